This is an optimization exercise on Yosys and OpenROAD, whose aim is small area, a short achievable clock period and few clock cycles per item, not a production implementation. Where RTL was checked, it was by simulation tests only, not by an equivalence proof against the original. Order is by start time. A run may have started before the one above it ended, and the first run may already hold edits. The series may have gaps, and a smaller design here may also do less where the tests do not look. Function not checked in runs 2, 3, 7 to 10, 12, 13, 16, 17, 22 and 23: the RTL went through the layout flow alone. Power figures rest on the tool's default switching activity, not on a simulated workload.

===== constraint.sdc =====
create_clock -name core_clock -period 7.5 [get_ports {clk}]
set_input_delay 1.5000 -clock core_clock [delete_from_list [all_inputs] [get_ports {clk}]]
set_output_delay 1.5000 -clock core_clock [all_outputs]
set_load 0.01 [all_outputs]

===== design.v =====
`timescale 1ns / 1ps
`default_nettype none
package ccpt_pkg;
  localparam int NUM_TARGETS = 3;
  localparam int COLOR_W     = 8;
  localparam int POS_W       = 11;
  localparam int SQ_W        = 16;
  localparam int DSQ_W       = 18;
  localparam int THR_W       = 9;
  localparam int RGB_W       = 24;
  localparam int CFG_IDX_W   = 3;
  localparam int CFG_DATA_W  = 24;
  localparam int DEF_MAX_COLUMNS = 2048;
  localparam int DEF_MAX_ROWS    = 2048;
  localparam logic [SQ_W-1:0]  RESET_BEST_SQ = 16'd65025;
  localparam logic [RGB_W-1:0] RST_TARGET_ONE   = 24'hFF0000;
  localparam logic [RGB_W-1:0] RST_TARGET_TWO   = 24'h00FF00;
  localparam logic [RGB_W-1:0] RST_TARGET_THREE = 24'h0000FF;
  localparam int RST_THR_ONE   = 150;
  localparam int RST_THR_TWO   = 175;
  localparam int RST_THR_THREE = 150;
  typedef enum logic [CFG_IDX_W-1:0] {
    REG_TARGET_ONE      = 3'd0,
    REG_TARGET_TWO      = 3'd1,
    REG_TARGET_THREE    = 3'd2,
    REG_THRESHOLD_ONE   = 3'd3,
    REG_THRESHOLD_TWO   = 3'd4,
    REG_THRESHOLD_THREE = 3'd5
  } cfg_reg_t;
  typedef struct packed {
    logic [COLOR_W-1:0] pixel_red;
    logic [COLOR_W-1:0] pixel_green;
    logic [COLOR_W-1:0] pixel_blue;
    logic [POS_W-1:0]   column;
    logic [POS_W-1:0]   row;
    logic               first_of_frame;
    logic               last_of_frame;
  } pixel_t;
  typedef struct packed {
    logic [POS_W-1:0] one_column;
    logic [POS_W-1:0] one_row;
    logic [POS_W-1:0] two_column;
    logic [POS_W-1:0] two_row;
    logic [POS_W-1:0] three_column;
    logic [POS_W-1:0] three_row;
    logic             one_present;
    logic             two_present;
    logic             three_present;
  } result_t;
  typedef struct packed {
    logic [NUM_TARGETS-1:0][RGB_W-1:0] rgb;
    logic [NUM_TARGETS-1:0][DSQ_W-1:0] thr_sq;
  } target_cfg_t;
  typedef struct packed {
    logic [NUM_TARGETS-1:0][2:0][SQ_W-1:0] sq;
    logic [POS_W-1:0]                      column;
    logic [POS_W-1:0]                      row;
    logic                                  first;
    logic                                  last;
    logic                                  in_range;
  } dist_t;
endpackage
`default_nettype wire
`timescale 1ns / 1ps
`default_nettype none
import ccpt_pkg::*;
module ccpt_cfg (
  input  wire logic                             clk,
  input  wire logic                             rst_n,
  input  wire logic                             cfg_we,
  input  wire logic [ccpt_pkg::CFG_IDX_W-1:0]   cfg_idx,
  input  wire logic [ccpt_pkg::CFG_DATA_W-1:0]  cfg_wdata,
  output ccpt_pkg::target_cfg_t                 tcfg
);
  logic [NUM_TARGETS-1:0][RGB_W-1:0] rgb_r;
  logic [NUM_TARGETS-1:0][DSQ_W-1:0] thr_sq_r;
  logic [THR_W-1:0]                  thr;
  logic [DSQ_W-1:0]                  wr_sq;
  assign thr   = cfg_wdata[THR_W-1:0];
  assign wr_sq = DSQ_W'(thr) * DSQ_W'(thr);
  always_ff @(posedge clk) begin
    if (!rst_n) begin
      rgb_r[0]    <= RST_TARGET_ONE;
      rgb_r[1]    <= RST_TARGET_TWO;
      rgb_r[2]    <= RST_TARGET_THREE;
      thr_sq_r[0] <= DSQ_W'(RST_THR_ONE * RST_THR_ONE);
      thr_sq_r[1] <= DSQ_W'(RST_THR_TWO * RST_THR_TWO);
      thr_sq_r[2] <= DSQ_W'(RST_THR_THREE * RST_THR_THREE);
    end else if (cfg_we) begin
      case (cfg_idx)
        REG_TARGET_ONE:      rgb_r[0]    <= cfg_wdata[RGB_W-1:0];
        REG_TARGET_TWO:      rgb_r[1]    <= cfg_wdata[RGB_W-1:0];
        REG_TARGET_THREE:    rgb_r[2]    <= cfg_wdata[RGB_W-1:0];
        REG_THRESHOLD_ONE:   thr_sq_r[0] <= wr_sq;
        REG_THRESHOLD_TWO:   thr_sq_r[1] <= wr_sq;
        REG_THRESHOLD_THREE: thr_sq_r[2] <= wr_sq;
        default: ;
      endcase
    end
  end
  assign tcfg.rgb    = rgb_r;
  assign tcfg.thr_sq = thr_sq_r;
endmodule
`default_nettype wire
`timescale 1ns / 1ps
`default_nettype none
import ccpt_pkg::*;
module ccpt_dist #(
  parameter int MAX_COLUMNS = ccpt_pkg::DEF_MAX_COLUMNS,
  parameter int MAX_ROWS    = ccpt_pkg::DEF_MAX_ROWS
) (
  input  wire logic                  clk,
  input  wire logic                  rst_n,
  input  wire logic                  in_valid,
  output logic                       in_stall,
  input  wire ccpt_pkg::pixel_t      in_data,
  input  wire ccpt_pkg::target_cfg_t tcfg,
  input  wire logic                  hold,
  output logic                       s2_valid,
  output ccpt_pkg::dist_t            s2
);
  logic     s1_valid_r, s1_valid_nxt;
  ccpt_pkg::pixel_t   s1_r;
  logic     s2_valid_r, s2_valid_nxt;
  ccpt_pkg::dist_t    s2_r, s2_nxt;
  logic     accept;
  logic [NUM_TARGETS-1:0][2:0][SQ_W-1:0] sq_w;
  assign in_stall = hold & s1_valid_r;
  assign accept   = in_valid & ~in_stall;
  always_comb begin
    if (accept) begin
      s1_valid_nxt = 1'b1;
    end else if (!hold) begin
      s1_valid_nxt = 1'b0;
    end else begin
      s1_valid_nxt = s1_valid_r;
    end
    s2_valid_nxt = hold ? s2_valid_r : s1_valid_r;
  end
  for (genvar t = 0; t < NUM_TARGETS; t++) begin : g_tgt
    for (genvar c = 0; c < 3; c++) begin : g_ch
      logic [COLOR_W-1:0] pix, tgt, d;
      logic [SQ_W-1:0]    dw;
      assign pix = (c == 0) ? s1_r.pixel_red : (c == 1) ? s1_r.pixel_green : s1_r.pixel_blue;
      assign tgt = tcfg.rgb[t][(2-c)*COLOR_W +: COLOR_W];
      assign d   = (pix >= tgt) ? (pix - tgt) : (tgt - pix);
      assign dw  = {{(SQ_W-COLOR_W){1'b0}}, d};
      assign sq_w[t][c] = dw * dw;
    end
  end
  always_comb begin
    s2_nxt.sq       = sq_w;
    s2_nxt.column   = s1_r.column;
    s2_nxt.row      = s1_r.row;
    s2_nxt.first    = s1_r.first_of_frame;
    s2_nxt.last     = s1_r.last_of_frame;
    s2_nxt.in_range = (32'(s1_r.column) < MAX_COLUMNS) && (32'(s1_r.row) < MAX_ROWS);
  end
  always_ff @(posedge clk) begin
    if (!rst_n) begin
      s1_valid_r <= 1'b0;
      s2_valid_r <= 1'b0;
    end else begin
      s1_valid_r <= s1_valid_nxt;
      s2_valid_r <= s2_valid_nxt;
    end
  end
  always_ff @(posedge clk) begin
    if (accept) begin
      s1_r <= in_data;
    end
    if (!hold) begin
      s2_r <= s2_nxt;
    end
  end
  assign s2_valid = s2_valid_r;
  assign s2       = s2_r;
endmodule
`default_nettype wire
`timescale 1ns / 1ps
`default_nettype none
import ccpt_pkg::*;
module ccpt_track (
  input  wire logic                  clk,
  input  wire logic                  rst_n,
  input  wire logic                  s2_valid,
  input  wire ccpt_pkg::dist_t       s2,
  input  wire ccpt_pkg::target_cfg_t tcfg,
  output logic                       hold,
  output logic                       out_valid,
  input  wire logic                  out_stall,
  output ccpt_pkg::result_t          out_data
);
  logic [NUM_TARGETS-1:0][SQ_W-1:0]  best_sq_r, best_sq_nxt;
  logic [NUM_TARGETS-1:0][POS_W-1:0] col_r, col_nxt;
  logic [NUM_TARGETS-1:0][POS_W-1:0] row_r, row_nxt;
  logic [NUM_TARGETS-1:0]            flag_r, flag_nxt;
  logic [NUM_TARGETS-1:0][DSQ_W-1:0] dsq;
  logic                              out_valid_r, out_valid_nxt;
  ccpt_pkg::result_t                           out_r, out_nxt;
  logic                              out_free;
  logic                              upd;
  assign out_free = ~out_valid_r | ~out_stall;
  assign hold     = s2_valid & s2.last & ~out_free;
  assign upd      = s2_valid & ~hold;
  always_comb begin
    for (int t = 0; t < NUM_TARGETS; t++) begin
      dsq[t] = DSQ_W'(s2.sq[t][0]) + DSQ_W'(s2.sq[t][1]) + DSQ_W'(s2.sq[t][2]);
      best_sq_nxt[t] = s2.first ? RESET_BEST_SQ : best_sq_r[t];
      flag_nxt[t]    = s2.first ? 1'b0 : flag_r[t];
      col_nxt[t]     = col_r[t];
      row_nxt[t]     = row_r[t];
      if (s2.in_range) begin
        if (dsq[t] < DSQ_W'(best_sq_nxt[t])) begin
          best_sq_nxt[t] = dsq[t][SQ_W-1:0];
          col_nxt[t]     = s2.column;
          row_nxt[t]     = s2.row;
        end
        if (dsq[t] < tcfg.thr_sq[t]) begin
          flag_nxt[t] = 1'b1;
        end
      end
    end
  end
  always_comb begin
    out_nxt.one_column    = col_nxt[0];
    out_nxt.one_row       = row_nxt[0];
    out_nxt.two_column    = col_nxt[1];
    out_nxt.two_row       = row_nxt[1];
    out_nxt.three_column  = col_nxt[2];
    out_nxt.three_row     = row_nxt[2];
    out_nxt.one_present   = flag_nxt[0];
    out_nxt.two_present   = flag_nxt[1];
    out_nxt.three_present = flag_nxt[2];
    if (upd && s2.last) begin
      out_valid_nxt = 1'b1;
    end else if (!out_stall) begin
      out_valid_nxt = 1'b0;
    end else begin
      out_valid_nxt = out_valid_r;
    end
  end
  always_ff @(posedge clk) begin
    if (!rst_n) begin
      for (int t = 0; t < NUM_TARGETS; t++) begin
        best_sq_r[t] <= RESET_BEST_SQ;
        col_r[t]     <= '0;
        row_r[t]     <= '0;
        flag_r[t]    <= 1'b0;
      end
      out_valid_r <= 1'b0;
    end else begin
      if (upd) begin
        best_sq_r <= best_sq_nxt;
        col_r     <= col_nxt;
        row_r     <= row_nxt;
        flag_r    <= flag_nxt;
      end
      out_valid_r <= out_valid_nxt;
    end
  end
  always_ff @(posedge clk) begin
    if (upd && s2.last) begin
      out_r <= out_nxt;
    end
  end
  assign out_valid = out_valid_r;
  assign out_data  = out_r;
endmodule
`default_nettype wire
`timescale 1ns / 1ps
`default_nettype none
import ccpt_pkg::*;
module closest_colour_pixel_tracker #(
  parameter int MAX_COLUMNS = ccpt_pkg::DEF_MAX_COLUMNS,
  parameter int MAX_ROWS    = ccpt_pkg::DEF_MAX_ROWS
) (
  input  wire logic                             clk,
  input  wire logic                             rst_n,
  input  wire logic                             cfg_we,
  input  wire logic [ccpt_pkg::CFG_IDX_W-1:0]   cfg_idx,
  input  wire logic [ccpt_pkg::CFG_DATA_W-1:0]  cfg_wdata,
  input  wire logic                             in_valid,
  output logic                                  in_stall,
  input  wire ccpt_pkg::pixel_t                 in_data,
  output logic                                  out_valid,
  input  wire logic                             out_stall,
  output ccpt_pkg::result_t                     out_data
);
  ccpt_pkg::target_cfg_t tcfg;
  ccpt_pkg::dist_t       s2;
  logic        s2_valid;
  logic        hold;
  ccpt_cfg u_cfg (
    .clk       (clk),
    .rst_n     (rst_n),
    .cfg_we    (cfg_we),
    .cfg_idx   (cfg_idx),
    .cfg_wdata (cfg_wdata),
    .tcfg      (tcfg)
  );
  ccpt_dist #(
    .MAX_COLUMNS (MAX_COLUMNS),
    .MAX_ROWS    (MAX_ROWS)
  ) u_dist (
    .clk      (clk),
    .rst_n    (rst_n),
    .in_valid (in_valid),
    .in_stall (in_stall),
    .in_data  (in_data),
    .tcfg     (tcfg),
    .hold     (hold),
    .s2_valid (s2_valid),
    .s2       (s2)
  );
  ccpt_track u_track (
    .clk       (clk),
    .rst_n     (rst_n),
    .s2_valid  (s2_valid),
    .s2        (s2),
    .tcfg      (tcfg),
    .hold      (hold),
    .out_valid (out_valid),
    .out_stall (out_stall),
    .out_data  (out_data)
  );
endmodule
`default_nettype wire

===== run.sh =====
#!/bin/bash
# synth_recipe.tcl (not shown) runs the flow's synth.tcl, then flattens the netlist and writes it again
# the make line also repeats each setting of config.mk as NAME=value (left out here)
make -C /OpenROAD-flow-scripts/flow DESIGN_CONFIG=/design/flow/config.mk WORK_HOME=/design/flow/orfs CLKGATE_MAP_FILE= SYNTH_SCRIPT=/design/flow/synth_recipe.tcl finish

===== config.mk =====
export PLATFORM = sky130hd
export DESIGN_NAME = closest_colour_pixel_tracker
export DESIGN_NICKNAME = closest_colour_pixel_tracker
export VERILOG_FILES = /design/flow/design.v
export SDC_FILE = /design/flow/constraint.sdc
export NUM_CORES = 4
export LEC_CHECK = 0
export CAP_MARGIN = 20
export CORE_MARGIN = 2
export CORE_UTILIZATION = 40
export SLEW_MARGIN = 20

==> results of run 1 <==
## worst min path at each step
stage / startpoint / endpoint
2_1_floorplan: u_dist.s1_r[9]$_DFFE_PP_ / u_dist.s2_r[10]$_DFFE_PN_
3_3_place_gp: u_dist.s1_r[23]$_DFFE_PP_ / u_dist.s2_r[24]$_DFFE_PN_
3_5_place_dp: u_dist.s1_r[9]$_DFFE_PP_ / u_dist.s2_r[10]$_DFFE_PN_
4_1_cts: u_dist.s1_r[9]$_DFFE_PP_ / u_dist.s2_r[10]$_DFFE_PN_
5_1_grt: u_dist.s1_r[9]$_DFFE_PP_ / u_dist.s2_r[10]$_DFFE_PN_
6_report: u_dist.s1_r[9]$_DFFE_PP_ / u_dist.s2_r[10]$_DFFE_PN_
## cell families (layout without fill, tap and decap cells)
family | after synthesis | after routing | share of synthesized area
and+or+nand+nor | 1249 | 1249 | 0.122
adders and majority gates | 908 | 908 | 0.292
AOI/OAI and AO/OA | 829 | 829 | 0.122
buffers and inverters | 818 | 1067 | 0.0674
DFF | 519 | 519 | 0.285
xor gates and xnor gates | 280 | 281 | 0.0537
muxes | 262 | 262 | 0.0591
other | 0 | 1 | 0
## sequential cells by signal, indices dropped and copies added (netlist names)
signal / count
u_track.out_valid_r: 1
u_track.row_r: 33
u_dist.s1_r: 48
u_dist.s1_valid_r: 1
u_track.best_sq_r: 48
u_dist.s2_r: 159
u_track.out_r: 69
u_dist.s2_valid_r: 1
u_track.col_r: 33
u_cfg.rgb_r: 72
u_track.flag_r: 3
u_cfg.thr_sq_r: 51
## synth_stat cells, types with 80 or more instances
cell type | n | share of area
inv_1 | 683 | 0.055
nor2b_1 | 86 | 0.012
a21oi_1 | 203 | 0.022
nor2_1 | 416 | 0.034
dfxtp_1 | 243 | 0.11
clkbuf_1 | 96 | 0.0078
nand2_1 | 426 | 0.035
mux2i_1 | 180 | 0.039
fa_1 | 283 | 0.12
a21o_1 | 94 | 0.015
mux2_2 | 80 | 0.019
ha_1 | 625 | 0.17
xnor2_1 | 207 | 0.039
edfxtp_1 | 276 | 0.18
o21ai_0 | 124 | 0.013
## area by class of cell
class                   instances  share of cell area
multi-input cells            3529               0.576
flip-flops and latches        519               0.251
inverters                     684              0.0491
repair buffers                262              0.0448
well taps                    1512              0.0361
clock buffers                  94              0.0359
clock inverters                27             0.00711
diodes                          1           0.0000477
## layer usage
metal	vias up	track usage	routed length, um
li1	16812	-	-
met1	16433	0.252	51700
met2	629	0.332	54400
met3	148	0.0221	4470
met4	0	0.0591	3370
met5	-	0	0
## what timing repair did
item / 4_1_cts / 5_1_grt
pin swaps: 0 / 13
gates cloned: 0 / 1
endpoints found under the setup margin: 1 / 22
endpoints found under the hold margin: 0 / 0
setup buffers: 0 / 16
resized for setup: 1 / 48
## metrics by stage
step	hold WS [ns]	setup slack (ns)	area (um^2)	setup TNS [ns]	std cells
final	0.416	0.274	52400	0	6628
after global routing	0.426	-0.0357	52400	-0.167	6627
after CTS	0.416	0.108	52100	0	6610
after detailed placement	0.405	-0.0246	49800	-0.0246	6489
after global placement	0.405	0.148	49800	0	6489
after floorplan	0.400	0.398	46200	0	4865
==> reports/results.ini, run 1 <==
[placed_design]
dpl.hpwl_um=88000
routabilityCongestion=0.892
io_buffer_count=150

[global_route]
grt_pass1_wl_um=182000
grtUsageTotal=0.192
antenna_found_initial=3
grt_max_degree=99
grt_overflow_total=0
grt_pass1_vias=34401

[worst_setup_path]
r2r_start=u_dist.s1_r[32]$_DFFE_PP_
r2r_cells=29
crit_type=flop to flop
cpMostUsedCell=fa_1
worst-path-buf-inv=6
critPathLaunchType=flop
endpoint=u_dist.s2_r[150]$_DFFE_PN_
critical_path.top_delay_family=adder cells
required_ns=7.90
rr_endpoint=u_dist.s2_r[150]$_DFFE_PN_
path_max_fanout=5
crit_path_start=u_dist.s1_r[32]$_DFFE_PP_
reg2reg_slack_ns=0.27
cp_slowest_cell=fa_1
critPathMaxStageDelay_ns=0.54
worstSetupEndpointType=flop
critPathArrivalTime_ns=7.62
crit_cells=29

[layout]
fillCellCount=10877
fin_util=0.458
multi_input_area_um2=30200
drive_gt1_frac=0.0811
area_growth_pct=13.5
mostFrequentLayoutCells=inv_1, ha_1, nand2_1, nor2_1, fa_1
fin_nets=6050
regArea_um2=13200
final_common_cell=inv_1

[synth]
synthCells=4865
syn_area_per_cell_um2=9.50
synth-edff-count=276
ys_warn_count=3
seq_area_frac_synth=0.285
synth_seq_cells=519
ys.flop_type=edfxtp_1
ys_async_sr_fraction=0
synth_area_um2=46200
synthesis.nets=5853
synth.distinct_cells=91

[floorplan]
die_area_um2=118000
ios=151
die_h_um=344
die_x_um=344
initial_utilization=0.404
coreArea_um2=115000
rows=124

[clock_network]
clkLatencyLatePin_ns=0.65
clk_pin_slew_ns=0.06
tritoncts=done
cts_hold_buf=0
root_buffer=clkbuf_16
cts_made_buffers=66
cts-htree-levels=3
cts_max_path_buffers=3
cts.sinks=519

[sta]
fin_crit_sh=0.963
drv_slew=0
fin_crit_ns=7.23
hold_violations=0
fmax_ghz=0.138
clock_skew_ns=0.0418
worstMarginPinSlew_ns=1.03
setup_viol=0
relSlewSlack=0.314

[worst_hold_path]
hold_depth=0
hold_class=flop to flop

[route]
vias=34022
wl_um=114000
wl_per_cell_um=17.2
drtPass1Iterations=7
vias_per_cell=5.13
first_iter_violations=1677
ant_nets=0
remaining_drc_errors=0

[job]
cap_violations=0

[run_status]
status=complete, no violations

Testbench counts, summed over its fixed seeds: cycles 34,148, pixels 34,052.
Power of run 1 is not shown: default switching activity piles up to over one toggle a cycle in this logic, so the estimate is an artifact.
==> inputs of run 2 (changes only) <==
==> design.v (replaced) <==
`timescale 1ns / 1ps
`default_nettype none
module closest_colour_pixel_tracker (
  input  wire         clk,
  input  wire         rst_n,
  input  wire         cfg_we,
  input  wire  [2:0]  cfg_idx,
  input  wire  [23:0] cfg_wdata,
  input  wire         in_valid,
  output wire         in_stall,
  input  wire  [47:0] in_data,
  output wire         out_valid,
  input  wire         out_stall,
  output wire  [68:0] out_data
);
  reg  [23:0] tgn0, tgn1, tgn2;
  reg  [17:0] thr_sq0, thr_sq1, thr_sq2;
  reg  [8:0]  thr_r;
  reg  [17:0] thr_x;
  reg  [2:0]  thr_we1;
  wire [3:0]  wa = cfg_wdata[8:5];
  wire [4:0]  wb = cfg_wdata[4:0];
  wire [7:0]  wa2 = {4'd0, wa} * {4'd0, wa};
  wire [9:0]  wb2 = {5'd0, wb} * {5'd0, wb};
  wire p843 = thr_r[5] & thr_r[0];
  wire p844 = thr_r[5] & thr_r[1];
  wire p845 = thr_r[5] & thr_r[2];
  wire p846 = thr_r[5] & thr_r[3];
  wire p847 = thr_r[5] & thr_r[4];
  wire p848 = thr_r[6] & thr_r[0];
  wire p849 = thr_r[6] & thr_r[1];
  wire p850 = thr_r[6] & thr_r[2];
  wire p851 = thr_r[6] & thr_r[3];
  wire p852 = thr_r[6] & thr_r[4];
  wire p853 = thr_r[7] & thr_r[0];
  wire p854 = thr_r[7] & thr_r[1];
  wire p855 = thr_r[7] & thr_r[2];
  wire p856 = thr_r[7] & thr_r[3];
  wire p857 = thr_r[7] & thr_r[4];
  wire p858 = thr_r[8] & thr_r[0];
  wire p859 = thr_r[8] & thr_r[1];
  wire p860 = thr_r[8] & thr_r[2];
  wire p861 = thr_r[8] & thr_r[3];
  wire p862 = thr_r[8] & thr_r[4];
  wire fs20001, fc20001;
  ccpt_fa u_fa20001 (.a(thr_x[7]), .b(p844), .c(p848), .s(fs20001), .co(fc20001));
  wire fs20002, fc20002;
  ccpt_fa u_fa20002 (.a(thr_x[8]), .b(p845), .c(p849), .s(fs20002), .co(fc20002));
  wire fs20003, fc20003;
  ccpt_fa u_fa20003 (.a(p853), .b(fc20001), .c(fs20002), .s(fs20003), .co(fc20003));
  wire fs20004, fc20004;
  ccpt_fa u_fa20004 (.a(thr_x[9]), .b(p846), .c(p850), .s(fs20004), .co(fc20004));
  wire fs20005, fc20005;
  ccpt_fa u_fa20005 (.a(p854), .b(p858), .c(fc20002), .s(fs20005), .co(fc20005));
  wire fs20006, fc20006;
  ccpt_fa u_fa20006 (.a(fs20004), .b(fc20003), .c(fs20005), .s(fs20006), .co(fc20006));
  wire fs20007, fc20007;
  ccpt_fa u_fa20007 (.a(thr_x[10]), .b(p847), .c(p851), .s(fs20007), .co(fc20007));
  wire fs20008, fc20008;
  ccpt_fa u_fa20008 (.a(p855), .b(p859), .c(fc20004), .s(fs20008), .co(fc20008));
  wire fs20009, fc20009;
  ccpt_fa u_fa20009 (.a(fs20007), .b(fc20005), .c(fs20008), .s(fs20009), .co(fc20009));
  wire fs20010, fc20010;
  ccpt_fa u_fa20010 (.a(thr_x[11]), .b(p852), .c(p856), .s(fs20010), .co(fc20010));
  wire fs20011, fc20011;
  ccpt_fa u_fa20011 (.a(p860), .b(fc20007), .c(fs20010), .s(fs20011), .co(fc20011));
  wire fs20012, fc20012;
  ccpt_fa u_fa20012 (.a(fc20008), .b(fs20011), .c(fc20009), .s(fs20012), .co(fc20012));
  wire fs20013, fc20013;
  ccpt_fa u_fa20013 (.a(thr_x[12]), .b(p857), .c(p861), .s(fs20013), .co(fc20013));
  wire fs20014, fc20014;
  ccpt_fa u_fa20014 (.a(fc20010), .b(fs20013), .c(fc20011), .s(fs20014), .co(fc20014));
  wire fs20015, fc20015;
  ccpt_fa u_fa20015 (.a(thr_x[13]), .b(p862), .c(fc20013), .s(fs20015), .co(fc20015));
  wire [17:0] thr_sq_w = {thr_x[17], thr_x[16], thr_x[15], thr_x[14], fc20014, fc20012, fs20012, fc20006, fs20006, fs20003, fs20001, thr_x[6], thr_x[5], thr_x[4], thr_x[3], thr_x[2], thr_x[1], thr_x[0]} + {1'b0, 1'b0, 1'b0, fc20015, fs20015, fs20014, 1'b0, fs20009, 1'b0, 1'b0, 1'b0, p843, 1'b0, 1'b0, 1'b0, 1'b0, 1'b0, 1'b0};
  always @(posedge clk) begin
    if (!rst_n) begin
      tgn0 <= ~24'hFF0000;
      tgn1 <= ~24'h00FF00;
      tgn2 <= ~24'h0000FF;
      thr_sq0 <= 18'd22500;
      thr_sq1 <= 18'd30625;
      thr_sq2 <= 18'd22500;
      thr_we1 <= 3'b000;
    end else begin
      if (cfg_we && cfg_idx == 3'd0) tgn0 <= ~cfg_wdata;
      if (cfg_we && cfg_idx == 3'd1) tgn1 <= ~cfg_wdata;
      if (cfg_we && cfg_idx == 3'd2) tgn2 <= ~cfg_wdata;
      if (thr_we1[0]) thr_sq0 <= thr_sq_w;
      if (thr_we1[1]) thr_sq1 <= thr_sq_w;
      if (thr_we1[2]) thr_sq2 <= thr_sq_w;
      thr_we1 <= {cfg_we && cfg_idx == 3'd5, cfg_we && cfg_idx == 3'd4, cfg_we && cfg_idx == 3'd3};
    end
    thr_r <= cfg_wdata[8:0];
    thr_x <= {wa2, wb2};
  end
  reg         busy_r;
  reg         out_valid_r;
  wire        accept   = in_valid & ~busy_r;
  wire        handover = out_valid_r & ~out_stall;
  always @(posedge clk) begin
    if (!rst_n)                     busy_r <= 1'b0;
    else if (accept & in_data[0])   busy_r <= 1'b1;
    else if (handover)              busy_r <= 1'b0;
  end
  assign in_stall = busy_r;
  reg         s1_v, s2_v, s3_v;
  reg  [21:0] s1_pos, s2_pos, s3_pos;
  reg         s1_first, s2_first, s3_first;
  reg         s1_last, s2_last, s3_last;
  always @(posedge clk) begin
    if (!rst_n) begin
      s1_v <= 1'b0;
      s2_v <= 1'b0;
      s3_v <= 1'b0;
    end else begin
      s1_v <= accept;
      s2_v <= s1_v;
      s3_v <= s2_v;
    end
    s1_pos   <= in_data[23:2];
    s1_first <= in_data[1];
    s1_last  <= in_data[0];
    s2_pos   <= s1_pos;
    s2_first <= s1_first;
    s2_last  <= s1_last;
    s3_pos   <= s2_pos;
    s3_first <= s2_first;
    s3_last  <= s2_last;
  end
  wire g0 = in_data[40] & tgn0[16];
  wire g1 = in_data[41] & tgn0[17];
  wire g2 = in_data[42] & tgn0[18];
  wire g3 = in_data[43] & tgn0[19];
  wire g4 = in_data[44] & tgn0[20];
  wire g5 = in_data[45] & tgn0[21];
  wire g6 = in_data[46] & tgn0[22];
  wire g7 = in_data[47] & tgn0[23];
  wire q8 = in_data[40] ^ tgn0[16];
  wire q9 = in_data[41] ^ tgn0[17];
  wire q10 = in_data[42] ^ tgn0[18];
  wire q11 = in_data[43] ^ tgn0[19];
  wire q12 = in_data[44] ^ tgn0[20];
  wire q13 = in_data[45] ^ tgn0[21];
  wire q14 = in_data[46] ^ tgn0[22];
  wire q15 = in_data[47] ^ tgn0[23];
  wire g16 = g0 | (q8 & 1'b1);
  wire g17 = g1 | (q9 & g16);
  wire q18 = q9 & q8;
  wire g19 = g3 | (q11 & g2);
  wire q20 = q11 & q10;
  wire g21 = g5 | (q13 & g4);
  wire q22 = q13 & q12;
  wire g23 = g7 | (q15 & g6);
  wire q24 = q15 & q14;
  wire g25 = g2 | (q10 & g17);
  wire q26 = q10 & q18;
  wire g27 = g19 | (q20 & g17);
  wire q28 = q20 & q18;
  wire g29 = g6 | (q14 & g21);
  wire q30 = q14 & q22;
  wire g31 = g23 | (q24 & g21);
  wire q32 = q24 & q22;
  wire g33 = g4 | (q12 & g27);
  wire q34 = q12 & q28;
  wire g35 = g21 | (q22 & g27);
  wire q36 = q22 & q28;
  wire g37 = g29 | (q30 & g27);
  wire q38 = q30 & q28;
  wire g39 = g31 | (q32 & g27);
  wire q40 = q32 & q28;
  wire s41 = q8 ^ 1'b1;
  wire s42 = q9 ^ g16;
  wire s43 = q10 ^ g17;
  wire s44 = q11 ^ g25;
  wire s45 = q12 ^ g27;
  wire s46 = q13 ^ g33;
  wire s47 = q14 ^ g35;
  wire s48 = q15 ^ g37;
  wire g49 = in_data[32] & tgn0[8];
  wire g50 = in_data[33] & tgn0[9];
  wire g51 = in_data[34] & tgn0[10];
  wire g52 = in_data[35] & tgn0[11];
  wire g53 = in_data[36] & tgn0[12];
  wire g54 = in_data[37] & tgn0[13];
  wire g55 = in_data[38] & tgn0[14];
  wire g56 = in_data[39] & tgn0[15];
  wire q57 = in_data[32] ^ tgn0[8];
  wire q58 = in_data[33] ^ tgn0[9];
  wire q59 = in_data[34] ^ tgn0[10];
  wire q60 = in_data[35] ^ tgn0[11];
  wire q61 = in_data[36] ^ tgn0[12];
  wire q62 = in_data[37] ^ tgn0[13];
  wire q63 = in_data[38] ^ tgn0[14];
  wire q64 = in_data[39] ^ tgn0[15];
  wire g65 = g49 | (q57 & 1'b1);
  wire g66 = g50 | (q58 & g65);
  wire q67 = q58 & q57;
  wire g68 = g52 | (q60 & g51);
  wire q69 = q60 & q59;
  wire g70 = g54 | (q62 & g53);
  wire q71 = q62 & q61;
  wire g72 = g56 | (q64 & g55);
  wire q73 = q64 & q63;
  wire g74 = g51 | (q59 & g66);
  wire q75 = q59 & q67;
  wire g76 = g68 | (q69 & g66);
  wire q77 = q69 & q67;
  wire g78 = g55 | (q63 & g70);
  wire q79 = q63 & q71;
  wire g80 = g72 | (q73 & g70);
  wire q81 = q73 & q71;
  wire g82 = g53 | (q61 & g76);
  wire q83 = q61 & q77;
  wire g84 = g70 | (q71 & g76);
  wire q85 = q71 & q77;
  wire g86 = g78 | (q79 & g76);
  wire q87 = q79 & q77;
  wire g88 = g80 | (q81 & g76);
  wire q89 = q81 & q77;
  wire s90 = q57 ^ 1'b1;
  wire s91 = q58 ^ g65;
  wire s92 = q59 ^ g66;
  wire s93 = q60 ^ g74;
  wire s94 = q61 ^ g76;
  wire s95 = q62 ^ g82;
  wire s96 = q63 ^ g84;
  wire s97 = q64 ^ g86;
  wire g98 = in_data[24] & tgn0[0];
  wire g99 = in_data[25] & tgn0[1];
  wire g100 = in_data[26] & tgn0[2];
  wire g101 = in_data[27] & tgn0[3];
  wire g102 = in_data[28] & tgn0[4];
  wire g103 = in_data[29] & tgn0[5];
  wire g104 = in_data[30] & tgn0[6];
  wire g105 = in_data[31] & tgn0[7];
  wire q106 = in_data[24] ^ tgn0[0];
  wire q107 = in_data[25] ^ tgn0[1];
  wire q108 = in_data[26] ^ tgn0[2];
  wire q109 = in_data[27] ^ tgn0[3];
  wire q110 = in_data[28] ^ tgn0[4];
  wire q111 = in_data[29] ^ tgn0[5];
  wire q112 = in_data[30] ^ tgn0[6];
  wire q113 = in_data[31] ^ tgn0[7];
  wire g114 = g98 | (q106 & 1'b1);
  wire g115 = g99 | (q107 & g114);
  wire q116 = q107 & q106;
  wire g117 = g101 | (q109 & g100);
  wire q118 = q109 & q108;
  wire g119 = g103 | (q111 & g102);
  wire q120 = q111 & q110;
  wire g121 = g105 | (q113 & g104);
  wire q122 = q113 & q112;
  wire g123 = g100 | (q108 & g115);
  wire q124 = q108 & q116;
  wire g125 = g117 | (q118 & g115);
  wire q126 = q118 & q116;
  wire g127 = g104 | (q112 & g119);
  wire q128 = q112 & q120;
  wire g129 = g121 | (q122 & g119);
  wire q130 = q122 & q120;
  wire g131 = g102 | (q110 & g125);
  wire q132 = q110 & q126;
  wire g133 = g119 | (q120 & g125);
  wire q134 = q120 & q126;
  wire g135 = g127 | (q128 & g125);
  wire q136 = q128 & q126;
  wire g137 = g129 | (q130 & g125);
  wire q138 = q130 & q126;
  wire s139 = q106 ^ 1'b1;
  wire s140 = q107 ^ g114;
  wire s141 = q108 ^ g115;
  wire s142 = q109 ^ g123;
  wire s143 = q110 ^ g125;
  wire s144 = q111 ^ g131;
  wire s145 = q112 ^ g133;
  wire s146 = q113 ^ g135;
  wire g147 = in_data[40] & tgn1[16];
  wire g148 = in_data[41] & tgn1[17];
  wire g149 = in_data[42] & tgn1[18];
  wire g150 = in_data[43] & tgn1[19];
  wire g151 = in_data[44] & tgn1[20];
  wire g152 = in_data[45] & tgn1[21];
  wire g153 = in_data[46] & tgn1[22];
  wire g154 = in_data[47] & tgn1[23];
  wire q155 = in_data[40] ^ tgn1[16];
  wire q156 = in_data[41] ^ tgn1[17];
  wire q157 = in_data[42] ^ tgn1[18];
  wire q158 = in_data[43] ^ tgn1[19];
  wire q159 = in_data[44] ^ tgn1[20];
  wire q160 = in_data[45] ^ tgn1[21];
  wire q161 = in_data[46] ^ tgn1[22];
  wire q162 = in_data[47] ^ tgn1[23];
  wire g163 = g147 | (q155 & 1'b1);
  wire g164 = g148 | (q156 & g163);
  wire q165 = q156 & q155;
  wire g166 = g150 | (q158 & g149);
  wire q167 = q158 & q157;
  wire g168 = g152 | (q160 & g151);
  wire q169 = q160 & q159;
  wire g170 = g154 | (q162 & g153);
  wire q171 = q162 & q161;
  wire g172 = g149 | (q157 & g164);
  wire q173 = q157 & q165;
  wire g174 = g166 | (q167 & g164);
  wire q175 = q167 & q165;
  wire g176 = g153 | (q161 & g168);
  wire q177 = q161 & q169;
  wire g178 = g170 | (q171 & g168);
  wire q179 = q171 & q169;
  wire g180 = g151 | (q159 & g174);
  wire q181 = q159 & q175;
  wire g182 = g168 | (q169 & g174);
  wire q183 = q169 & q175;
  wire g184 = g176 | (q177 & g174);
  wire q185 = q177 & q175;
  wire g186 = g178 | (q179 & g174);
  wire q187 = q179 & q175;
  wire s188 = q155 ^ 1'b1;
  wire s189 = q156 ^ g163;
  wire s190 = q157 ^ g164;
  wire s191 = q158 ^ g172;
  wire s192 = q159 ^ g174;
  wire s193 = q160 ^ g180;
  wire s194 = q161 ^ g182;
  wire s195 = q162 ^ g184;
  wire g196 = in_data[32] & tgn1[8];
  wire g197 = in_data[33] & tgn1[9];
  wire g198 = in_data[34] & tgn1[10];
  wire g199 = in_data[35] & tgn1[11];
  wire g200 = in_data[36] & tgn1[12];
  wire g201 = in_data[37] & tgn1[13];
  wire g202 = in_data[38] & tgn1[14];
  wire g203 = in_data[39] & tgn1[15];
  wire q204 = in_data[32] ^ tgn1[8];
  wire q205 = in_data[33] ^ tgn1[9];
  wire q206 = in_data[34] ^ tgn1[10];
  wire q207 = in_data[35] ^ tgn1[11];
  wire q208 = in_data[36] ^ tgn1[12];
  wire q209 = in_data[37] ^ tgn1[13];
  wire q210 = in_data[38] ^ tgn1[14];
  wire q211 = in_data[39] ^ tgn1[15];
  wire g212 = g196 | (q204 & 1'b1);
  wire g213 = g197 | (q205 & g212);
  wire q214 = q205 & q204;
  wire g215 = g199 | (q207 & g198);
  wire q216 = q207 & q206;
  wire g217 = g201 | (q209 & g200);
  wire q218 = q209 & q208;
  wire g219 = g203 | (q211 & g202);
  wire q220 = q211 & q210;
  wire g221 = g198 | (q206 & g213);
  wire q222 = q206 & q214;
  wire g223 = g215 | (q216 & g213);
  wire q224 = q216 & q214;
  wire g225 = g202 | (q210 & g217);
  wire q226 = q210 & q218;
  wire g227 = g219 | (q220 & g217);
  wire q228 = q220 & q218;
  wire g229 = g200 | (q208 & g223);
  wire q230 = q208 & q224;
  wire g231 = g217 | (q218 & g223);
  wire q232 = q218 & q224;
  wire g233 = g225 | (q226 & g223);
  wire q234 = q226 & q224;
  wire g235 = g227 | (q228 & g223);
  wire q236 = q228 & q224;
  wire s237 = q204 ^ 1'b1;
  wire s238 = q205 ^ g212;
  wire s239 = q206 ^ g213;
  wire s240 = q207 ^ g221;
  wire s241 = q208 ^ g223;
  wire s242 = q209 ^ g229;
  wire s243 = q210 ^ g231;
  wire s244 = q211 ^ g233;
  wire g245 = in_data[24] & tgn1[0];
  wire g246 = in_data[25] & tgn1[1];
  wire g247 = in_data[26] & tgn1[2];
  wire g248 = in_data[27] & tgn1[3];
  wire g249 = in_data[28] & tgn1[4];
  wire g250 = in_data[29] & tgn1[5];
  wire g251 = in_data[30] & tgn1[6];
  wire g252 = in_data[31] & tgn1[7];
  wire q253 = in_data[24] ^ tgn1[0];
  wire q254 = in_data[25] ^ tgn1[1];
  wire q255 = in_data[26] ^ tgn1[2];
  wire q256 = in_data[27] ^ tgn1[3];
  wire q257 = in_data[28] ^ tgn1[4];
  wire q258 = in_data[29] ^ tgn1[5];
  wire q259 = in_data[30] ^ tgn1[6];
  wire q260 = in_data[31] ^ tgn1[7];
  wire g261 = g245 | (q253 & 1'b1);
  wire g262 = g246 | (q254 & g261);
  wire q263 = q254 & q253;
  wire g264 = g248 | (q256 & g247);
  wire q265 = q256 & q255;
  wire g266 = g250 | (q258 & g249);
  wire q267 = q258 & q257;
  wire g268 = g252 | (q260 & g251);
  wire q269 = q260 & q259;
  wire g270 = g247 | (q255 & g262);
  wire q271 = q255 & q263;
  wire g272 = g264 | (q265 & g262);
  wire q273 = q265 & q263;
  wire g274 = g251 | (q259 & g266);
  wire q275 = q259 & q267;
  wire g276 = g268 | (q269 & g266);
  wire q277 = q269 & q267;
  wire g278 = g249 | (q257 & g272);
  wire q279 = q257 & q273;
  wire g280 = g266 | (q267 & g272);
  wire q281 = q267 & q273;
  wire g282 = g274 | (q275 & g272);
  wire q283 = q275 & q273;
  wire g284 = g276 | (q277 & g272);
  wire q285 = q277 & q273;
  wire s286 = q253 ^ 1'b1;
  wire s287 = q254 ^ g261;
  wire s288 = q255 ^ g262;
  wire s289 = q256 ^ g270;
  wire s290 = q257 ^ g272;
  wire s291 = q258 ^ g278;
  wire s292 = q259 ^ g280;
  wire s293 = q260 ^ g282;
  wire g294 = in_data[40] & tgn2[16];
  wire g295 = in_data[41] & tgn2[17];
  wire g296 = in_data[42] & tgn2[18];
  wire g297 = in_data[43] & tgn2[19];
  wire g298 = in_data[44] & tgn2[20];
  wire g299 = in_data[45] & tgn2[21];
  wire g300 = in_data[46] & tgn2[22];
  wire g301 = in_data[47] & tgn2[23];
  wire q302 = in_data[40] ^ tgn2[16];
  wire q303 = in_data[41] ^ tgn2[17];
  wire q304 = in_data[42] ^ tgn2[18];
  wire q305 = in_data[43] ^ tgn2[19];
  wire q306 = in_data[44] ^ tgn2[20];
  wire q307 = in_data[45] ^ tgn2[21];
  wire q308 = in_data[46] ^ tgn2[22];
  wire q309 = in_data[47] ^ tgn2[23];
  wire g310 = g294 | (q302 & 1'b1);
  wire g311 = g295 | (q303 & g310);
  wire q312 = q303 & q302;
  wire g313 = g297 | (q305 & g296);
  wire q314 = q305 & q304;
  wire g315 = g299 | (q307 & g298);
  wire q316 = q307 & q306;
  wire g317 = g301 | (q309 & g300);
  wire q318 = q309 & q308;
  wire g319 = g296 | (q304 & g311);
  wire q320 = q304 & q312;
  wire g321 = g313 | (q314 & g311);
  wire q322 = q314 & q312;
  wire g323 = g300 | (q308 & g315);
  wire q324 = q308 & q316;
  wire g325 = g317 | (q318 & g315);
  wire q326 = q318 & q316;
  wire g327 = g298 | (q306 & g321);
  wire q328 = q306 & q322;
  wire g329 = g315 | (q316 & g321);
  wire q330 = q316 & q322;
  wire g331 = g323 | (q324 & g321);
  wire q332 = q324 & q322;
  wire g333 = g325 | (q326 & g321);
  wire q334 = q326 & q322;
  wire s335 = q302 ^ 1'b1;
  wire s336 = q303 ^ g310;
  wire s337 = q304 ^ g311;
  wire s338 = q305 ^ g319;
  wire s339 = q306 ^ g321;
  wire s340 = q307 ^ g327;
  wire s341 = q308 ^ g329;
  wire s342 = q309 ^ g331;
  wire g343 = in_data[32] & tgn2[8];
  wire g344 = in_data[33] & tgn2[9];
  wire g345 = in_data[34] & tgn2[10];
  wire g346 = in_data[35] & tgn2[11];
  wire g347 = in_data[36] & tgn2[12];
  wire g348 = in_data[37] & tgn2[13];
  wire g349 = in_data[38] & tgn2[14];
  wire g350 = in_data[39] & tgn2[15];
  wire q351 = in_data[32] ^ tgn2[8];
  wire q352 = in_data[33] ^ tgn2[9];
  wire q353 = in_data[34] ^ tgn2[10];
  wire q354 = in_data[35] ^ tgn2[11];
  wire q355 = in_data[36] ^ tgn2[12];
  wire q356 = in_data[37] ^ tgn2[13];
  wire q357 = in_data[38] ^ tgn2[14];
  wire q358 = in_data[39] ^ tgn2[15];
  wire g359 = g343 | (q351 & 1'b1);
  wire g360 = g344 | (q352 & g359);
  wire q361 = q352 & q351;
  wire g362 = g346 | (q354 & g345);
  wire q363 = q354 & q353;
  wire g364 = g348 | (q356 & g347);
  wire q365 = q356 & q355;
  wire g366 = g350 | (q358 & g349);
  wire q367 = q358 & q357;
  wire g368 = g345 | (q353 & g360);
  wire q369 = q353 & q361;
  wire g370 = g362 | (q363 & g360);
  wire q371 = q363 & q361;
  wire g372 = g349 | (q357 & g364);
  wire q373 = q357 & q365;
  wire g374 = g366 | (q367 & g364);
  wire q375 = q367 & q365;
  wire g376 = g347 | (q355 & g370);
  wire q377 = q355 & q371;
  wire g378 = g364 | (q365 & g370);
  wire q379 = q365 & q371;
  wire g380 = g372 | (q373 & g370);
  wire q381 = q373 & q371;
  wire g382 = g374 | (q375 & g370);
  wire q383 = q375 & q371;
  wire s384 = q351 ^ 1'b1;
  wire s385 = q352 ^ g359;
  wire s386 = q353 ^ g360;
  wire s387 = q354 ^ g368;
  wire s388 = q355 ^ g370;
  wire s389 = q356 ^ g376;
  wire s390 = q357 ^ g378;
  wire s391 = q358 ^ g380;
  wire g392 = in_data[24] & tgn2[0];
  wire g393 = in_data[25] & tgn2[1];
  wire g394 = in_data[26] & tgn2[2];
  wire g395 = in_data[27] & tgn2[3];
  wire g396 = in_data[28] & tgn2[4];
  wire g397 = in_data[29] & tgn2[5];
  wire g398 = in_data[30] & tgn2[6];
  wire g399 = in_data[31] & tgn2[7];
  wire q400 = in_data[24] ^ tgn2[0];
  wire q401 = in_data[25] ^ tgn2[1];
  wire q402 = in_data[26] ^ tgn2[2];
  wire q403 = in_data[27] ^ tgn2[3];
  wire q404 = in_data[28] ^ tgn2[4];
  wire q405 = in_data[29] ^ tgn2[5];
  wire q406 = in_data[30] ^ tgn2[6];
  wire q407 = in_data[31] ^ tgn2[7];
  wire g408 = g392 | (q400 & 1'b1);
  wire g409 = g393 | (q401 & g408);
  wire q410 = q401 & q400;
  wire g411 = g395 | (q403 & g394);
  wire q412 = q403 & q402;
  wire g413 = g397 | (q405 & g396);
  wire q414 = q405 & q404;
  wire g415 = g399 | (q407 & g398);
  wire q416 = q407 & q406;
  wire g417 = g394 | (q402 & g409);
  wire q418 = q402 & q410;
  wire g419 = g411 | (q412 & g409);
  wire q420 = q412 & q410;
  wire g421 = g398 | (q406 & g413);
  wire q422 = q406 & q414;
  wire g423 = g415 | (q416 & g413);
  wire q424 = q416 & q414;
  wire g425 = g396 | (q404 & g419);
  wire q426 = q404 & q420;
  wire g427 = g413 | (q414 & g419);
  wire q428 = q414 & q420;
  wire g429 = g421 | (q422 & g419);
  wire q430 = q422 & q420;
  wire g431 = g423 | (q424 & g419);
  wire q432 = q424 & q420;
  wire s433 = q400 ^ 1'b1;
  wire s434 = q401 ^ g408;
  wire s435 = q402 ^ g409;
  wire s436 = q403 ^ g417;
  wire s437 = q404 ^ g419;
  wire s438 = q405 ^ g425;
  wire s439 = q406 ^ g427;
  wire s440 = q407 ^ g429;
  reg  [8:0]  s1_x00;
  reg  [8:0]  s1_x01;
  reg  [8:0]  s1_x02;
  always @(posedge clk) begin
    s1_x00 <= {g39, s48, s47, s46, s45, s44, s43, s42, s41};
    s1_x01 <= {g88, s97, s96, s95, s94, s93, s92, s91, s90};
    s1_x02 <= {g137, s146, s145, s144, s143, s142, s141, s140, s139};
  end
  reg  [8:0]  s1_x10;
  reg  [8:0]  s1_x11;
  reg  [8:0]  s1_x12;
  always @(posedge clk) begin
    s1_x10 <= {g186, s195, s194, s193, s192, s191, s190, s189, s188};
    s1_x11 <= {g235, s244, s243, s242, s241, s240, s239, s238, s237};
    s1_x12 <= {g284, s293, s292, s291, s290, s289, s288, s287, s286};
  end
  reg  [8:0]  s1_x20;
  reg  [8:0]  s1_x21;
  reg  [8:0]  s1_x22;
  always @(posedge clk) begin
    s1_x20 <= {g333, s342, s341, s340, s339, s338, s337, s336, s335};
    s1_x21 <= {g382, s391, s390, s389, s388, s387, s386, s385, s384};
    s1_x22 <= {g431, s440, s439, s438, s437, s436, s435, s434, s433};
  end
  wire b441 = ~s1_x00[8];
  wire p442 = s1_x00[0] & s1_x00[2];
  wire p443 = s1_x00[0] & s1_x00[3];
  wire p444 = s1_x00[0] & s1_x00[4];
  wire p445 = s1_x00[0] & s1_x00[5];
  wire p446 = s1_x00[0] & s1_x00[6];
  wire p447 = s1_x00[0] & s1_x00[7];
  wire p448 = s1_x00[1] & ~s1_x00[0];
  wire p449 = s1_x00[1] & s1_x00[0];
  wire p450 = s1_x00[1] & s1_x00[3];
  wire p451 = s1_x00[1] & s1_x00[4];
  wire p452 = s1_x00[1] & s1_x00[5];
  wire p453 = s1_x00[1] & s1_x00[6];
  wire p454 = s1_x00[1] & s1_x00[7];
  wire p455 = s1_x00[2] & ~s1_x00[1];
  wire p456 = s1_x00[2] & s1_x00[1];
  wire p457 = s1_x00[2] & s1_x00[4];
  wire p458 = s1_x00[2] & s1_x00[5];
  wire p459 = s1_x00[2] & s1_x00[6];
  wire p460 = s1_x00[2] & s1_x00[7];
  wire p461 = s1_x00[3] & ~s1_x00[2];
  wire p462 = s1_x00[3] & s1_x00[2];
  wire p463 = s1_x00[3] & s1_x00[5];
  wire p464 = s1_x00[3] & s1_x00[6];
  wire p465 = s1_x00[3] & s1_x00[7];
  wire p466 = s1_x00[4] & ~s1_x00[3];
  wire p467 = s1_x00[4] & s1_x00[3];
  wire p468 = s1_x00[4] & s1_x00[6];
  wire p469 = s1_x00[4] & s1_x00[7];
  wire p470 = s1_x00[5] & ~s1_x00[4];
  wire p471 = s1_x00[5] & s1_x00[4];
  wire p472 = s1_x00[5] & s1_x00[7];
  wire p473 = s1_x00[6] & ~s1_x00[5];
  wire p474 = s1_x00[6] & s1_x00[5];
  wire p475 = s1_x00[7] & ~s1_x00[6];
  wire p476 = s1_x00[7] & s1_x00[6];
  wire p477 = b441 & ~s1_x00[0];
  wire p478 = b441 & ~s1_x00[1];
  wire p479 = b441 & ~s1_x00[2];
  wire p480 = b441 & ~s1_x00[3];
  wire p481 = b441 & ~s1_x00[4];
  wire p482 = b441 & ~s1_x00[5];
  wire p483 = b441 & ~s1_x00[6];
  wire p484 = b441 & ~s1_x00[7];
  wire b485 = ~s1_x01[8];
  wire p486 = s1_x01[0] & s1_x01[2];
  wire p487 = s1_x01[0] & s1_x01[3];
  wire p488 = s1_x01[0] & s1_x01[4];
  wire p489 = s1_x01[0] & s1_x01[5];
  wire p490 = s1_x01[0] & s1_x01[6];
  wire p491 = s1_x01[0] & s1_x01[7];
  wire p492 = s1_x01[1] & ~s1_x01[0];
  wire p493 = s1_x01[1] & s1_x01[0];
  wire p494 = s1_x01[1] & s1_x01[3];
  wire p495 = s1_x01[1] & s1_x01[4];
  wire p496 = s1_x01[1] & s1_x01[5];
  wire p497 = s1_x01[1] & s1_x01[6];
  wire p498 = s1_x01[1] & s1_x01[7];
  wire p499 = s1_x01[2] & ~s1_x01[1];
  wire p500 = s1_x01[2] & s1_x01[1];
  wire p501 = s1_x01[2] & s1_x01[4];
  wire p502 = s1_x01[2] & s1_x01[5];
  wire p503 = s1_x01[2] & s1_x01[6];
  wire p504 = s1_x01[2] & s1_x01[7];
  wire p505 = s1_x01[3] & ~s1_x01[2];
  wire p506 = s1_x01[3] & s1_x01[2];
  wire p507 = s1_x01[3] & s1_x01[5];
  wire p508 = s1_x01[3] & s1_x01[6];
  wire p509 = s1_x01[3] & s1_x01[7];
  wire p510 = s1_x01[4] & ~s1_x01[3];
  wire p511 = s1_x01[4] & s1_x01[3];
  wire p512 = s1_x01[4] & s1_x01[6];
  wire p513 = s1_x01[4] & s1_x01[7];
  wire p514 = s1_x01[5] & ~s1_x01[4];
  wire p515 = s1_x01[5] & s1_x01[4];
  wire p516 = s1_x01[5] & s1_x01[7];
  wire p517 = s1_x01[6] & ~s1_x01[5];
  wire p518 = s1_x01[6] & s1_x01[5];
  wire p519 = s1_x01[7] & ~s1_x01[6];
  wire p520 = s1_x01[7] & s1_x01[6];
  wire p521 = b485 & ~s1_x01[0];
  wire p522 = b485 & ~s1_x01[1];
  wire p523 = b485 & ~s1_x01[2];
  wire p524 = b485 & ~s1_x01[3];
  wire p525 = b485 & ~s1_x01[4];
  wire p526 = b485 & ~s1_x01[5];
  wire p527 = b485 & ~s1_x01[6];
  wire p528 = b485 & ~s1_x01[7];
  wire b529 = ~s1_x02[8];
  wire p530 = s1_x02[0] & s1_x02[2];
  wire p531 = s1_x02[0] & s1_x02[3];
  wire p532 = s1_x02[0] & s1_x02[4];
  wire p533 = s1_x02[0] & s1_x02[5];
  wire p534 = s1_x02[0] & s1_x02[6];
  wire p535 = s1_x02[0] & s1_x02[7];
  wire p536 = s1_x02[1] & ~s1_x02[0];
  wire p537 = s1_x02[1] & s1_x02[0];
  wire p538 = s1_x02[1] & s1_x02[3];
  wire p539 = s1_x02[1] & s1_x02[4];
  wire p540 = s1_x02[1] & s1_x02[5];
  wire p541 = s1_x02[1] & s1_x02[6];
  wire p542 = s1_x02[1] & s1_x02[7];
  wire p543 = s1_x02[2] & ~s1_x02[1];
  wire p544 = s1_x02[2] & s1_x02[1];
  wire p545 = s1_x02[2] & s1_x02[4];
  wire p546 = s1_x02[2] & s1_x02[5];
  wire p547 = s1_x02[2] & s1_x02[6];
  wire p548 = s1_x02[2] & s1_x02[7];
  wire p549 = s1_x02[3] & ~s1_x02[2];
  wire p550 = s1_x02[3] & s1_x02[2];
  wire p551 = s1_x02[3] & s1_x02[5];
  wire p552 = s1_x02[3] & s1_x02[6];
  wire p553 = s1_x02[3] & s1_x02[7];
  wire p554 = s1_x02[4] & ~s1_x02[3];
  wire p555 = s1_x02[4] & s1_x02[3];
  wire p556 = s1_x02[4] & s1_x02[6];
  wire p557 = s1_x02[4] & s1_x02[7];
  wire p558 = s1_x02[5] & ~s1_x02[4];
  wire p559 = s1_x02[5] & s1_x02[4];
  wire p560 = s1_x02[5] & s1_x02[7];
  wire p561 = s1_x02[6] & ~s1_x02[5];
  wire p562 = s1_x02[6] & s1_x02[5];
  wire p563 = s1_x02[7] & ~s1_x02[6];
  wire p564 = s1_x02[7] & s1_x02[6];
  wire p565 = b529 & ~s1_x02[0];
  wire p566 = b529 & ~s1_x02[1];
  wire p567 = b529 & ~s1_x02[2];
  wire p568 = b529 & ~s1_x02[3];
  wire p569 = b529 & ~s1_x02[4];
  wire p570 = b529 & ~s1_x02[5];
  wire p571 = b529 & ~s1_x02[6];
  wire p572 = b529 & ~s1_x02[7];
  wire fs1, fc1;
  ccpt_fa u_fa1 (.a(b441), .b(b485), .c(b529), .s(fs1), .co(fc1));
  wire fs2, fc2;
  ccpt_fa u_fa2 (.a(s1_x00[0]), .b(s1_x01[0]), .c(s1_x02[0]), .s(fs2), .co(fc2));
  wire fs3, fc3;
  ccpt_fa u_fa3 (.a(p448), .b(p492), .c(p536), .s(fs3), .co(fc3));
  wire fs4, fc4;
  ccpt_fa u_fa4 (.a(p442), .b(p449), .c(p486), .s(fs4), .co(fc4));
  wire fs5, fc5;
  ccpt_fa u_fa5 (.a(p493), .b(p530), .c(p537), .s(fs5), .co(fc5));
  wire fs6, fc6;
  ccpt_fa u_fa6 (.a(fc3), .b(fs4), .c(fs5), .s(fs6), .co(fc6));
  wire fs7, fc7;
  ccpt_fa u_fa7 (.a(p443), .b(p455), .c(p487), .s(fs7), .co(fc7));
  wire fs8, fc8;
  ccpt_fa u_fa8 (.a(p499), .b(p531), .c(p543), .s(fs8), .co(fc8));
  wire fs9, fc9;
  ccpt_fa u_fa9 (.a(fc4), .b(fc5), .c(fs7), .s(fs9), .co(fc9));
  wire fs10, fc10;
  ccpt_fa u_fa10 (.a(fs8), .b(fc6), .c(fs9), .s(fs10), .co(fc10));
  wire fs11, fc11;
  ccpt_fa u_fa11 (.a(p444), .b(p450), .c(p456), .s(fs11), .co(fc11));
  wire fs12, fc12;
  ccpt_fa u_fa12 (.a(p488), .b(p494), .c(p500), .s(fs12), .co(fc12));
  wire fs13, fc13;
  ccpt_fa u_fa13 (.a(p532), .b(p538), .c(p544), .s(fs13), .co(fc13));
  wire fs14, fc14;
  ccpt_fa u_fa14 (.a(fc7), .b(fc8), .c(fs11), .s(fs14), .co(fc14));
  wire fs15, fc15;
  ccpt_fa u_fa15 (.a(fs12), .b(fs13), .c(fc9), .s(fs15), .co(fc15));
  wire fs16, fc16;
  ccpt_fa u_fa16 (.a(fs14), .b(fs15), .c(fc10), .s(fs16), .co(fc16));
  wire fs17, fc17;
  ccpt_fa u_fa17 (.a(p445), .b(p451), .c(p461), .s(fs17), .co(fc17));
  wire fs18, fc18;
  ccpt_fa u_fa18 (.a(p489), .b(p495), .c(p505), .s(fs18), .co(fc18));
  wire fs19, fc19;
  ccpt_fa u_fa19 (.a(p533), .b(p539), .c(p549), .s(fs19), .co(fc19));
  wire fs20, fc20;
  ccpt_fa u_fa20 (.a(fc11), .b(fc12), .c(fc13), .s(fs20), .co(fc20));
  wire fs21, fc21;
  ccpt_fa u_fa21 (.a(fs17), .b(fs18), .c(fs19), .s(fs21), .co(fc21));
  wire fs22, fc22;
  ccpt_fa u_fa22 (.a(fc14), .b(fs20), .c(fs21), .s(fs22), .co(fc22));
  wire fs23, fc23;
  ccpt_fa u_fa23 (.a(fc15), .b(fs22), .c(fc16), .s(fs23), .co(fc23));
  wire fs24, fc24;
  ccpt_fa u_fa24 (.a(p446), .b(p452), .c(p457), .s(fs24), .co(fc24));
  wire fs25, fc25;
  ccpt_fa u_fa25 (.a(p462), .b(p490), .c(p496), .s(fs25), .co(fc25));
  wire fs26, fc26;
  ccpt_fa u_fa26 (.a(p501), .b(p506), .c(p534), .s(fs26), .co(fc26));
  wire fs27, fc27;
  ccpt_fa u_fa27 (.a(p540), .b(p545), .c(p550), .s(fs27), .co(fc27));
  wire fs28, fc28;
  ccpt_fa u_fa28 (.a(fc17), .b(fc18), .c(fc19), .s(fs28), .co(fc28));
  wire fs29, fc29;
  ccpt_fa u_fa29 (.a(fs24), .b(fs25), .c(fs26), .s(fs29), .co(fc29));
  wire fs30, fc30;
  ccpt_fa u_fa30 (.a(fs27), .b(fc20), .c(fc21), .s(fs30), .co(fc30));
  wire fs31, fc31;
  ccpt_fa u_fa31 (.a(fs28), .b(fs29), .c(fs30), .s(fs31), .co(fc31));
  wire fs32, fc32;
  ccpt_fa u_fa32 (.a(p447), .b(p453), .c(p458), .s(fs32), .co(fc32));
  wire fs33, fc33;
  ccpt_fa u_fa33 (.a(p466), .b(p491), .c(p497), .s(fs33), .co(fc33));
  wire fs34, fc34;
  ccpt_fa u_fa34 (.a(p502), .b(p510), .c(p535), .s(fs34), .co(fc34));
  wire fs35, fc35;
  ccpt_fa u_fa35 (.a(p541), .b(p546), .c(p554), .s(fs35), .co(fc35));
  wire fs36, fc36;
  ccpt_fa u_fa36 (.a(fc24), .b(fc25), .c(fc26), .s(fs36), .co(fc36));
  wire fs37, fc37;
  ccpt_fa u_fa37 (.a(fc27), .b(fs32), .c(fs33), .s(fs37), .co(fc37));
  wire fs38, fc38;
  ccpt_fa u_fa38 (.a(fs34), .b(fs35), .c(fc28), .s(fs38), .co(fc38));
  wire fs39, fc39;
  ccpt_fa u_fa39 (.a(fc29), .b(fs36), .c(fs37), .s(fs39), .co(fc39));
  wire fs40, fc40;
  ccpt_fa u_fa40 (.a(fc30), .b(fs38), .c(fs39), .s(fs40), .co(fc40));
  wire fs41, fc41;
  ccpt_fa u_fa41 (.a(p454), .b(p459), .c(p463), .s(fs41), .co(fc41));
  wire fs42, fc42;
  ccpt_fa u_fa42 (.a(p467), .b(p477), .c(p498), .s(fs42), .co(fc42));
  wire fs43, fc43;
  ccpt_fa u_fa43 (.a(p503), .b(p507), .c(p511), .s(fs43), .co(fc43));
  wire fs44, fc44;
  ccpt_fa u_fa44 (.a(p521), .b(p542), .c(p547), .s(fs44), .co(fc44));
  wire fs45, fc45;
  ccpt_fa u_fa45 (.a(p551), .b(p555), .c(p565), .s(fs45), .co(fc45));
  wire fs46, fc46;
  ccpt_fa u_fa46 (.a(fs1), .b(fc32), .c(fc33), .s(fs46), .co(fc46));
  wire fs47, fc47;
  ccpt_fa u_fa47 (.a(fc34), .b(fc35), .c(fs41), .s(fs47), .co(fc47));
  wire fs48, fc48;
  ccpt_fa u_fa48 (.a(fs42), .b(fs43), .c(fs44), .s(fs48), .co(fc48));
  wire fs49, fc49;
  ccpt_fa u_fa49 (.a(fs45), .b(fc36), .c(fc37), .s(fs49), .co(fc49));
  wire fs50, fc50;
  ccpt_fa u_fa50 (.a(fs46), .b(fs47), .c(fs48), .s(fs50), .co(fc50));
  wire fs51, fc51;
  ccpt_fa u_fa51 (.a(fc38), .b(fs49), .c(fc39), .s(fs51), .co(fc51));
  wire fs52, fc52;
  ccpt_fa u_fa52 (.a(p460), .b(p464), .c(p470), .s(fs52), .co(fc52));
  wire fs53, fc53;
  ccpt_fa u_fa53 (.a(p478), .b(p504), .c(p508), .s(fs53), .co(fc53));
  wire fs54, fc54;
  ccpt_fa u_fa54 (.a(p514), .b(p522), .c(p548), .s(fs54), .co(fc54));
  wire fs55, fc55;
  ccpt_fa u_fa55 (.a(p552), .b(p558), .c(p566), .s(fs55), .co(fc55));
  wire fs56, fc56;
  ccpt_fa u_fa56 (.a(fc1), .b(fc41), .c(fc42), .s(fs56), .co(fc56));
  wire fs57, fc57;
  ccpt_fa u_fa57 (.a(fc43), .b(fc44), .c(fc45), .s(fs57), .co(fc57));
  wire fs58, fc58;
  ccpt_fa u_fa58 (.a(fs52), .b(fs53), .c(fs54), .s(fs58), .co(fc58));
  wire fs59, fc59;
  ccpt_fa u_fa59 (.a(fs55), .b(fc46), .c(fc47), .s(fs59), .co(fc59));
  wire fs60, fc60;
  ccpt_fa u_fa60 (.a(fc48), .b(fs56), .c(fs57), .s(fs60), .co(fc60));
  wire fs61, fc61;
  ccpt_fa u_fa61 (.a(fs58), .b(fc49), .c(fs59), .s(fs61), .co(fc61));
  wire fs62, fc62;
  ccpt_fa u_fa62 (.a(fs60), .b(fc50), .c(fc51), .s(fs62), .co(fc62));
  wire fs63, fc63;
  ccpt_fa u_fa63 (.a(p465), .b(p468), .c(p471), .s(fs63), .co(fc63));
  wire fs64, fc64;
  ccpt_fa u_fa64 (.a(p479), .b(p509), .c(p512), .s(fs64), .co(fc64));
  wire fs65, fc65;
  ccpt_fa u_fa65 (.a(p515), .b(p523), .c(p553), .s(fs65), .co(fc65));
  wire fs66, fc66;
  ccpt_fa u_fa66 (.a(p556), .b(p559), .c(p567), .s(fs66), .co(fc66));
  wire fs67, fc67;
  ccpt_fa u_fa67 (.a(fc52), .b(fc53), .c(fc54), .s(fs67), .co(fc67));
  wire fs68, fc68;
  ccpt_fa u_fa68 (.a(fc55), .b(fs63), .c(fs64), .s(fs68), .co(fc68));
  wire fs69, fc69;
  ccpt_fa u_fa69 (.a(fs65), .b(fs66), .c(fc56), .s(fs69), .co(fc69));
  wire fs70, fc70;
  ccpt_fa u_fa70 (.a(fc57), .b(fc58), .c(fs67), .s(fs70), .co(fc70));
  wire fs71, fc71;
  ccpt_fa u_fa71 (.a(fs68), .b(fc59), .c(fc60), .s(fs71), .co(fc71));
  wire fs72, fc72;
  ccpt_fa u_fa72 (.a(fs69), .b(fs70), .c(fs71), .s(fs72), .co(fc72));
  wire fs73, fc73;
  ccpt_fa u_fa73 (.a(p469), .b(p473), .c(p480), .s(fs73), .co(fc73));
  wire fs74, fc74;
  ccpt_fa u_fa74 (.a(p513), .b(p517), .c(p524), .s(fs74), .co(fc74));
  wire fs75, fc75;
  ccpt_fa u_fa75 (.a(p557), .b(p561), .c(p568), .s(fs75), .co(fc75));
  wire fs76, fc76;
  ccpt_fa u_fa76 (.a(fc63), .b(fc64), .c(fc65), .s(fs76), .co(fc76));
  wire fs77, fc77;
  ccpt_fa u_fa77 (.a(fc66), .b(fs73), .c(fs74), .s(fs77), .co(fc77));
  wire fs78, fc78;
  ccpt_fa u_fa78 (.a(fs75), .b(fc67), .c(fc68), .s(fs78), .co(fc78));
  wire fs79, fc79;
  ccpt_fa u_fa79 (.a(fs76), .b(fs77), .c(fc69), .s(fs79), .co(fc79));
  wire fs80, fc80;
  ccpt_fa u_fa80 (.a(fc70), .b(fs78), .c(fc71), .s(fs80), .co(fc80));
  wire fs81, fc81;
  ccpt_fa u_fa81 (.a(p472), .b(p474), .c(p481), .s(fs81), .co(fc81));
  wire fs82, fc82;
  ccpt_fa u_fa82 (.a(p516), .b(p518), .c(p525), .s(fs82), .co(fc82));
  wire fs83, fc83;
  ccpt_fa u_fa83 (.a(p560), .b(p562), .c(p569), .s(fs83), .co(fc83));
  wire fs84, fc84;
  ccpt_fa u_fa84 (.a(fc73), .b(fc74), .c(fc75), .s(fs84), .co(fc84));
  wire fs85, fc85;
  ccpt_fa u_fa85 (.a(fs81), .b(fs82), .c(fs83), .s(fs85), .co(fc85));
  wire fs86, fc86;
  ccpt_fa u_fa86 (.a(fc76), .b(fc77), .c(fs84), .s(fs86), .co(fc86));
  wire fs87, fc87;
  ccpt_fa u_fa87 (.a(fs85), .b(fc78), .c(fs86), .s(fs87), .co(fc87));
  wire fs88, fc88;
  ccpt_fa u_fa88 (.a(p475), .b(p482), .c(p519), .s(fs88), .co(fc88));
  wire fs89, fc89;
  ccpt_fa u_fa89 (.a(p526), .b(p563), .c(p570), .s(fs89), .co(fc89));
  wire fs90, fc90;
  ccpt_fa u_fa90 (.a(fc81), .b(fc82), .c(fc83), .s(fs90), .co(fc90));
  wire fs91, fc91;
  ccpt_fa u_fa91 (.a(fs88), .b(fs89), .c(fc84), .s(fs91), .co(fc91));
  wire fs92, fc92;
  ccpt_fa u_fa92 (.a(fc85), .b(fs90), .c(fc86), .s(fs92), .co(fc92));
  wire fs93, fc93;
  ccpt_fa u_fa93 (.a(fs91), .b(fs92), .c(fc87), .s(fs93), .co(fc93));
  wire fs94, fc94;
  ccpt_fa u_fa94 (.a(p476), .b(p483), .c(p520), .s(fs94), .co(fc94));
  wire fs95, fc95;
  ccpt_fa u_fa95 (.a(p527), .b(p564), .c(p571), .s(fs95), .co(fc95));
  wire fs96, fc96;
  ccpt_fa u_fa96 (.a(fc88), .b(fc89), .c(fs94), .s(fs96), .co(fc96));
  wire fs97, fc97;
  ccpt_fa u_fa97 (.a(fs95), .b(fc90), .c(fs96), .s(fs97), .co(fc97));
  wire fs98, fc98;
  ccpt_fa u_fa98 (.a(fc91), .b(fs97), .c(fc92), .s(fs98), .co(fc98));
  wire fs99, fc99;
  ccpt_fa u_fa99 (.a(p484), .b(p528), .c(p572), .s(fs99), .co(fc99));
  wire fs100, fc100;
  ccpt_fa u_fa100 (.a(fs1), .b(fc94), .c(fc95), .s(fs100), .co(fc100));
  wire fs101, fc101;
  ccpt_fa u_fa101 (.a(fs99), .b(fc96), .c(fs100), .s(fs101), .co(fc101));
  wire x573 = fc1 ^ fs1 ^ fc99;
  wire x574 = fc100 ^ x573 ^ fc101;
  wire b575 = ~s1_x10[8];
  wire p576 = s1_x10[0] & s1_x10[2];
  wire p577 = s1_x10[0] & s1_x10[3];
  wire p578 = s1_x10[0] & s1_x10[4];
  wire p579 = s1_x10[0] & s1_x10[5];
  wire p580 = s1_x10[0] & s1_x10[6];
  wire p581 = s1_x10[0] & s1_x10[7];
  wire p582 = s1_x10[1] & ~s1_x10[0];
  wire p583 = s1_x10[1] & s1_x10[0];
  wire p584 = s1_x10[1] & s1_x10[3];
  wire p585 = s1_x10[1] & s1_x10[4];
  wire p586 = s1_x10[1] & s1_x10[5];
  wire p587 = s1_x10[1] & s1_x10[6];
  wire p588 = s1_x10[1] & s1_x10[7];
  wire p589 = s1_x10[2] & ~s1_x10[1];
  wire p590 = s1_x10[2] & s1_x10[1];
  wire p591 = s1_x10[2] & s1_x10[4];
  wire p592 = s1_x10[2] & s1_x10[5];
  wire p593 = s1_x10[2] & s1_x10[6];
  wire p594 = s1_x10[2] & s1_x10[7];
  wire p595 = s1_x10[3] & ~s1_x10[2];
  wire p596 = s1_x10[3] & s1_x10[2];
  wire p597 = s1_x10[3] & s1_x10[5];
  wire p598 = s1_x10[3] & s1_x10[6];
  wire p599 = s1_x10[3] & s1_x10[7];
  wire p600 = s1_x10[4] & ~s1_x10[3];
  wire p601 = s1_x10[4] & s1_x10[3];
  wire p602 = s1_x10[4] & s1_x10[6];
  wire p603 = s1_x10[4] & s1_x10[7];
  wire p604 = s1_x10[5] & ~s1_x10[4];
  wire p605 = s1_x10[5] & s1_x10[4];
  wire p606 = s1_x10[5] & s1_x10[7];
  wire p607 = s1_x10[6] & ~s1_x10[5];
  wire p608 = s1_x10[6] & s1_x10[5];
  wire p609 = s1_x10[7] & ~s1_x10[6];
  wire p610 = s1_x10[7] & s1_x10[6];
  wire p611 = b575 & ~s1_x10[0];
  wire p612 = b575 & ~s1_x10[1];
  wire p613 = b575 & ~s1_x10[2];
  wire p614 = b575 & ~s1_x10[3];
  wire p615 = b575 & ~s1_x10[4];
  wire p616 = b575 & ~s1_x10[5];
  wire p617 = b575 & ~s1_x10[6];
  wire p618 = b575 & ~s1_x10[7];
  wire b619 = ~s1_x11[8];
  wire p620 = s1_x11[0] & s1_x11[2];
  wire p621 = s1_x11[0] & s1_x11[3];
  wire p622 = s1_x11[0] & s1_x11[4];
  wire p623 = s1_x11[0] & s1_x11[5];
  wire p624 = s1_x11[0] & s1_x11[6];
  wire p625 = s1_x11[0] & s1_x11[7];
  wire p626 = s1_x11[1] & ~s1_x11[0];
  wire p627 = s1_x11[1] & s1_x11[0];
  wire p628 = s1_x11[1] & s1_x11[3];
  wire p629 = s1_x11[1] & s1_x11[4];
  wire p630 = s1_x11[1] & s1_x11[5];
  wire p631 = s1_x11[1] & s1_x11[6];
  wire p632 = s1_x11[1] & s1_x11[7];
  wire p633 = s1_x11[2] & ~s1_x11[1];
  wire p634 = s1_x11[2] & s1_x11[1];
  wire p635 = s1_x11[2] & s1_x11[4];
  wire p636 = s1_x11[2] & s1_x11[5];
  wire p637 = s1_x11[2] & s1_x11[6];
  wire p638 = s1_x11[2] & s1_x11[7];
  wire p639 = s1_x11[3] & ~s1_x11[2];
  wire p640 = s1_x11[3] & s1_x11[2];
  wire p641 = s1_x11[3] & s1_x11[5];
  wire p642 = s1_x11[3] & s1_x11[6];
  wire p643 = s1_x11[3] & s1_x11[7];
  wire p644 = s1_x11[4] & ~s1_x11[3];
  wire p645 = s1_x11[4] & s1_x11[3];
  wire p646 = s1_x11[4] & s1_x11[6];
  wire p647 = s1_x11[4] & s1_x11[7];
  wire p648 = s1_x11[5] & ~s1_x11[4];
  wire p649 = s1_x11[5] & s1_x11[4];
  wire p650 = s1_x11[5] & s1_x11[7];
  wire p651 = s1_x11[6] & ~s1_x11[5];
  wire p652 = s1_x11[6] & s1_x11[5];
  wire p653 = s1_x11[7] & ~s1_x11[6];
  wire p654 = s1_x11[7] & s1_x11[6];
  wire p655 = b619 & ~s1_x11[0];
  wire p656 = b619 & ~s1_x11[1];
  wire p657 = b619 & ~s1_x11[2];
  wire p658 = b619 & ~s1_x11[3];
  wire p659 = b619 & ~s1_x11[4];
  wire p660 = b619 & ~s1_x11[5];
  wire p661 = b619 & ~s1_x11[6];
  wire p662 = b619 & ~s1_x11[7];
  wire b663 = ~s1_x12[8];
  wire p664 = s1_x12[0] & s1_x12[2];
  wire p665 = s1_x12[0] & s1_x12[3];
  wire p666 = s1_x12[0] & s1_x12[4];
  wire p667 = s1_x12[0] & s1_x12[5];
  wire p668 = s1_x12[0] & s1_x12[6];
  wire p669 = s1_x12[0] & s1_x12[7];
  wire p670 = s1_x12[1] & ~s1_x12[0];
  wire p671 = s1_x12[1] & s1_x12[0];
  wire p672 = s1_x12[1] & s1_x12[3];
  wire p673 = s1_x12[1] & s1_x12[4];
  wire p674 = s1_x12[1] & s1_x12[5];
  wire p675 = s1_x12[1] & s1_x12[6];
  wire p676 = s1_x12[1] & s1_x12[7];
  wire p677 = s1_x12[2] & ~s1_x12[1];
  wire p678 = s1_x12[2] & s1_x12[1];
  wire p679 = s1_x12[2] & s1_x12[4];
  wire p680 = s1_x12[2] & s1_x12[5];
  wire p681 = s1_x12[2] & s1_x12[6];
  wire p682 = s1_x12[2] & s1_x12[7];
  wire p683 = s1_x12[3] & ~s1_x12[2];
  wire p684 = s1_x12[3] & s1_x12[2];
  wire p685 = s1_x12[3] & s1_x12[5];
  wire p686 = s1_x12[3] & s1_x12[6];
  wire p687 = s1_x12[3] & s1_x12[7];
  wire p688 = s1_x12[4] & ~s1_x12[3];
  wire p689 = s1_x12[4] & s1_x12[3];
  wire p690 = s1_x12[4] & s1_x12[6];
  wire p691 = s1_x12[4] & s1_x12[7];
  wire p692 = s1_x12[5] & ~s1_x12[4];
  wire p693 = s1_x12[5] & s1_x12[4];
  wire p694 = s1_x12[5] & s1_x12[7];
  wire p695 = s1_x12[6] & ~s1_x12[5];
  wire p696 = s1_x12[6] & s1_x12[5];
  wire p697 = s1_x12[7] & ~s1_x12[6];
  wire p698 = s1_x12[7] & s1_x12[6];
  wire p699 = b663 & ~s1_x12[0];
  wire p700 = b663 & ~s1_x12[1];
  wire p701 = b663 & ~s1_x12[2];
  wire p702 = b663 & ~s1_x12[3];
  wire p703 = b663 & ~s1_x12[4];
  wire p704 = b663 & ~s1_x12[5];
  wire p705 = b663 & ~s1_x12[6];
  wire p706 = b663 & ~s1_x12[7];
  wire fs102, fc102;
  ccpt_fa u_fa102 (.a(b575), .b(b619), .c(b663), .s(fs102), .co(fc102));
  wire fs103, fc103;
  ccpt_fa u_fa103 (.a(s1_x10[0]), .b(s1_x11[0]), .c(s1_x12[0]), .s(fs103), .co(fc103));
  wire fs104, fc104;
  ccpt_fa u_fa104 (.a(p582), .b(p626), .c(p670), .s(fs104), .co(fc104));
  wire fs105, fc105;
  ccpt_fa u_fa105 (.a(p576), .b(p583), .c(p620), .s(fs105), .co(fc105));
  wire fs106, fc106;
  ccpt_fa u_fa106 (.a(p627), .b(p664), .c(p671), .s(fs106), .co(fc106));
  wire fs107, fc107;
  ccpt_fa u_fa107 (.a(fc104), .b(fs105), .c(fs106), .s(fs107), .co(fc107));
  wire fs108, fc108;
  ccpt_fa u_fa108 (.a(p577), .b(p589), .c(p621), .s(fs108), .co(fc108));
  wire fs109, fc109;
  ccpt_fa u_fa109 (.a(p633), .b(p665), .c(p677), .s(fs109), .co(fc109));
  wire fs110, fc110;
  ccpt_fa u_fa110 (.a(fc105), .b(fc106), .c(fs108), .s(fs110), .co(fc110));
  wire fs111, fc111;
  ccpt_fa u_fa111 (.a(fs109), .b(fc107), .c(fs110), .s(fs111), .co(fc111));
  wire fs112, fc112;
  ccpt_fa u_fa112 (.a(p578), .b(p584), .c(p590), .s(fs112), .co(fc112));
  wire fs113, fc113;
  ccpt_fa u_fa113 (.a(p622), .b(p628), .c(p634), .s(fs113), .co(fc113));
  wire fs114, fc114;
  ccpt_fa u_fa114 (.a(p666), .b(p672), .c(p678), .s(fs114), .co(fc114));
  wire fs115, fc115;
  ccpt_fa u_fa115 (.a(fc108), .b(fc109), .c(fs112), .s(fs115), .co(fc115));
  wire fs116, fc116;
  ccpt_fa u_fa116 (.a(fs113), .b(fs114), .c(fc110), .s(fs116), .co(fc116));
  wire fs117, fc117;
  ccpt_fa u_fa117 (.a(fs115), .b(fs116), .c(fc111), .s(fs117), .co(fc117));
  wire fs118, fc118;
  ccpt_fa u_fa118 (.a(p579), .b(p585), .c(p595), .s(fs118), .co(fc118));
  wire fs119, fc119;
  ccpt_fa u_fa119 (.a(p623), .b(p629), .c(p639), .s(fs119), .co(fc119));
  wire fs120, fc120;
  ccpt_fa u_fa120 (.a(p667), .b(p673), .c(p683), .s(fs120), .co(fc120));
  wire fs121, fc121;
  ccpt_fa u_fa121 (.a(fc112), .b(fc113), .c(fc114), .s(fs121), .co(fc121));
  wire fs122, fc122;
  ccpt_fa u_fa122 (.a(fs118), .b(fs119), .c(fs120), .s(fs122), .co(fc122));
  wire fs123, fc123;
  ccpt_fa u_fa123 (.a(fc115), .b(fs121), .c(fs122), .s(fs123), .co(fc123));
  wire fs124, fc124;
  ccpt_fa u_fa124 (.a(fc116), .b(fs123), .c(fc117), .s(fs124), .co(fc124));
  wire fs125, fc125;
  ccpt_fa u_fa125 (.a(p580), .b(p586), .c(p591), .s(fs125), .co(fc125));
  wire fs126, fc126;
  ccpt_fa u_fa126 (.a(p596), .b(p624), .c(p630), .s(fs126), .co(fc126));
  wire fs127, fc127;
  ccpt_fa u_fa127 (.a(p635), .b(p640), .c(p668), .s(fs127), .co(fc127));
  wire fs128, fc128;
  ccpt_fa u_fa128 (.a(p674), .b(p679), .c(p684), .s(fs128), .co(fc128));
  wire fs129, fc129;
  ccpt_fa u_fa129 (.a(fc118), .b(fc119), .c(fc120), .s(fs129), .co(fc129));
  wire fs130, fc130;
  ccpt_fa u_fa130 (.a(fs125), .b(fs126), .c(fs127), .s(fs130), .co(fc130));
  wire fs131, fc131;
  ccpt_fa u_fa131 (.a(fs128), .b(fc121), .c(fc122), .s(fs131), .co(fc131));
  wire fs132, fc132;
  ccpt_fa u_fa132 (.a(fs129), .b(fs130), .c(fs131), .s(fs132), .co(fc132));
  wire fs133, fc133;
  ccpt_fa u_fa133 (.a(p581), .b(p587), .c(p592), .s(fs133), .co(fc133));
  wire fs134, fc134;
  ccpt_fa u_fa134 (.a(p600), .b(p625), .c(p631), .s(fs134), .co(fc134));
  wire fs135, fc135;
  ccpt_fa u_fa135 (.a(p636), .b(p644), .c(p669), .s(fs135), .co(fc135));
  wire fs136, fc136;
  ccpt_fa u_fa136 (.a(p675), .b(p680), .c(p688), .s(fs136), .co(fc136));
  wire fs137, fc137;
  ccpt_fa u_fa137 (.a(fc125), .b(fc126), .c(fc127), .s(fs137), .co(fc137));
  wire fs138, fc138;
  ccpt_fa u_fa138 (.a(fc128), .b(fs133), .c(fs134), .s(fs138), .co(fc138));
  wire fs139, fc139;
  ccpt_fa u_fa139 (.a(fs135), .b(fs136), .c(fc129), .s(fs139), .co(fc139));
  wire fs140, fc140;
  ccpt_fa u_fa140 (.a(fc130), .b(fs137), .c(fs138), .s(fs140), .co(fc140));
  wire fs141, fc141;
  ccpt_fa u_fa141 (.a(fc131), .b(fs139), .c(fs140), .s(fs141), .co(fc141));
  wire fs142, fc142;
  ccpt_fa u_fa142 (.a(p588), .b(p593), .c(p597), .s(fs142), .co(fc142));
  wire fs143, fc143;
  ccpt_fa u_fa143 (.a(p601), .b(p611), .c(p632), .s(fs143), .co(fc143));
  wire fs144, fc144;
  ccpt_fa u_fa144 (.a(p637), .b(p641), .c(p645), .s(fs144), .co(fc144));
  wire fs145, fc145;
  ccpt_fa u_fa145 (.a(p655), .b(p676), .c(p681), .s(fs145), .co(fc145));
  wire fs146, fc146;
  ccpt_fa u_fa146 (.a(p685), .b(p689), .c(p699), .s(fs146), .co(fc146));
  wire fs147, fc147;
  ccpt_fa u_fa147 (.a(fs102), .b(fc133), .c(fc134), .s(fs147), .co(fc147));
  wire fs148, fc148;
  ccpt_fa u_fa148 (.a(fc135), .b(fc136), .c(fs142), .s(fs148), .co(fc148));
  wire fs149, fc149;
  ccpt_fa u_fa149 (.a(fs143), .b(fs144), .c(fs145), .s(fs149), .co(fc149));
  wire fs150, fc150;
  ccpt_fa u_fa150 (.a(fs146), .b(fc137), .c(fc138), .s(fs150), .co(fc150));
  wire fs151, fc151;
  ccpt_fa u_fa151 (.a(fs147), .b(fs148), .c(fs149), .s(fs151), .co(fc151));
  wire fs152, fc152;
  ccpt_fa u_fa152 (.a(fc139), .b(fs150), .c(fc140), .s(fs152), .co(fc152));
  wire fs153, fc153;
  ccpt_fa u_fa153 (.a(p594), .b(p598), .c(p604), .s(fs153), .co(fc153));
  wire fs154, fc154;
  ccpt_fa u_fa154 (.a(p612), .b(p638), .c(p642), .s(fs154), .co(fc154));
  wire fs155, fc155;
  ccpt_fa u_fa155 (.a(p648), .b(p656), .c(p682), .s(fs155), .co(fc155));
  wire fs156, fc156;
  ccpt_fa u_fa156 (.a(p686), .b(p692), .c(p700), .s(fs156), .co(fc156));
  wire fs157, fc157;
  ccpt_fa u_fa157 (.a(fc102), .b(fc142), .c(fc143), .s(fs157), .co(fc157));
  wire fs158, fc158;
  ccpt_fa u_fa158 (.a(fc144), .b(fc145), .c(fc146), .s(fs158), .co(fc158));
  wire fs159, fc159;
  ccpt_fa u_fa159 (.a(fs153), .b(fs154), .c(fs155), .s(fs159), .co(fc159));
  wire fs160, fc160;
  ccpt_fa u_fa160 (.a(fs156), .b(fc147), .c(fc148), .s(fs160), .co(fc160));
  wire fs161, fc161;
  ccpt_fa u_fa161 (.a(fc149), .b(fs157), .c(fs158), .s(fs161), .co(fc161));
  wire fs162, fc162;
  ccpt_fa u_fa162 (.a(fs159), .b(fc150), .c(fs160), .s(fs162), .co(fc162));
  wire fs163, fc163;
  ccpt_fa u_fa163 (.a(fs161), .b(fc151), .c(fc152), .s(fs163), .co(fc163));
  wire fs164, fc164;
  ccpt_fa u_fa164 (.a(p599), .b(p602), .c(p605), .s(fs164), .co(fc164));
  wire fs165, fc165;
  ccpt_fa u_fa165 (.a(p613), .b(p643), .c(p646), .s(fs165), .co(fc165));
  wire fs166, fc166;
  ccpt_fa u_fa166 (.a(p649), .b(p657), .c(p687), .s(fs166), .co(fc166));
  wire fs167, fc167;
  ccpt_fa u_fa167 (.a(p690), .b(p693), .c(p701), .s(fs167), .co(fc167));
  wire fs168, fc168;
  ccpt_fa u_fa168 (.a(fc153), .b(fc154), .c(fc155), .s(fs168), .co(fc168));
  wire fs169, fc169;
  ccpt_fa u_fa169 (.a(fc156), .b(fs164), .c(fs165), .s(fs169), .co(fc169));
  wire fs170, fc170;
  ccpt_fa u_fa170 (.a(fs166), .b(fs167), .c(fc157), .s(fs170), .co(fc170));
  wire fs171, fc171;
  ccpt_fa u_fa171 (.a(fc158), .b(fc159), .c(fs168), .s(fs171), .co(fc171));
  wire fs172, fc172;
  ccpt_fa u_fa172 (.a(fs169), .b(fc160), .c(fc161), .s(fs172), .co(fc172));
  wire fs173, fc173;
  ccpt_fa u_fa173 (.a(fs170), .b(fs171), .c(fs172), .s(fs173), .co(fc173));
  wire fs174, fc174;
  ccpt_fa u_fa174 (.a(p603), .b(p607), .c(p614), .s(fs174), .co(fc174));
  wire fs175, fc175;
  ccpt_fa u_fa175 (.a(p647), .b(p651), .c(p658), .s(fs175), .co(fc175));
  wire fs176, fc176;
  ccpt_fa u_fa176 (.a(p691), .b(p695), .c(p702), .s(fs176), .co(fc176));
  wire fs177, fc177;
  ccpt_fa u_fa177 (.a(fc164), .b(fc165), .c(fc166), .s(fs177), .co(fc177));
  wire fs178, fc178;
  ccpt_fa u_fa178 (.a(fc167), .b(fs174), .c(fs175), .s(fs178), .co(fc178));
  wire fs179, fc179;
  ccpt_fa u_fa179 (.a(fs176), .b(fc168), .c(fc169), .s(fs179), .co(fc179));
  wire fs180, fc180;
  ccpt_fa u_fa180 (.a(fs177), .b(fs178), .c(fc170), .s(fs180), .co(fc180));
  wire fs181, fc181;
  ccpt_fa u_fa181 (.a(fc171), .b(fs179), .c(fc172), .s(fs181), .co(fc181));
  wire fs182, fc182;
  ccpt_fa u_fa182 (.a(p606), .b(p608), .c(p615), .s(fs182), .co(fc182));
  wire fs183, fc183;
  ccpt_fa u_fa183 (.a(p650), .b(p652), .c(p659), .s(fs183), .co(fc183));
  wire fs184, fc184;
  ccpt_fa u_fa184 (.a(p694), .b(p696), .c(p703), .s(fs184), .co(fc184));
  wire fs185, fc185;
  ccpt_fa u_fa185 (.a(fc174), .b(fc175), .c(fc176), .s(fs185), .co(fc185));
  wire fs186, fc186;
  ccpt_fa u_fa186 (.a(fs182), .b(fs183), .c(fs184), .s(fs186), .co(fc186));
  wire fs187, fc187;
  ccpt_fa u_fa187 (.a(fc177), .b(fc178), .c(fs185), .s(fs187), .co(fc187));
  wire fs188, fc188;
  ccpt_fa u_fa188 (.a(fs186), .b(fc179), .c(fs187), .s(fs188), .co(fc188));
  wire fs189, fc189;
  ccpt_fa u_fa189 (.a(p609), .b(p616), .c(p653), .s(fs189), .co(fc189));
  wire fs190, fc190;
  ccpt_fa u_fa190 (.a(p660), .b(p697), .c(p704), .s(fs190), .co(fc190));
  wire fs191, fc191;
  ccpt_fa u_fa191 (.a(fc182), .b(fc183), .c(fc184), .s(fs191), .co(fc191));
  wire fs192, fc192;
  ccpt_fa u_fa192 (.a(fs189), .b(fs190), .c(fc185), .s(fs192), .co(fc192));
  wire fs193, fc193;
  ccpt_fa u_fa193 (.a(fc186), .b(fs191), .c(fc187), .s(fs193), .co(fc193));
  wire fs194, fc194;
  ccpt_fa u_fa194 (.a(fs192), .b(fs193), .c(fc188), .s(fs194), .co(fc194));
  wire fs195, fc195;
  ccpt_fa u_fa195 (.a(p610), .b(p617), .c(p654), .s(fs195), .co(fc195));
  wire fs196, fc196;
  ccpt_fa u_fa196 (.a(p661), .b(p698), .c(p705), .s(fs196), .co(fc196));
  wire fs197, fc197;
  ccpt_fa u_fa197 (.a(fc189), .b(fc190), .c(fs195), .s(fs197), .co(fc197));
  wire fs198, fc198;
  ccpt_fa u_fa198 (.a(fs196), .b(fc191), .c(fs197), .s(fs198), .co(fc198));
  wire fs199, fc199;
  ccpt_fa u_fa199 (.a(fc192), .b(fs198), .c(fc193), .s(fs199), .co(fc199));
  wire fs200, fc200;
  ccpt_fa u_fa200 (.a(p618), .b(p662), .c(p706), .s(fs200), .co(fc200));
  wire fs201, fc201;
  ccpt_fa u_fa201 (.a(fs102), .b(fc195), .c(fc196), .s(fs201), .co(fc201));
  wire fs202, fc202;
  ccpt_fa u_fa202 (.a(fs200), .b(fc197), .c(fs201), .s(fs202), .co(fc202));
  wire x707 = fc102 ^ fs102 ^ fc200;
  wire x708 = fc201 ^ x707 ^ fc202;
  wire b709 = ~s1_x20[8];
  wire p710 = s1_x20[0] & s1_x20[2];
  wire p711 = s1_x20[0] & s1_x20[3];
  wire p712 = s1_x20[0] & s1_x20[4];
  wire p713 = s1_x20[0] & s1_x20[5];
  wire p714 = s1_x20[0] & s1_x20[6];
  wire p715 = s1_x20[0] & s1_x20[7];
  wire p716 = s1_x20[1] & ~s1_x20[0];
  wire p717 = s1_x20[1] & s1_x20[0];
  wire p718 = s1_x20[1] & s1_x20[3];
  wire p719 = s1_x20[1] & s1_x20[4];
  wire p720 = s1_x20[1] & s1_x20[5];
  wire p721 = s1_x20[1] & s1_x20[6];
  wire p722 = s1_x20[1] & s1_x20[7];
  wire p723 = s1_x20[2] & ~s1_x20[1];
  wire p724 = s1_x20[2] & s1_x20[1];
  wire p725 = s1_x20[2] & s1_x20[4];
  wire p726 = s1_x20[2] & s1_x20[5];
  wire p727 = s1_x20[2] & s1_x20[6];
  wire p728 = s1_x20[2] & s1_x20[7];
  wire p729 = s1_x20[3] & ~s1_x20[2];
  wire p730 = s1_x20[3] & s1_x20[2];
  wire p731 = s1_x20[3] & s1_x20[5];
  wire p732 = s1_x20[3] & s1_x20[6];
  wire p733 = s1_x20[3] & s1_x20[7];
  wire p734 = s1_x20[4] & ~s1_x20[3];
  wire p735 = s1_x20[4] & s1_x20[3];
  wire p736 = s1_x20[4] & s1_x20[6];
  wire p737 = s1_x20[4] & s1_x20[7];
  wire p738 = s1_x20[5] & ~s1_x20[4];
  wire p739 = s1_x20[5] & s1_x20[4];
  wire p740 = s1_x20[5] & s1_x20[7];
  wire p741 = s1_x20[6] & ~s1_x20[5];
  wire p742 = s1_x20[6] & s1_x20[5];
  wire p743 = s1_x20[7] & ~s1_x20[6];
  wire p744 = s1_x20[7] & s1_x20[6];
  wire p745 = b709 & ~s1_x20[0];
  wire p746 = b709 & ~s1_x20[1];
  wire p747 = b709 & ~s1_x20[2];
  wire p748 = b709 & ~s1_x20[3];
  wire p749 = b709 & ~s1_x20[4];
  wire p750 = b709 & ~s1_x20[5];
  wire p751 = b709 & ~s1_x20[6];
  wire p752 = b709 & ~s1_x20[7];
  wire b753 = ~s1_x21[8];
  wire p754 = s1_x21[0] & s1_x21[2];
  wire p755 = s1_x21[0] & s1_x21[3];
  wire p756 = s1_x21[0] & s1_x21[4];
  wire p757 = s1_x21[0] & s1_x21[5];
  wire p758 = s1_x21[0] & s1_x21[6];
  wire p759 = s1_x21[0] & s1_x21[7];
  wire p760 = s1_x21[1] & ~s1_x21[0];
  wire p761 = s1_x21[1] & s1_x21[0];
  wire p762 = s1_x21[1] & s1_x21[3];
  wire p763 = s1_x21[1] & s1_x21[4];
  wire p764 = s1_x21[1] & s1_x21[5];
  wire p765 = s1_x21[1] & s1_x21[6];
  wire p766 = s1_x21[1] & s1_x21[7];
  wire p767 = s1_x21[2] & ~s1_x21[1];
  wire p768 = s1_x21[2] & s1_x21[1];
  wire p769 = s1_x21[2] & s1_x21[4];
  wire p770 = s1_x21[2] & s1_x21[5];
  wire p771 = s1_x21[2] & s1_x21[6];
  wire p772 = s1_x21[2] & s1_x21[7];
  wire p773 = s1_x21[3] & ~s1_x21[2];
  wire p774 = s1_x21[3] & s1_x21[2];
  wire p775 = s1_x21[3] & s1_x21[5];
  wire p776 = s1_x21[3] & s1_x21[6];
  wire p777 = s1_x21[3] & s1_x21[7];
  wire p778 = s1_x21[4] & ~s1_x21[3];
  wire p779 = s1_x21[4] & s1_x21[3];
  wire p780 = s1_x21[4] & s1_x21[6];
  wire p781 = s1_x21[4] & s1_x21[7];
  wire p782 = s1_x21[5] & ~s1_x21[4];
  wire p783 = s1_x21[5] & s1_x21[4];
  wire p784 = s1_x21[5] & s1_x21[7];
  wire p785 = s1_x21[6] & ~s1_x21[5];
  wire p786 = s1_x21[6] & s1_x21[5];
  wire p787 = s1_x21[7] & ~s1_x21[6];
  wire p788 = s1_x21[7] & s1_x21[6];
  wire p789 = b753 & ~s1_x21[0];
  wire p790 = b753 & ~s1_x21[1];
  wire p791 = b753 & ~s1_x21[2];
  wire p792 = b753 & ~s1_x21[3];
  wire p793 = b753 & ~s1_x21[4];
  wire p794 = b753 & ~s1_x21[5];
  wire p795 = b753 & ~s1_x21[6];
  wire p796 = b753 & ~s1_x21[7];
  wire b797 = ~s1_x22[8];
  wire p798 = s1_x22[0] & s1_x22[2];
  wire p799 = s1_x22[0] & s1_x22[3];
  wire p800 = s1_x22[0] & s1_x22[4];
  wire p801 = s1_x22[0] & s1_x22[5];
  wire p802 = s1_x22[0] & s1_x22[6];
  wire p803 = s1_x22[0] & s1_x22[7];
  wire p804 = s1_x22[1] & ~s1_x22[0];
  wire p805 = s1_x22[1] & s1_x22[0];
  wire p806 = s1_x22[1] & s1_x22[3];
  wire p807 = s1_x22[1] & s1_x22[4];
  wire p808 = s1_x22[1] & s1_x22[5];
  wire p809 = s1_x22[1] & s1_x22[6];
  wire p810 = s1_x22[1] & s1_x22[7];
  wire p811 = s1_x22[2] & ~s1_x22[1];
  wire p812 = s1_x22[2] & s1_x22[1];
  wire p813 = s1_x22[2] & s1_x22[4];
  wire p814 = s1_x22[2] & s1_x22[5];
  wire p815 = s1_x22[2] & s1_x22[6];
  wire p816 = s1_x22[2] & s1_x22[7];
  wire p817 = s1_x22[3] & ~s1_x22[2];
  wire p818 = s1_x22[3] & s1_x22[2];
  wire p819 = s1_x22[3] & s1_x22[5];
  wire p820 = s1_x22[3] & s1_x22[6];
  wire p821 = s1_x22[3] & s1_x22[7];
  wire p822 = s1_x22[4] & ~s1_x22[3];
  wire p823 = s1_x22[4] & s1_x22[3];
  wire p824 = s1_x22[4] & s1_x22[6];
  wire p825 = s1_x22[4] & s1_x22[7];
  wire p826 = s1_x22[5] & ~s1_x22[4];
  wire p827 = s1_x22[5] & s1_x22[4];
  wire p828 = s1_x22[5] & s1_x22[7];
  wire p829 = s1_x22[6] & ~s1_x22[5];
  wire p830 = s1_x22[6] & s1_x22[5];
  wire p831 = s1_x22[7] & ~s1_x22[6];
  wire p832 = s1_x22[7] & s1_x22[6];
  wire p833 = b797 & ~s1_x22[0];
  wire p834 = b797 & ~s1_x22[1];
  wire p835 = b797 & ~s1_x22[2];
  wire p836 = b797 & ~s1_x22[3];
  wire p837 = b797 & ~s1_x22[4];
  wire p838 = b797 & ~s1_x22[5];
  wire p839 = b797 & ~s1_x22[6];
  wire p840 = b797 & ~s1_x22[7];
  wire fs203, fc203;
  ccpt_fa u_fa203 (.a(b709), .b(b753), .c(b797), .s(fs203), .co(fc203));
  wire fs204, fc204;
  ccpt_fa u_fa204 (.a(s1_x20[0]), .b(s1_x21[0]), .c(s1_x22[0]), .s(fs204), .co(fc204));
  wire fs205, fc205;
  ccpt_fa u_fa205 (.a(p716), .b(p760), .c(p804), .s(fs205), .co(fc205));
  wire fs206, fc206;
  ccpt_fa u_fa206 (.a(p710), .b(p717), .c(p754), .s(fs206), .co(fc206));
  wire fs207, fc207;
  ccpt_fa u_fa207 (.a(p761), .b(p798), .c(p805), .s(fs207), .co(fc207));
  wire fs208, fc208;
  ccpt_fa u_fa208 (.a(fc205), .b(fs206), .c(fs207), .s(fs208), .co(fc208));
  wire fs209, fc209;
  ccpt_fa u_fa209 (.a(p711), .b(p723), .c(p755), .s(fs209), .co(fc209));
  wire fs210, fc210;
  ccpt_fa u_fa210 (.a(p767), .b(p799), .c(p811), .s(fs210), .co(fc210));
  wire fs211, fc211;
  ccpt_fa u_fa211 (.a(fc206), .b(fc207), .c(fs209), .s(fs211), .co(fc211));
  wire fs212, fc212;
  ccpt_fa u_fa212 (.a(fs210), .b(fc208), .c(fs211), .s(fs212), .co(fc212));
  wire fs213, fc213;
  ccpt_fa u_fa213 (.a(p712), .b(p718), .c(p724), .s(fs213), .co(fc213));
  wire fs214, fc214;
  ccpt_fa u_fa214 (.a(p756), .b(p762), .c(p768), .s(fs214), .co(fc214));
  wire fs215, fc215;
  ccpt_fa u_fa215 (.a(p800), .b(p806), .c(p812), .s(fs215), .co(fc215));
  wire fs216, fc216;
  ccpt_fa u_fa216 (.a(fc209), .b(fc210), .c(fs213), .s(fs216), .co(fc216));
  wire fs217, fc217;
  ccpt_fa u_fa217 (.a(fs214), .b(fs215), .c(fc211), .s(fs217), .co(fc217));
  wire fs218, fc218;
  ccpt_fa u_fa218 (.a(fs216), .b(fs217), .c(fc212), .s(fs218), .co(fc218));
  wire fs219, fc219;
  ccpt_fa u_fa219 (.a(p713), .b(p719), .c(p729), .s(fs219), .co(fc219));
  wire fs220, fc220;
  ccpt_fa u_fa220 (.a(p757), .b(p763), .c(p773), .s(fs220), .co(fc220));
  wire fs221, fc221;
  ccpt_fa u_fa221 (.a(p801), .b(p807), .c(p817), .s(fs221), .co(fc221));
  wire fs222, fc222;
  ccpt_fa u_fa222 (.a(fc213), .b(fc214), .c(fc215), .s(fs222), .co(fc222));
  wire fs223, fc223;
  ccpt_fa u_fa223 (.a(fs219), .b(fs220), .c(fs221), .s(fs223), .co(fc223));
  wire fs224, fc224;
  ccpt_fa u_fa224 (.a(fc216), .b(fs222), .c(fs223), .s(fs224), .co(fc224));
  wire fs225, fc225;
  ccpt_fa u_fa225 (.a(fc217), .b(fs224), .c(fc218), .s(fs225), .co(fc225));
  wire fs226, fc226;
  ccpt_fa u_fa226 (.a(p714), .b(p720), .c(p725), .s(fs226), .co(fc226));
  wire fs227, fc227;
  ccpt_fa u_fa227 (.a(p730), .b(p758), .c(p764), .s(fs227), .co(fc227));
  wire fs228, fc228;
  ccpt_fa u_fa228 (.a(p769), .b(p774), .c(p802), .s(fs228), .co(fc228));
  wire fs229, fc229;
  ccpt_fa u_fa229 (.a(p808), .b(p813), .c(p818), .s(fs229), .co(fc229));
  wire fs230, fc230;
  ccpt_fa u_fa230 (.a(fc219), .b(fc220), .c(fc221), .s(fs230), .co(fc230));
  wire fs231, fc231;
  ccpt_fa u_fa231 (.a(fs226), .b(fs227), .c(fs228), .s(fs231), .co(fc231));
  wire fs232, fc232;
  ccpt_fa u_fa232 (.a(fs229), .b(fc222), .c(fc223), .s(fs232), .co(fc232));
  wire fs233, fc233;
  ccpt_fa u_fa233 (.a(fs230), .b(fs231), .c(fs232), .s(fs233), .co(fc233));
  wire fs234, fc234;
  ccpt_fa u_fa234 (.a(p715), .b(p721), .c(p726), .s(fs234), .co(fc234));
  wire fs235, fc235;
  ccpt_fa u_fa235 (.a(p734), .b(p759), .c(p765), .s(fs235), .co(fc235));
  wire fs236, fc236;
  ccpt_fa u_fa236 (.a(p770), .b(p778), .c(p803), .s(fs236), .co(fc236));
  wire fs237, fc237;
  ccpt_fa u_fa237 (.a(p809), .b(p814), .c(p822), .s(fs237), .co(fc237));
  wire fs238, fc238;
  ccpt_fa u_fa238 (.a(fc226), .b(fc227), .c(fc228), .s(fs238), .co(fc238));
  wire fs239, fc239;
  ccpt_fa u_fa239 (.a(fc229), .b(fs234), .c(fs235), .s(fs239), .co(fc239));
  wire fs240, fc240;
  ccpt_fa u_fa240 (.a(fs236), .b(fs237), .c(fc230), .s(fs240), .co(fc240));
  wire fs241, fc241;
  ccpt_fa u_fa241 (.a(fc231), .b(fs238), .c(fs239), .s(fs241), .co(fc241));
  wire fs242, fc242;
  ccpt_fa u_fa242 (.a(fc232), .b(fs240), .c(fs241), .s(fs242), .co(fc242));
  wire fs243, fc243;
  ccpt_fa u_fa243 (.a(p722), .b(p727), .c(p731), .s(fs243), .co(fc243));
  wire fs244, fc244;
  ccpt_fa u_fa244 (.a(p735), .b(p745), .c(p766), .s(fs244), .co(fc244));
  wire fs245, fc245;
  ccpt_fa u_fa245 (.a(p771), .b(p775), .c(p779), .s(fs245), .co(fc245));
  wire fs246, fc246;
  ccpt_fa u_fa246 (.a(p789), .b(p810), .c(p815), .s(fs246), .co(fc246));
  wire fs247, fc247;
  ccpt_fa u_fa247 (.a(p819), .b(p823), .c(p833), .s(fs247), .co(fc247));
  wire fs248, fc248;
  ccpt_fa u_fa248 (.a(fs203), .b(fc234), .c(fc235), .s(fs248), .co(fc248));
  wire fs249, fc249;
  ccpt_fa u_fa249 (.a(fc236), .b(fc237), .c(fs243), .s(fs249), .co(fc249));
  wire fs250, fc250;
  ccpt_fa u_fa250 (.a(fs244), .b(fs245), .c(fs246), .s(fs250), .co(fc250));
  wire fs251, fc251;
  ccpt_fa u_fa251 (.a(fs247), .b(fc238), .c(fc239), .s(fs251), .co(fc251));
  wire fs252, fc252;
  ccpt_fa u_fa252 (.a(fs248), .b(fs249), .c(fs250), .s(fs252), .co(fc252));
  wire fs253, fc253;
  ccpt_fa u_fa253 (.a(fc240), .b(fs251), .c(fc241), .s(fs253), .co(fc253));
  wire fs254, fc254;
  ccpt_fa u_fa254 (.a(p728), .b(p732), .c(p738), .s(fs254), .co(fc254));
  wire fs255, fc255;
  ccpt_fa u_fa255 (.a(p746), .b(p772), .c(p776), .s(fs255), .co(fc255));
  wire fs256, fc256;
  ccpt_fa u_fa256 (.a(p782), .b(p790), .c(p816), .s(fs256), .co(fc256));
  wire fs257, fc257;
  ccpt_fa u_fa257 (.a(p820), .b(p826), .c(p834), .s(fs257), .co(fc257));
  wire fs258, fc258;
  ccpt_fa u_fa258 (.a(fc203), .b(fc243), .c(fc244), .s(fs258), .co(fc258));
  wire fs259, fc259;
  ccpt_fa u_fa259 (.a(fc245), .b(fc246), .c(fc247), .s(fs259), .co(fc259));
  wire fs260, fc260;
  ccpt_fa u_fa260 (.a(fs254), .b(fs255), .c(fs256), .s(fs260), .co(fc260));
  wire fs261, fc261;
  ccpt_fa u_fa261 (.a(fs257), .b(fc248), .c(fc249), .s(fs261), .co(fc261));
  wire fs262, fc262;
  ccpt_fa u_fa262 (.a(fc250), .b(fs258), .c(fs259), .s(fs262), .co(fc262));
  wire fs263, fc263;
  ccpt_fa u_fa263 (.a(fs260), .b(fc251), .c(fs261), .s(fs263), .co(fc263));
  wire fs264, fc264;
  ccpt_fa u_fa264 (.a(fs262), .b(fc252), .c(fc253), .s(fs264), .co(fc264));
  wire fs265, fc265;
  ccpt_fa u_fa265 (.a(p733), .b(p736), .c(p739), .s(fs265), .co(fc265));
  wire fs266, fc266;
  ccpt_fa u_fa266 (.a(p747), .b(p777), .c(p780), .s(fs266), .co(fc266));
  wire fs267, fc267;
  ccpt_fa u_fa267 (.a(p783), .b(p791), .c(p821), .s(fs267), .co(fc267));
  wire fs268, fc268;
  ccpt_fa u_fa268 (.a(p824), .b(p827), .c(p835), .s(fs268), .co(fc268));
  wire fs269, fc269;
  ccpt_fa u_fa269 (.a(fc254), .b(fc255), .c(fc256), .s(fs269), .co(fc269));
  wire fs270, fc270;
  ccpt_fa u_fa270 (.a(fc257), .b(fs265), .c(fs266), .s(fs270), .co(fc270));
  wire fs271, fc271;
  ccpt_fa u_fa271 (.a(fs267), .b(fs268), .c(fc258), .s(fs271), .co(fc271));
  wire fs272, fc272;
  ccpt_fa u_fa272 (.a(fc259), .b(fc260), .c(fs269), .s(fs272), .co(fc272));
  wire fs273, fc273;
  ccpt_fa u_fa273 (.a(fs270), .b(fc261), .c(fc262), .s(fs273), .co(fc273));
  wire fs274, fc274;
  ccpt_fa u_fa274 (.a(fs271), .b(fs272), .c(fs273), .s(fs274), .co(fc274));
  wire fs275, fc275;
  ccpt_fa u_fa275 (.a(p737), .b(p741), .c(p748), .s(fs275), .co(fc275));
  wire fs276, fc276;
  ccpt_fa u_fa276 (.a(p781), .b(p785), .c(p792), .s(fs276), .co(fc276));
  wire fs277, fc277;
  ccpt_fa u_fa277 (.a(p825), .b(p829), .c(p836), .s(fs277), .co(fc277));
  wire fs278, fc278;
  ccpt_fa u_fa278 (.a(fc265), .b(fc266), .c(fc267), .s(fs278), .co(fc278));
  wire fs279, fc279;
  ccpt_fa u_fa279 (.a(fc268), .b(fs275), .c(fs276), .s(fs279), .co(fc279));
  wire fs280, fc280;
  ccpt_fa u_fa280 (.a(fs277), .b(fc269), .c(fc270), .s(fs280), .co(fc280));
  wire fs281, fc281;
  ccpt_fa u_fa281 (.a(fs278), .b(fs279), .c(fc271), .s(fs281), .co(fc281));
  wire fs282, fc282;
  ccpt_fa u_fa282 (.a(fc272), .b(fs280), .c(fc273), .s(fs282), .co(fc282));
  wire fs283, fc283;
  ccpt_fa u_fa283 (.a(p740), .b(p742), .c(p749), .s(fs283), .co(fc283));
  wire fs284, fc284;
  ccpt_fa u_fa284 (.a(p784), .b(p786), .c(p793), .s(fs284), .co(fc284));
  wire fs285, fc285;
  ccpt_fa u_fa285 (.a(p828), .b(p830), .c(p837), .s(fs285), .co(fc285));
  wire fs286, fc286;
  ccpt_fa u_fa286 (.a(fc275), .b(fc276), .c(fc277), .s(fs286), .co(fc286));
  wire fs287, fc287;
  ccpt_fa u_fa287 (.a(fs283), .b(fs284), .c(fs285), .s(fs287), .co(fc287));
  wire fs288, fc288;
  ccpt_fa u_fa288 (.a(fc278), .b(fc279), .c(fs286), .s(fs288), .co(fc288));
  wire fs289, fc289;
  ccpt_fa u_fa289 (.a(fs287), .b(fc280), .c(fs288), .s(fs289), .co(fc289));
  wire fs290, fc290;
  ccpt_fa u_fa290 (.a(p743), .b(p750), .c(p787), .s(fs290), .co(fc290));
  wire fs291, fc291;
  ccpt_fa u_fa291 (.a(p794), .b(p831), .c(p838), .s(fs291), .co(fc291));
  wire fs292, fc292;
  ccpt_fa u_fa292 (.a(fc283), .b(fc284), .c(fc285), .s(fs292), .co(fc292));
  wire fs293, fc293;
  ccpt_fa u_fa293 (.a(fs290), .b(fs291), .c(fc286), .s(fs293), .co(fc293));
  wire fs294, fc294;
  ccpt_fa u_fa294 (.a(fc287), .b(fs292), .c(fc288), .s(fs294), .co(fc294));
  wire fs295, fc295;
  ccpt_fa u_fa295 (.a(fs293), .b(fs294), .c(fc289), .s(fs295), .co(fc295));
  wire fs296, fc296;
  ccpt_fa u_fa296 (.a(p744), .b(p751), .c(p788), .s(fs296), .co(fc296));
  wire fs297, fc297;
  ccpt_fa u_fa297 (.a(p795), .b(p832), .c(p839), .s(fs297), .co(fc297));
  wire fs298, fc298;
  ccpt_fa u_fa298 (.a(fc290), .b(fc291), .c(fs296), .s(fs298), .co(fc298));
  wire fs299, fc299;
  ccpt_fa u_fa299 (.a(fs297), .b(fc292), .c(fs298), .s(fs299), .co(fc299));
  wire fs300, fc300;
  ccpt_fa u_fa300 (.a(fc293), .b(fs299), .c(fc294), .s(fs300), .co(fc300));
  wire fs301, fc301;
  ccpt_fa u_fa301 (.a(p752), .b(p796), .c(p840), .s(fs301), .co(fc301));
  wire fs302, fc302;
  ccpt_fa u_fa302 (.a(fs203), .b(fc296), .c(fc297), .s(fs302), .co(fc302));
  wire fs303, fc303;
  ccpt_fa u_fa303 (.a(fs301), .b(fc298), .c(fs302), .s(fs303), .co(fc303));
  wire x841 = fc203 ^ fs203 ^ fc301;
  wire x842 = fc302 ^ x841 ^ fc303;
  reg  [0:0] s2_t0_0;
  reg  [0:0] s2_t0_1;
  reg  [0:0] s2_t0_2;
  reg  [0:0] s2_t0_3;
  reg  [0:0] s2_t0_4;
  reg  [0:0] s2_t0_5;
  reg  [0:0] s2_t0_6;
  reg  [2:0] s2_t0_7;
  reg  [1:0] s2_t0_8;
  reg  [2:0] s2_t0_9;
  reg  [1:0] s2_t0_10;
  reg  [2:0] s2_t0_11;
  reg  [2:0] s2_t0_12;
  reg  [2:0] s2_t0_13;
  reg  [0:0] s2_t0_14;
  reg  [1:0] s2_t0_15;
  reg  [2:0] s2_t0_16;
  reg  [0:0] s2_t0_17;
  reg  [0:0] s2_t1_0;
  reg  [0:0] s2_t1_1;
  reg  [0:0] s2_t1_2;
  reg  [0:0] s2_t1_3;
  reg  [0:0] s2_t1_4;
  reg  [0:0] s2_t1_5;
  reg  [0:0] s2_t1_6;
  reg  [2:0] s2_t1_7;
  reg  [1:0] s2_t1_8;
  reg  [2:0] s2_t1_9;
  reg  [1:0] s2_t1_10;
  reg  [2:0] s2_t1_11;
  reg  [2:0] s2_t1_12;
  reg  [2:0] s2_t1_13;
  reg  [0:0] s2_t1_14;
  reg  [1:0] s2_t1_15;
  reg  [2:0] s2_t1_16;
  reg  [0:0] s2_t1_17;
  reg  [0:0] s2_t2_0;
  reg  [0:0] s2_t2_1;
  reg  [0:0] s2_t2_2;
  reg  [0:0] s2_t2_3;
  reg  [0:0] s2_t2_4;
  reg  [0:0] s2_t2_5;
  reg  [0:0] s2_t2_6;
  reg  [2:0] s2_t2_7;
  reg  [1:0] s2_t2_8;
  reg  [2:0] s2_t2_9;
  reg  [1:0] s2_t2_10;
  reg  [2:0] s2_t2_11;
  reg  [2:0] s2_t2_12;
  reg  [2:0] s2_t2_13;
  reg  [0:0] s2_t2_14;
  reg  [1:0] s2_t2_15;
  reg  [2:0] s2_t2_16;
  reg  [0:0] s2_t2_17;
  always @(posedge clk) begin
    s2_t0_0 <= {fs2};
    s2_t0_1 <= {fc2};
    s2_t0_2 <= {fs3};
    s2_t0_3 <= {fs6};
    s2_t0_4 <= {fs10};
    s2_t0_5 <= {fs16};
    s2_t0_6 <= {fs23};
    s2_t0_7 <= {fc23, fs31, fc22};
    s2_t0_8 <= {fs40, fc31};
    s2_t0_9 <= {fs51, fc40, fs50};
    s2_t0_10 <= {fs62, fs61};
    s2_t0_11 <= {fs72, fc62, fc61};
    s2_t0_12 <= {fs80, fc72, fs79};
    s2_t0_13 <= {fc80, fs87, fc79};
    s2_t0_14 <= {fs93};
    s2_t0_15 <= {fs98, fc93};
    s2_t0_16 <= {fc98, fc97, fs101};
    s2_t0_17 <= {x574};
    s2_t1_0 <= {fs103};
    s2_t1_1 <= {fc103};
    s2_t1_2 <= {fs104};
    s2_t1_3 <= {fs107};
    s2_t1_4 <= {fs111};
    s2_t1_5 <= {fs117};
    s2_t1_6 <= {fs124};
    s2_t1_7 <= {fc124, fs132, fc123};
    s2_t1_8 <= {fs141, fc132};
    s2_t1_9 <= {fs152, fc141, fs151};
    s2_t1_10 <= {fs163, fs162};
    s2_t1_11 <= {fs173, fc163, fc162};
    s2_t1_12 <= {fs181, fc173, fs180};
    s2_t1_13 <= {fc181, fs188, fc180};
    s2_t1_14 <= {fs194};
    s2_t1_15 <= {fs199, fc194};
    s2_t1_16 <= {fc199, fc198, fs202};
    s2_t1_17 <= {x708};
    s2_t2_0 <= {fs204};
    s2_t2_1 <= {fc204};
    s2_t2_2 <= {fs205};
    s2_t2_3 <= {fs208};
    s2_t2_4 <= {fs212};
    s2_t2_5 <= {fs218};
    s2_t2_6 <= {fs225};
    s2_t2_7 <= {fc225, fs233, fc224};
    s2_t2_8 <= {fs242, fc233};
    s2_t2_9 <= {fs253, fc242, fs252};
    s2_t2_10 <= {fs264, fs263};
    s2_t2_11 <= {fs274, fc264, fc263};
    s2_t2_12 <= {fs282, fc274, fs281};
    s2_t2_13 <= {fc282, fs289, fc281};
    s2_t2_14 <= {fs295};
    s2_t2_15 <= {fs300, fc295};
    s2_t2_16 <= {fc300, fc299, fs303};
    s2_t2_17 <= {x842};
  end
  wire fs10001, fc10001;
  ccpt_fa u_fa10001 (.a(s2_t0_7[0]), .b(s2_t0_7[1]), .c(s2_t0_7[2]), .s(fs10001), .co(fc10001));
  wire fs10002, fc10002;
  ccpt_fa u_fa10002 (.a(s2_t0_8[0]), .b(s2_t0_8[1]), .c(fc10001), .s(fs10002), .co(fc10002));
  wire fs10003, fc10003;
  ccpt_fa u_fa10003 (.a(s2_t0_9[0]), .b(s2_t0_9[1]), .c(s2_t0_9[2]), .s(fs10003), .co(fc10003));
  wire fs10004, fc10004;
  ccpt_fa u_fa10004 (.a(s2_t0_10[0]), .b(s2_t0_10[1]), .c(fc10003), .s(fs10004), .co(fc10004));
  wire fs10005, fc10005;
  ccpt_fa u_fa10005 (.a(s2_t0_11[0]), .b(s2_t0_11[1]), .c(s2_t0_11[2]), .s(fs10005), .co(fc10005));
  wire fs10006, fc10006;
  ccpt_fa u_fa10006 (.a(s2_t0_12[0]), .b(s2_t0_12[1]), .c(s2_t0_12[2]), .s(fs10006), .co(fc10006));
  wire fs10007, fc10007;
  ccpt_fa u_fa10007 (.a(s2_t0_13[0]), .b(s2_t0_13[1]), .c(s2_t0_13[2]), .s(fs10007), .co(fc10007));
  wire fs10008, fc10008;
  ccpt_fa u_fa10008 (.a(s2_t0_16[0]), .b(s2_t0_16[1]), .c(s2_t0_16[2]), .s(fs10008), .co(fc10008));
  wire [17:0] d0 = {s2_t0_17[0], fs10008, s2_t0_15[0], s2_t0_14[0], fc10006, fc10005, fc10004, fs10004, fc10002, fs10002, fs10001, s2_t0_6[0], s2_t0_5[0], s2_t0_4[0], s2_t0_3[0], s2_t0_2[0], s2_t0_1[0], s2_t0_0[0]} + {fc10008, 1'b0, s2_t0_15[1], fc10007, fs10007, fs10006, fs10005, 1'b0, fs10003, 1'b0, 1'b0, 1'b0, 1'b0, 1'b0, 1'b0, 1'b0, 1'b0, 1'b0};
  wire fs10009, fc10009;
  ccpt_fa u_fa10009 (.a(s2_t1_7[0]), .b(s2_t1_7[1]), .c(s2_t1_7[2]), .s(fs10009), .co(fc10009));
  wire fs10010, fc10010;
  ccpt_fa u_fa10010 (.a(s2_t1_8[0]), .b(s2_t1_8[1]), .c(fc10009), .s(fs10010), .co(fc10010));
  wire fs10011, fc10011;
  ccpt_fa u_fa10011 (.a(s2_t1_9[0]), .b(s2_t1_9[1]), .c(s2_t1_9[2]), .s(fs10011), .co(fc10011));
  wire fs10012, fc10012;
  ccpt_fa u_fa10012 (.a(s2_t1_10[0]), .b(s2_t1_10[1]), .c(fc10011), .s(fs10012), .co(fc10012));
  wire fs10013, fc10013;
  ccpt_fa u_fa10013 (.a(s2_t1_11[0]), .b(s2_t1_11[1]), .c(s2_t1_11[2]), .s(fs10013), .co(fc10013));
  wire fs10014, fc10014;
  ccpt_fa u_fa10014 (.a(s2_t1_12[0]), .b(s2_t1_12[1]), .c(s2_t1_12[2]), .s(fs10014), .co(fc10014));
  wire fs10015, fc10015;
  ccpt_fa u_fa10015 (.a(s2_t1_13[0]), .b(s2_t1_13[1]), .c(s2_t1_13[2]), .s(fs10015), .co(fc10015));
  wire fs10016, fc10016;
  ccpt_fa u_fa10016 (.a(s2_t1_16[0]), .b(s2_t1_16[1]), .c(s2_t1_16[2]), .s(fs10016), .co(fc10016));
  wire [17:0] d1 = {s2_t1_17[0], fs10016, s2_t1_15[0], s2_t1_14[0], fc10014, fc10013, fc10012, fs10012, fc10010, fs10010, fs10009, s2_t1_6[0], s2_t1_5[0], s2_t1_4[0], s2_t1_3[0], s2_t1_2[0], s2_t1_1[0], s2_t1_0[0]} + {fc10016, 1'b0, s2_t1_15[1], fc10015, fs10015, fs10014, fs10013, 1'b0, fs10011, 1'b0, 1'b0, 1'b0, 1'b0, 1'b0, 1'b0, 1'b0, 1'b0, 1'b0};
  wire fs10017, fc10017;
  ccpt_fa u_fa10017 (.a(s2_t2_7[0]), .b(s2_t2_7[1]), .c(s2_t2_7[2]), .s(fs10017), .co(fc10017));
  wire fs10018, fc10018;
  ccpt_fa u_fa10018 (.a(s2_t2_8[0]), .b(s2_t2_8[1]), .c(fc10017), .s(fs10018), .co(fc10018));
  wire fs10019, fc10019;
  ccpt_fa u_fa10019 (.a(s2_t2_9[0]), .b(s2_t2_9[1]), .c(s2_t2_9[2]), .s(fs10019), .co(fc10019));
  wire fs10020, fc10020;
  ccpt_fa u_fa10020 (.a(s2_t2_10[0]), .b(s2_t2_10[1]), .c(fc10019), .s(fs10020), .co(fc10020));
  wire fs10021, fc10021;
  ccpt_fa u_fa10021 (.a(s2_t2_11[0]), .b(s2_t2_11[1]), .c(s2_t2_11[2]), .s(fs10021), .co(fc10021));
  wire fs10022, fc10022;
  ccpt_fa u_fa10022 (.a(s2_t2_12[0]), .b(s2_t2_12[1]), .c(s2_t2_12[2]), .s(fs10022), .co(fc10022));
  wire fs10023, fc10023;
  ccpt_fa u_fa10023 (.a(s2_t2_13[0]), .b(s2_t2_13[1]), .c(s2_t2_13[2]), .s(fs10023), .co(fc10023));
  wire fs10024, fc10024;
  ccpt_fa u_fa10024 (.a(s2_t2_16[0]), .b(s2_t2_16[1]), .c(s2_t2_16[2]), .s(fs10024), .co(fc10024));
  wire [17:0] d2 = {s2_t2_17[0], fs10024, s2_t2_15[0], s2_t2_14[0], fc10022, fc10021, fc10020, fs10020, fc10018, fs10018, fs10017, s2_t2_6[0], s2_t2_5[0], s2_t2_4[0], s2_t2_3[0], s2_t2_2[0], s2_t2_1[0], s2_t2_0[0]} + {fc10024, 1'b0, s2_t2_15[1], fc10023, fs10023, fs10022, fs10021, 1'b0, fs10019, 1'b0, 1'b0, 1'b0, 1'b0, 1'b0, 1'b0, 1'b0, 1'b0, 1'b0};
  reg  [17:0] s3_d0;
  reg  [17:0] s3_d1;
  reg  [17:0] s3_d2;
  always @(posedge clk) begin
    s3_d0 <= d0;
    s3_d1 <= d1;
    s3_d2 <= d2;
  end
  reg  [15:0] best0, best1, best2;
  reg  [21:0] pos0, pos1, pos2;
  reg         flag0, flag1, flag2;
  wire lt_best0 = (s3_d0 < {2'b00, best0});
  wire lt_rst0  = (s3_d0 < 18'd65025);
  wire lt0      = s3_first ? lt_rst0 : lt_best0;
  wire pres0    = (s3_d0 < thr_sq0);
  always @(posedge clk) begin
    if (!rst_n) begin
      best0 <= 16'd65025;
      pos0  <= 22'd0;
      flag0 <= 1'b0;
    end else if (s3_v) begin
      if (lt0) begin
        best0 <= s3_d0[15:0];
        pos0  <= s3_pos;
      end else if (s3_first) begin
        best0 <= 16'd65025;
      end
      flag0 <= (flag0 & ~s3_first) | pres0;
    end
  end
  wire lt_best1 = (s3_d1 < {2'b00, best1});
  wire lt_rst1  = (s3_d1 < 18'd65025);
  wire lt1      = s3_first ? lt_rst1 : lt_best1;
  wire pres1    = (s3_d1 < thr_sq1);
  always @(posedge clk) begin
    if (!rst_n) begin
      best1 <= 16'd65025;
      pos1  <= 22'd0;
      flag1 <= 1'b0;
    end else if (s3_v) begin
      if (lt1) begin
        best1 <= s3_d1[15:0];
        pos1  <= s3_pos;
      end else if (s3_first) begin
        best1 <= 16'd65025;
      end
      flag1 <= (flag1 & ~s3_first) | pres1;
    end
  end
  wire lt_best2 = (s3_d2 < {2'b00, best2});
  wire lt_rst2  = (s3_d2 < 18'd65025);
  wire lt2      = s3_first ? lt_rst2 : lt_best2;
  wire pres2    = (s3_d2 < thr_sq2);
  always @(posedge clk) begin
    if (!rst_n) begin
      best2 <= 16'd65025;
      pos2  <= 22'd0;
      flag2 <= 1'b0;
    end else if (s3_v) begin
      if (lt2) begin
        best2 <= s3_d2[15:0];
        pos2  <= s3_pos;
      end else if (s3_first) begin
        best2 <= 16'd65025;
      end
      flag2 <= (flag2 & ~s3_first) | pres2;
    end
  end
  always @(posedge clk) begin
    if (!rst_n)                out_valid_r <= 1'b0;
    else if (s3_v & s3_last)   out_valid_r <= 1'b1;
    else if (handover)         out_valid_r <= 1'b0;
  end
  assign out_valid = out_valid_r;
  assign out_data  = {pos0, pos1, pos2, flag0, flag1, flag2};
endmodule
module ccpt_fa (
  input  wire a,
  input  wire b,
  input  wire c,
  output wire s,
  output wire co
);
  assign s  = a ^ b ^ c;
  assign co = (a & b) | (a & c) | (b & c);
endmodule
`default_nettype wire
--- a/config.mk
+++ b/config.mk
@@ -8,4 +8,6 @@
 export CAP_MARGIN = 20
 export CORE_MARGIN = 2
 export CORE_UTILIZATION = 40
+export SETUP_SLACK_MARGIN = 4.3
 export SLEW_MARGIN = 20
+export SYNTH_HIERARCHICAL = 1
==> run 2 against run 1 <==
Net effect:
- still clean
- critical path depth down 16
- via count is 42% lower
- non-clock buffer count shrank 77
- critical endpoint is now thr_x[8]$_DFF_P_
==> reports/results.ini, run 2 <==
[synth]
synth_seq_cells=577  ; +11%
yosys-top-cells-area=dfxtp_1, fa_1, ha_1
synth_area_um2=30600  ; -34%
synth_compound_area_frac=0.0928  ; -0.0288
yosys.area_share.simple=0.138  ; +0.0166
synth_comb_area_leader=adder cells
muxShareOfSynthArea=0.0121  ; -0.0470
synth.top_cell.area_share=0.378  ; +0.198
synthTopCellsByCount=dfxtp_1, fa_1, and2_1
synth-edff-count=0  ; -100%
syn_area_per_cell_um2=11.2  ; +18%
synth.most_common_cell=dfxtp_1
ys_warn_count=7  ; +4
ys.flop_type=dfxtp_1
synthCells=2730  ; -44%
synthAdderAreaFrac=0.324  ; +0.0318
synthXorXnorAreaFrac=0.0246  ; -0.0291
synth.distinct_cells=58  ; -36%
ys_async_sr_fraction=0  ; unchanged
synth_top_area_cell=dfxtp_1
synthesis.nets=3378  ; -42%
seq_area_frac_synth=0.378  ; +0.0930

[placed_design]
dp_worst_setup_slack_ns=2.51  ; +2.54 ns
routabilityCongestion=0.860  ; -3.6%
io_buffer_count=150  ; unchanged
placed_cell_area_um2=33300  ; -33%
dpl.hpwl_um=57200  ; -35%

[sta]
drv_slew=0  ; unchanged
worstMarginPinSlew_ns=0.913  ; -0.116 ns
relSlewSlack=0.391  ; +0.0773
setup_slack_ns=4.05  ; +3.78 ns
rsz0062_at_grt=true
whs_ns=0.284  ; -0.132 ns
setup_viol=0  ; unchanged
hold_violations=0  ; unchanged
clock_skew_ns=0.0700  ; +0.0282 ns
fin_crit_sh=0.459  ; -0.504
fmax_ghz=0.290  ; +110%
fin_crit_ns=3.45  ; -3.78 ns
tns_ns=0  ; unchanged

[clock_network]
cts_made_buffers=61  ; -7.6%
cts_max_path_buffers=3  ; unchanged
clkLatencyLatePin_ns=0.67  ; +0.02 ns
cts_hold_buf=0  ; unchanged
cts-htree-levels=2  ; -1
cts.sinks=577  ; +11%
root_buffer=clkbuf_16
clk_pin_slew_ns=0.06  ; about the same
tritoncts=done

[worst_setup_path]
critPathArrivalTime_ns=4.00  ; -3.62 ns
critPathLaunchType=input port
crit_type=input port to flop
worstSetupEndpointType=flop
required_ns=8.05  ; +0.15 ns
path_max_fanout=7  ; +2

[floorplan]
rows=101  ; -19%
die_h_um=281  ; -18%
initial_utilization=0.403  ; about the same
die_area_um2=78700  ; -33%
coreArea_um2=75800  ; -34%
die_x_um=281  ; -18%
ios=151  ; unchanged

[run_status]
status=complete, no violations

[worst_hold_path]
hold_class=flop to flop

[global_route]
grt_pass1_vias=21592  ; -37%
grt_max_degree=116  ; +17%
grt_overflow_total=0  ; unchanged
grt_pass1_wl_um=118000  ; -35%
antenna_found_initial=5  ; +2
grtUsageTotal=0.192  ; -0.000506

[route]
drtPass1Iterations=5  ; -2
vias=19825  ; -42%
vias_per_cell=5.06  ; -1.4%
wl_um=73700  ; -35%
first_iter_violations=969  ; -42%
wl_per_cell_um=18.8  ; +9.4%
remaining_drc_errors=0  ; unchanged
ant_nets=0  ; unchanged

[layout]
area_growth_pct=18.1
drive_gt1_frac=0.107  ; +0.0258
top_regs=tgn0 (24), tgn1 (24), tgn2 (24)
mostFrequentLayoutCells=dfxtp_1, fa_1, and2_1, ha_1, nand2_1
final_common_cell=dfxtp_1
design_area_um2=36100  ; -31%
fin_nets=3541  ; -41%

[pwr]
p_leak_nw=15.6
peakVddDrop_v=0.000213
power.density_nw_per_um2=347
finalPower_mw=12.5

[job]
cap_violations=0  ; unchanged

[run 2: cell types whose count changed after synthesis, sizes merged, moves of 89 or more]
cell and change:
a21oi -157, ha -429, dfxtp +334, xnor2 -173
nand2 -253, inv -531, and2 +239, nor2 -277
mux2i -143, edfxtp -276, fa +89
[run 2: cell families (layout without fill, tap and decap cells)]
kind of cell             count (synthesis)  after routing
AO/OA/AOI/OAI                          412            412
XOR/XNOR                                86             86
adder cells (fa/ha/maj)                568            568
buffers and inverters                  237            444
flip-flops                             577            577
multiplexers                            37             37
other                                    1              4
AND/OR/NAND/NOR                        812            812
[run 2: routing by layer]
metal / global-route usage / vias up / part of all wire
li1: - / 9412 / -
met3: 0.0364 / 125 / 0.057
met4: 0.0627 / 6 / 0.030
met5: 0 / - / 0.00054
met2: 0.321 / 453 / 0.47
met1: 0.250 / 9829 / 0.44
[run 2: final timing paths]
path,from,endpoint,slack (ns),cells past startpoint
setup reg to reg,thr_x[10]$_DFF_P_,thr_sq0[14]$_SDFFE_PN1P_,4.07,13
hold reg to reg,s2_t2_2$_DFF_P_,s3_d2[2]$_DFF_P_,0.28,0
hold / removal,s2_t2_2$_DFF_P_,s3_d2[2]$_DFF_P_,0.28,0
setup / recovery,cfg_wdata[2],thr_x[8]$_DFF_P_,4.05,13
[run 2: power by group]
part	internal [mW]	switching, mW	total (mW)
combinational	2.39	2.60	4.99
clock	1.89	1.28	3.17
sequential	3.75	0.610	4.36
[run 2: Yosys stat by module, one instance, submodules excluded]
module,flops+latches,cells,copies in the design
closest_colour_pixel_tracker,577,2388,1
ccpt_fa,0,1,342
[run 2: layout make-up]
type,count,area (um^2)
diodes,3,7.51
clock buffers,85,1780
clock inverters,22,354
fillers,6875,39700
inverters,152,598
multi-input cells,1916,18700
flip-flops and latches,577,11700
well taps,978,1220
repair buffers,185,1840
[run 2: critical path, cell delays in order]
cell and delay, ns:
buf_12 0.10, inv_6 0.03, fa_1 0.52, fa_1 0.58
inv_2 0.05, ha_4 0.20, a31o_4 0.22, ha_4 0.24
a21oi_4 0.16, nor2b_2 0.05, o21ai_1 0.14, nand2_1 0.08
xor2_1 0.14
[run 2: through the flow]
stage / util / std cells
2_1_floorplan: - / 2730
3_3_place_gp: 0.439 / 3784
3_5_place_dp: 0.439 / 3784
4_1_cts: 0.472 / 3907
5_1_grt: 0.476 / 3915
6_report: 0.476 / 3918
[run 2: what timing repair did]
item / CTS / global route
cloned: 0 / 0
endpoints found under the hold margin: 0 / 0
pin swaps: 27 / 20
resized for setup: 114 / 89
setup buffers: 16 / 8
endpoints found under the setup margin: 81 / 65
==> inputs of run 3 (changes only) <==
--- a/config.mk
+++ b/config.mk
@@ -8,6 +8,8 @@
 export CAP_MARGIN = 20
 export CORE_MARGIN = 2
 export CORE_UTILIZATION = 40
+export CTS_BUF_LIST = sky130_fd_sc_hd__clkbuf_4 sky130_fd_sc_hd__clkbuf_8
+export CTS_CLUSTER_SIZE = 30
 export SETUP_SLACK_MARGIN = 4.3
 export SLEW_MARGIN = 20
 export SYNTH_HIERARCHICAL = 1
==> run 3 against run 2 <==
Net effect:
- area after synthesis stayed put
- total power grew 0.59%
- cell area up 0.33%
- first-iteration DRC count decreased by 7.5%
- synthesized cell count stayed put
- non-clock buffer count fell by 2
- critical path type is now flop to flop
==> reports/results.ini, run 3 <==
[synth]
ys.flop_type=dfxtp_1
synthCells=2730  ; unchanged
synth.most_common_cell=dfxtp_1
synth_top_area_cell=dfxtp_1
synth_seq_cells=577  ; unchanged
ys_warn_count=7  ; unchanged
synthesis.nets=3378  ; unchanged
synth.top_cell.area_share=0.378  ; unchanged
synth_area_um2=30600  ; unchanged
syn_area_per_cell_um2=11.2  ; unchanged
ys_async_sr_fraction=0  ; unchanged
synthTopCellsByCount=dfxtp_1, fa_1, and2_1
synth-edff-count=0  ; unchanged
yosys-top-cells-area=dfxtp_1, fa_1, ha_1
seq_area_frac_synth=0.378  ; unchanged
synth.distinct_cells=58  ; unchanged

[sta]
fmax_ghz=0.294  ; +1.4%
fin_crit_sh=0.453  ; -0.00654
setup_viol=0  ; unchanged
rsz0062_at_grt=true
fin_crit_ns=3.40  ; -0.0491 ns
worstMarginPinSlew_ns=0.915  ; +0.00148 ns
setup_slack_ns=4.10  ; +0.0491 ns
tns_ns=0  ; unchanged
hold_violations=0  ; unchanged
drv_slew=0  ; unchanged
clock_skew_ns=0.0657  ; -0.00431 ns
relSlewSlack=0.390  ; -0.000989

[clock_network]
clkLatencyLatePin_ns=0.76  ; +0.09 ns
cts-htree-levels=3  ; +1
root_buffer=clkbuf_8
cts.sinks=577  ; unchanged
cts_made_buffers=100  ; +64%
tritoncts=done
cts_max_path_buffers=3  ; unchanged
clk_pin_slew_ns=0.06  ; about the same

[route]
vias=20123  ; +1.5%
drtPass1Iterations=5  ; unchanged
wl_um=74000  ; +0.42%
wl_per_cell_um=18.6  ; -1.3%
vias_per_cell=5.05  ; -0.25%
ant_nets=0  ; unchanged
remaining_drc_errors=0  ; unchanged
first_iter_violations=896  ; -7.5%

[floorplan]
coreArea_um2=75800  ; unchanged
die_h_um=281  ; unchanged
die_x_um=281  ; unchanged
ios=151  ; unchanged
initial_utilization=0.403  ; unchanged
die_area_um2=78700  ; unchanged
rows=101  ; unchanged

[worst_setup_path]
critPathArrivalTime_ns=3.99  ; about the same
required_ns=8.09  ; +0.04 ns
r2r_cells=13  ; unchanged
critPathLaunchType=flop
worstSetupEndpointType=flop
path_max_fanout=5  ; -2
crit_type=flop to flop

[worst_hold_path]
hold_depth=0  ; unchanged
hold_class=flop to flop

[layout]
fillCellCount=6892  ; +0.25%
drive_gt1_frac=0.127  ; +0.0205
fin_nets=3578  ; +1.0%
area_growth_pct=18.5
mostFrequentLayoutCells=dfxtp_1, fa_1, and2_1, ha_1, nand2_1
fin_util=0.478  ; +0.00158
final_common_cell=dfxtp_1
top_regs=tgn0 (24), tgn1 (24), tgn2 (24)

[run_status]
status=complete, no violations

[global_route]
grtUsageTotal=0.194  ; +0.00185
grt_max_degree=116  ; unchanged
grt_pass1_vias=22012  ; +1.9%
antenna_found_initial=5  ; unchanged
grt_overflow_total=0  ; unchanged
grt_pass1_wl_um=119000  ; +1.1%

[pwr]
p_leak_nw=16.2  ; +3.9%
peakVddDrop_v=0.000175  ; -18%
power.density_nw_per_um2=348  ; +0.25%

[placed_design]
io_buffer_count=150  ; unchanged
routabilityCongestion=0.860  ; unchanged
dpl.hpwl_um=57200  ; unchanged
dp_worst_setup_slack_ns=2.51  ; unchanged

[job]
cap_violations=0  ; unchanged

-- run 3: cell counts after synthesis --
No cell type changed its count.
-- run 3: worst paths after layout --
kind / start / end / slack, ns
worst max-delay path: thr_x[10]$_DFF_P_ / thr_sq2[14]$_SDFFE_PN1P_ / 4.10
worst min-delay path: s2_t2_2$_DFF_P_ / s3_d2[2]$_DFF_P_ / 0.30
worst max register to register: thr_x[10]$_DFF_P_ / thr_sq2[14]$_SDFFE_PN1P_ / 4.10
worst min register to register: s2_t2_2$_DFF_P_ / s3_d2[2]$_DFF_P_ / 0.30
-- run 3: layout make-up --
class                   count  area, um^2  share of cell area
well taps                 978        1220              0.0338
clock inverters            40         539              0.0149
inverters                 152         598              0.0165
clock buffers             139        1780              0.0490
multi-input cells        1916       18600               0.514
flip-flops and latches    577       11600               0.321
diodes                      2        5.00            0.000138
repair buffers            183        1820              0.0502
-- run 3: repair_timing --
action / in CTS / in global routing
pin swaps: 20 / 17
setup endpoints to repair: 107 / 77
hold buffers: 0 / 0
setup buffers: 16 / 6
resized for setup: 146 / 91
-- run 3: where the power goes --
part / switching [mW] / internal [mW]
logic: 2.60 / 2.39
clock network: 1.35 / 1.90
registers: 0.609 / 3.75
total: 4.56 / 8.04
-- run 3: critical path: stages, from the launching register on --
cell and delay, ns:
dfxtp_4 0.35, and2_4 0.14, fa_2 0.35, fa_1 0.47, fa_2 0.36, fa_2 0.39
ha_4 0.27, a211oi_2 0.20, a211oi_2 0.07, buf_4 0.17, xnor2_4 0.24, nand2_1 0.08
o21ai_1 0.10, nand2_1 0.07
-- run 3: modules after synthesis, one instance, submodules excluded --
module                        cells inside  flops+latches  times used  cell area (um^2)
closest_colour_pixel_tracker          2388            577           1             23700
ccpt_fa                                  1              0         342              20.0
-- run 3: layer usage --
metal / up-vias / GRT usage / share of wire
met2: 468 / 0.323 / 0.47
met3: 123 / 0.0402 / 0.050
met4: 4 / 0.0654 / 0.029
met5: - / 0 / 0.00041
li1: 9513 / - / -
met1: 10015 / 0.250 / 0.45
-- run 3: metrics by stage --
stage	total power [mW]	cell area [um^2]	hold slack [ns]	std cells
final	12.6	36200	0.300	3987
after global routing	13.7	36200	0.313	3986
after CTS	12.8	36000	0.301	3979
after detailed placement	9.40	33300	0.312	3784
after global placement	9.26	33300	0.312	3784
after floorplan	7.76	30900	0.310	2730
-- run 3: cells by family (layout without fill, tap and decap cells) --
group / count (synthesis) / after routing / share of synthesized area
other: 1 / 3 / 0.000123
xor gates and xnor gates: 86 / 86 / 0.0246
and+or+nand+nor: 812 / 812 / 0.138
DFF: 577 / 577 / 0.378
AOI/OAI and AO/OA: 412 / 412 / 0.0928
buffers and inverters: 237 / 514 / 0.0306
muxes: 37 / 37 / 0.0121
adders and majority gates: 568 / 568 / 0.324
==> run 4: too many edits to list; what changed since run 3 <==
design.v: 1851 -> 1452 lines; modules unchanged: 1
  closest_colour_pixel_tracker: edited, 1838 -> 1439 lines, not shown
--- a/config.mk
+++ b/config.mk
@@ -8,8 +8,6 @@
 export CAP_MARGIN = 20
 export CORE_MARGIN = 2
 export CORE_UTILIZATION = 40
-export CTS_BUF_LIST = sky130_fd_sc_hd__clkbuf_4 sky130_fd_sc_hd__clkbuf_8
-export CTS_CLUSTER_SIZE = 30
 export SETUP_SLACK_MARGIN = 4.3
 export SLEW_MARGIN = 20
 export SYNTH_HIERARCHICAL = 1
==> run 4 against run 3 <==
Net effect:
- clock power rose by 5%
- clock-buffer cell count fell by 49
- global-route usage is 0.38 points lower
- die area up 3.9%
- synthesized cell count up 6.7%
- routed wire length is 2.5% higher
- via count rose by 4.7%
- total power is 2.6% higher
- critical path type unchanged
- highest routed layer unchanged
==> reports/results.ini, run 4 <==
[layout]
multi_input_area_um2=19000  ; +2.0%
regArea_um2=11900  ; +2.1%
area_growth_pct=15.6
top_regs=tgn0 (24), tgn1 (24), tgn2 (24)
final_common_cell=dfxtp_1
mostFrequentLayoutCells=dfxtp_1, fa_1, and2_1, nand2_1, ha_1
fin_nets=3686  ; +3.0%
fillCellCount=7195  ; +4.4%
drive_gt1_frac=0.0673  ; -0.0601

[floorplan]
die_area_um2=81700  ; +3.9%
die_h_um=286  ; +1.9%
ios=151  ; unchanged
rows=103  ; +2.0%
initial_utilization=0.403  ; about the same
coreArea_um2=78900  ; +4.0%
die_x_um=286  ; +1.9%

[synth]
syn_area_per_cell_um2=10.9  ; -2.6%
ys.flop_type=dfxtp_1
yosys-top-cells-area=dfxtp_1, fa_1, ha_1
synthesis.nets=3544  ; +4.9%
synth.distinct_cells=58  ; unchanged
seq_area_frac_synth=0.372  ; -0.00610
synth-edff-count=0  ; unchanged
synthTopCellsByCount=dfxtp_1, fa_1, and2_1
synth.most_common_cell=dfxtp_1
synth_top_area_cell=dfxtp_1
synth_area_um2=31800  ; +3.9%
synth_seq_cells=590  ; +2.3%
synthCells=2913  ; +6.7%
ys_async_sr_fraction=0  ; unchanged
ys_warn_count=7  ; unchanged
synth.top_cell.area_share=0.372  ; -0.00610

[sta]
worstMarginPinSlew_ns=1.06  ; +0.149 ns
fin_crit_sh=0.424  ; -0.0288
fin_crit_ns=3.18  ; -0.216 ns
fmax_ghz=0.314  ; +6.8%
drv_slew=0  ; unchanged
tns_ns=0  ; unchanged
hold_violations=0  ; unchanged
setup_viol=0  ; unchanged
relSlewSlack=0.290  ; -0.100
clock_skew_ns=0.0367  ; -0.0290 ns
rsz0062_at_grt=true

[clock_network]
cts.sinks=590  ; +2.3%
cts-htree-levels=3  ; unchanged
tritoncts=done
clkLatencyLatePin_ns=0.63  ; -0.13 ns
cts_made_buffers=68  ; -32%
cts_hold_buf=0  ; unchanged
clk_pin_slew_ns=0.06  ; about the same
ctsResizeCount=24  ; -84%
post_cts_buffers=0  ; -16
root_buffer=clkbuf_16
cts_max_path_buffers=3  ; unchanged

[route]
first_iter_violations=1019  ; +14%
wl_per_cell_um=18.3  ; -1.6%
ant_nets=0  ; unchanged
wl_um=75900  ; +2.5%
vias_per_cell=5.07  ; +0.43%
drtPass1Iterations=5  ; unchanged
remaining_drc_errors=0  ; unchanged
vias=21072  ; +4.7%

[worst_setup_path]
cp_slowest_cell=dfxtp_1
required_ns=7.97  ; -0.12 ns
critPathLaunchType=flop
critical_path.top_delay_family=adder cells
crit_cells=6  ; -7
crit_path_start=s1_x20[3]$_DFF_P_
crit_chain=and2_1, fa_1, fa_1, fa_1, fa_1, fa_1
cpMostUsedCell=fa_1
worst-path-buf-inv=0  ; -1
r2r_cells=6  ; -7
path_max_fanout=10  ; +5
critPathMaxStageDelay_ns=0.53  ; +0.06 ns
critPathArrivalTime_ns=3.65  ; -0.34 ns
r2r_start=s1_x20[3]$_DFF_P_
crit_type=flop to flop
worstSetupEndpointType=flop

[pwr]
power.density_nw_per_um2=352  ; +1.2%
pwr-share-comb=0.390  ; -0.005
switching_power_mw=4.68  ; +2.6%
seqPwrFrac=0.346  ; about the same
swShare=0.362  ; about the same
internal-power_mw=8.25  ; +2.5%
clockPowerShare=0.264  ; +0.005
finalPower_mw=12.9  ; +2.6%
peakVddDrop_v=0.000184  ; +4.7%
p_leak_nw=15.9  ; -2.1%

[global_route]
grt_max_degree=131  ; +13%
antenna_found_initial=6  ; +1
grtUsageTotal=0.190  ; -0.00379
grt_pass1_wl_um=122000  ; +2.3%
grt_pass1_vias=22679  ; +3.0%
grt_overflow_total=0  ; unchanged

[worst_hold_path]
hold_start=s2_t0_4$_DFF_P_
hold_depth=0  ; unchanged
hold_class=flop to flop

[job]
cap_violations=0  ; unchanged

[placed_design]
io_buffer_count=150  ; unchanged
routabilityCongestion=0.889  ; +3.3%
dpl.hpwl_um=58100  ; +1.6%

[run_status]
status=complete, no violations

run 4: cell count changes after synthesis, sizes merged, moves of 19 or more:
cell and delta:
nor2b +30, nand3 -38, a211oi -20, o211a +25, nand2 +111, o21ai -35, mux2i +68, a21oi +44
a22o -19, a21o -44, xnor2 +28, xor2 -21, inv +21
run 4: cells by family after synthesis:
logic type,after synthesis,share of synthesized area
compound gates,376,0.0827
xor+xnor,93,0.0256
fa+ha+maj,551,0.301
buf+inv,258,0.0326
flops,590,0.372
mux,105,0.0331
simple gates,940,0.153
run 4: per-layer routing:
| metal | vias to the layer above | routed length, um | track usage |
|---|---|---|---|
| met5 | - | 57 | 0 |
| met4 | 8 | 3340 | 0.0876 |
| met3 | 154 | 3400 | 0.0300 |
| met2 | 528 | 35300 | 0.313 |
| met1 | 10444 | 33700 | 0.245 |
| li1 | 9938 | - | - |
run 4: power by group through the flow:
stage	logic, mW	clock network, mW	registers (mW)
floorplan	3.76	0	4.22
global placement	4.96	0	4.51
detailed placement	5.14	0	4.52
CTS	5.18	3.51	4.46
global route	5.87	3.64	4.55
finish	5.04	3.41	4.47
run 4: path summary, 6_finish.rpt:
path	endpoint	slack, ns
worst max-delay path	s2_t2_11[2]$_DFF_P_	4.32
worst max register to register	s2_t2_11[2]$_DFF_P_	4.32
worst min-delay path	s3_d0[4]$_DFF_P_	0.32
worst min register to register	s3_d0[4]$_DFF_P_	0.32
run 4: worst register-to-register path, delay by kind of cell, from the launching register on:
family	cells	cell delay [ns]
and+or+nand+nor	1	0.23
DFF	1	0.53
adders and majority gates	5	2.27
run 4: cell type report:
type | instances | share of cell area
clock buffer | 90 | 0.0515
clock inverter | 31 | 0.0121
tap | 1050 | 0.0357
multi-input combinational | 2065 | 0.517
inverter | 173 | 0.0177
timing repair buffer | 157 | 0.0424
sequential | 590 | 0.324
antenna | 1 | 0.0000681
run 4: stage by stage:
step                hold slack, ns  cell area [um^2]  instances  setup WS [ns]  utilization
floorplan                    0.310             31800       2913           4.38            -
global placement             0.311             34300       4035           3.75        0.435
detailed placement           0.312             34300       4035           3.64        0.435
CTS                          0.322             36700       4156           4.27        0.465
global route                 0.314             36800       4157           4.22        0.466
finish                       0.319             36800       4157           4.32        0.466
run 4: modules after synthesis, one instance, submodules excluded:
| module | copies in the design | flops+latches | area, um^2 |
|---|---|---|---|
| ccpt_fa | 348 | 0 | 20.0 |
| closest_colour_pixel_tracker | 1 | 590 | 24800 |
Testbench counts for the RTL of run 4, summed over its fixed seeds: cycles 34,564, pixels 34,052.
==> run 5: too many edits to list; what changed since run 4 <==
design.v: 1452 -> 1919 lines; modules unchanged: 1
  closest_colour_pixel_tracker: edited, 1439 -> 1906 lines, shown in part
==> module closest_colour_pixel_tracker as of run 5, first 44 of 1906 lines <==
module closest_colour_pixel_tracker (
  input  wire         clk,
  input  wire         rst_n,
  input  wire         cfg_we,
  input  wire  [2:0]  cfg_idx,
  input  wire  [23:0] cfg_wdata,
  input  wire         in_valid,
  output wire         in_stall,
  input  wire  [47:0] in_data,
  output wire         out_valid,
  input  wire         out_stall,
  output wire  [68:0] out_data
);
  reg  [23:0] tgn0, tgn1, tgn2;
  reg  [17:0] thr_sq0, thr_sq1, thr_sq2;
  reg  [8:0]  thr_r;
  reg  [2:0]  thr_we1, thr_we2;
  wire p843 = thr_r[0] & thr_r[2];
  wire p844 = thr_r[0] & thr_r[3];
  wire p845 = thr_r[0] & thr_r[4];
  wire p846 = thr_r[0] & thr_r[5];
  wire p847 = thr_r[0] & thr_r[6];
  wire p848 = thr_r[0] & thr_r[7];
  wire p849 = thr_r[0] & thr_r[8];
  wire p850 = thr_r[1] & ~thr_r[0];
  wire p851 = thr_r[1] & thr_r[0];
  wire p852 = thr_r[1] & thr_r[3];
  wire p853 = thr_r[1] & thr_r[4];
  wire p854 = thr_r[1] & thr_r[5];
  wire p855 = thr_r[1] & thr_r[6];
  wire p856 = thr_r[1] & thr_r[7];
  wire p857 = thr_r[1] & thr_r[8];
  wire p858 = thr_r[2] & ~thr_r[1];
  wire p859 = thr_r[2] & thr_r[1];
  wire p860 = thr_r[2] & thr_r[4];
  wire p861 = thr_r[2] & thr_r[5];
  wire p862 = thr_r[2] & thr_r[6];
  wire p863 = thr_r[2] & thr_r[7];
  wire p864 = thr_r[2] & thr_r[8];
  wire p865 = thr_r[3] & ~thr_r[2];
  wire p866 = thr_r[3] & thr_r[2];
  wire p867 = thr_r[3] & thr_r[5];
  wire p868 = thr_r[3] & thr_r[6];
  wire p869 = thr_r[3] & thr_r[7];
--- a/config.mk
+++ b/config.mk
@@ -8,6 +8,6 @@
 export CAP_MARGIN = 20
 export CORE_MARGIN = 2
 export CORE_UTILIZATION = 40
-export SETUP_SLACK_MARGIN = 4.3
+export SETUP_SLACK_MARGIN = 4.5
 export SLEW_MARGIN = 20
 export SYNTH_HIERARCHICAL = 1
==> run 5 against run 4 <==
Net effect:
- via count shrank 5.1%
- sequential power up 4%
- sequential cell count grew 18
- critical path type unchanged
- register-to-register slack gained 0.21 ns
- routed wire length is 2.6% lower
- still clean
- first-iteration DRC count grew 1.4%
- cell area decreased by 0.50%
- total power up 6.6%
- area after synthesis is 1.1% lower
- critical path depth up 5
==> reports/results.ini, run 5 <==
[floorplan]
rows=102  ; -0.97%
coreArea_um2=77600  ; -1.6%
die_area_um2=80900  ; -1.1%
ios=151  ; unchanged
initial_utilization=0.405  ; +0.00210
die_x_um=284  ; -0.55%
die_h_um=284  ; -0.55%

[clock_network]
cts_hold_buf=0  ; unchanged
cts-htree-levels=3  ; unchanged
cts_made_buffers=69  ; +1.5%
clkLatencyLatePin_ns=0.61  ; -0.02 ns
cts.sinks=608  ; +3.1%
cts_max_path_buffers=3  ; unchanged
tritoncts=done
clk_pin_slew_ns=0.06  ; about the same
root_buffer=clkbuf_16

[global_route]
grtUsageMet1=0.239  ; -0.00607
grt_pass1_vias=21667  ; -4.5%
grt_pass1_wl_um=119000  ; -2.7%
met3_usage=0.0299  ; -0.000129
antenna_found_initial=1  ; -5
use_met2=0.310  ; -0.00304
grt_max_degree=125  ; -4.6%
top_usage_layer=met2
grtUsageTotal=0.186  ; -0.00348
grt_overflow_total=0  ; unchanged

[synth]
synth_area_um2=31400  ; -1.1%
synthesis.nets=3390  ; -4.3%
muxShareOfSynthArea=0.0296  ; -0.00345
synth_top_area_cell=dfxtp_1
synth.top_cell.area_share=0.387  ; +0.0156
ys_warn_count=7  ; unchanged
synthTopCellsByCount=dfxtp_1, fa_1, and2_1
synth.most_common_cell=dfxtp_1
synthXorXnorAreaFrac=0.0226  ; -0.00306
synth_seq_cells=608  ; +3.1%
ys_async_sr_fraction=0  ; unchanged
synth.distinct_cells=59  ; +1.7%
synth-edff-count=0  ; unchanged
synth_compound_area_frac=0.0804  ; -0.00230
synthCells=2750  ; -5.6%
ys.flop_type=dfxtp_1
yosys.area_share.simple=0.136  ; -0.0170
synth_comb_area_leader=adder cells
synthAdderAreaFrac=0.313  ; +0.0113
syn_area_per_cell_um2=11.4  ; +4.8%
seq_area_frac_synth=0.387  ; +0.0156
yosys-top-cells-area=dfxtp_1, fa_1, ha_1

[sta]
fmax_ghz=0.337  ; +7.2%
tns_ns=0  ; unchanged
hold_violations=0  ; unchanged
rsz0062_at_grt=true
relSlewSlack=0.319  ; +0.0292
clock_skew_ns=0.0185  ; -0.0182 ns
worstMarginPinSlew_ns=1.02  ; -0.0438 ns
whs_ns=0.312  ; -0.00737 ns
fin_crit_sh=0.395  ; -0.0287
setup_slack_ns=4.53  ; +0.215 ns
drv_slew=0  ; unchanged
setup_viol=0  ; unchanged
fin_crit_ns=2.97  ; -0.215 ns

[layout]
mostFrequentLayoutCells=dfxtp_1, fa_1, and2_1, nand2_1, ha_1
area_growth_pct=16.3
fin_nets=3533  ; -4.2%
final_common_cell=dfxtp_1
top_regs=tgn0 (24), tgn1 (24), tgn2 (24)
design_area_um2=36600  ; -0.50%
fillCellCount=7183  ; -0.17%
drive_gt1_frac=0.0704  ; +0.00312
fin_cells=3981  ; -4.2%

[run_status]
status=complete, no violations

[placed_design]
dp_worst_setup_slack_ns=3.51  ; -0.124 ns
routabilityCongestion=0.862  ; -2.9%
dp.cells=3859  ; -4.4%
placed_cell_area_um2=34100  ; -0.45%
dpl.hpwl_um=57100  ; -1.7%
io_buffer_count=150  ; unchanged

[worst_setup_path]
critPathLaunchType=flop
required_ns=8.02  ; +0.05 ns
path_max_fanout=3  ; -7
crit_type=flop to flop
worstSetupEndpointType=flop
critPathArrivalTime_ns=3.48  ; -0.17 ns

[pwr]
p_leak_nw=16.2  ; +2.0%
power.density_nw_per_um2=377  ; +7.2%
peakVddDrop_v=0.000321  ; +75%

[route]
vias_per_cell=5.02  ; -0.90%
wl_um=73900  ; -2.6%
first_iter_violations=1033  ; +1.4%
remaining_drc_errors=0  ; unchanged
wl_per_cell_um=18.6  ; +1.7%
drtPass1Iterations=4  ; -1
ant_nets=0  ; unchanged
vias=19999  ; -5.1%

[worst_hold_path]
hold_class=flop to flop

[job]
cap_violations=0  ; unchanged

==> run 5: cell count changes in the layout (fill, tap and decap cells not counted), sizes merged, moves of 11 or more <==
cell | before | now
a21o | 30 | 68
a21oi | 92 | 43
clkdlybuf4s50 | 149 | 69
dfxtp | 590 | 608
dlygate4sd2 | 0 | 68
fa | 358 | 376
inv | 178 | 167
mux2i | 105 | 93
nand2 | 285 | 244
nor2 | 123 | 100
nor2b | 107 | 96
o21ai | 56 | 33
xnor2 | 64 | 35
xor2 | 29 | 46
==> run 5: logic make-up (layout without fill, tap and decap cells) <==
kind of cell | count (synthesis) | after routing
flip-flops | 608 | 608
AND/OR/NAND/NOR | 821 | 821
adder cells (fa/ha/maj) | 560 | 560
XOR/XNOR | 81 | 81
multiplexers | 93 | 93
AO/OA/AOI/OAI | 337 | 337
other | 0 | 1
buffers and inverters | 250 | 440
==> run 5: final timing paths <==
kind / slack [ns] / start / cells past startpoint / endpoint
setup / recovery: 4.53 / s2_t0_6[0]$_DFF_P_ / 11 / s3_d0[17]$_DFF_P_
hold reg to reg: 0.31 / s2_pos[0]$_DFF_P_ / 0 / s3_pos[0]$_DFF_P_
hold / removal: 0.31 / s2_pos[0]$_DFF_P_ / 0 / s3_pos[0]$_DFF_P_
setup reg to reg: 4.53 / s2_t0_6[0]$_DFF_P_ / 11 / s3_d0[17]$_DFF_P_
==> run 5: layout make-up <==
type / instances / area, um^2 / area share
diodes: 1 / 2.50 / 0.0000684
clock inverters: 30 / 363 / 0.00992
multi-input cells: 1892 / 18600 / 0.509
inverters: 163 / 661 / 0.0181
flip-flops and latches: 608 / 12200 / 0.333
repair buffers: 159 / 1500 / 0.0411
well taps: 1040 / 1300 / 0.0356
clock buffers: 88 / 1930 / 0.0527
==> run 5: through the flow <==
stage	power, mW	util
finish	13.8	0.471
global route	15.0	0.471
CTS	13.8	0.470
detailed placement	10.2	0.440
global placement	10.0	0.440
floorplan	8.32	-
==> run 5: timing repair <==
| action | CTS | global route |
|---|---|---|
| cloned | 0 | 0 |
| gates resized for setup | 96 | 44 |
| endpoints found under the setup margin | 142 | 48 |
| setup buffers | 2 | 1 |
| pin swaps | 10 | 14 |
==> run 5: worst max-delay path: stages (launching register included) <==
cell,delay [ns]
dfxtp_1,0.32
fa_2,0.40
fa_2,0.35
fa_2,0.37
ha_4,0.18
ha_2,0.17
a21o_1,0.19
a21oi_2,0.17
nor2b_1,0.07
o21a_2,0.24
and4_4,0.20
nor3_4,0.21
==> run 5: routing by layer <==
layer | wire (um) | share of wire | vias to the layer above
li1 | - | - | 9386
met3 | 3390 | 0.046 | 143
met2 | 35300 | 0.48 | 484
met1 | 32200 | 0.44 | 9984
met4 | 3120 | 0.042 | 2
met5 | 11 | 0.00015 | -
==> run 5: modules after synthesis, one instance, submodules excluded <==
module,cells inside,flops+latches,times used
closest_colour_pixel_tracker,2402,608,1
ccpt_fa,1,0,348
==> run 5: report_power, final <==
group	internal, mW	switching [mW]
Sequential	3.97	0.658
Combinational	2.73	3.06
Clock	2.00	1.36
Total	8.70	5.08
Testbench counts for the RTL of run 5, summed over its fixed seeds: cycles 34,564, pixels 34,052.
==> inputs of run 6 (changes only) <==
==> flow/run.sh (new file) <==
#!/bin/bash
# Layout flow: the standard flow (standard.sh), with the port buffers made of
# sky130_fd_sc_hd__buf_2 cells. The full make output goes to standard.log here.
set -euo pipefail
bash standard.sh "BUFFER_PORTS_ARGS=-buffer_cell sky130_fd_sc_hd__buf_2" finish > standard.log 2>&1
==> standard.sh (new file) <==
#!/bin/bash
# synth_recipe.tcl (not shown) runs the flow's synth.tcl, then flattens the netlist and writes it again
# the make line also repeats each setting of config.mk as NAME=value (left out here)
make -C /OpenROAD-flow-scripts/flow DESIGN_CONFIG=/design/flow/config.mk WORK_HOME=/design/flow/orfs CLKGATE_MAP_FILE= SYNTH_SCRIPT=/design/flow/synth_recipe.tcl "${@:-finish}"
removed: run.sh
==> run 6 against run 5 <==
Net effect:
- still clean
- sequential share of layout area up 0.62 points
- via count about the same
- global-route usage down 0.26 points
- critical path depth down 6
- worst hold slack worse by 0.0086 ns
- routed wire length down 1.7%
- register-to-register slack better by 0.04 ns
- cell area down 1.8%
- area after synthesis unchanged
- sequential power about the same
- clock-buffer cell count down 2
- critical endpoint is now s2_t2_8[1]$_DFF_P_
==> reports/results.ini, run 6 <==
[placed_design]
io_buffer_count=150  ; unchanged
routabilityCongestion=0.865  ; +0.32%
dpl.hpwl_um=56500  ; -1.1%
dp.cells=3859  ; unchanged
placed_cell_area_um2=33400  ; -2.1%

[synth]
synthXorXnorAreaFrac=0.0226  ; unchanged
muxShareOfSynthArea=0.0296  ; unchanged
synth.most_common_cell=dfxtp_1
synth_compound_area_frac=0.0804  ; unchanged
synth_top_area_cell=dfxtp_1
synth_area_um2=31400  ; unchanged
synth.top_cell.area_share=0.387  ; unchanged
synthCells=2750  ; unchanged
yosys-top-cells-area=dfxtp_1, fa_1, ha_1
synth-edff-count=0  ; unchanged
yosys.area_share.simple=0.136  ; unchanged
synthAdderAreaFrac=0.313  ; unchanged
synth_seq_cells=608  ; unchanged
seq_area_frac_synth=0.387  ; unchanged
ys.flop_type=dfxtp_1
synthTopCellsByCount=dfxtp_1, fa_1, and2_1
syn_area_per_cell_um2=11.4  ; unchanged
synthesis.nets=3390  ; unchanged
synth_comb_area_leader=adder cells
ys_warn_count=7  ; unchanged
ys_async_sr_fraction=0  ; unchanged
synth.distinct_cells=59  ; unchanged

[layout]
drive_gt1_frac=0.122  ; +0.0511
top_regs=tgn0 (24), tgn1 (24), tgn2 (24)
design_area_um2=35900  ; -1.8%
fillCellCount=7138  ; -0.63%
final_common_cell=dfxtp_1
mostFrequentLayoutCells=dfxtp_1, fa_1, and2_1, nand2_1, ha_1
fin_cells=3987  ; +0.15%
fin_nets=3536  ; +0.085%
regArea_um2=12200  ; unchanged
fin_util=0.463  ; -0.00858
multi_input_area_um2=18600  ; -0.13%
area_growth_pct=14.2

[pwr]
peakVddDrop_v=0.000393  ; +22%
power.density_nw_per_um2=385  ; +2.3%
p_leak_nw=16.0  ; -1.7%

[floorplan]
ios=151  ; unchanged
coreArea_um2=77600  ; unchanged
die_h_um=284  ; unchanged
initial_utilization=0.405  ; unchanged
die_area_um2=80900  ; unchanged
rows=102  ; unchanged
die_x_um=284  ; unchanged

[sta]
fin_crit_ns=2.92  ; -0.0447 ns
setup_viol=0  ; unchanged
rsz0062_at_grt=false
drv_slew=0  ; unchanged
hold_violations=0  ; unchanged
relSlewSlack=0.312  ; -0.00738
tns_ns=0  ; unchanged
fin_crit_sh=0.389  ; -0.00596
clock_skew_ns=0.0226  ; +0.00418 ns
worstMarginPinSlew_ns=1.03  ; +0.0111 ns
whs_ns=0.304  ; -0.00861 ns
fmax_ghz=0.342  ; +1.5%

[route]
drtPass1Iterations=6  ; +2
vias=19988  ; -0.055%
wl_um=72700  ; -1.7%
vias_per_cell=5.01  ; -0.21%
remaining_drc_errors=0  ; unchanged
first_iter_violations=917  ; -11%
wl_per_cell_um=18.2  ; -1.8%
ant_nets=0  ; unchanged

[worst_setup_path]
required_ns=7.96  ; -0.06 ns
critPathArrivalTime_ns=3.38  ; -0.10 ns
crit_type=flop to flop
worstSetupEndpointType=flop
critPathLaunchType=flop
path_max_fanout=10  ; +7

[clock_network]
tritoncts=done
cts-htree-levels=3  ; unchanged
cts_made_buffers=67  ; -2.9%
clk_pin_slew_ns=0.06  ; about the same
cts.sinks=608  ; unchanged
cts_max_path_buffers=3  ; unchanged
root_buffer=clkbuf_16
clkLatencyLatePin_ns=0.61  ; about the same

[job]
cap_violations=0  ; unchanged

[worst_hold_path]
hold_class=flop to flop

[global_route]
grt_pass1_vias=21943  ; +1.3%
grt_overflow_total=0  ; unchanged
grt_max_degree=105  ; -16%
antenna_found_initial=3  ; +2
grtUsageTotal=0.184  ; -0.00260
grt_pass1_wl_um=118000  ; -0.92%

[run_status]
status=complete, no violations

[run 6: final timing paths]
| kind | end | cells past startpoint | startpoint | slack [ns] |
|---|---|---|---|---|
| hold / removal | s3_d1[1]$_DFF_P_ | 0 | s2_t1_1$_DFF_P_ | 0.30 |
| setup / recovery | s2_t2_8[1]$_DFF_P_ | 5 | s1_x20[4]$_DFF_P_ | 4.58 |
| setup reg to reg | s2_t2_8[1]$_DFF_P_ | 5 | s1_x20[4]$_DFF_P_ | 4.58 |
| hold reg to reg | s3_d1[1]$_DFF_P_ | 0 | s2_t1_1$_DFF_P_ | 0.30 |
[run 6: cell type report]
class,instances,share of cell area
Antenna cell,1,0.0000697
Clock buffer,86,0.0524
Clock inverter,33,0.0105
Inverter,163,0.0184
Multi-Input combinational cell,1892,0.518
Sequential cell,608,0.340
Tap cell,1040,0.0362
Timing Repair Buffer,164,0.0248
[run 6: repair_timing]
item,CTS,global route
setup buffers,2,6
gates resized for setup,15,33
pin swaps,8,15
setup endpoints to repair,22,25
hold buffers,0,0
[run 6: power breakdown]
part	internal [mW]	switching (mW)	total, mW	leakage [nW]
sequential	3.97	0.654	4.63	5.04
clock	1.99	1.34	3.33	1.11
combinational	2.75	3.12	5.87	9.81
total	8.72	5.12	13.8	16.0
[run 6: metrics by stage]
step / power, mW / setup slack, ns
5_1_grt: 15.0 / 4.49
3_5_place_dp: 10.2 / 3.76
3_3_place_gp: 10.0 / 3.86
2_1_floorplan: 8.32 / 4.36
6_report: 13.8 / 4.58
4_1_cts: 13.8 / 4.44
[run 6: routing by layer]
metal | GRT usage | share of wire | vias up
met4 | 0.0725 | 0.037 | 2
met2 | 0.308 | 0.48 | 470
li1 | - | - | 9394
met5 | 0 | 0.000096 | -
met1 | 0.239 | 0.44 | 9995
met3 | 0.0284 | 0.044 | 127
[run 6: kinds of logic after synthesis]
kind of cell / after synthesis
multiplexers: 93
XOR/XNOR: 81
buffers and inverters: 250
AND/OR/NAND/NOR: 821
AO/OA/AOI/OAI: 337
flip-flops: 608
adder cells (fa/ha/maj): 560
[run 6: worst max-delay path: stages, from the launching register on]
cell and delay (ns):
dfxtp_1 0.63, and2_1 0.23, fa_1 0.45, fa_1 0.47
fa_1 0.57, fa_1 0.42
[run 6: modules after synthesis (local to each module, per instance)]
module,copies in the design,flip-flops and latches
ccpt_fa,348,0
closest_colour_pixel_tracker,1,608
==> inputs of run 7 (changes only) <==
--- a/design.v
+++ b/design.v
@@ -1841,62 +1841,42 @@
   reg  [15:0] best0, best1, best2;
   reg  [21:0] pos0, pos1, pos2;
   reg         flag0, flag1, flag2;
+  wire [21:0] pos_in = s3_pos & {22{rst_n}};
   wire lt_best0 = (s3_d0 < {2'b00, best0});
   wire lt_rst0  = (s3_d0 < 18'd65025);
   wire lt0      = s3_first ? lt_rst0 : lt_best0;
   wire pres0    = (s3_d0 < thr_sq0);
   always @(posedge clk) begin
-    if (!rst_n) begin
-      best0 <= 16'd65025;
-      pos0  <= 22'd0;
-      flag0 <= 1'b0;
-    end else if (s3_v) begin
-      if (lt0) begin
-        best0 <= s3_d0[15:0];
-        pos0  <= s3_pos;
-      end else if (s3_first) begin
-        best0 <= 16'd65025;
-      end
-      flag0 <= (flag0 & ~s3_first) | pres0;
-    end
+    if (!rst_n || (s3_v && (lt0 || s3_first)))
+      best0 <= (rst_n && lt0) ? s3_d0[15:0] : 16'd65025;
+    if (!rst_n || (s3_v && lt0))
+      pos0  <= pos_in;
+    if (!rst_n || s3_v)
+      flag0 <= rst_n & ((flag0 & ~s3_first) | pres0);
   end
   wire lt_best1 = (s3_d1 < {2'b00, best1});
   wire lt_rst1  = (s3_d1 < 18'd65025);
   wire lt1      = s3_first ? lt_rst1 : lt_best1;
   wire pres1    = (s3_d1 < thr_sq1);
   always @(posedge clk) begin
-    if (!rst_n) begin
-      best1 <= 16'd65025;
-      pos1  <= 22'd0;
-      flag1 <= 1'b0;
-    end else if (s3_v) begin
-      if (lt1) begin
-        best1 <= s3_d1[15:0];
-        pos1  <= s3_pos;
-      end else if (s3_first) begin
-        best1 <= 16'd65025;
-      end
-      flag1 <= (flag1 & ~s3_first) | pres1;
-    end
+    if (!rst_n || (s3_v && (lt1 || s3_first)))
+      best1 <= (rst_n && lt1) ? s3_d1[15:0] : 16'd65025;
+    if (!rst_n || (s3_v && lt1))
+      pos1  <= pos_in;
+    if (!rst_n || s3_v)
+      flag1 <= rst_n & ((flag1 & ~s3_first) | pres1);
   end
   wire lt_best2 = (s3_d2 < {2'b00, best2});
   wire lt_rst2  = (s3_d2 < 18'd65025);
   wire lt2      = s3_first ? lt_rst2 : lt_best2;
   wire pres2    = (s3_d2 < thr_sq2);
   always @(posedge clk) begin
-    if (!rst_n) begin
-      best2 <= 16'd65025;
-      pos2  <= 22'd0;
-      flag2 <= 1'b0;
-    end else if (s3_v) begin
-      if (lt2) begin
-        best2 <= s3_d2[15:0];
-        pos2  <= s3_pos;
-      end else if (s3_first) begin
-        best2 <= 16'd65025;
-      end
-      flag2 <= (flag2 & ~s3_first) | pres2;
-    end
+    if (!rst_n || (s3_v && (lt2 || s3_first)))
+      best2 <= (rst_n && lt2) ? s3_d2[15:0] : 16'd65025;
+    if (!rst_n || (s3_v && lt2))
+      pos2  <= pos_in;
+    if (!rst_n || s3_v)
+      flag2 <= rst_n & ((flag2 & ~s3_first) | pres2);
   end
   always @(posedge clk) begin
     if (!rst_n)                out_valid_r <= 1'b0;
==> run.sh (new file) <==
#!/bin/bash
# synth_recipe.tcl (not shown) runs the flow's synth.tcl, then flattens the netlist and writes it again
# the make line also repeats each setting of config.mk as NAME=value (left out here)
make -C /OpenROAD-flow-scripts/flow DESIGN_CONFIG=/design/flow/config.mk WORK_HOME=/design/flow/orfs CLKGATE_MAP_FILE= SYNTH_SCRIPT=/design/flow/synth_recipe.tcl finish
removed: flow/run.sh
removed: standard.sh
==> run 7 against run 6 <==
Net effect:
- final cell count down 4.0%
- synthesized cell count down 6.7%
- clock-buffer cell count up 5
- via count down 4.9%
- critical path depth down 1
- clock power up 3%
- cell area up 2.1%
- utilization up 1.1 points
- combinational power down 0.9%
- global-route usage down 0.22 points
- critical path type is now input port to flop
- largest cell class unchanged
- largest power group unchanged
- highest routed layer is now met4
==> reports/results.ini, run 7 <==
[worst_setup_path]
required_ns=8.00  ; +0.04 ns
critical_path.top_delay_family=simple AND/OR/NAND/NOR gates
cp_slowest_cell=nor3_2
crit_type=input port to flop
worstSetupEndpointType=flop
reg2reg_slack_ns=4.58  ; about the same
critPathLaunchType=input port
path_max_fanout=16  ; +6
critPathMaxStageDelay_ns=0.95  ; +0.32 ns
critPathArrivalTime_ns=3.53  ; +0.15 ns
worst-path-buf-inv=1  ; +1
crit_chain=clkdlybuf4s50_1, nor3_2, nand2_1, o211a_1

[floorplan]
initial_utilization=0.404  ; -0.00122
die_x_um=284  ; -0.23%
rows=102  ; unchanged
die_area_um2=80500  ; -0.46%
ios=151  ; unchanged
coreArea_um2=77500  ; -0.16%
die_h_um=284  ; -0.23%

[synth]
synth.top_cell.area_share=0.314  ; -0.0730
synth-edff-count=117  ; +117
synth.most_common_cell=dfxtp_1
yosys-top-cells-area=dfxtp_1, fa_1, edfxtp_1
synthCells=2565  ; -6.7%
synth_top_area_cell=dfxtp_1
seq_area_frac_synth=0.426  ; +0.0392
syn_area_per_cell_um2=12.2  ; +6.7%
ys.flop_type=dfxtp_1
synthTopCellsByCount=dfxtp_1, fa_1, and2_1
ys_async_sr_fraction=0  ; unchanged
synth_area_um2=31300  ; -0.47%
synthesis.nets=3205  ; -5.5%
synth_seq_cells=608  ; unchanged
ys_warn_count=7  ; unchanged
synth.distinct_cells=61  ; +3.4%

[layout]
final_common_cell=dfxtp_1
fin_nets=3378  ; -4.5%
design_area_um2=36700  ; +2.1%
mostFrequentLayoutCells=dfxtp_1, fa_1, and2_1, ha_1, nand2_1
area_growth_pct=17.2
drive_gt1_frac=0.0875  ; -0.0340
fillCellCount=6895  ; -3.4%
top_regs=tgn0 (24), tgn1 (24), tgn2 (24)
antennaDiodeCount=0  ; -1

[placed_design]
dpl.hpwl_um=55200  ; -2.2%
placed_cell_area_um2=34200  ; +2.3%
routabilityCongestion=0.851  ; -1.7%
io_buffer_count=150  ; unchanged

[sta]
fin_crit_sh=0.404  ; +0.0147
hold_violations=0  ; unchanged
tns_ns=0  ; unchanged
clock_skew_ns=0.0481  ; +0.0255 ns
rsz0062_at_grt=true
fmax_ghz=0.330  ; -3.6%
fin_crit_ns=3.03  ; +0.110 ns
relSlewSlack=0.331  ; +0.0195
worstMarginPinSlew_ns=1.00  ; -0.0279 ns
drv_slew=0  ; unchanged
setup_viol=0  ; unchanged

[clock_network]
cts-htree-levels=3  ; unchanged
tritoncts=done
clk_pin_slew_ns=0.06  ; about the same
clkLatencyLatePin_ns=0.63  ; +0.02 ns
cts_made_buffers=68  ; +1.5%
cts.sinks=608  ; unchanged
cts_max_path_buffers=3  ; unchanged
root_buffer=clkbuf_16

[global_route]
grt_max_degree=90  ; -14%
grt_pass1_wl_um=115000  ; -2.6%
grt_overflow_total=0  ; unchanged
grtUsageTotal=0.182  ; -0.00224
grt_pass1_vias=20826  ; -5.1%
antenna_found_initial=5  ; +2

[worst_hold_path]
hold_class=flop to flop

[pwr]
power.density_nw_per_um2=383  ; -0.70%
p_leak_nw=16.1  ; +0.77%
peakVddDrop_v=0.000388  ; -1.3%

[route]
ant_nets=0  ; unchanged
remaining_drc_errors=0  ; unchanged
wl_um=71500  ; -1.6%
vias_per_cell=4.96  ; -1.0%
drtPass1Iterations=5  ; -1
vias=19001  ; -4.9%
first_iter_violations=907  ; -1.1%
wl_per_cell_um=18.7  ; +2.5%

[job]
cap_violations=0  ; unchanged

[run_status]
status=complete, no violations

[run 7: cell count changes after synthesis, moves of 17 or more]
cell      change
a21oi_1      +23
a32o_1       -18
and2_1       +25
clkbuf_1     -17
dfxtp_1     -117
edfxtp_1    +117
mux2i_1      -78
nand2_1     -101
nor2b_1      +19
[run 7: layer usage]
metal	global-route usage	vias to the layer above	routed length [um]
li1	-	8833	-
met1	0.239	9633	32400
met2	0.305	424	34400
met3	0.0315	111	2910
met4	0.0569	0	1900
met5	0	-	0
[run 7: kinds of logic (layout without fill, tap and decap cells)]
family | after synthesis | after routing | synth area share
multiplexers | 15 | 15 | 0.00480
adder cells (fa/ha/maj) | 560 | 560 | 0.314
AND/OR/NAND/NOR | 781 | 781 | 0.136
AO/OA/AOI/OAI | 316 | 316 | 0.0707
flip-flops | 608 | 608 | 0.426
buffers and inverters | 206 | 430 | 0.0254
XOR/XNOR | 79 | 79 | 0.0221
[run 7: where the power goes]
part | internal (mW) | total [mW] | switching [mW]
clock | 2.00 | 3.42 | 1.41
combinational | 2.72 | 5.82 | 3.10
sequential | 4.14 | 4.80 | 0.659
[run 7: area by class of cell]
class / count / area, um^2 / area share
Clock buffer: 91 / 1910 / 0.0521
Clock inverter: 30 / 445 / 0.0121
Inverter: 149 / 608 / 0.0166
Multi-Input combinational cell: 1751 / 17500 / 0.478
Sequential cell: 608 / 13400 / 0.364
Tap cell: 1040 / 1300 / 0.0355
Timing Repair Buffer: 160 / 1500 / 0.0410
[run 7: stage by stage]
step | worst slack [ns] | hold slack, ns | total power, mW | utilization | std cells
floorplan | 4.25 | 0.310 | 8.40 | - | 2565
global placement | 3.18 | 0.310 | 10.2 | 0.441 | 3702
detailed placement | 3.07 | 0.312 | 10.4 | 0.441 | 3702
CTS | 4.44 | 0.296 | 14.1 | 0.472 | 3827
global route | 4.37 | 0.305 | 15.2 | 0.473 | 3829
finish | 4.47 | 0.294 | 14.0 | 0.473 | 3829
[run 7: repair_timing]
item	CTS	global route
hold buffers	0	0
endpoints found under the setup margin	272	109
resized for setup	99	37
setup buffers	4	2
pin swaps	8	8
[run 7: Yosys stat by module, one instance, submodules excluded]
module                        copies in the design  flops+latches  cells
ccpt_fa                                        348              0      1
closest_colour_pixel_tracker                     1            608   2217
[run 7: worst paths after layout]
check	end	startpoint	cells past startpoint
max	tgn0[22]$_SDFFE_PN0P_	cfg_idx[0]	4
min	s3_d1[0]$_DFF_P_	s2_t1_0$_DFF_P_	0
max reg2reg	s3_d0[17]$_DFF_P_	s2_t0_6[0]$_DFF_P_	11
min reg2reg	s3_d1[0]$_DFF_P_	s2_t1_0$_DFF_P_	0
==> inputs of run 8 (changes only) <==
==> flow/run.sh (new file) <==
#!/bin/bash
# Layout flow: the standard flow (standard.sh), with the port buffers made of
# sky130_fd_sc_hd__buf_2 cells. The full make output goes to standard.log here.
set -euo pipefail
bash standard.sh "BUFFER_PORTS_ARGS=-buffer_cell sky130_fd_sc_hd__buf_2" finish > standard.log 2>&1
==> standard.sh (new file) <==
#!/bin/bash
# synth_recipe.tcl (not shown) runs the flow's synth.tcl, then flattens the netlist and writes it again
# the make line also repeats each setting of config.mk as NAME=value (left out here)
make -C /OpenROAD-flow-scripts/flow DESIGN_CONFIG=/design/flow/config.mk WORK_HOME=/design/flow/orfs CLKGATE_MAP_FILE= SYNTH_SCRIPT=/design/flow/synth_recipe.tcl "${@:-finish}"
--- a/config.mk
+++ b/config.mk
@@ -8,6 +8,8 @@
 export CAP_MARGIN = 20
 export CORE_MARGIN = 2
 export CORE_UTILIZATION = 40
+export CTS_CLUSTER_DIAMETER = 100
+export CTS_CLUSTER_SIZE = 25
 export SETUP_SLACK_MARGIN = 4.5
 export SLEW_MARGIN = 20
 export SYNTH_HIERARCHICAL = 1
removed: run.sh
==> run 8 against run 7 <==
Net effect:
- still clean
- register-to-register slack got worse by 0.04 ns
- clock-buffer cell count down 51
- global-route usage shrank 0.66 points
- critical path type is now flop to flop
- highest routed layer is now met5
==> reports/results.ini, run 8 <==
[pwr]
pwr-share-comb=0.452  ; +0.038
peakVddDrop_v=0.000279  ; -28%
clockPowerShare=0.152  ; -0.091
p_leak_nw=15.1  ; -5.8%
switching_power_mw=4.70  ; -9.0%
internal-power_mw=7.49  ; -15%
seqPwrFrac=0.396  ; +0.054
swShare=0.386  ; +0.0174
power.density_nw_per_um2=354  ; -7.5%
finalPower_mw=12.2  ; -13%

[sta]
whs_ns=0.321  ; +0.0269 ns
hold_violations=0  ; unchanged
relSlewSlack=0.299  ; -0.0323
drv_slew=0  ; unchanged
worstMarginPinSlew_ns=1.05  ; +0.0459 ns
clock_skew_ns=0.0218  ; -0.0263 ns
tns_ns=0  ; unchanged
rsz0062_at_grt=true
setup_viol=0  ; unchanged
fin_crit_ns=2.96  ; -0.0740 ns
fin_crit_sh=0.394  ; -0.00986
fmax_ghz=0.338  ; +2.5%

[clock_network]
tritoncts=done
cts_max_path_buffers=3  ; unchanged
cts_hold_buf=0  ; unchanged
root_buffer=clkbuf_16
clk_pin_slew_ns=0.10  ; +0.04 ns
cts_made_buffers=30  ; -56%
cts.sinks=608  ; unchanged
cts-htree-levels=1  ; -2
clkLatencyLatePin_ns=0.63  ; about the same

[layout]
fin_util=0.445  ; -0.0285
final_common_cell=dfxtp_1
area_growth_pct=10.2
design_area_um2=34500  ; -6.0%
mostFrequentLayoutCells=dfxtp_1, fa_1, and2_1, ha_1, buf_2
fin_nets=3337  ; -1.2%
drive_gt1_frac=0.115  ; +0.0275
top_regs=tgn0 (24), tgn1 (24), tgn2 (24)

[synth]
seq_area_frac_synth=0.426  ; unchanged
synthCells=2565  ; unchanged
ys.flop_type=dfxtp_1
synth.most_common_cell=dfxtp_1
synth_top_area_cell=dfxtp_1
ys_async_sr_fraction=0  ; unchanged
synthesis.nets=3205  ; unchanged
yosys-top-cells-area=dfxtp_1, fa_1, edfxtp_1
ys_warn_count=7  ; unchanged
synthTopCellsByCount=dfxtp_1, fa_1, and2_1
synth_area_um2=31300  ; unchanged
synth-edff-count=117  ; unchanged
synth_seq_cells=608  ; unchanged
syn_area_per_cell_um2=12.2  ; unchanged
synth.distinct_cells=61  ; unchanged
synth.top_cell.area_share=0.314  ; unchanged

[floorplan]
die_h_um=284  ; unchanged
coreArea_um2=77500  ; unchanged
rows=102  ; unchanged
die_area_um2=80500  ; unchanged
ios=151  ; unchanged
initial_utilization=0.404  ; unchanged
die_x_um=284  ; unchanged

[placed_design]
dpl.hpwl_um=54800  ; -0.82%
placed_cell_area_um2=33400  ; -2.2%
routabilityCongestion=0.869  ; +2.2%
io_buffer_count=150  ; unchanged

[global_route]
grtUsageTotal=0.175  ; -0.00665
grt_pass1_vias=20171  ; -3.1%
grt_overflow_total=0  ; unchanged
grt_pass1_wl_um=111000  ; -3.1%
grt_max_degree=86  ; -4.4%
antenna_found_initial=6  ; +1

[route]
vias=18582  ; -2.2%
drtPass1Iterations=7  ; +2
wl_per_cell_um=18.5  ; -1.0%
vias_per_cell=4.95  ; -0.28%
ant_nets=0  ; unchanged
wl_um=69400  ; -3.0%
first_iter_violations=940  ; +3.6%
remaining_drc_errors=0  ; unchanged

[worst_hold_path]
hold_class=flop to flop

[worst_setup_path]
cp_slowest_cell=fa_1
required_ns=8.02  ; +0.02 ns
reg2reg_slack_ns=4.54  ; -0.04 ns
critPathLaunchType=flop
path_max_fanout=2  ; -14
crit_type=flop to flop
critPathMaxStageDelay_ns=0.43  ; -0.52 ns
critPathArrivalTime_ns=3.48  ; -0.05 ns
worstSetupEndpointType=flop
crit_chain=fa_1, fa_2, fa_1, ha_2, ha_2, a21o_1, a21oi_2, o21ai_2, o21a_1, o21ai_2, xnor2_2

[run_status]
status=complete, no violations

[job]
cap_violations=0  ; unchanged

-- run 8: kinds of logic (layout without fill, tap and decap cells) --
family | count (synthesis) | after routing | synth area share
AO/OA/AOI/OAI | 316 | 316 | 0.0707
XOR/XNOR | 79 | 79 | 0.0221
adder cells (fa/ha/maj) | 560 | 560 | 0.314
buffers and inverters | 206 | 355 | 0.0254
flip-flops | 608 | 608 | 0.426
multiplexers | 15 | 15 | 0.00480
other | 0 | 1 | 0
AND/OR/NAND/NOR | 781 | 781 | 0.136
-- run 8: metrics by stage --
stage          worst slack [ns]  std cells
5_1_grt                    4.42       3754
3_3_place_gp               3.98       3703
3_5_place_dp               3.95       3703
4_1_cts                    4.42       3753
6_report                   4.54       3755
2_1_floorplan              4.25       2565
-- run 8: per-layer routing --
layer | share of wire | wire (um) | GRT usage
met5 | 0.00019 | 13 | 0
met4 | 0.029 | 1980 | 0.0505
met3 | 0.049 | 3370 | 0.0234
met2 | 0.47 | 32700 | 0.292
met1 | 0.45 | 31400 | 0.238
-- run 8: per-module statistics from Yosys (local to each module, per instance) --
module                        copies in the design  cell area (um^2)
closest_colour_pixel_tracker                     1             24300
ccpt_fa                                        348              20.0
-- run 8: power groups by stage --
| stage | Combinational, mW | Clock [mW] | Sequential (mW) |
|---|---|---|---|
| 2_1_floorplan | 3.83 | 0 | 4.57 |
| 3_3_place_gp | 5.26 | 0 | 4.88 |
| 3_5_place_dp | 5.39 | 0 | 4.90 |
| 4_1_cts | 5.53 | 1.93 | 4.82 |
| 5_1_grt | 6.37 | 2.04 | 4.91 |
| 6_report | 5.51 | 1.86 | 4.82 |
-- run 8: cell type report --
cell class                      instances  area [um^2]
Clock inverter                          9          125
Inverter                              149          608
Multi-Input combinational cell       1751        17500
Clock buffer                           40          788
Tap cell                             1040         1300
Sequential cell                       608        13400
Fill cell                            7127        43000
Antenna cell                            1         2.50
Timing Repair Buffer                  157          810
-- run 8: repair_timing --
| action | CTS | global route |
|---|---|---|
| endpoints found under the setup margin | 21 | 40 |
| gates resized for setup | 14 | 27 |
| pin swaps | 3 | 8 |
| setup buffers | 1 | 1 |
| endpoints found under the hold margin | 0 | 0 |
-- run 8: worst paths after layout --
kind,start,cells past startpoint,endpoint
hold reg to reg,s2_pos[19]$_DFF_P_,0,s3_pos[19]$_DFF_P_
setup / recovery,s2_t2_6[0]$_DFF_P_,11,s3_d2[17]$_DFF_P_
setup reg to reg,s2_t2_6[0]$_DFF_P_,11,s3_d2[17]$_DFF_P_
hold / removal,s2_pos[19]$_DFF_P_,0,s3_pos[19]$_DFF_P_
-- run 8: critical path: cells and delay by family (launching register included) --
family / cells / cell delay (ns)
adders and majority gates: 5 / 1.53
DFF: 1 / 0.32
xor gates and xnor gates: 1 / 0.17
AOI/OAI and AO/OA: 5 / 0.82
==> inputs of run 9 (changes only) <==
--- a/config.mk
+++ b/config.mk
@@ -8,8 +8,6 @@
 export CAP_MARGIN = 20
 export CORE_MARGIN = 2
 export CORE_UTILIZATION = 40
-export CTS_CLUSTER_DIAMETER = 100
-export CTS_CLUSTER_SIZE = 25
 export SETUP_SLACK_MARGIN = 4.5
 export SLEW_MARGIN = 20
 export SYNTH_HIERARCHICAL = 1
==> run 9 against run 8 <==
Net effect:
- final cell count up 1.9%
- clock skew up 0.021 ns
- clock power up 83%
- die area unchanged
- first-iteration DRC count down 8.6%
- via count up 1.8%
- critical path depth unchanged
- sequential power about the same
- worst setup slack worse by 0.026 ns
- total power up 13%
- combinational power about the same
- clock-buffer cell count up 47
- largest cell class unchanged
- highest routed layer unchanged
==> reports/results.ini, run 9 <==
[job]
cap_violations=0  ; unchanged

[sta]
clock_skew_ns=0.0427  ; +0.0209 ns
tns_ns=0  ; unchanged
fmax_ghz=0.335  ; -0.87%
relSlewSlack=0.304  ; +0.00508
fin_crit_sh=0.398  ; +0.00345
setup_viol=0  ; unchanged
hold_violations=0  ; unchanged
drv_slew=0  ; unchanged
rsz0062_at_grt=true
fin_crit_ns=2.98  ; +0.0259 ns
worstMarginPinSlew_ns=1.04  ; -0.00761 ns
setup_slack_ns=4.52  ; -0.0259 ns

[pwr]
peakVddDrop_v=0.000273  ; -2.2%
p_leak_nw=15.9  ; +4.7%
power.density_nw_per_um2=383  ; +8.3%

[clock_network]
cts-htree-levels=3  ; +2
clk_pin_slew_ns=0.06  ; -0.04 ns
cts_max_path_buffers=3  ; unchanged
cts_hold_buf=0  ; unchanged
cts_made_buffers=68  ; +130%
root_buffer=clkbuf_16
tritoncts=done
clkLatencyLatePin_ns=0.63  ; about the same
cts.sinks=608  ; unchanged

[synth]
synth_area_um2=31300  ; unchanged
synth-edff-count=117  ; unchanged
ys_async_sr_fraction=0  ; unchanged
seq_area_frac_synth=0.426  ; unchanged
ys_warn_count=7  ; unchanged
syn_area_per_cell_um2=12.2  ; unchanged
synth.most_common_cell=dfxtp_1
synthesis.nets=3205  ; unchanged
synth_seq_cells=608  ; unchanged
synth.top_cell.area_share=0.314  ; unchanged
synth.distinct_cells=61  ; unchanged
yosys-top-cells-area=dfxtp_1, fa_1, edfxtp_1
synth_top_area_cell=dfxtp_1
synthCells=2565  ; unchanged
ys.flop_type=dfxtp_1
synthTopCellsByCount=dfxtp_1, fa_1, and2_1

[route]
drtPass1Iterations=5  ; -2
wl_um=70900  ; +2.2%
vias_per_cell=4.94  ; about the same
remaining_drc_errors=0  ; unchanged
vias=18922  ; +1.8%
first_iter_violations=859  ; -8.6%
ant_nets=0  ; unchanged
wl_per_cell_um=18.5  ; +0.27%

[global_route]
grt_max_degree=86  ; unchanged
grt_overflow_total=0  ; unchanged
antenna_found_initial=6  ; unchanged
grtUsageTotal=0.181  ; +0.00556
grt_pass1_vias=20831  ; +3.3%
grt_pass1_wl_um=114000  ; +2.3%

[worst_setup_path]
critPathLaunchType=flop
crit_chain=fa_1, fa_1, fa_1, ha_2, ha_2, a21o_1, a21oi_2, o21ai_2, o21a_1, o21ai_2, xnor2_2
cpMostUsedCell=fa_1
r2r_start=s2_t2_6[0]$_DFF_P_
crit_path_start=s2_t2_6[0]$_DFF_P_
cp_slowest_cell=fa_1
path_max_fanout=2  ; unchanged
required_ns=8.02  ; about the same
crit_type=flop to flop
critPathArrivalTime_ns=3.50  ; +0.02 ns
critPathMaxStageDelay_ns=0.43  ; about the same
worst-path-buf-inv=0  ; unchanged
worstSetupEndpointType=flop
critical_path.top_delay_family=adder cells

[placed_design]
placed_cell_area_um2=33400  ; unchanged
dp_worst_setup_slack_ns=3.95  ; unchanged
io_buffer_count=150  ; unchanged
dpl.hpwl_um=54800  ; unchanged
routabilityCongestion=0.869  ; unchanged

[layout]
top_regs=tgn0 (24), tgn1 (24), tgn2 (24)
drive_gt1_frac=0.138  ; +0.0228
final_common_cell=dfxtp_1
fillCellCount=7039  ; -1.2%
mostFrequentLayoutCells=dfxtp_1, fa_1, and2_1, ha_1, buf_2
antennaDiodeCount=0  ; -1
fin_nets=3375  ; +1.1%
design_area_um2=35900  ; +4.2%
area_growth_pct=14.8

[floorplan]
die_area_um2=80500  ; unchanged
initial_utilization=0.404  ; unchanged
ios=151  ; unchanged
coreArea_um2=77500  ; unchanged
die_h_um=284  ; unchanged
rows=102  ; unchanged
die_x_um=284  ; unchanged

[run_status]
status=complete, no violations

[worst_hold_path]
hold_start=s1_pos[20]$_DFF_P_
hold_class=flop to flop

run 9: path summary, 6_finish.rpt:
path	depth (start not counted)	to	slack, ns
worst max-delay path	11	s3_d2[17]$_DFF_P_	4.52
worst min-delay path	0	s2_pos[20]$_DFF_P_	0.31
worst max register to register	11	s3_d2[17]$_DFF_P_	4.52
worst min register to register	0	s2_pos[20]$_DFF_P_	0.31
run 9: timing repair:
item,in CTS,in global routing
gates cloned,0,0
pin swaps,3,8
setup buffers,1,1
gates resized for setup,15,24
endpoints found under the hold margin,0,0
endpoints found under the setup margin,21,37
run 9: kinds of logic after synthesis:
kind of cell / count (synthesis) / synth area share
flip-flops: 608 / 0.426
buffers and inverters: 206 / 0.0254
AO/OA/AOI/OAI: 316 / 0.0707
XOR/XNOR: 79 / 0.0221
AND/OR/NAND/NOR: 781 / 0.136
adder cells (fa/ha/maj): 560 / 0.314
multiplexers: 15 / 0.00480
run 9: report_power, final:
| group | internal (mW) | total [mW] | switching, mW |
|---|---|---|---|
| logic | 2.56 | 5.51 | 2.95 |
| registers | 4.14 | 4.83 | 0.690 |
| clock network | 2.01 | 3.41 | 1.40 |
run 9: layout make-up:
type	count	area, um^2	share of cell area
repair buffers	157	810	0.0225
flip-flops and latches	608	13400	0.372
well taps	1040	1300	0.0362
clock inverters	35	410	0.0114
clock buffers	87	1950	0.0543
multi-input cells	1751	17500	0.487
inverters	149	608	0.0169
run 9: stage by stage:
| step | power (mW) | hold slack [ns] | std cells | util |
|---|---|---|---|---|
| final | 13.8 | 0.309 | 3827 | 0.464 |
| after global routing | 14.9 | 0.319 | 3827 | 0.464 |
| after CTS | 13.9 | 0.303 | 3826 | 0.463 |
| after detailed placement | 10.3 | 0.312 | 3703 | 0.432 |
| after global placement | 10.1 | 0.310 | 3703 | 0.432 |
| after floorplan | 8.40 | 0.310 | 2565 | - |
run 9: routing by layer:
metal	track usage	vias up	part of all wire
met4	0.0667	2	0.035
met1	0.238	9485	0.45
li1	-	8835	-
met2	0.297	464	0.47
met3	0.0330	136	0.050
met5	0	-	0.00016
run 9: Yosys stat by module, one instance, submodules excluded:
module,cell area [um^2],flip-flops and latches,cells
closest_colour_pixel_tracker,24300,608,2217
ccpt_fa,20.0,0,1
run 9: worst register-to-register path, stage by stage, from the launching register on:
cell and delay, ns:
dfxtp_1 0.31, fa_1 0.43, fa_1 0.38, fa_1 0.38, ha_2 0.21, ha_2 0.18
a21o_1 0.18, a21oi_2 0.17, o21ai_2 0.09, o21a_1 0.20, o21ai_2 0.18, xnor2_2 0.17
==> inputs of run 10 (changes only) <==
--- a/config.mk
+++ b/config.mk
@@ -7,7 +7,9 @@
 export LEC_CHECK = 0
 export CAP_MARGIN = 20
 export CORE_MARGIN = 2
-export CORE_UTILIZATION = 40
+export CORE_UTILIZATION = 55
+export CTS_CLUSTER_DIAMETER = 100
+export CTS_CLUSTER_SIZE = 25
 export SETUP_SLACK_MARGIN = 4.5
 export SLEW_MARGIN = 20
 export SYNTH_HIERARCHICAL = 1
==> run 10 against run 9 <==
Net effect:
- worst hold slack gained 0.016 ns
- critical path depth is 6 lower
- register-to-register slack better by 0.04 ns
- clock power down 49%
- clock-buffer cell count shrank 43
- critical path type unchanged
- area after synthesis unchanged
- final cell count fell by 9.3%
- via count down 1.4%
- utilization increased by 14 points
- combinational power increased by 3%
- die area down 27%
- non-clock buffer count unchanged
==> reports/results.ini, run 10 <==
[layout]
area_growth_pct=8.77
multi_input_area_um2=17500  ; about the same
fin_util=0.605  ; +0.141
fin_nets=3335  ; -1.2%
final_common_cell=dfxtp_1
top_regs=tgn0 (24), tgn1 (24), tgn2 (24)
fillCellCount=4640  ; -34%
mostFrequentLayoutCells=dfxtp_1, fa_1, and2_1, ha_1, buf_2
drive_gt1_frac=0.114  ; -0.0235
fin_cells=3472  ; -9.3%
regArea_um2=13400  ; unchanged

[clock_network]
root_buffer=clkbuf_16
cts_max_path_buffers=3  ; unchanged
cts.sinks=608  ; unchanged
clk_pin_slew_ns=0.10  ; +0.04 ns
clkLatencyLatePin_ns=0.62  ; about the same
tritoncts=done
cts-htree-levels=1  ; -2
cts_made_buffers=28  ; -59%

[synth]
synth_top_area_cell=dfxtp_1
yosys-top-cells-area=dfxtp_1, fa_1, edfxtp_1
synth_seq_cells=608  ; unchanged
synth_area_um2=31300  ; unchanged
synthesis.nets=3205  ; unchanged
synth.most_common_cell=dfxtp_1
ys.flop_type=dfxtp_1
syn_area_per_cell_um2=12.2  ; unchanged
ys_async_sr_fraction=0  ; unchanged
synth-edff-count=117  ; unchanged
synth.top_cell.area_share=0.314  ; unchanged
seq_area_frac_synth=0.426  ; unchanged
synth.distinct_cells=61  ; unchanged
ys_warn_count=7  ; unchanged
synthCells=2565  ; unchanged
synthTopCellsByCount=dfxtp_1, fa_1, and2_1

[worst_setup_path]
r2r_cells=5  ; -6
reg2reg_slack_ns=4.56  ; +0.04 ns
critPathLaunchType=flop
critical_path.top_delay_family=adder cells
critPathMaxStageDelay_ns=0.62  ; +0.19 ns
required_ns=7.98  ; -0.04 ns
critPathArrivalTime_ns=3.42  ; -0.08 ns
r2r_start=s1_x12[8]$_DFF_P_
crit_type=flop to flop
worstSetupEndpointType=flop
path_max_fanout=9  ; +7
cpMostUsedCell=fa_1
cp_slowest_cell=dfxtp_1
rr_endpoint=s2_t1_10[3]$_DFF_P_
worst-path-buf-inv=1  ; +1
crit_chain=inv_1, fa_1, fa_1, fa_1, fa_1

[placed_design]
dpl.hpwl_um=54900  ; +0.33%
routabilityCongestion=0.881  ; +1.4%
dp_worst_setup_slack_ns=3.89  ; -0.0565 ns
io_buffer_count=150  ; unchanged
dp.cells=3419  ; -7.7%

[sta]
clock_skew_ns=0.0287  ; -0.0141 ns
setup_slack_ns=4.56  ; +0.0448 ns
fin_crit_ns=2.94  ; -0.0448 ns
fmax_ghz=0.340  ; +1.5%
worstMarginPinSlew_ns=1.06  ; +0.0193 ns
drv_slew=0  ; unchanged
setup_viol=0  ; unchanged
relSlewSlack=0.292  ; -0.0122
rsz0062_at_grt=true
fin_crit_sh=0.392  ; -0.00598
hold_violations=0  ; unchanged
tns_ns=0  ; unchanged

[job]
cap_violations=0  ; unchanged

[global_route]
grtUsageTotal=0.240  ; +0.0594
grt_overflow_total=0  ; unchanged
antenna_found_initial=7  ; +1
grt_max_degree=90  ; +4.7%
grt_pass1_wl_um=110000  ; -2.9%
grt_pass1_vias=19812  ; -4.9%

[run_status]
status=complete, no violations

[pwr]
clockPowerShare=0.143  ; -0.105
peakVddDrop_v=0.000348  ; +28%
internal-power_mw=7.48  ; -14%
pwr-share-comb=0.463  ; +0.062
power.density_nw_per_um2=359  ; -6.4%
seqPwrFrac=0.393  ; +0.042
switching_power_mw=4.73  ; -6.2%
swShare=0.388  ; +0.0210
p_leak_nw=15.1  ; -4.8%

[floorplan]
initial_utilization=0.556  ; +0.152
rows=87  ; -15%
die_area_um2=58800  ; -27%
die_x_um=243  ; -15%
die_h_um=243  ; -15%
coreArea_um2=56300  ; -27%
ios=151  ; unchanged

[worst_hold_path]
hold_start=s2_t2_2$_DFF_P_
hold_depth=0  ; unchanged
hold_class=flop to flop
holdPathEnd=s3_d2[2]$_DFF_P_

[route]
vias=18663  ; -1.4%
remaining_drc_errors=0  ; unchanged
ant_nets=0  ; unchanged
wl_um=69000  ; -2.8%
first_iter_violations=876  ; +2.0%
drtPass1Iterations=5  ; unchanged
wl_per_cell_um=19.9  ; +7.1%
vias_per_cell=5.38  ; +8.7%

## run 10: logic make-up after synthesis
| family | after synthesis | share of synthesized area |
|---|---|---|
| flip-flops | 608 | 0.426 |
| AND/OR/NAND/NOR | 781 | 0.136 |
| buffers and inverters | 206 | 0.0254 |
| adder cells (fa/ha/maj) | 560 | 0.314 |
| XOR/XNOR | 79 | 0.0221 |
| AO/OA/AOI/OAI | 316 | 0.0707 |
| multiplexers | 15 | 0.00480 |
## run 10: modules after synthesis, one instance, submodules excluded
module / cell area [um^2] / times used / cells / flip-flops and latches
closest_colour_pixel_tracker: 24300 / 1 / 2217 / 608
ccpt_fa: 20.0 / 348 / 1 / 0
## run 10: worst max path at each step
stage / startpoint / to / cells past startpoint
6_report: s1_x12[8]$_DFF_P_ / s2_t1_10[3]$_DFF_P_ / 5
2_1_floorplan: rst_n / pos1[0]$_DFFE_PP_ / 3
3_3_place_gp: rst_n / best1[11]$_SDFFCE_PN1P_ / 5
4_1_cts: s2_t2_6[0]$_DFF_P_ / s3_d2[17]$_DFF_P_ / 11
5_1_grt: s2_t1_6[0]$_DFF_P_ / s3_d1[17]$_DFF_P_ / 11
3_5_place_dp: rst_n / best1[12]$_SDFFCE_PN1P_ / 5
## run 10: per-layer routing
metal  share of wire  track usage  up-vias
met5         0.00083            0        -
met1            0.44        0.325     9432
met2            0.48        0.404      414
met4           0.029       0.0694        8
li1                -            -     8712
met3           0.045       0.0336       97
## run 10: layout make-up
class | count | share of cell area
clock buffers | 44 | 0.0224
inverters | 149 | 0.0179
repair buffers | 157 | 0.0238
multi-input cells | 1751 | 0.514
diodes | 3 | 0.000221
clock inverters | 4 | 0.00176
flip-flops and latches | 608 | 0.392
well taps | 756 | 0.0278
## run 10: power groups by stage
| stage | registers [mW] | clock network [mW] | logic, mW |
|---|---|---|---|
| finish | 4.80 | 1.75 | 5.66 |
| global route | 4.89 | 1.93 | 6.47 |
| CTS | 4.80 | 1.81 | 5.61 |
| detailed placement | 4.88 | 0 | 5.47 |
| global placement | 4.85 | 0 | 5.30 |
| floorplan | 4.57 | 0 | 3.83 |
## run 10: stage by stage
stage	hold slack [ns]	instance area (um^2)	power, mW
after global routing	0.328	34000	13.3
after global placement	0.310	33100	10.2
after CTS	0.324	33900	12.2
after detailed placement	0.312	33100	10.3
final	0.325	34000	12.2
after floorplan	0.310	31500	8.40
## run 10: what timing repair did
item / 4_1_cts / 5_1_grt
hold buffers: 0 / 0
pin swaps: 5 / 10
gates resized for setup: 16 / 30
setup buffers: 1 / 1
endpoints found under the setup margin: 8 / 37
==> inputs of run 11 (changes only) <==
==> design.v: back to that of run 5 <==
--- a/config.mk
+++ b/config.mk
@@ -7,7 +7,7 @@
 export LEC_CHECK = 0
 export CAP_MARGIN = 20
 export CORE_MARGIN = 2
-export CORE_UTILIZATION = 55
+export CORE_UTILIZATION = 40
 export CTS_CLUSTER_DIAMETER = 100
 export CTS_CLUSTER_SIZE = 25
 export SETUP_SLACK_MARGIN = 4.5
==> run 11 against run 10 <==
Net effect:
- clock-buffer cell count is 14 lower
- final cell count increased by 12%
- total power about the same
- non-clock buffer count grew 9
- clock power is 3% lower
- routed wire length is 3.6% higher
- largest power group unchanged
- worst hold slack got worse by 0.012 ns
- die area increased by 37%
- worst setup slack improved by 0.015 ns
- synthesized cell count grew 7.2%
==> reports/results.ini, run 11 <==
[run_status]
status=complete, no violations

[route]
first_iter_violations=1021  ; +17%
ant_nets=0  ; unchanged
vias_per_cell=5.04  ; -6.1%
vias=19685  ; +5.5%
wl_um=71400  ; +3.6%
remaining_drc_errors=0  ; unchanged
drtPass1Iterations=6  ; +1
wl_per_cell_um=18.3  ; -7.8%

[synth]
yosys-top-cells-area=dfxtp_1, fa_1, ha_1
synth_seq_cells=608  ; unchanged
synth.top_cell.area_share=0.387  ; +0.0730
seq_area_frac_synth=0.387  ; -0.0392
synth_area_um2=31400  ; +0.47%
synthXorXnorAreaFrac=0.0226  ; +0.000454
synthAdderAreaFrac=0.313  ; -0.00146
ys.flop_type=dfxtp_1
syn_area_per_cell_um2=11.4  ; -6.3%
muxShareOfSynthArea=0.0296  ; +0.0248
synth_top_area_cell=dfxtp_1
synthTopCellsByCount=dfxtp_1, fa_1, and2_1
synthesis.nets=3390  ; +5.8%
synth.most_common_cell=dfxtp_1
synth-edff-count=0  ; -100%
synthCells=2750  ; +7.2%
synth_compound_area_frac=0.0804  ; +0.00962
ys_warn_count=7  ; unchanged
synth_comb_area_leader=adder cells
yosys.area_share.simple=0.136  ; -0.000277
synth.distinct_cells=59  ; -3.3%
ys_async_sr_fraction=0  ; unchanged

[sta]
fmax_ghz=0.342  ; +0.50%
fin_crit_sh=0.390  ; -0.00196
worstMarginPinSlew_ns=1.02  ; -0.0390 ns
rsz0062_at_grt=false
drv_slew=0  ; unchanged
tns_ns=0  ; unchanged
hold_violations=0  ; unchanged
fin_crit_ns=2.92  ; -0.0147 ns
clock_skew_ns=0.0301  ; +0.00140 ns
relSlewSlack=0.318  ; +0.0260
setup_viol=0  ; unchanged

[clock_network]
cts_made_buffers=28  ; unchanged
cts_hold_buf=0  ; unchanged
cts_max_path_buffers=3  ; unchanged
cts.sinks=608  ; unchanged
tritoncts=done
clkLatencyLatePin_ns=0.63  ; about the same
clk_pin_slew_ns=0.10  ; about the same
cts-htree-levels=1  ; unchanged
root_buffer=clkbuf_16

[job]
cap_violations=0  ; unchanged

[global_route]
use_met2=0.306  ; -0.0985
grt_max_degree=105  ; +17%
grt_overflow_total=0  ; unchanged
grtUsageTotal=0.179  ; -0.0606
grtUsageMet1=0.239  ; -0.0862
top_usage_layer=met2
antenna_found_initial=3  ; -4
grt_pass1_vias=21479  ; +8.4%
met3_usage=0.0214  ; -0.0121
grt_pass1_wl_um=116000  ; +5.2%

[layout]
mostFrequentLayoutCells=dfxtp_1, fa_1, and2_1, nand2_1, ha_1
top_regs=tgn0 (24), tgn1 (24), tgn2 (24)
fin_util=0.443  ; -0.161
final_common_cell=dfxtp_1
area_growth_pct=9.42
fin_nets=3499  ; +4.9%
drive_gt1_frac=0.0986  ; -0.0157
fillCellCount=7260  ; +56%

[placed_design]
routabilityCongestion=0.865  ; -1.8%
dpl.hpwl_um=56500  ; +2.8%
io_buffer_count=150  ; unchanged

[floorplan]
initial_utilization=0.405  ; -0.151
coreArea_um2=77600  ; +38%
rows=102  ; +17%
die_h_um=284  ; +17%
die_x_um=284  ; +17%
ios=151  ; unchanged
die_area_um2=80900  ; +37%

[worst_setup_path]
worstSetupEndpointType=flop
crit_chain=fa_2, fa_2, fa_1, ha_2, ha_2, a21o_1, a21oi_2, nor2b_1, o21a_1, and4_1, nor3_2
worst-path-buf-inv=0  ; -1
crit_type=flop to flop
required_ns=8.01  ; +0.03 ns
path_max_fanout=2  ; -7
cp_slowest_cell=fa_2
critPathMaxStageDelay_ns=0.38  ; -0.24 ns
critPathArrivalTime_ns=3.44  ; +0.02 ns
critPathLaunchType=flop
critical_path.top_delay_family=adder cells

[pwr]
power.density_nw_per_um2=355  ; -1.2%
p_leak_nw=15.2  ; +0.83%
peakVddDrop_v=0.000365  ; +4.9%

[worst_hold_path]
hold_class=flop to flop

run 11: cell types whose count changed in the layout (fill, tap and decap cells not counted), moves of 19 or more:
cell,before,now
nand2_1,142,242
edfxtp_1,117,0
and2_1,320,295
nor2b_1,115,96
mux2i_1,15,93
dfxtp_1,478,590
run 11: metrics by stage:
stage	area (um^2)	power (mW)	hold slack, ns	std cells	setup slack, ns
after global routing	34400	13.3	0.322	3902	4.49
after floorplan	31600	8.32	0.310	2750	4.36
final	34400	12.2	0.313	3902	4.58
after CTS	34300	12.2	0.314	3894	4.48
after global placement	33400	10.0	0.311	3858	3.86
after detailed placement	33400	10.2	0.312	3859	3.76
run 11: where the power goes:
part           total (mW)  internal [mW]  switching (mW)
Clock                1.69          0.680            1.01
Combinational        5.88           2.78            3.11
Sequential           4.62           3.97           0.654
run 11: cell type report:
type,instances,area (um^2),share of cell area
flip-flops and latches,608,12200,0.354
inverters,163,661,0.0192
clock buffers,30,708,0.0206
multi-input cells,1892,18600,0.541
diodes,1,2.50,0.0000727
clock inverters,2,32.5,0.000946
repair buffers,166,903,0.0263
well taps,1040,1300,0.0378
run 11: cell families after synthesis:
| group | Yosys count |
|---|---|
| AO/OA/AOI/OAI | 337 |
| flip-flops | 608 |
| multiplexers | 93 |
| AND/OR/NAND/NOR | 821 |
| buffers and inverters | 250 |
| XOR/XNOR | 81 |
| adder cells (fa/ha/maj) | 560 |
run 11: metal layers:
layer,part of all wire,wire [um]
met1,0.45,32200
met2,0.48,34100
met3,0.040,2890
met5,0.000098,7
met4,0.032,2300
run 11: path summary, 6_finish.rpt:
kind	startpoint	slack, ns	end	cells past startpoint
setup / recovery	s2_t1_6[0]$_DFF_P_	4.58	s3_d1[17]$_DFF_P_	11
hold / removal	s2_t1_1$_DFF_P_	0.31	s3_d1[1]$_DFF_P_	0
setup reg to reg	s2_t1_6[0]$_DFF_P_	4.58	s3_d1[17]$_DFF_P_	11
hold reg to reg	s2_t1_1$_DFF_P_	0.31	s3_d1[1]$_DFF_P_	0
run 11: Yosys stat by module (local to each module, per instance):
module,copies in the design,area [um^2],cells,flops+latches
closest_colour_pixel_tracker,1,24500,2402,608
ccpt_fa,348,20.0,1,0
run 11: repair_timing:
action,in CTS,in global routing
setup endpoints to repair,22,14
resized for setup,17,32
pin swaps,9,15
cloned,0,0
setup buffers,3,7
run 11: worst reg2reg max path, delay by kind of cell, from the launching register on:
family | cells | cell delay (ns)
adders and majority gates | 5 | 1.47
and+or+nand+nor | 3 | 0.50
AOI/OAI and AO/OA | 3 | 0.49
DFF | 1 | 0.34
Testbench counts for the RTL of run 11, summed over its fixed seeds: cycles 34,564, pixels 34,052.
==> inputs of run 12 (changes only) <==
==> design.v: back to that of run 7 <==
--- a/config.mk
+++ b/config.mk
@@ -10,6 +10,6 @@
 export CORE_UTILIZATION = 40
 export CTS_CLUSTER_DIAMETER = 100
 export CTS_CLUSTER_SIZE = 25
-export SETUP_SLACK_MARGIN = 4.5
+export SETUP_SLACK_MARGIN = 4.8
 export SLEW_MARGIN = 20
 export SYNTH_HIERARCHICAL = 1
==> run 12 against run 11 <==
Net effect:
- still clean
- sequential power is 4.8% higher
- worst setup slack better by 0.098 ns
- fmax is 3.5% higher
- routed wire length is 0.96% higher
- via count is 3.8% lower
- register-to-register slack better by 0.098 ns
- first-iteration DRC count is 2.0% lower
- critical path type unchanged
- critical endpoint is now s3_d2[17]$_DFF_P_
- highest routed layer unchanged
==> reports/results.ini, run 12 <==
[run_status]
status=complete, no violations

[synth]
synth_comb_area_leader=adder cells
synth_top_area_cell=dfxtp_1
syn_area_per_cell_um2=12.2  ; +6.7%
synth.most_common_cell=dfxtp_1
synth.distinct_cells=61  ; +3.4%
synth-edff-count=117  ; +117
synth.top_cell.area_share=0.314  ; -0.0730
yosys.area_share.simple=0.136  ; +0.000277
synthesis.nets=3205  ; -5.5%
synth_area_um2=31300  ; -0.47%
synthXorXnorAreaFrac=0.0221  ; -0.000454
synthCells=2565  ; -6.7%
synth_compound_area_frac=0.0707  ; -0.00962
synthTopCellsByCount=dfxtp_1, fa_1, and2_1
seq_area_frac_synth=0.426  ; +0.0392
synthAdderAreaFrac=0.314  ; +0.00146
muxShareOfSynthArea=0.00480  ; -0.0248
ys.flop_type=dfxtp_1
ys_async_sr_fraction=0  ; unchanged
synth_seq_cells=608  ; unchanged
ys_warn_count=7  ; unchanged
yosys-top-cells-area=dfxtp_1, fa_1, edfxtp_1

[worst_setup_path]
critPathLaunchType=flop
r2r_cells=11  ; unchanged
reg2reg_slack_ns=4.67  ; +0.10 ns
worstSetupEndpointType=flop
crit_type=flop to flop
path_max_fanout=2  ; unchanged
required_ns=8.03  ; +0.02 ns
critPathArrivalTime_ns=3.35  ; -0.09 ns

[pwr]
internal-power_mw=8.08  ; +8.9%
swShare=0.386  ; -0.00497
peakVddDrop_v=0.000290  ; -20%
p_leak_nw=15.5  ; +2.0%
power.density_nw_per_um2=370  ; +4.3%
pwr-share-comb=0.495  ; +0.013
seqPwrFrac=0.367  ; -0.012
switching_power_mw=5.09  ; +6.6%
clockPowerShare=0.138  ; about the same

[floorplan]
die_area_um2=80500  ; -0.46%
coreArea_um2=77500  ; -0.16%
rows=102  ; unchanged
initial_utilization=0.404  ; -0.00122
ios=151  ; unchanged
die_h_um=284  ; -0.23%
die_x_um=284  ; -0.23%

[route]
vias_per_cell=4.97  ; -1.4%
wl_um=72100  ; +0.96%
ant_nets=0  ; unchanged
drtPass1Iterations=5  ; -1
wl_per_cell_um=18.9  ; +3.5%
remaining_drc_errors=0  ; unchanged
vias=18937  ; -3.8%
first_iter_violations=1001  ; -2.0%

[clock_network]
clkLatencyLatePin_ns=0.63  ; about the same
cts.sinks=608  ; unchanged
cts_max_path_buffers=3  ; unchanged
root_buffer=clkbuf_16
cts_made_buffers=29  ; +3.6%
cts-htree-levels=1  ; unchanged
clk_pin_slew_ns=0.10  ; about the same
tritoncts=done

[sta]
rsz0062_at_grt=true
fin_crit_ns=2.83  ; -0.0980 ns
fin_crit_sh=0.377  ; -0.0131
worstMarginPinSlew_ns=1.43  ; +0.410 ns
whs_ns=0.327  ; +0.0136 ns
clock_skew_ns=0.0196  ; -0.0105 ns
fmax_ghz=0.354  ; +3.5%
hold_violations=0  ; unchanged
setup_viol=0  ; unchanged
relSlewSlack=0.0370  ; -0.281
drv_slew=0  ; unchanged
tns_ns=0  ; unchanged

[global_route]
grtUsageTotal=0.176  ; -0.00357
grt_overflow_total=0  ; unchanged
antenna_found_initial=3  ; unchanged
grt_pass1_wl_um=112000  ; -3.3%
grt_max_degree=86  ; -18%
grt_pass1_vias=20348  ; -5.3%

[layout]
regArea_um2=13600  ; +11%
top_regs=tgn0 (24), tgn1 (24), tgn2 (24)
final_common_cell=dfxtp_1
fin_nets=3391  ; -3.1%
fillCellCount=6978  ; -3.9%
antennaDiodeCount=0  ; -1
drive_gt1_frac=0.177  ; +0.0785
area_growth_pct=13.8
mostFrequentLayoutCells=dfxtp_1, fa_1, and2_1, ha_1, buf_2
fin_util=0.460  ; +0.0163
multi_input_area_um2=17900  ; -3.9%

[placed_design]
routabilityCongestion=0.841  ; -2.8%
dpl.hpwl_um=55200  ; -2.2%
io_buffer_count=150  ; unchanged

[worst_hold_path]
hold_class=flop to flop
hold_depth=0  ; unchanged

[job]
cap_violations=0  ; unchanged

[run 12: cell types whose count changed after synthesis, sizes merged, moves of 18 or more]
cell / delta
mux2i: -78
edfxtp: +117
or2: +24
nand2: -102
nor2b: +19
and2: +25
a21oi: +23
a32o: -18
dfxtp: -117
[run 12: kinds of logic after synthesis]
logic type,after synthesis
buf+inv,206
fa+ha+maj,560
flops,608
xor+xnor,79
simple gates,781
mux,15
compound gates,316
[run 12: worst max-delay path, cell delays in order, from the launching register on]
cell	delay (ns)
dfxtp_2	0.34
fa_2	0.38
fa_2	0.34
fa_2	0.36
ha_4	0.19
ha_4	0.16
a21o_1	0.19
a21oi_2	0.17
o21ai_2	0.07
o21a_1	0.20
o21ai_2	0.18
xnor2_2	0.15
[run 12: worst paths after layout]
kind	from	end
setup / recovery	s2_t2_6[0]$_DFF_P_	s3_d2[17]$_DFF_P_
hold / removal	s2_t1_0$_DFF_P_	s3_d1[0]$_DFF_P_
setup reg to reg	s2_t2_6[0]$_DFF_P_	s3_d2[17]$_DFF_P_
hold reg to reg	s2_t1_0$_DFF_P_	s3_d1[0]$_DFF_P_
[run 12: cell type report]
| class | count | share of cell area |
|---|---|---|
| multi-input cells | 1754 | 0.502 |
| clock buffers | 43 | 0.0230 |
| well taps | 1040 | 0.0365 |
| inverters | 149 | 0.0171 |
| repair buffers | 209 | 0.0385 |
| clock inverters | 4 | 0.00165 |
| flip-flops and latches | 608 | 0.381 |
[run 12: modules after synthesis, one instance, submodules excluded]
module,flip-flops and latches,copies in the design,cells inside
ccpt_fa,0,348,1
closest_colour_pixel_tracker,608,1,2217
[run 12: repair_timing]
action,CTS,global route
setup buffers,16,41
hold buffers,0,0
gates cloned,1,2
hold endpoints to repair,0,0
pin swaps,28,72
resized for setup,136,109
setup endpoints to repair,305,196
[run 12: per-stage QoR]
| step | setup WS [ns] | cell area, um^2 | std cells | total power, mW |
|---|---|---|---|---|
| floorplan | 4.42 | 31700 | 2565 | 8.49 |
| global placement | 3.95 | 33500 | 3700 | 10.2 |
| detailed placement | 3.89 | 33500 | 3700 | 10.4 |
| CTS | 4.56 | 34800 | 3764 | 12.6 |
| global route | 4.59 | 35600 | 3807 | 14.3 |
| finish | 4.67 | 35600 | 3807 | 13.2 |
[run 12: layer usage]
layer	routed length (um)	track usage
met5	38	0
met2	34400	0.300
met3	3380	0.0231
met4	2460	0.0448
met1	31900	0.236
[run 12: power by group through the flow]
stage | sequential (mW) | clock, mW | combinational [mW]
after floorplan | 4.57 | 0 | 3.92
after global placement | 4.88 | 0 | 5.30
after detailed placement | 4.91 | 0 | 5.46
after CTS | 4.84 | 1.90 | 5.84
after global routing | 4.92 | 2.00 | 7.35
final | 4.84 | 1.82 | 6.51
==> inputs of run 13 (changes only) <==
--- a/design.v
+++ b/design.v
@@ -946,45 +946,49 @@
   wire fs76, fc76;
   ccpt_fa u_fa76 (.a(fs73), .b(fs74), .c(fc67), .s(fs76), .co(fc76));
   wire fs77, fc77;
-  ccpt_fa u_fa77 (.a(p472), .b(p474), .c(p481), .s(fs77), .co(fc77));
+  ccpt_fa u_fa77 (.a(fc68), .b(fs75), .c(fc69), .s(fs77), .co(fc77));
   wire fs78, fc78;
-  ccpt_fa u_fa78 (.a(p516), .b(p518), .c(p525), .s(fs78), .co(fc78));
+  ccpt_fa u_fa78 (.a(p472), .b(p474), .c(p481), .s(fs78), .co(fc78));
   wire fs79, fc79;
-  ccpt_fa u_fa79 (.a(p560), .b(p562), .c(p569), .s(fs79), .co(fc79));
+  ccpt_fa u_fa79 (.a(p516), .b(p518), .c(p525), .s(fs79), .co(fc79));
   wire fs80, fc80;
-  ccpt_fa u_fa80 (.a(fc70), .b(fc71), .c(fc72), .s(fs80), .co(fc80));
+  ccpt_fa u_fa80 (.a(p560), .b(p562), .c(p569), .s(fs80), .co(fc80));
   wire fs81, fc81;
-  ccpt_fa u_fa81 (.a(fs77), .b(fs78), .c(fs79), .s(fs81), .co(fc81));
+  ccpt_fa u_fa81 (.a(fc70), .b(fc71), .c(fc72), .s(fs81), .co(fc81));
   wire fs82, fc82;
-  ccpt_fa u_fa82 (.a(fc73), .b(fc74), .c(fs80), .s(fs82), .co(fc82));
+  ccpt_fa u_fa82 (.a(fs78), .b(fs79), .c(fs80), .s(fs82), .co(fc82));
   wire fs83, fc83;
-  ccpt_fa u_fa83 (.a(fs81), .b(fc75), .c(fs82), .s(fs83), .co(fc83));
+  ccpt_fa u_fa83 (.a(fc73), .b(fc74), .c(fs81), .s(fs83), .co(fc83));
   wire fs84, fc84;
-  ccpt_fa u_fa84 (.a(p475), .b(p482), .c(p519), .s(fs84), .co(fc84));
+  ccpt_fa u_fa84 (.a(fs82), .b(fc75), .c(fs83), .s(fs84), .co(fc84));
   wire fs85, fc85;
-  ccpt_fa u_fa85 (.a(p526), .b(p563), .c(p570), .s(fs85), .co(fc85));
+  ccpt_fa u_fa85 (.a(p475), .b(p482), .c(p519), .s(fs85), .co(fc85));
   wire fs86, fc86;
-  ccpt_fa u_fa86 (.a(fc77), .b(fc78), .c(fc79), .s(fs86), .co(fc86));
+  ccpt_fa u_fa86 (.a(p526), .b(p563), .c(p570), .s(fs86), .co(fc86));
   wire fs87, fc87;
-  ccpt_fa u_fa87 (.a(fs84), .b(fs85), .c(fc80), .s(fs87), .co(fc87));
+  ccpt_fa u_fa87 (.a(fc78), .b(fc79), .c(fc80), .s(fs87), .co(fc87));
   wire fs88, fc88;
-  ccpt_fa u_fa88 (.a(fc81), .b(fs86), .c(fc82), .s(fs88), .co(fc88));
+  ccpt_fa u_fa88 (.a(fs85), .b(fs86), .c(fc81), .s(fs88), .co(fc88));
   wire fs89, fc89;
-  ccpt_fa u_fa89 (.a(p476), .b(p483), .c(p520), .s(fs89), .co(fc89));
+  ccpt_fa u_fa89 (.a(fc82), .b(fs87), .c(fc83), .s(fs89), .co(fc89));
   wire fs90, fc90;
-  ccpt_fa u_fa90 (.a(p527), .b(p564), .c(p571), .s(fs90), .co(fc90));
+  ccpt_fa u_fa90 (.a(p476), .b(p483), .c(p520), .s(fs90), .co(fc90));
   wire fs91, fc91;
-  ccpt_fa u_fa91 (.a(fc84), .b(fc85), .c(fs89), .s(fs91), .co(fc91));
+  ccpt_fa u_fa91 (.a(p527), .b(p564), .c(p571), .s(fs91), .co(fc91));
   wire fs92, fc92;
-  ccpt_fa u_fa92 (.a(fs90), .b(fc86), .c(fs91), .s(fs92), .co(fc92));
+  ccpt_fa u_fa92 (.a(fc85), .b(fc86), .c(fs90), .s(fs92), .co(fc92));
   wire fs93, fc93;
-  ccpt_fa u_fa93 (.a(p484), .b(p528), .c(p572), .s(fs93), .co(fc93));
+  ccpt_fa u_fa93 (.a(fs91), .b(fc87), .c(fs92), .s(fs93), .co(fc93));
   wire fs94, fc94;
-  ccpt_fa u_fa94 (.a(fs1), .b(fc89), .c(fc90), .s(fs94), .co(fc94));
+  ccpt_fa u_fa94 (.a(fc88), .b(fs93), .c(fc89), .s(fs94), .co(fc94));
   wire fs95, fc95;
-  ccpt_fa u_fa95 (.a(fs93), .b(fc91), .c(fs94), .s(fs95), .co(fc95));
-  wire x573 = fc1 ^ fs1 ^ fc93;
-  wire x574 = fc94 ^ x573 ^ fc95;
+  ccpt_fa u_fa95 (.a(p484), .b(p528), .c(p572), .s(fs95), .co(fc95));
+  wire fs96, fc96;
+  ccpt_fa u_fa96 (.a(fs1), .b(fc90), .c(fc91), .s(fs96), .co(fc96));
+  wire fs97, fc97;
+  ccpt_fa u_fa97 (.a(fs95), .b(fc92), .c(fs96), .s(fs97), .co(fc97));
+  wire x573 = fc1 ^ fs1 ^ fc95;
+  wire x574 = fc96 ^ x573 ^ fc97;
   wire b575 = ~s1_x10[8];
   wire p576 = s1_x10[0] & s1_x10[2];
   wire p577 = s1_x10[0] & s1_x10[3];
@@ -1117,198 +1121,202 @@
   wire p704 = b663 & ~s1_x12[5];
   wire p705 = b663 & ~s1_x12[6];
   wire p706 = b663 & ~s1_x12[7];
-  wire fs96, fc96;
-  ccpt_fa u_fa96 (.a(b575), .b(b619), .c(b663), .s(fs96), .co(fc96));
-  wire fs97, fc97;
-  ccpt_fa u_fa97 (.a(s1_x10[0]), .b(s1_x11[0]), .c(s1_x12[0]), .s(fs97), .co(fc97));
   wire fs98, fc98;
-  ccpt_fa u_fa98 (.a(p582), .b(p626), .c(p670), .s(fs98), .co(fc98));
+  ccpt_fa u_fa98 (.a(b575), .b(b619), .c(b663), .s(fs98), .co(fc98));
   wire fs99, fc99;
-  ccpt_fa u_fa99 (.a(p576), .b(p583), .c(p620), .s(fs99), .co(fc99));
+  ccpt_fa u_fa99 (.a(s1_x10[0]), .b(s1_x11[0]), .c(s1_x12[0]), .s(fs99), .co(fc99));
   wire fs100, fc100;
-  ccpt_fa u_fa100 (.a(p627), .b(p664), .c(p671), .s(fs100), .co(fc100));
+  ccpt_fa u_fa100 (.a(p582), .b(p626), .c(p670), .s(fs100), .co(fc100));
   wire fs101, fc101;
-  ccpt_fa u_fa101 (.a(fc98), .b(fs99), .c(fs100), .s(fs101), .co(fc101));
+  ccpt_fa u_fa101 (.a(p576), .b(p583), .c(p620), .s(fs101), .co(fc101));
   wire fs102, fc102;
-  ccpt_fa u_fa102 (.a(p577), .b(p589), .c(p621), .s(fs102), .co(fc102));
+  ccpt_fa u_fa102 (.a(p627), .b(p664), .c(p671), .s(fs102), .co(fc102));
   wire fs103, fc103;
-  ccpt_fa u_fa103 (.a(p633), .b(p665), .c(p677), .s(fs103), .co(fc103));
+  ccpt_fa u_fa103 (.a(fc100), .b(fs101), .c(fs102), .s(fs103), .co(fc103));
   wire fs104, fc104;
-  ccpt_fa u_fa104 (.a(fc99), .b(fc100), .c(fs102), .s(fs104), .co(fc104));
+  ccpt_fa u_fa104 (.a(p577), .b(p589), .c(p621), .s(fs104), .co(fc104));
   wire fs105, fc105;
-  ccpt_fa u_fa105 (.a(fs103), .b(fc101), .c(fs104), .s(fs105), .co(fc105));
+  ccpt_fa u_fa105 (.a(p633), .b(p665), .c(p677), .s(fs105), .co(fc105));
   wire fs106, fc106;
-  ccpt_fa u_fa106 (.a(p578), .b(p584), .c(p590), .s(fs106), .co(fc106));
+  ccpt_fa u_fa106 (.a(fc101), .b(fc102), .c(fs104), .s(fs106), .co(fc106));
   wire fs107, fc107;
-  ccpt_fa u_fa107 (.a(p622), .b(p628), .c(p634), .s(fs107), .co(fc107));
+  ccpt_fa u_fa107 (.a(fs105), .b(fc103), .c(fs106), .s(fs107), .co(fc107));
   wire fs108, fc108;
-  ccpt_fa u_fa108 (.a(p666), .b(p672), .c(p678), .s(fs108), .co(fc108));
+  ccpt_fa u_fa108 (.a(p578), .b(p584), .c(p590), .s(fs108), .co(fc108));
   wire fs109, fc109;
-  ccpt_fa u_fa109 (.a(fc102), .b(fc103), .c(fs106), .s(fs109), .co(fc109));
+  ccpt_fa u_fa109 (.a(p622), .b(p628), .c(p634), .s(fs109), .co(fc109));
   wire fs110, fc110;
-  ccpt_fa u_fa110 (.a(fs107), .b(fs108), .c(fc104), .s(fs110), .co(fc110));
+  ccpt_fa u_fa110 (.a(p666), .b(p672), .c(p678), .s(fs110), .co(fc110));
   wire fs111, fc111;
-  ccpt_fa u_fa111 (.a(fs109), .b(fs110), .c(fc105), .s(fs111), .co(fc111));
+  ccpt_fa u_fa111 (.a(fc104), .b(fc105), .c(fs108), .s(fs111), .co(fc111));
   wire fs112, fc112;
-  ccpt_fa u_fa112 (.a(p579), .b(p585), .c(p595), .s(fs112), .co(fc112));
+  ccpt_fa u_fa112 (.a(fs109), .b(fs110), .c(fc106), .s(fs112), .co(fc112));
   wire fs113, fc113;
-  ccpt_fa u_fa113 (.a(p623), .b(p629), .c(p639), .s(fs113), .co(fc113));
+  ccpt_fa u_fa113 (.a(fs111), .b(fs112), .c(fc107), .s(fs113), .co(fc113));
   wire fs114, fc114;
-  ccpt_fa u_fa114 (.a(p667), .b(p673), .c(p683), .s(fs114), .co(fc114));
+  ccpt_fa u_fa114 (.a(p579), .b(p585), .c(p595), .s(fs114), .co(fc114));
   wire fs115, fc115;
-  ccpt_fa u_fa115 (.a(fc106), .b(fc107), .c(fc108), .s(fs115), .co(fc115));
+  ccpt_fa u_fa115 (.a(p623), .b(p629), .c(p639), .s(fs115), .co(fc115));
   wire fs116, fc116;
-  ccpt_fa u_fa116 (.a(fs112), .b(fs113), .c(fs114), .s(fs116), .co(fc116));
+  ccpt_fa u_fa116 (.a(p667), .b(p673), .c(p683), .s(fs116), .co(fc116));
   wire fs117, fc117;
-  ccpt_fa u_fa117 (.a(fc109), .b(fs115), .c(fs116), .s(fs117), .co(fc117));
+  ccpt_fa u_fa117 (.a(fc108), .b(fc109), .c(fc110), .s(fs117), .co(fc117));
   wire fs118, fc118;
-  ccpt_fa u_fa118 (.a(p580), .b(p586), .c(p591), .s(fs118), .co(fc118));
+  ccpt_fa u_fa118 (.a(fs114), .b(fs115), .c(fs116), .s(fs118), .co(fc118));
   wire fs119, fc119;
-  ccpt_fa u_fa119 (.a(p596), .b(p624), .c(p630), .s(fs119), .co(fc119));
+  ccpt_fa u_fa119 (.a(fc111), .b(fs117), .c(fs118), .s(fs119), .co(fc119));
   wire fs120, fc120;
-  ccpt_fa u_fa120 (.a(p635), .b(p640), .c(p668), .s(fs120), .co(fc120));
+  ccpt_fa u_fa120 (.a(p580), .b(p586), .c(p591), .s(fs120), .co(fc120));
   wire fs121, fc121;
-  ccpt_fa u_fa121 (.a(p674), .b(p679), .c(p684), .s(fs121), .co(fc121));
+  ccpt_fa u_fa121 (.a(p596), .b(p624), .c(p630), .s(fs121), .co(fc121));
   wire fs122, fc122;
-  ccpt_fa u_fa122 (.a(fc112), .b(fc113), .c(fc114), .s(fs122), .co(fc122));
+  ccpt_fa u_fa122 (.a(p635), .b(p640), .c(p668), .s(fs122), .co(fc122));
   wire fs123, fc123;
-  ccpt_fa u_fa123 (.a(fs118), .b(fs119), .c(fs120), .s(fs123), .co(fc123));
+  ccpt_fa u_fa123 (.a(p674), .b(p679), .c(p684), .s(fs123), .co(fc123));
   wire fs124, fc124;
-  ccpt_fa u_fa124 (.a(fs121), .b(fc115), .c(fc116), .s(fs124), .co(fc124));
+  ccpt_fa u_fa124 (.a(fc114), .b(fc115), .c(fc116), .s(fs124), .co(fc124));
   wire fs125, fc125;
-  ccpt_fa u_fa125 (.a(fs122), .b(fs123), .c(fs124), .s(fs125), .co(fc125));
+  ccpt_fa u_fa125 (.a(fs120), .b(fs121), .c(fs122), .s(fs125), .co(fc125));
   wire fs126, fc126;
-  ccpt_fa u_fa126 (.a(p581), .b(p587), .c(p592), .s(fs126), .co(fc126));
+  ccpt_fa u_fa126 (.a(fs123), .b(fc117), .c(fc118), .s(fs126), .co(fc126));
   wire fs127, fc127;
-  ccpt_fa u_fa127 (.a(p600), .b(p625), .c(p631), .s(fs127), .co(fc127));
+  ccpt_fa u_fa127 (.a(fs124), .b(fs125), .c(fs126), .s(fs127), .co(fc127));
   wire fs128, fc128;
-  ccpt_fa u_fa128 (.a(p636), .b(p644), .c(p669), .s(fs128), .co(fc128));
+  ccpt_fa u_fa128 (.a(p581), .b(p587), .c(p592), .s(fs128), .co(fc128));
   wire fs129, fc129;
-  ccpt_fa u_fa129 (.a(p675), .b(p680), .c(p688), .s(fs129), .co(fc129));
+  ccpt_fa u_fa129 (.a(p600), .b(p625), .c(p631), .s(fs129), .co(fc129));
   wire fs130, fc130;
-  ccpt_fa u_fa130 (.a(fc118), .b(fc119), .c(fc120), .s(fs130), .co(fc130));
+  ccpt_fa u_fa130 (.a(p636), .b(p644), .c(p669), .s(fs130), .co(fc130));
   wire fs131, fc131;
-  ccpt_fa u_fa131 (.a(fc121), .b(fs126), .c(fs127), .s(fs131), .co(fc131));
+  ccpt_fa u_fa131 (.a(p675), .b(p680), .c(p688), .s(fs131), .co(fc131));
   wire fs132, fc132;
-  ccpt_fa u_fa132 (.a(fs128), .b(fs129), .c(fc122), .s(fs132), .co(fc132));
+  ccpt_fa u_fa132 (.a(fc120), .b(fc121), .c(fc122), .s(fs132), .co(fc132));
   wire fs133, fc133;
-  ccpt_fa u_fa133 (.a(fc123), .b(fs130), .c(fs131), .s(fs133), .co(fc133));
+  ccpt_fa u_fa133 (.a(fc123), .b(fs128), .c(fs129), .s(fs133), .co(fc133));
   wire fs134, fc134;
-  ccpt_fa u_fa134 (.a(fc124), .b(fs132), .c(fs133), .s(fs134), .co(fc134));
+  ccpt_fa u_fa134 (.a(fs130), .b(fs131), .c(fc124), .s(fs134), .co(fc134));
   wire fs135, fc135;
-  ccpt_fa u_fa135 (.a(p588), .b(p593), .c(p597), .s(fs135), .co(fc135));
+  ccpt_fa u_fa135 (.a(fc125), .b(fs132), .c(fs133), .s(fs135), .co(fc135));
   wire fs136, fc136;
-  ccpt_fa u_fa136 (.a(p601), .b(p611), .c(p632), .s(fs136), .co(fc136));
+  ccpt_fa u_fa136 (.a(fc126), .b(fs134), .c(fs135), .s(fs136), .co(fc136));
   wire fs137, fc137;
-  ccpt_fa u_fa137 (.a(p637), .b(p641), .c(p645), .s(fs137), .co(fc137));
+  ccpt_fa u_fa137 (.a(p588), .b(p593), .c(p597), .s(fs137), .co(fc137));
   wire fs138, fc138;
-  ccpt_fa u_fa138 (.a(p655), .b(p676), .c(p681), .s(fs138), .co(fc138));
+  ccpt_fa u_fa138 (.a(p601), .b(p611), .c(p632), .s(fs138), .co(fc138));
   wire fs139, fc139;
-  ccpt_fa u_fa139 (.a(p685), .b(p689), .c(p699), .s(fs139), .co(fc139));
+  ccpt_fa u_fa139 (.a(p637), .b(p641), .c(p645), .s(fs139), .co(fc139));
   wire fs140, fc140;
-  ccpt_fa u_fa140 (.a(fs96), .b(fc126), .c(fc127), .s(fs140), .co(fc140));
+  ccpt_fa u_fa140 (.a(p655), .b(p676), .c(p681), .s(fs140), .co(fc140));
   wire fs141, fc141;
-  ccpt_fa u_fa141 (.a(fc128), .b(fc129), .c(fs135), .s(fs141), .co(fc141));
+  ccpt_fa u_fa141 (.a(p685), .b(p689), .c(p699), .s(fs141), .co(fc141));
   wire fs142, fc142;
-  ccpt_fa u_fa142 (.a(fs136), .b(fs137), .c(fs138), .s(fs142), .co(fc142));
+  ccpt_fa u_fa142 (.a(fs98), .b(fc128), .c(fc129), .s(fs142), .co(fc142));
   wire fs143, fc143;
-  ccpt_fa u_fa143 (.a(fs139), .b(fc130), .c(fc131), .s(fs143), .co(fc143));
+  ccpt_fa u_fa143 (.a(fc130), .b(fc131), .c(fs137), .s(fs143), .co(fc143));
   wire fs144, fc144;
-  ccpt_fa u_fa144 (.a(fs140), .b(fs141), .c(fs142), .s(fs144), .co(fc144));
+  ccpt_fa u_fa144 (.a(fs138), .b(fs139), .c(fs140), .s(fs144), .co(fc144));
   wire fs145, fc145;
-  ccpt_fa u_fa145 (.a(fc132), .b(fs143), .c(fc133), .s(fs145), .co(fc145));
+  ccpt_fa u_fa145 (.a(fs141), .b(fc132), .c(fc133), .s(fs145), .co(fc145));
   wire fs146, fc146;
-  ccpt_fa u_fa146 (.a(p594), .b(p598), .c(p604), .s(fs146), .co(fc146));
+  ccpt_fa u_fa146 (.a(fs142), .b(fs143), .c(fs144), .s(fs146), .co(fc146));
   wire fs147, fc147;
-  ccpt_fa u_fa147 (.a(p612), .b(p638), .c(p642), .s(fs147), .co(fc147));
+  ccpt_fa u_fa147 (.a(fc134), .b(fs145), .c(fc135), .s(fs147), .co(fc147));
   wire fs148, fc148;
-  ccpt_fa u_fa148 (.a(p648), .b(p656), .c(p682), .s(fs148), .co(fc148));
+  ccpt_fa u_fa148 (.a(p594), .b(p598), .c(p604), .s(fs148), .co(fc148));
   wire fs149, fc149;
-  ccpt_fa u_fa149 (.a(p686), .b(p692), .c(p700), .s(fs149), .co(fc149));
+  ccpt_fa u_fa149 (.a(p612), .b(p638), .c(p642), .s(fs149), .co(fc149));
   wire fs150, fc150;
-  ccpt_fa u_fa150 (.a(fc96), .b(fc135), .c(fc136), .s(fs150), .co(fc150));
+  ccpt_fa u_fa150 (.a(p648), .b(p656), .c(p682), .s(fs150), .co(fc150));
   wire fs151, fc151;
-  ccpt_fa u_fa151 (.a(fc137), .b(fc138), .c(fc139), .s(fs151), .co(fc151));
+  ccpt_fa u_fa151 (.a(p686), .b(p692), .c(p700), .s(fs151), .co(fc151));
   wire fs152, fc152;
-  ccpt_fa u_fa152 (.a(fs146), .b(fs147), .c(fs148), .s(fs152), .co(fc152));
+  ccpt_fa u_fa152 (.a(fc98), .b(fc137), .c(fc138), .s(fs152), .co(fc152));
   wire fs153, fc153;
-  ccpt_fa u_fa153 (.a(fs149), .b(fc140), .c(fc141), .s(fs153), .co(fc153));
+  ccpt_fa u_fa153 (.a(fc139), .b(fc140), .c(fc141), .s(fs153), .co(fc153));
   wire fs154, fc154;
-  ccpt_fa u_fa154 (.a(fc142), .b(fs150), .c(fs151), .s(fs154), .co(fc154));
+  ccpt_fa u_fa154 (.a(fs148), .b(fs149), .c(fs150), .s(fs154), .co(fc154));
   wire fs155, fc155;
-  ccpt_fa u_fa155 (.a(fs152), .b(fc143), .c(fs153), .s(fs155), .co(fc155));
+  ccpt_fa u_fa155 (.a(fs151), .b(fc142), .c(fc143), .s(fs155), .co(fc155));
   wire fs156, fc156;
-  ccpt_fa u_fa156 (.a(p599), .b(p602), .c(p605), .s(fs156), .co(fc156));
+  ccpt_fa u_fa156 (.a(fc144), .b(fs152), .c(fs153), .s(fs156), .co(fc156));
   wire fs157, fc157;
-  ccpt_fa u_fa157 (.a(p613), .b(p643), .c(p646), .s(fs157), .co(fc157));
+  ccpt_fa u_fa157 (.a(fs154), .b(fc145), .c(fs155), .s(fs157), .co(fc157));
   wire fs158, fc158;
-  ccpt_fa u_fa158 (.a(p649), .b(p657), .c(p687), .s(fs158), .co(fc158));
+  ccpt_fa u_fa158 (.a(p599), .b(p602), .c(p605), .s(fs158), .co(fc158));
   wire fs159, fc159;
-  ccpt_fa u_fa159 (.a(p690), .b(p693), .c(p701), .s(fs159), .co(fc159));
+  ccpt_fa u_fa159 (.a(p613), .b(p643), .c(p646), .s(fs159), .co(fc159));
   wire fs160, fc160;
-  ccpt_fa u_fa160 (.a(fc146), .b(fc147), .c(fc148), .s(fs160), .co(fc160));
+  ccpt_fa u_fa160 (.a(p649), .b(p657), .c(p687), .s(fs160), .co(fc160));
   wire fs161, fc161;
-  ccpt_fa u_fa161 (.a(fc149), .b(fs156), .c(fs157), .s(fs161), .co(fc161));
+  ccpt_fa u_fa161 (.a(p690), .b(p693), .c(p701), .s(fs161), .co(fc161));
   wire fs162, fc162;
-  ccpt_fa u_fa162 (.a(fs158), .b(fs159), .c(fc150), .s(fs162), .co(fc162));
+  ccpt_fa u_fa162 (.a(fc148), .b(fc149), .c(fc150), .s(fs162), .co(fc162));
   wire fs163, fc163;
-  ccpt_fa u_fa163 (.a(fc151), .b(fc152), .c(fs160), .s(fs163), .co(fc163));
+  ccpt_fa u_fa163 (.a(fc151), .b(fs158), .c(fs159), .s(fs163), .co(fc163));
   wire fs164, fc164;
-  ccpt_fa u_fa164 (.a(fs161), .b(fc153), .c(fc154), .s(fs164), .co(fc164));
+  ccpt_fa u_fa164 (.a(fs160), .b(fs161), .c(fc152), .s(fs164), .co(fc164));
   wire fs165, fc165;
-  ccpt_fa u_fa165 (.a(p603), .b(p607), .c(p614), .s(fs165), .co(fc165));
+  ccpt_fa u_fa165 (.a(fc153), .b(fc154), .c(fs162), .s(fs165), .co(fc165));
   wire fs166, fc166;
-  ccpt_fa u_fa166 (.a(p647), .b(p651), .c(p658), .s(fs166), .co(fc166));
+  ccpt_fa u_fa166 (.a(fs163), .b(fc155), .c(fc156), .s(fs166), .co(fc166));
   wire fs167, fc167;
-  ccpt_fa u_fa167 (.a(p691), .b(p695), .c(p702), .s(fs167), .co(fc167));
+  ccpt_fa u_fa167 (.a(p603), .b(p607), .c(p614), .s(fs167), .co(fc167));
   wire fs168, fc168;
-  ccpt_fa u_fa168 (.a(fc156), .b(fc157), .c(fc158), .s(fs168), .co(fc168));
+  ccpt_fa u_fa168 (.a(p647), .b(p651), .c(p658), .s(fs168), .co(fc168));
   wire fs169, fc169;
-  ccpt_fa u_fa169 (.a(fc159), .b(fs165), .c(fs166), .s(fs169), .co(fc169));
+  ccpt_fa u_fa169 (.a(p691), .b(p695), .c(p702), .s(fs169), .co(fc169));
   wire fs170, fc170;
-  ccpt_fa u_fa170 (.a(fs167), .b(fc160), .c(fc161), .s(fs170), .co(fc170));
+  ccpt_fa u_fa170 (.a(fc158), .b(fc159), .c(fc160), .s(fs170), .co(fc170));
   wire fs171, fc171;
-  ccpt_fa u_fa171 (.a(fs168), .b(fs169), .c(fc162), .s(fs171), .co(fc171));
+  ccpt_fa u_fa171 (.a(fc161), .b(fs167), .c(fs168), .s(fs171), .co(fc171));
   wire fs172, fc172;
-  ccpt_fa u_fa172 (.a(p606), .b(p608), .c(p615), .s(fs172), .co(fc172));
+  ccpt_fa u_fa172 (.a(fs169), .b(fc162), .c(fc163), .s(fs172), .co(fc172));
   wire fs173, fc173;
-  ccpt_fa u_fa173 (.a(p650), .b(p652), .c(p659), .s(fs173), .co(fc173));
+  ccpt_fa u_fa173 (.a(fs170), .b(fs171), .c(fc164), .s(fs173), .co(fc173));
   wire fs174, fc174;
-  ccpt_fa u_fa174 (.a(p694), .b(p696), .c(p703), .s(fs174), .co(fc174));
+  ccpt_fa u_fa174 (.a(fc165), .b(fs172), .c(fc166), .s(fs174), .co(fc174));
   wire fs175, fc175;
-  ccpt_fa u_fa175 (.a(fc165), .b(fc166), .c(fc167), .s(fs175), .co(fc175));
+  ccpt_fa u_fa175 (.a(p606), .b(p608), .c(p615), .s(fs175), .co(fc175));
   wire fs176, fc176;
-  ccpt_fa u_fa176 (.a(fs172), .b(fs173), .c(fs174), .s(fs176), .co(fc176));
+  ccpt_fa u_fa176 (.a(p650), .b(p652), .c(p659), .s(fs176), .co(fc176));
   wire fs177, fc177;
-  ccpt_fa u_fa177 (.a(fc168), .b(fc169), .c(fs175), .s(fs177), .co(fc177));
+  ccpt_fa u_fa177 (.a(p694), .b(p696), .c(p703), .s(fs177), .co(fc177));
   wire fs178, fc178;
-  ccpt_fa u_fa178 (.a(fs176), .b(fc170), .c(fs177), .s(fs178), .co(fc178));
+  ccpt_fa u_fa178 (.a(fc167), .b(fc168), .c(fc169), .s(fs178), .co(fc178));
   wire fs179, fc179;
-  ccpt_fa u_fa179 (.a(p609), .b(p616), .c(p653), .s(fs179), .co(fc179));
+  ccpt_fa u_fa179 (.a(fs175), .b(fs176), .c(fs177), .s(fs179), .co(fc179));
   wire fs180, fc180;
-  ccpt_fa u_fa180 (.a(p660), .b(p697), .c(p704), .s(fs180), .co(fc180));
+  ccpt_fa u_fa180 (.a(fc170), .b(fc171), .c(fs178), .s(fs180), .co(fc180));
   wire fs181, fc181;
-  ccpt_fa u_fa181 (.a(fc172), .b(fc173), .c(fc174), .s(fs181), .co(fc181));
+  ccpt_fa u_fa181 (.a(fs179), .b(fc172), .c(fs180), .s(fs181), .co(fc181));
   wire fs182, fc182;
-  ccpt_fa u_fa182 (.a(fs179), .b(fs180), .c(fc175), .s(fs182), .co(fc182));
+  ccpt_fa u_fa182 (.a(p609), .b(p616), .c(p653), .s(fs182), .co(fc182));
   wire fs183, fc183;
-  ccpt_fa u_fa183 (.a(fc176), .b(fs181), .c(fc177), .s(fs183), .co(fc183));
+  ccpt_fa u_fa183 (.a(p660), .b(p697), .c(p704), .s(fs183), .co(fc183));
   wire fs184, fc184;
-  ccpt_fa u_fa184 (.a(p610), .b(p617), .c(p654), .s(fs184), .co(fc184));
+  ccpt_fa u_fa184 (.a(fc175), .b(fc176), .c(fc177), .s(fs184), .co(fc184));
   wire fs185, fc185;
-  ccpt_fa u_fa185 (.a(p661), .b(p698), .c(p705), .s(fs185), .co(fc185));
+  ccpt_fa u_fa185 (.a(fs182), .b(fs183), .c(fc178), .s(fs185), .co(fc185));
   wire fs186, fc186;
-  ccpt_fa u_fa186 (.a(fc179), .b(fc180), .c(fs184), .s(fs186), .co(fc186));
+  ccpt_fa u_fa186 (.a(fc179), .b(fs184), .c(fc180), .s(fs186), .co(fc186));
   wire fs187, fc187;
-  ccpt_fa u_fa187 (.a(fs185), .b(fc181), .c(fs186), .s(fs187), .co(fc187));
+  ccpt_fa u_fa187 (.a(p610), .b(p617), .c(p654), .s(fs187), .co(fc187));
   wire fs188, fc188;
-  ccpt_fa u_fa188 (.a(p618), .b(p662), .c(p706), .s(fs188), .co(fc188));
+  ccpt_fa u_fa188 (.a(p661), .b(p698), .c(p705), .s(fs188), .co(fc188));
   wire fs189, fc189;
-  ccpt_fa u_fa189 (.a(fs96), .b(fc184), .c(fc185), .s(fs189), .co(fc189));
+  ccpt_fa u_fa189 (.a(fc182), .b(fc183), .c(fs187), .s(fs189), .co(fc189));
   wire fs190, fc190;
-  ccpt_fa u_fa190 (.a(fs188), .b(fc186), .c(fs189), .s(fs190), .co(fc190));
-  wire x707 = fc96 ^ fs96 ^ fc188;
-  wire x708 = fc189 ^ x707 ^ fc190;
+  ccpt_fa u_fa190 (.a(fs188), .b(fc184), .c(fs189), .s(fs190), .co(fc190));
+  wire fs191, fc191;
+  ccpt_fa u_fa191 (.a(fc185), .b(fs190), .c(fc186), .s(fs191), .co(fc191));
+  wire fs192, fc192;
+  ccpt_fa u_fa192 (.a(p618), .b(p662), .c(p706), .s(fs192), .co(fc192));
+  wire fs193, fc193;
+  ccpt_fa u_fa193 (.a(fs98), .b(fc187), .c(fc188), .s(fs193), .co(fc193));
+  wire fs194, fc194;
+  ccpt_fa u_fa194 (.a(fs192), .b(fc189), .c(fs193), .s(fs194), .co(fc194));
+  wire x707 = fc98 ^ fs98 ^ fc192;
+  wire x708 = fc193 ^ x707 ^ fc194;
   wire b709 = ~s1_x20[8];
   wire p710 = s1_x20[0] & s1_x20[2];
   wire p711 = s1_x20[0] & s1_x20[3];
@@ -1441,198 +1449,202 @@
   wire p838 = b797 & ~s1_x22[5];
   wire p839 = b797 & ~s1_x22[6];
   wire p840 = b797 & ~s1_x22[7];
-  wire fs191, fc191;
-  ccpt_fa u_fa191 (.a(b709), .b(b753), .c(b797), .s(fs191), .co(fc191));
-  wire fs192, fc192;
-  ccpt_fa u_fa192 (.a(s1_x20[0]), .b(s1_x21[0]), .c(s1_x22[0]), .s(fs192), .co(fc192));
-  wire fs193, fc193;
-  ccpt_fa u_fa193 (.a(p716), .b(p760), .c(p804), .s(fs193), .co(fc193));
-  wire fs194, fc194;
-  ccpt_fa u_fa194 (.a(p710), .b(p717), .c(p754), .s(fs194), .co(fc194));
   wire fs195, fc195;
-  ccpt_fa u_fa195 (.a(p761), .b(p798), .c(p805), .s(fs195), .co(fc195));
+  ccpt_fa u_fa195 (.a(b709), .b(b753), .c(b797), .s(fs195), .co(fc195));
   wire fs196, fc196;
-  ccpt_fa u_fa196 (.a(fc193), .b(fs194), .c(fs195), .s(fs196), .co(fc196));
+  ccpt_fa u_fa196 (.a(s1_x20[0]), .b(s1_x21[0]), .c(s1_x22[0]), .s(fs196), .co(fc196));
   wire fs197, fc197;
-  ccpt_fa u_fa197 (.a(p711), .b(p723), .c(p755), .s(fs197), .co(fc197));
+  ccpt_fa u_fa197 (.a(p716), .b(p760), .c(p804), .s(fs197), .co(fc197));
   wire fs198, fc198;
-  ccpt_fa u_fa198 (.a(p767), .b(p799), .c(p811), .s(fs198), .co(fc198));
+  ccpt_fa u_fa198 (.a(p710), .b(p717), .c(p754), .s(fs198), .co(fc198));
   wire fs199, fc199;
-  ccpt_fa u_fa199 (.a(fc194), .b(fc195), .c(fs197), .s(fs199), .co(fc199));
+  ccpt_fa u_fa199 (.a(p761), .b(p798), .c(p805), .s(fs199), .co(fc199));
   wire fs200, fc200;
-  ccpt_fa u_fa200 (.a(fs198), .b(fc196), .c(fs199), .s(fs200), .co(fc200));
+  ccpt_fa u_fa200 (.a(fc197), .b(fs198), .c(fs199), .s(fs200), .co(fc200));
   wire fs201, fc201;
-  ccpt_fa u_fa201 (.a(p712), .b(p718), .c(p724), .s(fs201), .co(fc201));
+  ccpt_fa u_fa201 (.a(p711), .b(p723), .c(p755), .s(fs201), .co(fc201));
   wire fs202, fc202;
-  ccpt_fa u_fa202 (.a(p756), .b(p762), .c(p768), .s(fs202), .co(fc202));
+  ccpt_fa u_fa202 (.a(p767), .b(p799), .c(p811), .s(fs202), .co(fc202));
   wire fs203, fc203;
-  ccpt_fa u_fa203 (.a(p800), .b(p806), .c(p812), .s(fs203), .co(fc203));
+  ccpt_fa u_fa203 (.a(fc198), .b(fc199), .c(fs201), .s(fs203), .co(fc203));
   wire fs204, fc204;
-  ccpt_fa u_fa204 (.a(fc197), .b(fc198), .c(fs201), .s(fs204), .co(fc204));
+  ccpt_fa u_fa204 (.a(fs202), .b(fc200), .c(fs203), .s(fs204), .co(fc204));
   wire fs205, fc205;
-  ccpt_fa u_fa205 (.a(fs202), .b(fs203), .c(fc199), .s(fs205), .co(fc205));
+  ccpt_fa u_fa205 (.a(p712), .b(p718), .c(p724), .s(fs205), .co(fc205));
   wire fs206, fc206;
-  ccpt_fa u_fa206 (.a(fs204), .b(fs205), .c(fc200), .s(fs206), .co(fc206));
+  ccpt_fa u_fa206 (.a(p756), .b(p762), .c(p768), .s(fs206), .co(fc206));
   wire fs207, fc207;
-  ccpt_fa u_fa207 (.a(p713), .b(p719), .c(p729), .s(fs207), .co(fc207));
+  ccpt_fa u_fa207 (.a(p800), .b(p806), .c(p812), .s(fs207), .co(fc207));
   wire fs208, fc208;
-  ccpt_fa u_fa208 (.a(p757), .b(p763), .c(p773), .s(fs208), .co(fc208));
+  ccpt_fa u_fa208 (.a(fc201), .b(fc202), .c(fs205), .s(fs208), .co(fc208));
   wire fs209, fc209;
-  ccpt_fa u_fa209 (.a(p801), .b(p807), .c(p817), .s(fs209), .co(fc209));
+  ccpt_fa u_fa209 (.a(fs206), .b(fs207), .c(fc203), .s(fs209), .co(fc209));
   wire fs210, fc210;
-  ccpt_fa u_fa210 (.a(fc201), .b(fc202), .c(fc203), .s(fs210), .co(fc210));
+  ccpt_fa u_fa210 (.a(fs208), .b(fs209), .c(fc204), .s(fs210), .co(fc210));
   wire fs211, fc211;
-  ccpt_fa u_fa211 (.a(fs207), .b(fs208), .c(fs209), .s(fs211), .co(fc211));
+  ccpt_fa u_fa211 (.a(p713), .b(p719), .c(p729), .s(fs211), .co(fc211));
   wire fs212, fc212;
-  ccpt_fa u_fa212 (.a(fc204), .b(fs210), .c(fs211), .s(fs212), .co(fc212));
+  ccpt_fa u_fa212 (.a(p757), .b(p763), .c(p773), .s(fs212), .co(fc212));
   wire fs213, fc213;
-  ccpt_fa u_fa213 (.a(p714), .b(p720), .c(p725), .s(fs213), .co(fc213));
+  ccpt_fa u_fa213 (.a(p801), .b(p807), .c(p817), .s(fs213), .co(fc213));
   wire fs214, fc214;
-  ccpt_fa u_fa214 (.a(p730), .b(p758), .c(p764), .s(fs214), .co(fc214));
+  ccpt_fa u_fa214 (.a(fc205), .b(fc206), .c(fc207), .s(fs214), .co(fc214));
   wire fs215, fc215;
-  ccpt_fa u_fa215 (.a(p769), .b(p774), .c(p802), .s(fs215), .co(fc215));
+  ccpt_fa u_fa215 (.a(fs211), .b(fs212), .c(fs213), .s(fs215), .co(fc215));
   wire fs216, fc216;
-  ccpt_fa u_fa216 (.a(p808), .b(p813), .c(p818), .s(fs216), .co(fc216));
+  ccpt_fa u_fa216 (.a(fc208), .b(fs214), .c(fs215), .s(fs216), .co(fc216));
   wire fs217, fc217;
-  ccpt_fa u_fa217 (.a(fc207), .b(fc208), .c(fc209), .s(fs217), .co(fc217));
+  ccpt_fa u_fa217 (.a(p714), .b(p720), .c(p725), .s(fs217), .co(fc217));
   wire fs218, fc218;
-  ccpt_fa u_fa218 (.a(fs213), .b(fs214), .c(fs215), .s(fs218), .co(fc218));
+  ccpt_fa u_fa218 (.a(p730), .b(p758), .c(p764), .s(fs218), .co(fc218));
   wire fs219, fc219;
-  ccpt_fa u_fa219 (.a(fs216), .b(fc210), .c(fc211), .s(fs219), .co(fc219));
+  ccpt_fa u_fa219 (.a(p769), .b(p774), .c(p802), .s(fs219), .co(fc219));
   wire fs220, fc220;
-  ccpt_fa u_fa220 (.a(fs217), .b(fs218), .c(fs219), .s(fs220), .co(fc220));
+  ccpt_fa u_fa220 (.a(p808), .b(p813), .c(p818), .s(fs220), .co(fc220));
   wire fs221, fc221;
-  ccpt_fa u_fa221 (.a(p715), .b(p721), .c(p726), .s(fs221), .co(fc221));
+  ccpt_fa u_fa221 (.a(fc211), .b(fc212), .c(fc213), .s(fs221), .co(fc221));
   wire fs222, fc222;
-  ccpt_fa u_fa222 (.a(p734), .b(p759), .c(p765), .s(fs222), .co(fc222));
+  ccpt_fa u_fa222 (.a(fs217), .b(fs218), .c(fs219), .s(fs222), .co(fc222));
   wire fs223, fc223;
-  ccpt_fa u_fa223 (.a(p770), .b(p778), .c(p803), .s(fs223), .co(fc223));
+  ccpt_fa u_fa223 (.a(fs220), .b(fc214), .c(fc215), .s(fs223), .co(fc223));
   wire fs224, fc224;
-  ccpt_fa u_fa224 (.a(p809), .b(p814), .c(p822), .s(fs224), .co(fc224));
+  ccpt_fa u_fa224 (.a(fs221), .b(fs222), .c(fs223), .s(fs224), .co(fc224));
   wire fs225, fc225;
-  ccpt_fa u_fa225 (.a(fc213), .b(fc214), .c(fc215), .s(fs225), .co(fc225));
+  ccpt_fa u_fa225 (.a(p715), .b(p721), .c(p726), .s(fs225), .co(fc225));
   wire fs226, fc226;
-  ccpt_fa u_fa226 (.a(fc216), .b(fs221), .c(fs222), .s(fs226), .co(fc226));
+  ccpt_fa u_fa226 (.a(p734), .b(p759), .c(p765), .s(fs226), .co(fc226));
   wire fs227, fc227;
-  ccpt_fa u_fa227 (.a(fs223), .b(fs224), .c(fc217), .s(fs227), .co(fc227));
+  ccpt_fa u_fa227 (.a(p770), .b(p778), .c(p803), .s(fs227), .co(fc227));
   wire fs228, fc228;
-  ccpt_fa u_fa228 (.a(fc218), .b(fs225), .c(fs226), .s(fs228), .co(fc228));
+  ccpt_fa u_fa228 (.a(p809), .b(p814), .c(p822), .s(fs228), .co(fc228));
   wire fs229, fc229;
-  ccpt_fa u_fa229 (.a(fc219), .b(fs227), .c(fs228), .s(fs229), .co(fc229));
+  ccpt_fa u_fa229 (.a(fc217), .b(fc218), .c(fc219), .s(fs229), .co(fc229));
   wire fs230, fc230;
-  ccpt_fa u_fa230 (.a(p722), .b(p727), .c(p731), .s(fs230), .co(fc230));
+  ccpt_fa u_fa230 (.a(fc220), .b(fs225), .c(fs226), .s(fs230), .co(fc230));
   wire fs231, fc231;
-  ccpt_fa u_fa231 (.a(p735), .b(p745), .c(p766), .s(fs231), .co(fc231));
+  ccpt_fa u_fa231 (.a(fs227), .b(fs228), .c(fc221), .s(fs231), .co(fc231));
   wire fs232, fc232;
-  ccpt_fa u_fa232 (.a(p771), .b(p775), .c(p779), .s(fs232), .co(fc232));
+  ccpt_fa u_fa232 (.a(fc222), .b(fs229), .c(fs230), .s(fs232), .co(fc232));
   wire fs233, fc233;
-  ccpt_fa u_fa233 (.a(p789), .b(p810), .c(p815), .s(fs233), .co(fc233));
+  ccpt_fa u_fa233 (.a(fc223), .b(fs231), .c(fs232), .s(fs233), .co(fc233));
   wire fs234, fc234;
-  ccpt_fa u_fa234 (.a(p819), .b(p823), .c(p833), .s(fs234), .co(fc234));
+  ccpt_fa u_fa234 (.a(p722), .b(p727), .c(p731), .s(fs234), .co(fc234));
   wire fs235, fc235;
-  ccpt_fa u_fa235 (.a(fs191), .b(fc221), .c(fc222), .s(fs235), .co(fc235));
+  ccpt_fa u_fa235 (.a(p735), .b(p745), .c(p766), .s(fs235), .co(fc235));
   wire fs236, fc236;
-  ccpt_fa u_fa236 (.a(fc223), .b(fc224), .c(fs230), .s(fs236), .co(fc236));
+  ccpt_fa u_fa236 (.a(p771), .b(p775), .c(p779), .s(fs236), .co(fc236));
   wire fs237, fc237;
-  ccpt_fa u_fa237 (.a(fs231), .b(fs232), .c(fs233), .s(fs237), .co(fc237));
+  ccpt_fa u_fa237 (.a(p789), .b(p810), .c(p815), .s(fs237), .co(fc237));
   wire fs238, fc238;
-  ccpt_fa u_fa238 (.a(fs234), .b(fc225), .c(fc226), .s(fs238), .co(fc238));
+  ccpt_fa u_fa238 (.a(p819), .b(p823), .c(p833), .s(fs238), .co(fc238));
   wire fs239, fc239;
-  ccpt_fa u_fa239 (.a(fs235), .b(fs236), .c(fs237), .s(fs239), .co(fc239));
+  ccpt_fa u_fa239 (.a(fs195), .b(fc225), .c(fc226), .s(fs239), .co(fc239));
   wire fs240, fc240;
-  ccpt_fa u_fa240 (.a(fc227), .b(fs238), .c(fc228), .s(fs240), .co(fc240));
+  ccpt_fa u_fa240 (.a(fc227), .b(fc228), .c(fs234), .s(fs240), .co(fc240));
   wire fs241, fc241;
-  ccpt_fa u_fa241 (.a(p728), .b(p732), .c(p738), .s(fs241), .co(fc241));
+  ccpt_fa u_fa241 (.a(fs235), .b(fs236), .c(fs237), .s(fs241), .co(fc241));
   wire fs242, fc242;
-  ccpt_fa u_fa242 (.a(p746), .b(p772), .c(p776), .s(fs242), .co(fc242));
+  ccpt_fa u_fa242 (.a(fs238), .b(fc229), .c(fc230), .s(fs242), .co(fc242));
   wire fs243, fc243;
-  ccpt_fa u_fa243 (.a(p782), .b(p790), .c(p816), .s(fs243), .co(fc243));
+  ccpt_fa u_fa243 (.a(fs239), .b(fs240), .c(fs241), .s(fs243), .co(fc243));
   wire fs244, fc244;
-  ccpt_fa u_fa244 (.a(p820), .b(p826), .c(p834), .s(fs244), .co(fc244));
+  ccpt_fa u_fa244 (.a(fc231), .b(fs242), .c(fc232), .s(fs244), .co(fc244));
   wire fs245, fc245;
-  ccpt_fa u_fa245 (.a(fc191), .b(fc230), .c(fc231), .s(fs245), .co(fc245));
+  ccpt_fa u_fa245 (.a(p728), .b(p732), .c(p738), .s(fs245), .co(fc245));
   wire fs246, fc246;
-  ccpt_fa u_fa246 (.a(fc232), .b(fc233), .c(fc234), .s(fs246), .co(fc246));
+  ccpt_fa u_fa246 (.a(p746), .b(p772), .c(p776), .s(fs246), .co(fc246));
   wire fs247, fc247;
-  ccpt_fa u_fa247 (.a(fs241), .b(fs242), .c(fs243), .s(fs247), .co(fc247));
+  ccpt_fa u_fa247 (.a(p782), .b(p790), .c(p816), .s(fs247), .co(fc247));
   wire fs248, fc248;
-  ccpt_fa u_fa248 (.a(fs244), .b(fc235), .c(fc236), .s(fs248), .co(fc248));
+  ccpt_fa u_fa248 (.a(p820), .b(p826), .c(p834), .s(fs248), .co(fc248));
   wire fs249, fc249;
-  ccpt_fa u_fa249 (.a(fc237), .b(fs245), .c(fs246), .s(fs249), .co(fc249));
+  ccpt_fa u_fa249 (.a(fc195), .b(fc234), .c(fc235), .s(fs249), .co(fc249));
   wire fs250, fc250;
-  ccpt_fa u_fa250 (.a(fs247), .b(fc238), .c(fs248), .s(fs250), .co(fc250));
+  ccpt_fa u_fa250 (.a(fc236), .b(fc237), .c(fc238), .s(fs250), .co(fc250));
   wire fs251, fc251;
-  ccpt_fa u_fa251 (.a(p733), .b(p736), .c(p739), .s(fs251), .co(fc251));
+  ccpt_fa u_fa251 (.a(fs245), .b(fs246), .c(fs247), .s(fs251), .co(fc251));
   wire fs252, fc252;
-  ccpt_fa u_fa252 (.a(p747), .b(p777), .c(p780), .s(fs252), .co(fc252));
+  ccpt_fa u_fa252 (.a(fs248), .b(fc239), .c(fc240), .s(fs252), .co(fc252));
   wire fs253, fc253;
-  ccpt_fa u_fa253 (.a(p783), .b(p791), .c(p821), .s(fs253), .co(fc253));
+  ccpt_fa u_fa253 (.a(fc241), .b(fs249), .c(fs250), .s(fs253), .co(fc253));
   wire fs254, fc254;
-  ccpt_fa u_fa254 (.a(p824), .b(p827), .c(p835), .s(fs254), .co(fc254));
+  ccpt_fa u_fa254 (.a(fs251), .b(fc242), .c(fs252), .s(fs254), .co(fc254));
   wire fs255, fc255;
-  ccpt_fa u_fa255 (.a(fc241), .b(fc242), .c(fc243), .s(fs255), .co(fc255));
+  ccpt_fa u_fa255 (.a(p733), .b(p736), .c(p739), .s(fs255), .co(fc255));
   wire fs256, fc256;
-  ccpt_fa u_fa256 (.a(fc244), .b(fs251), .c(fs252), .s(fs256), .co(fc256));
+  ccpt_fa u_fa256 (.a(p747), .b(p777), .c(p780), .s(fs256), .co(fc256));
   wire fs257, fc257;
-  ccpt_fa u_fa257 (.a(fs253), .b(fs254), .c(fc245), .s(fs257), .co(fc257));
+  ccpt_fa u_fa257 (.a(p783), .b(p791), .c(p821), .s(fs257), .co(fc257));
   wire fs258, fc258;
-  ccpt_fa u_fa258 (.a(fc246), .b(fc247), .c(fs255), .s(fs258), .co(fc258));
+  ccpt_fa u_fa258 (.a(p824), .b(p827), .c(p835), .s(fs258), .co(fc258));
   wire fs259, fc259;
-  ccpt_fa u_fa259 (.a(fs256), .b(fc248), .c(fc249), .s(fs259), .co(fc259));
+  ccpt_fa u_fa259 (.a(fc245), .b(fc246), .c(fc247), .s(fs259), .co(fc259));
   wire fs260, fc260;
-  ccpt_fa u_fa260 (.a(p737), .b(p741), .c(p748), .s(fs260), .co(fc260));
+  ccpt_fa u_fa260 (.a(fc248), .b(fs255), .c(fs256), .s(fs260), .co(fc260));
   wire fs261, fc261;
-  ccpt_fa u_fa261 (.a(p781), .b(p785), .c(p792), .s(fs261), .co(fc261));
+  ccpt_fa u_fa261 (.a(fs257), .b(fs258), .c(fc249), .s(fs261), .co(fc261));
   wire fs262, fc262;
-  ccpt_fa u_fa262 (.a(p825), .b(p829), .c(p836), .s(fs262), .co(fc262));
+  ccpt_fa u_fa262 (.a(fc250), .b(fc251), .c(fs259), .s(fs262), .co(fc262));
   wire fs263, fc263;
-  ccpt_fa u_fa263 (.a(fc251), .b(fc252), .c(fc253), .s(fs263), .co(fc263));
+  ccpt_fa u_fa263 (.a(fs260), .b(fc252), .c(fc253), .s(fs263), .co(fc263));
   wire fs264, fc264;
-  ccpt_fa u_fa264 (.a(fc254), .b(fs260), .c(fs261), .s(fs264), .co(fc264));
+  ccpt_fa u_fa264 (.a(p737), .b(p741), .c(p748), .s(fs264), .co(fc264));
   wire fs265, fc265;
-  ccpt_fa u_fa265 (.a(fs262), .b(fc255), .c(fc256), .s(fs265), .co(fc265));
+  ccpt_fa u_fa265 (.a(p781), .b(p785), .c(p792), .s(fs265), .co(fc265));
   wire fs266, fc266;
-  ccpt_fa u_fa266 (.a(fs263), .b(fs264), .c(fc257), .s(fs266), .co(fc266));
+  ccpt_fa u_fa266 (.a(p825), .b(p829), .c(p836), .s(fs266), .co(fc266));
   wire fs267, fc267;
-  ccpt_fa u_fa267 (.a(p740), .b(p742), .c(p749), .s(fs267), .co(fc267));
+  ccpt_fa u_fa267 (.a(fc255), .b(fc256), .c(fc257), .s(fs267), .co(fc267));
   wire fs268, fc268;
-  ccpt_fa u_fa268 (.a(p784), .b(p786), .c(p793), .s(fs268), .co(fc268));
+  ccpt_fa u_fa268 (.a(fc258), .b(fs264), .c(fs265), .s(fs268), .co(fc268));
   wire fs269, fc269;
-  ccpt_fa u_fa269 (.a(p828), .b(p830), .c(p837), .s(fs269), .co(fc269));
+  ccpt_fa u_fa269 (.a(fs266), .b(fc259), .c(fc260), .s(fs269), .co(fc269));
   wire fs270, fc270;
-  ccpt_fa u_fa270 (.a(fc260), .b(fc261), .c(fc262), .s(fs270), .co(fc270));
+  ccpt_fa u_fa270 (.a(fs267), .b(fs268), .c(fc261), .s(fs270), .co(fc270));
   wire fs271, fc271;
-  ccpt_fa u_fa271 (.a(fs267), .b(fs268), .c(fs269), .s(fs271), .co(fc271));
+  ccpt_fa u_fa271 (.a(fc262), .b(fs269), .c(fc263), .s(fs271), .co(fc271));
   wire fs272, fc272;
-  ccpt_fa u_fa272 (.a(fc263), .b(fc264), .c(fs270), .s(fs272), .co(fc272));
+  ccpt_fa u_fa272 (.a(p740), .b(p742), .c(p749), .s(fs272), .co(fc272));
   wire fs273, fc273;
-  ccpt_fa u_fa273 (.a(fs271), .b(fc265), .c(fs272), .s(fs273), .co(fc273));
+  ccpt_fa u_fa273 (.a(p784), .b(p786), .c(p793), .s(fs273), .co(fc273));
   wire fs274, fc274;
-  ccpt_fa u_fa274 (.a(p743), .b(p750), .c(p787), .s(fs274), .co(fc274));
+  ccpt_fa u_fa274 (.a(p828), .b(p830), .c(p837), .s(fs274), .co(fc274));
   wire fs275, fc275;
-  ccpt_fa u_fa275 (.a(p794), .b(p831), .c(p838), .s(fs275), .co(fc275));
+  ccpt_fa u_fa275 (.a(fc264), .b(fc265), .c(fc266), .s(fs275), .co(fc275));
   wire fs276, fc276;
-  ccpt_fa u_fa276 (.a(fc267), .b(fc268), .c(fc269), .s(fs276), .co(fc276));
+  ccpt_fa u_fa276 (.a(fs272), .b(fs273), .c(fs274), .s(fs276), .co(fc276));
   wire fs277, fc277;
-  ccpt_fa u_fa277 (.a(fs274), .b(fs275), .c(fc270), .s(fs277), .co(fc277));
+  ccpt_fa u_fa277 (.a(fc267), .b(fc268), .c(fs275), .s(fs277), .co(fc277));
   wire fs278, fc278;
-  ccpt_fa u_fa278 (.a(fc271), .b(fs276), .c(fc272), .s(fs278), .co(fc278));
+  ccpt_fa u_fa278 (.a(fs276), .b(fc269), .c(fs277), .s(fs278), .co(fc278));
   wire fs279, fc279;
-  ccpt_fa u_fa279 (.a(p744), .b(p751), .c(p788), .s(fs279), .co(fc279));
+  ccpt_fa u_fa279 (.a(p743), .b(p750), .c(p787), .s(fs279), .co(fc279));
   wire fs280, fc280;
-  ccpt_fa u_fa280 (.a(p795), .b(p832), .c(p839), .s(fs280), .co(fc280));
+  ccpt_fa u_fa280 (.a(p794), .b(p831), .c(p838), .s(fs280), .co(fc280));
   wire fs281, fc281;
-  ccpt_fa u_fa281 (.a(fc274), .b(fc275), .c(fs279), .s(fs281), .co(fc281));
+  ccpt_fa u_fa281 (.a(fc272), .b(fc273), .c(fc274), .s(fs281), .co(fc281));
   wire fs282, fc282;
-  ccpt_fa u_fa282 (.a(fs280), .b(fc276), .c(fs281), .s(fs282), .co(fc282));
+  ccpt_fa u_fa282 (.a(fs279), .b(fs280), .c(fc275), .s(fs282), .co(fc282));
   wire fs283, fc283;
-  ccpt_fa u_fa283 (.a(p752), .b(p796), .c(p840), .s(fs283), .co(fc283));
+  ccpt_fa u_fa283 (.a(fc276), .b(fs281), .c(fc277), .s(fs283), .co(fc283));
   wire fs284, fc284;
-  ccpt_fa u_fa284 (.a(fs191), .b(fc279), .c(fc280), .s(fs284), .co(fc284));
+  ccpt_fa u_fa284 (.a(p744), .b(p751), .c(p788), .s(fs284), .co(fc284));
   wire fs285, fc285;
-  ccpt_fa u_fa285 (.a(fs283), .b(fc281), .c(fs284), .s(fs285), .co(fc285));
-  wire x841 = fc191 ^ fs191 ^ fc283;
-  wire x842 = fc284 ^ x841 ^ fc285;
+  ccpt_fa u_fa285 (.a(p795), .b(p832), .c(p839), .s(fs285), .co(fc285));
+  wire fs286, fc286;
+  ccpt_fa u_fa286 (.a(fc279), .b(fc280), .c(fs284), .s(fs286), .co(fc286));
+  wire fs287, fc287;
+  ccpt_fa u_fa287 (.a(fs285), .b(fc281), .c(fs286), .s(fs287), .co(fc287));
+  wire fs288, fc288;
+  ccpt_fa u_fa288 (.a(fc282), .b(fs287), .c(fc283), .s(fs288), .co(fc288));
+  wire fs289, fc289;
+  ccpt_fa u_fa289 (.a(p752), .b(p796), .c(p840), .s(fs289), .co(fc289));
+  wire fs290, fc290;
+  ccpt_fa u_fa290 (.a(fs195), .b(fc284), .c(fc285), .s(fs290), .co(fc290));
+  wire fs291, fc291;
+  ccpt_fa u_fa291 (.a(fs289), .b(fc286), .c(fs290), .s(fs291), .co(fc291));
+  wire x841 = fc195 ^ fs195 ^ fc289;
+  wire x842 = fc290 ^ x841 ^ fc291;
   reg  [0:0] s2_t0_0;
   reg  [0:0] s2_t0_1;
   reg  [0:0] s2_t0_2;
@@ -1645,11 +1657,11 @@
   reg  [2:0] s2_t0_9;
   reg  [3:0] s2_t0_10;
   reg  [3:0] s2_t0_11;
-  reg  [3:0] s2_t0_12;
-  reg  [1:0] s2_t0_13;
+  reg  [1:0] s2_t0_12;
+  reg  [2:0] s2_t0_13;
   reg  [2:0] s2_t0_14;
-  reg  [2:0] s2_t0_15;
-  reg  [1:0] s2_t0_16;
+  reg  [0:0] s2_t0_15;
+  reg  [2:0] s2_t0_16;
   reg  [0:0] s2_t0_17;
   reg  [0:0] s2_t1_0;
   reg  [0:0] s2_t1_1;
@@ -1663,11 +1675,11 @@
   reg  [2:0] s2_t1_9;
   reg  [3:0] s2_t1_10;
   reg  [3:0] s2_t1_11;
-  reg  [3:0] s2_t1_12;
-  reg  [1:0] s2_t1_13;
+  reg  [1:0] s2_t1_12;
+  reg  [2:0] s2_t1_13;
   reg  [2:0] s2_t1_14;
-  reg  [2:0] s2_t1_15;
-  reg  [1:0] s2_t1_16;
+  reg  [0:0] s2_t1_15;
+  reg  [2:0] s2_t1_16;
   reg  [0:0] s2_t1_17;
   reg  [0:0] s2_t2_0;
   reg  [0:0] s2_t2_1;
@@ -1681,11 +1693,11 @@
   reg  [2:0] s2_t2_9;
   reg  [3:0] s2_t2_10;
   reg  [3:0] s2_t2_11;
-  reg  [3:0] s2_t2_12;
-  reg  [1:0] s2_t2_13;
+  reg  [1:0] s2_t2_12;
+  reg  [2:0] s2_t2_13;
   reg  [2:0] s2_t2_14;
-  reg  [2:0] s2_t2_15;
-  reg  [1:0] s2_t2_16;
+  reg  [0:0] s2_t2_15;
+  reg  [2:0] s2_t2_16;
   reg  [0:0] s2_t2_17;
   always @(posedge clk) begin
     s2_t0_0 <= {fs2};
@@ -1700,47 +1712,47 @@
     s2_t0_9 <= {fs50, fc39, fs49};
     s2_t0_10 <= {fs60, fc50, fc49, fs59};
     s2_t0_11 <= {fc60, fs69, fs68, fs67};
-    s2_t0_12 <= {fs76, fc69, fs75, fc68};
-    s2_t0_13 <= {fs83, fc76};
-    s2_t0_14 <= {fc83, fs88, fs87};
-    s2_t0_15 <= {fc88, fs92, fc87};
-    s2_t0_16 <= {fs95, fc92};
+    s2_t0_12 <= {fs77, fs76};
+    s2_t0_13 <= {fc77, fs84, fc76};
+    s2_t0_14 <= {fc84, fs89, fs88};
+    s2_t0_15 <= {fs94};
+    s2_t0_16 <= {fc94, fc93, fs97};
     s2_t0_17 <= {x574};
-    s2_t1_0 <= {fs97};
-    s2_t1_1 <= {fc97};
-    s2_t1_2 <= {fs98};
-    s2_t1_3 <= {fs101};
-    s2_t1_4 <= {fs105};
-    s2_t1_5 <= {fs111};
-    s2_t1_6 <= {fc111, fs117, fc110};
-    s2_t1_7 <= {fs125, fc117};
-    s2_t1_8 <= {fs134, fc125};
-    s2_t1_9 <= {fs145, fc134, fs144};
-    s2_t1_10 <= {fs155, fc145, fc144, fs154};
-    s2_t1_11 <= {fc155, fs164, fs163, fs162};
-    s2_t1_12 <= {fs171, fc164, fs170, fc163};
-    s2_t1_13 <= {fs178, fc171};
-    s2_t1_14 <= {fc178, fs183, fs182};
-    s2_t1_15 <= {fc183, fs187, fc182};
-    s2_t1_16 <= {fs190, fc187};
+    s2_t1_0 <= {fs99};
+    s2_t1_1 <= {fc99};
+    s2_t1_2 <= {fs100};
+    s2_t1_3 <= {fs103};
+    s2_t1_4 <= {fs107};
+    s2_t1_5 <= {fs113};
+    s2_t1_6 <= {fc113, fs119, fc112};
+    s2_t1_7 <= {fs127, fc119};
+    s2_t1_8 <= {fs136, fc127};
+    s2_t1_9 <= {fs147, fc136, fs146};
+    s2_t1_10 <= {fs157, fc147, fc146, fs156};
+    s2_t1_11 <= {fc157, fs166, fs165, fs164};
+    s2_t1_12 <= {fs174, fs173};
+    s2_t1_13 <= {fc174, fs181, fc173};
+    s2_t1_14 <= {fc181, fs186, fs185};
+    s2_t1_15 <= {fs191};
+    s2_t1_16 <= {fc191, fc190, fs194};
     s2_t1_17 <= {x708};
-    s2_t2_0 <= {fs192};
-    s2_t2_1 <= {fc192};
-    s2_t2_2 <= {fs193};
-    s2_t2_3 <= {fs196};
-    s2_t2_4 <= {fs200};
-    s2_t2_5 <= {fs206};
-    s2_t2_6 <= {fc206, fs212, fc205};
-    s2_t2_7 <= {fs220, fc212};
-    s2_t2_8 <= {fs229, fc220};
-    s2_t2_9 <= {fs240, fc229, fs239};
-    s2_t2_10 <= {fs250, fc240, fc239, fs249};
-    s2_t2_11 <= {fc250, fs259, fs258, fs257};
-    s2_t2_12 <= {fs266, fc259, fs265, fc258};
-    s2_t2_13 <= {fs273, fc266};
-    s2_t2_14 <= {fc273, fs278, fs277};
-    s2_t2_15 <= {fc278, fs282, fc277};
-    s2_t2_16 <= {fs285, fc282};
+    s2_t2_0 <= {fs196};
+    s2_t2_1 <= {fc196};
+    s2_t2_2 <= {fs197};
+    s2_t2_3 <= {fs200};
+    s2_t2_4 <= {fs204};
+    s2_t2_5 <= {fs210};
+    s2_t2_6 <= {fc210, fs216, fc209};
+    s2_t2_7 <= {fs224, fc216};
+    s2_t2_8 <= {fs233, fc224};
+    s2_t2_9 <= {fs244, fc233, fs243};
+    s2_t2_10 <= {fs254, fc244, fc243, fs253};
+    s2_t2_11 <= {fc254, fs263, fs262, fs261};
+    s2_t2_12 <= {fs271, fs270};
+    s2_t2_13 <= {fc271, fs278, fc270};
+    s2_t2_14 <= {fc278, fs283, fs282};
+    s2_t2_15 <= {fs288};
+    s2_t2_16 <= {fc288, fc287, fs291};
     s2_t2_17 <= {x842};
   end
   wire fs10001, fc10001;
@@ -1760,76 +1772,64 @@
   wire fs10008, fc10008;
   ccpt_fa u_fa10008 (.a(s2_t0_11[3]), .b(fc10005), .c(fs10007), .s(fs10008), .co(fc10008));
   wire fs10009, fc10009;
-  ccpt_fa u_fa10009 (.a(s2_t0_12[0]), .b(s2_t0_12[1]), .c(s2_t0_12[2]), .s(fs10009), .co(fc10009));
+  ccpt_fa u_fa10009 (.a(s2_t0_12[0]), .b(s2_t0_12[1]), .c(fc10007), .s(fs10009), .co(fc10009));
   wire fs10010, fc10010;
-  ccpt_fa u_fa10010 (.a(s2_t0_12[3]), .b(fc10007), .c(fs10009), .s(fs10010), .co(fc10010));
+  ccpt_fa u_fa10010 (.a(s2_t0_13[0]), .b(s2_t0_13[1]), .c(s2_t0_13[2]), .s(fs10010), .co(fc10010));
   wire fs10011, fc10011;
-  ccpt_fa u_fa10011 (.a(s2_t0_13[0]), .b(s2_t0_13[1]), .c(fc10009), .s(fs10011), .co(fc10011));
+  ccpt_fa u_fa10011 (.a(s2_t0_14[0]), .b(s2_t0_14[1]), .c(s2_t0_14[2]), .s(fs10011), .co(fc10011));
   wire fs10012, fc10012;
-  ccpt_fa u_fa10012 (.a(s2_t0_14[0]), .b(s2_t0_14[1]), .c(s2_t0_14[2]), .s(fs10012), .co(fc10012));
+  ccpt_fa u_fa10012 (.a(s2_t0_16[0]), .b(s2_t0_16[1]), .c(s2_t0_16[2]), .s(fs10012), .co(fc10012));
+  wire [17:0] d0 = {s2_t0_17[0], fs10012, s2_t0_15[0], fc10010, fc10009, fc10008, fc10006, fs10006, fc10003, fs10003, fs10002, fs10001, s2_t0_5[0], s2_t0_4[0], s2_t0_3[0], s2_t0_2[0], s2_t0_1[0], s2_t0_0[0]} + {fc10012, 1'b0, fc10011, fs10011, fs10010, fs10009, fs10008, 1'b0, fs10004, 1'b0, 1'b0, 1'b0, 1'b0, 1'b0, 1'b0, 1'b0, 1'b0, 1'b0};
   wire fs10013, fc10013;
-  ccpt_fa u_fa10013 (.a(s2_t0_15[0]), .b(s2_t0_15[1]), .c(s2_t0_15[2]), .s(fs10013), .co(fc10013));
+  ccpt_fa u_fa10013 (.a(s2_t1_6[0]), .b(s2_t1_6[1]), .c(s2_t1_6[2]), .s(fs10013), .co(fc10013));
   wire fs10014, fc10014;
-  ccpt_fa u_fa10014 (.a(s2_t0_16[0]), .b(s2_t0_16[1]), .c(fc10013), .s(fs10014), .co(fc10014));
-  wire [17:0] d0 = {s2_t0_17[0], fs10014, fc10012, fc10011, fc10010, fc10008, fc10006, fs10006, fc10003, fs10003, fs10002, fs10001, s2_t0_5[0], s2_t0_4[0], s2_t0_3[0], s2_t0_2[0], s2_t0_1[0], s2_t0_0[0]} + {fc10014, 1'b0, fs10013, fs10012, fs10011, fs10010, fs10008, 1'b0, fs10004, 1'b0, 1'b0, 1'b0, 1'b0, 1'b0, 1'b0, 1'b0, 1'b0, 1'b0};
+  ccpt_fa u_fa10014 (.a(s2_t1_7[0]), .b(s2_t1_7[1]), .c(fc10013), .s(fs10014), .co(fc10014));
   wire fs10015, fc10015;
-  ccpt_fa u_fa10015 (.a(s2_t1_6[0]), .b(s2_t1_6[1]), .c(s2_t1_6[2]), .s(fs10015), .co(fc10015));
+  ccpt_fa u_fa10015 (.a(s2_t1_8[0]), .b(s2_t1_8[1]), .c(fc10014), .s(fs10015), .co(fc10015));
   wire fs10016, fc10016;
-  ccpt_fa u_fa10016 (.a(s2_t1_7[0]), .b(s2_t1_7[1]), .c(fc10015), .s(fs10016), .co(fc10016));
+  ccpt_fa u_fa10016 (.a(s2_t1_9[0]), .b(s2_t1_9[1]), .c(s2_t1_9[2]), .s(fs10016), .co(fc10016));
   wire fs10017, fc10017;
-  ccpt_fa u_fa10017 (.a(s2_t1_8[0]), .b(s2_t1_8[1]), .c(fc10016), .s(fs10017), .co(fc10017));
+  ccpt_fa u_fa10017 (.a(s2_t1_10[0]), .b(s2_t1_10[1]), .c(s2_t1_10[2]), .s(fs10017), .co(fc10017));
   wire fs10018, fc10018;
-  ccpt_fa u_fa10018 (.a(s2_t1_9[0]), .b(s2_t1_9[1]), .c(s2_t1_9[2]), .s(fs10018), .co(fc10018));
+  ccpt_fa u_fa10018 (.a(s2_t1_10[3]), .b(fc10016), .c(fs10017), .s(fs10018), .co(fc10018));
   wire fs10019, fc10019;
-  ccpt_fa u_fa10019 (.a(s2_t1_10[0]), .b(s2_t1_10[1]), .c(s2_t1_10[2]), .s(fs10019), .co(fc10019));
+  ccpt_fa u_fa10019 (.a(s2_t1_11[0]), .b(s2_t1_11[1]), .c(s2_t1_11[2]), .s(fs10019), .co(fc10019));
   wire fs10020, fc10020;
-  ccpt_fa u_fa10020 (.a(s2_t1_10[3]), .b(fc10018), .c(fs10019), .s(fs10020), .co(fc10020));
+  ccpt_fa u_fa10020 (.a(s2_t1_11[3]), .b(fc10017), .c(fs10019), .s(fs10020), .co(fc10020));
   wire fs10021, fc10021;
-  ccpt_fa u_fa10021 (.a(s2_t1_11[0]), .b(s2_t1_11[1]), .c(s2_t1_11[2]), .s(fs10021), .co(fc10021));
+  ccpt_fa u_fa10021 (.a(s2_t1_12[0]), .b(s2_t1_12[1]), .c(fc10019), .s(fs10021), .co(fc10021));
   wire fs10022, fc10022;
-  ccpt_fa u_fa10022 (.a(s2_t1_11[3]), .b(fc10019), .c(fs10021), .s(fs10022), .co(fc10022));
+  ccpt_fa u_fa10022 (.a(s2_t1_13[0]), .b(s2_t1_13[1]), .c(s2_t1_13[2]), .s(fs10022), .co(fc10022));
   wire fs10023, fc10023;
-  ccpt_fa u_fa10023 (.a(s2_t1_12[0]), .b(s2_t1_12[1]), .c(s2_t1_12[2]), .s(fs10023), .co(fc10023));
+  ccpt_fa u_fa10023 (.a(s2_t1_14[0]), .b(s2_t1_14[1]), .c(s2_t1_14[2]), .s(fs10023), .co(fc10023));
   wire fs10024, fc10024;
-  ccpt_fa u_fa10024 (.a(s2_t1_12[3]), .b(fc10021), .c(fs10023), .s(fs10024), .co(fc10024));
+  ccpt_fa u_fa10024 (.a(s2_t1_16[0]), .b(s2_t1_16[1]), .c(s2_t1_16[2]), .s(fs10024), .co(fc10024));
+  wire [17:0] d1 = {s2_t1_17[0], fs10024, s2_t1_15[0], fc10022, fc10021, fc10020, fc10018, fs10018, fc10015, fs10015, fs10014, fs10013, s2_t1_5[0], s2_t1_4[0], s2_t1_3[0], s2_t1_2[0], s2_t1_1[0], s2_t1_0[0]} + {fc10024, 1'b0, fc10023, fs10023, fs10022, fs10021, fs10020, 1'b0, fs10016, 1'b0, 1'b0, 1'b0, 1'b0, 1'b0, 1'b0, 1'b0, 1'b0, 1'b0};
   wire fs10025, fc10025;
-  ccpt_fa u_fa10025 (.a(s2_t1_13[0]), .b(s2_t1_13[1]), .c(fc10023), .s(fs10025), .co(fc10025));
+  ccpt_fa u_fa10025 (.a(s2_t2_6[0]), .b(s2_t2_6[1]), .c(s2_t2_6[2]), .s(fs10025), .co(fc10025));
   wire fs10026, fc10026;
-  ccpt_fa u_fa10026 (.a(s2_t1_14[0]), .b(s2_t1_14[1]), .c(s2_t1_14[2]), .s(fs10026), .co(fc10026));
+  ccpt_fa u_fa10026 (.a(s2_t2_7[0]), .b(s2_t2_7[1]), .c(fc10025), .s(fs10026), .co(fc10026));
   wire fs10027, fc10027;
-  ccpt_fa u_fa10027 (.a(s2_t1_15[0]), .b(s2_t1_15[1]), .c(s2_t1_15[2]), .s(fs10027), .co(fc10027));
+  ccpt_fa u_fa10027 (.a(s2_t2_8[0]), .b(s2_t2_8[1]), .c(fc10026), .s(fs10027), .co(fc10027));
   wire fs10028, fc10028;
-  ccpt_fa u_fa10028 (.a(s2_t1_16[0]), .b(s2_t1_16[1]), .c(fc10027), .s(fs10028), .co(fc10028));
-  wire [17:0] d1 = {s2_t1_17[0], fs10028, fc10026, fc10025, fc10024, fc10022, fc10020, fs10020, fc10017, fs10017, fs10016, fs10015, s2_t1_5[0], s2_t1_4[0], s2_t1_3[0], s2_t1_2[0], s2_t1_1[0], s2_t1_0[0]} + {fc10028, 1'b0, fs10027, fs10026, fs10025, fs10024, fs10022, 1'b0, fs10018, 1'b0, 1'b0, 1'b0, 1'b0, 1'b0, 1'b0, 1'b0, 1'b0, 1'b0};
+  ccpt_fa u_fa10028 (.a(s2_t2_9[0]), .b(s2_t2_9[1]), .c(s2_t2_9[2]), .s(fs10028), .co(fc10028));
   wire fs10029, fc10029;
-  ccpt_fa u_fa10029 (.a(s2_t2_6[0]), .b(s2_t2_6[1]), .c(s2_t2_6[2]), .s(fs10029), .co(fc10029));
+  ccpt_fa u_fa10029 (.a(s2_t2_10[0]), .b(s2_t2_10[1]), .c(s2_t2_10[2]), .s(fs10029), .co(fc10029));
   wire fs10030, fc10030;
-  ccpt_fa u_fa10030 (.a(s2_t2_7[0]), .b(s2_t2_7[1]), .c(fc10029), .s(fs10030), .co(fc10030));
+  ccpt_fa u_fa10030 (.a(s2_t2_10[3]), .b(fc10028), .c(fs10029), .s(fs10030), .co(fc10030));
   wire fs10031, fc10031;
-  ccpt_fa u_fa10031 (.a(s2_t2_8[0]), .b(s2_t2_8[1]), .c(fc10030), .s(fs10031), .co(fc10031));
+  ccpt_fa u_fa10031 (.a(s2_t2_11[0]), .b(s2_t2_11[1]), .c(s2_t2_11[2]), .s(fs10031), .co(fc10031));
   wire fs10032, fc10032;
-  ccpt_fa u_fa10032 (.a(s2_t2_9[0]), .b(s2_t2_9[1]), .c(s2_t2_9[2]), .s(fs10032), .co(fc10032));
+  ccpt_fa u_fa10032 (.a(s2_t2_11[3]), .b(fc10029), .c(fs10031), .s(fs10032), .co(fc10032));
   wire fs10033, fc10033;
-  ccpt_fa u_fa10033 (.a(s2_t2_10[0]), .b(s2_t2_10[1]), .c(s2_t2_10[2]), .s(fs10033), .co(fc10033));
+  ccpt_fa u_fa10033 (.a(s2_t2_12[0]), .b(s2_t2_12[1]), .c(fc10031), .s(fs10033), .co(fc10033));
   wire fs10034, fc10034;
-  ccpt_fa u_fa10034 (.a(s2_t2_10[3]), .b(fc10032), .c(fs10033), .s(fs10034), .co(fc10034));
+  ccpt_fa u_fa10034 (.a(s2_t2_13[0]), .b(s2_t2_13[1]), .c(s2_t2_13[2]), .s(fs10034), .co(fc10034));
   wire fs10035, fc10035;
-  ccpt_fa u_fa10035 (.a(s2_t2_11[0]), .b(s2_t2_11[1]), .c(s2_t2_11[2]), .s(fs10035), .co(fc10035));
+  ccpt_fa u_fa10035 (.a(s2_t2_14[0]), .b(s2_t2_14[1]), .c(s2_t2_14[2]), .s(fs10035), .co(fc10035));
   wire fs10036, fc10036;
-  ccpt_fa u_fa10036 (.a(s2_t2_11[3]), .b(fc10033), .c(fs10035), .s(fs10036), .co(fc10036));
-  wire fs10037, fc10037;
-  ccpt_fa u_fa10037 (.a(s2_t2_12[0]), .b(s2_t2_12[1]), .c(s2_t2_12[2]), .s(fs10037), .co(fc10037));
-  wire fs10038, fc10038;
-  ccpt_fa u_fa10038 (.a(s2_t2_12[3]), .b(fc10035), .c(fs10037), .s(fs10038), .co(fc10038));
-  wire fs10039, fc10039;
-  ccpt_fa u_fa10039 (.a(s2_t2_13[0]), .b(s2_t2_13[1]), .c(fc10037), .s(fs10039), .co(fc10039));
-  wire fs10040, fc10040;
-  ccpt_fa u_fa10040 (.a(s2_t2_14[0]), .b(s2_t2_14[1]), .c(s2_t2_14[2]), .s(fs10040), .co(fc10040));
-  wire fs10041, fc10041;
-  ccpt_fa u_fa10041 (.a(s2_t2_15[0]), .b(s2_t2_15[1]), .c(s2_t2_15[2]), .s(fs10041), .co(fc10041));
-  wire fs10042, fc10042;
-  ccpt_fa u_fa10042 (.a(s2_t2_16[0]), .b(s2_t2_16[1]), .c(fc10041), .s(fs10042), .co(fc10042));
-  wire [17:0] d2 = {s2_t2_17[0], fs10042, fc10040, fc10039, fc10038, fc10036, fc10034, fs10034, fc10031, fs10031, fs10030, fs10029, s2_t2_5[0], s2_t2_4[0], s2_t2_3[0], s2_t2_2[0], s2_t2_1[0], s2_t2_0[0]} + {fc10042, 1'b0, fs10041, fs10040, fs10039, fs10038, fs10036, 1'b0, fs10032, 1'b0, 1'b0, 1'b0, 1'b0, 1'b0, 1'b0, 1'b0, 1'b0, 1'b0};
+  ccpt_fa u_fa10036 (.a(s2_t2_16[0]), .b(s2_t2_16[1]), .c(s2_t2_16[2]), .s(fs10036), .co(fc10036));
+  wire [17:0] d2 = {s2_t2_17[0], fs10036, s2_t2_15[0], fc10034, fc10033, fc10032, fc10030, fs10030, fc10027, fs10027, fs10026, fs10025, s2_t2_5[0], s2_t2_4[0], s2_t2_3[0], s2_t2_2[0], s2_t2_1[0], s2_t2_0[0]} + {fc10036, 1'b0, fc10035, fs10035, fs10034, fs10033, fs10032, 1'b0, fs10028, 1'b0, 1'b0, 1'b0, 1'b0, 1'b0, 1'b0, 1'b0, 1'b0, 1'b0};
   reg  [17:0] s3_d0;
   reg  [17:0] s3_d1;
   reg  [17:0] s3_d2;
--- a/config.mk
+++ b/config.mk
@@ -7,9 +7,9 @@
 export LEC_CHECK = 0
 export CAP_MARGIN = 20
 export CORE_MARGIN = 2
-export CORE_UTILIZATION = 40
+export CORE_UTILIZATION = 55
 export CTS_CLUSTER_DIAMETER = 100
 export CTS_CLUSTER_SIZE = 25
-export SETUP_SLACK_MARGIN = 4.8
+export SETUP_SLACK_MARGIN = 4.7
 export SLEW_MARGIN = 20
 export SYNTH_HIERARCHICAL = 1
==> run 13 against run 12 <==
Net effect:
- routed wire length shrank 0.97%
- final cell count shrank 6.8%
- clock-buffer cell count shrank 2
- largest power group unchanged
- highest routed layer unchanged
==> reports/results.ini, run 13 <==
[layout]
area_growth_pct=13.5
fillCellCount=4475  ; -36%
final_common_cell=dfxtp_1
top_regs=tgn0 (24), tgn1 (24), tgn2 (24)
drive_gt1_frac=0.210  ; +0.0327
multi_input_area_um2=17700  ; -0.91%
fin_nets=3410  ; +0.56%
mostFrequentLayoutCells=dfxtp_1, and2_1, fa_1, ha_1, buf_2
regArea_um2=13500  ; -0.36%
fin_cells=3548  ; -6.8%

[synth]
synth_area_um2=31000  ; -0.88%
synthesis.nets=3191  ; -0.44%
synth_seq_cells=602  ; -0.99%
yosys-top-cells-area=dfxtp_1, fa_1, edfxtp_1
ys_warn_count=7  ; unchanged
synthCells=2551  ; -0.55%
syn_area_per_cell_um2=12.2  ; -0.34%
synth.top_cell.area_share=0.313  ; -0.00107
ys_async_sr_fraction=0  ; unchanged
seq_area_frac_synth=0.426  ; about the same
ys.flop_type=dfxtp_1
synth-edff-count=117  ; unchanged
synth_top_area_cell=dfxtp_1
synth.most_common_cell=dfxtp_1
synthTopCellsByCount=dfxtp_1, fa_1, and2_1
synth.distinct_cells=60  ; -1.6%

[pwr]
power.density_nw_per_um2=354  ; -4.2%
p_leak_nw=15.1  ; -2.7%
seqPwrFrac=0.378  ; +0.011
pwr-share-comb=0.477  ; -0.018
switching_power_mw=4.83  ; -5.0%
internal-power_mw=7.65  ; -5.4%
clockPowerShare=0.145  ; +0.007
swShare=0.387  ; +0.00102
peakVddDrop_v=0.000357  ; +23%

[floorplan]
die_h_um=241  ; -15%
die_area_um2=58300  ; -28%
die_x_um=241  ; -15%
initial_utilization=0.553  ; +0.149
rows=87  ; -15%
coreArea_um2=56100  ; -28%
ios=151  ; unchanged

[sta]
fin_crit_ns=2.90  ; +0.0743 ns
relSlewSlack=0.329  ; +0.292
clock_skew_ns=0.0272  ; +0.00763 ns
setup_viol=0  ; unchanged
drv_slew=0  ; unchanged
tns_ns=0  ; unchanged
hold_violations=0  ; unchanged
worstMarginPinSlew_ns=1.01  ; -0.427 ns
fmax_ghz=0.345  ; -2.6%
fin_crit_sh=0.387  ; +0.00991
rsz0062_at_grt=true

[clock_network]
root_buffer=clkbuf_16
clkLatencyLatePin_ns=0.63  ; about the same
tritoncts=done
cts-htree-levels=1  ; unchanged
cts_made_buffers=29  ; unchanged
clk_pin_slew_ns=0.10  ; about the same
cts_max_path_buffers=3  ; unchanged
cts_hold_buf=0  ; unchanged
cts.sinks=602  ; -0.99%

[worst_setup_path]
required_ns=7.99  ; -0.04 ns
crit_chain=buf_4, and2_1, fa_2, fa_1, fa_2, fa_2, fa_1
worst-path-buf-inv=1  ; +1
worstSetupEndpointType=flop
critPathArrivalTime_ns=3.39  ; +0.04 ns
cp_slowest_cell=fa_1
r2r_start=s1_x10[7]$_DFF_P_
crit_path_start=s1_x10[7]$_DFF_P_
critical_path.top_delay_family=adder cells
crit_type=flop to flop
critPathLaunchType=flop
reg2reg_slack_ns=4.60  ; -0.07 ns
cpMostUsedCell=fa_2
path_max_fanout=3  ; +1
critPathMaxStageDelay_ns=0.51  ; +0.13 ns

[global_route]
grt_overflow_total=0  ; unchanged
antenna_found_initial=8  ; +5
grt_pass1_vias=19967  ; -1.9%
grtUsageTotal=0.254  ; +0.0778
grt_pass1_wl_um=112000  ; -0.24%
grt_max_degree=84  ; -2.3%

[placed_design]
routabilityCongestion=0.892  ; +6.2%
dp.cells=3404  ; -8.0%
dpl.hpwl_um=55100  ; -0.28%
io_buffer_count=150  ; unchanged

[job]
cap_violations=0  ; unchanged

[route]
remaining_drc_errors=0  ; unchanged
vias_per_cell=5.30  ; +6.5%
ant_nets=0  ; unchanged
wl_per_cell_um=20.1  ; +6.3%
vias=18800  ; -0.72%
wl_um=71400  ; -0.97%
first_iter_violations=1007  ; +0.60%
drtPass1Iterations=5  ; unchanged

[run_status]
status=complete, no violations

[worst_hold_path]
hold_start=s2_pos[14]$_DFF_P_
hold_class=flop to flop

## run 13: cell count changes after synthesis, moves of 4 or more
cell      previous run  this run
mux2i_1             15        10
a211oi_1             3        33
buf_1                0         4
dfxtp_1            491       485
o211a_1             28         0
nor2b_1            115       102
nand3_1             14        10
nor2_1             104       147
clkbuf_1            51        47
nand2_1            142       110
## run 13: metal layers
layer	track usage	wire length (um)	vias to the layer above
met2	0.431	34500	364
met1	0.342	31600	9459
met4	0.0739	2240	10
met5	0	73	-
met3	0.0325	2990	110
li1	-	-	8857
## run 13: layout make-up
cell class,count,share of cell area
Antenna cell,3,0.000213
Clock buffer,41,0.0219
Clock inverter,9,0.00313
Inverter,150,0.0175
Multi-Input combinational cell,1745,0.503
Sequential cell,602,0.384
Tap cell,756,0.0269
Timing Repair Buffer,242,0.0432
## run 13: logic make-up after synthesis
logic type / synth area share
simple gates: 0.135
flops: 0.426
fa+ha+maj: 0.317
compound gates: 0.0695
buf+inv: 0.0256
xor+xnor: 0.0220
mux: 0.00432
## run 13: path summary, 6_finish.rpt
path | to | cells past startpoint
min | s3_pos[14]$_DFF_P_ | 0
max | s2_t1_15$_DFF_P_ | 7
max reg2reg | s2_t1_15$_DFF_P_ | 7
min reg2reg | s3_pos[14]$_DFF_P_ | 0
## run 13: timing repair
item,CTS,global route
gates resized for setup,248,68
gates cloned,1,1
setup endpoints to repair,183,148
pin swaps,52,44
setup buffers,72,17
## run 13: power by group through the flow
| stage | registers, mW | logic, mW | clock network, mW |
|---|---|---|---|
| detailed placement | 4.81 | 5.41 | 0 |
| global placement | 4.79 | 5.24 | 0 |
| CTS | 4.72 | 5.85 | 1.88 |
| global route | 4.80 | 6.76 | 2.00 |
| finish | 4.72 | 5.95 | 1.81 |
| floorplan | 4.51 | 3.78 | 0 |
## run 13: Yosys stat by module (local to each module, per instance)
module,copies in the design,cells,cell area [um^2],flops+latches
ccpt_fa,348,1,20.0,0
closest_colour_pixel_tracker,1,2203,24000,602
## run 13: worst register-to-register path: stages (launching register included)
cell and delay (ns):
dfxtp_4 0.36, buf_4 0.14, and2_1 0.15, fa_2 0.39, fa_1 0.51, fa_2 0.35, fa_2 0.35, fa_1 0.51
## run 13: through the flow
step	setup slack (ns)	power, mW	util	hold slack, ns	instance area [um^2]
6_report	4.60	12.5	0.628	0.329	35200
3_5_place_dp	3.51	10.2	0.586	0.312	32800
3_3_place_gp	3.60	10.0	0.586	0.311	32800
5_1_grt	4.50	13.6	0.628	0.336	35200
4_1_cts	4.61	12.5	0.622	0.330	34800
2_1_floorplan	4.42	8.28	-	0.310	31400
==> inputs of run 14 (changes only) <==
==> design.v: back to that of run 5 <==
==> flow/run.sh (replaced) <==
#!/bin/bash
# Layout flow: the standard flow (standard.sh), with the port buffers made of
# sky130_fd_sc_hd__buf_1 cells. The full make output goes to standard.log here.
set -euo pipefail
bash standard.sh "BUFFER_PORTS_ARGS=-buffer_cell sky130_fd_sc_hd__buf_1" finish > standard.log 2>&1
--- a/config.mk
+++ b/config.mk
@@ -7,9 +7,9 @@
 export LEC_CHECK = 0
 export CAP_MARGIN = 20
 export CORE_MARGIN = 2
-export CORE_UTILIZATION = 55
+export CORE_UTILIZATION = 50
 export CTS_CLUSTER_DIAMETER = 100
-export CTS_CLUSTER_SIZE = 25
-export SETUP_SLACK_MARGIN = 4.7
+export CTS_CLUSTER_SIZE = 22
+export SETUP_SLACK_MARGIN = 4.6
 export SLEW_MARGIN = 20
 export SYNTH_HIERARCHICAL = 1
==> run 14 against run 13 <==
Net effect:
- via count grew 4.4%
- final cell count up 4.7%
- die area up 11%
- sequential power down 2%
- area after synthesis rose by 1.4%
- critical path type unchanged
- clock skew up 0.0094 ns
- still clean on timing, DRC and antenna
- largest power group unchanged
- critical path depth increased by 4
- worst setup slack got worse by 0.016 ns
==> reports/results.ini, run 14 <==
[sta]
relSlewSlack=0.310  ; -0.0188
rsz0062_at_grt=true
drv_slew=0  ; unchanged
setup_viol=0  ; unchanged
whs_ns=0.323  ; -0.00680 ns
tns_ns=0  ; unchanged
worstMarginPinSlew_ns=1.03  ; +0.0281 ns
hold_violations=0  ; unchanged
fin_crit_ns=2.92  ; +0.0159 ns
fmax_ghz=0.343  ; -0.55%
clock_skew_ns=0.0366  ; +0.00944 ns
fin_crit_sh=0.389  ; +0.00212

[worst_setup_path]
cpMostUsedCell=fa_2
cp_slowest_cell=fa_2
crit_type=flop to flop
required_ns=7.98  ; about the same
r2r_start=s2_t1_6[0]$_DFF_P_
r2r_cells=11  ; +4
rr_endpoint=s3_d1[17]$_DFF_P_
worstSetupEndpointType=flop
critPathMaxStageDelay_ns=0.38  ; -0.13 ns
critPathLaunchType=flop
critPathArrivalTime_ns=3.39  ; about the same
path_max_fanout=3  ; unchanged
crit_chain=fa_2, fa_2, fa_2, ha_2, ha_2, a21o_1, a21oi_2, nor2b_1, o21a_1, and4_4, nor3_4
reg2reg_slack_ns=4.58  ; -0.02 ns

[pwr]
clockPowerShare=0.153  ; +0.008
switching_power_mw=4.77  ; -1.3%
pwr-share-comb=0.471  ; -0.006
p_leak_nw=14.8  ; -1.8%
power.density_nw_per_um2=359  ; +1.3%
seqPwrFrac=0.376  ; -0.002
swShare=0.388  ; +0.000542
internal-power_mw=7.53  ; -1.5%
peakVddDrop_v=0.000366  ; +2.7%

[global_route]
antenna_found_initial=7  ; -1
grt_max_degree=84  ; unchanged
grt_pass1_vias=20939  ; +4.9%
grt_overflow_total=0  ; unchanged
grt_pass1_wl_um=113000  ; +0.99%
grtUsageTotal=0.223  ; -0.0310

[clock_network]
clk_pin_slew_ns=0.09  ; about the same
cts_max_path_buffers=3  ; unchanged
tritoncts=done
cts_made_buffers=34  ; +17%
root_buffer=clkbuf_16
clkLatencyLatePin_ns=0.57  ; -0.06 ns
cts-htree-levels=2  ; +1
cts.sinks=608  ; +1.0%

[floorplan]
rows=91  ; +4.6%
die_x_um=255  ; +5.5%
die_h_um=255  ; +5.5%
coreArea_um2=61900  ; +10%
initial_utilization=0.508  ; -0.0457
die_area_um2=64900  ; +11%
ios=151  ; unchanged

[job]
cap_violations=0  ; unchanged

[route]
wl_per_cell_um=18.8  ; -6.5%
remaining_drc_errors=0  ; unchanged
ant_nets=0  ; unchanged
vias_per_cell=5.28  ; -0.28%
vias=19625  ; +4.4%
first_iter_violations=812  ; -19%
drtPass1Iterations=5  ; unchanged
wl_um=69900  ; -2.1%

[layout]
design_area_um2=34200  ; -2.8%
mostFrequentLayoutCells=dfxtp_1, fa_1, and2_1, nand2_1, ha_1
fin_cells=3714  ; +4.7%
drive_gt1_frac=0.0620  ; -0.148
fin_nets=3508  ; +2.9%
top_regs=tgn0 (24), tgn1 (24), tgn2 (24)
final_common_cell=dfxtp_1
area_growth_pct=8.92

[synth]
ys_warn_count=7  ; unchanged
synth_top_area_cell=dfxtp_1
yosys-top-cells-area=dfxtp_1, fa_1, ha_1
synth.most_common_cell=dfxtp_1
synth.distinct_cells=59  ; -1.7%
ys.flop_type=dfxtp_1
synth_area_um2=31400  ; +1.4%
synthesis.nets=3390  ; +6.2%
synthCells=2750  ; +7.8%
seq_area_frac_synth=0.387  ; -0.0392
syn_area_per_cell_um2=11.4  ; -6.0%
synth_seq_cells=608  ; +1.0%
synth-edff-count=0  ; -100%
synthTopCellsByCount=dfxtp_1, fa_1, and2_1
synth.top_cell.area_share=0.387  ; +0.0741
ys_async_sr_fraction=0  ; unchanged

[placed_design]
dpl.hpwl_um=55000  ; -0.18%
io_buffer_count=150  ; unchanged
routabilityCongestion=0.867  ; -2.8%
placed_cell_area_um2=33000  ; +0.37%
dp.cells=3659  ; +7.5%

[run_status]
status=complete, no violations

[worst_hold_path]
hold_class=flop to flop
hold_depth=0  ; unchanged
hold_start=s2_t0_1$_DFF_P_
holdPathEnd=s3_d0[1]$_DFF_P_

## run 14: changes by cell type in the layout (fill, tap and decap cells not counted), moves of 85 or more
cell,before,now
buf_1,0,146
buf_2,151,0
dfxtp_1,393,567
edfxtp_1,117,0
fa_1,271,356
fa_2,105,20
nand2_1,107,242
## run 14: metrics by stage
| step | setup WS (ns) | power (mW) | util |
|---|---|---|---|
| floorplan | 4.36 | 8.32 | - |
| global route | 4.45 | 13.4 | 0.553 |
| finish | 4.58 | 12.3 | 0.553 |
| global placement | 3.73 | 9.95 | 0.532 |
| detailed placement | 3.57 | 10.1 | 0.532 |
| CTS | 4.48 | 12.3 | 0.550 |
## run 14: Yosys stat by module (local to each module, per instance)
module	cells	copies in the design	area (um^2)	flops+latches
closest_colour_pixel_tracker	2402	1	24500	608
ccpt_fa	1	348	20.0	0
## run 14: metal layers
metal / wire length [um] / global-route usage
met3: 2550 / 0.0266
met1: 30800 / 0.290
met2: 34200 / 0.382
met5: 16 / 0
met4: 2360 / 0.0804
## run 14: final cells by class
class	count	area, um^2
Inverter	163	661
Clock buffer	37	862
Multi-Input combinational cell	1893	18600
Fill cell	5428	27700
Tap cell	837	1050
Sequential cell	608	12200
Clock inverter	4	48.8
Timing Repair Buffer	168	744
Antenna cell	4	10.0
## run 14: how the worst max path moves through the flow
| stage | startpoint | end | cells past startpoint |
|---|---|---|---|
| after floorplan | in_data[40] | s1_x00[8]$_DFF_P_ | 10 |
| after global placement | rst_n | thr_sq1[16]$_SDFFE_PN0P_ | 5 |
| after detailed placement | rst_n | pos1[12]$_SDFFE_PN0P_ | 5 |
| after CTS | s2_t1_6[0]$_DFF_P_ | s3_d1[17]$_DFF_P_ | 11 |
| after global routing | s2_t1_6[0]$_DFF_P_ | s3_d1[17]$_DFF_P_ | 11 |
| final | s2_t1_6[0]$_DFF_P_ | s3_d1[17]$_DFF_P_ | 11 |
## run 14: critical path: cells and delay by family (launching register included)
family / cells / cell delay [ns]
AOI/OAI and AO/OA: 3 / 0.54
adders and majority gates: 5 / 1.44
DFF: 1 / 0.33
and+or+nand+nor: 3 / 0.53
## run 14: power groups by stage
stage | Combinational, mW | Sequential (mW) | Clock, mW
floorplan | 3.93 | 4.39 | 0
global placement | 5.27 | 4.68 | 0
detailed placement | 5.45 | 4.69 | 0
CTS | 5.72 | 4.62 | 1.96
global route | 6.64 | 4.70 | 2.08
finish | 5.79 | 4.62 | 1.88
## run 14: what timing repair did
item | in CTS | in global routing
setup buffers | 3 | 6
cloned | 1 | 0
hold buffers | 0 | 0
resized for setup | 42 | 55
pin swaps | 12 | 18
setup endpoints to repair | 131 | 82
## run 14: kinds of logic (layout without fill, tap and decap cells)
| kind of cell | Yosys count | count (layout) | synth area share |
|---|---|---|---|
| flip-flops | 608 | 608 | 0.387 |
| AND/OR/NAND/NOR | 821 | 821 | 0.136 |
| XOR/XNOR | 81 | 81 | 0.0226 |
| multiplexers | 93 | 93 | 0.0296 |
| other | 0 | 4 | 0 |
| buffers and inverters | 250 | 372 | 0.0315 |
| AO/OA/AOI/OAI | 337 | 338 | 0.0804 |
| adder cells (fa/ha/maj) | 560 | 560 | 0.313 |
Testbench counts for the RTL of run 14, summed over its fixed seeds: cycles 34,564, pixels 34,052.
==> inputs of run 15 (changes only) <==
==> flow/run.sh (replaced) <==
#!/bin/bash
# Layout flow: the standard flow (standard.sh), with the port buffers made of
# sky130_fd_sc_hd__buf_2 cells. The full make output goes to standard.log here.
set -euo pipefail
bash standard.sh "BUFFER_PORTS_ARGS=-buffer_cell sky130_fd_sc_hd__buf_2" finish > standard.log 2>&1
--- a/config.mk
+++ b/config.mk
@@ -7,9 +7,9 @@
 export LEC_CHECK = 0
 export CAP_MARGIN = 20
 export CORE_MARGIN = 2
-export CORE_UTILIZATION = 50
+export CORE_UTILIZATION = 40
 export CTS_CLUSTER_DIAMETER = 100
-export CTS_CLUSTER_SIZE = 22
-export SETUP_SLACK_MARGIN = 4.6
+export CTS_CLUSTER_SIZE = 25
+export SETUP_SLACK_MARGIN = 4.7
 export SLEW_MARGIN = 20
 export SYNTH_HIERARCHICAL = 1
==> run 15 against run 14 <==
Net effect:
- sequential share of layout area fell by 0.38 points
- critical path type unchanged
- largest power group unchanged
- fmax rose by 0.37%
- total power rose by 3.4%
- global-route usage fell by 4.5 points
==> reports/results.ini, run 15 <==
[run_status]
status=complete, no violations

[synth]
synth_area_um2=31400  ; unchanged
synth-edff-count=0  ; unchanged
synthCells=2750  ; unchanged
seq_area_frac_synth=0.387  ; unchanged
synthTopCellsByCount=dfxtp_1, fa_1, and2_1
synth_seq_cells=608  ; unchanged
synthesis.nets=3390  ; unchanged
yosys-top-cells-area=dfxtp_1, fa_1, ha_1
synth_top_area_cell=dfxtp_1
ys_async_sr_fraction=0  ; unchanged
synth.top_cell.area_share=0.387  ; unchanged
ys_warn_count=7  ; unchanged
ys.flop_type=dfxtp_1
synth.most_common_cell=dfxtp_1
syn_area_per_cell_um2=11.4  ; unchanged
synth.distinct_cells=59  ; unchanged

[sta]
fin_crit_sh=0.387  ; -0.00144
rsz0062_at_grt=true
fin_crit_ns=2.91  ; -0.0108 ns
drv_slew=0  ; unchanged
hold_violations=0  ; unchanged
relSlewSlack=0.336  ; +0.0259
fmax_ghz=0.344  ; +0.37%
tns_ns=0  ; unchanged
setup_viol=0  ; unchanged
worstMarginPinSlew_ns=0.995  ; -0.0388 ns
clock_skew_ns=0.0141  ; -0.0225 ns

[placed_design]
dpl.hpwl_um=56200  ; +2.2%
placed_cell_area_um2=33400  ; +1.4%
routabilityCongestion=0.859  ; -0.98%
io_buffer_count=150  ; unchanged

[layout]
mostFrequentLayoutCells=dfxtp_1, fa_1, and2_1, nand2_1, ha_1
fin_util=0.448  ; -0.105
top_regs=tgn0 (24), tgn1 (24), tgn2 (24)
fin_nets=3505  ; -0.086%
fillCellCount=7281  ; +34%
final_common_cell=dfxtp_1
design_area_um2=34800  ; +1.5%
area_growth_pct=10.6
drive_gt1_frac=0.127  ; +0.0652

[global_route]
grt_pass1_vias=21347  ; +1.9%
grt_overflow_total=0  ; unchanged
antenna_found_initial=3  ; -4
grt_pass1_wl_um=115000  ; +1.7%
grt_max_degree=99  ; +18%
grtUsageTotal=0.177  ; -0.0453

[worst_setup_path]
required_ns=8.04  ; +0.06 ns
critPathLaunchType=flop
worstSetupEndpointType=flop
r2r_start=s2_t2_6[0]$_DFF_P_
endpoint=s3_d2[17]$_DFF_P_
critPathArrivalTime_ns=3.45  ; +0.06 ns
rr_endpoint=s3_d2[17]$_DFF_P_
r2r_cells=11  ; unchanged
path_max_fanout=3  ; unchanged
crit_type=flop to flop
reg2reg_slack_ns=4.59  ; about the same
crit_path_start=s2_t2_6[0]$_DFF_P_

[pwr]
internal-power_mw=7.67  ; +1.9%
pwr-share-comb=0.496  ; +0.025
seqPwrFrac=0.364  ; -0.012
clockPowerShare=0.140  ; -0.013
switching_power_mw=5.05  ; +5.9%
swShare=0.397  ; +0.00909
power.density_nw_per_um2=366  ; +1.9%
p_leak_nw=15.3  ; +3.3%
peakVddDrop_v=0.000403  ; +9.9%

[floorplan]
die_h_um=284  ; +12%
coreArea_um2=77600  ; +25%
die_area_um2=80900  ; +25%
initial_utilization=0.405  ; -0.102
ios=151  ; unchanged
rows=102  ; +12%
die_x_um=284  ; +12%

[route]
wl_um=71200  ; +1.9%
remaining_drc_errors=0  ; unchanged
first_iter_violations=876  ; +7.9%
vias=19644  ; +0.097%
drtPass1Iterations=5  ; unchanged
ant_nets=0  ; unchanged
wl_per_cell_um=18.2  ; -3.2%
vias_per_cell=5.02  ; -5.0%

[clock_network]
clk_pin_slew_ns=0.10  ; about the same
cts_made_buffers=29  ; -15%
cts-htree-levels=1  ; -1
cts_max_path_buffers=3  ; unchanged
clkLatencyLatePin_ns=0.63  ; +0.06 ns
root_buffer=clkbuf_16
cts.sinks=608  ; unchanged
tritoncts=done
cts_hold_buf=0  ; unchanged

[job]
cap_violations=0  ; unchanged

[worst_hold_path]
hold_class=flop to flop

## run 15: critical path: stages, from the launching register on
cell	delay, ns
dfxtp_2	0.34
fa_2	0.38
fa_2	0.34
fa_2	0.36
ha_4	0.18
ha_4	0.15
a21o_1	0.18
a21oi_2	0.14
nor2b_1	0.06
o21a_2	0.24
and4_4	0.20
nor3_4	0.24
## run 15: layout make-up
| class | count | area [um^2] | area share |
|---|---|---|---|
| clock inverters | 6 | 68.8 | 0.00198 |
| inverters | 163 | 661 | 0.0190 |
| multi-input cells | 1892 | 18700 | 0.539 |
| well taps | 1040 | 1300 | 0.0374 |
| diodes | 1 | 2.50 | 0.0000720 |
| repair buffers | 171 | 983 | 0.0283 |
| flip-flops and latches | 608 | 12300 | 0.353 |
| clock buffers | 31 | 743 | 0.0214 |
## run 15: worst min path at each step
stage / from / to / slack, ns / cells past startpoint
2_1_floorplan: s1_first$_DFF_P_ / s2_first$_DFF_P_ / 0.31 / 0
3_3_place_gp: s2_t1_0$_DFF_P_ / s3_d1[0]$_DFF_P_ / 0.31 / 0
3_5_place_dp: s1_pos[18]$_DFF_P_ / s2_pos[18]$_DFF_P_ / 0.31 / 0
4_1_cts: s1_pos[1]$_DFF_P_ / s2_pos[1]$_DFF_P_ / 0.33 / 0
5_1_grt: s1_pos[1]$_DFF_P_ / s2_pos[1]$_DFF_P_ / 0.34 / 0
6_report: s2_pos[11]$_DFF_P_ / s3_pos[11]$_DFF_P_ / 0.33 / 0
## run 15: logic make-up (layout without fill, tap and decap cells)
family | count (synthesis) | after routing | synth area share
muxes | 93 | 93 | 0.0296
other | 0 | 1 | 0
adders and majority gates | 560 | 560 | 0.313
AOI/OAI and AO/OA | 337 | 337 | 0.0804
xor gates and xnor gates | 81 | 81 | 0.0226
DFF | 608 | 608 | 0.387
buffers and inverters | 250 | 371 | 0.0315
and+or+nand+nor | 821 | 821 | 0.136
## run 15: timing repair
action / CTS / global route
gates resized for setup: 67 / 73
setup endpoints to repair: 70 / 152
setup buffers: 8 / 7
pin swaps: 15 / 30
## run 15: per-stage QoR
| step | cells | power (mW) | setup slack [ns] | hold WS, ns |
|---|---|---|---|---|
| finish | 3912 | 12.7 | 4.59 | 0.332 |
| floorplan | 2750 | 8.37 | 4.36 | 0.310 |
| detailed placement | 3859 | 10.3 | 3.67 | 0.312 |
| CTS | 3904 | 12.5 | 4.58 | 0.330 |
| global route | 3912 | 13.8 | 4.52 | 0.338 |
| global placement | 3858 | 10.1 | 3.85 | 0.311 |
## run 15: Yosys stat by module (local to each module, per instance)
module	copies in the design	area, um^2	flip-flops and latches
closest_colour_pixel_tracker	1	24500	608
ccpt_fa	348	20.0	0
## run 15: power groups by stage
stage	registers [mW]	clock network, mW	logic (mW)
6_report	4.63	1.78	6.31
5_1_grt	4.71	1.95	7.10
4_1_cts	4.62	1.85	6.04
3_5_place_dp	4.69	0	5.61
3_3_place_gp	4.67	0	5.46
2_1_floorplan	4.39	0	3.97
## run 15: layer usage
layer | GRT usage | share of wire | vias to the layer above
li1 | - | - | 9284
met1 | 0.236 | 0.45 | 9842
met2 | 0.302 | 0.48 | 395
met3 | 0.0190 | 0.034 | 119
met4 | 0.0563 | 0.032 | 4
met5 | 0 | 0.00038 | -
==> inputs of run 16 (changes only) <==
--- a/design.v
+++ b/design.v
@@ -16,130 +16,111 @@
   reg  [23:0] tgn0, tgn1, tgn2;
   reg  [17:0] thr_sq0, thr_sq1, thr_sq2;
   reg  [8:0]  thr_r;
-  reg  [2:0]  thr_we1, thr_we2;
-  wire p843 = thr_r[0] & thr_r[2];
-  wire p844 = thr_r[0] & thr_r[3];
-  wire p845 = thr_r[0] & thr_r[4];
-  wire p846 = thr_r[0] & thr_r[5];
-  wire p847 = thr_r[0] & thr_r[6];
-  wire p848 = thr_r[0] & thr_r[7];
-  wire p849 = thr_r[0] & thr_r[8];
-  wire p850 = thr_r[1] & ~thr_r[0];
-  wire p851 = thr_r[1] & thr_r[0];
-  wire p852 = thr_r[1] & thr_r[3];
-  wire p853 = thr_r[1] & thr_r[4];
-  wire p854 = thr_r[1] & thr_r[5];
-  wire p855 = thr_r[1] & thr_r[6];
-  wire p856 = thr_r[1] & thr_r[7];
-  wire p857 = thr_r[1] & thr_r[8];
-  wire p858 = thr_r[2] & ~thr_r[1];
-  wire p859 = thr_r[2] & thr_r[1];
-  wire p860 = thr_r[2] & thr_r[4];
-  wire p861 = thr_r[2] & thr_r[5];
-  wire p862 = thr_r[2] & thr_r[6];
-  wire p863 = thr_r[2] & thr_r[7];
-  wire p864 = thr_r[2] & thr_r[8];
-  wire p865 = thr_r[3] & ~thr_r[2];
-  wire p866 = thr_r[3] & thr_r[2];
-  wire p867 = thr_r[3] & thr_r[5];
-  wire p868 = thr_r[3] & thr_r[6];
-  wire p869 = thr_r[3] & thr_r[7];
-  wire p870 = thr_r[3] & thr_r[8];
-  wire p871 = thr_r[4] & ~thr_r[3];
-  wire p872 = thr_r[4] & thr_r[3];
-  wire p873 = thr_r[4] & thr_r[6];
-  wire p874 = thr_r[4] & thr_r[7];
-  wire p875 = thr_r[4] & thr_r[8];
-  wire p876 = thr_r[5] & ~thr_r[4];
-  wire p877 = thr_r[5] & thr_r[4];
-  wire p878 = thr_r[5] & thr_r[7];
-  wire p879 = thr_r[5] & thr_r[8];
-  wire p880 = thr_r[6] & ~thr_r[5];
-  wire p881 = thr_r[6] & thr_r[5];
-  wire p882 = thr_r[6] & thr_r[8];
-  wire p883 = thr_r[7] & ~thr_r[6];
-  wire p884 = thr_r[7] & thr_r[6];
-  wire p885 = thr_r[8] & ~thr_r[7];
-  wire p886 = thr_r[8] & thr_r[7];
+  reg  [17:0] thr_x;
+  reg  [2:0]  thr_we1;
+  wire [3:0]  wa = cfg_wdata[8:5];
+  wire [4:0]  wb = cfg_wdata[4:0];
+  wire [7:0]  wa2 =
+                    (wa == 4'd1) ? 8'd1 :
+                    (wa == 4'd2) ? 8'd4 :
+                    (wa == 4'd3) ? 8'd9 :
+                    (wa == 4'd4) ? 8'd16 :
+                    (wa == 4'd5) ? 8'd25 :
+                    (wa == 4'd6) ? 8'd36 :
+                    (wa == 4'd7) ? 8'd49 :
+                    (wa == 4'd8) ? 8'd64 :
+                    (wa == 4'd9) ? 8'd81 :
+                    (wa == 4'd10) ? 8'd100 :
+                    (wa == 4'd11) ? 8'd121 :
+                    (wa == 4'd12) ? 8'd144 :
+                    (wa == 4'd13) ? 8'd169 :
+                    (wa == 4'd14) ? 8'd196 :
+                    (wa == 4'd15) ? 8'd225 :
+                    8'd0;
+  wire [9:0]  wb2 =
+                    (wb == 5'd1) ? 10'd1 :
+                    (wb == 5'd2) ? 10'd4 :
+                    (wb == 5'd3) ? 10'd9 :
+                    (wb == 5'd4) ? 10'd16 :
+                    (wb == 5'd5) ? 10'd25 :
+                    (wb == 5'd6) ? 10'd36 :
+                    (wb == 5'd7) ? 10'd49 :
+                    (wb == 5'd8) ? 10'd64 :
+                    (wb == 5'd9) ? 10'd81 :
+                    (wb == 5'd10) ? 10'd100 :
+                    (wb == 5'd11) ? 10'd121 :
+                    (wb == 5'd12) ? 10'd144 :
+                    (wb == 5'd13) ? 10'd169 :
+                    (wb == 5'd14) ? 10'd196 :
+                    (wb == 5'd15) ? 10'd225 :
+                    (wb == 5'd16) ? 10'd256 :
+                    (wb == 5'd17) ? 10'd289 :
+                    (wb == 5'd18) ? 10'd324 :
+                    (wb == 5'd19) ? 10'd361 :
+                    (wb == 5'd20) ? 10'd400 :
+                    (wb == 5'd21) ? 10'd441 :
+                    (wb == 5'd22) ? 10'd484 :
+                    (wb == 5'd23) ? 10'd529 :
+                    (wb == 5'd24) ? 10'd576 :
+                    (wb == 5'd25) ? 10'd625 :
+                    (wb == 5'd26) ? 10'd676 :
+                    (wb == 5'd27) ? 10'd729 :
+                    (wb == 5'd28) ? 10'd784 :
+                    (wb == 5'd29) ? 10'd841 :
+                    (wb == 5'd30) ? 10'd900 :
+                    (wb == 5'd31) ? 10'd961 :
+                    10'd0;
+  wire p843 = thr_r[5] & thr_r[0];
+  wire p844 = thr_r[5] & thr_r[1];
+  wire p845 = thr_r[5] & thr_r[2];
+  wire p846 = thr_r[5] & thr_r[3];
+  wire p847 = thr_r[5] & thr_r[4];
+  wire p848 = thr_r[6] & thr_r[0];
+  wire p849 = thr_r[6] & thr_r[1];
+  wire p850 = thr_r[6] & thr_r[2];
+  wire p851 = thr_r[6] & thr_r[3];
+  wire p852 = thr_r[6] & thr_r[4];
+  wire p853 = thr_r[7] & thr_r[0];
+  wire p854 = thr_r[7] & thr_r[1];
+  wire p855 = thr_r[7] & thr_r[2];
+  wire p856 = thr_r[7] & thr_r[3];
+  wire p857 = thr_r[7] & thr_r[4];
+  wire p858 = thr_r[8] & thr_r[0];
+  wire p859 = thr_r[8] & thr_r[1];
+  wire p860 = thr_r[8] & thr_r[2];
+  wire p861 = thr_r[8] & thr_r[3];
+  wire p862 = thr_r[8] & thr_r[4];
   wire fs20001, fc20001;
-  ccpt_fa u_fa20001 (.a(p845), .b(p852), .c(p859), .s(fs20001), .co(fc20001));
+  ccpt_fa u_fa20001 (.a(thr_x[7]), .b(p844), .c(p848), .s(fs20001), .co(fc20001));
   wire fs20002, fc20002;
-  ccpt_fa u_fa20002 (.a(p846), .b(p853), .c(p865), .s(fs20002), .co(fc20002));
+  ccpt_fa u_fa20002 (.a(thr_x[8]), .b(p845), .c(p849), .s(fs20002), .co(fc20002));
   wire fs20003, fc20003;
-  ccpt_fa u_fa20003 (.a(p847), .b(p854), .c(p860), .s(fs20003), .co(fc20003));
+  ccpt_fa u_fa20003 (.a(p853), .b(fc20001), .c(fs20002), .s(fs20003), .co(fc20003));
   wire fs20004, fc20004;
-  ccpt_fa u_fa20004 (.a(p866), .b(fc20002), .c(fs20003), .s(fs20004), .co(fc20004));
+  ccpt_fa u_fa20004 (.a(thr_x[9]), .b(p846), .c(p850), .s(fs20004), .co(fc20004));
   wire fs20005, fc20005;
-  ccpt_fa u_fa20005 (.a(p848), .b(p855), .c(p861), .s(fs20005), .co(fc20005));
+  ccpt_fa u_fa20005 (.a(p854), .b(p858), .c(fc20002), .s(fs20005), .co(fc20005));
   wire fs20006, fc20006;
-  ccpt_fa u_fa20006 (.a(p871), .b(fc20003), .c(fs20005), .s(fs20006), .co(fc20006));
+  ccpt_fa u_fa20006 (.a(fs20004), .b(fc20003), .c(fs20005), .s(fs20006), .co(fc20006));
   wire fs20007, fc20007;
-  ccpt_fa u_fa20007 (.a(p849), .b(p856), .c(p862), .s(fs20007), .co(fc20007));
+  ccpt_fa u_fa20007 (.a(thr_x[10]), .b(p847), .c(p851), .s(fs20007), .co(fc20007));
   wire fs20008, fc20008;
-  ccpt_fa u_fa20008 (.a(p867), .b(p872), .c(fc20005), .s(fs20008), .co(fc20008));
+  ccpt_fa u_fa20008 (.a(p855), .b(p859), .c(fc20004), .s(fs20008), .co(fc20008));
   wire fs20009, fc20009;
-  ccpt_fa u_fa20009 (.a(fs20007), .b(fc20006), .c(fs20008), .s(fs20009), .co(fc20009));
+  ccpt_fa u_fa20009 (.a(fs20007), .b(fc20005), .c(fs20008), .s(fs20009), .co(fc20009));
   wire fs20010, fc20010;
-  ccpt_fa u_fa20010 (.a(p857), .b(p863), .c(p868), .s(fs20010), .co(fc20010));
+  ccpt_fa u_fa20010 (.a(thr_x[11]), .b(p852), .c(p856), .s(fs20010), .co(fc20010));
   wire fs20011, fc20011;
-  ccpt_fa u_fa20011 (.a(p876), .b(fc20007), .c(fs20010), .s(fs20011), .co(fc20011));
+  ccpt_fa u_fa20011 (.a(p860), .b(fc20007), .c(fs20010), .s(fs20011), .co(fc20011));
   wire fs20012, fc20012;
   ccpt_fa u_fa20012 (.a(fc20008), .b(fs20011), .c(fc20009), .s(fs20012), .co(fc20012));
   wire fs20013, fc20013;
-  ccpt_fa u_fa20013 (.a(p864), .b(p869), .c(p873), .s(fs20013), .co(fc20013));
+  ccpt_fa u_fa20013 (.a(thr_x[12]), .b(p857), .c(p861), .s(fs20013), .co(fc20013));
   wire fs20014, fc20014;
-  ccpt_fa u_fa20014 (.a(p877), .b(fc20010), .c(fs20013), .s(fs20014), .co(fc20014));
+  ccpt_fa u_fa20014 (.a(fc20010), .b(fs20013), .c(fc20011), .s(fs20014), .co(fc20014));
   wire fs20015, fc20015;
-  ccpt_fa u_fa20015 (.a(fc20011), .b(fs20014), .c(fc20012), .s(fs20015), .co(fc20015));
-  wire fs20016, fc20016;
-  ccpt_fa u_fa20016 (.a(p870), .b(p874), .c(p880), .s(fs20016), .co(fc20016));
-  wire fs20017, fc20017;
-  ccpt_fa u_fa20017 (.a(fc20013), .b(fs20016), .c(fc20014), .s(fs20017), .co(fc20017));
-  wire fs20018, fc20018;
-  ccpt_fa u_fa20018 (.a(p875), .b(p878), .c(p881), .s(fs20018), .co(fc20018));
-  wire fs20019, fc20019;
-  ccpt_fa u_fa20019 (.a(fc20016), .b(fs20018), .c(fc20017), .s(fs20019), .co(fc20019));
-  wire fs20020, fc20020;
-  ccpt_fa u_fa20020 (.a(p879), .b(p883), .c(fc20018), .s(fs20020), .co(fc20020));
-  wire fs20021, fc20021;
-  ccpt_fa u_fa20021 (.a(p882), .b(p884), .c(fc20020), .s(fs20021), .co(fc20021));
-  reg  [0:0] thr_c_0;
-  reg  [0:0] thr_c_2;
-  reg  [1:0] thr_c_3;
-  reg  [1:0] thr_c_4;
-  reg  [0:0] thr_c_5;
-  reg  [1:0] thr_c_6;
-  reg  [0:0] thr_c_7;
-  reg  [1:0] thr_c_8;
-  reg  [0:0] thr_c_9;
-  reg  [0:0] thr_c_10;
-  reg  [0:0] thr_c_11;
-  reg  [1:0] thr_c_12;
-  reg  [0:0] thr_c_13;
-  reg  [1:0] thr_c_14;
-  reg  [0:0] thr_c_15;
-  reg  [1:0] thr_c_16;
-  reg  [0:0] thr_c_17;
-  always @(posedge clk) begin
-    thr_c_0 <= {thr_r[0]};
-    thr_c_2 <= {p850};
-    thr_c_3 <= {p851, p843};
-    thr_c_4 <= {p858, p844};
-    thr_c_5 <= {fs20001};
-    thr_c_6 <= {fs20002, fc20001};
-    thr_c_7 <= {fs20004};
-    thr_c_8 <= {fs20006, fc20004};
-    thr_c_9 <= {fs20009};
-    thr_c_10 <= {fs20012};
-    thr_c_11 <= {fs20015};
-    thr_c_12 <= {fs20017, fc20015};
-    thr_c_13 <= {fs20019};
-    thr_c_14 <= {fs20020, fc20019};
-    thr_c_15 <= {fs20021};
-    thr_c_16 <= {fc20021, p885};
-    thr_c_17 <= {p886};
-  end
-  wire [17:0] thr_sq_w = {thr_c_17[0], thr_c_16[0], thr_c_15[0], thr_c_14[0], thr_c_13[0], thr_c_12[0], thr_c_11[0], thr_c_10[0], thr_c_9[0], thr_c_8[0], thr_c_7[0], thr_c_6[0], thr_c_5[0], thr_c_4[0], thr_c_3[0], thr_c_2[0], 1'b0, thr_c_0[0]} + {1'b0, thr_c_16[1], 1'b0, thr_c_14[1], 1'b0, thr_c_12[1], 1'b0, 1'b0, 1'b0, thr_c_8[1], 1'b0, thr_c_6[1], 1'b0, thr_c_4[1], thr_c_3[1], 1'b0, 1'b0, 1'b0};
+  ccpt_fa u_fa20015 (.a(thr_x[13]), .b(p862), .c(fc20013), .s(fs20015), .co(fc20015));
+  wire [17:0] thr_sq_w = {thr_x[17], thr_x[16], thr_x[15], thr_x[14], fc20014, fc20012, fs20012, fc20006, fs20006, fs20003, fs20001, thr_x[6], thr_x[5], thr_x[4], thr_x[3], thr_x[2], thr_x[1], thr_x[0]} + {1'b0, 1'b0, 1'b0, fc20015, fs20015, fs20014, 1'b0, fs20009, 1'b0, 1'b0, 1'b0, p843, 1'b0, 1'b0, 1'b0, 1'b0, 1'b0, 1'b0};
   always @(posedge clk) begin
     if (!rst_n) begin
       tgn0 <= ~24'hFF0000;
@@ -149,18 +130,17 @@
       thr_sq1 <= 18'd30625;
       thr_sq2 <= 18'd22500;
       thr_we1 <= 3'b000;
-      thr_we2 <= 3'b000;
     end else begin
       if (cfg_we && cfg_idx == 3'd0) tgn0 <= ~cfg_wdata;
       if (cfg_we && cfg_idx == 3'd1) tgn1 <= ~cfg_wdata;
       if (cfg_we && cfg_idx == 3'd2) tgn2 <= ~cfg_wdata;
-      if (thr_we2[0]) thr_sq0 <= thr_sq_w;
-      if (thr_we2[1]) thr_sq1 <= thr_sq_w;
-      if (thr_we2[2]) thr_sq2 <= thr_sq_w;
+      if (thr_we1[0]) thr_sq0 <= thr_sq_w;
+      if (thr_we1[1]) thr_sq1 <= thr_sq_w;
+      if (thr_we1[2]) thr_sq2 <= thr_sq_w;
       thr_we1 <= {cfg_we && cfg_idx == 3'd5, cfg_we && cfg_idx == 3'd4, cfg_we && cfg_idx == 3'd3};
-      thr_we2 <= thr_we1;
     end
     thr_r <= cfg_wdata[8:0];
+    thr_x <= {wa2, wb2};
   end
   reg         busy_r;
   reg         out_valid_r;
--- a/config.mk
+++ b/config.mk
@@ -10,6 +10,6 @@
 export CORE_UTILIZATION = 40
 export CTS_CLUSTER_DIAMETER = 100
 export CTS_CLUSTER_SIZE = 25
-export SETUP_SLACK_MARGIN = 4.7
+export SETUP_SLACK_MARGIN = 4.5
 export SLEW_MARGIN = 20
 export SYNTH_HIERARCHICAL = 1
==> run 16 against run 15 <==
Net effect:
- largest power group unchanged
- sequential power is 1% lower
- global-route usage is 0.73 points higher
- cell area is 2.1% lower
- still clean
==> reports/results.ini, run 16 <==
[run_status]
status=complete, no violations

[worst_setup_path]
critPathArrivalTime_ns=3.87  ; +0.42 ns
crit_chain=and2_4, fa_2, fa_1, fa_2, fa_2, ha_4, a31oi_2, o21ai_2, a31o_4, nand3_4, xor2_4, a21oi_1
path_max_fanout=4  ; +1
critPathLaunchType=flop
cpMostUsedCell=fa_2
critical_path.top_delay_family=adder cells
worst-path-buf-inv=0  ; unchanged
worstSetupEndpointType=flop
required_ns=7.99  ; -0.05 ns
critPathMaxStageDelay_ns=0.46  ; +0.08 ns
cp_slowest_cell=fa_1
crit_type=flop to flop

[route]
ant_nets=0  ; unchanged
remaining_drc_errors=0  ; unchanged
drtPass1Iterations=5  ; unchanged
wl_per_cell_um=18.7  ; +2.5%
vias_per_cell=5.01  ; -0.20%
wl_um=72000  ; +1.1%
vias=19339  ; -1.6%
first_iter_violations=1124  ; +28%

[floorplan]
die_h_um=282  ; -0.98%
initial_utilization=0.405  ; about the same
die_area_um2=79300  ; -2.0%
coreArea_um2=76100  ; -2.0%
ios=151  ; unchanged
die_x_um=282  ; -0.98%
rows=101  ; -0.98%

[synth]
seq_area_frac_synth=0.388  ; +0.000698
synth.distinct_cells=63  ; +6.8%
synth_top_area_cell=dfxtp_1
synth.most_common_cell=dfxtp_1
muxShareOfSynthArea=0.0273  ; -0.00232
ys_warn_count=7  ; unchanged
yosys.area_share.simple=0.130  ; -0.00613
synth_comb_area_leader=adder cells
synth_seq_cells=597  ; -1.8%
synthXorXnorAreaFrac=0.0230  ; +0.000457
yosys-top-cells-area=dfxtp_1, fa_1, ha_1
synth_compound_area_frac=0.0838  ; +0.00341
synthCells=2710  ; -1.5%
syn_area_per_cell_um2=11.4  ; -0.54%
ys_async_sr_fraction=0  ; unchanged
synth-edff-count=0  ; unchanged
synthTopCellsByCount=dfxtp_1, fa_1, and2_1
ys.flop_type=dfxtp_1
synthesis.nets=3342  ; -1.4%
synth_area_um2=30800  ; -2.0%
synth.top_cell.area_share=0.388  ; +0.000698
synthAdderAreaFrac=0.314  ; +0.00171

[layout]
top_regs=tgn0 (24), tgn1 (24), tgn2 (24)
mostFrequentLayoutCells=dfxtp_1, fa_1, and2_1, nand2_1, ha_1
fillCellCount=7131  ; -2.1%
drive_gt1_frac=0.113  ; -0.0142
area_growth_pct=10.4
regArea_um2=12000  ; -2.5%
fin_nets=3451  ; -1.5%
final_common_cell=dfxtp_1
multi_input_area_um2=18400  ; -1.9%

[sta]
rsz0062_at_grt=true
fmax_ghz=0.296  ; -14%
worstMarginPinSlew_ns=1.07  ; +0.0750 ns
hold_violations=0  ; unchanged
tns_ns=0  ; unchanged
clock_skew_ns=0.0271  ; +0.0130 ns
setup_viol=0  ; unchanged
fin_crit_ns=3.37  ; +0.468 ns
fin_crit_sh=0.450  ; +0.0624
drv_slew=0  ; unchanged
relSlewSlack=0.286  ; -0.0501

[global_route]
grtUsageTotal=0.185  ; +0.00730
grt_pass1_vias=20447  ; -4.2%
grt_pass1_wl_um=114000  ; -0.70%
grt_overflow_total=0  ; unchanged
grt_max_degree=93  ; -6.1%
antenna_found_initial=9  ; +6

[clock_network]
clk_pin_slew_ns=0.10  ; about the same
cts.sinks=597  ; -1.8%
tritoncts=done
clkLatencyLatePin_ns=0.64  ; about the same
cts_max_path_buffers=3  ; unchanged
cts-htree-levels=1  ; unchanged
root_buffer=clkbuf_16
cts_hold_buf=0  ; unchanged
cts_made_buffers=29  ; unchanged

[pwr]
power.density_nw_per_um2=354  ; -3.3%
p_leak_nw=15.1  ; -1.3%
peakVddDrop_v=0.000303  ; -25%
finalPower_mw=12.0  ; -5.4%

[placed_design]
io_buffer_count=150  ; unchanged
routabilityCongestion=0.858  ; about the same
dpl.hpwl_um=56500  ; +0.57%

[worst_hold_path]
hold_class=flop to flop

[job]
cap_violations=0  ; unchanged

==> run 16: power breakdown <==
part / switching, mW / total [mW] / internal [mW]
registers: 0.671 / 4.57 / 3.90
clock network: 1.05 / 1.77 / 0.719
logic: 2.98 / 5.69 / 2.71
==> run 16: repair_timing <==
action,in CTS,in global routing
endpoints found under the setup margin,29,56
pin swaps,19,18
gates resized for setup,34,36
setup buffers,7,4
==> run 16: logic make-up after synthesis <==
kind of cell               count (synthesis)
other                                      1
adders and majority gates                553
buffers and inverters                    254
muxes                                     84
DFF                                      597
and+or+nand+nor                          780
AOI/OAI and AO/OA                        360
xor gates and xnor gates                  81
==> run 16: Yosys stat by module (local to each module, per instance) <==
module / flops+latches / copies in the design
closest_colour_pixel_tracker: 597 / 1
ccpt_fa: 0 / 342
==> run 16: worst register-to-register path, delay by kind of cell, from the launching register on <==
family                     cells  cell delay (ns)
xor gates and xnor gates       1             0.16
and+or+nand+nor                2             0.27
AOI/OAI and AO/OA              4             0.65
adders and majority gates      5             1.81
DFF                            1             0.34
==> run 16: cell type report <==
class	instances	share of cell area
Antenna cell	4	0.000294
Timing Repair Buffer	169	0.0268
Tap cell	1030	0.0379
Sequential cell	597	0.352
Multi-Input combinational cell	1859	0.540
Clock buffer	30	0.0214
Clock inverter	7	0.00254
Inverter	163	0.0194
==> run 16: worst paths after layout <==
check	start	endpoint	slack [ns]	cells past startpoint
setup / recovery	thr_r[2]$_DFF_P_	thr_sq2[17]$_SDFFE_PN0P_	4.13	12
setup reg to reg	thr_r[2]$_DFF_P_	thr_sq2[17]$_SDFFE_PN0P_	4.13	12
hold / removal	s2_pos[12]$_DFF_P_	s3_pos[12]$_DFF_P_	0.33	0
hold reg to reg	s2_pos[12]$_DFF_P_	s3_pos[12]$_DFF_P_	0.33	0
==> run 16: routing by layer <==
metal | track usage | share of wire | up-vias
met5 | 0 | 0.00032 | -
met4 | 0.0450 | 0.023 | 4
met3 | 0.0235 | 0.046 | 82
met2 | 0.312 | 0.48 | 395
met1 | 0.252 | 0.45 | 9721
li1 | - | - | 9137
==> run 16: stage by stage <==
stage	util	std cells	hold WS [ns]	instance area (um^2)	setup slack (ns)
final	0.447	3859	0.327	34000	4.13
after global routing	0.447	3857	0.337	34000	4.01
after CTS	0.445	3851	0.333	33800	4.15
after detailed placement	0.431	3807	0.312	32800	3.95
after global placement	0.431	3807	0.310	32800	4.00
after floorplan	-	2710	0.310	31100	4.27
==> inputs of run 17 (changes only) <==
==> flow/run.sh (replaced) <==
#!/bin/bash
# Layout flow: the standard flow (standard.sh), with the port buffers made of
# sky130_fd_sc_hd__buf_1 cells. The full make output goes to standard.log here.
set -euo pipefail
bash standard.sh "BUFFER_PORTS_ARGS=-buffer_cell sky130_fd_sc_hd__buf_1" finish > standard.log 2>&1
--- a/config.mk
+++ b/config.mk
@@ -7,9 +7,9 @@
 export LEC_CHECK = 0
 export CAP_MARGIN = 20
 export CORE_MARGIN = 2
-export CORE_UTILIZATION = 40
+export CORE_UTILIZATION = 50
 export CTS_CLUSTER_DIAMETER = 100
-export CTS_CLUSTER_SIZE = 25
-export SETUP_SLACK_MARGIN = 4.5
+export CTS_CLUSTER_SIZE = 22
+export SETUP_SLACK_MARGIN = 4.6
 export SLEW_MARGIN = 20
 export SYNTH_HIERARCHICAL = 1
==> run 17 against run 16 <==
Net effect:
- register-to-register slack about the same
- cell area decreased by 1.1%
- total power rose by 2.3%
- final cell count shrank 6.3%
- synthesized cell count did not move
- non-clock buffer count fell by 1
- clock power barely moved
- sequential cell count unchanged
- sequential share of layout area is 0.47 points higher
- fmax fell by 0.36%
- critical path type unchanged
==> reports/results.ini, run 17 <==
[run_status]
status=complete, no violations

[worst_setup_path]
worstSetupEndpointType=flop
cp_slowest_cell=fa_1
crit_cells=12  ; unchanged
critical_path.top_delay_family=adder cells
reg2reg_slack_ns=4.11  ; about the same
path_max_fanout=5  ; +1
r2r_start=thr_r[6]$_DFF_P_
crit_chain=and2_4, fa_2, fa_1, fa_2, fa_2, ha_4, nand4_1, o21ai_2, a31o_4, nand3_4, xor2_4, a21oi_1
critPathArrivalTime_ns=3.88  ; about the same
endpoint=thr_sq1[17]$_SDFFE_PN0P_
critPathLaunchType=flop
required_ns=7.99  ; about the same
crit_path_start=thr_r[6]$_DFF_P_
cpMostUsedCell=fa_2
crit_type=flop to flop
critPathMaxStageDelay_ns=0.47  ; about the same
worst-path-buf-inv=0  ; unchanged
r2r_cells=12  ; unchanged
rr_endpoint=thr_sq1[17]$_SDFFE_PN0P_

[sta]
tns_ns=0  ; unchanged
setup_viol=0  ; unchanged
fin_crit_sh=0.451  ; +0.00163
worstMarginPinSlew_ns=1.08  ; +0.0107 ns
relSlewSlack=0.279  ; -0.00713
fmax_ghz=0.295  ; -0.36%
rsz0062_at_grt=true
fin_crit_ns=3.39  ; +0.0123 ns
hold_violations=0  ; unchanged
drv_slew=0  ; unchanged
clock_skew_ns=0.0181  ; -0.00901 ns

[synth]
ys_async_sr_fraction=0  ; unchanged
synthCells=2710  ; unchanged
synth.distinct_cells=63  ; unchanged
yosys-top-cells-area=dfxtp_1, fa_1, ha_1
synth_comb_area_leader=adder cells
seq_area_frac_synth=0.388  ; unchanged
ys.flop_type=dfxtp_1
synth_compound_area_frac=0.0838  ; unchanged
synthAdderAreaFrac=0.314  ; unchanged
synth.most_common_cell=dfxtp_1
ys_warn_count=7  ; unchanged
synth_top_area_cell=dfxtp_1
synthXorXnorAreaFrac=0.0230  ; unchanged
muxShareOfSynthArea=0.0273  ; unchanged
synth_seq_cells=597  ; unchanged
synth.top_cell.area_share=0.388  ; unchanged
synthTopCellsByCount=dfxtp_1, fa_1, and2_1
synth-edff-count=0  ; unchanged
yosys.area_share.simple=0.130  ; unchanged
syn_area_per_cell_um2=11.4  ; unchanged
synth_area_um2=30800  ; unchanged
synthesis.nets=3342  ; unchanged

[clock_network]
cts-htree-levels=1  ; unchanged
root_buffer=clkbuf_16
cts.sinks=597  ; unchanged
tritoncts=done
cts_made_buffers=31  ; +6.9%
clkLatencyLatePin_ns=0.63  ; about the same
cts_max_path_buffers=3  ; unchanged
clk_pin_slew_ns=0.10  ; about the same

[placed_design]
dpl.hpwl_um=55700  ; -1.5%
io_buffer_count=150  ; unchanged
placed_cell_area_um2=32300  ; -1.5%
routabilityCongestion=0.849  ; -1.0%
dp.cells=3566  ; -6.3%

[global_route]
grt_max_degree=95  ; +2.2%
grtUsageTotal=0.234  ; +0.0493
grt_pass1_vias=20821  ; +1.8%
grt_overflow_total=0  ; unchanged
antenna_found_initial=7  ; -2
grt_pass1_wl_um=116000  ; +1.4%

[floorplan]
rows=91  ; -9.9%
coreArea_um2=61400  ; -19%
die_h_um=252  ; -10%
die_area_um2=63600  ; -20%
initial_utilization=0.502  ; +0.0971
ios=151  ; unchanged
die_x_um=252  ; -10%

[worst_hold_path]
hold_start=s1_pos[11]$_DFF_P_
hold_class=flop to flop

[route]
vias=19362  ; +0.12%
wl_um=72200  ; +0.22%
ant_nets=0  ; unchanged
vias_per_cell=5.35  ; +6.8%
wl_per_cell_um=20.0  ; +7.0%
drtPass1Iterations=5  ; unchanged
remaining_drc_errors=0  ; unchanged
first_iter_violations=1015  ; -9.7%

[pwr]
swShare=0.391  ; about the same
seqPwrFrac=0.370  ; -0.010
peakVddDrop_v=0.000287  ; -5.5%
switching_power_mw=4.81  ; +2.3%
clockPowerShare=0.144  ; -0.003
internal-power_mw=7.50  ; +2.3%
power.density_nw_per_um2=366  ; +3.4%
p_leak_nw=14.6  ; -3.3%
pwr-share-comb=0.486  ; +0.013

[layout]
drive_gt1_frac=0.0747  ; -0.0382
fin_nets=3452  ; +0.029%
final_common_cell=dfxtp_1
fin_cells=3616  ; -6.3%
fin_util=0.548  ; +0.101
top_regs=tgn0 (24), tgn1 (24), tgn2 (24)
mostFrequentLayoutCells=dfxtp_1, fa_1, and2_1, nand2_1, ha_1
design_area_um2=33600  ; -1.1%
area_growth_pct=9.20

[job]
cap_violations=0  ; unchanged

## run 17: power groups by stage
stage	registers, mW	logic (mW)	clock network, mW
after global placement	4.60	5.30	0
after floorplan	4.31	3.95	0
after CTS	4.56	5.72	1.83
final	4.56	5.98	1.77
after global routing	4.63	6.86	1.94
after detailed placement	4.63	5.45	0
## run 17: modules after synthesis, one instance, submodules excluded
module,cells,flip-flops and latches
closest_colour_pixel_tracker,2368,597
ccpt_fa,1,0
## run 17: worst min path at each step
stage                         end  slack (ns)  cells past startpoint
2_1_floorplan    s2_first$_DFF_P_        0.31                      0
3_3_place_gp    s3_pos[9]$_DFF_P_        0.31                      0
3_5_place_dp    s2_pos[1]$_DFF_P_        0.31                      0
4_1_cts        s2_pos[11]$_DFF_P_        0.33                      0
5_1_grt          s3_d2[0]$_DFF_P_        0.33                      0
6_report       s2_pos[11]$_DFF_P_        0.32                      0
## run 17: repair_timing
action | 4_1_cts | 5_1_grt
gates resized for setup | 56 | 58
setup endpoints to repair | 145 | 163
setup buffers | 6 | 5
pin swaps | 27 | 22
hold buffers | 0 | 0
## run 17: area by class of cell
type | count | area, um^2
well taps | 790 | 988
repair buffers | 168 | 733
flip-flops and latches | 597 | 12000
clock inverters | 4 | 43.8
clock buffers | 34 | 787
fillers | 5325 | 27700
diodes | 1 | 2.50
multi-input cells | 1859 | 18400
inverters | 163 | 661
## run 17: logic make-up (layout without fill, tap and decap cells)
group	count (synthesis)	count (layout)
AND/OR/NAND/NOR	780	780
flip-flops	597	597
adder cells (fa/ha/maj)	553	553
other	1	2
buffers and inverters	254	369
AO/OA/AOI/OAI	360	360
XOR/XNOR	81	81
multiplexers	84	84
## run 17: worst register-to-register path, stage by stage, from the launching register on
cell	delay (ns)
dfxtp_2	0.35
and2_4	0.16
fa_2	0.33
fa_1	0.47
fa_2	0.35
fa_2	0.36
ha_4	0.31
nand4_1	0.10
o21ai_2	0.18
a31o_4	0.21
nand3_4	0.11
xor2_4	0.23
a21oi_1	0.08
## run 17: through the flow
stage          hold slack [ns]  setup WS, ns  power, mW
2_1_floorplan            0.310          4.27       8.26
3_3_place_gp             0.310          3.52       9.91
3_5_place_dp             0.312          3.42       10.1
4_1_cts                  0.327          4.11       12.1
5_1_grt                  0.328          3.98       13.4
6_report                 0.324          4.11       12.3
## run 17: routing by layer
layer | routed length, um | vias to the layer above | global-route usage
met2 | 35000 | 325 | 0.399
met4 | 2110 | 8 | 0.0686
li1 | - | 9124 | -
met1 | 32100 | 9797 | 0.312
met5 | 50 | - | 0
met3 | 2900 | 108 | 0.0316
==> inputs of run 18 (changes only) <==
--- a/design.v
+++ b/design.v
@@ -15,8 +15,6 @@
 );
   reg  [23:0] tgn0, tgn1, tgn2;
   reg  [17:0] thr_sq0, thr_sq1, thr_sq2;
-  reg  [8:0]  thr_r;
-  reg  [17:0] thr_x;
   reg  [2:0]  thr_we1;
   wire [3:0]  wa = cfg_wdata[8:5];
   wire [4:0]  wb = cfg_wdata[4:0];
@@ -70,57 +68,91 @@
                     (wb == 5'd30) ? 10'd900 :
                     (wb == 5'd31) ? 10'd961 :
                     10'd0;
-  wire p843 = thr_r[5] & thr_r[0];
-  wire p844 = thr_r[5] & thr_r[1];
-  wire p845 = thr_r[5] & thr_r[2];
-  wire p846 = thr_r[5] & thr_r[3];
-  wire p847 = thr_r[5] & thr_r[4];
-  wire p848 = thr_r[6] & thr_r[0];
-  wire p849 = thr_r[6] & thr_r[1];
-  wire p850 = thr_r[6] & thr_r[2];
-  wire p851 = thr_r[6] & thr_r[3];
-  wire p852 = thr_r[6] & thr_r[4];
-  wire p853 = thr_r[7] & thr_r[0];
-  wire p854 = thr_r[7] & thr_r[1];
-  wire p855 = thr_r[7] & thr_r[2];
-  wire p856 = thr_r[7] & thr_r[3];
-  wire p857 = thr_r[7] & thr_r[4];
-  wire p858 = thr_r[8] & thr_r[0];
-  wire p859 = thr_r[8] & thr_r[1];
-  wire p860 = thr_r[8] & thr_r[2];
-  wire p861 = thr_r[8] & thr_r[3];
-  wire p862 = thr_r[8] & thr_r[4];
+  wire p843 = cfg_wdata[5] & cfg_wdata[0];
+  wire p844 = cfg_wdata[5] & cfg_wdata[1];
+  wire p845 = cfg_wdata[5] & cfg_wdata[2];
+  wire p846 = cfg_wdata[5] & cfg_wdata[3];
+  wire p847 = cfg_wdata[5] & cfg_wdata[4];
+  wire p848 = cfg_wdata[6] & cfg_wdata[0];
+  wire p849 = cfg_wdata[6] & cfg_wdata[1];
+  wire p850 = cfg_wdata[6] & cfg_wdata[2];
+  wire p851 = cfg_wdata[6] & cfg_wdata[3];
+  wire p852 = cfg_wdata[6] & cfg_wdata[4];
+  wire p853 = cfg_wdata[7] & cfg_wdata[0];
+  wire p854 = cfg_wdata[7] & cfg_wdata[1];
+  wire p855 = cfg_wdata[7] & cfg_wdata[2];
+  wire p856 = cfg_wdata[7] & cfg_wdata[3];
+  wire p857 = cfg_wdata[7] & cfg_wdata[4];
+  wire p858 = cfg_wdata[8] & cfg_wdata[0];
+  wire p859 = cfg_wdata[8] & cfg_wdata[1];
+  wire p860 = cfg_wdata[8] & cfg_wdata[2];
+  wire p861 = cfg_wdata[8] & cfg_wdata[3];
+  wire p862 = cfg_wdata[8] & cfg_wdata[4];
   wire fs20001, fc20001;
-  ccpt_fa u_fa20001 (.a(thr_x[7]), .b(p844), .c(p848), .s(fs20001), .co(fc20001));
+  ccpt_fa u_fa20001 (.a(p844), .b(p848), .c(wb2[7]), .s(fs20001), .co(fc20001));
   wire fs20002, fc20002;
-  ccpt_fa u_fa20002 (.a(thr_x[8]), .b(p845), .c(p849), .s(fs20002), .co(fc20002));
+  ccpt_fa u_fa20002 (.a(p845), .b(p849), .c(p853), .s(fs20002), .co(fc20002));
   wire fs20003, fc20003;
-  ccpt_fa u_fa20003 (.a(p853), .b(fc20001), .c(fs20002), .s(fs20003), .co(fc20003));
+  ccpt_fa u_fa20003 (.a(wb2[8]), .b(fs20002), .c(fc20001), .s(fs20003), .co(fc20003));
   wire fs20004, fc20004;
-  ccpt_fa u_fa20004 (.a(thr_x[9]), .b(p846), .c(p850), .s(fs20004), .co(fc20004));
+  ccpt_fa u_fa20004 (.a(p846), .b(p850), .c(p854), .s(fs20004), .co(fc20004));
   wire fs20005, fc20005;
-  ccpt_fa u_fa20005 (.a(p854), .b(p858), .c(fc20002), .s(fs20005), .co(fc20005));
+  ccpt_fa u_fa20005 (.a(p858), .b(fc20002), .c(wb2[9]), .s(fs20005), .co(fc20005));
   wire fs20006, fc20006;
-  ccpt_fa u_fa20006 (.a(fs20004), .b(fc20003), .c(fs20005), .s(fs20006), .co(fc20006));
+  ccpt_fa u_fa20006 (.a(p847), .b(p851), .c(p855), .s(fs20006), .co(fc20006));
   wire fs20007, fc20007;
-  ccpt_fa u_fa20007 (.a(thr_x[10]), .b(p847), .c(p851), .s(fs20007), .co(fc20007));
+  ccpt_fa u_fa20007 (.a(p859), .b(fc20004), .c(wa2[0]), .s(fs20007), .co(fc20007));
   wire fs20008, fc20008;
-  ccpt_fa u_fa20008 (.a(p855), .b(p859), .c(fc20004), .s(fs20008), .co(fc20008));
+  ccpt_fa u_fa20008 (.a(fs20006), .b(fc20005), .c(fs20007), .s(fs20008), .co(fc20008));
   wire fs20009, fc20009;
-  ccpt_fa u_fa20009 (.a(fs20007), .b(fc20005), .c(fs20008), .s(fs20009), .co(fc20009));
+  ccpt_fa u_fa20009 (.a(p852), .b(p856), .c(p860), .s(fs20009), .co(fc20009));
   wire fs20010, fc20010;
-  ccpt_fa u_fa20010 (.a(thr_x[11]), .b(p852), .c(p856), .s(fs20010), .co(fc20010));
+  ccpt_fa u_fa20010 (.a(fc20006), .b(fs20009), .c(fc20007), .s(fs20010), .co(fc20010));
   wire fs20011, fc20011;
-  ccpt_fa u_fa20011 (.a(p860), .b(fc20007), .c(fs20010), .s(fs20011), .co(fc20011));
+  ccpt_fa u_fa20011 (.a(p857), .b(p861), .c(fc20009), .s(fs20011), .co(fc20011));
   wire fs20012, fc20012;
-  ccpt_fa u_fa20012 (.a(fc20008), .b(fs20011), .c(fc20009), .s(fs20012), .co(fc20012));
+  ccpt_fa u_fa20012 (.a(p862), .b(wa2[3]), .c(fc20011), .s(fs20012), .co(fc20012));
+  reg  [0:0] thr_c_0;
+  reg  [0:0] thr_c_2;
+  reg  [0:0] thr_c_3;
+  reg  [0:0] thr_c_4;
+  reg  [0:0] thr_c_5;
+  reg  [1:0] thr_c_6;
+  reg  [0:0] thr_c_7;
+  reg  [0:0] thr_c_8;
+  reg  [2:0] thr_c_9;
+  reg  [0:0] thr_c_10;
+  reg  [1:0] thr_c_11;
+  reg  [2:0] thr_c_12;
+  reg  [0:0] thr_c_13;
+  reg  [1:0] thr_c_14;
+  reg  [0:0] thr_c_15;
+  reg  [0:0] thr_c_16;
+  reg  [0:0] thr_c_17;
+  always @(posedge clk) begin
+    thr_c_0 <= {wb2[0]};
+    thr_c_2 <= {wb2[2]};
+    thr_c_3 <= {wb2[3]};
+    thr_c_4 <= {wb2[4]};
+    thr_c_5 <= {wb2[5]};
+    thr_c_6 <= {p843, wb2[6]};
+    thr_c_7 <= {fs20001};
+    thr_c_8 <= {fs20003};
+    thr_c_9 <= {fc20003, fs20005, fs20004};
+    thr_c_10 <= {fs20008};
+    thr_c_11 <= {fs20010, fc20008};
+    thr_c_12 <= {fc20010, fs20011, wa2[2]};
+    thr_c_13 <= {fs20012};
+    thr_c_14 <= {fc20012, wa2[4]};
+    thr_c_15 <= {wa2[5]};
+    thr_c_16 <= {wa2[6]};
+    thr_c_17 <= {wa2[7]};
+  end
   wire fs20013, fc20013;
-  ccpt_fa u_fa20013 (.a(thr_x[12]), .b(p857), .c(p861), .s(fs20013), .co(fc20013));
+  ccpt_fa u_fa20013 (.a(thr_c_9[0]), .b(thr_c_9[1]), .c(thr_c_9[2]), .s(fs20013), .co(fc20013));
   wire fs20014, fc20014;
-  ccpt_fa u_fa20014 (.a(fc20010), .b(fs20013), .c(fc20011), .s(fs20014), .co(fc20014));
-  wire fs20015, fc20015;
-  ccpt_fa u_fa20015 (.a(thr_x[13]), .b(p862), .c(fc20013), .s(fs20015), .co(fc20015));
-  wire [17:0] thr_sq_w = {thr_x[17], thr_x[16], thr_x[15], thr_x[14], fc20014, fc20012, fs20012, fc20006, fs20006, fs20003, fs20001, thr_x[6], thr_x[5], thr_x[4], thr_x[3], thr_x[2], thr_x[1], thr_x[0]} + {1'b0, 1'b0, 1'b0, fc20015, fs20015, fs20014, 1'b0, fs20009, 1'b0, 1'b0, 1'b0, p843, 1'b0, 1'b0, 1'b0, 1'b0, 1'b0, 1'b0};
+  ccpt_fa u_fa20014 (.a(thr_c_12[0]), .b(thr_c_12[1]), .c(thr_c_12[2]), .s(fs20014), .co(fc20014));
+  wire [17:0] thr_sq_w = {thr_c_17[0], thr_c_16[0], thr_c_15[0], thr_c_14[0], thr_c_13[0], fs20014, thr_c_11[0], thr_c_10[0], fs20013, thr_c_8[0], thr_c_7[0], thr_c_6[0], thr_c_5[0], thr_c_4[0], thr_c_3[0], thr_c_2[0], 1'b0, thr_c_0[0]} + {1'b0, 1'b0, 1'b0, thr_c_14[1], fc20014, 1'b0, thr_c_11[1], fc20013, 1'b0, 1'b0, 1'b0, thr_c_6[1], 1'b0, 1'b0, 1'b0, 1'b0, 1'b0, 1'b0};
   always @(posedge clk) begin
     if (!rst_n) begin
       tgn0 <= ~24'hFF0000;
@@ -139,8 +171,6 @@
       if (thr_we1[2]) thr_sq2 <= thr_sq_w;
       thr_we1 <= {cfg_we && cfg_idx == 3'd5, cfg_we && cfg_idx == 3'd4, cfg_we && cfg_idx == 3'd3};
     end
-    thr_r <= cfg_wdata[8:0];
-    thr_x <= {wa2, wb2};
   end
   reg         busy_r;
   reg         out_valid_r;
==> flow/run.sh (replaced) <==
#!/bin/bash
# Layout flow: the standard flow (standard.sh), with the port buffers made of
# sky130_fd_sc_hd__buf_2 cells. The full make output goes to standard.log here.
set -euo pipefail
bash standard.sh "BUFFER_PORTS_ARGS=-buffer_cell sky130_fd_sc_hd__buf_2" finish > standard.log 2>&1
--- a/config.mk
+++ b/config.mk
@@ -7,9 +7,9 @@
 export LEC_CHECK = 0
 export CAP_MARGIN = 20
 export CORE_MARGIN = 2
-export CORE_UTILIZATION = 50
+export CORE_UTILIZATION = 40
 export CTS_CLUSTER_DIAMETER = 100
-export CTS_CLUSTER_SIZE = 22
-export SETUP_SLACK_MARGIN = 4.6
+export CTS_CLUSTER_SIZE = 25
+export SETUP_SLACK_MARGIN = 4.5
 export SLEW_MARGIN = 20
 export SYNTH_HIERARCHICAL = 1
==> run 18 against run 17 <==
Net effect:
- clock-buffer cell count fell by 5
- die area grew 25%
- clock skew grew 0.0083 ns
- combinational power fell by 8.5%
- worst hold slack better by 0.0050 ns
- worst setup slack improved by 0.36 ns
- total power decreased by 4.3%
- sequential power barely moved
- first-iteration DRC count shrank 6.8%
- global-route usage is 5.1 points lower
- critical path type unchanged
==> reports/results.ini, run 18 <==
[pwr]
swShare=0.384  ; -0.00698
switching_power_mw=4.52  ; -6.0%
clockPowerShare=0.148  ; +0.004
power.density_nw_per_um2=348  ; -4.8%
peakVddDrop_v=0.000316  ; +10%
p_leak_nw=15.1  ; +3.1%
pwr-share-comb=0.464  ; -0.022
seqPwrFrac=0.388  ; +0.018
finalPower_mw=11.8  ; -4.3%
internal-power_mw=7.26  ; -3.2%

[sta]
tns_ns=0  ; unchanged
worstMarginPinSlew_ns=1.08  ; +0.00343 ns
clock_skew_ns=0.0264  ; +0.00835 ns
hold_violations=0  ; unchanged
relSlewSlack=0.277  ; -0.00130
setup_viol=0  ; unchanged
fin_crit_sh=0.403  ; -0.0486
setup_slack_ns=4.48  ; +0.365 ns
rsz0062_at_grt=true
fin_crit_ns=3.02  ; -0.365 ns
drv_slew=0  ; unchanged
fmax_ghz=0.331  ; +12%

[route]
ant_nets=0  ; unchanged
remaining_drc_errors=0  ; unchanged
first_iter_violations=946  ; -6.8%
wl_um=72100  ; -0.11%
drtPass1Iterations=5  ; unchanged
vias=19676  ; +1.6%
wl_per_cell_um=18.6  ; -6.9%
wl_met1_um=32300  ; +0.55%
dr_wl_met3_um=3530  ; +22%
top_layer=met5
vias_per_cell=5.07  ; -5.3%
route.met2.wl_um=34400  ; -1.8%

[synth]
synth.distinct_cells=56  ; -11%
synth_seq_cells=596  ; -0.17%
yosys-top-cells-area=dfxtp_1, fa_1, ha_1
ys_async_sr_fraction=0  ; unchanged
syn_area_per_cell_um2=11.3  ; -0.82%
seq_area_frac_synth=0.386  ; -0.00158
ys_warn_count=7  ; unchanged
synth_top_area_cell=dfxtp_1
synth.top_cell.area_share=0.386  ; -0.00158
synth.most_common_cell=dfxtp_1
synthTopCellsByCount=dfxtp_1, fa_1, and2_1
ys.flop_type=dfxtp_1
synthesis.nets=3370  ; +0.84%
synth-edff-count=0  ; unchanged
synthCells=2739  ; +1.1%
synth_area_um2=30900  ; +0.24%

[layout]
final_common_cell=dfxtp_1
area_growth_pct=9.60
mostFrequentLayoutCells=dfxtp_1, fa_1, and2_1, nand2_1, ha_1
drive_gt1_frac=0.103  ; +0.0286
top_regs=tgn0 (24), tgn1 (24), tgn2 (24)
fin_nets=3469  ; +0.49%

[worst_setup_path]
path_max_fanout=3  ; -2
crit_chain=fa_1, fa_2, fa_1, ha_1, ha_1, a21o_1, a21oi_2, nor2b_1, o21a_2, nor4_4, nor3_2
r2r_cells=11  ; -1
cp_slowest_cell=fa_1
worstSetupEndpointType=flop
worst-path-buf-inv=0  ; unchanged
critPathLaunchType=flop
critical_path.top_delay_family=adder cells
r2r_start=s2_t0_6[0]$_DFF_P_
critPathMaxStageDelay_ns=0.45  ; -0.02 ns
rr_endpoint=s3_d0[17]$_DFF_P_
required_ns=8.00  ; about the same
reg2reg_slack_ns=4.48  ; +0.36 ns
crit_type=flop to flop
critPathArrivalTime_ns=3.52  ; -0.36 ns

[placed_design]
routabilityCongestion=0.858  ; +1.0%
dp_worst_setup_slack_ns=3.80  ; +0.384 ns
io_buffer_count=150  ; unchanged
dpl.hpwl_um=56700  ; +1.8%

[floorplan]
die_h_um=282  ; +12%
ios=151  ; unchanged
die_x_um=282  ; +12%
initial_utilization=0.405  ; -0.0968
die_area_um2=79500  ; +25%
coreArea_um2=76200  ; +24%
rows=101  ; +11%

[clock_network]
cts_made_buffers=29  ; -6.5%
clk_pin_slew_ns=0.10  ; about the same
tritoncts=done
root_buffer=clkbuf_16
cts-htree-levels=1  ; unchanged
cts.sinks=596  ; -0.17%
cts_hold_buf=0  ; unchanged
cts_max_path_buffers=3  ; unchanged
clkLatencyLatePin_ns=0.62  ; about the same

[global_route]
grt_max_degree=106  ; +12%
grt_pass1_wl_um=114000  ; -1.2%
grt_overflow_total=0  ; unchanged
antenna_found_initial=11  ; +4
grtUsageTotal=0.183  ; -0.0513
grt_pass1_vias=20723  ; -0.47%

[job]
cap_violations=0  ; unchanged

[worst_hold_path]
hold_start=s2_t1_5$_DFF_P_
hold_depth=0  ; unchanged
hold_class=flop to flop
holdPathEnd=s3_d1[5]$_DFF_P_

[run_status]
status=complete, no violations

[run 18: repair_timing]
action	in CTS	in global routing
pin swaps	4	7
setup buffers	4	0
resized for setup	16	25
setup endpoints to repair	29	53
[run 18: cell families after synthesis]
logic type                 synth area share
DFF                                   0.386
adders and majority gates             0.313
AOI/OAI and AO/OA                    0.0845
muxes                                0.0275
buffers and inverters                0.0329
and+or+nand+nor                       0.133
xor gates and xnor gates             0.0227
[run 18: final cells by class]
cell class,instances,area (um^2)
Clock inverter,9,81.3
Antenna cell,4,10.0
Clock buffer,29,726
Multi-Input combinational cell,1885,18300
Inverter,162,657
Sequential cell,596,11900
Tap cell,1030,1290
Fill cell,7081,42300
Timing Repair Buffer,164,877
[run 18: power by group through the flow]
stage                     Sequential [mW]  Clock, mW  Combinational, mW
final                                4.57       1.75               5.47
after global routing                 4.64       1.91               6.27
after CTS                            4.57       1.82               5.47
after detailed placement             4.65          0               5.24
after global placement               4.62          0               5.09
after floorplan                      4.31          0               3.93
[run 18: routing by layer]
layer | track usage | up-vias
met5 | 0 | -
li1 | - | 9231
met2 | 0.313 | 470
met4 | 0.0432 | 12
met1 | 0.244 | 9841
met3 | 0.0260 | 122
[run 18: modules after synthesis, one instance, submodules excluded]
| module | cells inside | copies in the design |
|---|---|---|
| closest_colour_pixel_tracker | 2398 | 1 |
| ccpt_fa | 1 | 341 |
[run 18: how the worst max path moves through the flow]
stage,from,end,slack [ns],cells past startpoint
3_5_place_dp,rst_n,best1[0]$_SDFFE_PN1P_,3.80,4
5_1_grt,s2_t0_6[0]$_DFF_P_,s3_d0[17]$_DFF_P_,4.33,11
6_report,s2_t0_6[0]$_DFF_P_,s3_d0[17]$_DFF_P_,4.48,11
4_1_cts,s2_t0_6[0]$_DFF_P_,s3_d0[17]$_DFF_P_,4.34,11
3_3_place_gp,rst_n,best0[13]$_SDFFE_PN1P_,3.83,4
2_1_floorplan,cfg_wdata[2],thr_c_10$_DFF_P_,4.21,6
[run 18: through the flow]
stage               cells  hold slack (ns)   util  instance area [um^2]
floorplan            2739            0.310      -                 31200
global placement     3832            0.310  0.431                 32800
detailed placement   3832            0.312  0.431                 32800
CTS                  3874            0.330  0.443                 33700
global route         3876            0.338  0.444                 33800
finish               3879            0.329  0.444                 33900
Testbench counts for the RTL of run 18, summed over its fixed seeds: cycles 34,564, pixels 34,052.
==> inputs of run 19 (changes only) <==
==> flow/run.sh (replaced) <==
#!/bin/bash
# Layout flow: the standard flow (standard.sh), with the port buffers made of
# sky130_fd_sc_hd__buf_1 cells. The full make output goes to standard.log here.
set -euo pipefail
bash standard.sh "BUFFER_PORTS_ARGS=-buffer_cell sky130_fd_sc_hd__buf_1" finish > standard.log 2>&1
--- a/config.mk
+++ b/config.mk
@@ -7,9 +7,9 @@
 export LEC_CHECK = 0
 export CAP_MARGIN = 20
 export CORE_MARGIN = 2
-export CORE_UTILIZATION = 40
+export CORE_UTILIZATION = 50
 export CTS_CLUSTER_DIAMETER = 100
-export CTS_CLUSTER_SIZE = 25
-export SETUP_SLACK_MARGIN = 4.5
+export CTS_CLUSTER_SIZE = 22
+export SETUP_SLACK_MARGIN = 4.6
 export SLEW_MARGIN = 20
 export SYNTH_HIERARCHICAL = 1
==> run 19 against run 18 <==
Net effect:
- critical path depth unchanged
- final cell count fell by 6.1%
- sequential share of layout area is 0.39 points higher
- clock-buffer cell count up 4
- sequential cell count did not move
- cell area shrank 0.77%
- sequential power barely moved
- combinational power grew 12%
- total power is 6.4% higher
- non-clock buffer count up 5
- largest cell class unchanged
==> reports/results.ini, run 19 <==
[run_status]
status=complete, no violations

[synth]
synth_area_um2=30900  ; unchanged
seq_area_frac_synth=0.386  ; unchanged
synthTopCellsByCount=dfxtp_1, fa_1, and2_1
synth.distinct_cells=56  ; unchanged
yosys-top-cells-area=dfxtp_1, fa_1, ha_1
ys.flop_type=dfxtp_1
synth.top_cell.area_share=0.386  ; unchanged
ys_async_sr_fraction=0  ; unchanged
synthCells=2739  ; unchanged
synth.most_common_cell=dfxtp_1
synthesis.nets=3370  ; unchanged
synth_seq_cells=596  ; unchanged
syn_area_per_cell_um2=11.3  ; unchanged
synth_top_area_cell=dfxtp_1
ys_warn_count=7  ; unchanged
synth-edff-count=0  ; unchanged

[sta]
setup_viol=0  ; unchanged
clock_skew_ns=0.0230  ; -0.00345 ns
relSlewSlack=0.306  ; +0.0287
fin_crit_ns=2.92  ; -0.0971 ns
worstMarginPinSlew_ns=1.04  ; -0.0445 ns
tns_ns=0  ; unchanged
setup_slack_ns=4.58  ; +0.0971 ns
hold_violations=0  ; unchanged
fmax_ghz=0.342  ; +3.3%
fin_crit_sh=0.390  ; -0.0129
rsz0062_at_grt=true
drv_slew=0  ; unchanged

[worst_setup_path]
worst-path-buf-inv=0  ; unchanged
critPathArrivalTime_ns=3.47  ; -0.05 ns
crit_type=flop to flop
path_max_fanout=3  ; unchanged
worstSetupEndpointType=flop
critPathLaunchType=flop
reg2reg_slack_ns=4.58  ; +0.10 ns
crit_chain=fa_2, fa_2, fa_2, ha_2, ha_2, a21o_1, a21oi_2, nor2b_1, o21a_2, and4_4, nor3_4
endpoint=s3_d1[17]$_DFF_P_
r2r_start=s2_t1_6[0]$_DFF_P_
cpMostUsedCell=fa_2
r2r_cells=11  ; unchanged
critPathMaxStageDelay_ns=0.38  ; -0.07 ns
crit_cells=11  ; unchanged
critical_path.top_delay_family=adder cells
required_ns=8.04  ; +0.04 ns
rr_endpoint=s3_d1[17]$_DFF_P_
crit_path_start=s2_t1_6[0]$_DFF_P_
cp_slowest_cell=fa_2

[layout]
fin_util=0.547  ; +0.103
final_common_cell=dfxtp_1
fin_nets=3477  ; +0.23%
design_area_um2=33600  ; -0.77%
multi_input_area_um2=18400  ; +0.58%
drive_gt1_frac=0.0712  ; -0.0321
regArea_um2=12000  ; +0.33%
top_regs=tgn0 (24), tgn1 (24), tgn2 (24)
mostFrequentLayoutCells=dfxtp_1, fa_1, and2_1, nand2_1, ha_1
fillCellCount=5318  ; -25%
area_growth_pct=8.75

[pwr]
finalPower_mw=12.5  ; +6.4%
power.density_nw_per_um2=373  ; +7.2%
peakVddDrop_v=0.000523  ; +66%
p_leak_nw=14.6  ; -2.9%

[floorplan]
initial_utilization=0.503  ; +0.0980
ios=151  ; unchanged
die_area_um2=63800  ; -20%
coreArea_um2=61400  ; -19%
die_h_um=253  ; -10%
die_x_um=253  ; -10%
rows=91  ; -9.9%

[global_route]
grt_max_degree=75  ; -29%
grt_pass1_wl_um=114000  ; -0.11%
grtUsageTotal=0.226  ; +0.0439
grt_overflow_total=0  ; unchanged
grt_pass1_vias=21032  ; +1.5%
antenna_found_initial=2  ; -9

[route]
wl_per_cell_um=19.4  ; +4.1%
vias_per_cell=5.37  ; +5.8%
wl_um=70500  ; -2.3%
drtPass1Iterations=5  ; unchanged
first_iter_violations=846  ; -11%
remaining_drc_errors=0  ; unchanged
vias=19551  ; -0.64%
ant_nets=0  ; unchanged

[clock_network]
cts_max_path_buffers=3  ; unchanged
cts.sinks=596  ; unchanged
cts_hold_buf=0  ; unchanged
cts_made_buffers=31  ; +6.9%
tritoncts=done
cts-htree-levels=1  ; unchanged
root_buffer=clkbuf_16
clk_pin_slew_ns=0.09  ; about the same
clkLatencyLatePin_ns=0.65  ; +0.03 ns

[placed_design]
placed_cell_area_um2=32400  ; -1.5%
io_buffer_count=150  ; unchanged
dpl.hpwl_um=54900  ; -3.1%
routabilityCongestion=0.862  ; +0.41%
dp_worst_setup_slack_ns=3.80  ; -0.000520 ns

[worst_hold_path]
hold_class=flop to flop

[job]
cap_violations=0  ; unchanged

## run 19: cell counts after synthesis
No cell type changed its count.
## run 19: metrics by stage
step	std cells	hold slack, ns
floorplan	2739	0.310
global placement	3592	0.310
detailed placement	3592	0.312
CTS	3639	0.333
global route	3641	0.335
finish	3642	0.331
## run 19: worst min path at each step
stage,from,to,slack (ns),cells after the start
final,s1_pos[8]$_DFF_P_,s2_pos[8]$_DFF_P_,0.33,0
after detailed placement,s1_pos[0]$_DFF_P_,s2_pos[0]$_DFF_P_,0.31,0
after floorplan,s1_first$_DFF_P_,s2_first$_DFF_P_,0.31,0
after global placement,s1_pos[17]$_DFF_P_,s2_pos[17]$_DFF_P_,0.31,0
after global routing,s1_pos[21]$_DFF_P_,s2_pos[21]$_DFF_P_,0.33,0
after CTS,s1_pos[21]$_DFF_P_,s2_pos[21]$_DFF_P_,0.33,0
## run 19: power by group
| group | leakage (nW) | internal, mW | total [mW] | switching [mW] |
|---|---|---|---|---|
| logic | 9.26 | 2.93 | 6.14 | 3.22 |
| registers | 4.94 | 3.90 | 4.58 | 0.671 |
| clock network | 0.419 | 0.791 | 1.82 | 1.03 |
## run 19: logic make-up (layout without fill, tap and decap cells)
group | Yosys count | in the layout | synth area share
other cells | 0 | 1 | 0
buf+inv | 258 | 369 | 0.0329
xor+xnor | 80 | 80 | 0.0227
fa+ha+maj | 552 | 552 | 0.313
mux | 85 | 85 | 0.0275
simple gates | 802 | 803 | 0.133
flops | 596 | 596 | 0.386
compound gates | 366 | 366 | 0.0845
## run 19: final cells by class
class / count / share of cell area
clock inverter: 5 / 0.00209
sequential: 596 / 0.357
timing repair buffer: 169 / 0.0215
tap: 790 / 0.0294
multi-input combinational: 1886 / 0.547
antenna: 1 / 0.0000745
inverter: 162 / 0.0196
clock buffer: 33 / 0.0236
## run 19: modules after synthesis, one instance, submodules excluded
| module | copies in the design | cell area (um^2) |
|---|---|---|
| ccpt_fa | 341 | 20.0 |
| closest_colour_pixel_tracker | 1 | 24100 |
## run 19: repair_timing
action                                  CTS  global route
cloned                                    0             1
endpoints found under the setup margin   58            78
endpoints found under the hold margin     0             0
pin swaps                                11            15
setup buffers                             9             1
resized for setup                        41            56
## run 19: worst reg2reg max path: stages, from the launching register on
cell and delay (ns):
dfxtp_2 0.33, fa_2 0.38, fa_2 0.35, fa_2 0.34
ha_2 0.20, ha_2 0.18, a21o_1 0.20, a21oi_2 0.18
nor2b_1 0.07, o21a_2 0.23, and4_4 0.16, nor3_4 0.23
## run 19: layer usage
metal	track usage	vias up	part of all wire
met5	0	-	0
met4	0.0691	0	0.034
met3	0.0235	106	0.036
met2	0.387	403	0.48
met1	0.304	9805	0.45
li1	-	9237	-
==> inputs of run 20 (changes only) <==
--- a/config.mk
+++ b/config.mk
@@ -7,7 +7,7 @@
 export LEC_CHECK = 0
 export CAP_MARGIN = 20
 export CORE_MARGIN = 2
-export CORE_UTILIZATION = 50
+export CORE_UTILIZATION = 62
 export CTS_CLUSTER_DIAMETER = 100
 export CTS_CLUSTER_SIZE = 22
 export SETUP_SLACK_MARGIN = 4.6
==> run 20 against run 19 <==
Net effect:
- sequential cell count did not move
- die area down 19%
- critical endpoint unchanged
- sequential share of layout area rose by 0.17 points
==> reports/results.ini, run 20 <==
[layout]
antennaDiodeCount=0  ; -1
fin_util=0.681  ; +0.134
final_common_cell=dfxtp_1
drive_gt1_frac=0.0684  ; -0.00278
area_growth_pct=8.13
top_regs=tgn0 (24), tgn1 (24), tgn2 (24)
mostFrequentLayoutCells=dfxtp_1, fa_1, and2_1, nand2_1, ha_1
fin_nets=3479  ; +0.058%

[sta]
relSlewSlack=0.283  ; -0.0230
clock_skew_ns=0.0128  ; -0.0102 ns
rsz0062_at_grt=true
fin_crit_ns=2.91  ; -0.0160 ns
drv_slew=0  ; unchanged
setup_viol=0  ; unchanged
worstMarginPinSlew_ns=1.07  ; +0.0345 ns
hold_violations=0  ; unchanged
setup_slack_ns=4.59  ; +0.0160 ns
tns_ns=0  ; unchanged
fmax_ghz=0.344  ; +0.55%
fin_crit_sh=0.388  ; -0.00213

[clock_network]
tritoncts=done
root_buffer=clkbuf_16
cts-htree-levels=1  ; unchanged
cts_made_buffers=31  ; unchanged
cts_hold_buf=0  ; unchanged
cts.sinks=596  ; unchanged
clk_pin_slew_ns=0.08  ; about the same
clkLatencyLatePin_ns=0.61  ; -0.04 ns
cts_max_path_buffers=3  ; unchanged

[worst_setup_path]
required_ns=7.99  ; -0.05 ns
crit_chain=fa_2, fa_2, fa_2, ha_2, ha_2, a21o_1, a21oi_2, nor2b_1, o21a_1, nor4_2, nor3_2
path_max_fanout=3  ; unchanged
critPathMaxStageDelay_ns=0.39  ; about the same
critPathLaunchType=flop
crit_path_start=s2_t1_6[0]$_DFF_P_
r2r_start=s2_t1_6[0]$_DFF_P_
cpMostUsedCell=fa_2
rr_endpoint=s3_d1[17]$_DFF_P_
critPathArrivalTime_ns=3.40  ; -0.07 ns
cp_slowest_cell=fa_2
reg2reg_slack_ns=4.59  ; +0.02 ns
critical_path.top_delay_family=adder cells
crit_type=flop to flop
crit_cells=11  ; unchanged
endpoint=s3_d1[17]$_DFF_P_
worst-path-buf-inv=0  ; unchanged
worstSetupEndpointType=flop
r2r_cells=11  ; unchanged

[placed_design]
dp_worst_setup_slack_ns=3.31  ; -0.489 ns
io_buffer_count=150  ; unchanged
dpl.hpwl_um=53800  ; -1.9%
routabilityCongestion=0.871  ; +1.0%

[synth]
syn_area_per_cell_um2=11.3  ; unchanged
synth_seq_cells=596  ; unchanged
synthesis.nets=3370  ; unchanged
synth_area_um2=30900  ; unchanged
ys_async_sr_fraction=0  ; unchanged
synthTopCellsByCount=dfxtp_1, fa_1, and2_1
synth-edff-count=0  ; unchanged
synthCells=2739  ; unchanged
synth.top_cell.area_share=0.386  ; unchanged
synth.distinct_cells=56  ; unchanged
synth_top_area_cell=dfxtp_1
ys.flop_type=dfxtp_1
seq_area_frac_synth=0.386  ; unchanged
ys_warn_count=7  ; unchanged
synth.most_common_cell=dfxtp_1
yosys-top-cells-area=dfxtp_1, fa_1, ha_1

[route]
drtPass1Iterations=5  ; unchanged
first_iter_violations=1189  ; +41%
remaining_drc_errors=0  ; unchanged
ant_nets=0  ; unchanged
vias=19651  ; +0.51%
wl_um=69500  ; -1.4%
vias_per_cell=5.59  ; +4.2%
wl_per_cell_um=19.8  ; +2.2%

[floorplan]
die_area_um2=51600  ; -19%
initial_utilization=0.630  ; +0.126
die_x_um=227  ; -10%
rows=81  ; -11%
ios=151  ; unchanged
die_h_um=227  ; -10%
coreArea_um2=49100  ; -20%

[global_route]
grt_pass1_vias=20679  ; -1.7%
grt_overflow_total=0  ; unchanged
grt_pass1_wl_um=111000  ; -3.0%
grt_max_degree=93  ; +24%
grtUsageTotal=0.278  ; +0.0515
antenna_found_initial=5  ; +3

[job]
cap_violations=0  ; unchanged

[worst_hold_path]
hold_class=flop to flop
hold_start=s2_pos[14]$_DFF_P_

[pwr]
power.density_nw_per_um2=379  ; +1.6%
p_leak_nw=14.6  ; about the same
peakVddDrop_v=0.000552  ; +5.6%

[run_status]
status=complete, no violations

==> run 20: cell families after synthesis <==
kind of cell | count (synthesis) | synth area share
buffers and inverters | 258 | 0.0329
adders and majority gates | 552 | 0.313
and+or+nand+nor | 802 | 0.133
AOI/OAI and AO/OA | 366 | 0.0845
muxes | 85 | 0.0275
xor gates and xnor gates | 80 | 0.0227
DFF | 596 | 0.386
==> run 20: repair_timing <==
item / 4_1_cts / 5_1_grt
cloned: 0 / 1
gates resized for setup: 39 / 55
setup endpoints to repair: 89 / 82
pin swaps: 15 / 14
setup buffers: 11 / 1
hold endpoints to repair: 0 / 0
==> run 20: cell type report <==
type,instances,area (um^2)
Timing Repair Buffer,171,767
Fill cell,3804,15700
Tap cell,664,831
Inverter,162,662
Clock buffer,31,776
Sequential cell,596,12000
Multi-Input combinational cell,1886,18400
Clock inverter,4,35.0
==> run 20: worst register-to-register path, stage by stage (launching register included) <==
cell and delay, ns:
dfxtp_2 0.33, fa_2 0.39, fa_2 0.34, fa_2 0.33
ha_2 0.20, ha_2 0.18, a21o_1 0.18, a21oi_2 0.16
nor2b_1 0.06, o21a_1 0.21, nor4_2 0.32, nor3_2 0.09
==> run 20: metal layers <==
metal,share of wire,vias up,GRT usage
met3,0.051,114,0.0374
met1,0.44,9817,0.375
li1,-,9244,-
met4,0.032,4,0.0871
met5,0.00039,-,0
met2,0.48,472,0.469
==> run 20: metrics by stage <==
stage	instances	area [um^2]	hold slack [ns]	total power, mW
after floorplan	2739	31200	0.310	8.25
after global placement	3465	32200	0.310	10.1
after detailed placement	3465	32200	0.312	10.3
after CTS	3511	33200	0.325	12.5
after global routing	3514	33400	0.320	13.7
final	3514	33400	0.324	12.7
==> run 20: worst min path at each step <==
stage	to	depth (start not counted)
2_1_floorplan	s2_first$_DFF_P_	0
3_3_place_gp	s3_pos[11]$_DFF_P_	0
3_5_place_dp	s2_pos[19]$_DFF_P_	0
4_1_cts	s3_d2[3]$_DFF_P_	0
5_1_grt	s3_d2[3]$_DFF_P_	0
6_report	s3_pos[14]$_DFF_P_	0
==> run 20: modules after synthesis, one instance, submodules excluded <==
module	flip-flops and latches	cells	cell area, um^2
closest_colour_pixel_tracker	596	2398	24100
ccpt_fa	0	1	20.0
==> run 20: where the power goes <==
group	total, mW	switching [mW]	internal (mW)
clock network	1.73	0.983	0.742
logic	6.39	3.39	3.00
registers	4.55	0.651	3.90
total	12.7	5.02	7.64
==> inputs of run 21 (changes only) <==
--- a/config.mk
+++ b/config.mk
@@ -5,6 +5,7 @@
 export SDC_FILE = /design/flow/constraint.sdc
 export NUM_CORES = 4
 export LEC_CHECK = 0
+export ABC_CLOCK_PERIOD_IN_PS = 3000
 export CAP_MARGIN = 20
 export CORE_MARGIN = 2
 export CORE_UTILIZATION = 62
==> run 21 against run 20 <==
Net effect:
- worst hold slack unchanged
- via count unchanged
- combinational power about the same
- highest routed layer unchanged
- critical endpoint unchanged
- clock power hardly changed
- die area unchanged
- cell area unchanged
- sequential share of layout area stayed put
- sequential cell count stayed put
- routed wire length unchanged
==> reports/results.ini, run 21 <==
[global_route]
antenna_found_initial=5  ; unchanged
grt_max_degree=93  ; unchanged
grt_pass1_wl_um=111000  ; unchanged
grt_pass1_vias=20679  ; unchanged
grt_overflow_total=0  ; unchanged
grtUsageTotal=0.278  ; unchanged

[worst_setup_path]
critical_path.top_delay_family=adder cells
path_max_fanout=3  ; unchanged
reg2reg_slack_ns=4.59  ; about the same
critPathLaunchType=flop
rr_endpoint=s3_d1[17]$_DFF_P_
critPathMaxStageDelay_ns=0.39  ; about the same
cpMostUsedCell=fa_2
r2r_start=s2_t1_6[0]$_DFF_P_
worstSetupEndpointType=flop
cp_slowest_cell=fa_2
crit_chain=fa_2, fa_2, fa_2, ha_2, ha_2, a21o_1, a21oi_2, nor2b_1, o21a_1, nor4_2, nor3_2
required_ns=7.99  ; about the same
crit_type=flop to flop
r2r_cells=11  ; unchanged
critPathArrivalTime_ns=3.40  ; about the same
worst-path-buf-inv=0  ; unchanged

[floorplan]
ios=151  ; unchanged
die_area_um2=51600  ; unchanged
coreArea_um2=49100  ; unchanged
die_x_um=227  ; unchanged
die_h_um=227  ; unchanged
rows=81  ; unchanged
initial_utilization=0.630  ; unchanged

[layout]
final_common_cell=dfxtp_1
top_regs=tgn0 (24), tgn1 (24), tgn2 (24)
mostFrequentLayoutCells=dfxtp_1, fa_1, and2_1, nand2_1, ha_1
antennaDiodeCount=0  ; unchanged
multi_input_area_um2=18400  ; unchanged
drive_gt1_frac=0.0684  ; unchanged
fin_nets=3479  ; unchanged
area_growth_pct=8.13  ; unchanged
fillCellCount=3804  ; unchanged
regArea_um2=12000  ; unchanged
fin_cells=3514  ; unchanged

[synth]
synth_area_um2=30900  ; unchanged
yosys-top-cells-area=dfxtp_1, fa_1, ha_1
synth.top_cell.area_share=0.386  ; unchanged
synth_top_area_cell=dfxtp_1
synth_seq_cells=596  ; unchanged
seq_area_frac_synth=0.386  ; unchanged
synth_compound_area_frac=0.0845  ; unchanged
ys.flop_type=dfxtp_1
synth_comb_area_leader=adder cells
synth.distinct_cells=56  ; unchanged
ys_warn_count=7  ; unchanged
synthCells=2739  ; unchanged
synth.most_common_cell=dfxtp_1
muxShareOfSynthArea=0.0275  ; unchanged
synthesis.nets=3370  ; unchanged
yosys.area_share.simple=0.133  ; unchanged
synthXorXnorAreaFrac=0.0227  ; unchanged
ys_async_sr_fraction=0  ; unchanged
synth-edff-count=0  ; unchanged
synthTopCellsByCount=dfxtp_1, fa_1, and2_1
syn_area_per_cell_um2=11.3  ; unchanged
synthAdderAreaFrac=0.313  ; unchanged

[route]
vias_per_cell=5.59  ; unchanged
first_iter_violations=1189  ; unchanged
drtPass1Iterations=5  ; unchanged
vias=19651  ; unchanged
wl_um=69500  ; unchanged
remaining_drc_errors=0  ; unchanged
wl_per_cell_um=19.8  ; unchanged
ant_nets=0  ; unchanged

[clock_network]
root_buffer=clkbuf_16
clkLatencyLatePin_ns=0.61  ; about the same
cts.sinks=596  ; unchanged
tritoncts=done
clk_pin_slew_ns=0.08  ; about the same
cts_hold_buf=0  ; unchanged
cts_made_buffers=31  ; unchanged
cts-htree-levels=1  ; unchanged
cts_max_path_buffers=3  ; unchanged

[pwr]
peakVddDrop_v=0.000552  ; unchanged
power.density_nw_per_um2=379  ; unchanged
p_leak_nw=14.6  ; unchanged

[sta]
drv_slew=0  ; unchanged
worstMarginPinSlew_ns=1.07  ; unchanged
fmax_ghz=0.344  ; unchanged
setup_viol=0  ; unchanged
clock_skew_ns=0.0128  ; unchanged
fin_crit_sh=0.388  ; unchanged
relSlewSlack=0.283  ; unchanged
fin_crit_ns=2.91  ; unchanged
rsz0062_at_grt=true
hold_violations=0  ; unchanged
tns_ns=0  ; unchanged

[worst_hold_path]
hold_class=flop to flop
hold_start=s2_pos[14]$_DFF_P_
holdPathEnd=s3_pos[14]$_DFF_P_
hold_depth=0  ; unchanged

[job]
cap_violations=0  ; unchanged

[placed_design]
routabilityCongestion=0.871  ; unchanged
dpl.hpwl_um=53800  ; unchanged
io_buffer_count=150  ; unchanged
dp.cells=3465  ; unchanged

[run_status]
status=complete, no violations

[run 21: cell counts after synthesis]
Identical to the previous run, type by type.
[run 21: what timing repair did]
item / in CTS / in global routing
setup endpoints to repair: 89 / 82
gates resized for setup: 39 / 55
pin swaps: 15 / 14
gates cloned: 0 / 1
setup buffers: 11 / 1
[run 21: layer usage]
| metal | wire (um) | track usage | vias up |
|---|---|---|---|
| met4 | 2200 | 0.0871 | 4 |
| met3 | 3560 | 0.0374 | 114 |
| met1 | 30300 | 0.375 | 9817 |
| li1 | - | - | 9244 |
| met5 | 27 | 0 | - |
| met2 | 33400 | 0.469 | 472 |
[run 21: power by group]
part           internal (mW)  switching (mW)
clock network          0.742           0.983
registers               3.90           0.651
logic                   3.00            3.39
[run 21: worst max path at each step]
stage / startpoint / end / depth (start not counted)
after floorplan: cfg_wdata[2] / thr_c_10$_DFF_P_ / 6
after global placement: rst_n / best2[6]$_SDFFE_PN0P_ / 6
after detailed placement: rst_n / best2[6]$_SDFFE_PN0P_ / 6
after CTS: s1_x21[8]$_DFF_P_ / s2_t2_17$_DFF_P_ / 7
after global routing: s2_t1_6[0]$_DFF_P_ / s3_d1[17]$_DFF_P_ / 11
final: s2_t1_6[0]$_DFF_P_ / s3_d1[17]$_DFF_P_ / 11
[run 21: area by class of cell]
type                       count  area share
inverter                     162      0.0198
sequential                   596       0.359
timing repair buffer         171      0.0230
multi-input combinational   1886       0.550
clock inverter                 4     0.00105
clock buffer                  31      0.0232
tap                          664      0.0249
[run 21: per-module statistics from Yosys (local to each module, per instance)]
module | area (um^2) | times used | cells
ccpt_fa | 20.0 | 341 | 1
closest_colour_pixel_tracker | 24100 | 1 | 2398
[run 21: cells by family after synthesis]
kind of cell / count (synthesis)
flops: 596
mux: 85
xor+xnor: 80
buf+inv: 258
simple gates: 802
fa+ha+maj: 552
compound gates: 366
[run 21: stage by stage]
step | setup WS [ns] | utilization | hold slack [ns] | area (um^2) | total power, mW
detailed placement | 3.31 | 0.656 | 0.312 | 32200 | 10.3
floorplan | 4.21 | - | 0.310 | 31200 | 8.25
finish | 4.59 | 0.681 | 0.324 | 33400 | 12.7
global route | 4.49 | 0.681 | 0.320 | 33400 | 13.7
global placement | 3.36 | 0.656 | 0.310 | 32200 | 10.1
CTS | 4.60 | 0.677 | 0.325 | 33200 | 12.5
[run 21: worst reg2reg max path, delay by kind of cell, from the launching register on]
kind,cells,cell delay [ns]
flops,1,0.33
compound gates,3,0.55
fa+ha+maj,5,1.44
simple gates,3,0.47
==> inputs of run 22 (changes only) <==
--- a/design.v
+++ b/design.v
@@ -956,45 +956,49 @@
   wire fs76, fc76;
   ccpt_fa u_fa76 (.a(fs73), .b(fs74), .c(fc67), .s(fs76), .co(fc76));
   wire fs77, fc77;
-  ccpt_fa u_fa77 (.a(p472), .b(p474), .c(p481), .s(fs77), .co(fc77));
+  ccpt_fa u_fa77 (.a(fc68), .b(fs75), .c(fc69), .s(fs77), .co(fc77));
   wire fs78, fc78;
-  ccpt_fa u_fa78 (.a(p516), .b(p518), .c(p525), .s(fs78), .co(fc78));
+  ccpt_fa u_fa78 (.a(p472), .b(p474), .c(p481), .s(fs78), .co(fc78));
   wire fs79, fc79;
-  ccpt_fa u_fa79 (.a(p560), .b(p562), .c(p569), .s(fs79), .co(fc79));
+  ccpt_fa u_fa79 (.a(p516), .b(p518), .c(p525), .s(fs79), .co(fc79));
   wire fs80, fc80;
-  ccpt_fa u_fa80 (.a(fc70), .b(fc71), .c(fc72), .s(fs80), .co(fc80));
+  ccpt_fa u_fa80 (.a(p560), .b(p562), .c(p569), .s(fs80), .co(fc80));
   wire fs81, fc81;
-  ccpt_fa u_fa81 (.a(fs77), .b(fs78), .c(fs79), .s(fs81), .co(fc81));
+  ccpt_fa u_fa81 (.a(fc70), .b(fc71), .c(fc72), .s(fs81), .co(fc81));
   wire fs82, fc82;
-  ccpt_fa u_fa82 (.a(fc73), .b(fc74), .c(fs80), .s(fs82), .co(fc82));
+  ccpt_fa u_fa82 (.a(fs78), .b(fs79), .c(fs80), .s(fs82), .co(fc82));
   wire fs83, fc83;
-  ccpt_fa u_fa83 (.a(fs81), .b(fc75), .c(fs82), .s(fs83), .co(fc83));
+  ccpt_fa u_fa83 (.a(fc73), .b(fc74), .c(fs81), .s(fs83), .co(fc83));
   wire fs84, fc84;
-  ccpt_fa u_fa84 (.a(p475), .b(p482), .c(p519), .s(fs84), .co(fc84));
+  ccpt_fa u_fa84 (.a(fs82), .b(fc75), .c(fs83), .s(fs84), .co(fc84));
   wire fs85, fc85;
-  ccpt_fa u_fa85 (.a(p526), .b(p563), .c(p570), .s(fs85), .co(fc85));
+  ccpt_fa u_fa85 (.a(p475), .b(p482), .c(p519), .s(fs85), .co(fc85));
   wire fs86, fc86;
-  ccpt_fa u_fa86 (.a(fc77), .b(fc78), .c(fc79), .s(fs86), .co(fc86));
+  ccpt_fa u_fa86 (.a(p526), .b(p563), .c(p570), .s(fs86), .co(fc86));
   wire fs87, fc87;
-  ccpt_fa u_fa87 (.a(fs84), .b(fs85), .c(fc80), .s(fs87), .co(fc87));
+  ccpt_fa u_fa87 (.a(fc78), .b(fc79), .c(fc80), .s(fs87), .co(fc87));
   wire fs88, fc88;
-  ccpt_fa u_fa88 (.a(fc81), .b(fs86), .c(fc82), .s(fs88), .co(fc88));
+  ccpt_fa u_fa88 (.a(fs85), .b(fs86), .c(fc81), .s(fs88), .co(fc88));
   wire fs89, fc89;
-  ccpt_fa u_fa89 (.a(p476), .b(p483), .c(p520), .s(fs89), .co(fc89));
+  ccpt_fa u_fa89 (.a(fc82), .b(fs87), .c(fc83), .s(fs89), .co(fc89));
   wire fs90, fc90;
-  ccpt_fa u_fa90 (.a(p527), .b(p564), .c(p571), .s(fs90), .co(fc90));
+  ccpt_fa u_fa90 (.a(p476), .b(p483), .c(p520), .s(fs90), .co(fc90));
   wire fs91, fc91;
-  ccpt_fa u_fa91 (.a(fc84), .b(fc85), .c(fs89), .s(fs91), .co(fc91));
+  ccpt_fa u_fa91 (.a(p527), .b(p564), .c(p571), .s(fs91), .co(fc91));
   wire fs92, fc92;
-  ccpt_fa u_fa92 (.a(fs90), .b(fc86), .c(fs91), .s(fs92), .co(fc92));
+  ccpt_fa u_fa92 (.a(fc85), .b(fc86), .c(fs90), .s(fs92), .co(fc92));
   wire fs93, fc93;
-  ccpt_fa u_fa93 (.a(p484), .b(p528), .c(p572), .s(fs93), .co(fc93));
+  ccpt_fa u_fa93 (.a(fs91), .b(fc87), .c(fs92), .s(fs93), .co(fc93));
   wire fs94, fc94;
-  ccpt_fa u_fa94 (.a(fs1), .b(fc89), .c(fc90), .s(fs94), .co(fc94));
+  ccpt_fa u_fa94 (.a(fc88), .b(fs93), .c(fc89), .s(fs94), .co(fc94));
   wire fs95, fc95;
-  ccpt_fa u_fa95 (.a(fs93), .b(fc91), .c(fs94), .s(fs95), .co(fc95));
-  wire x573 = fc1 ^ fs1 ^ fc93;
-  wire x574 = fc94 ^ x573 ^ fc95;
+  ccpt_fa u_fa95 (.a(p484), .b(p528), .c(p572), .s(fs95), .co(fc95));
+  wire fs96, fc96;
+  ccpt_fa u_fa96 (.a(fs1), .b(fc90), .c(fc91), .s(fs96), .co(fc96));
+  wire fs97, fc97;
+  ccpt_fa u_fa97 (.a(fs95), .b(fc92), .c(fs96), .s(fs97), .co(fc97));
+  wire x573 = fc1 ^ fs1 ^ fc95;
+  wire x574 = fc96 ^ x573 ^ fc97;
   wire b575 = ~s1_x10[8];
   wire p576 = s1_x10[0] & s1_x10[2];
   wire p577 = s1_x10[0] & s1_x10[3];
@@ -1127,198 +1131,202 @@
   wire p704 = b663 & ~s1_x12[5];
   wire p705 = b663 & ~s1_x12[6];
   wire p706 = b663 & ~s1_x12[7];
-  wire fs96, fc96;
-  ccpt_fa u_fa96 (.a(b575), .b(b619), .c(b663), .s(fs96), .co(fc96));
-  wire fs97, fc97;
-  ccpt_fa u_fa97 (.a(s1_x10[0]), .b(s1_x11[0]), .c(s1_x12[0]), .s(fs97), .co(fc97));
   wire fs98, fc98;
-  ccpt_fa u_fa98 (.a(p582), .b(p626), .c(p670), .s(fs98), .co(fc98));
+  ccpt_fa u_fa98 (.a(b575), .b(b619), .c(b663), .s(fs98), .co(fc98));
   wire fs99, fc99;
-  ccpt_fa u_fa99 (.a(p576), .b(p583), .c(p620), .s(fs99), .co(fc99));
+  ccpt_fa u_fa99 (.a(s1_x10[0]), .b(s1_x11[0]), .c(s1_x12[0]), .s(fs99), .co(fc99));
   wire fs100, fc100;
-  ccpt_fa u_fa100 (.a(p627), .b(p664), .c(p671), .s(fs100), .co(fc100));
+  ccpt_fa u_fa100 (.a(p582), .b(p626), .c(p670), .s(fs100), .co(fc100));
   wire fs101, fc101;
-  ccpt_fa u_fa101 (.a(fc98), .b(fs99), .c(fs100), .s(fs101), .co(fc101));
+  ccpt_fa u_fa101 (.a(p576), .b(p583), .c(p620), .s(fs101), .co(fc101));
   wire fs102, fc102;
-  ccpt_fa u_fa102 (.a(p577), .b(p589), .c(p621), .s(fs102), .co(fc102));
+  ccpt_fa u_fa102 (.a(p627), .b(p664), .c(p671), .s(fs102), .co(fc102));
   wire fs103, fc103;
-  ccpt_fa u_fa103 (.a(p633), .b(p665), .c(p677), .s(fs103), .co(fc103));
+  ccpt_fa u_fa103 (.a(fc100), .b(fs101), .c(fs102), .s(fs103), .co(fc103));
   wire fs104, fc104;
-  ccpt_fa u_fa104 (.a(fc99), .b(fc100), .c(fs102), .s(fs104), .co(fc104));
+  ccpt_fa u_fa104 (.a(p577), .b(p589), .c(p621), .s(fs104), .co(fc104));
   wire fs105, fc105;
-  ccpt_fa u_fa105 (.a(fs103), .b(fc101), .c(fs104), .s(fs105), .co(fc105));
+  ccpt_fa u_fa105 (.a(p633), .b(p665), .c(p677), .s(fs105), .co(fc105));
   wire fs106, fc106;
-  ccpt_fa u_fa106 (.a(p578), .b(p584), .c(p590), .s(fs106), .co(fc106));
+  ccpt_fa u_fa106 (.a(fc101), .b(fc102), .c(fs104), .s(fs106), .co(fc106));
   wire fs107, fc107;
-  ccpt_fa u_fa107 (.a(p622), .b(p628), .c(p634), .s(fs107), .co(fc107));
+  ccpt_fa u_fa107 (.a(fs105), .b(fc103), .c(fs106), .s(fs107), .co(fc107));
   wire fs108, fc108;
-  ccpt_fa u_fa108 (.a(p666), .b(p672), .c(p678), .s(fs108), .co(fc108));
+  ccpt_fa u_fa108 (.a(p578), .b(p584), .c(p590), .s(fs108), .co(fc108));
   wire fs109, fc109;
-  ccpt_fa u_fa109 (.a(fc102), .b(fc103), .c(fs106), .s(fs109), .co(fc109));
+  ccpt_fa u_fa109 (.a(p622), .b(p628), .c(p634), .s(fs109), .co(fc109));
   wire fs110, fc110;
-  ccpt_fa u_fa110 (.a(fs107), .b(fs108), .c(fc104), .s(fs110), .co(fc110));
+  ccpt_fa u_fa110 (.a(p666), .b(p672), .c(p678), .s(fs110), .co(fc110));
   wire fs111, fc111;
-  ccpt_fa u_fa111 (.a(fs109), .b(fs110), .c(fc105), .s(fs111), .co(fc111));
+  ccpt_fa u_fa111 (.a(fc104), .b(fc105), .c(fs108), .s(fs111), .co(fc111));
   wire fs112, fc112;
-  ccpt_fa u_fa112 (.a(p579), .b(p585), .c(p595), .s(fs112), .co(fc112));
+  ccpt_fa u_fa112 (.a(fs109), .b(fs110), .c(fc106), .s(fs112), .co(fc112));
   wire fs113, fc113;
-  ccpt_fa u_fa113 (.a(p623), .b(p629), .c(p639), .s(fs113), .co(fc113));
+  ccpt_fa u_fa113 (.a(fs111), .b(fs112), .c(fc107), .s(fs113), .co(fc113));
   wire fs114, fc114;
-  ccpt_fa u_fa114 (.a(p667), .b(p673), .c(p683), .s(fs114), .co(fc114));
+  ccpt_fa u_fa114 (.a(p579), .b(p585), .c(p595), .s(fs114), .co(fc114));
   wire fs115, fc115;
-  ccpt_fa u_fa115 (.a(fc106), .b(fc107), .c(fc108), .s(fs115), .co(fc115));
+  ccpt_fa u_fa115 (.a(p623), .b(p629), .c(p639), .s(fs115), .co(fc115));
   wire fs116, fc116;
-  ccpt_fa u_fa116 (.a(fs112), .b(fs113), .c(fs114), .s(fs116), .co(fc116));
+  ccpt_fa u_fa116 (.a(p667), .b(p673), .c(p683), .s(fs116), .co(fc116));
   wire fs117, fc117;
-  ccpt_fa u_fa117 (.a(fc109), .b(fs115), .c(fs116), .s(fs117), .co(fc117));
+  ccpt_fa u_fa117 (.a(fc108), .b(fc109), .c(fc110), .s(fs117), .co(fc117));
   wire fs118, fc118;
-  ccpt_fa u_fa118 (.a(p580), .b(p586), .c(p591), .s(fs118), .co(fc118));
+  ccpt_fa u_fa118 (.a(fs114), .b(fs115), .c(fs116), .s(fs118), .co(fc118));
   wire fs119, fc119;
-  ccpt_fa u_fa119 (.a(p596), .b(p624), .c(p630), .s(fs119), .co(fc119));
+  ccpt_fa u_fa119 (.a(fc111), .b(fs117), .c(fs118), .s(fs119), .co(fc119));
   wire fs120, fc120;
-  ccpt_fa u_fa120 (.a(p635), .b(p640), .c(p668), .s(fs120), .co(fc120));
+  ccpt_fa u_fa120 (.a(p580), .b(p586), .c(p591), .s(fs120), .co(fc120));
   wire fs121, fc121;
-  ccpt_fa u_fa121 (.a(p674), .b(p679), .c(p684), .s(fs121), .co(fc121));
+  ccpt_fa u_fa121 (.a(p596), .b(p624), .c(p630), .s(fs121), .co(fc121));
   wire fs122, fc122;
-  ccpt_fa u_fa122 (.a(fc112), .b(fc113), .c(fc114), .s(fs122), .co(fc122));
+  ccpt_fa u_fa122 (.a(p635), .b(p640), .c(p668), .s(fs122), .co(fc122));
   wire fs123, fc123;
-  ccpt_fa u_fa123 (.a(fs118), .b(fs119), .c(fs120), .s(fs123), .co(fc123));
+  ccpt_fa u_fa123 (.a(p674), .b(p679), .c(p684), .s(fs123), .co(fc123));
   wire fs124, fc124;
-  ccpt_fa u_fa124 (.a(fs121), .b(fc115), .c(fc116), .s(fs124), .co(fc124));
+  ccpt_fa u_fa124 (.a(fc114), .b(fc115), .c(fc116), .s(fs124), .co(fc124));
   wire fs125, fc125;
-  ccpt_fa u_fa125 (.a(fs122), .b(fs123), .c(fs124), .s(fs125), .co(fc125));
+  ccpt_fa u_fa125 (.a(fs120), .b(fs121), .c(fs122), .s(fs125), .co(fc125));
   wire fs126, fc126;
-  ccpt_fa u_fa126 (.a(p581), .b(p587), .c(p592), .s(fs126), .co(fc126));
+  ccpt_fa u_fa126 (.a(fs123), .b(fc117), .c(fc118), .s(fs126), .co(fc126));
   wire fs127, fc127;
-  ccpt_fa u_fa127 (.a(p600), .b(p625), .c(p631), .s(fs127), .co(fc127));
+  ccpt_fa u_fa127 (.a(fs124), .b(fs125), .c(fs126), .s(fs127), .co(fc127));
   wire fs128, fc128;
-  ccpt_fa u_fa128 (.a(p636), .b(p644), .c(p669), .s(fs128), .co(fc128));
+  ccpt_fa u_fa128 (.a(p581), .b(p587), .c(p592), .s(fs128), .co(fc128));
   wire fs129, fc129;
-  ccpt_fa u_fa129 (.a(p675), .b(p680), .c(p688), .s(fs129), .co(fc129));
+  ccpt_fa u_fa129 (.a(p600), .b(p625), .c(p631), .s(fs129), .co(fc129));
   wire fs130, fc130;
-  ccpt_fa u_fa130 (.a(fc118), .b(fc119), .c(fc120), .s(fs130), .co(fc130));
+  ccpt_fa u_fa130 (.a(p636), .b(p644), .c(p669), .s(fs130), .co(fc130));
   wire fs131, fc131;
-  ccpt_fa u_fa131 (.a(fc121), .b(fs126), .c(fs127), .s(fs131), .co(fc131));
+  ccpt_fa u_fa131 (.a(p675), .b(p680), .c(p688), .s(fs131), .co(fc131));
   wire fs132, fc132;
-  ccpt_fa u_fa132 (.a(fs128), .b(fs129), .c(fc122), .s(fs132), .co(fc132));
+  ccpt_fa u_fa132 (.a(fc120), .b(fc121), .c(fc122), .s(fs132), .co(fc132));
   wire fs133, fc133;
-  ccpt_fa u_fa133 (.a(fc123), .b(fs130), .c(fs131), .s(fs133), .co(fc133));
+  ccpt_fa u_fa133 (.a(fc123), .b(fs128), .c(fs129), .s(fs133), .co(fc133));
   wire fs134, fc134;
-  ccpt_fa u_fa134 (.a(fc124), .b(fs132), .c(fs133), .s(fs134), .co(fc134));
+  ccpt_fa u_fa134 (.a(fs130), .b(fs131), .c(fc124), .s(fs134), .co(fc134));
   wire fs135, fc135;
-  ccpt_fa u_fa135 (.a(p588), .b(p593), .c(p597), .s(fs135), .co(fc135));
+  ccpt_fa u_fa135 (.a(fc125), .b(fs132), .c(fs133), .s(fs135), .co(fc135));
   wire fs136, fc136;
-  ccpt_fa u_fa136 (.a(p601), .b(p611), .c(p632), .s(fs136), .co(fc136));
+  ccpt_fa u_fa136 (.a(fc126), .b(fs134), .c(fs135), .s(fs136), .co(fc136));
   wire fs137, fc137;
-  ccpt_fa u_fa137 (.a(p637), .b(p641), .c(p645), .s(fs137), .co(fc137));
+  ccpt_fa u_fa137 (.a(p588), .b(p593), .c(p597), .s(fs137), .co(fc137));
   wire fs138, fc138;
-  ccpt_fa u_fa138 (.a(p655), .b(p676), .c(p681), .s(fs138), .co(fc138));
+  ccpt_fa u_fa138 (.a(p601), .b(p611), .c(p632), .s(fs138), .co(fc138));
   wire fs139, fc139;
-  ccpt_fa u_fa139 (.a(p685), .b(p689), .c(p699), .s(fs139), .co(fc139));
+  ccpt_fa u_fa139 (.a(p637), .b(p641), .c(p645), .s(fs139), .co(fc139));
   wire fs140, fc140;
-  ccpt_fa u_fa140 (.a(fs96), .b(fc126), .c(fc127), .s(fs140), .co(fc140));
+  ccpt_fa u_fa140 (.a(p655), .b(p676), .c(p681), .s(fs140), .co(fc140));
   wire fs141, fc141;
-  ccpt_fa u_fa141 (.a(fc128), .b(fc129), .c(fs135), .s(fs141), .co(fc141));
+  ccpt_fa u_fa141 (.a(p685), .b(p689), .c(p699), .s(fs141), .co(fc141));
   wire fs142, fc142;
-  ccpt_fa u_fa142 (.a(fs136), .b(fs137), .c(fs138), .s(fs142), .co(fc142));
+  ccpt_fa u_fa142 (.a(fs98), .b(fc128), .c(fc129), .s(fs142), .co(fc142));
   wire fs143, fc143;
-  ccpt_fa u_fa143 (.a(fs139), .b(fc130), .c(fc131), .s(fs143), .co(fc143));
+  ccpt_fa u_fa143 (.a(fc130), .b(fc131), .c(fs137), .s(fs143), .co(fc143));
   wire fs144, fc144;
-  ccpt_fa u_fa144 (.a(fs140), .b(fs141), .c(fs142), .s(fs144), .co(fc144));
+  ccpt_fa u_fa144 (.a(fs138), .b(fs139), .c(fs140), .s(fs144), .co(fc144));
   wire fs145, fc145;
-  ccpt_fa u_fa145 (.a(fc132), .b(fs143), .c(fc133), .s(fs145), .co(fc145));
+  ccpt_fa u_fa145 (.a(fs141), .b(fc132), .c(fc133), .s(fs145), .co(fc145));
   wire fs146, fc146;
-  ccpt_fa u_fa146 (.a(p594), .b(p598), .c(p604), .s(fs146), .co(fc146));
+  ccpt_fa u_fa146 (.a(fs142), .b(fs143), .c(fs144), .s(fs146), .co(fc146));
   wire fs147, fc147;
-  ccpt_fa u_fa147 (.a(p612), .b(p638), .c(p642), .s(fs147), .co(fc147));
+  ccpt_fa u_fa147 (.a(fc134), .b(fs145), .c(fc135), .s(fs147), .co(fc147));
   wire fs148, fc148;
-  ccpt_fa u_fa148 (.a(p648), .b(p656), .c(p682), .s(fs148), .co(fc148));
+  ccpt_fa u_fa148 (.a(p594), .b(p598), .c(p604), .s(fs148), .co(fc148));
   wire fs149, fc149;
-  ccpt_fa u_fa149 (.a(p686), .b(p692), .c(p700), .s(fs149), .co(fc149));
+  ccpt_fa u_fa149 (.a(p612), .b(p638), .c(p642), .s(fs149), .co(fc149));
   wire fs150, fc150;
-  ccpt_fa u_fa150 (.a(fc96), .b(fc135), .c(fc136), .s(fs150), .co(fc150));
+  ccpt_fa u_fa150 (.a(p648), .b(p656), .c(p682), .s(fs150), .co(fc150));
   wire fs151, fc151;
-  ccpt_fa u_fa151 (.a(fc137), .b(fc138), .c(fc139), .s(fs151), .co(fc151));
+  ccpt_fa u_fa151 (.a(p686), .b(p692), .c(p700), .s(fs151), .co(fc151));
   wire fs152, fc152;
-  ccpt_fa u_fa152 (.a(fs146), .b(fs147), .c(fs148), .s(fs152), .co(fc152));
+  ccpt_fa u_fa152 (.a(fc98), .b(fc137), .c(fc138), .s(fs152), .co(fc152));
   wire fs153, fc153;
-  ccpt_fa u_fa153 (.a(fs149), .b(fc140), .c(fc141), .s(fs153), .co(fc153));
+  ccpt_fa u_fa153 (.a(fc139), .b(fc140), .c(fc141), .s(fs153), .co(fc153));
   wire fs154, fc154;
-  ccpt_fa u_fa154 (.a(fc142), .b(fs150), .c(fs151), .s(fs154), .co(fc154));
+  ccpt_fa u_fa154 (.a(fs148), .b(fs149), .c(fs150), .s(fs154), .co(fc154));
   wire fs155, fc155;
-  ccpt_fa u_fa155 (.a(fs152), .b(fc143), .c(fs153), .s(fs155), .co(fc155));
+  ccpt_fa u_fa155 (.a(fs151), .b(fc142), .c(fc143), .s(fs155), .co(fc155));
   wire fs156, fc156;
-  ccpt_fa u_fa156 (.a(p599), .b(p602), .c(p605), .s(fs156), .co(fc156));
+  ccpt_fa u_fa156 (.a(fc144), .b(fs152), .c(fs153), .s(fs156), .co(fc156));
   wire fs157, fc157;
-  ccpt_fa u_fa157 (.a(p613), .b(p643), .c(p646), .s(fs157), .co(fc157));
+  ccpt_fa u_fa157 (.a(fs154), .b(fc145), .c(fs155), .s(fs157), .co(fc157));
   wire fs158, fc158;
-  ccpt_fa u_fa158 (.a(p649), .b(p657), .c(p687), .s(fs158), .co(fc158));
+  ccpt_fa u_fa158 (.a(p599), .b(p602), .c(p605), .s(fs158), .co(fc158));
   wire fs159, fc159;
-  ccpt_fa u_fa159 (.a(p690), .b(p693), .c(p701), .s(fs159), .co(fc159));
+  ccpt_fa u_fa159 (.a(p613), .b(p643), .c(p646), .s(fs159), .co(fc159));
   wire fs160, fc160;
-  ccpt_fa u_fa160 (.a(fc146), .b(fc147), .c(fc148), .s(fs160), .co(fc160));
+  ccpt_fa u_fa160 (.a(p649), .b(p657), .c(p687), .s(fs160), .co(fc160));
   wire fs161, fc161;
-  ccpt_fa u_fa161 (.a(fc149), .b(fs156), .c(fs157), .s(fs161), .co(fc161));
+  ccpt_fa u_fa161 (.a(p690), .b(p693), .c(p701), .s(fs161), .co(fc161));
   wire fs162, fc162;
-  ccpt_fa u_fa162 (.a(fs158), .b(fs159), .c(fc150), .s(fs162), .co(fc162));
+  ccpt_fa u_fa162 (.a(fc148), .b(fc149), .c(fc150), .s(fs162), .co(fc162));
   wire fs163, fc163;
-  ccpt_fa u_fa163 (.a(fc151), .b(fc152), .c(fs160), .s(fs163), .co(fc163));
+  ccpt_fa u_fa163 (.a(fc151), .b(fs158), .c(fs159), .s(fs163), .co(fc163));
   wire fs164, fc164;
-  ccpt_fa u_fa164 (.a(fs161), .b(fc153), .c(fc154), .s(fs164), .co(fc164));
+  ccpt_fa u_fa164 (.a(fs160), .b(fs161), .c(fc152), .s(fs164), .co(fc164));
   wire fs165, fc165;
-  ccpt_fa u_fa165 (.a(p603), .b(p607), .c(p614), .s(fs165), .co(fc165));
+  ccpt_fa u_fa165 (.a(fc153), .b(fc154), .c(fs162), .s(fs165), .co(fc165));
   wire fs166, fc166;
-  ccpt_fa u_fa166 (.a(p647), .b(p651), .c(p658), .s(fs166), .co(fc166));
+  ccpt_fa u_fa166 (.a(fs163), .b(fc155), .c(fc156), .s(fs166), .co(fc166));
   wire fs167, fc167;
-  ccpt_fa u_fa167 (.a(p691), .b(p695), .c(p702), .s(fs167), .co(fc167));
+  ccpt_fa u_fa167 (.a(p603), .b(p607), .c(p614), .s(fs167), .co(fc167));
   wire fs168, fc168;
-  ccpt_fa u_fa168 (.a(fc156), .b(fc157), .c(fc158), .s(fs168), .co(fc168));
+  ccpt_fa u_fa168 (.a(p647), .b(p651), .c(p658), .s(fs168), .co(fc168));
   wire fs169, fc169;
-  ccpt_fa u_fa169 (.a(fc159), .b(fs165), .c(fs166), .s(fs169), .co(fc169));
+  ccpt_fa u_fa169 (.a(p691), .b(p695), .c(p702), .s(fs169), .co(fc169));
   wire fs170, fc170;
-  ccpt_fa u_fa170 (.a(fs167), .b(fc160), .c(fc161), .s(fs170), .co(fc170));
+  ccpt_fa u_fa170 (.a(fc158), .b(fc159), .c(fc160), .s(fs170), .co(fc170));
   wire fs171, fc171;
-  ccpt_fa u_fa171 (.a(fs168), .b(fs169), .c(fc162), .s(fs171), .co(fc171));
+  ccpt_fa u_fa171 (.a(fc161), .b(fs167), .c(fs168), .s(fs171), .co(fc171));
   wire fs172, fc172;
-  ccpt_fa u_fa172 (.a(p606), .b(p608), .c(p615), .s(fs172), .co(fc172));
+  ccpt_fa u_fa172 (.a(fs169), .b(fc162), .c(fc163), .s(fs172), .co(fc172));
   wire fs173, fc173;
-  ccpt_fa u_fa173 (.a(p650), .b(p652), .c(p659), .s(fs173), .co(fc173));
+  ccpt_fa u_fa173 (.a(fs170), .b(fs171), .c(fc164), .s(fs173), .co(fc173));
   wire fs174, fc174;
-  ccpt_fa u_fa174 (.a(p694), .b(p696), .c(p703), .s(fs174), .co(fc174));
+  ccpt_fa u_fa174 (.a(fc165), .b(fs172), .c(fc166), .s(fs174), .co(fc174));
   wire fs175, fc175;
-  ccpt_fa u_fa175 (.a(fc165), .b(fc166), .c(fc167), .s(fs175), .co(fc175));
+  ccpt_fa u_fa175 (.a(p606), .b(p608), .c(p615), .s(fs175), .co(fc175));
   wire fs176, fc176;
-  ccpt_fa u_fa176 (.a(fs172), .b(fs173), .c(fs174), .s(fs176), .co(fc176));
+  ccpt_fa u_fa176 (.a(p650), .b(p652), .c(p659), .s(fs176), .co(fc176));
   wire fs177, fc177;
-  ccpt_fa u_fa177 (.a(fc168), .b(fc169), .c(fs175), .s(fs177), .co(fc177));
+  ccpt_fa u_fa177 (.a(p694), .b(p696), .c(p703), .s(fs177), .co(fc177));
   wire fs178, fc178;
-  ccpt_fa u_fa178 (.a(fs176), .b(fc170), .c(fs177), .s(fs178), .co(fc178));
+  ccpt_fa u_fa178 (.a(fc167), .b(fc168), .c(fc169), .s(fs178), .co(fc178));
   wire fs179, fc179;
-  ccpt_fa u_fa179 (.a(p609), .b(p616), .c(p653), .s(fs179), .co(fc179));
+  ccpt_fa u_fa179 (.a(fs175), .b(fs176), .c(fs177), .s(fs179), .co(fc179));
   wire fs180, fc180;
-  ccpt_fa u_fa180 (.a(p660), .b(p697), .c(p704), .s(fs180), .co(fc180));
+  ccpt_fa u_fa180 (.a(fc170), .b(fc171), .c(fs178), .s(fs180), .co(fc180));
   wire fs181, fc181;
-  ccpt_fa u_fa181 (.a(fc172), .b(fc173), .c(fc174), .s(fs181), .co(fc181));
+  ccpt_fa u_fa181 (.a(fs179), .b(fc172), .c(fs180), .s(fs181), .co(fc181));
   wire fs182, fc182;
-  ccpt_fa u_fa182 (.a(fs179), .b(fs180), .c(fc175), .s(fs182), .co(fc182));
+  ccpt_fa u_fa182 (.a(p609), .b(p616), .c(p653), .s(fs182), .co(fc182));
   wire fs183, fc183;
-  ccpt_fa u_fa183 (.a(fc176), .b(fs181), .c(fc177), .s(fs183), .co(fc183));
+  ccpt_fa u_fa183 (.a(p660), .b(p697), .c(p704), .s(fs183), .co(fc183));
   wire fs184, fc184;
-  ccpt_fa u_fa184 (.a(p610), .b(p617), .c(p654), .s(fs184), .co(fc184));
+  ccpt_fa u_fa184 (.a(fc175), .b(fc176), .c(fc177), .s(fs184), .co(fc184));
   wire fs185, fc185;
-  ccpt_fa u_fa185 (.a(p661), .b(p698), .c(p705), .s(fs185), .co(fc185));
+  ccpt_fa u_fa185 (.a(fs182), .b(fs183), .c(fc178), .s(fs185), .co(fc185));
   wire fs186, fc186;
-  ccpt_fa u_fa186 (.a(fc179), .b(fc180), .c(fs184), .s(fs186), .co(fc186));
+  ccpt_fa u_fa186 (.a(fc179), .b(fs184), .c(fc180), .s(fs186), .co(fc186));
   wire fs187, fc187;
-  ccpt_fa u_fa187 (.a(fs185), .b(fc181), .c(fs186), .s(fs187), .co(fc187));
+  ccpt_fa u_fa187 (.a(p610), .b(p617), .c(p654), .s(fs187), .co(fc187));
   wire fs188, fc188;
-  ccpt_fa u_fa188 (.a(p618), .b(p662), .c(p706), .s(fs188), .co(fc188));
+  ccpt_fa u_fa188 (.a(p661), .b(p698), .c(p705), .s(fs188), .co(fc188));
   wire fs189, fc189;
-  ccpt_fa u_fa189 (.a(fs96), .b(fc184), .c(fc185), .s(fs189), .co(fc189));
+  ccpt_fa u_fa189 (.a(fc182), .b(fc183), .c(fs187), .s(fs189), .co(fc189));
   wire fs190, fc190;
-  ccpt_fa u_fa190 (.a(fs188), .b(fc186), .c(fs189), .s(fs190), .co(fc190));
-  wire x707 = fc96 ^ fs96 ^ fc188;
-  wire x708 = fc189 ^ x707 ^ fc190;
+  ccpt_fa u_fa190 (.a(fs188), .b(fc184), .c(fs189), .s(fs190), .co(fc190));
+  wire fs191, fc191;
+  ccpt_fa u_fa191 (.a(fc185), .b(fs190), .c(fc186), .s(fs191), .co(fc191));
+  wire fs192, fc192;
+  ccpt_fa u_fa192 (.a(p618), .b(p662), .c(p706), .s(fs192), .co(fc192));
+  wire fs193, fc193;
+  ccpt_fa u_fa193 (.a(fs98), .b(fc187), .c(fc188), .s(fs193), .co(fc193));
+  wire fs194, fc194;
+  ccpt_fa u_fa194 (.a(fs192), .b(fc189), .c(fs193), .s(fs194), .co(fc194));
+  wire x707 = fc98 ^ fs98 ^ fc192;
+  wire x708 = fc193 ^ x707 ^ fc194;
   wire b709 = ~s1_x20[8];
   wire p710 = s1_x20[0] & s1_x20[2];
   wire p711 = s1_x20[0] & s1_x20[3];
@@ -1451,198 +1459,202 @@
   wire p838 = b797 & ~s1_x22[5];
   wire p839 = b797 & ~s1_x22[6];
   wire p840 = b797 & ~s1_x22[7];
-  wire fs191, fc191;
-  ccpt_fa u_fa191 (.a(b709), .b(b753), .c(b797), .s(fs191), .co(fc191));
-  wire fs192, fc192;
-  ccpt_fa u_fa192 (.a(s1_x20[0]), .b(s1_x21[0]), .c(s1_x22[0]), .s(fs192), .co(fc192));
-  wire fs193, fc193;
-  ccpt_fa u_fa193 (.a(p716), .b(p760), .c(p804), .s(fs193), .co(fc193));
-  wire fs194, fc194;
-  ccpt_fa u_fa194 (.a(p710), .b(p717), .c(p754), .s(fs194), .co(fc194));
   wire fs195, fc195;
-  ccpt_fa u_fa195 (.a(p761), .b(p798), .c(p805), .s(fs195), .co(fc195));
+  ccpt_fa u_fa195 (.a(b709), .b(b753), .c(b797), .s(fs195), .co(fc195));
   wire fs196, fc196;
-  ccpt_fa u_fa196 (.a(fc193), .b(fs194), .c(fs195), .s(fs196), .co(fc196));
+  ccpt_fa u_fa196 (.a(s1_x20[0]), .b(s1_x21[0]), .c(s1_x22[0]), .s(fs196), .co(fc196));
   wire fs197, fc197;
-  ccpt_fa u_fa197 (.a(p711), .b(p723), .c(p755), .s(fs197), .co(fc197));
+  ccpt_fa u_fa197 (.a(p716), .b(p760), .c(p804), .s(fs197), .co(fc197));
   wire fs198, fc198;
-  ccpt_fa u_fa198 (.a(p767), .b(p799), .c(p811), .s(fs198), .co(fc198));
+  ccpt_fa u_fa198 (.a(p710), .b(p717), .c(p754), .s(fs198), .co(fc198));
   wire fs199, fc199;
-  ccpt_fa u_fa199 (.a(fc194), .b(fc195), .c(fs197), .s(fs199), .co(fc199));
+  ccpt_fa u_fa199 (.a(p761), .b(p798), .c(p805), .s(fs199), .co(fc199));
   wire fs200, fc200;
-  ccpt_fa u_fa200 (.a(fs198), .b(fc196), .c(fs199), .s(fs200), .co(fc200));
+  ccpt_fa u_fa200 (.a(fc197), .b(fs198), .c(fs199), .s(fs200), .co(fc200));
   wire fs201, fc201;
-  ccpt_fa u_fa201 (.a(p712), .b(p718), .c(p724), .s(fs201), .co(fc201));
+  ccpt_fa u_fa201 (.a(p711), .b(p723), .c(p755), .s(fs201), .co(fc201));
   wire fs202, fc202;
-  ccpt_fa u_fa202 (.a(p756), .b(p762), .c(p768), .s(fs202), .co(fc202));
+  ccpt_fa u_fa202 (.a(p767), .b(p799), .c(p811), .s(fs202), .co(fc202));
   wire fs203, fc203;
-  ccpt_fa u_fa203 (.a(p800), .b(p806), .c(p812), .s(fs203), .co(fc203));
+  ccpt_fa u_fa203 (.a(fc198), .b(fc199), .c(fs201), .s(fs203), .co(fc203));
   wire fs204, fc204;
-  ccpt_fa u_fa204 (.a(fc197), .b(fc198), .c(fs201), .s(fs204), .co(fc204));
+  ccpt_fa u_fa204 (.a(fs202), .b(fc200), .c(fs203), .s(fs204), .co(fc204));
   wire fs205, fc205;
-  ccpt_fa u_fa205 (.a(fs202), .b(fs203), .c(fc199), .s(fs205), .co(fc205));
+  ccpt_fa u_fa205 (.a(p712), .b(p718), .c(p724), .s(fs205), .co(fc205));
   wire fs206, fc206;
-  ccpt_fa u_fa206 (.a(fs204), .b(fs205), .c(fc200), .s(fs206), .co(fc206));
+  ccpt_fa u_fa206 (.a(p756), .b(p762), .c(p768), .s(fs206), .co(fc206));
   wire fs207, fc207;
-  ccpt_fa u_fa207 (.a(p713), .b(p719), .c(p729), .s(fs207), .co(fc207));
+  ccpt_fa u_fa207 (.a(p800), .b(p806), .c(p812), .s(fs207), .co(fc207));
   wire fs208, fc208;
-  ccpt_fa u_fa208 (.a(p757), .b(p763), .c(p773), .s(fs208), .co(fc208));
+  ccpt_fa u_fa208 (.a(fc201), .b(fc202), .c(fs205), .s(fs208), .co(fc208));
   wire fs209, fc209;
-  ccpt_fa u_fa209 (.a(p801), .b(p807), .c(p817), .s(fs209), .co(fc209));
+  ccpt_fa u_fa209 (.a(fs206), .b(fs207), .c(fc203), .s(fs209), .co(fc209));
   wire fs210, fc210;
-  ccpt_fa u_fa210 (.a(fc201), .b(fc202), .c(fc203), .s(fs210), .co(fc210));
+  ccpt_fa u_fa210 (.a(fs208), .b(fs209), .c(fc204), .s(fs210), .co(fc210));
   wire fs211, fc211;
-  ccpt_fa u_fa211 (.a(fs207), .b(fs208), .c(fs209), .s(fs211), .co(fc211));
+  ccpt_fa u_fa211 (.a(p713), .b(p719), .c(p729), .s(fs211), .co(fc211));
   wire fs212, fc212;
-  ccpt_fa u_fa212 (.a(fc204), .b(fs210), .c(fs211), .s(fs212), .co(fc212));
+  ccpt_fa u_fa212 (.a(p757), .b(p763), .c(p773), .s(fs212), .co(fc212));
   wire fs213, fc213;
-  ccpt_fa u_fa213 (.a(p714), .b(p720), .c(p725), .s(fs213), .co(fc213));
+  ccpt_fa u_fa213 (.a(p801), .b(p807), .c(p817), .s(fs213), .co(fc213));
   wire fs214, fc214;
-  ccpt_fa u_fa214 (.a(p730), .b(p758), .c(p764), .s(fs214), .co(fc214));
+  ccpt_fa u_fa214 (.a(fc205), .b(fc206), .c(fc207), .s(fs214), .co(fc214));
   wire fs215, fc215;
-  ccpt_fa u_fa215 (.a(p769), .b(p774), .c(p802), .s(fs215), .co(fc215));
+  ccpt_fa u_fa215 (.a(fs211), .b(fs212), .c(fs213), .s(fs215), .co(fc215));
   wire fs216, fc216;
-  ccpt_fa u_fa216 (.a(p808), .b(p813), .c(p818), .s(fs216), .co(fc216));
+  ccpt_fa u_fa216 (.a(fc208), .b(fs214), .c(fs215), .s(fs216), .co(fc216));
   wire fs217, fc217;
-  ccpt_fa u_fa217 (.a(fc207), .b(fc208), .c(fc209), .s(fs217), .co(fc217));
+  ccpt_fa u_fa217 (.a(p714), .b(p720), .c(p725), .s(fs217), .co(fc217));
   wire fs218, fc218;
-  ccpt_fa u_fa218 (.a(fs213), .b(fs214), .c(fs215), .s(fs218), .co(fc218));
+  ccpt_fa u_fa218 (.a(p730), .b(p758), .c(p764), .s(fs218), .co(fc218));
   wire fs219, fc219;
-  ccpt_fa u_fa219 (.a(fs216), .b(fc210), .c(fc211), .s(fs219), .co(fc219));
+  ccpt_fa u_fa219 (.a(p769), .b(p774), .c(p802), .s(fs219), .co(fc219));
   wire fs220, fc220;
-  ccpt_fa u_fa220 (.a(fs217), .b(fs218), .c(fs219), .s(fs220), .co(fc220));
+  ccpt_fa u_fa220 (.a(p808), .b(p813), .c(p818), .s(fs220), .co(fc220));
   wire fs221, fc221;
-  ccpt_fa u_fa221 (.a(p715), .b(p721), .c(p726), .s(fs221), .co(fc221));
+  ccpt_fa u_fa221 (.a(fc211), .b(fc212), .c(fc213), .s(fs221), .co(fc221));
   wire fs222, fc222;
-  ccpt_fa u_fa222 (.a(p734), .b(p759), .c(p765), .s(fs222), .co(fc222));
+  ccpt_fa u_fa222 (.a(fs217), .b(fs218), .c(fs219), .s(fs222), .co(fc222));
   wire fs223, fc223;
-  ccpt_fa u_fa223 (.a(p770), .b(p778), .c(p803), .s(fs223), .co(fc223));
+  ccpt_fa u_fa223 (.a(fs220), .b(fc214), .c(fc215), .s(fs223), .co(fc223));
   wire fs224, fc224;
-  ccpt_fa u_fa224 (.a(p809), .b(p814), .c(p822), .s(fs224), .co(fc224));
+  ccpt_fa u_fa224 (.a(fs221), .b(fs222), .c(fs223), .s(fs224), .co(fc224));
   wire fs225, fc225;
-  ccpt_fa u_fa225 (.a(fc213), .b(fc214), .c(fc215), .s(fs225), .co(fc225));
+  ccpt_fa u_fa225 (.a(p715), .b(p721), .c(p726), .s(fs225), .co(fc225));
   wire fs226, fc226;
-  ccpt_fa u_fa226 (.a(fc216), .b(fs221), .c(fs222), .s(fs226), .co(fc226));
+  ccpt_fa u_fa226 (.a(p734), .b(p759), .c(p765), .s(fs226), .co(fc226));
   wire fs227, fc227;
-  ccpt_fa u_fa227 (.a(fs223), .b(fs224), .c(fc217), .s(fs227), .co(fc227));
+  ccpt_fa u_fa227 (.a(p770), .b(p778), .c(p803), .s(fs227), .co(fc227));
   wire fs228, fc228;
-  ccpt_fa u_fa228 (.a(fc218), .b(fs225), .c(fs226), .s(fs228), .co(fc228));
+  ccpt_fa u_fa228 (.a(p809), .b(p814), .c(p822), .s(fs228), .co(fc228));
   wire fs229, fc229;
-  ccpt_fa u_fa229 (.a(fc219), .b(fs227), .c(fs228), .s(fs229), .co(fc229));
+  ccpt_fa u_fa229 (.a(fc217), .b(fc218), .c(fc219), .s(fs229), .co(fc229));
   wire fs230, fc230;
-  ccpt_fa u_fa230 (.a(p722), .b(p727), .c(p731), .s(fs230), .co(fc230));
+  ccpt_fa u_fa230 (.a(fc220), .b(fs225), .c(fs226), .s(fs230), .co(fc230));
   wire fs231, fc231;
-  ccpt_fa u_fa231 (.a(p735), .b(p745), .c(p766), .s(fs231), .co(fc231));
+  ccpt_fa u_fa231 (.a(fs227), .b(fs228), .c(fc221), .s(fs231), .co(fc231));
   wire fs232, fc232;
-  ccpt_fa u_fa232 (.a(p771), .b(p775), .c(p779), .s(fs232), .co(fc232));
+  ccpt_fa u_fa232 (.a(fc222), .b(fs229), .c(fs230), .s(fs232), .co(fc232));
   wire fs233, fc233;
-  ccpt_fa u_fa233 (.a(p789), .b(p810), .c(p815), .s(fs233), .co(fc233));
+  ccpt_fa u_fa233 (.a(fc223), .b(fs231), .c(fs232), .s(fs233), .co(fc233));
   wire fs234, fc234;
-  ccpt_fa u_fa234 (.a(p819), .b(p823), .c(p833), .s(fs234), .co(fc234));
+  ccpt_fa u_fa234 (.a(p722), .b(p727), .c(p731), .s(fs234), .co(fc234));
   wire fs235, fc235;
-  ccpt_fa u_fa235 (.a(fs191), .b(fc221), .c(fc222), .s(fs235), .co(fc235));
+  ccpt_fa u_fa235 (.a(p735), .b(p745), .c(p766), .s(fs235), .co(fc235));
   wire fs236, fc236;
-  ccpt_fa u_fa236 (.a(fc223), .b(fc224), .c(fs230), .s(fs236), .co(fc236));
+  ccpt_fa u_fa236 (.a(p771), .b(p775), .c(p779), .s(fs236), .co(fc236));
   wire fs237, fc237;
-  ccpt_fa u_fa237 (.a(fs231), .b(fs232), .c(fs233), .s(fs237), .co(fc237));
+  ccpt_fa u_fa237 (.a(p789), .b(p810), .c(p815), .s(fs237), .co(fc237));
   wire fs238, fc238;
-  ccpt_fa u_fa238 (.a(fs234), .b(fc225), .c(fc226), .s(fs238), .co(fc238));
+  ccpt_fa u_fa238 (.a(p819), .b(p823), .c(p833), .s(fs238), .co(fc238));
   wire fs239, fc239;
-  ccpt_fa u_fa239 (.a(fs235), .b(fs236), .c(fs237), .s(fs239), .co(fc239));
+  ccpt_fa u_fa239 (.a(fs195), .b(fc225), .c(fc226), .s(fs239), .co(fc239));
   wire fs240, fc240;
-  ccpt_fa u_fa240 (.a(fc227), .b(fs238), .c(fc228), .s(fs240), .co(fc240));
+  ccpt_fa u_fa240 (.a(fc227), .b(fc228), .c(fs234), .s(fs240), .co(fc240));
   wire fs241, fc241;
-  ccpt_fa u_fa241 (.a(p728), .b(p732), .c(p738), .s(fs241), .co(fc241));
+  ccpt_fa u_fa241 (.a(fs235), .b(fs236), .c(fs237), .s(fs241), .co(fc241));
   wire fs242, fc242;
-  ccpt_fa u_fa242 (.a(p746), .b(p772), .c(p776), .s(fs242), .co(fc242));
+  ccpt_fa u_fa242 (.a(fs238), .b(fc229), .c(fc230), .s(fs242), .co(fc242));
   wire fs243, fc243;
-  ccpt_fa u_fa243 (.a(p782), .b(p790), .c(p816), .s(fs243), .co(fc243));
+  ccpt_fa u_fa243 (.a(fs239), .b(fs240), .c(fs241), .s(fs243), .co(fc243));
   wire fs244, fc244;
-  ccpt_fa u_fa244 (.a(p820), .b(p826), .c(p834), .s(fs244), .co(fc244));
+  ccpt_fa u_fa244 (.a(fc231), .b(fs242), .c(fc232), .s(fs244), .co(fc244));
   wire fs245, fc245;
-  ccpt_fa u_fa245 (.a(fc191), .b(fc230), .c(fc231), .s(fs245), .co(fc245));
+  ccpt_fa u_fa245 (.a(p728), .b(p732), .c(p738), .s(fs245), .co(fc245));
   wire fs246, fc246;
-  ccpt_fa u_fa246 (.a(fc232), .b(fc233), .c(fc234), .s(fs246), .co(fc246));
+  ccpt_fa u_fa246 (.a(p746), .b(p772), .c(p776), .s(fs246), .co(fc246));
   wire fs247, fc247;
-  ccpt_fa u_fa247 (.a(fs241), .b(fs242), .c(fs243), .s(fs247), .co(fc247));
+  ccpt_fa u_fa247 (.a(p782), .b(p790), .c(p816), .s(fs247), .co(fc247));
   wire fs248, fc248;
-  ccpt_fa u_fa248 (.a(fs244), .b(fc235), .c(fc236), .s(fs248), .co(fc248));
+  ccpt_fa u_fa248 (.a(p820), .b(p826), .c(p834), .s(fs248), .co(fc248));
   wire fs249, fc249;
-  ccpt_fa u_fa249 (.a(fc237), .b(fs245), .c(fs246), .s(fs249), .co(fc249));
+  ccpt_fa u_fa249 (.a(fc195), .b(fc234), .c(fc235), .s(fs249), .co(fc249));
   wire fs250, fc250;
-  ccpt_fa u_fa250 (.a(fs247), .b(fc238), .c(fs248), .s(fs250), .co(fc250));
+  ccpt_fa u_fa250 (.a(fc236), .b(fc237), .c(fc238), .s(fs250), .co(fc250));
   wire fs251, fc251;
-  ccpt_fa u_fa251 (.a(p733), .b(p736), .c(p739), .s(fs251), .co(fc251));
+  ccpt_fa u_fa251 (.a(fs245), .b(fs246), .c(fs247), .s(fs251), .co(fc251));
   wire fs252, fc252;
-  ccpt_fa u_fa252 (.a(p747), .b(p777), .c(p780), .s(fs252), .co(fc252));
+  ccpt_fa u_fa252 (.a(fs248), .b(fc239), .c(fc240), .s(fs252), .co(fc252));
   wire fs253, fc253;
-  ccpt_fa u_fa253 (.a(p783), .b(p791), .c(p821), .s(fs253), .co(fc253));
+  ccpt_fa u_fa253 (.a(fc241), .b(fs249), .c(fs250), .s(fs253), .co(fc253));
   wire fs254, fc254;
-  ccpt_fa u_fa254 (.a(p824), .b(p827), .c(p835), .s(fs254), .co(fc254));
+  ccpt_fa u_fa254 (.a(fs251), .b(fc242), .c(fs252), .s(fs254), .co(fc254));
   wire fs255, fc255;
-  ccpt_fa u_fa255 (.a(fc241), .b(fc242), .c(fc243), .s(fs255), .co(fc255));
+  ccpt_fa u_fa255 (.a(p733), .b(p736), .c(p739), .s(fs255), .co(fc255));
   wire fs256, fc256;
-  ccpt_fa u_fa256 (.a(fc244), .b(fs251), .c(fs252), .s(fs256), .co(fc256));
+  ccpt_fa u_fa256 (.a(p747), .b(p777), .c(p780), .s(fs256), .co(fc256));
   wire fs257, fc257;
-  ccpt_fa u_fa257 (.a(fs253), .b(fs254), .c(fc245), .s(fs257), .co(fc257));
+  ccpt_fa u_fa257 (.a(p783), .b(p791), .c(p821), .s(fs257), .co(fc257));
   wire fs258, fc258;
-  ccpt_fa u_fa258 (.a(fc246), .b(fc247), .c(fs255), .s(fs258), .co(fc258));
+  ccpt_fa u_fa258 (.a(p824), .b(p827), .c(p835), .s(fs258), .co(fc258));
   wire fs259, fc259;
-  ccpt_fa u_fa259 (.a(fs256), .b(fc248), .c(fc249), .s(fs259), .co(fc259));
+  ccpt_fa u_fa259 (.a(fc245), .b(fc246), .c(fc247), .s(fs259), .co(fc259));
   wire fs260, fc260;
-  ccpt_fa u_fa260 (.a(p737), .b(p741), .c(p748), .s(fs260), .co(fc260));
+  ccpt_fa u_fa260 (.a(fc248), .b(fs255), .c(fs256), .s(fs260), .co(fc260));
   wire fs261, fc261;
-  ccpt_fa u_fa261 (.a(p781), .b(p785), .c(p792), .s(fs261), .co(fc261));
+  ccpt_fa u_fa261 (.a(fs257), .b(fs258), .c(fc249), .s(fs261), .co(fc261));
   wire fs262, fc262;
-  ccpt_fa u_fa262 (.a(p825), .b(p829), .c(p836), .s(fs262), .co(fc262));
+  ccpt_fa u_fa262 (.a(fc250), .b(fc251), .c(fs259), .s(fs262), .co(fc262));
   wire fs263, fc263;
-  ccpt_fa u_fa263 (.a(fc251), .b(fc252), .c(fc253), .s(fs263), .co(fc263));
+  ccpt_fa u_fa263 (.a(fs260), .b(fc252), .c(fc253), .s(fs263), .co(fc263));
   wire fs264, fc264;
-  ccpt_fa u_fa264 (.a(fc254), .b(fs260), .c(fs261), .s(fs264), .co(fc264));
+  ccpt_fa u_fa264 (.a(p737), .b(p741), .c(p748), .s(fs264), .co(fc264));
   wire fs265, fc265;
-  ccpt_fa u_fa265 (.a(fs262), .b(fc255), .c(fc256), .s(fs265), .co(fc265));
+  ccpt_fa u_fa265 (.a(p781), .b(p785), .c(p792), .s(fs265), .co(fc265));
   wire fs266, fc266;
-  ccpt_fa u_fa266 (.a(fs263), .b(fs264), .c(fc257), .s(fs266), .co(fc266));
+  ccpt_fa u_fa266 (.a(p825), .b(p829), .c(p836), .s(fs266), .co(fc266));
   wire fs267, fc267;
-  ccpt_fa u_fa267 (.a(p740), .b(p742), .c(p749), .s(fs267), .co(fc267));
+  ccpt_fa u_fa267 (.a(fc255), .b(fc256), .c(fc257), .s(fs267), .co(fc267));
   wire fs268, fc268;
-  ccpt_fa u_fa268 (.a(p784), .b(p786), .c(p793), .s(fs268), .co(fc268));
+  ccpt_fa u_fa268 (.a(fc258), .b(fs264), .c(fs265), .s(fs268), .co(fc268));
   wire fs269, fc269;
-  ccpt_fa u_fa269 (.a(p828), .b(p830), .c(p837), .s(fs269), .co(fc269));
+  ccpt_fa u_fa269 (.a(fs266), .b(fc259), .c(fc260), .s(fs269), .co(fc269));
   wire fs270, fc270;
-  ccpt_fa u_fa270 (.a(fc260), .b(fc261), .c(fc262), .s(fs270), .co(fc270));
+  ccpt_fa u_fa270 (.a(fs267), .b(fs268), .c(fc261), .s(fs270), .co(fc270));
   wire fs271, fc271;
-  ccpt_fa u_fa271 (.a(fs267), .b(fs268), .c(fs269), .s(fs271), .co(fc271));
+  ccpt_fa u_fa271 (.a(fc262), .b(fs269), .c(fc263), .s(fs271), .co(fc271));
   wire fs272, fc272;
-  ccpt_fa u_fa272 (.a(fc263), .b(fc264), .c(fs270), .s(fs272), .co(fc272));
+  ccpt_fa u_fa272 (.a(p740), .b(p742), .c(p749), .s(fs272), .co(fc272));
   wire fs273, fc273;
-  ccpt_fa u_fa273 (.a(fs271), .b(fc265), .c(fs272), .s(fs273), .co(fc273));
+  ccpt_fa u_fa273 (.a(p784), .b(p786), .c(p793), .s(fs273), .co(fc273));
   wire fs274, fc274;
-  ccpt_fa u_fa274 (.a(p743), .b(p750), .c(p787), .s(fs274), .co(fc274));
+  ccpt_fa u_fa274 (.a(p828), .b(p830), .c(p837), .s(fs274), .co(fc274));
   wire fs275, fc275;
-  ccpt_fa u_fa275 (.a(p794), .b(p831), .c(p838), .s(fs275), .co(fc275));
+  ccpt_fa u_fa275 (.a(fc264), .b(fc265), .c(fc266), .s(fs275), .co(fc275));
   wire fs276, fc276;
-  ccpt_fa u_fa276 (.a(fc267), .b(fc268), .c(fc269), .s(fs276), .co(fc276));
+  ccpt_fa u_fa276 (.a(fs272), .b(fs273), .c(fs274), .s(fs276), .co(fc276));
   wire fs277, fc277;
-  ccpt_fa u_fa277 (.a(fs274), .b(fs275), .c(fc270), .s(fs277), .co(fc277));
+  ccpt_fa u_fa277 (.a(fc267), .b(fc268), .c(fs275), .s(fs277), .co(fc277));
   wire fs278, fc278;
-  ccpt_fa u_fa278 (.a(fc271), .b(fs276), .c(fc272), .s(fs278), .co(fc278));
+  ccpt_fa u_fa278 (.a(fs276), .b(fc269), .c(fs277), .s(fs278), .co(fc278));
   wire fs279, fc279;
-  ccpt_fa u_fa279 (.a(p744), .b(p751), .c(p788), .s(fs279), .co(fc279));
+  ccpt_fa u_fa279 (.a(p743), .b(p750), .c(p787), .s(fs279), .co(fc279));
   wire fs280, fc280;
-  ccpt_fa u_fa280 (.a(p795), .b(p832), .c(p839), .s(fs280), .co(fc280));
+  ccpt_fa u_fa280 (.a(p794), .b(p831), .c(p838), .s(fs280), .co(fc280));
   wire fs281, fc281;
-  ccpt_fa u_fa281 (.a(fc274), .b(fc275), .c(fs279), .s(fs281), .co(fc281));
+  ccpt_fa u_fa281 (.a(fc272), .b(fc273), .c(fc274), .s(fs281), .co(fc281));
   wire fs282, fc282;
-  ccpt_fa u_fa282 (.a(fs280), .b(fc276), .c(fs281), .s(fs282), .co(fc282));
+  ccpt_fa u_fa282 (.a(fs279), .b(fs280), .c(fc275), .s(fs282), .co(fc282));
   wire fs283, fc283;
-  ccpt_fa u_fa283 (.a(p752), .b(p796), .c(p840), .s(fs283), .co(fc283));
+  ccpt_fa u_fa283 (.a(fc276), .b(fs281), .c(fc277), .s(fs283), .co(fc283));
   wire fs284, fc284;
-  ccpt_fa u_fa284 (.a(fs191), .b(fc279), .c(fc280), .s(fs284), .co(fc284));
+  ccpt_fa u_fa284 (.a(p744), .b(p751), .c(p788), .s(fs284), .co(fc284));
   wire fs285, fc285;
-  ccpt_fa u_fa285 (.a(fs283), .b(fc281), .c(fs284), .s(fs285), .co(fc285));
-  wire x841 = fc191 ^ fs191 ^ fc283;
-  wire x842 = fc284 ^ x841 ^ fc285;
+  ccpt_fa u_fa285 (.a(p795), .b(p832), .c(p839), .s(fs285), .co(fc285));
+  wire fs286, fc286;
+  ccpt_fa u_fa286 (.a(fc279), .b(fc280), .c(fs284), .s(fs286), .co(fc286));
+  wire fs287, fc287;
+  ccpt_fa u_fa287 (.a(fs285), .b(fc281), .c(fs286), .s(fs287), .co(fc287));
+  wire fs288, fc288;
+  ccpt_fa u_fa288 (.a(fc282), .b(fs287), .c(fc283), .s(fs288), .co(fc288));
+  wire fs289, fc289;
+  ccpt_fa u_fa289 (.a(p752), .b(p796), .c(p840), .s(fs289), .co(fc289));
+  wire fs290, fc290;
+  ccpt_fa u_fa290 (.a(fs195), .b(fc284), .c(fc285), .s(fs290), .co(fc290));
+  wire fs291, fc291;
+  ccpt_fa u_fa291 (.a(fs289), .b(fc286), .c(fs290), .s(fs291), .co(fc291));
+  wire x841 = fc195 ^ fs195 ^ fc289;
+  wire x842 = fc290 ^ x841 ^ fc291;
   reg  [0:0] s2_t0_0;
   reg  [0:0] s2_t0_1;
   reg  [0:0] s2_t0_2;
@@ -1655,11 +1667,11 @@
   reg  [2:0] s2_t0_9;
   reg  [3:0] s2_t0_10;
   reg  [3:0] s2_t0_11;
-  reg  [3:0] s2_t0_12;
-  reg  [1:0] s2_t0_13;
+  reg  [1:0] s2_t0_12;
+  reg  [2:0] s2_t0_13;
   reg  [2:0] s2_t0_14;
-  reg  [2:0] s2_t0_15;
-  reg  [1:0] s2_t0_16;
+  reg  [0:0] s2_t0_15;
+  reg  [2:0] s2_t0_16;
   reg  [0:0] s2_t0_17;
   reg  [0:0] s2_t1_0;
   reg  [0:0] s2_t1_1;
@@ -1673,11 +1685,11 @@
   reg  [2:0] s2_t1_9;
   reg  [3:0] s2_t1_10;
   reg  [3:0] s2_t1_11;
-  reg  [3:0] s2_t1_12;
-  reg  [1:0] s2_t1_13;
+  reg  [1:0] s2_t1_12;
+  reg  [2:0] s2_t1_13;
   reg  [2:0] s2_t1_14;
-  reg  [2:0] s2_t1_15;
-  reg  [1:0] s2_t1_16;
+  reg  [0:0] s2_t1_15;
+  reg  [2:0] s2_t1_16;
   reg  [0:0] s2_t1_17;
   reg  [0:0] s2_t2_0;
   reg  [0:0] s2_t2_1;
@@ -1691,11 +1703,11 @@
   reg  [2:0] s2_t2_9;
   reg  [3:0] s2_t2_10;
   reg  [3:0] s2_t2_11;
-  reg  [3:0] s2_t2_12;
-  reg  [1:0] s2_t2_13;
+  reg  [1:0] s2_t2_12;
+  reg  [2:0] s2_t2_13;
   reg  [2:0] s2_t2_14;
-  reg  [2:0] s2_t2_15;
-  reg  [1:0] s2_t2_16;
+  reg  [0:0] s2_t2_15;
+  reg  [2:0] s2_t2_16;
   reg  [0:0] s2_t2_17;
   always @(posedge clk) begin
     s2_t0_0 <= {fs2};
@@ -1710,47 +1722,47 @@
     s2_t0_9 <= {fs50, fc39, fs49};
     s2_t0_10 <= {fs60, fc50, fc49, fs59};
     s2_t0_11 <= {fc60, fs69, fs68, fs67};
-    s2_t0_12 <= {fs76, fc69, fs75, fc68};
-    s2_t0_13 <= {fs83, fc76};
-    s2_t0_14 <= {fc83, fs88, fs87};
-    s2_t0_15 <= {fc88, fs92, fc87};
-    s2_t0_16 <= {fs95, fc92};
+    s2_t0_12 <= {fs77, fs76};
+    s2_t0_13 <= {fc77, fs84, fc76};
+    s2_t0_14 <= {fc84, fs89, fs88};
+    s2_t0_15 <= {fs94};
+    s2_t0_16 <= {fc94, fc93, fs97};
     s2_t0_17 <= {x574};
-    s2_t1_0 <= {fs97};
-    s2_t1_1 <= {fc97};
-    s2_t1_2 <= {fs98};
-    s2_t1_3 <= {fs101};
-    s2_t1_4 <= {fs105};
-    s2_t1_5 <= {fs111};
-    s2_t1_6 <= {fc111, fs117, fc110};
-    s2_t1_7 <= {fs125, fc117};
-    s2_t1_8 <= {fs134, fc125};
-    s2_t1_9 <= {fs145, fc134, fs144};
-    s2_t1_10 <= {fs155, fc145, fc144, fs154};
-    s2_t1_11 <= {fc155, fs164, fs163, fs162};
-    s2_t1_12 <= {fs171, fc164, fs170, fc163};
-    s2_t1_13 <= {fs178, fc171};
-    s2_t1_14 <= {fc178, fs183, fs182};
-    s2_t1_15 <= {fc183, fs187, fc182};
-    s2_t1_16 <= {fs190, fc187};
+    s2_t1_0 <= {fs99};
+    s2_t1_1 <= {fc99};
+    s2_t1_2 <= {fs100};
+    s2_t1_3 <= {fs103};
+    s2_t1_4 <= {fs107};
+    s2_t1_5 <= {fs113};
+    s2_t1_6 <= {fc113, fs119, fc112};
+    s2_t1_7 <= {fs127, fc119};
+    s2_t1_8 <= {fs136, fc127};
+    s2_t1_9 <= {fs147, fc136, fs146};
+    s2_t1_10 <= {fs157, fc147, fc146, fs156};
+    s2_t1_11 <= {fc157, fs166, fs165, fs164};
+    s2_t1_12 <= {fs174, fs173};
+    s2_t1_13 <= {fc174, fs181, fc173};
+    s2_t1_14 <= {fc181, fs186, fs185};
+    s2_t1_15 <= {fs191};
+    s2_t1_16 <= {fc191, fc190, fs194};
     s2_t1_17 <= {x708};
-    s2_t2_0 <= {fs192};
-    s2_t2_1 <= {fc192};
-    s2_t2_2 <= {fs193};
-    s2_t2_3 <= {fs196};
-    s2_t2_4 <= {fs200};
-    s2_t2_5 <= {fs206};
-    s2_t2_6 <= {fc206, fs212, fc205};
-    s2_t2_7 <= {fs220, fc212};
-    s2_t2_8 <= {fs229, fc220};
-    s2_t2_9 <= {fs240, fc229, fs239};
-    s2_t2_10 <= {fs250, fc240, fc239, fs249};
-    s2_t2_11 <= {fc250, fs259, fs258, fs257};
-    s2_t2_12 <= {fs266, fc259, fs265, fc258};
-    s2_t2_13 <= {fs273, fc266};
-    s2_t2_14 <= {fc273, fs278, fs277};
-    s2_t2_15 <= {fc278, fs282, fc277};
-    s2_t2_16 <= {fs285, fc282};
+    s2_t2_0 <= {fs196};
+    s2_t2_1 <= {fc196};
+    s2_t2_2 <= {fs197};
+    s2_t2_3 <= {fs200};
+    s2_t2_4 <= {fs204};
+    s2_t2_5 <= {fs210};
+    s2_t2_6 <= {fc210, fs216, fc209};
+    s2_t2_7 <= {fs224, fc216};
+    s2_t2_8 <= {fs233, fc224};
+    s2_t2_9 <= {fs244, fc233, fs243};
+    s2_t2_10 <= {fs254, fc244, fc243, fs253};
+    s2_t2_11 <= {fc254, fs263, fs262, fs261};
+    s2_t2_12 <= {fs271, fs270};
+    s2_t2_13 <= {fc271, fs278, fc270};
+    s2_t2_14 <= {fc278, fs283, fs282};
+    s2_t2_15 <= {fs288};
+    s2_t2_16 <= {fc288, fc287, fs291};
     s2_t2_17 <= {x842};
   end
   wire fs10001, fc10001;
@@ -1770,76 +1782,64 @@
   wire fs10008, fc10008;
   ccpt_fa u_fa10008 (.a(s2_t0_11[3]), .b(fc10005), .c(fs10007), .s(fs10008), .co(fc10008));
   wire fs10009, fc10009;
-  ccpt_fa u_fa10009 (.a(s2_t0_12[0]), .b(s2_t0_12[1]), .c(s2_t0_12[2]), .s(fs10009), .co(fc10009));
+  ccpt_fa u_fa10009 (.a(s2_t0_12[0]), .b(s2_t0_12[1]), .c(fc10007), .s(fs10009), .co(fc10009));
   wire fs10010, fc10010;
-  ccpt_fa u_fa10010 (.a(s2_t0_12[3]), .b(fc10007), .c(fs10009), .s(fs10010), .co(fc10010));
+  ccpt_fa u_fa10010 (.a(s2_t0_13[0]), .b(s2_t0_13[1]), .c(s2_t0_13[2]), .s(fs10010), .co(fc10010));
   wire fs10011, fc10011;
-  ccpt_fa u_fa10011 (.a(s2_t0_13[0]), .b(s2_t0_13[1]), .c(fc10009), .s(fs10011), .co(fc10011));
+  ccpt_fa u_fa10011 (.a(s2_t0_14[0]), .b(s2_t0_14[1]), .c(s2_t0_14[2]), .s(fs10011), .co(fc10011));
   wire fs10012, fc10012;
-  ccpt_fa u_fa10012 (.a(s2_t0_14[0]), .b(s2_t0_14[1]), .c(s2_t0_14[2]), .s(fs10012), .co(fc10012));
+  ccpt_fa u_fa10012 (.a(s2_t0_16[0]), .b(s2_t0_16[1]), .c(s2_t0_16[2]), .s(fs10012), .co(fc10012));
+  wire [17:0] d0 = {s2_t0_17[0], fs10012, s2_t0_15[0], fc10010, fc10009, fc10008, fc10006, fs10006, fc10003, fs10003, fs10002, fs10001, s2_t0_5[0], s2_t0_4[0], s2_t0_3[0], s2_t0_2[0], s2_t0_1[0], s2_t0_0[0]} + {fc10012, 1'b0, fc10011, fs10011, fs10010, fs10009, fs10008, 1'b0, fs10004, 1'b0, 1'b0, 1'b0, 1'b0, 1'b0, 1'b0, 1'b0, 1'b0, 1'b0};
   wire fs10013, fc10013;
-  ccpt_fa u_fa10013 (.a(s2_t0_15[0]), .b(s2_t0_15[1]), .c(s2_t0_15[2]), .s(fs10013), .co(fc10013));
+  ccpt_fa u_fa10013 (.a(s2_t1_6[0]), .b(s2_t1_6[1]), .c(s2_t1_6[2]), .s(fs10013), .co(fc10013));
   wire fs10014, fc10014;
-  ccpt_fa u_fa10014 (.a(s2_t0_16[0]), .b(s2_t0_16[1]), .c(fc10013), .s(fs10014), .co(fc10014));
-  wire [17:0] d0 = {s2_t0_17[0], fs10014, fc10012, fc10011, fc10010, fc10008, fc10006, fs10006, fc10003, fs10003, fs10002, fs10001, s2_t0_5[0], s2_t0_4[0], s2_t0_3[0], s2_t0_2[0], s2_t0_1[0], s2_t0_0[0]} + {fc10014, 1'b0, fs10013, fs10012, fs10011, fs10010, fs10008, 1'b0, fs10004, 1'b0, 1'b0, 1'b0, 1'b0, 1'b0, 1'b0, 1'b0, 1'b0, 1'b0};
+  ccpt_fa u_fa10014 (.a(s2_t1_7[0]), .b(s2_t1_7[1]), .c(fc10013), .s(fs10014), .co(fc10014));
   wire fs10015, fc10015;
-  ccpt_fa u_fa10015 (.a(s2_t1_6[0]), .b(s2_t1_6[1]), .c(s2_t1_6[2]), .s(fs10015), .co(fc10015));
+  ccpt_fa u_fa10015 (.a(s2_t1_8[0]), .b(s2_t1_8[1]), .c(fc10014), .s(fs10015), .co(fc10015));
   wire fs10016, fc10016;
-  ccpt_fa u_fa10016 (.a(s2_t1_7[0]), .b(s2_t1_7[1]), .c(fc10015), .s(fs10016), .co(fc10016));
+  ccpt_fa u_fa10016 (.a(s2_t1_9[0]), .b(s2_t1_9[1]), .c(s2_t1_9[2]), .s(fs10016), .co(fc10016));
   wire fs10017, fc10017;
-  ccpt_fa u_fa10017 (.a(s2_t1_8[0]), .b(s2_t1_8[1]), .c(fc10016), .s(fs10017), .co(fc10017));
+  ccpt_fa u_fa10017 (.a(s2_t1_10[0]), .b(s2_t1_10[1]), .c(s2_t1_10[2]), .s(fs10017), .co(fc10017));
   wire fs10018, fc10018;
-  ccpt_fa u_fa10018 (.a(s2_t1_9[0]), .b(s2_t1_9[1]), .c(s2_t1_9[2]), .s(fs10018), .co(fc10018));
+  ccpt_fa u_fa10018 (.a(s2_t1_10[3]), .b(fc10016), .c(fs10017), .s(fs10018), .co(fc10018));
   wire fs10019, fc10019;
-  ccpt_fa u_fa10019 (.a(s2_t1_10[0]), .b(s2_t1_10[1]), .c(s2_t1_10[2]), .s(fs10019), .co(fc10019));
+  ccpt_fa u_fa10019 (.a(s2_t1_11[0]), .b(s2_t1_11[1]), .c(s2_t1_11[2]), .s(fs10019), .co(fc10019));
   wire fs10020, fc10020;
-  ccpt_fa u_fa10020 (.a(s2_t1_10[3]), .b(fc10018), .c(fs10019), .s(fs10020), .co(fc10020));
+  ccpt_fa u_fa10020 (.a(s2_t1_11[3]), .b(fc10017), .c(fs10019), .s(fs10020), .co(fc10020));
   wire fs10021, fc10021;
-  ccpt_fa u_fa10021 (.a(s2_t1_11[0]), .b(s2_t1_11[1]), .c(s2_t1_11[2]), .s(fs10021), .co(fc10021));
+  ccpt_fa u_fa10021 (.a(s2_t1_12[0]), .b(s2_t1_12[1]), .c(fc10019), .s(fs10021), .co(fc10021));
   wire fs10022, fc10022;
-  ccpt_fa u_fa10022 (.a(s2_t1_11[3]), .b(fc10019), .c(fs10021), .s(fs10022), .co(fc10022));
+  ccpt_fa u_fa10022 (.a(s2_t1_13[0]), .b(s2_t1_13[1]), .c(s2_t1_13[2]), .s(fs10022), .co(fc10022));
   wire fs10023, fc10023;
-  ccpt_fa u_fa10023 (.a(s2_t1_12[0]), .b(s2_t1_12[1]), .c(s2_t1_12[2]), .s(fs10023), .co(fc10023));
+  ccpt_fa u_fa10023 (.a(s2_t1_14[0]), .b(s2_t1_14[1]), .c(s2_t1_14[2]), .s(fs10023), .co(fc10023));
   wire fs10024, fc10024;
-  ccpt_fa u_fa10024 (.a(s2_t1_12[3]), .b(fc10021), .c(fs10023), .s(fs10024), .co(fc10024));
+  ccpt_fa u_fa10024 (.a(s2_t1_16[0]), .b(s2_t1_16[1]), .c(s2_t1_16[2]), .s(fs10024), .co(fc10024));
+  wire [17:0] d1 = {s2_t1_17[0], fs10024, s2_t1_15[0], fc10022, fc10021, fc10020, fc10018, fs10018, fc10015, fs10015, fs10014, fs10013, s2_t1_5[0], s2_t1_4[0], s2_t1_3[0], s2_t1_2[0], s2_t1_1[0], s2_t1_0[0]} + {fc10024, 1'b0, fc10023, fs10023, fs10022, fs10021, fs10020, 1'b0, fs10016, 1'b0, 1'b0, 1'b0, 1'b0, 1'b0, 1'b0, 1'b0, 1'b0, 1'b0};
   wire fs10025, fc10025;
-  ccpt_fa u_fa10025 (.a(s2_t1_13[0]), .b(s2_t1_13[1]), .c(fc10023), .s(fs10025), .co(fc10025));
+  ccpt_fa u_fa10025 (.a(s2_t2_6[0]), .b(s2_t2_6[1]), .c(s2_t2_6[2]), .s(fs10025), .co(fc10025));
   wire fs10026, fc10026;
-  ccpt_fa u_fa10026 (.a(s2_t1_14[0]), .b(s2_t1_14[1]), .c(s2_t1_14[2]), .s(fs10026), .co(fc10026));
+  ccpt_fa u_fa10026 (.a(s2_t2_7[0]), .b(s2_t2_7[1]), .c(fc10025), .s(fs10026), .co(fc10026));
   wire fs10027, fc10027;
-  ccpt_fa u_fa10027 (.a(s2_t1_15[0]), .b(s2_t1_15[1]), .c(s2_t1_15[2]), .s(fs10027), .co(fc10027));
+  ccpt_fa u_fa10027 (.a(s2_t2_8[0]), .b(s2_t2_8[1]), .c(fc10026), .s(fs10027), .co(fc10027));
   wire fs10028, fc10028;
-  ccpt_fa u_fa10028 (.a(s2_t1_16[0]), .b(s2_t1_16[1]), .c(fc10027), .s(fs10028), .co(fc10028));
-  wire [17:0] d1 = {s2_t1_17[0], fs10028, fc10026, fc10025, fc10024, fc10022, fc10020, fs10020, fc10017, fs10017, fs10016, fs10015, s2_t1_5[0], s2_t1_4[0], s2_t1_3[0], s2_t1_2[0], s2_t1_1[0], s2_t1_0[0]} + {fc10028, 1'b0, fs10027, fs10026, fs10025, fs10024, fs10022, 1'b0, fs10018, 1'b0, 1'b0, 1'b0, 1'b0, 1'b0, 1'b0, 1'b0, 1'b0, 1'b0};
+  ccpt_fa u_fa10028 (.a(s2_t2_9[0]), .b(s2_t2_9[1]), .c(s2_t2_9[2]), .s(fs10028), .co(fc10028));
   wire fs10029, fc10029;
-  ccpt_fa u_fa10029 (.a(s2_t2_6[0]), .b(s2_t2_6[1]), .c(s2_t2_6[2]), .s(fs10029), .co(fc10029));
+  ccpt_fa u_fa10029 (.a(s2_t2_10[0]), .b(s2_t2_10[1]), .c(s2_t2_10[2]), .s(fs10029), .co(fc10029));
   wire fs10030, fc10030;
-  ccpt_fa u_fa10030 (.a(s2_t2_7[0]), .b(s2_t2_7[1]), .c(fc10029), .s(fs10030), .co(fc10030));
+  ccpt_fa u_fa10030 (.a(s2_t2_10[3]), .b(fc10028), .c(fs10029), .s(fs10030), .co(fc10030));
   wire fs10031, fc10031;
-  ccpt_fa u_fa10031 (.a(s2_t2_8[0]), .b(s2_t2_8[1]), .c(fc10030), .s(fs10031), .co(fc10031));
+  ccpt_fa u_fa10031 (.a(s2_t2_11[0]), .b(s2_t2_11[1]), .c(s2_t2_11[2]), .s(fs10031), .co(fc10031));
   wire fs10032, fc10032;
-  ccpt_fa u_fa10032 (.a(s2_t2_9[0]), .b(s2_t2_9[1]), .c(s2_t2_9[2]), .s(fs10032), .co(fc10032));
+  ccpt_fa u_fa10032 (.a(s2_t2_11[3]), .b(fc10029), .c(fs10031), .s(fs10032), .co(fc10032));
   wire fs10033, fc10033;
-  ccpt_fa u_fa10033 (.a(s2_t2_10[0]), .b(s2_t2_10[1]), .c(s2_t2_10[2]), .s(fs10033), .co(fc10033));
+  ccpt_fa u_fa10033 (.a(s2_t2_12[0]), .b(s2_t2_12[1]), .c(fc10031), .s(fs10033), .co(fc10033));
   wire fs10034, fc10034;
-  ccpt_fa u_fa10034 (.a(s2_t2_10[3]), .b(fc10032), .c(fs10033), .s(fs10034), .co(fc10034));
+  ccpt_fa u_fa10034 (.a(s2_t2_13[0]), .b(s2_t2_13[1]), .c(s2_t2_13[2]), .s(fs10034), .co(fc10034));
   wire fs10035, fc10035;
-  ccpt_fa u_fa10035 (.a(s2_t2_11[0]), .b(s2_t2_11[1]), .c(s2_t2_11[2]), .s(fs10035), .co(fc10035));
+  ccpt_fa u_fa10035 (.a(s2_t2_14[0]), .b(s2_t2_14[1]), .c(s2_t2_14[2]), .s(fs10035), .co(fc10035));
   wire fs10036, fc10036;
-  ccpt_fa u_fa10036 (.a(s2_t2_11[3]), .b(fc10033), .c(fs10035), .s(fs10036), .co(fc10036));
-  wire fs10037, fc10037;
-  ccpt_fa u_fa10037 (.a(s2_t2_12[0]), .b(s2_t2_12[1]), .c(s2_t2_12[2]), .s(fs10037), .co(fc10037));
-  wire fs10038, fc10038;
-  ccpt_fa u_fa10038 (.a(s2_t2_12[3]), .b(fc10035), .c(fs10037), .s(fs10038), .co(fc10038));
-  wire fs10039, fc10039;
-  ccpt_fa u_fa10039 (.a(s2_t2_13[0]), .b(s2_t2_13[1]), .c(fc10037), .s(fs10039), .co(fc10039));
-  wire fs10040, fc10040;
-  ccpt_fa u_fa10040 (.a(s2_t2_14[0]), .b(s2_t2_14[1]), .c(s2_t2_14[2]), .s(fs10040), .co(fc10040));
-  wire fs10041, fc10041;
-  ccpt_fa u_fa10041 (.a(s2_t2_15[0]), .b(s2_t2_15[1]), .c(s2_t2_15[2]), .s(fs10041), .co(fc10041));
-  wire fs10042, fc10042;
-  ccpt_fa u_fa10042 (.a(s2_t2_16[0]), .b(s2_t2_16[1]), .c(fc10041), .s(fs10042), .co(fc10042));
-  wire [17:0] d2 = {s2_t2_17[0], fs10042, fc10040, fc10039, fc10038, fc10036, fc10034, fs10034, fc10031, fs10031, fs10030, fs10029, s2_t2_5[0], s2_t2_4[0], s2_t2_3[0], s2_t2_2[0], s2_t2_1[0], s2_t2_0[0]} + {fc10042, 1'b0, fs10041, fs10040, fs10039, fs10038, fs10036, 1'b0, fs10032, 1'b0, 1'b0, 1'b0, 1'b0, 1'b0, 1'b0, 1'b0, 1'b0, 1'b0};
+  ccpt_fa u_fa10036 (.a(s2_t2_16[0]), .b(s2_t2_16[1]), .c(s2_t2_16[2]), .s(fs10036), .co(fc10036));
+  wire [17:0] d2 = {s2_t2_17[0], fs10036, s2_t2_15[0], fc10034, fc10033, fc10032, fc10030, fs10030, fc10027, fs10027, fs10026, fs10025, s2_t2_5[0], s2_t2_4[0], s2_t2_3[0], s2_t2_2[0], s2_t2_1[0], s2_t2_0[0]} + {fc10036, 1'b0, fc10035, fs10035, fs10034, fs10033, fs10032, 1'b0, fs10028, 1'b0, 1'b0, 1'b0, 1'b0, 1'b0, 1'b0, 1'b0, 1'b0, 1'b0};
   reg  [17:0] s3_d0;
   reg  [17:0] s3_d1;
   reg  [17:0] s3_d2;
--- a/config.mk
+++ b/config.mk
@@ -5,12 +5,11 @@
 export SDC_FILE = /design/flow/constraint.sdc
 export NUM_CORES = 4
 export LEC_CHECK = 0
-export ABC_CLOCK_PERIOD_IN_PS = 3000
 export CAP_MARGIN = 20
 export CORE_MARGIN = 2
 export CORE_UTILIZATION = 62
 export CTS_CLUSTER_DIAMETER = 100
 export CTS_CLUSTER_SIZE = 22
-export SETUP_SLACK_MARGIN = 4.6
+export SETUP_SLACK_MARGIN = 4.75
 export SLEW_MARGIN = 20
 export SYNTH_HIERARCHICAL = 1
==> run 22 against run 21 <==
Net effect:
- still clean on timing, DRC and antenna
- clock skew rose by 0.0066 ns
- register-to-register slack improved by 0.09 ns
- sequential cell count fell by 6
- sequential power fell by 1%
- largest power group unchanged
==> reports/results.ini, run 22 <==
[run_status]
status=complete, no violations

[layout]
area_growth_pct=12.5
final_common_cell=dfxtp_1
fin_cells=3693  ; +5.1%
design_area_um2=35200  ; +5.3%
fin_util=0.704  ; +0.0233
top_regs=tgn0 (24), tgn1 (24), tgn2 (24)
fin_nets=3647  ; +4.8%
drive_gt1_frac=0.159  ; +0.0902
mostFrequentLayoutCells=dfxtp_1, and2_1, nand2_1, fa_1, nor2_1

[floorplan]
die_h_um=229  ; +0.62%
die_area_um2=52300  ; +1.2%
coreArea_um2=50000  ; +1.9%
ios=151  ; unchanged
initial_utilization=0.626  ; -0.00365
rows=82  ; +1.2%
die_x_um=229  ; +0.62%

[pwr]
internal-power_mw=7.79  ; +1.9%
swShare=0.388  ; -0.00843
peakVddDrop_v=0.000424  ; -23%
clockPowerShare=0.141  ; +0.005
switching_power_mw=4.94  ; -1.6%
power.density_nw_per_um2=362  ; -4.6%
pwr-share-comb=0.505  ; about the same
finalPower_mw=12.7  ; +0.50%
p_leak_nw=15.5  ; +5.7%
seqPwrFrac=0.354  ; -0.006

[sta]
setup_slack_ns=4.68  ; +0.0889 ns
drv_slew=0  ; unchanged
tns_ns=0  ; unchanged
worstMarginPinSlew_ns=1.08  ; +0.00249 ns
clock_skew_ns=0.0194  ; +0.00660 ns
relSlewSlack=0.279  ; -0.00412
hold_violations=0  ; unchanged
whs_ns=0.327  ; +0.00300 ns
setup_viol=0  ; unchanged
fin_crit_ns=2.82  ; -0.0889 ns
rsz0062_at_grt=true
fmax_ghz=0.355  ; +3.2%
fin_crit_sh=0.376  ; -0.0119

[synth]
synth_seq_cells=590  ; -1.0%
ys.flop_type=dfxtp_1
seq_area_frac_synth=0.378  ; -0.00869
synth.distinct_cells=66  ; +18%
synthCells=2829  ; +3.3%
synth_top_area_cell=dfxtp_1
yosys-top-cells-area=dfxtp_1, fa_1, ha_1
ys_async_sr_fraction=0  ; unchanged
synth.top_cell.area_share=0.378  ; -0.00869
synthTopCellsByCount=dfxtp_1, fa_1, and2_1
synthesis.nets=3460  ; +2.7%
synth-edff-count=0  ; unchanged
ys_warn_count=7  ; unchanged
syn_area_per_cell_um2=11.1  ; -1.9%
synth.most_common_cell=dfxtp_1
synth_area_um2=31300  ; +1.3%

[job]
cap_violations=0  ; unchanged

[worst_setup_path]
path_max_fanout=2  ; -1
critPathLaunchType=flop
critPathMaxStageDelay_ns=0.38  ; about the same
critPathArrivalTime_ns=3.31  ; -0.09 ns
required_ns=7.99  ; about the same
crit_chain=fa_2, fa_2, fa_2, ha_4, ha_4, a21o_1, a21oi_2, o21bai_2, a2111oi_4, nor3b_2
worstSetupEndpointType=flop
crit_type=flop to flop
cpMostUsedCell=fa_2
cp_slowest_cell=fa_2

[global_route]
grtUsageTotal=0.300  ; +0.0221
grt_overflow_total=0  ; unchanged
grt_pass1_wl_um=122000  ; +10%
grt_pass1_vias=22314  ; +7.9%
grt_max_degree=86  ; -7.5%
antenna_found_initial=2  ; -3

[route]
vias_per_cell=5.67  ; +1.4%
first_iter_violations=1266  ; +6.5%
wl_per_cell_um=20.7  ; +4.6%
ant_nets=0  ; unchanged
vias=20931  ; +6.5%
wl_um=76400  ; +9.9%
drtPass1Iterations=5  ; unchanged
remaining_drc_errors=0  ; unchanged

[clock_network]
cts_hold_buf=0  ; unchanged
cts-htree-levels=1  ; unchanged
tritoncts=done
root_buffer=clkbuf_16
clk_pin_slew_ns=0.09  ; about the same
cts_max_path_buffers=3  ; unchanged
clkLatencyLatePin_ns=0.61  ; about the same
cts.sinks=590  ; -1.0%
cts_made_buffers=31  ; unchanged

[placed_design]
io_buffer_count=150  ; unchanged
dpl.hpwl_um=56400  ; +4.7%
dp_worst_setup_slack_ns=3.46  ; +0.151 ns
dp.cells=3561  ; +2.8%
placed_cell_area_um2=32700  ; +1.6%
routabilityCongestion=0.888  ; +1.9%

[worst_hold_path]
hold_class=flop to flop

==> run 22: cell types whose count changed after synthesis, sizes merged, moves of 12 or more <==
cell	delta
nor2	+46
nand2	+44
mux2i	+32
inv	-16
a21oi	+15
a31oi	-15
a31o	+12
==> run 22: repair_timing <==
action | in CTS | in global routing
setup buffers | 68 | 24
setup endpoints to repair | 130 | 94
gates resized for setup | 258 | 73
pin swaps | 71 | 60
==> run 22: cell families after synthesis <==
logic type               synth area share
AO/OA/AOI/OAI                      0.0792
XOR/XNOR                           0.0213
adder cells (fa/ha/maj)             0.309
buffers and inverters              0.0308
flip-flops                          0.378
multiplexers                       0.0374
AND/OR/NAND/NOR                     0.145
==> run 22: area by class of cell <==
type / count / area, um^2
inverters: 147 / 603
fillers: 3718 / 14800
multi-input cells: 1998 / 19400
diodes: 2 / 5.00
repair buffers: 248 / 1400
clock buffers: 31 / 776
well taps: 672 / 841
flip-flops and latches: 590 / 12100
clock inverters: 5 / 88.8
==> run 22: worst max-delay path, delay by kind of cell, from the launching register on <==
kind	cells	cell delay [ns]
AND/OR/NAND/NOR	1	0.10
adder cells (fa/ha/maj)	5	1.45
AO/OA/AOI/OAI	4	0.81
flip-flops	1	0.34
==> run 22: per-module statistics from Yosys (local to each module, per instance) <==
module | flip-flops and latches | cell area, um^2
closest_colour_pixel_tracker | 590 | 24500
ccpt_fa | 0 | 20.0
==> run 22: path summary, 6_finish.rpt <==
check                     startpoint                end  slack, ns  cells after the start
hold reg to reg      s2_t2_3$_DFF_P_   s3_d2[3]$_DFF_P_       0.33                      0
setup / recovery  s2_t0_6[2]$_DFF_P_  s3_d0[17]$_DFF_P_       4.68                     10
setup reg to reg  s2_t0_6[2]$_DFF_P_  s3_d0[17]$_DFF_P_       4.68                     10
hold / removal       s2_t2_3$_DFF_P_   s3_d2[3]$_DFF_P_       0.33                      0
==> run 22: power groups by stage <==
stage | Clock [mW] | Sequential, mW | Combinational (mW)
5_1_grt | 1.97 | 4.56 | 7.23
3_3_place_gp | 0 | 4.57 | 5.23
3_5_place_dp | 0 | 4.58 | 5.45
4_1_cts | 1.86 | 4.50 | 6.07
2_1_floorplan | 0 | 4.25 | 3.99
6_report | 1.80 | 4.50 | 6.43
==> run 22: layer usage <==
| metal | routed length (um) | global-route usage |
|---|---|---|
| met4 | 3560 | 0.127 |
| met2 | 37000 | 0.511 |
| met1 | 32100 | 0.390 |
| met3 | 3730 | 0.0356 |
| met5 | 8 | 0 |
==> run 23: too many edits to list; what changed since run 22 <==
design.v: 1929 -> 1929 lines; modules unchanged: 1
  closest_colour_pixel_tracker: edited, 1916 -> 1916 lines, not shown
==> run 23 against run 22 <==
Net effect:
- still clean
- sequential share of layout area up 0.080 points
- synthesized cell count down 4.5%
- worst hold slack about the same
- worst setup slack worse by 0.12 ns
- fmax down 4.2%
- cell area down 2.3%
- critical path depth down 4
- routed wire length down 6.7%
- via count down 5.3%
- largest cell class unchanged
- highest routed layer unchanged
==> reports/results.ini, run 23 <==
[layout]
drive_gt1_frac=0.178  ; +0.0194
fin_nets=3521  ; -3.5%
mostFrequentLayoutCells=dfxtp_1, and2_1, nand2_1, fa_1, fa_2
top_regs=tgn0 (24), tgn1 (24), tgn2 (24)
area_growth_pct=12.8
final_common_cell=dfxtp_1

[sta]
whs_ns=0.328  ; +0.000409 ns
fmax_ghz=0.340  ; -4.2%
worstMarginPinSlew_ns=0.990  ; -0.0866 ns
hold_violations=0  ; unchanged
setup_viol=0  ; unchanged
tns_ns=0  ; unchanged
rsz0062_at_grt=true
relSlewSlack=0.336  ; +0.0576
drv_slew=0  ; unchanged
clock_skew_ns=0.0154  ; -0.00399 ns
fin_crit_ns=2.94  ; +0.123 ns
fin_crit_sh=0.392  ; +0.0164

[worst_setup_path]
worstSetupEndpointType=flop
r2r_cells=6  ; -4
critPathLaunchType=flop
rr_endpoint=s2_t1_11[2]$_DFF_P_
required_ns=8.00  ; about the same
critPathArrivalTime_ns=3.45  ; +0.14 ns
r2r_start=s1_x10[1]$_DFF_P_
path_max_fanout=10  ; +8
reg2reg_slack_ns=4.56  ; -0.12 ns
crit_type=flop to flop

[job]
cap_violations=0  ; unchanged

[synth]
ys_async_sr_fraction=0  ; unchanged
synthCells=2702  ; -4.5%
seq_area_frac_synth=0.380  ; +0.00209
synth.top_cell.area_share=0.380  ; +0.00209
ys_warn_count=7  ; unchanged
synth.distinct_cells=56  ; -15%
synthTopCellsByCount=dfxtp_1, fa_1, and2_1
synth.most_common_cell=dfxtp_1
ys.flop_type=dfxtp_1
synth_top_area_cell=dfxtp_1
syn_area_per_cell_um2=11.3  ; +2.0%
synth-edff-count=0  ; unchanged
synthesis.nets=3333  ; -3.7%
synth_area_um2=30500  ; -2.6%
synth_seq_cells=578  ; -2.0%
yosys-top-cells-area=dfxtp_1, fa_1, ha_1

[placed_design]
routabilityCongestion=0.895  ; +0.85%
dpl.hpwl_um=53800  ; -4.5%
io_buffer_count=150  ; unchanged

[route]
vias_per_cell=5.57  ; -1.7%
wl_per_cell_um=20.0  ; -3.2%
first_iter_violations=1145  ; -9.6%
ant_nets=0  ; unchanged
vias=19828  ; -5.3%
drtPass1Iterations=5  ; unchanged
remaining_drc_errors=0  ; unchanged
wl_um=71200  ; -6.7%

[global_route]
grt_overflow_total=0  ; unchanged
grt_pass1_wl_um=112000  ; -8.6%
grtUsageTotal=0.284  ; -0.0155
grt_pass1_vias=20612  ; -7.6%
antenna_found_initial=6  ; +4
grt_max_degree=96  ; +12%

[clock_network]
clk_pin_slew_ns=0.09  ; about the same
cts_max_path_buffers=3  ; unchanged
tritoncts=done
cts_hold_buf=0  ; unchanged
cts_made_buffers=31  ; unchanged
cts-htree-levels=1  ; unchanged
cts.sinks=578  ; -2.0%
clkLatencyLatePin_ns=0.63  ; +0.02 ns
root_buffer=clkbuf_16

[pwr]
peakVddDrop_v=0.000350  ; -17%
power.density_nw_per_um2=340  ; -6.0%
finalPower_mw=11.7  ; -8.1%
p_leak_nw=14.9  ; -3.4%

[floorplan]
die_area_um2=50900  ; -2.5%
die_x_um=226  ; -1.3%
ios=151  ; unchanged
rows=81  ; -1.2%
initial_utilization=0.625  ; -0.000869
die_h_um=226  ; -1.3%
coreArea_um2=48700  ; -2.4%

[worst_hold_path]
hold_class=flop to flop
hold_start=s2_t1_5$_DFF_P_
holdPathEnd=s3_d1[5]$_DFF_P_
hold_depth=0  ; unchanged

[run_status]
status=complete, no violations

-- run 23: cell types whose count changed in the layout (fill, tap and decap cells not counted), sizes merged, moves of 12 or more --
cell | before | now
o22ai | 8 | 24
a21oi | 50 | 35
mux2i | 117 | 85
a31o | 12 | 0
dfxtp | 590 | 578
nor2 | 187 | 139
o32a | 0 | 16
nand3 | 37 | 25
nand2 | 250 | 214
-- run 23: cell families (layout without fill, tap and decap cells) --
logic type                 Yosys count  count (layout)  share of synthesized area
buffers and inverters              250             441                     0.0336
adders and majority gates          552             552                      0.317
other                                0               1                          0
DFF                                578             578                      0.380
muxes                               85              85                     0.0279
xor gates and xnor gates            80              80                     0.0230
and+or+nand+nor                    798             798                      0.134
AOI/OAI and AO/OA                  359             359                     0.0850
-- run 23: worst max-delay path, cell delays in order, from the launching register on --
cell and delay [ns]:
dfxtp_4 0.44, and2_1 0.18, fa_2 0.49, fa_2 0.38
fa_2 0.37, fa_2 0.55, fa_1 0.39
-- run 23: cell type report --
cell class / instances / area [um^2]
timing repair buffer: 248 / 1440
tap: 664 / 831
inverter: 157 / 639
fill: 3607 / 14400
clock buffer: 31 / 776
sequential: 578 / 11900
clock inverter: 5 / 68.8
multi-input combinational: 1874 / 18800
antenna: 1 / 2.50
-- run 23: worst max path at each step --
stage	startpoint	end	slack (ns)	cells after the start
after floorplan	cfg_wdata[2]	thr_c_10$_DFF_P_	4.21	6
after CTS	s1_x10[0]$_DFF_P_	s2_t1_6$_DFF_P_	4.56	6
after global placement	rst_n	thr_we1[2]$_SDFF_PN0_	3.67	5
final	s1_x10[1]$_DFF_P_	s2_t1_11[2]$_DFF_P_	4.56	6
after global routing	s1_x10[0]$_DFF_P_	s2_t1_6$_DFF_P_	4.51	6
after detailed placement	rst_n	thr_we1[2]$_SDFF_PN0_	3.55	5
-- run 23: metal layers --
| metal | part of all wire | global-route usage |
|---|---|---|
| met5 | 0.00070 | 0 |
| met4 | 0.033 | 0.0938 |
| met3 | 0.054 | 0.0445 |
| met2 | 0.48 | 0.477 |
| met1 | 0.43 | 0.379 |
-- run 23: power breakdown --
group / total [mW] / leakage (nW) / switching [mW] / internal, mW
Clock: 1.76 / 0.416 / 1.00 / 0.754
Combinational: 5.59 / 9.71 / 2.89 / 2.69
Sequential: 4.35 / 4.82 / 0.579 / 3.78
Total: 11.7 / 14.9 / 4.48 / 7.22
-- run 23: stage by stage --
stage	instances	util	instance area, um^2	setup WS (ns)
global placement	3433	0.658	32100	3.67
CTS	3531	0.696	33900	4.56
floorplan	2702	-	31100	4.21
finish	3558	0.705	34400	4.56
global route	3558	0.705	34400	4.51
detailed placement	3433	0.658	32100	3.55
-- run 23: Yosys stat by module, one instance, submodules excluded --
| module | flops+latches | times used | area [um^2] | cells |
|---|---|---|---|---|
| ccpt_fa | 0 | 341 | 20.0 | 1 |
| closest_colour_pixel_tracker | 578 | 1 | 23700 | 2361 |
-- run 23: timing repair --
| item | in CTS | in global routing |
|---|---|---|
| setup endpoints to repair | 174 | 135 |
| setup buffers | 62 | 25 |
| gates resized for setup | 229 | 88 |
| pin swaps | 43 | 71 |
==> inputs of run 24 (changes only) <==
==> design.v: back to that of run 18 <==
==> run 24 against run 23 <==
Net effect:
- still clean
- clock skew is 0.0017 ns higher
- total power is 12% higher
- clock-buffer cell count is 1 higher
- area after synthesis is 1.4% higher
- clock power hardly changed
- fmax is 2.8% higher
- non-clock buffer count is 66 lower
- worst hold slack worse by 0.0030 ns
- largest cell class unchanged
==> reports/results.ini, run 24 <==
[floorplan]
die_x_um=227  ; +0.66%
die_h_um=227  ; +0.66%
die_area_um2=51600  ; +1.3%
ios=151  ; unchanged
initial_utilization=0.630  ; +0.00452
coreArea_um2=49100  ; +0.62%
rows=81  ; unchanged

[layout]
design_area_um2=33700  ; -1.9%
fillCellCount=3776  ; +4.7%
fin_nets=3491  ; -0.85%
final_common_cell=dfxtp_1
mostFrequentLayoutCells=dfxtp_1, fa_1, and2_1, nand2_1, ha_1
fin_cells=3527  ; -0.87%
drive_gt1_frac=0.0985  ; -0.0795
fin_util=0.688  ; -0.0176
area_growth_pct=9.24
top_regs=tgn0 (24), tgn1 (24), tgn2 (24)
antennaDiodeCount=0  ; -1

[sta]
setup_viol=0  ; unchanged
fin_crit_ns=2.86  ; -0.0788 ns
drv_slew=0  ; unchanged
whs_ns=0.325  ; -0.00301 ns
relSlewSlack=0.261  ; -0.0753
fmax_ghz=0.349  ; +2.8%
rsz0062_at_grt=true
clock_skew_ns=0.0171  ; +0.00171 ns
hold_violations=0  ; unchanged
worstMarginPinSlew_ns=1.11  ; +0.117 ns
setup_slack_ns=4.64  ; +0.0788 ns
tns_ns=0  ; unchanged
fin_crit_sh=0.382  ; -0.0105

[synth]
synth_top_area_cell=dfxtp_1
ys_warn_count=7  ; unchanged
ys_async_sr_fraction=0  ; unchanged
synthTopCellsByCount=dfxtp_1, fa_1, and2_1
synthesis.nets=3370  ; +1.1%
seq_area_frac_synth=0.386  ; +0.00661
synth_area_um2=30900  ; +1.4%
syn_area_per_cell_um2=11.3  ; about the same
synth-edff-count=0  ; unchanged
synth.most_common_cell=dfxtp_1
synth.distinct_cells=56  ; unchanged
synthCells=2739  ; +1.4%
yosys-top-cells-area=dfxtp_1, fa_1, ha_1
ys.flop_type=dfxtp_1
synth_seq_cells=596  ; +3.1%
synth.top_cell.area_share=0.386  ; +0.00661

[placed_design]
placed_cell_area_um2=32200  ; +0.50%
io_buffer_count=150  ; unchanged
dpl.hpwl_um=54400  ; +0.99%
routabilityCongestion=0.894  ; -0.11%
dp.cells=3464  ; +0.90%
dp_worst_setup_slack_ns=3.93  ; +0.375 ns

[worst_setup_path]
cp_slowest_cell=fa_2
required_ns=8.02  ; +0.02 ns
crit_chain=fa_2, fa_2, fa_2, ha_4, ha_2, a21o_1, a21oi_2, nor2b_1, o21a_2, nor4_4, nor3_2
critPathMaxStageDelay_ns=0.39  ; -0.16 ns
crit_type=flop to flop
path_max_fanout=3  ; -7
critical_path.top_delay_family=adder cells
critPathLaunchType=flop
worstSetupEndpointType=flop
worst-path-buf-inv=0  ; unchanged
cpMostUsedCell=fa_2
critPathArrivalTime_ns=3.39  ; -0.06 ns

[clock_network]
cts_hold_buf=0  ; unchanged
root_buffer=clkbuf_16
clkLatencyLatePin_ns=0.64  ; about the same
clk_pin_slew_ns=0.09  ; about the same
cts-htree-levels=1  ; unchanged
cts_made_buffers=31  ; unchanged
tritoncts=done
cts.sinks=596  ; +3.1%
cts_max_path_buffers=3  ; unchanged

[pwr]
power.density_nw_per_um2=387  ; +14%
pwr-share-comb=0.513  ; +0.035
clockPowerShare=0.136  ; -0.014
seqPwrFrac=0.351  ; -0.021
p_leak_nw=14.8  ; -1.3%
finalPower_mw=13.0  ; +12%
internal-power_mw=7.84  ; +8.5%
swShare=0.399  ; +0.0165
switching_power_mw=5.21  ; +16%
peakVddDrop_v=0.000458  ; +31%

[global_route]
grt_overflow_total=0  ; unchanged
grt_max_degree=104  ; +8.3%
antenna_found_initial=4  ; -2
grtUsageTotal=0.284  ; -0.000692
grt_pass1_vias=20822  ; +1.0%
grt_pass1_wl_um=112000  ; +0.82%

[job]
cap_violations=0  ; unchanged

[run_status]
status=complete, no violations

[route]
first_iter_violations=1227  ; +7.2%
remaining_drc_errors=0  ; unchanged
wl_um=71700  ; +0.59%
ant_nets=0  ; unchanged
vias=19821  ; -0.035%
drtPass1Iterations=5  ; unchanged
vias_per_cell=5.62  ; +0.84%
wl_per_cell_um=20.3  ; +1.5%

[worst_hold_path]
hold_class=flop to flop

-- run 24: per-layer routing --
metal	up-vias	global-route usage	wire length [um]
li1	9275	-	-
met1	9987	0.384	31300
met2	468	0.493	35300
met3	89	0.0315	3100
met4	2	0.0656	1880
met5	-	0	16
-- run 24: logic make-up after synthesis --
group,share of synthesized area
flops,0.386
fa+ha+maj,0.313
xor+xnor,0.0227
buf+inv,0.0329
compound gates,0.0845
simple gates,0.133
mux,0.0275
-- run 24: final timing paths --
path                      start                end  slack (ns)  cells past startpoint
max          s2_t2_6[0]$_DFF_P_  s3_d2[17]$_DFF_P_        4.64                     11
min             s2_t1_0$_DFF_P_   s3_d1[0]$_DFF_P_        0.32                      0
max reg2reg  s2_t2_6[0]$_DFF_P_  s3_d2[17]$_DFF_P_        4.64                     11
min reg2reg     s2_t1_0$_DFF_P_   s3_d1[0]$_DFF_P_        0.32                      0
-- run 24: power groups by stage --
stage	sequential [mW]	clock, mW	combinational, mW
after floorplan	4.32	0	3.98
after global placement	4.61	0	5.55
after detailed placement	4.63	0	5.71
after CTS	4.57	1.81	6.15
after global routing	4.65	1.91	7.42
final	4.58	1.77	6.70
-- run 24: per-module statistics from Yosys (local to each module, per instance) --
module	flops+latches	cells	copies in the design	cell area [um^2]
closest_colour_pixel_tracker	596	2398	1	24100
ccpt_fa	0	1	341	20.0
-- run 24: timing repair --
| action | 4_1_cts | 5_1_grt |
|---|---|---|
| setup buffers | 9 | 16 |
| setup endpoints to repair | 86 | 94 |
| cloned | 1 | 1 |
| hold endpoints to repair | 0 | 0 |
| resized for setup | 97 | 90 |
| pin swaps | 15 | 57 |
-- run 24: final cells by class --
class | instances | area, um^2 | area share
multi-input combinational | 1887 | 18500 | 0.547
sequential | 596 | 12100 | 0.358
timing repair buffer | 182 | 875 | 0.0259
tap | 664 | 831 | 0.0246
clock buffer | 32 | 779 | 0.0231
inverter | 162 | 657 | 0.0195
clock inverter | 4 | 45.0 | 0.00133
Testbench counts for the RTL of run 24, summed over its fixed seeds: cycles 34,564, pixels 34,052.
==> inputs of run 25 (changes only) <==
--- a/config.mk
+++ b/config.mk
@@ -10,6 +10,6 @@
 export CORE_UTILIZATION = 62
 export CTS_CLUSTER_DIAMETER = 100
 export CTS_CLUSTER_SIZE = 22
-export SETUP_SLACK_MARGIN = 4.75
+export SETUP_SLACK_MARGIN = 5.0
 export SLEW_MARGIN = 20
 export SYNTH_HIERARCHICAL = 1
==> run 25 against run 24 <==
Net effect:
- sequential cell count unchanged
- sequential power about the same
- area after synthesis stayed put
- worst hold slack worse by 0.0028 ns
- non-clock buffer count is 153 higher
- highest routed layer is now met4
==> reports/results.ini, run 25 <==
[run_status]
status=complete, no violations

[synth]
synth_seq_cells=596  ; unchanged
ys_async_sr_fraction=0  ; unchanged
synth.top_cell.area_share=0.386  ; unchanged
yosys-top-cells-area=dfxtp_1, fa_1, ha_1
synthTopCellsByCount=dfxtp_1, fa_1, and2_1
synthesis.nets=3370  ; unchanged
ys.flop_type=dfxtp_1
synthCells=2739  ; unchanged
seq_area_frac_synth=0.386  ; unchanged
synth.most_common_cell=dfxtp_1
ys_warn_count=7  ; unchanged
syn_area_per_cell_um2=11.3  ; unchanged
synth.distinct_cells=56  ; unchanged
synth_top_area_cell=dfxtp_1
synth-edff-count=0  ; unchanged
synth_area_um2=30900  ; unchanged

[floorplan]
initial_utilization=0.630  ; unchanged
coreArea_um2=49100  ; unchanged
ios=151  ; unchanged
rows=81  ; unchanged
die_h_um=227  ; unchanged
die_x_um=227  ; unchanged
die_area_um2=51600  ; unchanged

[global_route]
grt_overflow_total=0  ; unchanged
grtUsageTotal=0.298  ; +0.0140
grt_max_degree=87  ; -16%
grt_pass1_vias=21854  ; +5.0%
grt_pass1_wl_um=118000  ; +5.1%
antenna_found_initial=3  ; -1

[worst_setup_path]
crit_type=flop to flop
worstSetupEndpointType=flop
path_max_fanout=3  ; unchanged
r2r_start=s2_t2_6[0]$_DFF_P_
critPathArrivalTime_ns=3.36  ; -0.03 ns
critPathLaunchType=flop
required_ns=8.00  ; -0.02 ns
crit_path_start=s2_t2_6[0]$_DFF_P_

[route]
remaining_drc_errors=0  ; unchanged
vias=20692  ; +4.4%
wl_per_cell_um=20.6  ; +1.2%
wl_um=75700  ; +5.6%
first_iter_violations=1201  ; -2.1%
ant_nets=0  ; unchanged
vias_per_cell=5.62  ; about the same
drtPass1Iterations=5  ; unchanged

[sta]
drv_slew=0  ; unchanged
hold_violations=0  ; unchanged
whs_ns=0.322  ; -0.00281 ns
relSlewSlack=0.297  ; +0.0363
setup_slack_ns=4.64  ; +0.00170 ns
fmax_ghz=0.350  ; about the same
setup_viol=0  ; unchanged
fin_crit_sh=0.381  ; about the same
rsz0062_at_grt=true
fin_crit_ns=2.86  ; -0.00170 ns
clock_skew_ns=0.0203  ; +0.00314 ns
tns_ns=0  ; unchanged
worstMarginPinSlew_ns=1.05  ; -0.0544 ns

[placed_design]
placed_cell_area_um2=32300  ; +0.31%
dp.cells=3463  ; -0.029%
dpl.hpwl_um=54300  ; -0.19%
dp_worst_setup_slack_ns=3.94  ; +0.00934 ns
io_buffer_count=150  ; unchanged
routabilityCongestion=0.886  ; -0.95%

[clock_network]
cts-htree-levels=1  ; unchanged
cts.sinks=596  ; unchanged
clkLatencyLatePin_ns=0.63  ; about the same
tritoncts=done
root_buffer=clkbuf_16
cts_made_buffers=31  ; unchanged
cts_hold_buf=0  ; unchanged
clk_pin_slew_ns=0.10  ; about the same
cts_max_path_buffers=3  ; unchanged

[layout]
fin_cells=3682  ; +4.4%
fin_nets=3645  ; +4.4%
fillCellCount=3353  ; -11%
drive_gt1_frac=0.267  ; +0.168
final_common_cell=dfxtp_1
area_growth_pct=19.0
fin_util=0.749  ; +0.0613
regArea_um2=12300  ; +2.0%
mostFrequentLayoutCells=dfxtp_1, and2_1, nand2_1, fa_2, fa_1
top_regs=tgn0 (24), tgn1 (24), tgn2 (24)
multi_input_area_um2=19200  ; +4.1%
design_area_um2=36700  ; +8.9%

[worst_hold_path]
hold_start=s1_pos[0]$_DFF_P_
hold_class=flop to flop

[pwr]
finalPower_mw=14.1  ; +8.0%
power.density_nw_per_um2=383  ; -0.80%
peakVddDrop_v=0.000666  ; +45%
p_leak_nw=16.0  ; +8.3%

[job]
cap_violations=0  ; unchanged

## run 25: layout make-up
type,count,share of cell area
sequential,596,0.335
timing repair buffer,335,0.0783
clock buffer,32,0.0215
inverter,162,0.0179
multi-input combinational,1888,0.523
tap,664,0.0226
clock inverter,3,0.00123
antenna,2,0.000136
## run 25: layer usage
layer	track usage	routed length, um	vias up
met3	0.0488	3790	163
met1	0.388	32100	10411
li1	-	-	9592
met2	0.500	36500	526
met4	0.118	3240	0
met5	0	0	-
## run 25: power by group
group          switching [mW]  total, mW  internal [mW]
Clock                    1.01       1.76          0.756
Sequential              0.631       4.55           3.92
Combinational            3.95       7.78           3.83
Total                    5.59       14.1           8.51
## run 25: kinds of logic (layout without fill, tap and decap cells)
logic type	after synthesis	after routing	share of synthesized area
XOR/XNOR	80	80	0.0227
flip-flops	596	596	0.386
multiplexers	85	85	0.0275
AO/OA/AOI/OAI	366	367	0.0845
AND/OR/NAND/NOR	802	804	0.133
buffers and inverters	258	532	0.0329
other	0	2	0
adder cells (fa/ha/maj)	552	552	0.313
## run 25: timing repair
item,in CTS,in global routing
cloned,2,1
pin swaps,136,128
setup buffers,123,56
resized for setup,620,133
setup endpoints to repair,372,233
## run 25: path summary, 6_finish.rpt
kind / slack, ns / cells past startpoint / end
worst max-delay path: 4.64 / 11 / s3_d2[15]$_DFF_P_
worst min-delay path: 0.32 / 0 / s2_pos[0]$_DFF_P_
worst max register to register: 4.64 / 11 / s3_d2[15]$_DFF_P_
worst min register to register: 0.32 / 0 / s2_pos[0]$_DFF_P_
## run 25: per-module statistics from Yosys (local to each module, per instance)
module	cells inside	copies in the design	area, um^2
closest_colour_pixel_tracker	2398	1	24100
ccpt_fa	1	341	20.0
## run 25: critical path, stage by stage, from the launching register on
cell and delay [ns]:
dfxtp_2 0.33, fa_2 0.38, fa_2 0.35, fa_2 0.37, ha_4 0.20, ha_4 0.17, a21o_1 0.19, a21oi_2 0.16
nor2b_1 0.06, o21a_1 0.21, nor2_2 0.13, xnor2_2 0.19

-- what the ideal ports hide --
How much do the figures lean on ideal ports? The routed layouts below were timed once more, with nothing changed but the port constraints. Step 1 (the two cells are an assumption about what drives the block):
set clk [get_ports {clk}]
set_driving_cell -lib_cell sky130_fd_sc_hd__clkbuf_16 $clk
set_driving_cell -lib_cell sky130_fd_sc_hd__buf_2 [delete_from_list [all_inputs] $clk]
Step 2 also shifts input and output timing later by t, the mid clock arrival at the registers, as if the neighbouring blocks saw the same clock. Slacks: no drivers / after step 1 / after step 2; pairs: no drivers / after step 1.
| run | t, ns | slack for setup (ns) | worst register clock-pin slew, ns | worst slew at a driven data input, ns | pins driven straight from the clock port |
|---|---|---|---|---|---|
| run 1 | 0.706 | 0.274 / 0.274 / 0.274 | 0.07 / 0.07 | 0.13 | 1 |
| run 2 | 0.692 | 4.054 / 4.025 / 3.333 | 0.06 / 0.06 | 0.14 | 1 |
| run 3 | 0.781 | 4.103 / 4.103 / 3.329 | 0.07 / 0.07 | 0.14 | 1 |
| run 4 | 0.675 | 4.319 / 4.319 / 3.724 | 0.06 / 0.06 | 0.11 | 1 |
| run 5 | 0.663 | 4.534 / 4.534 / 3.926 | 0.06 / 0.06 | 0.07 | 1 |
| run 6 | 0.656 | 4.579 / 4.579 / 4.039 | 0.06 / 0.06 | 0.09 | 1 |
| run 7 | 0.674 | 4.469 / 4.491 / 3.832 | 0.06 / 0.06 | 0.17 | 1 |
| run 8 | 0.691 | 4.543 / 4.543 / 4.049 | 0.10 / 0.10 | 0.17 | 1 |
| run 9 | 0.672 | 4.517 / 4.517 / 4.041 | 0.06 / 0.06 | 0.16 | 1 |
| run 10 | 0.667 | 4.562 / 4.562 / 4.054 | 0.10 / 0.10 | 0.09 | 1 |
| run 11 | 0.673 | 4.576 / 4.576 / 4.017 | 0.10 / 0.10 | 0.09 | 1 |
| run 12 | 0.680 | 4.674 / 4.652 / 4.181 | 0.10 / 0.10 | 0.11 | 1 |
| run 13 | 0.688 | 4.600 / 4.600 / 4.116 | 0.10 / 0.10 | 0.09 | 1 |
| run 14 | 0.617 | 4.584 / 4.584 / 4.058 | 0.09 / 0.09 | 0.10 | 1 |
| run 15 | 0.684 | 4.595 / 4.595 / 4.094 | 0.11 / 0.11 | 0.08 | 1 |
| run 16 | 0.692 | 4.127 / 4.127 / 4.047 | 0.10 / 0.10 | 0.13 | 1 |
| run 17 | 0.689 | 4.114 / 4.114 / 4.020 | 0.10 / 0.10 | 0.10 | 1 |
| run 18 | 0.673 | 4.479 / 4.479 / 3.997 | 0.11 / 0.11 | 0.08 | 1 |
| run 19 | 0.696 | 4.576 / 4.576 / 3.973 | 0.09 / 0.09 | 0.10 | 1 |
| run 20 | 0.663 | 4.592 / 4.592 / 4.023 | 0.09 / 0.09 | 0.10 | 1 |
| run 21 | 0.663 | 4.592 / 4.592 / 4.023 | 0.09 / 0.09 | 0.10 | 1 |
| run 22 | 0.668 | 4.681 / 4.681 / 4.125 | 0.09 / 0.09 | 0.10 | 1 |
| run 23 | 0.684 | 4.558 / 4.558 / 4.095 | 0.09 / 0.09 | 0.10 | 1 |
| run 24 | 0.692 | 4.637 / 4.637 / 4.121 | 0.09 / 0.09 | 0.09 | 1 |
| run 25 | 0.683 | 4.639 / 4.639 / 4.145 | 0.10 / 0.10 | 0.09 | 1 |
After both steps every run listed still meets setup and hold. For run 3, which loses most, drivers alone change the setup slack by 0.000 ns; drivers and shift together by -0.774 ns.
